Context: an optimization exercise on an open-source flow, tuned for small area. The choices shown serve that exercise and are no tape-out recipe. RTL that was checked went through simulation tests only; none was proved equivalent to the original. Order is by start time. A run may have started before the one above it ended, and the first run may already hold edits. Some runs may be left out. An edit can pass the tests and still lose a function that they never use. Only the layout flow was run in runs 5, 6 and 9; the RTL was not checked for function there.

`design/flow/run.sh`:
```
#!/bin/bash
# synth_recipe.tcl (not shown) runs the flow's synth.tcl, then flattens the netlist and writes it again
# the make line also repeats each setting of config.mk as NAME=value (left out here)
make -C /OpenROAD-flow-scripts/flow DESIGN_CONFIG=/design/flow/config.mk WORK_HOME=/design/flow/orfs CLKGATE_MAP_FILE= SYNTH_SCRIPT=/design/flow/synth_recipe.tcl finish
```
`design/flow/config.mk`:
```
export PLATFORM = sky130hd
export DESIGN_NAME = hsv_to_rgb_converter_unit
export DESIGN_NICKNAME = hsv_to_rgb_converter_unit
export VERILOG_FILES = /design/flow/design.v
export SDC_FILE = /design/flow/constraint.sdc
export NUM_CORES = 4
export LEC_CHECK = 0
export CAP_MARGIN = 20
export CORE_MARGIN = 2
export CORE_UTILIZATION = 40
export SLEW_MARGIN = 20
```
`design/flow/constraint.sdc`:
```
create_clock -name core_clock -period 7.5 [get_ports {clk}]
set_input_delay 1.5000 -clock core_clock [delete_from_list [all_inputs] [get_ports {clk}]]
set_output_delay 1.5000 -clock core_clock [all_outputs]
set_load 0.01 [all_outputs]
```
`design/flow/design.v`:
```
`default_nettype none
package hsv2rgb_pkg;
  localparam int CHAN_BITS   = 8;
  localparam int HUE_BITS    = 9;
  localparam int SECTOR_BITS = 3;
  localparam int REM_BITS    = 6;
  localparam int CHAN_MAX   = (1 << CHAN_BITS) - 1;
  localparam int SECTOR_DEG = 60;
  localparam int FULL_TURN  = 360;
  localparam int BIG        = CHAN_MAX * SECTOR_DEG;
  localparam int BIG_W    = $clog2(BIG + 1);
  localparam int PROD_P_W = 2 * CHAN_BITS;
  localparam int PROD_Q_W = CHAN_BITS + BIG_W;
  localparam int RECIP_SHIFT = PROD_Q_W;
  localparam longint unsigned RECIP_ONE = 64'd1 << RECIP_SHIFT;
  localparam longint unsigned RECIP_MAX = RECIP_ONE / CHAN_MAX;
  localparam longint unsigned RECIP_BIG = RECIP_ONE / BIG;
  localparam int RECIP_PROD_W = RECIP_SHIFT + CHAN_BITS;
  localparam logic [SECTOR_BITS-1:0] SECT_RED_YELLOW    = 3'd0;
  localparam logic [SECTOR_BITS-1:0] SECT_YELLOW_GREEN  = 3'd1;
  localparam logic [SECTOR_BITS-1:0] SECT_GREEN_CYAN    = 3'd2;
  localparam logic [SECTOR_BITS-1:0] SECT_CYAN_BLUE     = 3'd3;
  localparam logic [SECTOR_BITS-1:0] SECT_BLUE_MAGENTA  = 3'd4;
  localparam logic [SECTOR_BITS-1:0] SECT_MAGENTA_RED   = 3'd5;
  typedef logic [CHAN_BITS-1:0] chan_t;
endpackage
`default_nettype wire
`default_nettype none
module hsv_to_rgb_converter_unit (
  input  wire logic                                 clk,
  input  wire logic                                 rst,
  input  wire logic                                 in_valid,
  output logic                                      in_stall,
  input  wire logic [hsv2rgb_pkg::HUE_BITS-1:0]     hue,
  input  wire logic [hsv2rgb_pkg::CHAN_BITS-1:0]    saturation,
  input  wire logic [hsv2rgb_pkg::CHAN_BITS-1:0]    value,
  output logic                                      out_valid,
  input  wire logic                                 out_stall,
  output logic [hsv2rgb_pkg::CHAN_BITS-1:0]         red,
  output logic [hsv2rgb_pkg::CHAN_BITS-1:0]         green,
  output logic [hsv2rgb_pkg::CHAN_BITS-1:0]         blue,
  output logic [3*hsv2rgb_pkg::CHAN_BITS-1:0]       packed_color
);
  localparam int CB   = hsv2rgb_pkg::CHAN_BITS;
  localparam int HB   = hsv2rgb_pkg::HUE_BITS;
  localparam int SB   = hsv2rgb_pkg::SECTOR_BITS;
  localparam int RB   = hsv2rgb_pkg::REM_BITS;
  localparam int BW   = hsv2rgb_pkg::BIG_W;
  localparam int PPW  = hsv2rgb_pkg::PROD_P_W;
  localparam int PQW  = hsv2rgb_pkg::PROD_Q_W;
  localparam int RPW  = hsv2rgb_pkg::RECIP_PROD_W;
  localparam int RSH  = hsv2rgb_pkg::RECIP_SHIFT;
  logic adv;
  assign adv      = !out_valid || !out_stall;
  assign in_stall = !adv;
  logic [HB-1:0] hue_w;
  logic [HB-1:0] sect_base;
  logic [SB-1:0] sect_c;
  always_comb begin
    if (hue >= HB'(hsv2rgb_pkg::FULL_TURN)) begin
      hue_w = hue - HB'(hsv2rgb_pkg::FULL_TURN);
    end else begin
      hue_w = hue;
    end
    priority if (hue_w >= HB'(5 * hsv2rgb_pkg::SECTOR_DEG)) begin
      sect_c    = hsv2rgb_pkg::SECT_MAGENTA_RED;
      sect_base = HB'(5 * hsv2rgb_pkg::SECTOR_DEG);
    end else if (hue_w >= HB'(4 * hsv2rgb_pkg::SECTOR_DEG)) begin
      sect_c    = hsv2rgb_pkg::SECT_BLUE_MAGENTA;
      sect_base = HB'(4 * hsv2rgb_pkg::SECTOR_DEG);
    end else if (hue_w >= HB'(3 * hsv2rgb_pkg::SECTOR_DEG)) begin
      sect_c    = hsv2rgb_pkg::SECT_CYAN_BLUE;
      sect_base = HB'(3 * hsv2rgb_pkg::SECTOR_DEG);
    end else if (hue_w >= HB'(2 * hsv2rgb_pkg::SECTOR_DEG)) begin
      sect_c    = hsv2rgb_pkg::SECT_GREEN_CYAN;
      sect_base = HB'(2 * hsv2rgb_pkg::SECTOR_DEG);
    end else if (hue_w >= HB'(hsv2rgb_pkg::SECTOR_DEG)) begin
      sect_c    = hsv2rgb_pkg::SECT_YELLOW_GREEN;
      sect_base = HB'(hsv2rgb_pkg::SECTOR_DEG);
    end else begin
      sect_c    = hsv2rgb_pkg::SECT_RED_YELLOW;
      sect_base = '0;
    end
  end
  logic          s1_valid;
  logic [SB-1:0] s1_sector;
  logic [RB-1:0] s1_rem;
  logic [CB-1:0] s1_sat;
  logic [CB-1:0] s1_val;
  logic [HB-1:0] rem_full;
  assign rem_full = hue_w - sect_base;
  always_ff @(posedge clk) begin
    if (rst) begin
      s1_valid <= 1'b0;
    end else if (adv) begin
      s1_valid <= in_valid;
    end
  end
  always_ff @(posedge clk) begin
    if (adv) begin
      s1_sector <= sect_c;
      s1_rem    <= rem_full[RB-1:0];
      s1_sat    <= saturation;
      s1_val    <= value;
    end
  end
  logic          s2_valid;
  logic [SB-1:0] s2_sector;
  logic [CB-1:0] s2_val;
  logic [CB-1:0] s2_pnum;
  logic [BW-1:0] s2_sq;
  logic [BW-1:0] s2_st;
  logic [RB-1:0] rem_inv;
  assign rem_inv = RB'(hsv2rgb_pkg::SECTOR_DEG) - s1_rem;
  always_ff @(posedge clk) begin
    if (rst) begin
      s2_valid <= 1'b0;
    end else if (adv) begin
      s2_valid <= s1_valid;
    end
  end
  always_ff @(posedge clk) begin
    if (adv) begin
      s2_sector <= s1_sector;
      s2_val    <= s1_val;
      s2_pnum   <= CB'(hsv2rgb_pkg::CHAN_MAX) - s1_sat;
      s2_sq     <= BW'(s1_sat) * BW'(s1_rem);
      s2_st     <= BW'(s1_sat) * BW'(rem_inv);
    end
  end
  logic           s3_valid;
  logic [SB-1:0]  s3_sector;
  logic [CB-1:0]  s3_val;
  logic [PPW-1:0] s3_xp;
  logic [PQW-1:0] s3_xq;
  logic [PQW-1:0] s3_xt;
  logic [BW-1:0]  qnum;
  logic [BW-1:0]  tnum;
  assign qnum = BW'(hsv2rgb_pkg::BIG) - s2_sq;
  assign tnum = BW'(hsv2rgb_pkg::BIG) - s2_st;
  always_ff @(posedge clk) begin
    if (rst) begin
      s3_valid <= 1'b0;
    end else if (adv) begin
      s3_valid <= s2_valid;
    end
  end
  always_ff @(posedge clk) begin
    if (adv) begin
      s3_sector <= s2_sector;
      s3_val    <= s2_val;
      s3_xp     <= PPW'(s2_val) * PPW'(s2_pnum);
      s3_xq     <= PQW'(s2_val) * PQW'(qnum);
      s3_xt     <= PQW'(s2_val) * PQW'(tnum);
    end
  end
  logic           s4_valid;
  logic [SB-1:0]  s4_sector;
  logic [CB-1:0]  s4_val;
  logic [PPW-1:0] s4_xp;
  logic [PQW-1:0] s4_xq;
  logic [PQW-1:0] s4_xt;
  logic [CB-1:0]  s4_ep;
  logic [CB-1:0]  s4_eq;
  logic [CB-1:0]  s4_et;
  logic [RPW-1:0] mp;
  logic [RPW-1:0] mq;
  logic [RPW-1:0] mt;
  assign mp = RPW'(s3_xp) * RPW'(hsv2rgb_pkg::RECIP_MAX);
  assign mq = RPW'(s3_xq) * RPW'(hsv2rgb_pkg::RECIP_BIG);
  assign mt = RPW'(s3_xt) * RPW'(hsv2rgb_pkg::RECIP_BIG);
  always_ff @(posedge clk) begin
    if (rst) begin
      s4_valid <= 1'b0;
    end else if (adv) begin
      s4_valid <= s3_valid;
    end
  end
  always_ff @(posedge clk) begin
    if (adv) begin
      s4_sector <= s3_sector;
      s4_val    <= s3_val;
      s4_xp     <= s3_xp;
      s4_xq     <= s3_xq;
      s4_xt     <= s3_xt;
      s4_ep     <= mp[RSH +: CB];
      s4_eq     <= mq[RSH +: CB];
      s4_et     <= mt[RSH +: CB];
    end
  end
  logic           s5_valid;
  logic [SB-1:0]  s5_sector;
  logic [CB-1:0]  s5_val;
  logic [CB-1:0]  s5_p;
  logic [CB-1:0]  s5_q;
  logic [CB-1:0]  s5_t;
  logic [PPW-1:0] rp;
  logic [PQW-1:0] rq;
  logic [PQW-1:0] rt;
  assign rp = s4_xp - PPW'(s4_ep) * PPW'(hsv2rgb_pkg::CHAN_MAX);
  assign rq = s4_xq - PQW'(s4_eq) * PQW'(hsv2rgb_pkg::BIG);
  assign rt = s4_xt - PQW'(s4_et) * PQW'(hsv2rgb_pkg::BIG);
  always_ff @(posedge clk) begin
    if (rst) begin
      s5_valid <= 1'b0;
    end else if (adv) begin
      s5_valid <= s4_valid;
    end
  end
  always_ff @(posedge clk) begin
    if (adv) begin
      s5_sector <= s4_sector;
      s5_val    <= s4_val;
      s5_p      <= s4_ep + CB'(rp >= PPW'(hsv2rgb_pkg::CHAN_MAX));
      s5_q      <= s4_eq + CB'(rq >= PQW'(hsv2rgb_pkg::BIG));
      s5_t      <= s4_et + CB'(rt >= PQW'(hsv2rgb_pkg::BIG));
    end
  end
  hsv2rgb_pkg::chan_t red_next;
  hsv2rgb_pkg::chan_t green_next;
  hsv2rgb_pkg::chan_t blue_next;
  always_comb begin
    unique case (s5_sector)
      hsv2rgb_pkg::SECT_RED_YELLOW: begin
        red_next = s5_val; green_next = s5_t;   blue_next = s5_p;
      end
      hsv2rgb_pkg::SECT_YELLOW_GREEN: begin
        red_next = s5_q;   green_next = s5_val; blue_next = s5_p;
      end
      hsv2rgb_pkg::SECT_GREEN_CYAN: begin
        red_next = s5_p;   green_next = s5_val; blue_next = s5_t;
      end
      hsv2rgb_pkg::SECT_CYAN_BLUE: begin
        red_next = s5_p;   green_next = s5_q;   blue_next = s5_val;
      end
      hsv2rgb_pkg::SECT_BLUE_MAGENTA: begin
        red_next = s5_t;   green_next = s5_p;   blue_next = s5_val;
      end
      default: begin
        red_next = s5_val; green_next = s5_p;   blue_next = s5_q;
      end
    endcase
  end
  always_ff @(posedge clk) begin
    if (rst) begin
      out_valid <= 1'b0;
    end else if (adv) begin
      out_valid <= s5_valid;
    end
  end
  always_ff @(posedge clk) begin
    if (adv) begin
      red   <= red_next;
      green <= green_next;
      blue  <= blue_next;
    end
  end
  assign packed_color = {red, green, blue};
endmodule
`default_nettype wire
```
==> impl_results.md, run 1 <==
* Least-Margin Pin Slew at 1070 ps
* Hold Path Stages at 0
* DIE HEIGHT at 296 µm
* Final-stage net count at 4329
* Final period demand of the worst path at 6930 ps
* Critical path fanouts, max at 8
* Ratio of routed vias to standard cells at 4.89
* Post-synth EDFFs at approximately 290
* Largest net degree at the start of global routing at roughly 140
* I/O pin count at 79
* Remaining antenna violation count after routing at 0
* Path category of the worst min-delay check: reg -> reg
* Drt total wl at approximately 67000 µm
* TritonCTS Buffers at 39
* Yosys warning count at 1
* Final hold violation count at 0
* Setup repair after global routing missed its margin: no
* Required @ worst endpoint at 7830 ps
* Layout-stage area growth over the synthesis result at 9.62%
* Post-DP HPWL at 54300 µm
* Share of the cycle needed by the critical path after routing at 0.924
* WL/cell at 14.6 µm
* Post-CTS sizing at 0
* Average footprint of a synthesized cell at 10.1 µm²
* Detailed-routing iteration count for the pre-antenna-repair pass at 5
* Setup CP Type: reg -> reg
* Total gr overflow at 0
* Final hold slack at 416 ps
* Final core utilization at 0.441
* Clock transition time at the flip-flop clock pins of the worst setup and hold paths at approximately 70 ps
* Clock tree from TritonCTS: done
* DR DRC count at 0
* Reg2reg path depth at 27
* Seq cells post-synth at ~300
* Dominant cell type by area after synthesis: sky130_fd_sc_hd__edfxtp_1
* Arrival time reported for the critical path endpoint at 7250 ps
* Share of layout cells above drive strength 1 at 0.0364
* Share of flip-flops with an asynchronous set or reset after synthesis at 0
* Number of levels in the clock H-tree at 2
* Worst-Skew Late Latency at 580 ps
* Proportion of synthesized chip area in sequential cells at 0.259
* Count of different cell masters after synthesis at 75
* Final TNS setup at 0 ps
* Synthesized netlist net count at approximately 4.3k
* Total via count after detailed routing at 22.5k
* Setup Buffers After CTS at 0
* Critical Path Start Type: flop
* CTS Hold Buffers Added at 0
* Die X-Extent at a little under 300 µm
* Via count of the first global-routing pass at ~23k
* Top cells by area, synth: sky130_fd_sc_hd__edfxtp_1 (26%), sky130_fd_sc_hd__fa_1 (21%), sky130_fd_sc_hd__ha_1 (19%)
* Post-synthesis instance area at 34200 µm²
* Post-route cell area at 37500 µm²
* Initial standard-cell utilization of the core at 0.403
* # setup viols final at 0
* Outcome: no timing/DRC/antenna violations
* Num Clock Sinks at 297
* DP Area at 36200 µm²
* Maximum clock path buffer count at 3
* Achievable clock frequency at 144 MHz
* Syn Inst Count at about 3.4k
* # Max-Cap Violations at 0
* CP endpoint kind: flop
* Port bufs at 78
* Headroom to the max-slew limit at 0.282
* First-pass GRT wire length at approximately 120000 µm
* Prevailing post-synth register cell: sky130_fd_sc_hd__edfxtp_1
* Placeable core region at 84900 µm²
* Max-slew violation count at 0
* Site row count at 107
* Number of violations reported at the end of detailed-routing iteration 0 at 967
* Total GRT Usage at 0.161
* Gp weighted congestion at between 0.8 and 0.9
* Overall die area at ~88000 µm²
* Clock tree root buffer cell: sky130_fd_sc_hd__clkbuf_16
* Clock tree skew after final layout at around 30 ps
* Fraction of post-synthesis cell area in the top cell type by area at 0.256
* Number of antenna violations at the first check in global routing at 3
[cells in the mapped netlist, types with 5 or more instances]
cell,count
sky130_fd_sc_hd__nor2_1,121
sky130_fd_sc_hd__a211oi_1,25
sky130_fd_sc_hd__o21bai_1,17
sky130_fd_sc_hd__or3_1,10
sky130_fd_sc_hd__o31ai_1,7
sky130_fd_sc_hd__o211ai_1,7
sky130_fd_sc_hd__buf_4,24
sky130_fd_sc_hd__fa_1,357
sky130_fd_sc_hd__xor2_1,66
sky130_fd_sc_hd__inv_1,655
sky130_fd_sc_hd__or2_2,5
sky130_fd_sc_hd__a211o_1,7
sky130_fd_sc_hd__mux2_2,22
sky130_fd_sc_hd__and3_1,15
sky130_fd_sc_hd__a21o_1,39
sky130_fd_sc_hd__a21boi_0,5
sky130_fd_sc_hd__o21ai_1,5
sky130_fd_sc_hd__a21oi_2,5
sky130_fd_sc_hd__nor3_1,46
sky130_fd_sc_hd__nor4_1,6
sky130_fd_sc_hd__a221oi_1,7
sky130_fd_sc_hd__ha_1,511
sky130_fd_sc_hd__o21a_1,22
sky130_fd_sc_hd__o2111ai_1,11
sky130_fd_sc_hd__nand4_1,21
sky130_fd_sc_hd__dfxtp_1,6
sky130_fd_sc_hd__and2_1,183
sky130_fd_sc_hd__nor2b_1,35
sky130_fd_sc_hd__mux2i_1,27
sky130_fd_sc_hd__a31oi_1,11
sky130_fd_sc_hd__nand2_1,296
sky130_fd_sc_hd__a21oi_1,111
sky130_fd_sc_hd__nand2b_1,20
sky130_fd_sc_hd__edfxtp_1,291
sky130_fd_sc_hd__xnor2_1,115
sky130_fd_sc_hd__o22ai_1,15
sky130_fd_sc_hd__o21ai_0,97
sky130_fd_sc_hd__a41o_1,5
sky130_fd_sc_hd__clkbuf_1,54
sky130_fd_sc_hd__nand3_1,32
[kinds of logic (layout without fill, tap and decap cells)]
group | Yosys count | in the layout | synth area share
compound gates | 438 | 438 | 0.0835
fa+ha+maj | 869 | 869 | 0.397
simple gates | 802 | 802 | 0.115
buf+inv | 737 | 823 | 0.0836
other cells | 0 | 1 | 0
mux | 50 | 50 | 0.0156
xor+xnor | 182 | 182 | 0.0469
flops | 297 | 297 | 0.259
[routing by layer]
layer	global-route usage	share of wire
met5	0	0
met4	0.0333	0.017
met3	0.0202	0.038
met2	0.268	0.46
met1	0.224	0.49
[stage by stage]
step,instances,setup slack (ps)
2_1_floorplan,3375,175
3_3_place_gp,4535,712
3_5_place_dp,4535,551
4_1_cts,4605,532
5_1_grt,4605,35.2
6_report,4606,573
[final cells by class]
type	count	area [µm²]
fillers	8084	47400
well taps	1144	1430
inverters	657	2470
flip-flops and latches	297	8860
clock buffers	41	983
clock inverters	29	317
repair buffers	96	928
diodes	1	2.50
multi-input cells	2341	22500
[sequential cells by signal (all words and copies together) (netlist names), 13 cells and up]
| register | flops |
|---|---|
| s2_sq | 14 |
| s3_xq | 22 |
| s2_st | 13 |
| s3_xp | 16 |
| s4_xp | 16 |
| s4_xq | 20 |
| s4_xt | 20 |
| s3_xt | 21 |
[worst max-delay path, cell delays in order, from the launching register on]
cell	delay, ps
sky130_fd_sc_hd__edfxtp_1	530
sky130_fd_sc_hd__fa_1	510
sky130_fd_sc_hd__inv_1	130
sky130_fd_sc_hd__fa_1	440
sky130_fd_sc_hd__fa_1	480
sky130_fd_sc_hd__fa_1	550
sky130_fd_sc_hd__inv_1	40
sky130_fd_sc_hd__ha_1	310
sky130_fd_sc_hd__inv_1	80
sky130_fd_sc_hd__a21oi_1	50
sky130_fd_sc_hd__o21ai_0	150
sky130_fd_sc_hd__nand2b_1	100
sky130_fd_sc_hd__a21o_1	200
sky130_fd_sc_hd__a41o_1	260
sky130_fd_sc_hd__o41ai_1	330
sky130_fd_sc_hd__xor2_1	190
sky130_fd_sc_hd__ha_1	300
sky130_fd_sc_hd__o21a_1	130
sky130_fd_sc_hd__nor2_1	120
sky130_fd_sc_hd__xnor2_1	130
sky130_fd_sc_hd__a2111o_1	380
sky130_fd_sc_hd__a211oi_1	220
sky130_fd_sc_hd__nand4_1	100
sky130_fd_sc_hd__a211o_1	320
sky130_fd_sc_hd__ha_1	200
sky130_fd_sc_hd__and2_1	200
sky130_fd_sc_hd__nand4_1	140
sky130_fd_sc_hd__xnor2_1	80
[layout by cell type (no fill, tap or decap), types with 7 or more instances in the layout]
master,count
sky130_fd_sc_hd__inv_1,655
sky130_fd_sc_hd__ha_1,511
sky130_fd_sc_hd__fa_1,357
sky130_fd_sc_hd__nand2_1,295
sky130_fd_sc_hd__edfxtp_1,291
sky130_fd_sc_hd__and2_1,183
sky130_fd_sc_hd__nor2_1,121
sky130_fd_sc_hd__xnor2_1,115
sky130_fd_sc_hd__a21oi_1,111
sky130_fd_sc_hd__o21ai_0,97
sky130_fd_sc_hd__clkdlybuf4s50_1,78
sky130_fd_sc_hd__xor2_1,66
sky130_fd_sc_hd__nor3_1,46
sky130_fd_sc_hd__a21o_1,39
sky130_fd_sc_hd__clkbuf_16,39
sky130_fd_sc_hd__nor2b_1,35
sky130_fd_sc_hd__nand3_1,32
sky130_fd_sc_hd__mux2i_1,27
sky130_fd_sc_hd__a211oi_1,25
sky130_fd_sc_hd__o21a_1,22
sky130_fd_sc_hd__mux2_2,22
sky130_fd_sc_hd__nand4_1,21
sky130_fd_sc_hd__nand2b_1,20
sky130_fd_sc_hd__o21bai_1,17
sky130_fd_sc_hd__buf_4,17
sky130_fd_sc_hd__and3_1,15
sky130_fd_sc_hd__o22ai_1,15
sky130_fd_sc_hd__o2111ai_1,11
sky130_fd_sc_hd__a31oi_1,11
sky130_fd_sc_hd__or3_1,10
sky130_fd_sc_hd__o211ai_1,7
sky130_fd_sc_hd__a221oi_1,7
sky130_fd_sc_hd__o31ai_1,7
sky130_fd_sc_hd__a211o_1,7
sky130_fd_sc_hd__clkinv_2,7
[path summary, 6_finish.rpt]
| check | startpoint | slack (ps) | to |
|---|---|---|---|
| worst min register to register | s3_val[7] | 420 | s4_val[7] |
| worst max register to register | s4_et[2] | 570 | s5_t[6] |
| worst max-delay path | s4_et[2] | 570 | s5_t[6] |
| worst min-delay path | s3_val[7] | 420 | s4_val[7] |
Power of run 1 is not shown: default switching activity piles up to over one toggle a cycle in this logic, so the estimate is an artifact.
==> inputs of run 2 (changes only) <==
==> design/flow/design.v (replaced) <==
`default_nettype none
package hsv2rgb_pkg;
  localparam int CHAN_BITS = 8;
  localparam int HUE_BITS  = 9;
endpackage
`default_nettype wire
`default_nettype none
module hsv_to_rgb_converter_unit (
  input  wire logic                                 clk,
  input  wire logic                                 rst,
  input  wire logic                                 in_valid,
  output logic                                      in_stall,
  input  wire logic [hsv2rgb_pkg::HUE_BITS-1:0]     hue,
  input  wire logic [hsv2rgb_pkg::CHAN_BITS-1:0]    saturation,
  input  wire logic [hsv2rgb_pkg::CHAN_BITS-1:0]    value,
  output logic                                      out_valid,
  input  wire logic                                 out_stall,
  output logic [hsv2rgb_pkg::CHAN_BITS-1:0]         red,
  output logic [hsv2rgb_pkg::CHAN_BITS-1:0]         green,
  output logic [hsv2rgb_pkg::CHAN_BITS-1:0]         blue,
  output logic [3*hsv2rgb_pkg::CHAN_BITS-1:0]       packed_color
);
  logic adv;
  assign adv      = !out_valid || !out_stall;
  assign in_stall = !adv;
  logic [8:0] hw;
  logic [2:0] sect;
  logic [8:0] base;
  logic [5:0] rem;
  logic [5:0] r;
  always_comb begin
    hw = (hue >= 9'd360) ? hue - 9'd360 : hue;
    if      (hw >= 9'd300) begin sect = 3'd5; base = 9'd300; end
    else if (hw >= 9'd240) begin sect = 3'd4; base = 9'd240; end
    else if (hw >= 9'd180) begin sect = 3'd3; base = 9'd180; end
    else if (hw >= 9'd120) begin sect = 3'd2; base = 9'd120; end
    else if (hw >= 9'd60)  begin sect = 3'd1; base = 9'd60;  end
    else                   begin sect = 3'd0; base = 9'd0;   end
    rem = 6'(hw - base);
    r   = sect[0] ? rem : 6'd60 - rem;
  end
  wire a0 = value[0] & saturation[0];
  wire a1 = value[0] & saturation[1];
  wire a2 = value[0] & saturation[2];
  wire a3 = value[0] & saturation[3];
  wire a4 = value[0] & saturation[4];
  wire a5 = value[0] & saturation[5];
  wire a6 = value[0] & saturation[6];
  wire a7 = value[0] & saturation[7];
  wire a8 = value[1] & saturation[0];
  wire a9 = value[1] & saturation[1];
  wire a10 = value[1] & saturation[2];
  wire a11 = value[1] & saturation[3];
  wire a12 = value[1] & saturation[4];
  wire a13 = value[1] & saturation[5];
  wire a14 = value[1] & saturation[6];
  wire a15 = value[1] & saturation[7];
  wire a16 = value[2] & saturation[0];
  wire a17 = value[2] & saturation[1];
  wire a18 = value[2] & saturation[2];
  wire a19 = value[2] & saturation[3];
  wire a20 = value[2] & saturation[4];
  wire a21 = value[2] & saturation[5];
  wire a22 = value[2] & saturation[6];
  wire a23 = value[2] & saturation[7];
  wire a24 = value[3] & saturation[0];
  wire a25 = value[3] & saturation[1];
  wire a26 = value[3] & saturation[2];
  wire a27 = value[3] & saturation[3];
  wire a28 = value[3] & saturation[4];
  wire a29 = value[3] & saturation[5];
  wire a30 = value[3] & saturation[6];
  wire a31 = value[3] & saturation[7];
  wire a32 = value[4] & saturation[0];
  wire a33 = value[4] & saturation[1];
  wire a34 = value[4] & saturation[2];
  wire a35 = value[4] & saturation[3];
  wire a36 = value[4] & saturation[4];
  wire a37 = value[4] & saturation[5];
  wire a38 = value[4] & saturation[6];
  wire a39 = value[4] & saturation[7];
  wire a40 = value[5] & saturation[0];
  wire a41 = value[5] & saturation[1];
  wire a42 = value[5] & saturation[2];
  wire a43 = value[5] & saturation[3];
  wire a44 = value[5] & saturation[4];
  wire a45 = value[5] & saturation[5];
  wire a46 = value[5] & saturation[6];
  wire a47 = value[5] & saturation[7];
  wire a48 = value[6] & saturation[0];
  wire a49 = value[6] & saturation[1];
  wire a50 = value[6] & saturation[2];
  wire a51 = value[6] & saturation[3];
  wire a52 = value[6] & saturation[4];
  wire a53 = value[6] & saturation[5];
  wire a54 = value[6] & saturation[6];
  wire a55 = value[6] & saturation[7];
  wire a56 = value[7] & saturation[0];
  wire a57 = value[7] & saturation[1];
  wire a58 = value[7] & saturation[2];
  wire a59 = value[7] & saturation[3];
  wire a60 = value[7] & saturation[4];
  wire a61 = value[7] & saturation[5];
  wire a62 = value[7] & saturation[6];
  wire a63 = value[7] & saturation[7];
  wire a64 = a6 ^ a13;
  wire a65 = a6 & a13;
  wire a66 = a7 ^ a14 ^ a21;
  wire a67 = (a7 & a14) | (a7 & a21) | (a14 & a21);
  wire a68 = a28 ^ a35;
  wire a69 = a28 & a35;
  wire a70 = a15 ^ a22 ^ a29;
  wire a71 = (a15 & a22) | (a15 & a29) | (a22 & a29);
  wire a72 = a36 ^ a43;
  wire a73 = a36 & a43;
  wire a74 = a23 ^ a30 ^ a37;
  wire a75 = (a23 & a30) | (a23 & a37) | (a30 & a37);
  wire a76 = a4 ^ a11;
  wire a77 = a4 & a11;
  wire a78 = a5 ^ a12 ^ a19;
  wire a79 = (a5 & a12) | (a5 & a19) | (a12 & a19);
  wire a80 = a26 ^ a33;
  wire a81 = a26 & a33;
  wire a82 = a20 ^ a27 ^ a34;
  wire a83 = (a20 & a27) | (a20 & a34) | (a27 & a34);
  wire a84 = a41 ^ a48 ^ a64;
  wire a85 = (a41 & a48) | (a41 & a64) | (a48 & a64);
  wire a86 = a42 ^ a49 ^ a56;
  wire a87 = (a42 & a49) | (a42 & a56) | (a49 & a56);
  wire a88 = a65 ^ a66 ^ a68;
  wire a89 = (a65 & a66) | (a65 & a68) | (a66 & a68);
  wire a90 = a50 ^ a57 ^ a67;
  wire a91 = (a50 & a57) | (a50 & a67) | (a57 & a67);
  wire a92 = a69 ^ a70 ^ a72;
  wire a93 = (a69 & a70) | (a69 & a72) | (a70 & a72);
  wire a94 = a44 ^ a51 ^ a58;
  wire a95 = (a44 & a51) | (a44 & a58) | (a51 & a58);
  wire a96 = a71 ^ a73 ^ a74;
  wire a97 = (a71 & a73) | (a71 & a74) | (a73 & a74);
  wire a98 = a31 ^ a38 ^ a45;
  wire a99 = (a31 & a38) | (a31 & a45) | (a38 & a45);
  wire a100 = a52 ^ a59 ^ a75;
  wire a101 = (a52 & a59) | (a52 & a75) | (a59 & a75);
  wire a102 = a39 ^ a46 ^ a53;
  wire a103 = (a39 & a46) | (a39 & a53) | (a46 & a53);
  wire a104 = a3 ^ a10;
  wire a105 = a3 & a10;
  wire a106 = a18 ^ a25 ^ a32;
  wire a107 = (a18 & a25) | (a18 & a32) | (a25 & a32);
  wire a108 = a40 ^ a77 ^ a78;
  wire a109 = (a40 & a77) | (a40 & a78) | (a77 & a78);
  wire a110 = a79 ^ a81 ^ a82;
  wire a111 = (a79 & a81) | (a79 & a82) | (a81 & a82);
  wire a112 = a83 ^ a85 ^ a86;
  wire a113 = (a83 & a85) | (a83 & a86) | (a85 & a86);
  wire a114 = a87 ^ a89 ^ a90;
  wire a115 = (a87 & a89) | (a87 & a90) | (a89 & a90);
  wire a116 = a91 ^ a93 ^ a94;
  wire a117 = (a91 & a93) | (a91 & a94) | (a93 & a94);
  wire a118 = a95 ^ a97 ^ a98;
  wire a119 = (a95 & a97) | (a95 & a98) | (a97 & a98);
  wire a120 = a60 ^ a99 ^ a101;
  wire a121 = (a60 & a99) | (a60 & a101) | (a99 & a101);
  wire a122 = a47 ^ a54 ^ a61;
  wire a123 = (a47 & a54) | (a47 & a61) | (a54 & a61);
  wire a124 = a2 ^ a9;
  wire a125 = a2 & a9;
  wire a126 = a17 ^ a24 ^ a104;
  wire a127 = (a17 & a24) | (a17 & a104) | (a24 & a104);
  wire a128 = a76 ^ a105 ^ a106;
  wire a129 = (a76 & a105) | (a76 & a106) | (a105 & a106);
  wire a130 = a80 ^ a107 ^ a108;
  wire a131 = (a80 & a107) | (a80 & a108) | (a107 & a108);
  wire a132 = a84 ^ a109 ^ a110;
  wire a133 = (a84 & a109) | (a84 & a110) | (a109 & a110);
  wire a134 = a88 ^ a111 ^ a112;
  wire a135 = (a88 & a111) | (a88 & a112) | (a111 & a112);
  wire a136 = a92 ^ a113 ^ a114;
  wire a137 = (a92 & a113) | (a92 & a114) | (a113 & a114);
  wire a138 = a96 ^ a115 ^ a116;
  wire a139 = (a96 & a115) | (a96 & a116) | (a115 & a116);
  wire a140 = a100 ^ a117 ^ a118;
  wire a141 = (a100 & a117) | (a100 & a118) | (a117 & a118);
  wire a142 = a102 ^ a119 ^ a120;
  wire a143 = (a102 & a119) | (a102 & a120) | (a119 & a120);
  wire a144 = a103 ^ a121 ^ a122;
  wire a145 = (a103 & a121) | (a103 & a122) | (a121 & a122);
  wire a146 = a55 ^ a62 ^ a123;
  wire a147 = (a55 & a62) | (a55 & a123) | (a62 & a123);
  wire a148 = a1 & a8;
  wire a149 = a16 & a124;
  wire a150 = a125 & a126;
  wire a151 = a127 & a128;
  wire a152 = a129 & a130;
  wire a153 = a131 & a132;
  wire a154 = a133 & a134;
  wire a155 = a135 & a136;
  wire a156 = a137 & a138;
  wire a157 = a139 & a140;
  wire a158 = a141 & a142;
  wire a159 = a143 & a144;
  wire a160 = a145 & a146;
  wire a161 = a63 & a147;
  wire a162 = a1 ^ a8;
  wire a163 = a16 ^ a124;
  wire a164 = a125 ^ a126;
  wire a165 = a127 ^ a128;
  wire a166 = a129 ^ a130;
  wire a167 = a131 ^ a132;
  wire a168 = a133 ^ a134;
  wire a169 = a135 ^ a136;
  wire a170 = a137 ^ a138;
  wire a171 = a139 ^ a140;
  wire a172 = a141 ^ a142;
  wire a173 = a143 ^ a144;
  wire a174 = a145 ^ a146;
  wire a175 = a63 ^ a147;
  wire a176 = a162 & a0;
  wire a177 = a164 & a149;
  wire a178 = a150 | a177;
  wire a179 = a164 & a163;
  wire a180 = a166 & a151;
  wire a181 = a152 | a180;
  wire a182 = a166 & a165;
  wire a183 = a168 & a153;
  wire a184 = a154 | a183;
  wire a185 = a168 & a167;
  wire a186 = a170 & a155;
  wire a187 = a156 | a186;
  wire a188 = a170 & a169;
  wire a189 = a172 & a157;
  wire a190 = a158 | a189;
  wire a191 = a172 & a171;
  wire a192 = a174 & a159;
  wire a193 = a160 | a192;
  wire a194 = a174 & a173;
  wire a195 = a163 & a148;
  wire a196 = a149 | a195;
  wire a197 = a163 & a176;
  wire a198 = a179 & a148;
  wire a199 = a178 | a198;
  wire a200 = a179 & a176;
  wire a201 = a167 & a181;
  wire a202 = a153 | a201;
  wire a203 = a167 & a182;
  wire a204 = a185 & a181;
  wire a205 = a184 | a204;
  wire a206 = a185 & a182;
  wire a207 = a171 & a187;
  wire a208 = a157 | a207;
  wire a209 = a171 & a188;
  wire a210 = a191 & a187;
  wire a211 = a190 | a210;
  wire a212 = a191 & a188;
  wire a213 = a175 & a193;
  wire a214 = a161 | a213;
  wire a215 = a175 & a194;
  wire a216 = a165 & a199;
  wire a217 = a151 | a216;
  wire a218 = a165 & a200;
  wire a219 = a182 & a199;
  wire a220 = a181 | a219;
  wire a221 = a182 & a200;
  wire a222 = a203 & a199;
  wire a223 = a202 | a222;
  wire a224 = a203 & a200;
  wire a225 = a206 & a199;
  wire a226 = a205 | a225;
  wire a227 = a206 & a200;
  wire a228 = a173 & a211;
  wire a229 = a159 | a228;
  wire a230 = a173 & a212;
  wire a231 = a194 & a211;
  wire a232 = a193 | a231;
  wire a233 = a194 & a212;
  wire a234 = a215 & a211;
  wire a235 = a214 | a234;
  wire a236 = a215 & a212;
  wire a237 = a169 & a226;
  wire a238 = a155 | a237;
  wire a239 = a169 & a227;
  wire a240 = a188 & a226;
  wire a241 = a187 | a240;
  wire a242 = a188 & a227;
  wire a243 = a209 & a226;
  wire a244 = a208 | a243;
  wire a245 = a209 & a227;
  wire a246 = a212 & a226;
  wire a247 = a211 | a246;
  wire a248 = a212 & a227;
  wire a249 = a230 & a226;
  wire a250 = a229 | a249;
  wire a251 = a230 & a227;
  wire a252 = a233 & a226;
  wire a253 = a232 | a252;
  wire a254 = a233 & a227;
  wire a255 = a236 & a226;
  wire a256 = a235 | a255;
  wire a257 = a236 & a227;
  wire a258 = a163 ^ a148;
  wire a259 = a164 ^ a196;
  wire a260 = a165 ^ a199;
  wire a261 = a166 ^ a217;
  wire a262 = a167 ^ a220;
  wire a263 = a168 ^ a223;
  wire a264 = a169 ^ a226;
  wire a265 = a170 ^ a238;
  wire a266 = a171 ^ a241;
  wire a267 = a172 ^ a244;
  wire a268 = a173 ^ a247;
  wire a269 = a174 ^ a250;
  wire a270 = a175 ^ a253;
  logic        valid_q1;
  logic [2:0]  sect_q1;
  logic [5:0]  r_q1;
  logic [7:0]  v_q1;
  logic [15:0] m_q1;
  logic        nz_q1;
  always_ff @(posedge clk) begin
    if (rst) begin
      valid_q1 <= 1'b0;
    end else if (adv) begin
      valid_q1 <= in_valid;
    end
  end
  always_ff @(posedge clk) begin
    if (adv) begin
      sect_q1 <= sect;
      r_q1    <= r;
      v_q1    <= value;
      m_q1    <= {a256, a270, a269, a268, a267, a266, a265, a264, a263, a262, a261, a260, a259, a258, a162, a0};
      nz_q1   <= (|value) & (|saturation);
    end
  end
  wire nz1 = nz_q1;
  logic [3:0] cm15;
  logic [3:0] rm15;
  logic [3:0] w15;
  logic [5:0] w;
  logic [7:0] c1;
  logic [1:0] e10_lo;
  logic [4:0] ct;
  logic [3:0] mh15;
  logic [4:0] ck;
  logic [1:0] c1k;
  logic [4:0] rt;
  logic [7:0] wp;
  logic [4:0] wt;
  logic [1:0] wk;
  wire b0 = m_q1[8] & m_q1[0];
  wire b1 = m_q1[9] & m_q1[1];
  wire b2 = m_q1[10] & m_q1[2];
  wire b3 = m_q1[11] & m_q1[3];
  wire b4 = m_q1[12] & m_q1[4];
  wire b5 = m_q1[13] & m_q1[5];
  wire b6 = m_q1[14] & m_q1[6];
  wire b7 = m_q1[15] & m_q1[7];
  wire b8 = m_q1[8] ^ m_q1[0];
  wire b9 = m_q1[9] ^ m_q1[1];
  wire b10 = m_q1[10] ^ m_q1[2];
  wire b11 = m_q1[11] ^ m_q1[3];
  wire b12 = m_q1[12] ^ m_q1[4];
  wire b13 = m_q1[13] ^ m_q1[5];
  wire b14 = m_q1[14] ^ m_q1[6];
  wire b15 = m_q1[15] ^ m_q1[7];
  wire b16 = b9 & b0;
  wire b17 = b1 | b16;
  wire b18 = b9 & b8;
  wire b19 = b11 & b2;
  wire b20 = b3 | b19;
  wire b21 = b11 & b10;
  wire b22 = b13 & b4;
  wire b23 = b5 | b22;
  wire b24 = b13 & b12;
  wire b25 = b15 & b6;
  wire b26 = b7 | b25;
  wire b27 = b15 & b14;
  wire b28 = b10 & b17;
  wire b29 = b2 | b28;
  wire b30 = b10 & b18;
  wire b31 = b21 & b17;
  wire b32 = b20 | b31;
  wire b33 = b21 & b18;
  wire b34 = b14 & b23;
  wire b35 = b6 | b34;
  wire b36 = b14 & b24;
  wire b37 = b27 & b23;
  wire b38 = b26 | b37;
  wire b39 = b27 & b24;
  wire b40 = b12 & b32;
  wire b41 = b4 | b40;
  wire b42 = b12 & b33;
  wire b43 = b24 & b32;
  wire b44 = b23 | b43;
  wire b45 = b24 & b33;
  wire b46 = b36 & b32;
  wire b47 = b35 | b46;
  wire b48 = b36 & b33;
  wire b49 = b39 & b32;
  wire b50 = b38 | b49;
  wire b51 = b39 & b33;
  wire b52 = b9 ^ b0;
  wire b53 = b10 ^ b17;
  wire b54 = b11 ^ b29;
  wire b55 = b12 ^ b32;
  wire b56 = b13 ^ b41;
  wire b57 = b14 ^ b44;
  wire b58 = b15 ^ b47;
  wire b59 = ~b50;
  wire b60 = nz_q1 & b59;
  wire b61 = m_q1[8] & b60;
  wire b62 = m_q1[9] & b50;
  wire b63 = m_q1[8] ^ b60;
  wire b64 = m_q1[9] ^ b50;
  wire b65 = b64 & b61;
  wire b66 = b62 | b65;
  wire b67 = b64 & b63;
  wire b68 = m_q1[11] & m_q1[10];
  wire b69 = m_q1[13] & m_q1[12];
  wire b70 = m_q1[15] & m_q1[14];
  wire b71 = m_q1[10] & b66;
  wire b72 = m_q1[10] & b67;
  wire b73 = b68 & b66;
  wire b74 = b68 & b67;
  wire b75 = m_q1[14] & b69;
  wire b76 = b70 & b69;
  wire b77 = m_q1[12] & b73;
  wire b78 = m_q1[12] & b74;
  wire b79 = b69 & b73;
  wire b80 = b69 & b74;
  wire b81 = b75 & b73;
  wire b82 = b75 & b74;
  wire b83 = b76 & b73;
  wire b84 = b76 & b74;
  wire b85 = b64 ^ b61;
  wire b86 = m_q1[10] ^ b66;
  wire b87 = m_q1[11] ^ b71;
  wire b88 = m_q1[12] ^ b73;
  wire b89 = m_q1[13] ^ b77;
  wire b90 = m_q1[14] ^ b79;
  wire b91 = m_q1[15] ^ b81;
  wire b92 = ~b63;
  wire b93 = ~b85;
  wire b94 = ~b86;
  wire b95 = ~b87;
  wire b96 = ~b88;
  wire b97 = ~b89;
  wire b98 = ~b90;
  wire b99 = ~b91;
  wire b100 = v_q1[0] & b92;
  wire b101 = v_q1[1] & b93;
  wire b102 = v_q1[2] & b94;
  wire b103 = v_q1[3] & b95;
  wire b104 = v_q1[4] & b96;
  wire b105 = v_q1[5] & b97;
  wire b106 = v_q1[6] & b98;
  wire b107 = v_q1[7] & b99;
  wire b108 = v_q1[0] ^ b92;
  wire b109 = v_q1[1] ^ b93;
  wire b110 = v_q1[2] ^ b94;
  wire b111 = v_q1[3] ^ b95;
  wire b112 = v_q1[4] ^ b96;
  wire b113 = v_q1[5] ^ b97;
  wire b114 = v_q1[6] ^ b98;
  wire b115 = v_q1[7] ^ b99;
  wire b116 = b100 | b108;
  wire b117 = b109 & b116;
  wire b118 = b101 | b117;
  wire b119 = b109 & b108;
  wire b120 = b111 & b102;
  wire b121 = b103 | b120;
  wire b122 = b111 & b110;
  wire b123 = b113 & b104;
  wire b124 = b105 | b123;
  wire b125 = b113 & b112;
  wire b126 = b115 & b106;
  wire b127 = b107 | b126;
  wire b128 = b115 & b114;
  wire b129 = b110 & b118;
  wire b130 = b102 | b129;
  wire b131 = b110 & b119;
  wire b132 = b122 & b118;
  wire b133 = b121 | b132;
  wire b134 = b122 & b119;
  wire b135 = b114 & b124;
  wire b136 = b106 | b135;
  wire b137 = b114 & b125;
  wire b138 = b128 & b124;
  wire b139 = b127 | b138;
  wire b140 = b128 & b125;
  wire b141 = b112 & b133;
  wire b142 = b104 | b141;
  wire b143 = b112 & b134;
  wire b144 = b125 & b133;
  wire b145 = b124 | b144;
  wire b146 = b125 & b134;
  wire b147 = b137 & b133;
  wire b148 = b136 | b147;
  wire b149 = b137 & b134;
  wire b150 = b140 & b133;
  wire b151 = b139 | b150;
  wire b152 = b140 & b134;
  wire b153 = ~b108;
  wire b154 = b109 ^ b116;
  wire b155 = b110 ^ b118;
  wire b156 = b111 ^ b130;
  wire b157 = b112 ^ b133;
  wire b158 = b113 ^ b142;
  wire b159 = b114 ^ b145;
  wire b160 = b115 ^ b148;
  wire b161 = m_q1[8] & r_q1[0];
  wire b162 = m_q1[8] & r_q1[1];
  wire b163 = m_q1[8] & r_q1[2];
  wire b164 = m_q1[8] & r_q1[3];
  wire b165 = m_q1[8] & r_q1[4];
  wire b166 = m_q1[8] & r_q1[5];
  wire b167 = m_q1[9] & r_q1[0];
  wire b168 = m_q1[9] & r_q1[1];
  wire b169 = m_q1[9] & r_q1[2];
  wire b170 = m_q1[9] & r_q1[3];
  wire b171 = m_q1[9] & r_q1[4];
  wire b172 = m_q1[9] & r_q1[5];
  wire b173 = m_q1[10] & r_q1[0];
  wire b174 = m_q1[10] & r_q1[1];
  wire b175 = m_q1[10] & r_q1[2];
  wire b176 = m_q1[10] & r_q1[3];
  wire b177 = m_q1[10] & r_q1[4];
  wire b178 = m_q1[10] & r_q1[5];
  wire b179 = m_q1[11] & r_q1[0];
  wire b180 = m_q1[11] & r_q1[1];
  wire b181 = m_q1[11] & r_q1[2];
  wire b182 = m_q1[11] & r_q1[3];
  wire b183 = m_q1[11] & r_q1[4];
  wire b184 = m_q1[11] & r_q1[5];
  wire b185 = m_q1[12] & r_q1[0];
  wire b186 = m_q1[12] & r_q1[1];
  wire b187 = m_q1[12] & r_q1[2];
  wire b188 = m_q1[12] & r_q1[3];
  wire b189 = m_q1[12] & r_q1[4];
  wire b190 = m_q1[12] & r_q1[5];
  wire b191 = m_q1[13] & r_q1[0];
  wire b192 = m_q1[13] & r_q1[1];
  wire b193 = m_q1[13] & r_q1[2];
  wire b194 = m_q1[13] & r_q1[3];
  wire b195 = m_q1[13] & r_q1[4];
  wire b196 = m_q1[14] & r_q1[0];
  wire b197 = m_q1[14] & r_q1[1];
  wire b198 = m_q1[14] & r_q1[2];
  wire b199 = m_q1[14] & r_q1[3];
  wire b200 = m_q1[15] & r_q1[0];
  wire b201 = m_q1[15] & r_q1[1];
  wire b202 = m_q1[15] & r_q1[2];
  wire b203 = b60 & r_q1[0];
  wire b204 = b50 & r_q1[0];
  wire b205 = b60 & r_q1[1];
  wire b206 = b50 & r_q1[1];
  wire b207 = b60 & r_q1[2];
  wire b208 = b50 & r_q1[2];
  wire b209 = b60 & r_q1[3];
  wire b210 = b50 & r_q1[3];
  wire b211 = b60 & r_q1[4];
  wire b212 = b50 & r_q1[4];
  wire b213 = b60 & r_q1[5];
  wire b214 = b50 & r_q1[5];
  wire b215 = b165 ^ b170;
  wire b216 = b165 & b170;
  wire b217 = b166 ^ b171 ^ b176;
  wire b218 = (b166 & b171) | (b166 & b176) | (b171 & b176);
  wire b219 = b181 ^ b186;
  wire b220 = b181 & b186;
  wire b221 = b172 ^ b177 ^ b182;
  wire b222 = (b172 & b177) | (b172 & b182) | (b177 & b182);
  wire b223 = b187 ^ b192;
  wire b224 = b187 & b192;
  wire b225 = b178 ^ b183 ^ b188;
  wire b226 = (b178 & b183) | (b178 & b188) | (b183 & b188);
  wire b227 = b163 ^ b168;
  wire b228 = b163 & b168;
  wire b229 = b164 ^ b169 ^ b174;
  wire b230 = (b164 & b169) | (b164 & b174) | (b169 & b174);
  wire b231 = b179 ^ b208;
  wire b232 = b179 & b208;
  wire b233 = b175 ^ b180 ^ b185;
  wire b234 = (b175 & b180) | (b175 & b185) | (b180 & b185);
  wire b235 = b210 ^ b211 ^ b215;
  wire b236 = (b210 & b211) | (b210 & b215) | (b211 & b215);
  wire b237 = b191 ^ b212 ^ b213;
  wire b238 = (b191 & b212) | (b191 & b213) | (b212 & b213);
  wire b239 = b216 ^ b217 ^ b219;
  wire b240 = (b216 & b217) | (b216 & b219) | (b217 & b219);
  wire b241 = b196 ^ b214 ^ b218;
  wire b242 = (b196 & b214) | (b196 & b218) | (b214 & b218);
  wire b243 = b220 ^ b221 ^ b223;
  wire b244 = (b220 & b221) | (b220 & b223) | (b221 & b223);
  wire b245 = b193 ^ b197 ^ b200;
  wire b246 = (b193 & b197) | (b193 & b200) | (b197 & b200);
  wire b247 = b222 ^ b224 ^ b225;
  wire b248 = (b222 & b224) | (b222 & b225) | (b224 & b225);
  wire b249 = b184 ^ b189 ^ b194;
  wire b250 = (b184 & b189) | (b184 & b194) | (b189 & b194);
  wire b251 = b198 ^ b201 ^ b226;
  wire b252 = (b198 & b201) | (b198 & b226) | (b201 & b226);
  wire b253 = b190 ^ b195 ^ b199;
  wire b254 = (b190 & b195) | (b190 & b199) | (b195 & b199);
  wire b255 = b162 ^ b167;
  wire b256 = b162 & b167;
  wire b257 = b173 ^ b206 ^ b207;
  wire b258 = (b173 & b206) | (b173 & b207) | (b206 & b207);
  wire b259 = b209 ^ b228 ^ b229;
  wire b260 = (b209 & b228) | (b209 & b229) | (b228 & b229);
  wire b261 = b230 ^ b232 ^ b233;
  wire b262 = (b230 & b232) | (b230 & b233) | (b232 & b233);
  wire b263 = b234 ^ b236 ^ b237;
  wire b264 = (b234 & b236) | (b234 & b237) | (b236 & b237);
  wire b265 = b238 ^ b240 ^ b241;
  wire b266 = (b238 & b240) | (b238 & b241) | (b240 & b241);
  wire b267 = b242 ^ b244 ^ b245;
  wire b268 = (b242 & b244) | (b242 & b245) | (b244 & b245);
  wire b269 = b246 ^ b248 ^ b249;
  wire b270 = (b246 & b248) | (b246 & b249) | (b248 & b249);
  wire b271 = b202 ^ b250 ^ b252;
  wire b272 = (b202 & b250) | (b202 & b252) | (b250 & b252);
  wire b273 = b204 ^ b205;
  wire b274 = b204 & b205;
  wire b275 = b227 ^ b256 ^ b257;
  wire b276 = (b227 & b256) | (b227 & b257) | (b256 & b257);
  wire b277 = b231 ^ b258 ^ b259;
  wire b278 = (b231 & b258) | (b231 & b259) | (b258 & b259);
  wire b279 = b235 ^ b260 ^ b261;
  wire b280 = (b235 & b260) | (b235 & b261) | (b260 & b261);
  wire b281 = b239 ^ b262 ^ b263;
  wire b282 = (b239 & b262) | (b239 & b263) | (b262 & b263);
  wire b283 = b243 ^ b264 ^ b265;
  wire b284 = (b243 & b264) | (b243 & b265) | (b264 & b265);
  wire b285 = b247 ^ b266 ^ b267;
  wire b286 = (b247 & b266) | (b247 & b267) | (b266 & b267);
  wire b287 = b251 ^ b268 ^ b269;
  wire b288 = (b251 & b268) | (b251 & b269) | (b268 & b269);
  wire b289 = b253 ^ b270 ^ b271;
  wire b290 = (b253 & b270) | (b253 & b271) | (b270 & b271);
  wire b291 = b161 & b203;
  wire b292 = b255 & b273;
  wire b293 = b274 & b275;
  wire b294 = b276 & b277;
  wire b295 = b278 & b279;
  wire b296 = b280 & b281;
  wire b297 = b282 & b283;
  wire b298 = b284 & b285;
  wire b299 = b286 & b287;
  wire b300 = b288 & b289;
  wire b301 = b161 ^ b203;
  wire b302 = b255 ^ b273;
  wire b303 = b274 ^ b275;
  wire b304 = b276 ^ b277;
  wire b305 = b278 ^ b279;
  wire b306 = b280 ^ b281;
  wire b307 = b282 ^ b283;
  wire b308 = b284 ^ b285;
  wire b309 = b286 ^ b287;
  wire b310 = b288 ^ b289;
  wire b311 = b302 & b291;
  wire b312 = b292 | b311;
  wire b313 = b302 & b301;
  wire b314 = b304 & b293;
  wire b315 = b294 | b314;
  wire b316 = b304 & b303;
  wire b317 = b306 & b295;
  wire b318 = b296 | b317;
  wire b319 = b306 & b305;
  wire b320 = b308 & b297;
  wire b321 = b298 | b320;
  wire b322 = b308 & b307;
  wire b323 = b310 & b299;
  wire b324 = b300 | b323;
  wire b325 = b310 & b309;
  wire b326 = b303 & b312;
  wire b327 = b293 | b326;
  wire b328 = b303 & b313;
  wire b329 = b316 & b312;
  wire b330 = b315 | b329;
  wire b331 = b316 & b313;
  wire b332 = b307 & b318;
  wire b333 = b297 | b332;
  wire b334 = b307 & b319;
  wire b335 = b322 & b318;
  wire b336 = b321 | b335;
  wire b337 = b322 & b319;
  wire b338 = b305 & b330;
  wire b339 = b295 | b338;
  wire b340 = b305 & b331;
  wire b341 = b319 & b330;
  wire b342 = b318 | b341;
  wire b343 = b319 & b331;
  wire b344 = b334 & b330;
  wire b345 = b333 | b344;
  wire b346 = b334 & b331;
  wire b347 = b337 & b330;
  wire b348 = b336 | b347;
  wire b349 = b337 & b331;
  wire b350 = b309 & b348;
  wire b351 = b299 | b350;
  wire b352 = b309 & b349;
  wire b353 = b325 & b348;
  wire b354 = b324 | b353;
  wire b355 = b325 & b349;
  wire b356 = b302 ^ b291;
  wire b357 = b303 ^ b312;
  wire b358 = b304 ^ b327;
  wire b359 = b305 ^ b330;
  wire b360 = b306 ^ b339;
  wire b361 = b307 ^ b342;
  wire b362 = b308 ^ b345;
  wire b363 = b309 ^ b348;
  wire b364 = b310 ^ b351;
  wire b365 = v_q1[4] ^ b361;
  wire b366 = v_q1[4] & b361;
  wire b367 = v_q1[5] ^ b362 ^ b358;
  wire b368 = (v_q1[5] & b362) | (v_q1[5] & b358) | (b362 & b358);
  wire b369 = v_q1[6] ^ b363 ^ b359;
  wire b370 = (v_q1[6] & b363) | (v_q1[6] & b359) | (b363 & b359);
  wire b371 = v_q1[7] ^ b364 ^ b360;
  wire b372 = (v_q1[7] & b364) | (v_q1[7] & b360) | (b364 & b360);
  wire b373 = v_q1[0] & b357;
  wire b374 = v_q1[1] & b358;
  wire b375 = v_q1[2] & b359;
  wire b376 = v_q1[3] & b360;
  wire b377 = b357 & b365;
  wire b378 = b366 & b367;
  wire b379 = b368 & b369;
  wire b380 = b370 & b371;
  wire b381 = v_q1[0] ^ b357;
  wire b382 = v_q1[1] ^ b358;
  wire b383 = v_q1[2] ^ b359;
  wire b384 = v_q1[3] ^ b360;
  wire b385 = b357 ^ b365;
  wire b386 = b366 ^ b367;
  wire b387 = b368 ^ b369;
  wire b388 = b370 ^ b371;
  wire b389 = b382 & b373;
  wire b390 = b374 | b389;
  wire b391 = b382 & b381;
  wire b392 = b384 & b375;
  wire b393 = b376 | b392;
  wire b394 = b384 & b383;
  wire b395 = b386 & b377;
  wire b396 = b378 | b395;
  wire b397 = b386 & b385;
  wire b398 = b388 & b379;
  wire b399 = b380 | b398;
  wire b400 = b388 & b387;
  wire b401 = b383 & b390;
  wire b402 = b375 | b401;
  wire b403 = b383 & b391;
  wire b404 = b394 & b390;
  wire b405 = b393 | b404;
  wire b406 = b394 & b391;
  wire b407 = b387 & b396;
  wire b408 = b379 | b407;
  wire b409 = b387 & b397;
  wire b410 = b400 & b396;
  wire b411 = b399 | b410;
  wire b412 = b400 & b397;
  wire b413 = b385 & b405;
  wire b414 = b377 | b413;
  wire b415 = b385 & b406;
  wire b416 = b397 & b405;
  wire b417 = b396 | b416;
  wire b418 = b397 & b406;
  wire b419 = b409 & b405;
  wire b420 = b408 | b419;
  wire b421 = b409 & b406;
  wire b422 = b412 & b405;
  wire b423 = b411 | b422;
  wire b424 = b412 & b406;
  wire b425 = b382 ^ b373;
  wire b426 = b383 ^ b390;
  wire b427 = b384 ^ b402;
  wire b428 = b385 ^ b405;
  wire b429 = b386 ^ b414;
  wire b430 = b387 ^ b417;
  wire b431 = b388 ^ b420;
  wire b432 = ~b8;
  wire b433 = ~b52;
  wire b434 = ~b53;
  wire b435 = ~b54;
  wire b436 = ~b55;
  wire b437 = ~b56;
  wire b438 = ~b57;
  wire b439 = ~b58;
  wire b440 = b432 & r_q1[0];
  wire b441 = b432 & r_q1[1];
  wire b442 = b432 & r_q1[2];
  wire b443 = b432 & r_q1[3];
  wire b444 = b432 & r_q1[4];
  wire b445 = b432 & r_q1[5];
  wire b446 = b433 & r_q1[0];
  wire b447 = b433 & r_q1[1];
  wire b448 = b433 & r_q1[2];
  wire b449 = b433 & r_q1[3];
  wire b450 = b433 & r_q1[4];
  wire b451 = b433 & r_q1[5];
  wire b452 = b434 & r_q1[0];
  wire b453 = b434 & r_q1[1];
  wire b454 = b434 & r_q1[2];
  wire b455 = b434 & r_q1[3];
  wire b456 = b434 & r_q1[4];
  wire b457 = b434 & r_q1[5];
  wire b458 = b435 & r_q1[0];
  wire b459 = b435 & r_q1[1];
  wire b460 = b435 & r_q1[2];
  wire b461 = b435 & r_q1[3];
  wire b462 = b435 & r_q1[4];
  wire b463 = b435 & r_q1[5];
  wire b464 = b436 & r_q1[0];
  wire b465 = b436 & r_q1[1];
  wire b466 = b436 & r_q1[2];
  wire b467 = b436 & r_q1[3];
  wire b468 = b436 & r_q1[4];
  wire b469 = b436 & r_q1[5];
  wire b470 = b437 & r_q1[0];
  wire b471 = b437 & r_q1[1];
  wire b472 = b437 & r_q1[2];
  wire b473 = b437 & r_q1[3];
  wire b474 = b437 & r_q1[4];
  wire b475 = b437 & r_q1[5];
  wire b476 = b438 & r_q1[0];
  wire b477 = b438 & r_q1[1];
  wire b478 = b438 & r_q1[2];
  wire b479 = b438 & r_q1[3];
  wire b480 = b438 & r_q1[4];
  wire b481 = b438 & r_q1[5];
  wire b482 = b439 & r_q1[0];
  wire b483 = b439 & r_q1[1];
  wire b484 = b439 & r_q1[2];
  wire b485 = b439 & r_q1[3];
  wire b486 = b439 & r_q1[4];
  wire b487 = b439 & r_q1[5];
  wire b488 = ~r_q1[0];
  wire b489 = b50 & b488;
  wire b490 = ~r_q1[1];
  wire b491 = b50 & b490;
  wire b492 = ~r_q1[2];
  wire b493 = b50 & b492;
  wire b494 = ~r_q1[3];
  wire b495 = b50 & b494;
  wire b496 = ~r_q1[4];
  wire b497 = b50 & b496;
  wire b498 = ~r_q1[5];
  wire b499 = b50 & b498;
  wire b500 = b445 ^ b450;
  wire b501 = b445 & b450;
  wire b502 = b451 ^ b456 ^ b461;
  wire b503 = (b451 & b456) | (b451 & b461) | (b456 & b461);
  wire b504 = b457 ^ b462 ^ b467;
  wire b505 = (b457 & b462) | (b457 & b467) | (b462 & b467);
  wire b506 = b463 ^ b468;
  wire b507 = b463 & b468;
  wire b508 = b443 ^ b448;
  wire b509 = b443 & b448;
  wire b510 = b444 ^ b449 ^ b454;
  wire b511 = (b444 & b449) | (b444 & b454) | (b449 & b454);
  wire b512 = b459 ^ b464;
  wire b513 = b459 & b464;
  wire b514 = b455 ^ b460 ^ b465;
  wire b515 = (b455 & b460) | (b455 & b465) | (b460 & b465);
  wire b516 = b470 ^ b499 ^ b500;
  wire b517 = (b470 & b499) | (b470 & b500) | (b499 & b500);
  wire b518 = b466 ^ b471 ^ b476;
  wire b519 = (b466 & b471) | (b466 & b476) | (b471 & b476);
  wire b520 = b50 ^ b501 ^ b502;
  wire b521 = (b50 & b501) | (b50 & b502) | (b501 & b502);
  wire b522 = b472 ^ b477 ^ b482;
  wire b523 = (b472 & b477) | (b472 & b482) | (b477 & b482);
  wire b524 = b50 ^ b503 ^ b504;
  wire b525 = (b50 & b503) | (b50 & b504) | (b503 & b504);
  wire b526 = b473 ^ b478 ^ b483;
  wire b527 = (b473 & b478) | (b473 & b483) | (b478 & b483);
  wire b528 = b50 ^ b505 ^ b506;
  wire b529 = (b50 & b505) | (b50 & b506) | (b505 & b506);
  wire b530 = b469 ^ b474 ^ b479;
  wire b531 = (b469 & b474) | (b469 & b479) | (b474 & b479);
  wire b532 = b484 ^ b50 ^ b507;
  wire b533 = (b484 & b50) | (b484 & b507) | (b50 & b507);
  wire b534 = b475 ^ b480 ^ b485;
  wire b535 = (b475 & b480) | (b475 & b485) | (b480 & b485);
  wire b536 = b442 ^ b447;
  wire b537 = b442 & b447;
  wire b538 = b453 ^ b458 ^ b495;
  wire b539 = (b453 & b458) | (b453 & b495) | (b458 & b495);
  wire b540 = b497 ^ b509 ^ b510;
  wire b541 = (b497 & b509) | (b497 & b510) | (b509 & b510);
  wire b542 = b511 ^ b513 ^ b514;
  wire b543 = (b511 & b513) | (b511 & b514) | (b513 & b514);
  wire b544 = b515 ^ b517 ^ b518;
  wire b545 = (b515 & b517) | (b515 & b518) | (b517 & b518);
  wire b546 = b519 ^ b521 ^ b522;
  wire b547 = (b519 & b521) | (b519 & b522) | (b521 & b522);
  wire b548 = b523 ^ b525 ^ b526;
  wire b549 = (b523 & b525) | (b523 & b526) | (b525 & b526);
  wire b550 = b527 ^ b529 ^ b530;
  wire b551 = (b527 & b529) | (b527 & b530) | (b529 & b530);
  wire b552 = b50 ^ b531 ^ b533;
  wire b553 = (b50 & b531) | (b50 & b533) | (b531 & b533);
  wire b554 = b481 ^ b486 ^ b50;
  wire b555 = (b481 & b486) | (b481 & b50) | (b486 & b50);
  wire b556 = b440 ^ b489;
  wire b557 = b440 & b489;
  wire b558 = b441 ^ b446 ^ b491;
  wire b559 = (b441 & b446) | (b441 & b491) | (b446 & b491);
  wire b560 = b452 ^ b493 ^ b536;
  wire b561 = (b452 & b493) | (b452 & b536) | (b493 & b536);
  wire b562 = b508 ^ b537 ^ b538;
  wire b563 = (b508 & b537) | (b508 & b538) | (b537 & b538);
  wire b564 = b512 ^ b539 ^ b540;
  wire b565 = (b512 & b539) | (b512 & b540) | (b539 & b540);
  wire b566 = b516 ^ b541 ^ b542;
  wire b567 = (b516 & b541) | (b516 & b542) | (b541 & b542);
  wire b568 = b520 ^ b543 ^ b544;
  wire b569 = (b520 & b543) | (b520 & b544) | (b543 & b544);
  wire b570 = b524 ^ b545 ^ b546;
  wire b571 = (b524 & b545) | (b524 & b546) | (b545 & b546);
  wire b572 = b528 ^ b547 ^ b548;
  wire b573 = (b528 & b547) | (b528 & b548) | (b547 & b548);
  wire b574 = b532 ^ b549 ^ b550;
  wire b575 = (b532 & b549) | (b532 & b550) | (b549 & b550);
  wire b576 = b534 ^ b551 ^ b552;
  wire b577 = (b534 & b551) | (b534 & b552) | (b551 & b552);
  wire b578 = b535 ^ b553 ^ b554;
  wire b579 = (b535 & b553) | (b535 & b554) | (b553 & b554);
  wire b580 = b487 ^ b50 ^ b555;
  wire b581 = (b487 & b50) | (b487 & b555) | (b50 & b555);
  wire b582 = b50 & b556;
  wire b583 = b557 & b558;
  wire b584 = b559 & b560;
  wire b585 = b561 & b562;
  wire b586 = b563 & b564;
  wire b587 = b565 & b566;
  wire b588 = b567 & b568;
  wire b589 = b569 & b570;
  wire b590 = b571 & b572;
  wire b591 = b573 & b574;
  wire b592 = b575 & b576;
  wire b593 = b577 & b578;
  wire b594 = b579 & b580;
  wire b595 = b50 & b581;
  wire b596 = b50 ^ b556;
  wire b597 = b557 ^ b558;
  wire b598 = b559 ^ b560;
  wire b599 = b561 ^ b562;
  wire b600 = b563 ^ b564;
  wire b601 = b565 ^ b566;
  wire b602 = b567 ^ b568;
  wire b603 = b569 ^ b570;
  wire b604 = b571 ^ b572;
  wire b605 = b573 ^ b574;
  wire b606 = b575 ^ b576;
  wire b607 = b577 ^ b578;
  wire b608 = b579 ^ b580;
  wire b609 = b50 ^ b581;
  wire b610 = b597 & b582;
  wire b611 = b583 | b610;
  wire b612 = b597 & b596;
  wire b613 = b599 & b584;
  wire b614 = b585 | b613;
  wire b615 = b599 & b598;
  wire b616 = b601 & b586;
  wire b617 = b587 | b616;
  wire b618 = b601 & b600;
  wire b619 = b603 & b588;
  wire b620 = b589 | b619;
  wire b621 = b603 & b602;
  wire b622 = b605 & b590;
  wire b623 = b591 | b622;
  wire b624 = b605 & b604;
  wire b625 = b607 & b592;
  wire b626 = b593 | b625;
  wire b627 = b607 & b606;
  wire b628 = b609 & b594;
  wire b629 = b595 | b628;
  wire b630 = b609 & b608;
  wire b631 = b598 & b611;
  wire b632 = b584 | b631;
  wire b633 = b598 & b612;
  wire b634 = b615 & b611;
  wire b635 = b614 | b634;
  wire b636 = b615 & b612;
  wire b637 = b602 & b617;
  wire b638 = b588 | b637;
  wire b639 = b602 & b618;
  wire b640 = b621 & b617;
  wire b641 = b620 | b640;
  wire b642 = b621 & b618;
  wire b643 = b606 & b623;
  wire b644 = b592 | b643;
  wire b645 = b606 & b624;
  wire b646 = b627 & b623;
  wire b647 = b626 | b646;
  wire b648 = b627 & b624;
  wire b649 = b600 & b635;
  wire b650 = b586 | b649;
  wire b651 = b600 & b636;
  wire b652 = b618 & b635;
  wire b653 = b617 | b652;
  wire b654 = b618 & b636;
  wire b655 = b639 & b635;
  wire b656 = b638 | b655;
  wire b657 = b639 & b636;
  wire b658 = b642 & b635;
  wire b659 = b641 | b658;
  wire b660 = b642 & b636;
  wire b661 = b608 & b647;
  wire b662 = b594 | b661;
  wire b663 = b608 & b648;
  wire b664 = b630 & b647;
  wire b665 = b629 | b664;
  wire b666 = b630 & b648;
  wire b667 = b604 & b659;
  wire b668 = b590 | b667;
  wire b669 = b604 & b660;
  wire b670 = b624 & b659;
  wire b671 = b623 | b670;
  wire b672 = b624 & b660;
  wire b673 = b645 & b659;
  wire b674 = b644 | b673;
  wire b675 = b645 & b660;
  wire b676 = b648 & b659;
  wire b677 = b647 | b676;
  wire b678 = b648 & b660;
  wire b679 = b663 & b659;
  wire b680 = b662 | b679;
  wire b681 = b663 & b660;
  wire b682 = b666 & b659;
  wire b683 = b665 | b682;
  wire b684 = b666 & b660;
  wire b685 = b597 ^ b582;
  wire b686 = b598 ^ b611;
  wire b687 = b599 ^ b632;
  wire b688 = b600 ^ b635;
  wire b689 = b601 ^ b650;
  wire b690 = b602 ^ b653;
  wire b691 = b603 ^ b656;
  wire b692 = b604 ^ b659;
  wire b693 = b605 ^ b668;
  wire b694 = b606 ^ b671;
  wire b695 = b607 ^ b674;
  wire b696 = b608 ^ b677;
  wire b697 = b609 ^ b680;
  wire b698 = b596 & b692;
  wire b699 = b685 & b693;
  wire b700 = b686 & b694;
  wire b701 = b687 & b695;
  wire b702 = b688 & b696;
  wire b703 = b689 & b697;
  wire b704 = b596 ^ b692;
  wire b705 = b685 ^ b693;
  wire b706 = b686 ^ b694;
  wire b707 = b687 ^ b695;
  wire b708 = b688 ^ b696;
  wire b709 = b689 ^ b697;
  wire b710 = b698 | b704;
  wire b711 = b705 & b710;
  wire b712 = b699 | b711;
  wire b713 = b705 & b704;
  wire b714 = b707 & b700;
  wire b715 = b701 | b714;
  wire b716 = b707 & b706;
  wire b717 = b709 & b702;
  wire b718 = b703 | b717;
  wire b719 = b709 & b708;
  wire b720 = b691 & b690;
  wire b721 = b706 & b712;
  wire b722 = b700 | b721;
  wire b723 = b706 & b713;
  wire b724 = b716 & b712;
  wire b725 = b715 | b724;
  wire b726 = b716 & b713;
  wire b727 = b690 & b718;
  wire b728 = b690 & b719;
  wire b729 = b720 & b718;
  wire b730 = b720 & b719;
  wire b731 = b708 & b725;
  wire b732 = b702 | b731;
  wire b733 = b708 & b726;
  wire b734 = b719 & b725;
  wire b735 = b718 | b734;
  wire b736 = b719 & b726;
  wire b737 = b728 & b725;
  wire b738 = b727 | b737;
  wire b739 = b728 & b726;
  wire b740 = b730 & b725;
  wire b741 = b729 | b740;
  wire b742 = b730 & b726;
  wire b743 = ~b704;
  wire b744 = b705 ^ b710;
  wire b745 = b706 ^ b712;
  wire b746 = b707 ^ b722;
  wire b747 = b708 ^ b725;
  wire b748 = b709 ^ b732;
  wire b749 = b690 ^ b735;
  wire b750 = b691 ^ b738;
  wire b751 = b692 & b741;
  wire b752 = b692 ^ b741;
  wire b753 = b693 & b751;
  wire b754 = b693 & b752;
  wire b755 = b695 & b694;
  wire b756 = b697 & b696;
  wire b757 = b694 & b753;
  wire b758 = b694 & b754;
  wire b759 = b755 & b753;
  wire b760 = b755 & b754;
  wire b761 = b696 & b759;
  wire b762 = b696 & b760;
  wire b763 = b756 & b759;
  wire b764 = b756 & b760;
  wire b765 = b693 ^ b751;
  wire b766 = b694 ^ b753;
  wire b767 = b695 ^ b757;
  wire b768 = b696 ^ b759;
  wire b769 = b697 ^ b761;
  assign c1     = {b91, b90, b89, b88, b87, b86, b85, b63};
  assign c1k    = {b50, b60};
  assign e10_lo = {b356, b301};
  assign ct     = 5'(m_q1[15:12]) + 5'(m_q1[11:8]);
  assign mh15   = (ct >= 5'd15) ? 4'(ct - 5'd15) : ct[3:0];
  assign ck     = 5'(mh15) + 5'(c1k);
  assign cm15   = (ck >= 5'd15) ? 4'(ck - 5'd15) : ck[3:0];
  assign rt     = 5'(r_q1[5:4]) + 5'(r_q1[3:0]);
  assign rm15   = (rt >= 5'd15) ? 4'(rt - 5'd15) : rt[3:0];
  assign wp     = 8'(cm15) * 8'(rm15);
  assign wt     = 5'(wp[7:4]) + 5'(wp[3:0]);
  assign w15    = (wt >= 5'd15) ? 4'(wt - 5'd15) : wt[3:0];
  assign wk     = 2'(w15[1:0] - e10_lo);
  assign w      = 6'(w15) + 6'({wk, 4'b0000}) - 6'(wk);
  logic [2:0] sect_q2;
  logic [7:0] v_q2;
  logic [7:0] p_q2;
  logic [7:0] a_q2;
  logic [5:0] w_q2;
  logic [5:0] g_q2;
  always_ff @(posedge clk) begin
    if (rst) begin
      out_valid <= 1'b0;
    end else if (adv) begin
      out_valid <= valid_q1;
    end
  end
  always_ff @(posedge clk) begin
    if (adv) begin
      sect_q2 <= sect_q1;
      v_q2    <= v_q1;
      p_q2    <= {b160, b159, b158, b157, b156, b155, b154, b153};
      a_q2    <= {b431, b430, b429, b428, b427, b426, b425, b381};
      w_q2    <= w;
      g_q2    <= {b769, b768, b767, b766, b765, b752};
    end
  end
  logic [7:0] x;
  wire o0 = ~g_q2[0];
  wire o1 = ~g_q2[1];
  wire o2 = ~g_q2[2];
  wire o3 = ~g_q2[3];
  wire o4 = ~g_q2[4];
  wire o5 = ~g_q2[5];
  wire o6 = w_q2[0] & o0;
  wire o7 = w_q2[1] & o1;
  wire o8 = w_q2[2] & o2;
  wire o9 = w_q2[3] & o3;
  wire o10 = w_q2[4] & o4;
  wire o11 = w_q2[5] & o5;
  wire o12 = w_q2[0] ^ o0;
  wire o13 = w_q2[1] ^ o1;
  wire o14 = w_q2[2] ^ o2;
  wire o15 = w_q2[3] ^ o3;
  wire o16 = w_q2[4] ^ o4;
  wire o17 = w_q2[5] ^ o5;
  wire o18 = o13 & o6;
  wire o19 = o7 | o18;
  wire o20 = o13 & o12;
  wire o21 = o15 & o8;
  wire o22 = o9 | o21;
  wire o23 = o15 & o14;
  wire o24 = o17 & o10;
  wire o25 = o11 | o24;
  wire o26 = o17 & o16;
  wire o27 = o14 & o19;
  wire o28 = o8 | o27;
  wire o29 = o14 & o20;
  wire o30 = o23 & o19;
  wire o31 = o22 | o30;
  wire o32 = o23 & o20;
  wire o33 = o16 & o31;
  wire o34 = o10 | o33;
  wire o35 = o16 & o32;
  wire o36 = o26 & o31;
  wire o37 = o25 | o36;
  wire o38 = o26 & o32;
  wire o39 = o13 ^ o6;
  wire o40 = o14 ^ o19;
  wire o41 = o15 ^ o28;
  wire o42 = o16 ^ o31;
  wire o43 = o17 ^ o34;
  wire o44 = ~w_q2[2];
  wire o45 = ~w_q2[3];
  wire o46 = ~w_q2[4];
  wire o47 = ~w_q2[5];
  wire o48 = ~w_q2[2];
  wire o49 = ~w_q2[3];
  wire o50 = ~w_q2[4];
  wire o51 = ~w_q2[5];
  wire o52 = ~o37;
  wire o53 = a_q2[0] & o44;
  wire o54 = a_q2[1] & o45;
  wire o55 = a_q2[2] & o46;
  wire o56 = a_q2[3] & o47;
  wire o57 = a_q2[4] & o48;
  wire o58 = a_q2[5] & o49;
  wire o59 = a_q2[6] & o50;
  wire o60 = a_q2[7] & o51;
  wire o61 = a_q2[0] ^ o44;
  wire o62 = a_q2[1] ^ o45;
  wire o63 = a_q2[2] ^ o46;
  wire o64 = a_q2[3] ^ o47;
  wire o65 = a_q2[4] ^ o48;
  wire o66 = a_q2[5] ^ o49;
  wire o67 = a_q2[6] ^ o50;
  wire o68 = a_q2[7] ^ o51;
  wire o69 = o61 & o52;
  wire o70 = o53 | o69;
  wire o71 = o62 & o70;
  wire o72 = o54 | o71;
  wire o73 = o62 & o61;
  wire o74 = o64 & o55;
  wire o75 = o56 | o74;
  wire o76 = o64 & o63;
  wire o77 = o66 & o57;
  wire o78 = o58 | o77;
  wire o79 = o66 & o65;
  wire o80 = o68 & o59;
  wire o81 = o60 | o80;
  wire o82 = o68 & o67;
  wire o83 = o63 & o72;
  wire o84 = o55 | o83;
  wire o85 = o63 & o73;
  wire o86 = o76 & o72;
  wire o87 = o75 | o86;
  wire o88 = o76 & o73;
  wire o89 = o67 & o78;
  wire o90 = o59 | o89;
  wire o91 = o67 & o79;
  wire o92 = o82 & o78;
  wire o93 = o81 | o92;
  wire o94 = o82 & o79;
  wire o95 = o65 & o87;
  wire o96 = o57 | o95;
  wire o97 = o65 & o88;
  wire o98 = o79 & o87;
  wire o99 = o78 | o98;
  wire o100 = o79 & o88;
  wire o101 = o91 & o87;
  wire o102 = o90 | o101;
  wire o103 = o91 & o88;
  wire o104 = o94 & o87;
  wire o105 = o93 | o104;
  wire o106 = o94 & o88;
  wire o107 = o61 ^ o52;
  wire o108 = o62 ^ o70;
  wire o109 = o63 ^ o72;
  wire o110 = o64 ^ o84;
  wire o111 = o65 ^ o87;
  wire o112 = o66 ^ o96;
  wire o113 = o67 ^ o99;
  wire o114 = o68 ^ o102;
  assign x = {o114, o113, o112, o111, o110, o109, o108, o107};
  always_comb begin
    case (sect_q2)
      3'd0:    begin red = v_q2; green = x;    blue = p_q2; end
      3'd1:    begin red = x;    green = v_q2; blue = p_q2; end
      3'd2:    begin red = p_q2; green = v_q2; blue = x;    end
      3'd3:    begin red = p_q2; green = x;    blue = v_q2; end
      3'd4:    begin red = x;    green = p_q2; blue = v_q2; end
      default: begin red = v_q2; green = p_q2; blue = x;    end
    endcase
  end
  assign packed_color = {red, green, blue};
endmodule
`default_nettype wire
--- a/design/flow/config.mk
+++ b/design/flow/config.mk
@@ -5,6 +5,7 @@
 export SDC_FILE = /design/flow/constraint.sdc
 export NUM_CORES = 4
 export LEC_CHECK = 0
+export ABC_AREA = 1
 export CAP_MARGIN = 20
 export CORE_MARGIN = 2
 export CORE_UTILIZATION = 40
==> run 2 against run 1 <==
Compared with the run above:
- worst hold slack got worse by 1.0 ps
- now fails the layout checks on setup timing
- clock-buffer cell count fell by 32
- flip-flop and latch count is 222 lower
- synthesized cell count is 59% lower
- cell area shrank 64%
- critical path type unchanged
- synthesized area is 66% lower
- cell count decreased by 59%
- utilization up 3.7 points
- fmax down 15%
- global-route usage is 1.8 points higher
==> impl_results.md, run 2 <==
* Setup repair after global routing missed its margin: yes
* Gp weighted congestion at 0.875
* Arithmetic-cell share of the synthesized area counting full adders, half adders and majority gates at 0.377
* Share of the synthesized area in compound gates (AO/OA/AOI/OAI) at 0.0634
* Max reg flops at 16
* Post-DP HPWL at approximately 21000 µm
* Proportion of synthesized chip area in sequential cells at 0.194
* TritonCTS Buffers at 9
* Post-synth top cells: sky130_fd_sc_hd__inv_1 (334), sky130_fd_sc_hd__nand2_1 (288), sky130_fd_sc_hd__fa_1 (135), sky130_fd_sc_hd__ha_1 (131), sky130_fd_sc_hd__nor2_1 (87)
* Share of flip-flops with an asynchronous set or reset after synthesis at 0
* Syn Inst Count at 1389
* Seq cells post-synth at 75
* Clock transition time at the flip-flop clock pins of the worst setup and hold paths at 70 ps
* Clock tree skew after final layout at 11.3 ps
* Remaining antenna violation count after routing at 0
* Max-slew violation count at 0
* Dominant cell type by area after synthesis: sky130_fd_sc_hd__fa_1
* Startpoint of the lowest-slack register-to-register path: m_q1[8]
* Setup CP Type: reg -> reg
* Layout-stage area growth over the synthesis result at 18.5%
* Clock tree root buffer cell: sky130_fd_sc_hd__clkbuf_16
* Count of different cell masters after synthesis at 47
* Detailed-routing iteration count for the pre-antenna-repair pass at 5
* Die X-Extent at 174 µm
* Achievable clock frequency at 123 MHz
* Final core utilization at 0.478
* Overall die area at between 30000 and 40000 µm²
* Final-stage net count at around 1.8k
* Clock tree from TritonCTS: done
* Most common cell after layout, fill and taps aside: sky130_fd_sc_hd__inv_1
* Critical path fanouts, max at 4
* WL/cell at between 10 and 15 µm
* Worst min-delay path startpoint: sect_q1[0]
* Share of layout cells above drive strength 1 at 0.130
* I/O pin count at 79
* Average footprint of a synthesized cell at 8.29 µm²
* Delay contributed by the slowest stage of the critical path at 610 ps
* Met2 Resource Use GR at 0.333
* Reg with most FFs: m_q1
* DR DRC count at 0
* # Max-Cap Violations at 0
* Maximum clock path buffer count at 2
* Area share of xor/xnor cells in the synthesized design at 0.0570
* Dominant combinational cell family by area after synthesis: adder cells
* Most frequent cell after synthesis: sky130_fd_sc_hd__inv_1
* Total gr overflow at 0
* End of the worst register-to-register path: w_q2[5]
* Synthesized netlist net count at approximately 1.7k
* Ratio of routed vias to standard cells at about 4.8
* Post-synthesis instance area at ~12000 µm²
* Placeable core region at 28500 µm²
* Outcome: finished with violations
* Reg2reg path depth at 38
* Headroom to the max-slew limit at 0.361
* Most Used Layer, Global Route: met2
* Min-Delay Endpoint: sect_q2[0]
* Number of levels in the clock H-tree at 3
* Total via count after detailed routing at 8948
* Share of synthesized cell area in and, or, nand and nor gates at 0.171
* Top cells by area, synth: sky130_fd_sc_hd__fa_1 (23%), sky130_fd_sc_hd__edfxtp_1 (19%), sky130_fd_sc_hd__ha_1 (14%)
* Setup WS post-layout at -606 ps
* Drt total wl at 26100 µm
* Final period demand of the worst path at roughly 8100 ps
* Total GRT Usage at 0.178
* Port bufs at 78
* Worst-Skew Late Latency at about 350 ps
* Num Clock Sinks at 75
* Number of antenna violations at the first check in global routing at 0
* Yosys warning count at 1
* CTS Hold Buffers Added at 0
* Path category of the worst min-delay check: reg -> reg
* Arrival time reported for the critical path endpoint at 8210 ps
* Critical Path Start Type: flop
* Least-Margin Pin Slew at 959 ps
* Number of violations reported at the end of detailed-routing iteration 0 at 422
* Setup slack, reg-to-reg at -610 ps
* Most used cells in the layout excluding fill and tap cells: sky130_fd_sc_hd__inv_1 (325), sky130_fd_sc_hd__nand2_1 (278), sky130_fd_sc_hd__fa_1 (130)
* DIE HEIGHT at roughly 170 µm
* Library cell contributing the largest single delay on the critical path: sky130_fd_sc_hd__fa_2
* Routing usage on met1 at 0.217
* # fillers at about 2.8k
* Via count of the first global-routing pass at 9092
* Diode count at 0
* Checks that blocked a clean result: setup timing
* Site row count at 62
* Hold Path Stages at 0
* First-pass GRT wire length at approximately 43000 µm
* Multiplexer share of the synthesized area at 0.00185
* Final hold violation count at 0
* Required @ worst endpoint at ~7600 ps
* CP dominant cell by count: sky130_fd_sc_hd__fa_1
* Share of the cycle needed by the critical path after routing at 1.08
* Prevailing post-synth register cell: sky130_fd_sc_hd__edfxtp_1
* CP endpoint kind: flop
* Post-synth EDFFs at 73
* Global-route track usage on met3 at 0.0228
* Largest net degree at the start of global routing at 76
* # setup viols final at 2
* Fraction of post-synthesis cell area in the top cell type by area at 0.235
* Final hold slack at 415 ps
* Initial standard-cell utilization of the core at 0.404
[run 2: changes by cell type after synthesis, sizes merged, moves of 32 or more]
cell,previous run,this run
a21o,39,7
a21oi,116,39
and2,183,2
edfxtp,291,73
fa,357,135
ha,511,131
inv,655,341
nor2,121,89
nor2b,35,0
nor3,46,4
o21ai,103,26
xnor2,116,25
[run 2: worst max-delay path by stage]
stage,end,start
4_1_cts,w_q2[3],m_q1[8]
5_1_grt,w_q2[5],m_q1[8]
3_3_place_gp,w_q2[5],m_q1[12]
2_1_floorplan,w_q2[5],m_q1[8]
3_5_place_dp,w_q2[5],m_q1[8]
6_report,w_q2[5],m_q1[8]
[run 2: worst max-delay path, delay by kind of cell, from the launching register on]
family | cells | cell delay (ps)
and+or+nand+nor | 13 | 1190
adders and majority gates | 14 | 5010
muxes | 1 | 320
buffers and inverters | 5 | 240
xor gates and xnor gates | 2 | 320
DFF | 1 | 450
AOI/OAI and AO/OA | 3 | 340
[run 2: layer usage]
metal | up-vias | part of all wire
met4 | 0 | 0.015
met2 | 177 | 0.52
met5 | - | 0
li1 | 4433 | -
met1 | 4317 | 0.43
met3 | 21 | 0.034
[run 2: what timing repair did]
action                                 4_1_cts  5_1_grt
resized for setup                           12       50
endpoints found under the hold margin        0        0
setup endpoints to repair                    3        8
setup buffers                                2        8
pin swaps                                   17       44
[run 2: through the flow]
step	std cells	area, µm²	setup TNS (ps)	setup WS [ps]
after detailed placement	1855	13000	-1150	-620
final	1881	13700	-1090	-606
after global placement	1855	13000	-819	-444
after floorplan	1389	11600	-700	-379
after global routing	1881	13700	-2220	-969
after CTS	1873	13400	-1020	-519
[run 2: cell families (layout without fill, tap and decap cells)]
group                    Yosys count  after routing
AND/OR/NAND/NOR                  467            467
buffers and inverters            392            500
multiplexers                       2              2
XOR/XNOR                          75             75
AO/OA/AOI/OAI                    111            111
adder cells (fa/ha/maj)          266            266
other                              1              1
flip-flops                        75             75
[run 2: cell type report]
cell class | count | area [µm²] | area share
clock buffers | 9 | 225 | 0.0165
repair buffers | 143 | 1270 | 0.0932
flip-flops and latches | 75 | 2230 | 0.164
inverters | 341 | 1290 | 0.0945
clock inverters | 7 | 63.8 | 0.00467
multi-input cells | 922 | 8090 | 0.592
well taps | 384 | 480 | 0.0352
Power of run 2 is left out for the same reason.
==> inputs of run 3 (changes only) <==
==> design/flow/design.v (replaced) <==
`default_nettype none
package hsv2rgb_pkg;
  localparam int CHAN_BITS = 8;
  localparam int HUE_BITS  = 9;
endpackage
`default_nettype wire
`default_nettype none
module hsv_to_rgb_converter_unit (
  input  wire logic                                 clk,
  input  wire logic                                 rst,
  input  wire logic                                 in_valid,
  output logic                                      in_stall,
  input  wire logic [hsv2rgb_pkg::HUE_BITS-1:0]     hue,
  input  wire logic [hsv2rgb_pkg::CHAN_BITS-1:0]    saturation,
  input  wire logic [hsv2rgb_pkg::CHAN_BITS-1:0]    value,
  output logic                                      out_valid,
  input  wire logic                                 out_stall,
  output logic [hsv2rgb_pkg::CHAN_BITS-1:0]         red,
  output logic [hsv2rgb_pkg::CHAN_BITS-1:0]         green,
  output logic [hsv2rgb_pkg::CHAN_BITS-1:0]         blue,
  output logic [3*hsv2rgb_pkg::CHAN_BITS-1:0]       packed_color
);
  logic adv;
  assign adv      = !out_valid || !out_stall;
  assign in_stall = !adv;
  logic [8:0] hw;
  logic [2:0] sect;
  logic [8:0] base;
  logic [5:0] rem;
  logic [5:0] r;
  always_comb begin
    hw = (hue >= 9'd360) ? hue - 9'd360 : hue;
    if      (hw >= 9'd300) begin sect = 3'd5; base = 9'd300; end
    else if (hw >= 9'd240) begin sect = 3'd4; base = 9'd240; end
    else if (hw >= 9'd180) begin sect = 3'd3; base = 9'd180; end
    else if (hw >= 9'd120) begin sect = 3'd2; base = 9'd120; end
    else if (hw >= 9'd60)  begin sect = 3'd1; base = 9'd60;  end
    else                   begin sect = 3'd0; base = 9'd0;   end
    rem = 6'(hw - base);
    r   = sect[0] ? rem : 6'd60 - rem;
  end
  wire a0 = value[0] & saturation[0];
  wire a1 = value[0] & saturation[1];
  wire a2 = value[0] & saturation[2];
  wire a3 = value[0] & saturation[3];
  wire a4 = value[0] & saturation[4];
  wire a5 = value[0] & saturation[5];
  wire a6 = value[0] & saturation[6];
  wire a7 = value[0] & saturation[7];
  wire a8 = value[1] & saturation[0];
  wire a9 = value[1] & saturation[1];
  wire a10 = value[1] & saturation[2];
  wire a11 = value[1] & saturation[3];
  wire a12 = value[1] & saturation[4];
  wire a13 = value[1] & saturation[5];
  wire a14 = value[1] & saturation[6];
  wire a15 = value[1] & saturation[7];
  wire a16 = value[2] & saturation[0];
  wire a17 = value[2] & saturation[1];
  wire a18 = value[2] & saturation[2];
  wire a19 = value[2] & saturation[3];
  wire a20 = value[2] & saturation[4];
  wire a21 = value[2] & saturation[5];
  wire a22 = value[2] & saturation[6];
  wire a23 = value[2] & saturation[7];
  wire a24 = value[3] & saturation[0];
  wire a25 = value[3] & saturation[1];
  wire a26 = value[3] & saturation[2];
  wire a27 = value[3] & saturation[3];
  wire a28 = value[3] & saturation[4];
  wire a29 = value[3] & saturation[5];
  wire a30 = value[3] & saturation[6];
  wire a31 = value[3] & saturation[7];
  wire a32 = value[4] & saturation[0];
  wire a33 = value[4] & saturation[1];
  wire a34 = value[4] & saturation[2];
  wire a35 = value[4] & saturation[3];
  wire a36 = value[4] & saturation[4];
  wire a37 = value[4] & saturation[5];
  wire a38 = value[4] & saturation[6];
  wire a39 = value[4] & saturation[7];
  wire a40 = value[5] & saturation[0];
  wire a41 = value[5] & saturation[1];
  wire a42 = value[5] & saturation[2];
  wire a43 = value[5] & saturation[3];
  wire a44 = value[5] & saturation[4];
  wire a45 = value[5] & saturation[5];
  wire a46 = value[5] & saturation[6];
  wire a47 = value[5] & saturation[7];
  wire a48 = value[6] & saturation[0];
  wire a49 = value[6] & saturation[1];
  wire a50 = value[6] & saturation[2];
  wire a51 = value[6] & saturation[3];
  wire a52 = value[6] & saturation[4];
  wire a53 = value[6] & saturation[5];
  wire a54 = value[6] & saturation[6];
  wire a55 = value[6] & saturation[7];
  wire a56 = value[7] & saturation[0];
  wire a57 = value[7] & saturation[1];
  wire a58 = value[7] & saturation[2];
  wire a59 = value[7] & saturation[3];
  wire a60 = value[7] & saturation[4];
  wire a61 = value[7] & saturation[5];
  wire a62 = value[7] & saturation[6];
  wire a63 = value[7] & saturation[7];
  wire a64 = a6 ^ a13;
  wire a65 = a6 & a13;
  wire a66 = a7 ^ a14 ^ a21;
  wire a67 = (a7 & a14) | (a7 & a21) | (a14 & a21);
  wire a68 = a28 ^ a35;
  wire a69 = a28 & a35;
  wire a70 = a15 ^ a22 ^ a29;
  wire a71 = (a15 & a22) | (a15 & a29) | (a22 & a29);
  wire a72 = a36 ^ a43;
  wire a73 = a36 & a43;
  wire a74 = a23 ^ a30 ^ a37;
  wire a75 = (a23 & a30) | (a23 & a37) | (a30 & a37);
  wire a76 = a4 ^ a11;
  wire a77 = a4 & a11;
  wire a78 = a5 ^ a12 ^ a19;
  wire a79 = (a5 & a12) | (a5 & a19) | (a12 & a19);
  wire a80 = a26 ^ a33;
  wire a81 = a26 & a33;
  wire a82 = a20 ^ a27 ^ a34;
  wire a83 = (a20 & a27) | (a20 & a34) | (a27 & a34);
  wire a84 = a41 ^ a48 ^ a64;
  wire a85 = (a41 & a48) | (a41 & a64) | (a48 & a64);
  wire a86 = a42 ^ a49 ^ a56;
  wire a87 = (a42 & a49) | (a42 & a56) | (a49 & a56);
  wire a88 = a65 ^ a66 ^ a68;
  wire a89 = (a65 & a66) | (a65 & a68) | (a66 & a68);
  wire a90 = a50 ^ a57 ^ a67;
  wire a91 = (a50 & a57) | (a50 & a67) | (a57 & a67);
  wire a92 = a69 ^ a70 ^ a72;
  wire a93 = (a69 & a70) | (a69 & a72) | (a70 & a72);
  wire a94 = a44 ^ a51 ^ a58;
  wire a95 = (a44 & a51) | (a44 & a58) | (a51 & a58);
  wire a96 = a71 ^ a73 ^ a74;
  wire a97 = (a71 & a73) | (a71 & a74) | (a73 & a74);
  wire a98 = a31 ^ a38 ^ a45;
  wire a99 = (a31 & a38) | (a31 & a45) | (a38 & a45);
  wire a100 = a52 ^ a59 ^ a75;
  wire a101 = (a52 & a59) | (a52 & a75) | (a59 & a75);
  wire a102 = a39 ^ a46 ^ a53;
  wire a103 = (a39 & a46) | (a39 & a53) | (a46 & a53);
  wire a104 = a3 ^ a10;
  wire a105 = a3 & a10;
  wire a106 = a18 ^ a25 ^ a32;
  wire a107 = (a18 & a25) | (a18 & a32) | (a25 & a32);
  wire a108 = a40 ^ a77 ^ a78;
  wire a109 = (a40 & a77) | (a40 & a78) | (a77 & a78);
  wire a110 = a79 ^ a81 ^ a82;
  wire a111 = (a79 & a81) | (a79 & a82) | (a81 & a82);
  wire a112 = a83 ^ a85 ^ a86;
  wire a113 = (a83 & a85) | (a83 & a86) | (a85 & a86);
  wire a114 = a87 ^ a89 ^ a90;
  wire a115 = (a87 & a89) | (a87 & a90) | (a89 & a90);
  wire a116 = a91 ^ a93 ^ a94;
  wire a117 = (a91 & a93) | (a91 & a94) | (a93 & a94);
  wire a118 = a95 ^ a97 ^ a98;
  wire a119 = (a95 & a97) | (a95 & a98) | (a97 & a98);
  wire a120 = a60 ^ a99 ^ a101;
  wire a121 = (a60 & a99) | (a60 & a101) | (a99 & a101);
  wire a122 = a47 ^ a54 ^ a61;
  wire a123 = (a47 & a54) | (a47 & a61) | (a54 & a61);
  wire a124 = a2 ^ a9;
  wire a125 = a2 & a9;
  wire a126 = a17 ^ a24 ^ a104;
  wire a127 = (a17 & a24) | (a17 & a104) | (a24 & a104);
  wire a128 = a76 ^ a105 ^ a106;
  wire a129 = (a76 & a105) | (a76 & a106) | (a105 & a106);
  wire a130 = a80 ^ a107 ^ a108;
  wire a131 = (a80 & a107) | (a80 & a108) | (a107 & a108);
  wire a132 = a84 ^ a109 ^ a110;
  wire a133 = (a84 & a109) | (a84 & a110) | (a109 & a110);
  wire a134 = a88 ^ a111 ^ a112;
  wire a135 = (a88 & a111) | (a88 & a112) | (a111 & a112);
  wire a136 = a92 ^ a113 ^ a114;
  wire a137 = (a92 & a113) | (a92 & a114) | (a113 & a114);
  wire a138 = a96 ^ a115 ^ a116;
  wire a139 = (a96 & a115) | (a96 & a116) | (a115 & a116);
  wire a140 = a100 ^ a117 ^ a118;
  wire a141 = (a100 & a117) | (a100 & a118) | (a117 & a118);
  wire a142 = a102 ^ a119 ^ a120;
  wire a143 = (a102 & a119) | (a102 & a120) | (a119 & a120);
  wire a144 = a103 ^ a121 ^ a122;
  wire a145 = (a103 & a121) | (a103 & a122) | (a121 & a122);
  wire a146 = a55 ^ a62 ^ a123;
  wire a147 = (a55 & a62) | (a55 & a123) | (a62 & a123);
  wire a148 = a1 & a8;
  wire a149 = a16 & a124;
  wire a150 = a125 & a126;
  wire a151 = a127 & a128;
  wire a152 = a129 & a130;
  wire a153 = a131 & a132;
  wire a154 = a133 & a134;
  wire a155 = a135 & a136;
  wire a156 = a137 & a138;
  wire a157 = a139 & a140;
  wire a158 = a141 & a142;
  wire a159 = a143 & a144;
  wire a160 = a145 & a146;
  wire a161 = a63 & a147;
  wire a162 = a1 ^ a8;
  wire a163 = a16 ^ a124;
  wire a164 = a125 ^ a126;
  wire a165 = a127 ^ a128;
  wire a166 = a129 ^ a130;
  wire a167 = a131 ^ a132;
  wire a168 = a133 ^ a134;
  wire a169 = a135 ^ a136;
  wire a170 = a137 ^ a138;
  wire a171 = a139 ^ a140;
  wire a172 = a141 ^ a142;
  wire a173 = a143 ^ a144;
  wire a174 = a145 ^ a146;
  wire a175 = a63 ^ a147;
  wire a176 = a162 & a0;
  wire a177 = a164 & a149;
  wire a178 = a150 | a177;
  wire a179 = a164 & a163;
  wire a180 = a166 & a151;
  wire a181 = a152 | a180;
  wire a182 = a166 & a165;
  wire a183 = a168 & a153;
  wire a184 = a154 | a183;
  wire a185 = a168 & a167;
  wire a186 = a170 & a155;
  wire a187 = a156 | a186;
  wire a188 = a170 & a169;
  wire a189 = a172 & a157;
  wire a190 = a158 | a189;
  wire a191 = a172 & a171;
  wire a192 = a174 & a159;
  wire a193 = a160 | a192;
  wire a194 = a174 & a173;
  wire a195 = a163 & a148;
  wire a196 = a149 | a195;
  wire a197 = a163 & a176;
  wire a198 = a179 & a148;
  wire a199 = a178 | a198;
  wire a200 = a179 & a176;
  wire a201 = a167 & a181;
  wire a202 = a153 | a201;
  wire a203 = a167 & a182;
  wire a204 = a185 & a181;
  wire a205 = a184 | a204;
  wire a206 = a185 & a182;
  wire a207 = a171 & a187;
  wire a208 = a157 | a207;
  wire a209 = a171 & a188;
  wire a210 = a191 & a187;
  wire a211 = a190 | a210;
  wire a212 = a191 & a188;
  wire a213 = a175 & a193;
  wire a214 = a161 | a213;
  wire a215 = a175 & a194;
  wire a216 = a165 & a199;
  wire a217 = a151 | a216;
  wire a218 = a165 & a200;
  wire a219 = a182 & a199;
  wire a220 = a181 | a219;
  wire a221 = a182 & a200;
  wire a222 = a203 & a199;
  wire a223 = a202 | a222;
  wire a224 = a203 & a200;
  wire a225 = a206 & a199;
  wire a226 = a205 | a225;
  wire a227 = a206 & a200;
  wire a228 = a173 & a211;
  wire a229 = a159 | a228;
  wire a230 = a173 & a212;
  wire a231 = a194 & a211;
  wire a232 = a193 | a231;
  wire a233 = a194 & a212;
  wire a234 = a215 & a211;
  wire a235 = a214 | a234;
  wire a236 = a215 & a212;
  wire a237 = a169 & a226;
  wire a238 = a155 | a237;
  wire a239 = a169 & a227;
  wire a240 = a188 & a226;
  wire a241 = a187 | a240;
  wire a242 = a188 & a227;
  wire a243 = a209 & a226;
  wire a244 = a208 | a243;
  wire a245 = a209 & a227;
  wire a246 = a212 & a226;
  wire a247 = a211 | a246;
  wire a248 = a212 & a227;
  wire a249 = a230 & a226;
  wire a250 = a229 | a249;
  wire a251 = a230 & a227;
  wire a252 = a233 & a226;
  wire a253 = a232 | a252;
  wire a254 = a233 & a227;
  wire a255 = a236 & a226;
  wire a256 = a235 | a255;
  wire a257 = a236 & a227;
  wire a258 = a163 ^ a148;
  wire a259 = a164 ^ a196;
  wire a260 = a165 ^ a199;
  wire a261 = a166 ^ a217;
  wire a262 = a167 ^ a220;
  wire a263 = a168 ^ a223;
  wire a264 = a169 ^ a226;
  wire a265 = a170 ^ a238;
  wire a266 = a171 ^ a241;
  wire a267 = a172 ^ a244;
  wire a268 = a173 ^ a247;
  wire a269 = a174 ^ a250;
  wire a270 = a175 ^ a253;
  logic        valid_q1;
  logic [2:0]  sect_q1;
  logic [5:0]  r_q1;
  logic [7:0]  v_q1;
  logic [15:0] m_q1;
  logic        nz_q1;
  always_ff @(posedge clk) begin
    if (rst) begin
      valid_q1 <= 1'b0;
    end else if (adv) begin
      valid_q1 <= in_valid;
    end
  end
  always_ff @(posedge clk) begin
    if (adv) begin
      sect_q1 <= sect;
      r_q1    <= r;
      v_q1    <= value;
      m_q1    <= {a256, a270, a269, a268, a267, a266, a265, a264, a263, a262, a261, a260, a259, a258, a162, a0};
      nz_q1   <= (|value) & (|saturation);
    end
  end
  wire nz1 = nz_q1;
  logic [3:0] cm15;
  logic [3:0] rm15;
  logic [3:0] w15;
  logic [1:0] e10_lo;
  logic [4:0] ct;
  logic [3:0] mh15;
  logic [4:0] ck;
  logic [1:0] c1k;
  logic [4:0] rt;
  logic [7:0] wp;
  logic [4:0] wt;
  wire b0 = m_q1[8] & m_q1[0];
  wire b1 = m_q1[9] & m_q1[1];
  wire b2 = m_q1[10] & m_q1[2];
  wire b3 = m_q1[11] & m_q1[3];
  wire b4 = m_q1[12] & m_q1[4];
  wire b5 = m_q1[13] & m_q1[5];
  wire b6 = m_q1[14] & m_q1[6];
  wire b7 = m_q1[15] & m_q1[7];
  wire b8 = m_q1[8] ^ m_q1[0];
  wire b9 = m_q1[9] ^ m_q1[1];
  wire b10 = m_q1[10] ^ m_q1[2];
  wire b11 = m_q1[11] ^ m_q1[3];
  wire b12 = m_q1[12] ^ m_q1[4];
  wire b13 = m_q1[13] ^ m_q1[5];
  wire b14 = m_q1[14] ^ m_q1[6];
  wire b15 = m_q1[15] ^ m_q1[7];
  wire b16 = b9 & b0;
  wire b17 = b1 | b16;
  wire b18 = b9 & b8;
  wire b19 = b11 & b2;
  wire b20 = b3 | b19;
  wire b21 = b11 & b10;
  wire b22 = b13 & b4;
  wire b23 = b5 | b22;
  wire b24 = b13 & b12;
  wire b25 = b15 & b6;
  wire b26 = b7 | b25;
  wire b27 = b15 & b14;
  wire b28 = b10 & b17;
  wire b29 = b2 | b28;
  wire b30 = b10 & b18;
  wire b31 = b21 & b17;
  wire b32 = b20 | b31;
  wire b33 = b21 & b18;
  wire b34 = b14 & b23;
  wire b35 = b6 | b34;
  wire b36 = b14 & b24;
  wire b37 = b27 & b23;
  wire b38 = b26 | b37;
  wire b39 = b27 & b24;
  wire b40 = b12 & b32;
  wire b41 = b4 | b40;
  wire b42 = b12 & b33;
  wire b43 = b24 & b32;
  wire b44 = b23 | b43;
  wire b45 = b24 & b33;
  wire b46 = b36 & b32;
  wire b47 = b35 | b46;
  wire b48 = b36 & b33;
  wire b49 = b39 & b32;
  wire b50 = b38 | b49;
  wire b51 = b39 & b33;
  wire b52 = b9 ^ b0;
  wire b53 = b10 ^ b17;
  wire b54 = b11 ^ b29;
  wire b55 = b12 ^ b32;
  wire b56 = b13 ^ b41;
  wire b57 = b14 ^ b44;
  wire b58 = b15 ^ b47;
  wire b59 = ~b50;
  wire b60 = nz_q1 & b59;
  wire b61 = ~m_q1[8];
  wire b62 = ~m_q1[9];
  wire b63 = ~m_q1[10];
  wire b64 = ~m_q1[11];
  wire b65 = ~m_q1[12];
  wire b66 = ~m_q1[13];
  wire b67 = ~m_q1[14];
  wire b68 = ~m_q1[15];
  wire b69 = ~b60;
  wire b70 = ~b50;
  wire b71 = v_q1[1] ^ b62;
  wire b72 = v_q1[1] & b62;
  wire b73 = v_q1[2] ^ b63;
  wire b74 = v_q1[2] & b63;
  wire b75 = v_q1[3] ^ b64;
  wire b76 = v_q1[3] & b64;
  wire b77 = v_q1[4] ^ b65;
  wire b78 = v_q1[4] & b65;
  wire b79 = v_q1[5] ^ b66;
  wire b80 = v_q1[5] & b66;
  wire b81 = v_q1[6] ^ b67;
  wire b82 = v_q1[6] & b67;
  wire b83 = v_q1[7] ^ b68;
  wire b84 = v_q1[7] & b68;
  wire b85 = v_q1[0] ^ b61;
  wire b86 = v_q1[0] & b61;
  wire b87 = ~(b70 ^ b71);
  wire b88 = b70 | b71;
  wire b89 = ~(b72 ^ b73);
  wire b90 = b72 | b73;
  wire b91 = ~(b74 ^ b75);
  wire b92 = b74 | b75;
  wire b93 = ~(b76 ^ b77);
  wire b94 = b76 | b77;
  wire b95 = ~(b78 ^ b79);
  wire b96 = b78 | b79;
  wire b97 = ~(b80 ^ b81);
  wire b98 = b80 | b81;
  wire b99 = ~(b82 ^ b83);
  wire b100 = b82 | b83;
  wire b101 = b69 & b85;
  wire b102 = b86 & b87;
  wire b103 = b88 & b89;
  wire b104 = b90 & b91;
  wire b105 = b92 & b93;
  wire b106 = b94 & b95;
  wire b107 = b96 & b97;
  wire b108 = b98 & b99;
  wire b109 = b69 ^ b85;
  wire b110 = b86 ^ b87;
  wire b111 = b88 ^ b89;
  wire b112 = b90 ^ b91;
  wire b113 = b92 ^ b93;
  wire b114 = b94 ^ b95;
  wire b115 = b96 ^ b97;
  wire b116 = b98 ^ b99;
  wire b117 = b110 & b101;
  wire b118 = b102 | b117;
  wire b119 = b110 & b109;
  wire b120 = b112 & b103;
  wire b121 = b104 | b120;
  wire b122 = b112 & b111;
  wire b123 = b114 & b105;
  wire b124 = b106 | b123;
  wire b125 = b114 & b113;
  wire b126 = b116 & b107;
  wire b127 = b108 | b126;
  wire b128 = b116 & b115;
  wire b129 = b111 & b118;
  wire b130 = b103 | b129;
  wire b131 = b111 & b119;
  wire b132 = b122 & b118;
  wire b133 = b121 | b132;
  wire b134 = b122 & b119;
  wire b135 = b115 & b124;
  wire b136 = b107 | b135;
  wire b137 = b115 & b125;
  wire b138 = b128 & b124;
  wire b139 = b127 | b138;
  wire b140 = b128 & b125;
  wire b141 = b113 & b133;
  wire b142 = b105 | b141;
  wire b143 = b113 & b134;
  wire b144 = b125 & b133;
  wire b145 = b124 | b144;
  wire b146 = b125 & b134;
  wire b147 = b137 & b133;
  wire b148 = b136 | b147;
  wire b149 = b137 & b134;
  wire b150 = b140 & b133;
  wire b151 = b139 | b150;
  wire b152 = b140 & b134;
  wire b153 = b110 ^ b101;
  wire b154 = b111 ^ b118;
  wire b155 = b112 ^ b130;
  wire b156 = b113 ^ b133;
  wire b157 = b114 ^ b142;
  wire b158 = b115 ^ b145;
  wire b159 = b116 ^ b148;
  wire b160 = m_q1[8] & r_q1[0];
  wire b161 = m_q1[8] & r_q1[1];
  wire b162 = m_q1[8] & r_q1[2];
  wire b163 = m_q1[8] & r_q1[3];
  wire b164 = m_q1[8] & r_q1[4];
  wire b165 = m_q1[8] & r_q1[5];
  wire b166 = m_q1[9] & r_q1[0];
  wire b167 = m_q1[9] & r_q1[1];
  wire b168 = m_q1[9] & r_q1[2];
  wire b169 = m_q1[9] & r_q1[3];
  wire b170 = m_q1[9] & r_q1[4];
  wire b171 = m_q1[9] & r_q1[5];
  wire b172 = m_q1[10] & r_q1[0];
  wire b173 = m_q1[10] & r_q1[1];
  wire b174 = m_q1[10] & r_q1[2];
  wire b175 = m_q1[10] & r_q1[3];
  wire b176 = m_q1[10] & r_q1[4];
  wire b177 = m_q1[10] & r_q1[5];
  wire b178 = m_q1[11] & r_q1[0];
  wire b179 = m_q1[11] & r_q1[1];
  wire b180 = m_q1[11] & r_q1[2];
  wire b181 = m_q1[11] & r_q1[3];
  wire b182 = m_q1[11] & r_q1[4];
  wire b183 = m_q1[11] & r_q1[5];
  wire b184 = m_q1[12] & r_q1[0];
  wire b185 = m_q1[12] & r_q1[1];
  wire b186 = m_q1[12] & r_q1[2];
  wire b187 = m_q1[12] & r_q1[3];
  wire b188 = m_q1[12] & r_q1[4];
  wire b189 = m_q1[12] & r_q1[5];
  wire b190 = m_q1[13] & r_q1[0];
  wire b191 = m_q1[13] & r_q1[1];
  wire b192 = m_q1[13] & r_q1[2];
  wire b193 = m_q1[13] & r_q1[3];
  wire b194 = m_q1[13] & r_q1[4];
  wire b195 = m_q1[14] & r_q1[0];
  wire b196 = m_q1[14] & r_q1[1];
  wire b197 = m_q1[14] & r_q1[2];
  wire b198 = m_q1[14] & r_q1[3];
  wire b199 = m_q1[15] & r_q1[0];
  wire b200 = m_q1[15] & r_q1[1];
  wire b201 = m_q1[15] & r_q1[2];
  wire b202 = b60 & r_q1[0];
  wire b203 = b50 & r_q1[0];
  wire b204 = b60 & r_q1[1];
  wire b205 = b50 & r_q1[1];
  wire b206 = b60 & r_q1[2];
  wire b207 = b50 & r_q1[2];
  wire b208 = b60 & r_q1[3];
  wire b209 = b50 & r_q1[3];
  wire b210 = b60 & r_q1[4];
  wire b211 = b50 & r_q1[4];
  wire b212 = b60 & r_q1[5];
  wire b213 = b50 & r_q1[5];
  wire b214 = b164 ^ b169;
  wire b215 = b164 & b169;
  wire b216 = b165 ^ b170 ^ b175;
  wire b217 = (b165 & b170) | (b165 & b175) | (b170 & b175);
  wire b218 = b180 ^ b185;
  wire b219 = b180 & b185;
  wire b220 = b171 ^ b176 ^ b181;
  wire b221 = (b171 & b176) | (b171 & b181) | (b176 & b181);
  wire b222 = b186 ^ b191;
  wire b223 = b186 & b191;
  wire b224 = b177 ^ b182 ^ b187;
  wire b225 = (b177 & b182) | (b177 & b187) | (b182 & b187);
  wire b226 = b162 ^ b167;
  wire b227 = b162 & b167;
  wire b228 = b163 ^ b168 ^ b173;
  wire b229 = (b163 & b168) | (b163 & b173) | (b168 & b173);
  wire b230 = b178 ^ b207;
  wire b231 = b178 & b207;
  wire b232 = b174 ^ b179 ^ b184;
  wire b233 = (b174 & b179) | (b174 & b184) | (b179 & b184);
  wire b234 = b209 ^ b210 ^ b214;
  wire b235 = (b209 & b210) | (b209 & b214) | (b210 & b214);
  wire b236 = b190 ^ b211 ^ b212;
  wire b237 = (b190 & b211) | (b190 & b212) | (b211 & b212);
  wire b238 = b215 ^ b216 ^ b218;
  wire b239 = (b215 & b216) | (b215 & b218) | (b216 & b218);
  wire b240 = b195 ^ b213 ^ b217;
  wire b241 = (b195 & b213) | (b195 & b217) | (b213 & b217);
  wire b242 = b219 ^ b220 ^ b222;
  wire b243 = (b219 & b220) | (b219 & b222) | (b220 & b222);
  wire b244 = b192 ^ b196 ^ b199;
  wire b245 = (b192 & b196) | (b192 & b199) | (b196 & b199);
  wire b246 = b221 ^ b223 ^ b224;
  wire b247 = (b221 & b223) | (b221 & b224) | (b223 & b224);
  wire b248 = b183 ^ b188 ^ b193;
  wire b249 = (b183 & b188) | (b183 & b193) | (b188 & b193);
  wire b250 = b197 ^ b200 ^ b225;
  wire b251 = (b197 & b200) | (b197 & b225) | (b200 & b225);
  wire b252 = b189 ^ b194 ^ b198;
  wire b253 = (b189 & b194) | (b189 & b198) | (b194 & b198);
  wire b254 = b161 ^ b166;
  wire b255 = b161 & b166;
  wire b256 = b172 ^ b205 ^ b206;
  wire b257 = (b172 & b205) | (b172 & b206) | (b205 & b206);
  wire b258 = b208 ^ b227 ^ b228;
  wire b259 = (b208 & b227) | (b208 & b228) | (b227 & b228);
  wire b260 = b229 ^ b231 ^ b232;
  wire b261 = (b229 & b231) | (b229 & b232) | (b231 & b232);
  wire b262 = b233 ^ b235 ^ b236;
  wire b263 = (b233 & b235) | (b233 & b236) | (b235 & b236);
  wire b264 = b237 ^ b239 ^ b240;
  wire b265 = (b237 & b239) | (b237 & b240) | (b239 & b240);
  wire b266 = b241 ^ b243 ^ b244;
  wire b267 = (b241 & b243) | (b241 & b244) | (b243 & b244);
  wire b268 = b245 ^ b247 ^ b248;
  wire b269 = (b245 & b247) | (b245 & b248) | (b247 & b248);
  wire b270 = b201 ^ b249 ^ b251;
  wire b271 = (b201 & b249) | (b201 & b251) | (b249 & b251);
  wire b272 = b203 ^ b204;
  wire b273 = b203 & b204;
  wire b274 = b226 ^ b255 ^ b256;
  wire b275 = (b226 & b255) | (b226 & b256) | (b255 & b256);
  wire b276 = b230 ^ b257 ^ b258;
  wire b277 = (b230 & b257) | (b230 & b258) | (b257 & b258);
  wire b278 = b234 ^ b259 ^ b260;
  wire b279 = (b234 & b259) | (b234 & b260) | (b259 & b260);
  wire b280 = b238 ^ b261 ^ b262;
  wire b281 = (b238 & b261) | (b238 & b262) | (b261 & b262);
  wire b282 = b242 ^ b263 ^ b264;
  wire b283 = (b242 & b263) | (b242 & b264) | (b263 & b264);
  wire b284 = b246 ^ b265 ^ b266;
  wire b285 = (b246 & b265) | (b246 & b266) | (b265 & b266);
  wire b286 = b250 ^ b267 ^ b268;
  wire b287 = (b250 & b267) | (b250 & b268) | (b267 & b268);
  wire b288 = b252 ^ b269 ^ b270;
  wire b289 = (b252 & b269) | (b252 & b270) | (b269 & b270);
  wire b290 = b160 & b202;
  wire b291 = b254 & b272;
  wire b292 = b273 & b274;
  wire b293 = b275 & b276;
  wire b294 = b277 & b278;
  wire b295 = b279 & b280;
  wire b296 = b281 & b282;
  wire b297 = b283 & b284;
  wire b298 = b285 & b286;
  wire b299 = b287 & b288;
  wire b300 = b160 ^ b202;
  wire b301 = b254 ^ b272;
  wire b302 = b273 ^ b274;
  wire b303 = b275 ^ b276;
  wire b304 = b277 ^ b278;
  wire b305 = b279 ^ b280;
  wire b306 = b281 ^ b282;
  wire b307 = b283 ^ b284;
  wire b308 = b285 ^ b286;
  wire b309 = b287 ^ b288;
  wire b310 = b301 & b290;
  wire b311 = b291 | b310;
  wire b312 = b301 & b300;
  wire b313 = b303 & b292;
  wire b314 = b293 | b313;
  wire b315 = b303 & b302;
  wire b316 = b305 & b294;
  wire b317 = b295 | b316;
  wire b318 = b305 & b304;
  wire b319 = b307 & b296;
  wire b320 = b297 | b319;
  wire b321 = b307 & b306;
  wire b322 = b309 & b298;
  wire b323 = b299 | b322;
  wire b324 = b309 & b308;
  wire b325 = b302 & b311;
  wire b326 = b292 | b325;
  wire b327 = b302 & b312;
  wire b328 = b315 & b311;
  wire b329 = b314 | b328;
  wire b330 = b315 & b312;
  wire b331 = b306 & b317;
  wire b332 = b296 | b331;
  wire b333 = b306 & b318;
  wire b334 = b321 & b317;
  wire b335 = b320 | b334;
  wire b336 = b321 & b318;
  wire b337 = b304 & b329;
  wire b338 = b294 | b337;
  wire b339 = b304 & b330;
  wire b340 = b318 & b329;
  wire b341 = b317 | b340;
  wire b342 = b318 & b330;
  wire b343 = b333 & b329;
  wire b344 = b332 | b343;
  wire b345 = b333 & b330;
  wire b346 = b336 & b329;
  wire b347 = b335 | b346;
  wire b348 = b336 & b330;
  wire b349 = b308 & b347;
  wire b350 = b298 | b349;
  wire b351 = b308 & b348;
  wire b352 = b324 & b347;
  wire b353 = b323 | b352;
  wire b354 = b324 & b348;
  wire b355 = b301 ^ b290;
  wire b356 = b302 ^ b311;
  wire b357 = b303 ^ b326;
  wire b358 = b304 ^ b329;
  wire b359 = b305 ^ b338;
  wire b360 = b306 ^ b341;
  wire b361 = b307 ^ b344;
  wire b362 = b308 ^ b347;
  wire b363 = b309 ^ b350;
  wire b364 = v_q1[4] ^ b360;
  wire b365 = v_q1[4] & b360;
  wire b366 = v_q1[5] ^ b361 ^ b357;
  wire b367 = (v_q1[5] & b361) | (v_q1[5] & b357) | (b361 & b357);
  wire b368 = v_q1[6] ^ b362 ^ b358;
  wire b369 = (v_q1[6] & b362) | (v_q1[6] & b358) | (b362 & b358);
  wire b370 = v_q1[7] ^ b363 ^ b359;
  wire b371 = (v_q1[7] & b363) | (v_q1[7] & b359) | (b363 & b359);
  wire b372 = v_q1[0] & b356;
  wire b373 = v_q1[1] & b357;
  wire b374 = v_q1[2] & b358;
  wire b375 = v_q1[3] & b359;
  wire b376 = b356 & b364;
  wire b377 = b365 & b366;
  wire b378 = b367 & b368;
  wire b379 = b369 & b370;
  wire b380 = v_q1[0] ^ b356;
  wire b381 = v_q1[1] ^ b357;
  wire b382 = v_q1[2] ^ b358;
  wire b383 = v_q1[3] ^ b359;
  wire b384 = b356 ^ b364;
  wire b385 = b365 ^ b366;
  wire b386 = b367 ^ b368;
  wire b387 = b369 ^ b370;
  wire b388 = b381 & b372;
  wire b389 = b373 | b388;
  wire b390 = b381 & b380;
  wire b391 = b383 & b374;
  wire b392 = b375 | b391;
  wire b393 = b383 & b382;
  wire b394 = b385 & b376;
  wire b395 = b377 | b394;
  wire b396 = b385 & b384;
  wire b397 = b387 & b378;
  wire b398 = b379 | b397;
  wire b399 = b387 & b386;
  wire b400 = b382 & b389;
  wire b401 = b374 | b400;
  wire b402 = b382 & b390;
  wire b403 = b393 & b389;
  wire b404 = b392 | b403;
  wire b405 = b393 & b390;
  wire b406 = b386 & b395;
  wire b407 = b378 | b406;
  wire b408 = b386 & b396;
  wire b409 = b399 & b395;
  wire b410 = b398 | b409;
  wire b411 = b399 & b396;
  wire b412 = b384 & b404;
  wire b413 = b376 | b412;
  wire b414 = b384 & b405;
  wire b415 = b396 & b404;
  wire b416 = b395 | b415;
  wire b417 = b396 & b405;
  wire b418 = b408 & b404;
  wire b419 = b407 | b418;
  wire b420 = b408 & b405;
  wire b421 = b411 & b404;
  wire b422 = b410 | b421;
  wire b423 = b411 & b405;
  wire b424 = b381 ^ b372;
  wire b425 = b382 ^ b389;
  wire b426 = b383 ^ b401;
  wire b427 = b384 ^ b404;
  wire b428 = b385 ^ b413;
  wire b429 = b386 ^ b416;
  wire b430 = b387 ^ b419;
  wire b431 = ~b8;
  wire b432 = ~b52;
  wire b433 = ~b53;
  wire b434 = ~b54;
  wire b435 = ~b55;
  wire b436 = ~b56;
  wire b437 = ~b57;
  wire b438 = ~b58;
  wire b439 = b431 & r_q1[0];
  wire b440 = b431 & r_q1[1];
  wire b441 = b431 & r_q1[2];
  wire b442 = b431 & r_q1[3];
  wire b443 = b431 & r_q1[4];
  wire b444 = b431 & r_q1[5];
  wire b445 = b432 & r_q1[0];
  wire b446 = b432 & r_q1[1];
  wire b447 = b432 & r_q1[2];
  wire b448 = b432 & r_q1[3];
  wire b449 = b432 & r_q1[4];
  wire b450 = b432 & r_q1[5];
  wire b451 = b433 & r_q1[0];
  wire b452 = b433 & r_q1[1];
  wire b453 = b433 & r_q1[2];
  wire b454 = b433 & r_q1[3];
  wire b455 = b433 & r_q1[4];
  wire b456 = b433 & r_q1[5];
  wire b457 = b434 & r_q1[0];
  wire b458 = b434 & r_q1[1];
  wire b459 = b434 & r_q1[2];
  wire b460 = b434 & r_q1[3];
  wire b461 = b434 & r_q1[4];
  wire b462 = b434 & r_q1[5];
  wire b463 = b435 & r_q1[0];
  wire b464 = b435 & r_q1[1];
  wire b465 = b435 & r_q1[2];
  wire b466 = b435 & r_q1[3];
  wire b467 = b435 & r_q1[4];
  wire b468 = b435 & r_q1[5];
  wire b469 = b436 & r_q1[0];
  wire b470 = b436 & r_q1[1];
  wire b471 = b436 & r_q1[2];
  wire b472 = b436 & r_q1[3];
  wire b473 = b436 & r_q1[4];
  wire b474 = b436 & r_q1[5];
  wire b475 = b437 & r_q1[0];
  wire b476 = b437 & r_q1[1];
  wire b477 = b437 & r_q1[2];
  wire b478 = b437 & r_q1[3];
  wire b479 = b437 & r_q1[4];
  wire b480 = b437 & r_q1[5];
  wire b481 = b438 & r_q1[0];
  wire b482 = b438 & r_q1[1];
  wire b483 = b438 & r_q1[2];
  wire b484 = b438 & r_q1[3];
  wire b485 = b438 & r_q1[4];
  wire b486 = b438 & r_q1[5];
  wire b487 = ~r_q1[0];
  wire b488 = b50 & b487;
  wire b489 = ~r_q1[1];
  wire b490 = b50 & b489;
  wire b491 = ~r_q1[2];
  wire b492 = b50 & b491;
  wire b493 = ~r_q1[3];
  wire b494 = b50 & b493;
  wire b495 = ~r_q1[4];
  wire b496 = b50 & b495;
  wire b497 = ~r_q1[5];
  wire b498 = b50 & b497;
  wire b499 = b444 ^ b449;
  wire b500 = b444 & b449;
  wire b501 = b450 ^ b455 ^ b460;
  wire b502 = (b450 & b455) | (b450 & b460) | (b455 & b460);
  wire b503 = b456 ^ b461 ^ b466;
  wire b504 = (b456 & b461) | (b456 & b466) | (b461 & b466);
  wire b505 = b462 ^ b467;
  wire b506 = b462 & b467;
  wire b507 = b442 ^ b447;
  wire b508 = b442 & b447;
  wire b509 = b443 ^ b448 ^ b453;
  wire b510 = (b443 & b448) | (b443 & b453) | (b448 & b453);
  wire b511 = b458 ^ b463;
  wire b512 = b458 & b463;
  wire b513 = b454 ^ b459 ^ b464;
  wire b514 = (b454 & b459) | (b454 & b464) | (b459 & b464);
  wire b515 = b469 ^ b498 ^ b499;
  wire b516 = (b469 & b498) | (b469 & b499) | (b498 & b499);
  wire b517 = b465 ^ b470 ^ b475;
  wire b518 = (b465 & b470) | (b465 & b475) | (b470 & b475);
  wire b519 = b50 ^ b500 ^ b501;
  wire b520 = (b50 & b500) | (b50 & b501) | (b500 & b501);
  wire b521 = b471 ^ b476 ^ b481;
  wire b522 = (b471 & b476) | (b471 & b481) | (b476 & b481);
  wire b523 = b50 ^ b502 ^ b503;
  wire b524 = (b50 & b502) | (b50 & b503) | (b502 & b503);
  wire b525 = b472 ^ b477 ^ b482;
  wire b526 = (b472 & b477) | (b472 & b482) | (b477 & b482);
  wire b527 = b50 ^ b504 ^ b505;
  wire b528 = (b50 & b504) | (b50 & b505) | (b504 & b505);
  wire b529 = b468 ^ b473 ^ b478;
  wire b530 = (b468 & b473) | (b468 & b478) | (b473 & b478);
  wire b531 = b483 ^ b50 ^ b506;
  wire b532 = (b483 & b50) | (b483 & b506) | (b50 & b506);
  wire b533 = b474 ^ b479 ^ b484;
  wire b534 = (b474 & b479) | (b474 & b484) | (b479 & b484);
  wire b535 = b441 ^ b446;
  wire b536 = b441 & b446;
  wire b537 = b452 ^ b457 ^ b494;
  wire b538 = (b452 & b457) | (b452 & b494) | (b457 & b494);
  wire b539 = b496 ^ b508 ^ b509;
  wire b540 = (b496 & b508) | (b496 & b509) | (b508 & b509);
  wire b541 = b510 ^ b512 ^ b513;
  wire b542 = (b510 & b512) | (b510 & b513) | (b512 & b513);
  wire b543 = b514 ^ b516 ^ b517;
  wire b544 = (b514 & b516) | (b514 & b517) | (b516 & b517);
  wire b545 = b518 ^ b520 ^ b521;
  wire b546 = (b518 & b520) | (b518 & b521) | (b520 & b521);
  wire b547 = b522 ^ b524 ^ b525;
  wire b548 = (b522 & b524) | (b522 & b525) | (b524 & b525);
  wire b549 = b526 ^ b528 ^ b529;
  wire b550 = (b526 & b528) | (b526 & b529) | (b528 & b529);
  wire b551 = b50 ^ b530 ^ b532;
  wire b552 = (b50 & b530) | (b50 & b532) | (b530 & b532);
  wire b553 = b480 ^ b485 ^ b50;
  wire b554 = (b480 & b485) | (b480 & b50) | (b485 & b50);
  wire b555 = b439 ^ b488;
  wire b556 = b439 & b488;
  wire b557 = b440 ^ b445 ^ b490;
  wire b558 = (b440 & b445) | (b440 & b490) | (b445 & b490);
  wire b559 = b451 ^ b492 ^ b535;
  wire b560 = (b451 & b492) | (b451 & b535) | (b492 & b535);
  wire b561 = b507 ^ b536 ^ b537;
  wire b562 = (b507 & b536) | (b507 & b537) | (b536 & b537);
  wire b563 = b511 ^ b538 ^ b539;
  wire b564 = (b511 & b538) | (b511 & b539) | (b538 & b539);
  wire b565 = b515 ^ b540 ^ b541;
  wire b566 = (b515 & b540) | (b515 & b541) | (b540 & b541);
  wire b567 = b519 ^ b542 ^ b543;
  wire b568 = (b519 & b542) | (b519 & b543) | (b542 & b543);
  wire b569 = b523 ^ b544 ^ b545;
  wire b570 = (b523 & b544) | (b523 & b545) | (b544 & b545);
  wire b571 = b527 ^ b546 ^ b547;
  wire b572 = (b527 & b546) | (b527 & b547) | (b546 & b547);
  wire b573 = b531 ^ b548 ^ b549;
  wire b574 = (b531 & b548) | (b531 & b549) | (b548 & b549);
  wire b575 = b533 ^ b550 ^ b551;
  wire b576 = (b533 & b550) | (b533 & b551) | (b550 & b551);
  wire b577 = b534 ^ b552 ^ b553;
  wire b578 = (b534 & b552) | (b534 & b553) | (b552 & b553);
  wire b579 = b486 ^ b50 ^ b554;
  wire b580 = (b486 & b50) | (b486 & b554) | (b50 & b554);
  wire b581 = b50 & b555;
  wire b582 = b556 & b557;
  wire b583 = b558 & b559;
  wire b584 = b560 & b561;
  wire b585 = b562 & b563;
  wire b586 = b564 & b565;
  wire b587 = b566 & b567;
  wire b588 = b568 & b569;
  wire b589 = b570 & b571;
  wire b590 = b572 & b573;
  wire b591 = b574 & b575;
  wire b592 = b576 & b577;
  wire b593 = b578 & b579;
  wire b594 = b50 & b580;
  wire b595 = b50 ^ b555;
  wire b596 = b556 ^ b557;
  wire b597 = b558 ^ b559;
  wire b598 = b560 ^ b561;
  wire b599 = b562 ^ b563;
  wire b600 = b564 ^ b565;
  wire b601 = b566 ^ b567;
  wire b602 = b568 ^ b569;
  wire b603 = b570 ^ b571;
  wire b604 = b572 ^ b573;
  wire b605 = b574 ^ b575;
  wire b606 = b576 ^ b577;
  wire b607 = b578 ^ b579;
  wire b608 = b50 ^ b580;
  wire b609 = b596 & b581;
  wire b610 = b582 | b609;
  wire b611 = b596 & b595;
  wire b612 = b598 & b583;
  wire b613 = b584 | b612;
  wire b614 = b598 & b597;
  wire b615 = b600 & b585;
  wire b616 = b586 | b615;
  wire b617 = b600 & b599;
  wire b618 = b602 & b587;
  wire b619 = b588 | b618;
  wire b620 = b602 & b601;
  wire b621 = b604 & b589;
  wire b622 = b590 | b621;
  wire b623 = b604 & b603;
  wire b624 = b606 & b591;
  wire b625 = b592 | b624;
  wire b626 = b606 & b605;
  wire b627 = b608 & b593;
  wire b628 = b594 | b627;
  wire b629 = b608 & b607;
  wire b630 = b597 & b610;
  wire b631 = b583 | b630;
  wire b632 = b597 & b611;
  wire b633 = b614 & b610;
  wire b634 = b613 | b633;
  wire b635 = b614 & b611;
  wire b636 = b601 & b616;
  wire b637 = b587 | b636;
  wire b638 = b601 & b617;
  wire b639 = b620 & b616;
  wire b640 = b619 | b639;
  wire b641 = b620 & b617;
  wire b642 = b605 & b622;
  wire b643 = b591 | b642;
  wire b644 = b605 & b623;
  wire b645 = b626 & b622;
  wire b646 = b625 | b645;
  wire b647 = b626 & b623;
  wire b648 = b599 & b634;
  wire b649 = b585 | b648;
  wire b650 = b599 & b635;
  wire b651 = b617 & b634;
  wire b652 = b616 | b651;
  wire b653 = b617 & b635;
  wire b654 = b638 & b634;
  wire b655 = b637 | b654;
  wire b656 = b638 & b635;
  wire b657 = b641 & b634;
  wire b658 = b640 | b657;
  wire b659 = b641 & b635;
  wire b660 = b607 & b646;
  wire b661 = b593 | b660;
  wire b662 = b607 & b647;
  wire b663 = b629 & b646;
  wire b664 = b628 | b663;
  wire b665 = b629 & b647;
  wire b666 = b603 & b658;
  wire b667 = b589 | b666;
  wire b668 = b603 & b659;
  wire b669 = b623 & b658;
  wire b670 = b622 | b669;
  wire b671 = b623 & b659;
  wire b672 = b644 & b658;
  wire b673 = b643 | b672;
  wire b674 = b644 & b659;
  wire b675 = b647 & b658;
  wire b676 = b646 | b675;
  wire b677 = b647 & b659;
  wire b678 = b662 & b658;
  wire b679 = b661 | b678;
  wire b680 = b662 & b659;
  wire b681 = b665 & b658;
  wire b682 = b664 | b681;
  wire b683 = b665 & b659;
  wire b684 = b596 ^ b581;
  wire b685 = b597 ^ b610;
  wire b686 = b598 ^ b631;
  wire b687 = b599 ^ b634;
  wire b688 = b600 ^ b649;
  wire b689 = b601 ^ b652;
  wire b690 = b602 ^ b655;
  wire b691 = b603 ^ b658;
  wire b692 = b604 ^ b667;
  wire b693 = b605 ^ b670;
  wire b694 = b606 ^ b673;
  wire b695 = b607 ^ b676;
  wire b696 = b608 ^ b679;
  wire b697 = b595 & b691;
  wire b698 = b684 & b692;
  wire b699 = b685 & b693;
  wire b700 = b686 & b694;
  wire b701 = b687 & b695;
  wire b702 = b688 & b696;
  wire b703 = b595 ^ b691;
  wire b704 = b684 ^ b692;
  wire b705 = b685 ^ b693;
  wire b706 = b686 ^ b694;
  wire b707 = b687 ^ b695;
  wire b708 = b688 ^ b696;
  wire b709 = b697 | b703;
  wire b710 = b704 & b709;
  wire b711 = b698 | b710;
  wire b712 = b704 & b703;
  wire b713 = b706 & b699;
  wire b714 = b700 | b713;
  wire b715 = b706 & b705;
  wire b716 = b708 & b701;
  wire b717 = b702 | b716;
  wire b718 = b708 & b707;
  wire b719 = b690 & b689;
  wire b720 = b705 & b711;
  wire b721 = b699 | b720;
  wire b722 = b705 & b712;
  wire b723 = b715 & b711;
  wire b724 = b714 | b723;
  wire b725 = b715 & b712;
  wire b726 = b689 & b717;
  wire b727 = b689 & b718;
  wire b728 = b719 & b717;
  wire b729 = b719 & b718;
  wire b730 = b707 & b724;
  wire b731 = b701 | b730;
  wire b732 = b707 & b725;
  wire b733 = b718 & b724;
  wire b734 = b717 | b733;
  wire b735 = b718 & b725;
  wire b736 = b727 & b724;
  wire b737 = b726 | b736;
  wire b738 = b727 & b725;
  wire b739 = b729 & b724;
  wire b740 = b728 | b739;
  wire b741 = b729 & b725;
  wire b742 = ~b703;
  wire b743 = b704 ^ b709;
  wire b744 = b705 ^ b711;
  wire b745 = b706 ^ b721;
  wire b746 = b707 ^ b724;
  wire b747 = b708 ^ b731;
  wire b748 = b689 ^ b734;
  wire b749 = b690 ^ b737;
  wire b750 = b691 & b740;
  wire b751 = b691 ^ b740;
  wire b752 = b692 & b750;
  wire b753 = b692 & b751;
  wire b754 = b694 & b693;
  wire b755 = b696 & b695;
  wire b756 = b693 & b752;
  wire b757 = b693 & b753;
  wire b758 = b754 & b752;
  wire b759 = b754 & b753;
  wire b760 = b695 & b758;
  wire b761 = b695 & b759;
  wire b762 = b755 & b758;
  wire b763 = b755 & b759;
  wire b764 = b692 ^ b750;
  wire b765 = b693 ^ b752;
  wire b766 = b694 ^ b756;
  wire b767 = b695 ^ b758;
  wire b768 = b696 ^ b760;
  assign c1k    = {b50, b60};
  assign e10_lo = {b355, b300};
  assign ct     = 5'(m_q1[15:12]) + 5'(m_q1[11:8]);
  assign mh15   = (ct >= 5'd15) ? 4'(ct - 5'd15) : ct[3:0];
  assign ck     = 5'(mh15) + 5'(c1k);
  assign cm15   = (ck >= 5'd15) ? 4'(ck - 5'd15) : ck[3:0];
  assign rt     = 5'(r_q1[5:4]) + 5'(r_q1[3:0]);
  assign rm15   = (rt >= 5'd15) ? 4'(rt - 5'd15) : rt[3:0];
  assign wp     = 8'(cm15) * 8'(rm15);
  assign wt     = 5'(wp[7:4]) + 5'(wp[3:0]);
  assign w15    = (wt >= 5'd15) ? 4'(wt - 5'd15) : wt[3:0];
  logic [2:0] sect_q2;
  logic [7:0] v_q2;
  logic [7:0] p_q2;
  logic [7:0] a_q2;
  logic [3:0] w15_q2;
  logic [1:0] w4_q2;
  logic [5:0] g_q2;
  always_ff @(posedge clk) begin
    if (rst) begin
      out_valid <= 1'b0;
    end else if (adv) begin
      out_valid <= valid_q1;
    end
  end
  always_ff @(posedge clk) begin
    if (adv) begin
      sect_q2 <= sect_q1;
      v_q2    <= v_q1;
      p_q2    <= {b159, b158, b157, b156, b155, b154, b153, b109};
      a_q2    <= {b430, b429, b428, b427, b426, b425, b424, b380};
      w15_q2  <= w15;
      w4_q2   <= e10_lo;
      g_q2    <= {b768, b767, b766, b765, b764, b751};
    end
  end
  logic [7:0] x;
  logic [5:0] w;
  logic [1:0] wk;
  assign wk = 2'(w15_q2[1:0] - w4_q2);
  assign w  = 6'(w15_q2) + 6'({wk, 4'b0000}) - 6'(wk);
  wire o0 = ~g_q2[0];
  wire o1 = ~g_q2[1];
  wire o2 = ~g_q2[2];
  wire o3 = ~g_q2[3];
  wire o4 = ~g_q2[4];
  wire o5 = ~g_q2[5];
  wire o6 = w[0] & o0;
  wire o7 = w[1] & o1;
  wire o8 = w[2] & o2;
  wire o9 = w[3] & o3;
  wire o10 = w[4] & o4;
  wire o11 = w[5] & o5;
  wire o12 = w[0] ^ o0;
  wire o13 = w[1] ^ o1;
  wire o14 = w[2] ^ o2;
  wire o15 = w[3] ^ o3;
  wire o16 = w[4] ^ o4;
  wire o17 = w[5] ^ o5;
  wire o18 = o13 & o6;
  wire o19 = o7 | o18;
  wire o20 = o13 & o12;
  wire o21 = o15 & o8;
  wire o22 = o9 | o21;
  wire o23 = o15 & o14;
  wire o24 = o17 & o10;
  wire o25 = o11 | o24;
  wire o26 = o17 & o16;
  wire o27 = o14 & o19;
  wire o28 = o8 | o27;
  wire o29 = o14 & o20;
  wire o30 = o23 & o19;
  wire o31 = o22 | o30;
  wire o32 = o23 & o20;
  wire o33 = o16 & o31;
  wire o34 = o10 | o33;
  wire o35 = o16 & o32;
  wire o36 = o26 & o31;
  wire o37 = o25 | o36;
  wire o38 = o26 & o32;
  wire o39 = o13 ^ o6;
  wire o40 = o14 ^ o19;
  wire o41 = o15 ^ o28;
  wire o42 = o16 ^ o31;
  wire o43 = o17 ^ o34;
  wire o44 = ~w[2];
  wire o45 = ~w[3];
  wire o46 = ~w[4];
  wire o47 = ~w[5];
  wire o48 = ~w[2];
  wire o49 = ~w[3];
  wire o50 = ~w[4];
  wire o51 = ~w[5];
  wire o52 = ~o37;
  wire o53 = a_q2[0] & o44;
  wire o54 = a_q2[1] & o45;
  wire o55 = a_q2[2] & o46;
  wire o56 = a_q2[3] & o47;
  wire o57 = a_q2[4] & o48;
  wire o58 = a_q2[5] & o49;
  wire o59 = a_q2[6] & o50;
  wire o60 = a_q2[7] & o51;
  wire o61 = a_q2[0] ^ o44;
  wire o62 = a_q2[1] ^ o45;
  wire o63 = a_q2[2] ^ o46;
  wire o64 = a_q2[3] ^ o47;
  wire o65 = a_q2[4] ^ o48;
  wire o66 = a_q2[5] ^ o49;
  wire o67 = a_q2[6] ^ o50;
  wire o68 = a_q2[7] ^ o51;
  wire o69 = o61 & o52;
  wire o70 = o53 | o69;
  wire o71 = o62 & o70;
  wire o72 = o54 | o71;
  wire o73 = o62 & o61;
  wire o74 = o64 & o55;
  wire o75 = o56 | o74;
  wire o76 = o64 & o63;
  wire o77 = o66 & o57;
  wire o78 = o58 | o77;
  wire o79 = o66 & o65;
  wire o80 = o68 & o59;
  wire o81 = o60 | o80;
  wire o82 = o68 & o67;
  wire o83 = o63 & o72;
  wire o84 = o55 | o83;
  wire o85 = o63 & o73;
  wire o86 = o76 & o72;
  wire o87 = o75 | o86;
  wire o88 = o76 & o73;
  wire o89 = o67 & o78;
  wire o90 = o59 | o89;
  wire o91 = o67 & o79;
  wire o92 = o82 & o78;
  wire o93 = o81 | o92;
  wire o94 = o82 & o79;
  wire o95 = o65 & o87;
  wire o96 = o57 | o95;
  wire o97 = o65 & o88;
  wire o98 = o79 & o87;
  wire o99 = o78 | o98;
  wire o100 = o79 & o88;
  wire o101 = o91 & o87;
  wire o102 = o90 | o101;
  wire o103 = o91 & o88;
  wire o104 = o94 & o87;
  wire o105 = o93 | o104;
  wire o106 = o94 & o88;
  wire o107 = o61 ^ o52;
  wire o108 = o62 ^ o70;
  wire o109 = o63 ^ o72;
  wire o110 = o64 ^ o84;
  wire o111 = o65 ^ o87;
  wire o112 = o66 ^ o96;
  wire o113 = o67 ^ o99;
  wire o114 = o68 ^ o102;
  assign x = {o114, o113, o112, o111, o110, o109, o108, o107};
  always_comb begin
    case (sect_q2)
      3'd0:    begin red = v_q2; green = x;    blue = p_q2; end
      3'd1:    begin red = x;    green = v_q2; blue = p_q2; end
      3'd2:    begin red = p_q2; green = v_q2; blue = x;    end
      3'd3:    begin red = p_q2; green = x;    blue = v_q2; end
      3'd4:    begin red = x;    green = p_q2; blue = v_q2; end
      default: begin red = v_q2; green = p_q2; blue = x;    end
    endcase
  end
  assign packed_color = {red, green, blue};
endmodule
`default_nettype wire
==> run 3 against run 2 <==
Compared with the run above:
- now clean on timing, DRC and antenna
- via count is 0.93% lower
- register-to-register slack improved by 950 ps
- worst setup slack improved by 950 ps
- die area rose by 0.51%
- fmax up 13%
- synthesized area up 0.52%
- synthesized cell count increased by 1.7%
- cell count down 0.90%
- clock skew shrank 1.8 ps
- critical path type unchanged
- clock-buffer cell count is the same
==> impl_results.md, run 3 <==
* Critical path fanouts, max at 4
* Most used cells in the layout excluding fill and tap cells: sky130_fd_sc_hd__inv_1 (355), sky130_fd_sc_hd__nand2_1 (298), sky130_fd_sc_hd__ha_1 (137)
* Total gr overflow at 0
* Launching element of the worst setup path: m_q1[8]
* CP endpoint kind: flop
* Share of the cycle needed by the critical path after routing at 0.954
* Share of synthesized cell area in and, or, nand and nor gates at 0.164
* Maximum clock path buffer count at 2
* Number of antenna violations at the first check in global routing at 0
* Multiplexer share of the synthesized area at 0.00194
* TritonCTS Buffers at 9
* Gp weighted congestion at 0.880
* Share of the synthesized area in compound gates (AO/OA/AOI/OAI) at 0.0621
* Delay contributed by the slowest stage of the critical path at 560 ps
* Number of levels in the clock H-tree at 3
* Critical Path Start Type: flop
* Overall die area at 30300 µm²
* Count of different cell masters after synthesis at 41
* Worst-Skew Late Latency at ~350 ps
* Clock transition time at the flip-flop clock pins of the worst setup and hold paths at roughly 60 ps
* Arithmetic-cell share of the synthesized area counting full adders, half adders and majority gates at 0.385
* Dominant combinational cell family by area after synthesis: adder cells
* Required @ worst endpoint at about 7600 ps
* Port bufs at just under 80
* Post-synth EDFFs at 73
* Setup repair after global routing missed its margin: yes
* Post-route non-filler standard cell count at 1864
* Number of violations reported at the end of detailed-routing iteration 0 at 458
* Prevailing post-synth register cell: sky130_fd_sc_hd__edfxtp_1
* Initial standard-cell utilization of the core at 0.405
* Diode count at 0
* Post-synthesis instance area at 11600 µm²
* Total via count after detailed routing at roughly 8.9k
* Share of flip-flops with an asynchronous set or reset after synthesis at 0
* Fraction of post-synthesis cell area in the top cell type by area at 0.233
* # setup viols final at 0
* First-pass GRT wire length at ~43000 µm
* Most common cell after layout, fill and taps aside: sky130_fd_sc_hd__inv_1
* Largest net degree at the start of global routing at 65
* Layout-stage area growth over the synthesis result at 13.5%
* Final hold slack at approximately 460 ps
* Via count of the first global-routing pass at 8853
* DIE HEIGHT at 174 µm
* Max-slew violation count at 0
* Most frequent cell after synthesis: sky130_fd_sc_hd__inv_1
* Final period demand of the worst path at 7160 ps
* Reg with most FFs: m_q1
* I/O pin count at 79
* CP dominant cell by count: sky130_fd_sc_hd__nand3_1
* Placeable core region at 28600 µm²
* Area share of xor/xnor cells in the synthesized design at 0.0545
* Num Clock Sinks at 75
* Average footprint of a synthesized cell at ~8 µm²
* DR DRC count at 0
* Drt total wl at 25300 µm
* Achievable clock frequency at 140 MHz
* Site row count at just over 60
* Total GRT Usage at 0.173
* Post-synth top cells: sky130_fd_sc_hd__inv_1 (355), sky130_fd_sc_hd__nand2_1 (300), sky130_fd_sc_hd__ha_1 (140), sky130_fd_sc_hd__fa_1 (135), sky130_fd_sc_hd__nor2_1 (86)
* Post-placement setup slack at -71.8 ps
* Final-stage net count at 1779
* WL/cell at 13.6 µm
* Setup CP Type: reg -> reg
* Dominant cell type by area after synthesis: sky130_fd_sc_hd__fa_1
* Detailed-routing iteration count for the pre-antenna-repair pass at 5
* Seq cells post-synth at 75
* Ratio of routed vias to standard cells at 4.76
* Library cell contributing the largest single delay on the critical path: sky130_fd_sc_hd__fa_2
* Least-Margin Pin Slew at 835 ps
* Clock tree skew after final layout at approximately 9.5 ps
* Remaining antenna violation count after routing at 0
* Post-DP HPWL at between 20000 and 25000 µm
* Final hold violation count at 0
* Die X-Extent at 174 µm
* CTS Hold Buffers Added at 0
* Path category of the worst min-delay check: reg -> reg
* Setup WS post-layout at 344 ps
* Headroom to the max-slew limit at 0.443
* Placed cells at 1842
* Startpoint of the lowest-slack register-to-register path: m_q1[8]
* Syn Inst Count at 1413
* Top cells by area, synth: sky130_fd_sc_hd__fa_1 (23%), sky130_fd_sc_hd__edfxtp_1 (19%), sky130_fd_sc_hd__ha_1 (15%)
* Share of layout cells above drive strength 1 at 0.0574
* Proportion of synthesized chip area in sequential cells at 0.193
* Yosys warning count at 1
* Synthesized netlist net count at 1717
* Arrival time reported for the critical path endpoint at around 7300 ps
* Clock tree root buffer cell: sky130_fd_sc_hd__clkbuf_16
* Outcome: no timing/DRC/antenna violations
* # Max-Cap Violations at 0
* Worst min-delay path startpoint: valid_q1
* Max reg flops at 16
* Clock tree from TritonCTS: done
## run 3: cells by family after synthesis
family,Yosys count
flip-flops,75
adder cells (fa/ha/maj),275
AO/OA/AOI/OAI,116
other,1
AND/OR/NAND/NOR,466
buffers and inverters,406
multiplexers,2
XOR/XNOR,72
## run 3: layer usage
layer  vias up  part of all wire  track usage  wire, µm
met5         -                 0            0         0
met4         0             0.017       0.0515       427
met3        26             0.036       0.0166       914
met2       196              0.48        0.301     12200
met1      4222              0.46        0.229     11700
li1       4421                 -            -         -
## run 3: timing repair
item | 4_1_cts | 5_1_grt
gates cloned | 0 | 0
endpoints found under the setup margin | 1 | 19
gates resized for setup | 1 | 23
pin swaps | 0 | 5
setup buffers | 1 | 5
## run 3: critical path, delay by kind of cell (launching register included)
family | cells | cell delay [ps]
AOI/OAI and AO/OA | 3 | 470
xor gates and xnor gates | 2 | 340
adders and majority gates | 9 | 3550
buffers and inverters | 3 | 160
DFF | 1 | 440
muxes | 2 | 750
and+or+nand+nor | 10 | 1210
## run 3: final timing paths
kind,to,cells past startpoint,slack [ps]
worst max-delay path,w15_q2[1],29,340
worst min-delay path,out_valid,2,460
worst max register to register,w15_q2[1],29,340
worst min register to register,out_valid,2,460
## run 3: area by class of cell
cell class,instances,area [µm²]
clock inverters,7,76.3
clock buffers,9,225
inverters,359,1350
fillers,2739,15500
well taps,384,480
multi-input cells,932,7830
repair buffers,98,943
flip-flops and latches,75,2230
## run 3: through the flow
step                      utilization  setup TNS [ps]  cell area (µm²)
after global placement          0.443               0            12700
final                           0.459               0            13100
after global routing            0.459           -87.5            13100
after floorplan                     -               0            11600
after detailed placement        0.443           -71.8            12700
after CTS                       0.454               0            13000
Power of run 3 is left out for the same reason.
==> inputs of run 4 (changes only) <==
==> design/flow/flow/run.sh (new file) <==
#!/bin/bash
# Layout flow: the standard flow with two changes to synthesis and one
# to placement.
#  - Synthesis: Yosys's synth runs without its quick ABC pass (-noabc), so
#    the full adders written in the RTL reach extract_fa without inverted
#    polarities, and the final ABC mapping uses flow/area.abc (area-oriented
#    mapping). Registers, their names and cell types are unchanged.
#  - Ports are buffered with sky130_fd_sc_hd__buf_1.
# Each tool's output goes to the ORFS logs under orfs/logs; make's output to
# standard.log.
set -euo pipefail
WORK=$PWD
FLOW=$WORK/flow
{
  echo 'proc synth {args} { yosys synth -nofsm -noshare -noabc {*}$args }'
  echo 'proc abc {args} {'
  echo '  set i [lsearch $args -script]'
  echo "  if { \$i >= 0 } { set args [lreplace \$args \$i [expr {\$i + 1}] -script $FLOW/area.abc] }"
  echo '  yosys abc {*}$args'
  echo '}'
  tail -n +2 synth_recipe.tcl
} > my_synth.tcl
bash standard.sh SYNTH_SCRIPT=$WORK/my_synth.tcl \
  "BUFFER_PORTS_ARGS=-buffer_cell sky130_fd_sc_hd__buf_1" finish > standard.log 2>&1
==> design/flow/flow/area.abc (new file) <==
strash
dch -f
amap
topo
==> design/flow/standard.sh (new file) <==
#!/bin/bash
# synth_recipe.tcl (not shown) runs the flow's synth.tcl, then flattens the netlist and writes it again
# the make line also repeats each setting of config.mk as NAME=value (left out here)
make -C /OpenROAD-flow-scripts/flow DESIGN_CONFIG=/design/flow/config.mk WORK_HOME=/design/flow/orfs CLKGATE_MAP_FILE= SYNTH_SCRIPT=/design/flow/synth_recipe.tcl "${@:-finish}"
--- a/design/flow/config.mk
+++ b/design/flow/config.mk
@@ -8,5 +8,5 @@
 export ABC_AREA = 1
 export CAP_MARGIN = 20
 export CORE_MARGIN = 2
-export CORE_UTILIZATION = 40
+export CORE_UTILIZATION = 65
 export SLEW_MARGIN = 20
removed: design/flow/run.sh
==> run 4 against run 3 <==
Compared with the run above:
- still clean on timing, DRC and antenna
- register-to-register slack improved by 30 ps
- fmax is 0.45% higher
- sequential share of layout area grew 2.7 points
- critical path type unchanged
- largest cell class unchanged
==> impl_results.md, run 4 <==
* Remaining antenna violation count after routing at 0
* Total gr overflow at 0
* CTS Hold Buffers Added at 0
* Share of layout cells above drive strength 1 at 0.0628
* WL/cell at 15.7 µm
* First-pass GRT wire length at roughly 37000 µm
* Post-DP HPWL at 18000 µm
* Startpoint of the lowest-slack register-to-register path: m_q1[8]
* TritonCTS Buffers at 9
* Critical path fanouts, max at 4
* Total GRT Usage at 0.283
* Library cell contributing the largest single delay on the critical path: sky130_fd_sc_hd__fa_1
* Placeable core region at approximately 16000 µm²
* Critical path buffer and inverter count at 5
* Post-synth EDFFs at 73
* Maximum clock path buffer count at 2
* Syn Inst Count at 1135
* Drt total wl at 22600 µm
* Clock tree root buffer cell: sky130_fd_sc_hd__clkbuf_16
* Required @ worst endpoint at around 7600 ps
* CP endpoint kind: flop
* Delay contributed by the slowest stage of the critical path at 500 ps
* Max reg flops at 16
* # Max-Cap Violations at 0
* Proportion of synthesized chip area in sequential cells at 0.216
* Dominant delay contributor by cell family on the critical path: adder cells
* Diode count at 0
* Overall die area at about 17000 µm²
* DIE HEIGHT at 130 µm
* Num Clock Sinks at 75
* DP Area at approximately 11000 µm²
* Setup slack, reg-to-reg at roughly 380 ps
* Gp weighted congestion at 0.872
* Post-route cell area at 11400 µm²
* Critical Path Start Type: flop
* Final hold violation count at 0
* Reg with most FFs: m_q1
* Fraction of post-synthesis cell area in the top cell type by area at 0.260
* Most common cell after layout, fill and taps aside: sky130_fd_sc_hd__nor2_1
* Average footprint of a synthesized cell at 9.10 µm²
* Most used cells in the layout excluding fill and tap cells: sky130_fd_sc_hd__nor2_1 (285), sky130_fd_sc_hd__ha_1 (140), sky130_fd_sc_hd__clkinv_1 (137)
* Largest net degree at the start of global routing at 76
* Layout-stage area growth over the synthesis result at 9.91%
* Path category of the worst min-delay check: reg -> reg
* Share of flip-flops with an asynchronous set or reset after synthesis at 0
* Hold Path Stages at 0
* Headroom to the max-slew limit at 0.345
* Clock transition time at the flip-flop clock pins of the worst setup and hold paths at around 60 ps
* Detailed-routing iteration count for the pre-antenna-repair pass at 5
* Reg2reg path depth at 34
* DR DRC count at 0
* Number of levels in the clock H-tree at 3
* End of the worst register-to-register path: w15_q2[1]
* Achievable clock frequency at approximately 140 MHz
* I/O pin count at 79
* Arrival time reported for the critical path endpoint at 7230 ps
* Port bufs at 78
* Post-synth top cells: sky130_fd_sc_hd__nor2_1 (291), sky130_fd_sc_hd__clkinv_1 (143), sky130_fd_sc_hd__ha_1 (143), sky130_fd_sc_hd__fa_1 (134), sky130_fd_sc_hd__a21oi_1 (102)
* Synthesized netlist net count at 1441
* Worst min-delay path startpoint: sect_q1[1]
* Share of the cycle needed by the critical path after routing at 0.950
* Initial standard-cell utilization of the core at 0.658
* Site row count at 46
* Most frequent cell after synthesis: sky130_fd_sc_hd__nor2_1
* Prevailing post-synth register cell: sky130_fd_sc_hd__edfxtp_1
* Final TNS setup at 0 ps
* Worst-Skew Late Latency at 350 ps
* Number of antenna violations at the first check in global routing at 0
* Least-Margin Pin Slew at 982 ps
* Final period demand of the worst path at 7120 ps
* Clock tree skew after final layout at 4.73 ps
* # setup viols final at 0
* Count of different cell masters after synthesis at 39
* Ratio of routed vias to standard cells at 5.57
* Dominant cell type by area after synthesis: sky130_fd_sc_hd__fa_1
* Number of violations reported at the end of detailed-routing iteration 0 at roughly 470
* Post-synthesis instance area at ~10000 µm²
* Setup CP Type: reg -> reg
* Die X-Extent at around 130 µm
* Final-stage net count at about 1.5k
* Via count of the first global-routing pass at ~7.6k
* Total via count after detailed routing at roughly 8k
* Top cells by area, synth: sky130_fd_sc_hd__fa_1 (26%), sky130_fd_sc_hd__edfxtp_1 (21%), sky130_fd_sc_hd__ha_1 (17%)
* Seq cells post-synth at 75
* Clock tree from TritonCTS: done
* Yosys warning count at 1
* Outcome: no timing/DRC/antenna violations
* Min-Delay Endpoint: sect_q2[1]
* Max-slew violation count at 0
## run 4: per-stage QoR
stage | worst slack [ps] | util | std cells | hold WS [ps]
2_1_floorplan | 6.18 | - | 1135 | 400
3_3_place_gp | 54.3 | 0.692 | 1422 | 452
3_5_place_dp | -187 | 0.692 | 1422 | 456
4_1_cts | 0.630 | 0.711 | 1438 | 471
5_1_grt | -64.1 | 0.723 | 1443 | 488
6_report | 376 | 0.723 | 1443 | 460
## run 4: how the worst max path moves through the flow
stage	startpoint	depth (start not counted)	slack (ps)	end
floorplan	m_q1[8]	34	6	w15_q2[2]
global placement	m_q1[8]	34	50	w15_q2[2]
detailed placement	m_q1[8]	34	-190	w15_q2[2]
CTS	m_q1[8]	37	0.6	w15_q2[2]
global route	m_q1[8]	37	-60	w15_q2[0]
finish	m_q1[8]	34	380	w15_q2[1]
## run 4: routing by layer
metal | GRT usage | vias up | part of all wire
met2 | 0.485 | 213 | 0.49
met5 | 0 | - | 0
li1 | - | 4012 | -
met1 | 0.370 | 3777 | 0.44
met4 | 0.0942 | 0 | 0.023
met3 | 0.0447 | 37 | 0.043
## run 4: layout make-up
cell class | count | area, µm²
multi-input cells | 892 | 7550
well taps | 216 | 270
clock inverters | 5 | 62.6
fillers | 1248 | 4360
flip-flops and latches | 75 | 2230
repair buffers | 101 | 465
inverters | 143 | 542
clock buffers | 11 | 233
## run 4: kinds of logic (layout without fill, tap and decap cells)
kind of cell             Yosys count  in the layout  synth area share
AO/OA/AOI/OAI                    240            240             0.138
XOR/XNOR                           3              3           0.00254
adder cells (fa/ha/maj)          277            277             0.433
buffers and inverters            168            260            0.0698
flip-flops                        75             75             0.216
AND/OR/NAND/NOR                  372            372             0.141
## run 4: worst reg2reg max path, delay by kind of cell, from the launching register on
kind,cells,cell delay [ps]
adders and majority gates,9,3110
buffers and inverters,5,570
AOI/OAI and AO/OA,15,2230
and+or+nand+nor,5,560
DFF,1,430
## run 4: timing repair
item	in CTS	in global routing
setup buffers	0	5
endpoints found under the setup margin	6	25
pin swaps	0	11
gates resized for setup	4	44
Power of run 4 is left out for the same reason.
==> inputs of run 5 (changes only) <==
==> design/flow/design.v (replaced) <==
`default_nettype none
package hsv2rgb_pkg;
  localparam int CHAN_BITS = 8;
  localparam int HUE_BITS  = 9;
endpackage
`default_nettype wire
`default_nettype none
module hsv_to_rgb_converter_unit (
  input  wire logic                                 clk,
  input  wire logic                                 rst,
  input  wire logic                                 in_valid,
  output logic                                      in_stall,
  input  wire logic [hsv2rgb_pkg::HUE_BITS-1:0]     hue,
  input  wire logic [hsv2rgb_pkg::CHAN_BITS-1:0]    saturation,
  input  wire logic [hsv2rgb_pkg::CHAN_BITS-1:0]    value,
  output logic                                      out_valid,
  input  wire logic                                 out_stall,
  output logic [hsv2rgb_pkg::CHAN_BITS-1:0]         red,
  output logic [hsv2rgb_pkg::CHAN_BITS-1:0]         green,
  output logic [hsv2rgb_pkg::CHAN_BITS-1:0]         blue,
  output logic [3*hsv2rgb_pkg::CHAN_BITS-1:0]       packed_color
);
  logic adv;
  assign adv      = !out_valid || !out_stall;
  assign in_stall = !adv;
  logic [8:0] hw;
  logic [2:0] sect;
  logic [8:0] base;
  logic [5:0] rem;
  logic [5:0] r;
  always_comb begin
    hw = (hue >= 9'd360) ? hue - 9'd360 : hue;
    if      (hw >= 9'd300) begin sect = 3'd5; base = 9'd300; end
    else if (hw >= 9'd240) begin sect = 3'd4; base = 9'd240; end
    else if (hw >= 9'd180) begin sect = 3'd3; base = 9'd180; end
    else if (hw >= 9'd120) begin sect = 3'd2; base = 9'd120; end
    else if (hw >= 9'd60)  begin sect = 3'd1; base = 9'd60;  end
    else                   begin sect = 3'd0; base = 9'd0;   end
    rem = 6'(hw - base);
    r   = sect[0] ? rem : 6'd60 - rem;
  end
  wire a0 = value[0] & saturation[0];
  wire a1 = value[0] & saturation[1];
  wire a2 = value[0] & saturation[2];
  wire a3 = value[0] & saturation[3];
  wire a4 = value[0] & saturation[4];
  wire a5 = value[0] & saturation[5];
  wire a6 = value[0] & saturation[6];
  wire a7 = value[0] & saturation[7];
  wire a8 = value[1] & saturation[0];
  wire a9 = value[1] & saturation[1];
  wire a10 = value[1] & saturation[2];
  wire a11 = value[1] & saturation[3];
  wire a12 = value[1] & saturation[4];
  wire a13 = value[1] & saturation[5];
  wire a14 = value[1] & saturation[6];
  wire a15 = value[1] & saturation[7];
  wire a16 = value[2] & saturation[0];
  wire a17 = value[2] & saturation[1];
  wire a18 = value[2] & saturation[2];
  wire a19 = value[2] & saturation[3];
  wire a20 = value[2] & saturation[4];
  wire a21 = value[2] & saturation[5];
  wire a22 = value[2] & saturation[6];
  wire a23 = value[2] & saturation[7];
  wire a24 = value[3] & saturation[0];
  wire a25 = value[3] & saturation[1];
  wire a26 = value[3] & saturation[2];
  wire a27 = value[3] & saturation[3];
  wire a28 = value[3] & saturation[4];
  wire a29 = value[3] & saturation[5];
  wire a30 = value[3] & saturation[6];
  wire a31 = value[3] & saturation[7];
  wire a32 = value[4] & saturation[0];
  wire a33 = value[4] & saturation[1];
  wire a34 = value[4] & saturation[2];
  wire a35 = value[4] & saturation[3];
  wire a36 = value[4] & saturation[4];
  wire a37 = value[4] & saturation[5];
  wire a38 = value[4] & saturation[6];
  wire a39 = value[4] & saturation[7];
  wire a40 = value[5] & saturation[0];
  wire a41 = value[5] & saturation[1];
  wire a42 = value[5] & saturation[2];
  wire a43 = value[5] & saturation[3];
  wire a44 = value[5] & saturation[4];
  wire a45 = value[5] & saturation[5];
  wire a46 = value[5] & saturation[6];
  wire a47 = value[5] & saturation[7];
  wire a48 = value[6] & saturation[0];
  wire a49 = value[6] & saturation[1];
  wire a50 = value[6] & saturation[2];
  wire a51 = value[6] & saturation[3];
  wire a52 = value[6] & saturation[4];
  wire a53 = value[6] & saturation[5];
  wire a54 = value[6] & saturation[6];
  wire a55 = value[6] & saturation[7];
  wire a56 = value[7] & saturation[0];
  wire a57 = value[7] & saturation[1];
  wire a58 = value[7] & saturation[2];
  wire a59 = value[7] & saturation[3];
  wire a60 = value[7] & saturation[4];
  wire a61 = value[7] & saturation[5];
  wire a62 = value[7] & saturation[6];
  wire a63 = value[7] & saturation[7];
  wire a64 = a6 ^ a13;
  wire a65 = a6 & a13;
  wire a66 = a7 ^ a14 ^ a21;
  wire a67 = (a7 & a14) | (a7 & a21) | (a14 & a21);
  wire a68 = a28 ^ a35;
  wire a69 = a28 & a35;
  wire a70 = a15 ^ a22 ^ a29;
  wire a71 = (a15 & a22) | (a15 & a29) | (a22 & a29);
  wire a72 = a36 ^ a43;
  wire a73 = a36 & a43;
  wire a74 = a23 ^ a30 ^ a37;
  wire a75 = (a23 & a30) | (a23 & a37) | (a30 & a37);
  wire a76 = a4 ^ a11;
  wire a77 = a4 & a11;
  wire a78 = a5 ^ a12 ^ a19;
  wire a79 = (a5 & a12) | (a5 & a19) | (a12 & a19);
  wire a80 = a26 ^ a33;
  wire a81 = a26 & a33;
  wire a82 = a20 ^ a27 ^ a34;
  wire a83 = (a20 & a27) | (a20 & a34) | (a27 & a34);
  wire a84 = a41 ^ a48 ^ a64;
  wire a85 = (a41 & a48) | (a41 & a64) | (a48 & a64);
  wire a86 = a42 ^ a49 ^ a56;
  wire a87 = (a42 & a49) | (a42 & a56) | (a49 & a56);
  wire a88 = a65 ^ a66 ^ a68;
  wire a89 = (a65 & a66) | (a65 & a68) | (a66 & a68);
  wire a90 = a50 ^ a57 ^ a67;
  wire a91 = (a50 & a57) | (a50 & a67) | (a57 & a67);
  wire a92 = a69 ^ a70 ^ a72;
  wire a93 = (a69 & a70) | (a69 & a72) | (a70 & a72);
  wire a94 = a44 ^ a51 ^ a58;
  wire a95 = (a44 & a51) | (a44 & a58) | (a51 & a58);
  wire a96 = a71 ^ a73 ^ a74;
  wire a97 = (a71 & a73) | (a71 & a74) | (a73 & a74);
  wire a98 = a31 ^ a38 ^ a45;
  wire a99 = (a31 & a38) | (a31 & a45) | (a38 & a45);
  wire a100 = a52 ^ a59 ^ a75;
  wire a101 = (a52 & a59) | (a52 & a75) | (a59 & a75);
  wire a102 = a39 ^ a46 ^ a53;
  wire a103 = (a39 & a46) | (a39 & a53) | (a46 & a53);
  wire a104 = a3 ^ a10;
  wire a105 = a3 & a10;
  wire a106 = a18 ^ a25 ^ a32;
  wire a107 = (a18 & a25) | (a18 & a32) | (a25 & a32);
  wire a108 = a40 ^ a77 ^ a78;
  wire a109 = (a40 & a77) | (a40 & a78) | (a77 & a78);
  wire a110 = a79 ^ a81 ^ a82;
  wire a111 = (a79 & a81) | (a79 & a82) | (a81 & a82);
  wire a112 = a83 ^ a85 ^ a86;
  wire a113 = (a83 & a85) | (a83 & a86) | (a85 & a86);
  wire a114 = a87 ^ a89 ^ a90;
  wire a115 = (a87 & a89) | (a87 & a90) | (a89 & a90);
  wire a116 = a91 ^ a93 ^ a94;
  wire a117 = (a91 & a93) | (a91 & a94) | (a93 & a94);
  wire a118 = a95 ^ a97 ^ a98;
  wire a119 = (a95 & a97) | (a95 & a98) | (a97 & a98);
  wire a120 = a60 ^ a99 ^ a101;
  wire a121 = (a60 & a99) | (a60 & a101) | (a99 & a101);
  wire a122 = a47 ^ a54 ^ a61;
  wire a123 = (a47 & a54) | (a47 & a61) | (a54 & a61);
  wire a124 = a2 ^ a9;
  wire a125 = a2 & a9;
  wire a126 = a17 ^ a24 ^ a104;
  wire a127 = (a17 & a24) | (a17 & a104) | (a24 & a104);
  wire a128 = a76 ^ a105 ^ a106;
  wire a129 = (a76 & a105) | (a76 & a106) | (a105 & a106);
  wire a130 = a80 ^ a107 ^ a108;
  wire a131 = (a80 & a107) | (a80 & a108) | (a107 & a108);
  wire a132 = a84 ^ a109 ^ a110;
  wire a133 = (a84 & a109) | (a84 & a110) | (a109 & a110);
  wire a134 = a88 ^ a111 ^ a112;
  wire a135 = (a88 & a111) | (a88 & a112) | (a111 & a112);
  wire a136 = a92 ^ a113 ^ a114;
  wire a137 = (a92 & a113) | (a92 & a114) | (a113 & a114);
  wire a138 = a96 ^ a115 ^ a116;
  wire a139 = (a96 & a115) | (a96 & a116) | (a115 & a116);
  wire a140 = a100 ^ a117 ^ a118;
  wire a141 = (a100 & a117) | (a100 & a118) | (a117 & a118);
  wire a142 = a102 ^ a119 ^ a120;
  wire a143 = (a102 & a119) | (a102 & a120) | (a119 & a120);
  wire a144 = a103 ^ a121 ^ a122;
  wire a145 = (a103 & a121) | (a103 & a122) | (a121 & a122);
  wire a146 = a55 ^ a62 ^ a123;
  wire a147 = (a55 & a62) | (a55 & a123) | (a62 & a123);
  wire a148 = a1 & a8;
  wire a149 = a16 & a124;
  wire a150 = a125 & a126;
  wire a151 = a127 & a128;
  wire a152 = a129 & a130;
  wire a153 = a131 & a132;
  wire a154 = a133 & a134;
  wire a155 = a135 & a136;
  wire a156 = a137 & a138;
  wire a157 = a139 & a140;
  wire a158 = a141 & a142;
  wire a159 = a143 & a144;
  wire a160 = a145 & a146;
  wire a161 = a63 & a147;
  wire a162 = a1 ^ a8;
  wire a163 = a16 ^ a124;
  wire a164 = a125 ^ a126;
  wire a165 = a127 ^ a128;
  wire a166 = a129 ^ a130;
  wire a167 = a131 ^ a132;
  wire a168 = a133 ^ a134;
  wire a169 = a135 ^ a136;
  wire a170 = a137 ^ a138;
  wire a171 = a139 ^ a140;
  wire a172 = a141 ^ a142;
  wire a173 = a143 ^ a144;
  wire a174 = a145 ^ a146;
  wire a175 = a63 ^ a147;
  wire a176 = a162 & a0;
  wire a177 = a164 & a149;
  wire a178 = a150 | a177;
  wire a179 = a164 & a163;
  wire a180 = a166 & a151;
  wire a181 = a152 | a180;
  wire a182 = a166 & a165;
  wire a183 = a168 & a153;
  wire a184 = a154 | a183;
  wire a185 = a168 & a167;
  wire a186 = a170 & a155;
  wire a187 = a156 | a186;
  wire a188 = a170 & a169;
  wire a189 = a172 & a157;
  wire a190 = a158 | a189;
  wire a191 = a172 & a171;
  wire a192 = a174 & a159;
  wire a193 = a160 | a192;
  wire a194 = a174 & a173;
  wire a195 = a179 & a148;
  wire a196 = a178 | a195;
  wire a197 = a179 & a176;
  wire a198 = a185 & a181;
  wire a199 = a184 | a198;
  wire a200 = a185 & a182;
  wire a201 = a191 & a187;
  wire a202 = a190 | a201;
  wire a203 = a191 & a188;
  wire a204 = a200 & a196;
  wire a205 = a199 | a204;
  wire a206 = a200 & a197;
  wire a207 = a203 & a205;
  wire a208 = a202 | a207;
  wire a209 = a203 & a206;
  wire a210 = a182 & a196;
  wire a211 = a181 | a210;
  wire a212 = a182 & a197;
  wire a213 = a188 & a205;
  wire a214 = a187 | a213;
  wire a215 = a188 & a206;
  wire a216 = a194 & a208;
  wire a217 = a193 | a216;
  wire a218 = a194 & a209;
  wire a219 = a163 & a148;
  wire a220 = a149 | a219;
  wire a221 = a163 & a176;
  wire a222 = a165 & a196;
  wire a223 = a151 | a222;
  wire a224 = a165 & a197;
  wire a225 = a167 & a211;
  wire a226 = a153 | a225;
  wire a227 = a167 & a212;
  wire a228 = a169 & a205;
  wire a229 = a155 | a228;
  wire a230 = a169 & a206;
  wire a231 = a171 & a214;
  wire a232 = a157 | a231;
  wire a233 = a171 & a215;
  wire a234 = a173 & a208;
  wire a235 = a159 | a234;
  wire a236 = a173 & a209;
  wire a237 = a175 & a217;
  wire a238 = a161 | a237;
  wire a239 = a175 & a218;
  wire a240 = a163 ^ a148;
  wire a241 = a164 ^ a220;
  wire a242 = a165 ^ a196;
  wire a243 = a166 ^ a223;
  wire a244 = a167 ^ a211;
  wire a245 = a168 ^ a226;
  wire a246 = a169 ^ a205;
  wire a247 = a170 ^ a229;
  wire a248 = a171 ^ a214;
  wire a249 = a172 ^ a232;
  wire a250 = a173 ^ a208;
  wire a251 = a174 ^ a235;
  wire a252 = a175 ^ a217;
  logic        valid_q1;
  logic [2:0]  sect_q1;
  logic [5:0]  r_q1;
  logic [7:0]  v_q1;
  logic [15:0] m_q1;
  logic        nz_q1;
  always_ff @(posedge clk) begin
    if (rst) begin
      valid_q1 <= 1'b0;
    end else if (adv) begin
      valid_q1 <= in_valid;
    end
  end
  always_ff @(posedge clk) begin
    if (adv) begin
      sect_q1 <= sect;
      r_q1    <= r;
      v_q1    <= value;
      m_q1    <= {a238, a252, a251, a250, a249, a248, a247, a246, a245, a244, a243, a242, a241, a240, a162, a0};
      nz_q1   <= (|value) & (|saturation);
    end
  end
  wire nz1 = nz_q1;
  logic [3:0] cm15;
  logic [3:0] rm15;
  logic [3:0] w15;
  logic [1:0] e10_lo;
  logic [4:0] ct;
  logic [3:0] mh15;
  logic [4:0] ck;
  logic [1:0] c1k;
  logic [4:0] rt;
  logic [7:0] wp;
  logic [4:0] wt;
  wire b0 = m_q1[8] & m_q1[0];
  wire b1 = m_q1[9] & m_q1[1];
  wire b2 = m_q1[10] & m_q1[2];
  wire b3 = m_q1[11] & m_q1[3];
  wire b4 = m_q1[12] & m_q1[4];
  wire b5 = m_q1[13] & m_q1[5];
  wire b6 = m_q1[14] & m_q1[6];
  wire b7 = m_q1[15] & m_q1[7];
  wire b8 = m_q1[8] ^ m_q1[0];
  wire b9 = m_q1[9] ^ m_q1[1];
  wire b10 = m_q1[10] ^ m_q1[2];
  wire b11 = m_q1[11] ^ m_q1[3];
  wire b12 = m_q1[12] ^ m_q1[4];
  wire b13 = m_q1[13] ^ m_q1[5];
  wire b14 = m_q1[14] ^ m_q1[6];
  wire b15 = m_q1[15] ^ m_q1[7];
  wire b16 = b9 & b0;
  wire b17 = b1 | b16;
  wire b18 = b9 & b8;
  wire b19 = b11 & b2;
  wire b20 = b3 | b19;
  wire b21 = b11 & b10;
  wire b22 = b13 & b4;
  wire b23 = b5 | b22;
  wire b24 = b13 & b12;
  wire b25 = b15 & b6;
  wire b26 = b7 | b25;
  wire b27 = b15 & b14;
  wire b28 = b10 & b17;
  wire b29 = b2 | b28;
  wire b30 = b10 & b18;
  wire b31 = b21 & b17;
  wire b32 = b20 | b31;
  wire b33 = b21 & b18;
  wire b34 = b14 & b23;
  wire b35 = b6 | b34;
  wire b36 = b14 & b24;
  wire b37 = b27 & b23;
  wire b38 = b26 | b37;
  wire b39 = b27 & b24;
  wire b40 = b12 & b32;
  wire b41 = b4 | b40;
  wire b42 = b12 & b33;
  wire b43 = b24 & b32;
  wire b44 = b23 | b43;
  wire b45 = b24 & b33;
  wire b46 = b36 & b32;
  wire b47 = b35 | b46;
  wire b48 = b36 & b33;
  wire b49 = b39 & b32;
  wire b50 = b38 | b49;
  wire b51 = b39 & b33;
  wire b52 = b9 ^ b0;
  wire b53 = b10 ^ b17;
  wire b54 = b11 ^ b29;
  wire b55 = b12 ^ b32;
  wire b56 = b13 ^ b41;
  wire b57 = b14 ^ b44;
  wire b58 = b15 ^ b47;
  wire b59 = ~b50;
  wire b60 = nz_q1 & b59;
  wire b61 = ~m_q1[8];
  wire b62 = ~m_q1[9];
  wire b63 = ~m_q1[10];
  wire b64 = ~m_q1[11];
  wire b65 = ~m_q1[12];
  wire b66 = ~m_q1[13];
  wire b67 = ~m_q1[14];
  wire b68 = ~m_q1[15];
  wire b69 = ~b60;
  wire b70 = ~b50;
  wire b71 = v_q1[1] ^ b62;
  wire b72 = v_q1[1] & b62;
  wire b73 = v_q1[2] ^ b63;
  wire b74 = v_q1[2] & b63;
  wire b75 = v_q1[3] ^ b64;
  wire b76 = v_q1[3] & b64;
  wire b77 = v_q1[4] ^ b65;
  wire b78 = v_q1[4] & b65;
  wire b79 = v_q1[5] ^ b66;
  wire b80 = v_q1[5] & b66;
  wire b81 = v_q1[6] ^ b67;
  wire b82 = v_q1[6] & b67;
  wire b83 = v_q1[7] ^ b68;
  wire b84 = v_q1[7] & b68;
  wire b85 = v_q1[0] ^ b61;
  wire b86 = v_q1[0] & b61;
  wire b87 = ~(b70 ^ b71);
  wire b88 = b70 | b71;
  wire b89 = ~(b72 ^ b73);
  wire b90 = b72 | b73;
  wire b91 = ~(b74 ^ b75);
  wire b92 = b74 | b75;
  wire b93 = ~(b76 ^ b77);
  wire b94 = b76 | b77;
  wire b95 = ~(b78 ^ b79);
  wire b96 = b78 | b79;
  wire b97 = ~(b80 ^ b81);
  wire b98 = b80 | b81;
  wire b99 = ~(b82 ^ b83);
  wire b100 = b82 | b83;
  wire b101 = b69 ^ b85;
  wire b102 = b69 & b85;
  wire b103 = b86 ^ b87 ^ b102;
  wire b104 = (b86 & b87) | (b86 & b102) | (b87 & b102);
  wire b105 = b88 ^ b89 ^ b104;
  wire b106 = (b88 & b89) | (b88 & b104) | (b89 & b104);
  wire b107 = b90 ^ b91 ^ b106;
  wire b108 = (b90 & b91) | (b90 & b106) | (b91 & b106);
  wire b109 = b92 ^ b93 ^ b108;
  wire b110 = (b92 & b93) | (b92 & b108) | (b93 & b108);
  wire b111 = b94 ^ b95 ^ b110;
  wire b112 = (b94 & b95) | (b94 & b110) | (b95 & b110);
  wire b113 = b96 ^ b97 ^ b112;
  wire b114 = (b96 & b97) | (b96 & b112) | (b97 & b112);
  wire b115 = b98 ^ b99 ^ b114;
  wire b116 = (b98 & b99) | (b98 & b114) | (b99 & b114);
  wire b117 = m_q1[8] & r_q1[0];
  wire b118 = m_q1[8] & r_q1[1];
  wire b119 = m_q1[8] & r_q1[2];
  wire b120 = m_q1[8] & r_q1[3];
  wire b121 = m_q1[8] & r_q1[4];
  wire b122 = m_q1[8] & r_q1[5];
  wire b123 = m_q1[9] & r_q1[0];
  wire b124 = m_q1[9] & r_q1[1];
  wire b125 = m_q1[9] & r_q1[2];
  wire b126 = m_q1[9] & r_q1[3];
  wire b127 = m_q1[9] & r_q1[4];
  wire b128 = m_q1[9] & r_q1[5];
  wire b129 = m_q1[10] & r_q1[0];
  wire b130 = m_q1[10] & r_q1[1];
  wire b131 = m_q1[10] & r_q1[2];
  wire b132 = m_q1[10] & r_q1[3];
  wire b133 = m_q1[10] & r_q1[4];
  wire b134 = m_q1[10] & r_q1[5];
  wire b135 = m_q1[11] & r_q1[0];
  wire b136 = m_q1[11] & r_q1[1];
  wire b137 = m_q1[11] & r_q1[2];
  wire b138 = m_q1[11] & r_q1[3];
  wire b139 = m_q1[11] & r_q1[4];
  wire b140 = m_q1[11] & r_q1[5];
  wire b141 = m_q1[12] & r_q1[0];
  wire b142 = m_q1[12] & r_q1[1];
  wire b143 = m_q1[12] & r_q1[2];
  wire b144 = m_q1[12] & r_q1[3];
  wire b145 = m_q1[12] & r_q1[4];
  wire b146 = m_q1[12] & r_q1[5];
  wire b147 = m_q1[13] & r_q1[0];
  wire b148 = m_q1[13] & r_q1[1];
  wire b149 = m_q1[13] & r_q1[2];
  wire b150 = m_q1[13] & r_q1[3];
  wire b151 = m_q1[13] & r_q1[4];
  wire b152 = m_q1[14] & r_q1[0];
  wire b153 = m_q1[14] & r_q1[1];
  wire b154 = m_q1[14] & r_q1[2];
  wire b155 = m_q1[14] & r_q1[3];
  wire b156 = m_q1[15] & r_q1[0];
  wire b157 = m_q1[15] & r_q1[1];
  wire b158 = m_q1[15] & r_q1[2];
  wire b159 = b60 & r_q1[0];
  wire b160 = b50 & r_q1[0];
  wire b161 = b60 & r_q1[1];
  wire b162 = b50 & r_q1[1];
  wire b163 = b60 & r_q1[2];
  wire b164 = b50 & r_q1[2];
  wire b165 = b60 & r_q1[3];
  wire b166 = b50 & r_q1[3];
  wire b167 = b60 & r_q1[4];
  wire b168 = b50 & r_q1[4];
  wire b169 = b60 & r_q1[5];
  wire b170 = b50 & r_q1[5];
  wire b171 = b121 ^ b126;
  wire b172 = b121 & b126;
  wire b173 = b122 ^ b127 ^ b132;
  wire b174 = (b122 & b127) | (b122 & b132) | (b127 & b132);
  wire b175 = b137 ^ b142;
  wire b176 = b137 & b142;
  wire b177 = b128 ^ b133 ^ b138;
  wire b178 = (b128 & b133) | (b128 & b138) | (b133 & b138);
  wire b179 = b143 ^ b148;
  wire b180 = b143 & b148;
  wire b181 = b134 ^ b139 ^ b144;
  wire b182 = (b134 & b139) | (b134 & b144) | (b139 & b144);
  wire b183 = b119 ^ b124;
  wire b184 = b119 & b124;
  wire b185 = b120 ^ b125 ^ b130;
  wire b186 = (b120 & b125) | (b120 & b130) | (b125 & b130);
  wire b187 = b135 ^ b164;
  wire b188 = b135 & b164;
  wire b189 = b131 ^ b136 ^ b141;
  wire b190 = (b131 & b136) | (b131 & b141) | (b136 & b141);
  wire b191 = b166 ^ b167 ^ b171;
  wire b192 = (b166 & b167) | (b166 & b171) | (b167 & b171);
  wire b193 = b147 ^ b168 ^ b169;
  wire b194 = (b147 & b168) | (b147 & b169) | (b168 & b169);
  wire b195 = b172 ^ b173 ^ b175;
  wire b196 = (b172 & b173) | (b172 & b175) | (b173 & b175);
  wire b197 = b152 ^ b170 ^ b174;
  wire b198 = (b152 & b170) | (b152 & b174) | (b170 & b174);
  wire b199 = b176 ^ b177 ^ b179;
  wire b200 = (b176 & b177) | (b176 & b179) | (b177 & b179);
  wire b201 = b149 ^ b153 ^ b156;
  wire b202 = (b149 & b153) | (b149 & b156) | (b153 & b156);
  wire b203 = b178 ^ b180 ^ b181;
  wire b204 = (b178 & b180) | (b178 & b181) | (b180 & b181);
  wire b205 = b140 ^ b145 ^ b150;
  wire b206 = (b140 & b145) | (b140 & b150) | (b145 & b150);
  wire b207 = b154 ^ b157 ^ b182;
  wire b208 = (b154 & b157) | (b154 & b182) | (b157 & b182);
  wire b209 = b146 ^ b151 ^ b155;
  wire b210 = (b146 & b151) | (b146 & b155) | (b151 & b155);
  wire b211 = b118 ^ b123;
  wire b212 = b118 & b123;
  wire b213 = b129 ^ b162 ^ b163;
  wire b214 = (b129 & b162) | (b129 & b163) | (b162 & b163);
  wire b215 = b165 ^ b184 ^ b185;
  wire b216 = (b165 & b184) | (b165 & b185) | (b184 & b185);
  wire b217 = b186 ^ b188 ^ b189;
  wire b218 = (b186 & b188) | (b186 & b189) | (b188 & b189);
  wire b219 = b190 ^ b192 ^ b193;
  wire b220 = (b190 & b192) | (b190 & b193) | (b192 & b193);
  wire b221 = b194 ^ b196 ^ b197;
  wire b222 = (b194 & b196) | (b194 & b197) | (b196 & b197);
  wire b223 = b198 ^ b200 ^ b201;
  wire b224 = (b198 & b200) | (b198 & b201) | (b200 & b201);
  wire b225 = b202 ^ b204 ^ b205;
  wire b226 = (b202 & b204) | (b202 & b205) | (b204 & b205);
  wire b227 = b158 ^ b206 ^ b208;
  wire b228 = (b158 & b206) | (b158 & b208) | (b206 & b208);
  wire b229 = b160 ^ b161;
  wire b230 = b160 & b161;
  wire b231 = b183 ^ b212 ^ b213;
  wire b232 = (b183 & b212) | (b183 & b213) | (b212 & b213);
  wire b233 = b187 ^ b214 ^ b215;
  wire b234 = (b187 & b214) | (b187 & b215) | (b214 & b215);
  wire b235 = b191 ^ b216 ^ b217;
  wire b236 = (b191 & b216) | (b191 & b217) | (b216 & b217);
  wire b237 = b195 ^ b218 ^ b219;
  wire b238 = (b195 & b218) | (b195 & b219) | (b218 & b219);
  wire b239 = b199 ^ b220 ^ b221;
  wire b240 = (b199 & b220) | (b199 & b221) | (b220 & b221);
  wire b241 = b203 ^ b222 ^ b223;
  wire b242 = (b203 & b222) | (b203 & b223) | (b222 & b223);
  wire b243 = b207 ^ b224 ^ b225;
  wire b244 = (b207 & b224) | (b207 & b225) | (b224 & b225);
  wire b245 = b209 ^ b226 ^ b227;
  wire b246 = (b209 & b226) | (b209 & b227) | (b226 & b227);
  wire b247 = b117 & b159;
  wire b248 = b211 & b229;
  wire b249 = b230 & b231;
  wire b250 = b232 & b233;
  wire b251 = b234 & b235;
  wire b252 = b236 & b237;
  wire b253 = b238 & b239;
  wire b254 = b240 & b241;
  wire b255 = b242 & b243;
  wire b256 = b244 & b245;
  wire b257 = b117 ^ b159;
  wire b258 = b211 ^ b229;
  wire b259 = b230 ^ b231;
  wire b260 = b232 ^ b233;
  wire b261 = b234 ^ b235;
  wire b262 = b236 ^ b237;
  wire b263 = b238 ^ b239;
  wire b264 = b240 ^ b241;
  wire b265 = b242 ^ b243;
  wire b266 = b244 ^ b245;
  wire b267 = b258 & b247;
  wire b268 = b248 | b267;
  wire b269 = b258 & b257;
  wire b270 = b260 & b249;
  wire b271 = b250 | b270;
  wire b272 = b260 & b259;
  wire b273 = b262 & b251;
  wire b274 = b252 | b273;
  wire b275 = b262 & b261;
  wire b276 = b264 & b253;
  wire b277 = b254 | b276;
  wire b278 = b264 & b263;
  wire b279 = b266 & b255;
  wire b280 = b256 | b279;
  wire b281 = b266 & b265;
  wire b282 = b272 & b268;
  wire b283 = b271 | b282;
  wire b284 = b272 & b269;
  wire b285 = b278 & b274;
  wire b286 = b277 | b285;
  wire b287 = b278 & b275;
  wire b288 = b287 & b283;
  wire b289 = b286 | b288;
  wire b290 = b287 & b284;
  wire b291 = b275 & b283;
  wire b292 = b274 | b291;
  wire b293 = b275 & b284;
  wire b294 = b281 & b289;
  wire b295 = b280 | b294;
  wire b296 = b281 & b290;
  wire b297 = b259 & b268;
  wire b298 = b249 | b297;
  wire b299 = b259 & b269;
  wire b300 = b261 & b283;
  wire b301 = b251 | b300;
  wire b302 = b261 & b284;
  wire b303 = b263 & b292;
  wire b304 = b253 | b303;
  wire b305 = b263 & b293;
  wire b306 = b265 & b289;
  wire b307 = b255 | b306;
  wire b308 = b265 & b290;
  wire b309 = b258 ^ b247;
  wire b310 = b259 ^ b268;
  wire b311 = b260 ^ b298;
  wire b312 = b261 ^ b283;
  wire b313 = b262 ^ b301;
  wire b314 = b263 ^ b292;
  wire b315 = b264 ^ b304;
  wire b316 = b265 ^ b289;
  wire b317 = b266 ^ b307;
  wire b318 = v_q1[4] ^ b314;
  wire b319 = v_q1[4] & b314;
  wire b320 = v_q1[5] ^ b315 ^ b311;
  wire b321 = (v_q1[5] & b315) | (v_q1[5] & b311) | (b315 & b311);
  wire b322 = v_q1[6] ^ b316 ^ b312;
  wire b323 = (v_q1[6] & b316) | (v_q1[6] & b312) | (b316 & b312);
  wire b324 = v_q1[7] ^ b317 ^ b313;
  wire b325 = (v_q1[7] & b317) | (v_q1[7] & b313) | (b317 & b313);
  wire b326 = v_q1[0] & b310;
  wire b327 = v_q1[1] & b311;
  wire b328 = v_q1[2] & b312;
  wire b329 = v_q1[3] & b313;
  wire b330 = b310 & b318;
  wire b331 = b319 & b320;
  wire b332 = b321 & b322;
  wire b333 = b323 & b324;
  wire b334 = v_q1[0] ^ b310;
  wire b335 = v_q1[1] ^ b311;
  wire b336 = v_q1[2] ^ b312;
  wire b337 = v_q1[3] ^ b313;
  wire b338 = b310 ^ b318;
  wire b339 = b319 ^ b320;
  wire b340 = b321 ^ b322;
  wire b341 = b323 ^ b324;
  wire b342 = b335 & b326;
  wire b343 = b327 | b342;
  wire b344 = b335 & b334;
  wire b345 = b337 & b328;
  wire b346 = b329 | b345;
  wire b347 = b337 & b336;
  wire b348 = b339 & b330;
  wire b349 = b331 | b348;
  wire b350 = b339 & b338;
  wire b351 = b341 & b332;
  wire b352 = b333 | b351;
  wire b353 = b341 & b340;
  wire b354 = b347 & b343;
  wire b355 = b346 | b354;
  wire b356 = b347 & b344;
  wire b357 = b353 & b349;
  wire b358 = b352 | b357;
  wire b359 = b353 & b350;
  wire b360 = b359 & b355;
  wire b361 = b358 | b360;
  wire b362 = b359 & b356;
  wire b363 = b350 & b355;
  wire b364 = b349 | b363;
  wire b365 = b350 & b356;
  wire b366 = b336 & b343;
  wire b367 = b328 | b366;
  wire b368 = b336 & b344;
  wire b369 = b338 & b355;
  wire b370 = b330 | b369;
  wire b371 = b338 & b356;
  wire b372 = b340 & b364;
  wire b373 = b332 | b372;
  wire b374 = b340 & b365;
  wire b375 = b335 ^ b326;
  wire b376 = b336 ^ b343;
  wire b377 = b337 ^ b367;
  wire b378 = b338 ^ b355;
  wire b379 = b339 ^ b370;
  wire b380 = b340 ^ b364;
  wire b381 = b341 ^ b373;
  wire b382 = ~b8;
  wire b383 = ~b52;
  wire b384 = ~b53;
  wire b385 = ~b54;
  wire b386 = ~b55;
  wire b387 = ~b56;
  wire b388 = ~b57;
  wire b389 = ~b58;
  wire b390 = b382 & r_q1[0];
  wire b391 = b382 & r_q1[1];
  wire b392 = b382 & r_q1[2];
  wire b393 = b382 & r_q1[3];
  wire b394 = b382 & r_q1[4];
  wire b395 = b382 & r_q1[5];
  wire b396 = b383 & r_q1[0];
  wire b397 = b383 & r_q1[1];
  wire b398 = b383 & r_q1[2];
  wire b399 = b383 & r_q1[3];
  wire b400 = b383 & r_q1[4];
  wire b401 = b383 & r_q1[5];
  wire b402 = b384 & r_q1[0];
  wire b403 = b384 & r_q1[1];
  wire b404 = b384 & r_q1[2];
  wire b405 = b384 & r_q1[3];
  wire b406 = b384 & r_q1[4];
  wire b407 = b384 & r_q1[5];
  wire b408 = b385 & r_q1[0];
  wire b409 = b385 & r_q1[1];
  wire b410 = b385 & r_q1[2];
  wire b411 = b385 & r_q1[3];
  wire b412 = b385 & r_q1[4];
  wire b413 = b385 & r_q1[5];
  wire b414 = b386 & r_q1[0];
  wire b415 = b386 & r_q1[1];
  wire b416 = b386 & r_q1[2];
  wire b417 = b386 & r_q1[3];
  wire b418 = b386 & r_q1[4];
  wire b419 = b386 & r_q1[5];
  wire b420 = b387 & r_q1[0];
  wire b421 = b387 & r_q1[1];
  wire b422 = b387 & r_q1[2];
  wire b423 = b387 & r_q1[3];
  wire b424 = b387 & r_q1[4];
  wire b425 = b387 & r_q1[5];
  wire b426 = b388 & r_q1[0];
  wire b427 = b388 & r_q1[1];
  wire b428 = b388 & r_q1[2];
  wire b429 = b388 & r_q1[3];
  wire b430 = b388 & r_q1[4];
  wire b431 = b388 & r_q1[5];
  wire b432 = b389 & r_q1[0];
  wire b433 = b389 & r_q1[1];
  wire b434 = b389 & r_q1[2];
  wire b435 = b389 & r_q1[3];
  wire b436 = b389 & r_q1[4];
  wire b437 = b389 & r_q1[5];
  wire b438 = ~r_q1[0];
  wire b439 = b50 & b438;
  wire b440 = ~r_q1[1];
  wire b441 = b50 & b440;
  wire b442 = ~r_q1[2];
  wire b443 = b50 & b442;
  wire b444 = ~r_q1[3];
  wire b445 = b50 & b444;
  wire b446 = ~r_q1[4];
  wire b447 = b50 & b446;
  wire b448 = ~r_q1[5];
  wire b449 = b50 & b448;
  wire b450 = b395 ^ b400;
  wire b451 = b395 & b400;
  wire b452 = b401 ^ b406 ^ b411;
  wire b453 = (b401 & b406) | (b401 & b411) | (b406 & b411);
  wire b454 = b407 ^ b412 ^ b417;
  wire b455 = (b407 & b412) | (b407 & b417) | (b412 & b417);
  wire b456 = b413 ^ b418;
  wire b457 = b413 & b418;
  wire b458 = b393 ^ b398;
  wire b459 = b393 & b398;
  wire b460 = b394 ^ b399 ^ b404;
  wire b461 = (b394 & b399) | (b394 & b404) | (b399 & b404);
  wire b462 = b409 ^ b414;
  wire b463 = b409 & b414;
  wire b464 = b405 ^ b410 ^ b415;
  wire b465 = (b405 & b410) | (b405 & b415) | (b410 & b415);
  wire b466 = b420 ^ b449 ^ b450;
  wire b467 = (b420 & b449) | (b420 & b450) | (b449 & b450);
  wire b468 = b416 ^ b421 ^ b426;
  wire b469 = (b416 & b421) | (b416 & b426) | (b421 & b426);
  wire b470 = b50 ^ b451 ^ b452;
  wire b471 = (b50 & b451) | (b50 & b452) | (b451 & b452);
  wire b472 = b422 ^ b427 ^ b432;
  wire b473 = (b422 & b427) | (b422 & b432) | (b427 & b432);
  wire b474 = b50 ^ b453 ^ b454;
  wire b475 = (b50 & b453) | (b50 & b454) | (b453 & b454);
  wire b476 = b423 ^ b428 ^ b433;
  wire b477 = (b423 & b428) | (b423 & b433) | (b428 & b433);
  wire b478 = b50 ^ b455 ^ b456;
  wire b479 = (b50 & b455) | (b50 & b456) | (b455 & b456);
  wire b480 = b419 ^ b424 ^ b429;
  wire b481 = (b419 & b424) | (b419 & b429) | (b424 & b429);
  wire b482 = b434 ^ b50 ^ b457;
  wire b483 = (b434 & b50) | (b434 & b457) | (b50 & b457);
  wire b484 = b425 ^ b430 ^ b435;
  wire b485 = (b425 & b430) | (b425 & b435) | (b430 & b435);
  wire b486 = b392 ^ b397;
  wire b487 = b392 & b397;
  wire b488 = b403 ^ b408 ^ b445;
  wire b489 = (b403 & b408) | (b403 & b445) | (b408 & b445);
  wire b490 = b447 ^ b459 ^ b460;
  wire b491 = (b447 & b459) | (b447 & b460) | (b459 & b460);
  wire b492 = b461 ^ b463 ^ b464;
  wire b493 = (b461 & b463) | (b461 & b464) | (b463 & b464);
  wire b494 = b465 ^ b467 ^ b468;
  wire b495 = (b465 & b467) | (b465 & b468) | (b467 & b468);
  wire b496 = b469 ^ b471 ^ b472;
  wire b497 = (b469 & b471) | (b469 & b472) | (b471 & b472);
  wire b498 = b473 ^ b475 ^ b476;
  wire b499 = (b473 & b475) | (b473 & b476) | (b475 & b476);
  wire b500 = b477 ^ b479 ^ b480;
  wire b501 = (b477 & b479) | (b477 & b480) | (b479 & b480);
  wire b502 = b50 ^ b481 ^ b483;
  wire b503 = (b50 & b481) | (b50 & b483) | (b481 & b483);
  wire b504 = b431 ^ b436 ^ b50;
  wire b505 = (b431 & b436) | (b431 & b50) | (b436 & b50);
  wire b506 = b390 ^ b439;
  wire b507 = b390 & b439;
  wire b508 = b391 ^ b396 ^ b441;
  wire b509 = (b391 & b396) | (b391 & b441) | (b396 & b441);
  wire b510 = b402 ^ b443 ^ b486;
  wire b511 = (b402 & b443) | (b402 & b486) | (b443 & b486);
  wire b512 = b458 ^ b487 ^ b488;
  wire b513 = (b458 & b487) | (b458 & b488) | (b487 & b488);
  wire b514 = b462 ^ b489 ^ b490;
  wire b515 = (b462 & b489) | (b462 & b490) | (b489 & b490);
  wire b516 = b466 ^ b491 ^ b492;
  wire b517 = (b466 & b491) | (b466 & b492) | (b491 & b492);
  wire b518 = b470 ^ b493 ^ b494;
  wire b519 = (b470 & b493) | (b470 & b494) | (b493 & b494);
  wire b520 = b474 ^ b495 ^ b496;
  wire b521 = (b474 & b495) | (b474 & b496) | (b495 & b496);
  wire b522 = b478 ^ b497 ^ b498;
  wire b523 = (b478 & b497) | (b478 & b498) | (b497 & b498);
  wire b524 = b482 ^ b499 ^ b500;
  wire b525 = (b482 & b499) | (b482 & b500) | (b499 & b500);
  wire b526 = b484 ^ b501 ^ b502;
  wire b527 = (b484 & b501) | (b484 & b502) | (b501 & b502);
  wire b528 = b485 ^ b503 ^ b504;
  wire b529 = (b485 & b503) | (b485 & b504) | (b503 & b504);
  wire b530 = b437 ^ b50 ^ b505;
  wire b531 = (b437 & b50) | (b437 & b505) | (b50 & b505);
  wire b532 = b50 & b506;
  wire b533 = b507 & b508;
  wire b534 = b509 & b510;
  wire b535 = b511 & b512;
  wire b536 = b513 & b514;
  wire b537 = b515 & b516;
  wire b538 = b517 & b518;
  wire b539 = b519 & b520;
  wire b540 = b521 & b522;
  wire b541 = b523 & b524;
  wire b542 = b525 & b526;
  wire b543 = b527 & b528;
  wire b544 = b529 & b530;
  wire b545 = b50 & b531;
  wire b546 = b50 ^ b506;
  wire b547 = b507 ^ b508;
  wire b548 = b509 ^ b510;
  wire b549 = b511 ^ b512;
  wire b550 = b513 ^ b514;
  wire b551 = b515 ^ b516;
  wire b552 = b517 ^ b518;
  wire b553 = b519 ^ b520;
  wire b554 = b521 ^ b522;
  wire b555 = b523 ^ b524;
  wire b556 = b525 ^ b526;
  wire b557 = b527 ^ b528;
  wire b558 = b529 ^ b530;
  wire b559 = b50 ^ b531;
  wire b560 = b547 & b532;
  wire b561 = b533 | b560;
  wire b562 = b547 & b546;
  wire b563 = b549 & b534;
  wire b564 = b535 | b563;
  wire b565 = b549 & b548;
  wire b566 = b551 & b536;
  wire b567 = b537 | b566;
  wire b568 = b551 & b550;
  wire b569 = b553 & b538;
  wire b570 = b539 | b569;
  wire b571 = b553 & b552;
  wire b572 = b555 & b540;
  wire b573 = b541 | b572;
  wire b574 = b555 & b554;
  wire b575 = b557 & b542;
  wire b576 = b543 | b575;
  wire b577 = b557 & b556;
  wire b578 = b559 & b544;
  wire b579 = b545 | b578;
  wire b580 = b559 & b558;
  wire b581 = b548 & b561;
  wire b582 = b534 | b581;
  wire b583 = b548 & b562;
  wire b584 = b565 & b561;
  wire b585 = b564 | b584;
  wire b586 = b565 & b562;
  wire b587 = b552 & b567;
  wire b588 = b538 | b587;
  wire b589 = b552 & b568;
  wire b590 = b571 & b567;
  wire b591 = b570 | b590;
  wire b592 = b571 & b568;
  wire b593 = b556 & b573;
  wire b594 = b542 | b593;
  wire b595 = b556 & b574;
  wire b596 = b577 & b573;
  wire b597 = b576 | b596;
  wire b598 = b577 & b574;
  wire b599 = b550 & b585;
  wire b600 = b536 | b599;
  wire b601 = b550 & b586;
  wire b602 = b568 & b585;
  wire b603 = b567 | b602;
  wire b604 = b568 & b586;
  wire b605 = b589 & b585;
  wire b606 = b588 | b605;
  wire b607 = b589 & b586;
  wire b608 = b592 & b585;
  wire b609 = b591 | b608;
  wire b610 = b592 & b586;
  wire b611 = b558 & b597;
  wire b612 = b544 | b611;
  wire b613 = b558 & b598;
  wire b614 = b580 & b597;
  wire b615 = b579 | b614;
  wire b616 = b580 & b598;
  wire b617 = b554 & b609;
  wire b618 = b540 | b617;
  wire b619 = b554 & b610;
  wire b620 = b574 & b609;
  wire b621 = b573 | b620;
  wire b622 = b574 & b610;
  wire b623 = b595 & b609;
  wire b624 = b594 | b623;
  wire b625 = b595 & b610;
  wire b626 = b598 & b609;
  wire b627 = b597 | b626;
  wire b628 = b598 & b610;
  wire b629 = b613 & b609;
  wire b630 = b612 | b629;
  wire b631 = b613 & b610;
  wire b632 = b616 & b609;
  wire b633 = b615 | b632;
  wire b634 = b616 & b610;
  wire b635 = b547 ^ b532;
  wire b636 = b548 ^ b561;
  wire b637 = b549 ^ b582;
  wire b638 = b550 ^ b585;
  wire b639 = b551 ^ b600;
  wire b640 = b552 ^ b603;
  wire b641 = b553 ^ b606;
  wire b642 = b554 ^ b609;
  wire b643 = b555 ^ b618;
  wire b644 = b556 ^ b621;
  wire b645 = b557 ^ b624;
  wire b646 = b558 ^ b627;
  wire b647 = b559 ^ b630;
  wire b648 = b546 & b642;
  wire b649 = b635 & b643;
  wire b650 = b636 & b644;
  wire b651 = b637 & b645;
  wire b652 = b638 & b646;
  wire b653 = b639 & b647;
  wire b654 = b546 ^ b642;
  wire b655 = b635 ^ b643;
  wire b656 = b636 ^ b644;
  wire b657 = b637 ^ b645;
  wire b658 = b638 ^ b646;
  wire b659 = b639 ^ b647;
  wire b660 = b648 | b654;
  wire b661 = b655 & b660;
  wire b662 = b649 | b661;
  wire b663 = b655 & b654;
  wire b664 = b657 & b650;
  wire b665 = b651 | b664;
  wire b666 = b657 & b656;
  wire b667 = b659 & b652;
  wire b668 = b653 | b667;
  wire b669 = b659 & b658;
  wire b670 = b641 & b640;
  wire b671 = b656 & b662;
  wire b672 = b650 | b671;
  wire b673 = b656 & b663;
  wire b674 = b666 & b662;
  wire b675 = b665 | b674;
  wire b676 = b666 & b663;
  wire b677 = b640 & b668;
  wire b678 = b640 & b669;
  wire b679 = b670 & b668;
  wire b680 = b670 & b669;
  wire b681 = b658 & b675;
  wire b682 = b652 | b681;
  wire b683 = b658 & b676;
  wire b684 = b669 & b675;
  wire b685 = b668 | b684;
  wire b686 = b669 & b676;
  wire b687 = b678 & b675;
  wire b688 = b677 | b687;
  wire b689 = b678 & b676;
  wire b690 = b680 & b675;
  wire b691 = b679 | b690;
  wire b692 = b680 & b676;
  wire b693 = ~b654;
  wire b694 = b655 ^ b660;
  wire b695 = b656 ^ b662;
  wire b696 = b657 ^ b672;
  wire b697 = b658 ^ b675;
  wire b698 = b659 ^ b682;
  wire b699 = b640 ^ b685;
  wire b700 = b641 ^ b688;
  wire b701 = b642 & b691;
  wire b702 = b642 ^ b691;
  wire b703 = b643 & b701;
  wire b704 = b643 & b702;
  wire b705 = b645 & b644;
  wire b706 = b647 & b646;
  wire b707 = b644 & b703;
  wire b708 = b644 & b704;
  wire b709 = b705 & b703;
  wire b710 = b705 & b704;
  wire b711 = b646 & b709;
  wire b712 = b646 & b710;
  wire b713 = b706 & b709;
  wire b714 = b706 & b710;
  wire b715 = b643 ^ b701;
  wire b716 = b644 ^ b703;
  wire b717 = b645 ^ b707;
  wire b718 = b646 ^ b709;
  wire b719 = b647 ^ b711;
  assign c1k    = {b50, b60};
  assign e10_lo = {b309, b257};
  assign ct     = 5'(m_q1[15:12]) + 5'(m_q1[11:8]);
  assign mh15   = (ct >= 5'd15) ? 4'(ct - 5'd15) : ct[3:0];
  assign ck     = 5'(mh15) + 5'(c1k);
  assign cm15   = (ck >= 5'd15) ? 4'(ck - 5'd15) : ck[3:0];
  assign rt     = 5'(r_q1[5:4]) + 5'(r_q1[3:0]);
  assign rm15   = (rt >= 5'd15) ? 4'(rt - 5'd15) : rt[3:0];
  assign wp     = 8'(cm15) * 8'(rm15);
  assign wt     = 5'(wp[7:4]) + 5'(wp[3:0]);
  assign w15    = (wt >= 5'd15) ? 4'(wt - 5'd15) : wt[3:0];
  logic [2:0] sect_q2;
  logic [7:0] v_q2;
  logic [7:0] p_q2;
  logic [7:0] a_q2;
  logic [3:0] w15_q2;
  logic [1:0] w4_q2;
  logic [5:0] g_q2;
  always_ff @(posedge clk) begin
    if (rst) begin
      out_valid <= 1'b0;
    end else if (adv) begin
      out_valid <= valid_q1;
    end
  end
  always_ff @(posedge clk) begin
    if (adv) begin
      sect_q2 <= sect_q1;
      v_q2    <= v_q1;
      p_q2    <= {b115, b113, b111, b109, b107, b105, b103, b101};
      a_q2    <= {b381, b380, b379, b378, b377, b376, b375, b334};
      w15_q2  <= w15;
      w4_q2   <= e10_lo;
      g_q2    <= {b719, b718, b717, b716, b715, b702};
    end
  end
  logic [7:0] x;
  logic [5:0] w;
  logic [1:0] wk;
  assign wk = 2'(w15_q2[1:0] - w4_q2);
  assign w  = 6'(w15_q2) + 6'({wk, 4'b0000}) - 6'(wk);
  wire o0 = ~g_q2[0];
  wire o1 = ~g_q2[1];
  wire o2 = ~g_q2[2];
  wire o3 = ~g_q2[3];
  wire o4 = ~g_q2[4];
  wire o5 = ~g_q2[5];
  wire o6 = w[0] & o0;
  wire o7 = w[1] & o1;
  wire o8 = w[2] & o2;
  wire o9 = w[3] & o3;
  wire o10 = w[4] & o4;
  wire o11 = w[5] & o5;
  wire o12 = w[0] ^ o0;
  wire o13 = w[1] ^ o1;
  wire o14 = w[2] ^ o2;
  wire o15 = w[3] ^ o3;
  wire o16 = w[4] ^ o4;
  wire o17 = w[5] ^ o5;
  wire o18 = o13 & o6;
  wire o19 = o7 | o18;
  wire o20 = o13 & o12;
  wire o21 = o15 & o8;
  wire o22 = o9 | o21;
  wire o23 = o15 & o14;
  wire o24 = o17 & o10;
  wire o25 = o11 | o24;
  wire o26 = o17 & o16;
  wire o27 = o23 & o19;
  wire o28 = o22 | o27;
  wire o29 = o23 & o20;
  wire o30 = o26 & o28;
  wire o31 = o25 | o30;
  wire o32 = o26 & o29;
  wire o33 = o14 & o19;
  wire o34 = o8 | o33;
  wire o35 = o14 & o20;
  wire o36 = o16 & o28;
  wire o37 = o10 | o36;
  wire o38 = o16 & o29;
  wire o39 = o13 ^ o6;
  wire o40 = o14 ^ o19;
  wire o41 = o15 ^ o34;
  wire o42 = o16 ^ o28;
  wire o43 = o17 ^ o37;
  wire o44 = ~w[2];
  wire o45 = ~w[3];
  wire o46 = ~w[4];
  wire o47 = ~w[5];
  wire o48 = ~w[2];
  wire o49 = ~w[3];
  wire o50 = ~w[4];
  wire o51 = ~w[5];
  wire o52 = ~o31;
  wire o53 = a_q2[0] & o44;
  wire o54 = a_q2[1] & o45;
  wire o55 = a_q2[2] & o46;
  wire o56 = a_q2[3] & o47;
  wire o57 = a_q2[4] & o48;
  wire o58 = a_q2[5] & o49;
  wire o59 = a_q2[6] & o50;
  wire o60 = a_q2[7] & o51;
  wire o61 = a_q2[0] ^ o44;
  wire o62 = a_q2[1] ^ o45;
  wire o63 = a_q2[2] ^ o46;
  wire o64 = a_q2[3] ^ o47;
  wire o65 = a_q2[4] ^ o48;
  wire o66 = a_q2[5] ^ o49;
  wire o67 = a_q2[6] ^ o50;
  wire o68 = a_q2[7] ^ o51;
  wire o69 = o61 & o52;
  wire o70 = o53 | o69;
  wire o71 = o62 & o70;
  wire o72 = o54 | o71;
  wire o73 = o62 & o61;
  wire o74 = o64 & o55;
  wire o75 = o56 | o74;
  wire o76 = o64 & o63;
  wire o77 = o66 & o57;
  wire o78 = o58 | o77;
  wire o79 = o66 & o65;
  wire o80 = o68 & o59;
  wire o81 = o60 | o80;
  wire o82 = o68 & o67;
  wire o83 = o76 & o72;
  wire o84 = o75 | o83;
  wire o85 = o76 & o73;
  wire o86 = o82 & o78;
  wire o87 = o81 | o86;
  wire o88 = o82 & o79;
  wire o89 = o88 & o84;
  wire o90 = o87 | o89;
  wire o91 = o88 & o85;
  wire o92 = o79 & o84;
  wire o93 = o78 | o92;
  wire o94 = o79 & o85;
  wire o95 = o63 & o72;
  wire o96 = o55 | o95;
  wire o97 = o63 & o73;
  wire o98 = o65 & o84;
  wire o99 = o57 | o98;
  wire o100 = o65 & o85;
  wire o101 = o67 & o93;
  wire o102 = o59 | o101;
  wire o103 = o67 & o94;
  wire o104 = o61 ^ o52;
  wire o105 = o62 ^ o70;
  wire o106 = o63 ^ o72;
  wire o107 = o64 ^ o96;
  wire o108 = o65 ^ o84;
  wire o109 = o66 ^ o99;
  wire o110 = o67 ^ o93;
  wire o111 = o68 ^ o102;
  assign x = {o111, o110, o109, o108, o107, o106, o105, o104};
  always_comb begin
    case (sect_q2)
      3'd0:    begin red = v_q2; green = x;    blue = p_q2; end
      3'd1:    begin red = x;    green = v_q2; blue = p_q2; end
      3'd2:    begin red = p_q2; green = v_q2; blue = x;    end
      3'd3:    begin red = p_q2; green = x;    blue = v_q2; end
      3'd4:    begin red = x;    green = p_q2; blue = v_q2; end
      default: begin red = v_q2; green = p_q2; blue = x;    end
    endcase
  end
  assign packed_color = {red, green, blue};
endmodule
`default_nettype wire
==> run 5 against run 4 <==
Compared with the run above:
- worst setup slack got worse by 59 ps
- sequential share of layout area decreased by 0.17 points
- cell area increased by 0.89%
- global-route usage increased by 0.27 points
- worst hold slack improved by 1.3 ps
- flip-flop and latch count unchanged
- first-iteration DRC count increased by 6.1%
- synthesized area decreased by 0.94%
- via count decreased by 1.0%
- non-clock buffer count increased by 10
- utilization increased by 2.5 points
==> impl_results.md, run 5 <==
* Ratio of routed vias to standard cells at approximately 5.7
* Arithmetic-cell share of the synthesized area counting full adders, half adders and majority gates at 0.447
* Reg with most FFs: m_q1
* Placed cells at ~1.4k
* WL/cell at 16.3 µm
* Final hold violation count at 0
* Remaining antenna violation count after routing at 0
* TritonCTS Buffers at 9
* Worst min-delay path startpoint: sect_q1[0]
* Synthesized netlist net count at 1401
* Most used cells in the layout excluding fill and tap cells: sky130_fd_sc_hd__nor2_1 (284), sky130_fd_sc_hd__fa_1 (139), sky130_fd_sc_hd__ha_1 (128)
* Diode count at 0
* Proportion of synthesized chip area in sequential cells at 0.218
* Total gr overflow at 0
* Fraction of post-synthesis cell area in the top cell type by area at 0.282
* Initial standard-cell utilization of the core at 0.668
* Final TNS setup at 0 ps
* Gp weighted congestion at 0.875
* Max reg flops at 16
* Critical Path Start Type: flop
* Number of levels in the clock H-tree at 3
* Multiplexer share of the synthesized area at 0
* Headroom to the max-slew limit at 0.370
* Startpoint of the lowest-slack register-to-register path: m_q1[8]
* Share of layout cells above drive strength 1 at 0.0895
* First-pass GRT wire length at ~37000 µm
* # fillers at 1158
* Most frequent cell after synthesis: sky130_fd_sc_hd__nor2_1
* Total GRT Usage at 0.286
* CP endpoint kind: flop
* Average footprint of a synthesized cell at between 9 and 10 µm²
* Dominant cell type by area after synthesis: sky130_fd_sc_hd__fa_1
* Post-synth top cells: sky130_fd_sc_hd__nor2_1 (286), sky130_fd_sc_hd__fa_1 (144), sky130_fd_sc_hd__ha_1 (135), sky130_fd_sc_hd__clkinv_1 (128), sky130_fd_sc_hd__a21oi_1 (94)
* Placeable core region at 15300 µm²
* Clock tree skew after final layout at 8.80 ps
* Share of flip-flops with an asynchronous set or reset after synthesis at 0
* Setup CP Type: reg -> reg
* Clock tree from TritonCTS: done
* Count of different cell masters after synthesis at 39
* Layout-stage area growth over the synthesis result at 11.9%
* Delay contributed by the slowest stage of the critical path at 540 ps
* Share of synthesized cell area in and, or, nand and nor gates at 0.142
* DR DRC count at 0
* # Max-Cap Violations at 0
* Achievable clock frequency at 139 MHz
* Dominant combinational cell family by area after synthesis: adder cells
* # setup viols final at 0
* Library cell contributing the largest single delay on the critical path: sky130_fd_sc_hd__fa_1
* Maximum clock path buffer count at 2
* Via count of the first global-routing pass at 7838
* Most common cell after layout, fill and taps aside: sky130_fd_sc_hd__nor2_1
* Top cells by area, synth: sky130_fd_sc_hd__fa_1 (28%), sky130_fd_sc_hd__edfxtp_1 (21%), sky130_fd_sc_hd__ha_1 (17%)
* Drt total wl at 22900 µm
* Number of antenna violations at the first check in global routing at 0
* Post-route non-filler standard cell count at 1406
* Worst-Skew Late Latency at 350 ps
* Final-stage net count at 1498
* DIE HEIGHT at 129 µm
* Share of the synthesized area in compound gates (AO/OA/AOI/OAI) at 0.124
* Largest net degree at the start of global routing at 76
* Clock tree root buffer cell: sky130_fd_sc_hd__clkbuf_16
* Launching element of the worst setup path: m_q1[8]
* Num Clock Sinks at 75
* Share of the cycle needed by the critical path after routing at 0.958
* Total via count after detailed routing at around 8.0k
* Die X-Extent at 129 µm
* I/O pin count at 79
* Post-synthesis instance area at slightly above 10000 µm²
* Syn Inst Count at 1093
* Port bufs at between 70 and 80
* Path category of the worst min-delay check: reg -> reg
* Yosys warning count at 1
* Least-Margin Pin Slew at 945 ps
* Number of violations reported at the end of detailed-routing iteration 0 at 503
* Seq cells post-synth at 75
* Max-slew violation count at 0
* Arrival time reported for the critical path endpoint at 7280 ps
* Outcome: no timing/DRC/antenna violations
* Post-DP HPWL at 18100 µm
* Clock transition time at the flip-flop clock pins of the worst setup and hold paths at 60 ps
* Final period demand of the worst path at 7180 ps
* Site row count at 45
* Detailed-routing iteration count for the pre-antenna-repair pass at 5
* Overall die area at ~17000 µm²
* CTS Hold Buffers Added at 0
* Prevailing post-synth register cell: sky130_fd_sc_hd__edfxtp_1
* Area share of xor/xnor cells in the synthesized design at 0.00428
* Required @ worst endpoint at 7600 ps
* Post-synth EDFFs at 73
* Critical path fanouts, max at 12
[run 5: cell count changes after synthesis, moves of 3 or more]
cell                       delta
sky130_fd_sc_hd__fa_1        +10
sky130_fd_sc_hd__ha_1         -8
sky130_fd_sc_hd__clkinv_1    -15
sky130_fd_sc_hd__nand3_1      +8
sky130_fd_sc_hd__nand2_1      -9
sky130_fd_sc_hd__o22ai_1      -3
sky130_fd_sc_hd__nor2_1       -5
sky130_fd_sc_hd__o21ai_0      -9
sky130_fd_sc_hd__a211oi_1     -3
sky130_fd_sc_hd__a21o_1       -5
sky130_fd_sc_hd__a21oi_1      -8
[run 5: repair_timing]
action	CTS	global route
gates resized for setup	10	63
pin swaps	0	23
setup buffers	0	15
endpoints found under the setup margin	10	17
[run 5: layout make-up]
class / instances / area (µm²) / share of cell area
clock buffer: 10 / 229 / 0.0200
clock inverter: 6 / 97.6 / 0.00852
inverter: 128 / 488 / 0.0426
multi-input combinational: 865 / 7600 / 0.664
sequential: 75 / 2230 / 0.195
tap: 211 / 264 / 0.0230
timing repair buffer: 111 / 542 / 0.0473
[run 5: final timing paths]
path                              endpoint  slack, ps  depth (start not counted)
worst max-delay path               g_q2[5]        320                         32
worst min-delay path            sect_q2[0]        460                          0
worst max register to register     g_q2[5]        320                         32
worst min register to register  sect_q2[0]        460                          0
[run 5: kinds of logic (layout without fill, tap and decap cells)]
family	after synthesis	in the layout
AOI/OAI and AO/OA	213	213
xor gates and xnor gates	5	5
adders and majority gates	279	279
buffers and inverters	153	255
DFF	75	75
and+or+nand+nor	368	368
[run 5: worst max-delay path: cells and delay by family, from the launching register on]
kind	cells	cell delay, ps
fa+ha+maj	11	3570
buf+inv	3	420
flops	1	450
simple gates	5	590
compound gates	13	1870
[run 5: layer usage]
metal	global-route usage	share of wire	vias up
li1	-	-	3878
met1	0.370	0.43	3810
met2	0.491	0.49	229
met3	0.0471	0.056	38
met4	0.0999	0.022	0
met5	0	0	-
[run 5: stage by stage]
stage / area, µm² / setup WS (ps) / util / hold slack (ps)
3_5_place_dp: 10800 / -229 / 0.703 / 454
3_3_place_gp: 10800 / 28.7 / 0.703 / 451
4_1_cts: 11100 / 15.0 / 0.725 / 462
2_1_floorplan: 10200 / 0.163 / - / 400
5_1_grt: 11500 / -94.8 / 0.748 / 466
6_report: 11500 / 317 / 0.748 / 461
Power of run 5 is left out for the same reason.
==> inputs of run 6 (changes only) <==
--- a/design/flow/flow/run.sh
+++ b/design/flow/flow/run.sh
@@ -5,7 +5,8 @@
 #    the full adders written in the RTL reach extract_fa without inverted
 #    polarities, and the final ABC mapping uses flow/area.abc (area-oriented
 #    mapping). Registers, their names and cell types are unchanged.
-#  - Ports are buffered with sky130_fd_sc_hd__buf_1.
+#  - Ports are buffered with sky130_fd_sc_hd__buf_1, and the buffers that
+#    synthesis puts between outputs sharing a net are buf_1 too.
 # Each tool's output goes to the ORFS logs under orfs/logs; make's output to
 # standard.log.
 set -euo pipefail
@@ -21,4 +22,5 @@
   tail -n +2 synth_recipe.tcl
 } > my_synth.tcl
 bash standard.sh SYNTH_SCRIPT=$WORK/my_synth.tcl \
-  "BUFFER_PORTS_ARGS=-buffer_cell sky130_fd_sc_hd__buf_1" finish > standard.log 2>&1
+  "BUFFER_PORTS_ARGS=-buffer_cell sky130_fd_sc_hd__buf_1" \
+  "MIN_BUF_CELL_AND_PORTS=sky130_fd_sc_hd__buf_1 A X" finish > standard.log 2>&1
--- a/design/flow/config.mk
+++ b/design/flow/config.mk
@@ -8,5 +8,6 @@
 export ABC_AREA = 1
 export CAP_MARGIN = 20
 export CORE_MARGIN = 2
-export CORE_UTILIZATION = 65
+export CORE_UTILIZATION = 75
+export CTS_BUF_LIST = sky130_fd_sc_hd__clkbuf_2 sky130_fd_sc_hd__clkbuf_4 sky130_fd_sc_hd__clkbuf_8
 export SLEW_MARGIN = 20
==> run 6 against run 5 <==
Compared with the run above:
- fmax fell by 1.9%
- register-to-register slack got worse by 140 ps
- flip-flop and latch count unchanged
- synthesized area fell by 0.88%
- worst setup slack got worse by 140 ps
- synthesized cell count stayed put
- utilization increased by 9.4 points
- cell area fell by 2.7%
- non-clock buffer count decreased by 9
- die area shrank 14%
- via count increased by 2.6%
- largest cell class unchanged
==> impl_results.md, run 6 <==
* Clock tree from TritonCTS: done
* Syn Inst Count at 1093
* Achievable clock frequency at 137 MHz
* Critical path fanouts, max at 4
* Delay contributed by the slowest stage of the critical path at 600 ps
* Site row count at 42
* Fraction of post-synthesis cell area in the top cell type by area at 0.284
* # fillers at slightly below 800
* Post-synth top cells: sky130_fd_sc_hd__nor2_1 (286), sky130_fd_sc_hd__fa_1 (144), sky130_fd_sc_hd__ha_1 (135), sky130_fd_sc_hd__clkinv_1 (128), sky130_fd_sc_hd__a21oi_1 (94)
* WL/cell at 17.0 µm
* Average footprint of a synthesized cell at 9.28 µm²
* Outcome: no timing/DRC/antenna violations
* Max reg flops at 16
* Most used cells in the layout excluding fill and tap cells: sky130_fd_sc_hd__nor2_1 (283), sky130_fd_sc_hd__fa_1 (138), sky130_fd_sc_hd__ha_1 (130)
* Drt total wl at 23200 µm
* Critical Path Start Type: flop
* Ratio of routed vias to standard cells at 5.99
* Headroom to the max-slew limit at 0.358
* Total GRT Usage at 0.324
* Number of violations reported at the end of detailed-routing iteration 0 at roughly 630
* Share of flip-flops with an asynchronous set or reset after synthesis at 0
* Layout-stage area growth over the synthesis result at 9.92%
* Via count of the first global-routing pass at 7955
* Routing usage on met1 at 0.407
* Library cell contributing the largest single delay on the critical path: sky130_fd_sc_hd__fa_2
* # setup viols final at 0
* Total gr overflow at 0
* Setup CP Type: reg -> reg
* TritonCTS Buffers at 9
* Post-DP HPWL at roughly 18000 µm
* Reg with most FFs: m_q1
* Maximum clock path buffer count at 2
* Die X-Extent at 120 µm
* Global-route track usage on met3 at 0.0675
* Least-Margin Pin Slew at 964 ps
* Most frequent cell after synthesis: sky130_fd_sc_hd__nor2_1
* First-pass GRT wire length at 36700 µm
* CP endpoint kind: flop
* Dominant delay contributor by cell family on the critical path: adder cells
* Largest net degree at the start of global routing at 76
* Synthesized netlist net count at 1401
* Setup repair after global routing missed its margin: yes
* Required @ worst endpoint at 7630 ps
* Clock tree skew after final layout at 11.0 ps
* Post-synth EDFFs at 73
* Post-synthesis instance area at 10100 µm²
* Total via count after detailed routing at 8165
* I/O pin count at 79
* Final hold slack at 428 ps
* Top cells by area, synth: sky130_fd_sc_hd__fa_1 (28%), sky130_fd_sc_hd__edfxtp_1 (22%), sky130_fd_sc_hd__ha_1 (17%)
* Share of the cycle needed by the critical path after routing at 0.976
* DIE HEIGHT at 120 µm
* Share of layout cells above drive strength 1 at 0.0725
* CTS Hold Buffers Added at 0
* Placeable core region at approximately 13000 µm²
* Proportion of synthesized chip area in sequential cells at 0.220
* Overall die area at 14500 µm²
* Port bufs at 78
* Met2 Resource Use GR at 0.550
* # Max-Cap Violations at 0
* DR DRC count at 0
* Path category of the worst min-delay check: reg -> reg
* Prevailing post-synth register cell: sky130_fd_sc_hd__edfxtp_1
* Most Used Layer, Global Route: met2
* Gp weighted congestion at 0.879
* Num Clock Sinks at 75
* Remaining antenna violation count after routing at 0
* Most common cell after layout, fill and taps aside: sky130_fd_sc_hd__nor2_1
* Clock tree root buffer cell: sky130_fd_sc_hd__clkbuf_8
* Arrival time reported for the critical path endpoint at 7450 ps
* Worst-Skew Late Latency at around 380 ps
* Final-stage net count at 1489
* Critical path buffer and inverter count at 1
* Number of antenna violations at the first check in global routing at 0
* Yosys warning count at 1
* Initial standard-cell utilization of the core at 0.766
* Seq cells post-synth at 75
* CP dominant cell by count: sky130_fd_sc_hd__ha_1
* Final period demand of the worst path at roughly 7300 ps
* Number of levels in the clock H-tree at 3
* Clock transition time at the flip-flop clock pins of the worst setup and hold paths at 80 ps
* Count of different cell masters after synthesis at 38
* Max-slew violation count at 0
* Dominant cell type by area after synthesis: sky130_fd_sc_hd__fa_1
* Detailed-routing iteration count for the pre-antenna-repair pass at 5
* Diode count at 0
* Final hold violation count at 0
==> run 6: cell count changes in the layout (fill, tap and decap cells not counted), moves of 2 or more <==
cell	previous run	this run
sky130_fd_sc_hd__ha_2	4	2
sky130_fd_sc_hd__clkinv_1	118	123
sky130_fd_sc_hd__clkbuf_16	9	0
sky130_fd_sc_hd__ha_1	128	130
sky130_fd_sc_hd__clkbuf_8	0	9
sky130_fd_sc_hd__inv_2	7	3
sky130_fd_sc_hd__buf_4	33	24
sky130_fd_sc_hd__clkinvlp_4	0	2
==> run 6: final timing paths <==
| kind | from | endpoint | slack (ps) | depth (start not counted) |
|---|---|---|---|---|
| max | m_q1[8] | g_q2[5] | 180 | 29 |
| min | sect_q1[0] | sect_q2[0] | 430 | 0 |
| max reg2reg | m_q1[8] | g_q2[5] | 180 | 29 |
| min reg2reg | sect_q1[0] | sect_q2[0] | 430 | 0 |
==> run 6: cell families (layout without fill, tap and decap cells) <==
kind of cell,after synthesis,after routing,share of synthesized area
AND/OR/NAND/NOR,368,368,0.144
flip-flops,75,75,0.220
buffers and inverters,153,246,0.0566
XOR/XNOR,5,5,0.00432
adder cells (fa/ha/maj),279,279,0.451
AO/OA/AOI/OAI,213,213,0.125
==> run 6: repair_timing <==
item | in CTS | in global routing
pin swaps | 1 | 12
gates resized for setup | 14 | 40
setup buffers | 1 | 8
setup endpoints to repair | 12 | 16
cloned | 0 | 0
endpoints found under the hold margin | 0 | 0
==> run 6: metal layers <==
metal	vias to the layer above	routed length (µm)
li1	3854	-
met1	3875	9130
met2	355	11400
met3	81	1630
met4	0	976
met5	-	0
==> run 6: layout make-up <==
| class | instances | area, µm² | area share |
|---|---|---|---|
| clock buffers | 10 | 131 | 0.0118 |
| clock inverters | 6 | 66.3 | 0.00595 |
| multi-input cells | 865 | 7540 | 0.676 |
| well taps | 176 | 220 | 0.0198 |
| flip-flops and latches | 75 | 2230 | 0.200 |
| inverters | 128 | 488 | 0.0438 |
| repair buffers | 102 | 473 | 0.0424 |
==> run 6: worst reg2reg max path: cells and delay by family (launching register included) <==
family,cells,cell delay (ps)
flops,1,430
compound gates,8,1130
simple gates,8,1140
buf+inv,1,120
fa+ha+maj,12,4260
==> run 6: stage by stage <==
step	TNS (ps)	worst slack (ps)	area, µm²	instances	utilization
floorplan	0	0.163	10200	1093	-
global placement	0	118	10700	1337	0.808
detailed placement	-584	-194	10700	1337	0.808
CTS	0	5.48	10900	1354	0.825
global route	-304	-90.6	11100	1362	0.842
finish	0	177	11100	1362	0.842
Power of run 6 is left out for the same reason.
## Run 7: large edit since run 6, in outline
design/flow/design.v: 1215 -> 1294 lines; modules unchanged: 0
  hsv_to_rgb_converter_unit: edited, 1207 -> 1286 lines, shown in part
==> module hsv_to_rgb_converter_unit as of run 7, first 41 of 1286 lines <==
module hsv_to_rgb_converter_unit (
  input  wire logic                                 clk,
  input  wire logic                                 rst,
  input  wire logic                                 in_valid,
  output logic                                      in_stall,
  input  wire logic [hsv2rgb_pkg::HUE_BITS-1:0]     hue,
  input  wire logic [hsv2rgb_pkg::CHAN_BITS-1:0]    saturation,
  input  wire logic [hsv2rgb_pkg::CHAN_BITS-1:0]    value,
  output logic                                      out_valid,
  input  wire logic                                 out_stall,
  output logic [hsv2rgb_pkg::CHAN_BITS-1:0]         red,
  output logic [hsv2rgb_pkg::CHAN_BITS-1:0]         green,
  output logic [hsv2rgb_pkg::CHAN_BITS-1:0]         blue,
  output logic [3*hsv2rgb_pkg::CHAN_BITS-1:0]       packed_color
);
  logic adv;
  assign adv      = !out_valid || !out_stall;
  assign in_stall = !adv;
  logic [8:0] hw;
  logic [2:0] sect;
  logic [8:0] base;
  logic [5:0] rem;
  logic [5:0] r;
  always_comb begin
    hw = (hue >= 9'd360) ? hue - 9'd360 : hue;
    if      (hw >= 9'd300) begin sect = 3'd5; base = 9'd300; end
    else if (hw >= 9'd240) begin sect = 3'd4; base = 9'd240; end
    else if (hw >= 9'd180) begin sect = 3'd3; base = 9'd180; end
    else if (hw >= 9'd120) begin sect = 3'd2; base = 9'd120; end
    else if (hw >= 9'd60)  begin sect = 3'd1; base = 9'd60;  end
    else                   begin sect = 3'd0; base = 9'd0;   end
    rem = 6'(hw - base);
    r   = sect[0] ? rem : 6'd60 - rem;
  end
  wire a0 = value[0] & saturation[0];
  wire a1 = value[0] & saturation[1];
  wire a2 = value[0] & saturation[2];
  wire a3 = value[0] & saturation[3];
  wire a4 = value[0] & saturation[4];
  wire a5 = value[0] & saturation[5];
  wire a6 = value[0] & saturation[6];
==> run 7 against run 6 <==
Compared with the run above:
- the layout now fails its checks (setup timing)
- critical endpoint is now w52_q2[2]
- cell count decreased by 8.3%
- first-iteration DRC count shrank 15%
- cell area shrank 5.4%
- wire length shrank 8.4%
- fmax down 3.5%
- critical path depth rose by 4
- global-route usage down 0.15 points
==> impl_results.md, run 7 <==
* Path category of the worst min-delay check: reg -> reg
* Prevailing post-synth register cell: sky130_fd_sc_hd__edfxtp_1
* Required @ worst endpoint at between 7000 and 8000 ps
* Least-Margin Pin Slew at 910 ps
* Port bufs at approximately 80
* Ratio of routed vias to standard cells at 5.95
* Most frequent cell after synthesis: sky130_fd_sc_hd__nor2_1
* Library cell contributing the largest single delay on the critical path: sky130_fd_sc_hd__fa_2
* Checks that blocked a clean result: setup timing
* Initial standard-cell utilization of the core at 0.760
* First-pass GRT wire length at 33500 µm
* Number of antenna violations at the first check in global routing at 0
* Max-slew violation count at 0
* Most used cells in the layout excluding fill and tap cells: sky130_fd_sc_hd__nor2_1 (247), sky130_fd_sc_hd__fa_1 (141), sky130_fd_sc_hd__clkinv_1 (116)
* Number of logic stages on the critical path including buffering at 33
* Outcome: finished with violations
* Average footprint of a synthesized cell at 9.71 µm²
* Share of the cycle needed by the critical path after routing at 1.01
* DP Area at a little over 10000 µm²
* Most common cell after layout, fill and taps aside: sky130_fd_sc_hd__nor2_1
* Achievable clock frequency at 132 MHz
* TritonCTS Buffers at 9
* Syn Inst Count at 975
* Count of different cell masters after synthesis at 34
* Diode count at 0
* Clock tree skew after final layout at about 9.3 ps
* Drt total wl at 21200 µm
* Critical path buffer and inverter count at 1
* Critical Path Start Type: flop
* Final period demand of the worst path at approximately 7600 ps
* Top cells by area, synth: sky130_fd_sc_hd__fa_1 (31%), sky130_fd_sc_hd__edfxtp_1 (23%), sky130_fd_sc_hd__ha_1 (15%)
* Detailed-routing iteration count for the pre-antenna-repair pass at 5
* Share of layout cells above drive strength 1 at 0.0864
* Hold Path Stages at 2
* Post-synth EDFFs at 73
* Die X-Extent at ~120 µm
* Setup repair after global routing missed its margin: yes
* Headroom to the max-slew limit at 0.393
* Max reg flops at 16
* CP endpoint kind: flop
* Dominant delay contributor by cell family on the critical path: adder cells
* Placeable core region at 12500 µm²
* Overall die area at 13500 µm²
* Post-route cell area at 10500 µm²
* Via count of the first global-routing pass at 7262
* Worst-Skew Late Latency at 360 ps
* Largest net degree at the start of global routing at 76
* Arrival time reported for the critical path endpoint at about 7700 ps
* Layout-stage area growth over the synthesis result at 11.4%
* Post-synthesis instance area at 9470 µm²
* Critical path fanouts, max at 4
* CTS Hold Buffers Added at 0
* Number of violations reported at the end of detailed-routing iteration 0 at around 540
* Dominant cell type by area after synthesis: sky130_fd_sc_hd__fa_1
* DIE HEIGHT at around 120 µm
* Total GRT Usage at 0.322
* # Max-Cap Violations at 0
* Gp weighted congestion at about 0.90
* # fillers at 713
* Seq cells post-synth at 75
* WL/cell at 17.0 µm
* Share of flip-flops with an asynchronous set or reset after synthesis at 0
* DR DRC count at 0
* Total gr overflow at 0
* Synthesized netlist net count at 1268
* Post-synth top cells: sky130_fd_sc_hd__nor2_1 (255), sky130_fd_sc_hd__fa_1 (147), sky130_fd_sc_hd__clkinv_1 (117), sky130_fd_sc_hd__ha_1 (117), sky130_fd_sc_hd__edfxtp_1 (73)
* Fraction of post-synthesis cell area in the top cell type by area at 0.311
* Maximum clock path buffer count at 2
* Number of levels in the clock H-tree at 3
* Post-DP HPWL at 16300 µm
* Reg with most FFs: m_q1
* # setup viols final at 4
* Remaining antenna violation count after routing at 0
* Final-stage net count at 1368
* Clock transition time at the flip-flop clock pins of the worst setup and hold paths at 70 ps
* Setup WS post-layout at -84.7 ps
* Final core utilization at 0.846
* Yosys warning count at 1
* Clock tree from TritonCTS: done
* Total via count after detailed routing at 7436
* Clock tree root buffer cell: sky130_fd_sc_hd__clkbuf_8
* Site row count at 41
* Setup CP Type: reg -> reg
* Reg2reg path depth at 33
* I/O pin count at 79
* Final hold violation count at 0
* Num Clock Sinks at 75
* Proportion of synthesized chip area in sequential cells at 0.236
* Delay contributed by the slowest stage of the critical path at 570 ps
==> run 7: final timing paths <==
path                                from         to  slack (ps)
worst min-delay path            valid_q1  out_valid         490
worst min register to register  valid_q1  out_valid         490
worst max-delay path             m_q1[8]  w52_q2[2]         -80
worst max register to register   m_q1[8]  w52_q2[2]         -80
==> run 7: routing by layer <==
layer	vias up	GRT usage	part of all wire
met1	3519	0.402	0.38
met3	67	0.0503	0.074
met4	0	0.148	0.039
met5	-	0	0
met2	396	0.559	0.50
li1	3454	-	-
==> run 7: area by class of cell <==
type / instances / area, µm² / area share
clock inverters: 1 / 3.75 / 0.000356
multi-input cells: 758 / 6930 / 0.657
flip-flops and latches: 75 / 2230 / 0.212
clock buffers: 12 / 146 / 0.0139
well taps: 172 / 215 / 0.0204
repair buffers: 114 / 574 / 0.0545
inverters: 117 / 443 / 0.0420
==> run 7: logic make-up after synthesis <==
group	after synthesis	share of synthesized area
xor gates and xnor gates	3	0.00278
DFF	75	0.236
adders and majority gates	264	0.465
and+or+nand+nor	322	0.133
AOI/OAI and AO/OA	169	0.107
buffers and inverters	142	0.0563
==> run 7: timing repair <==
action	4_1_cts	5_1_grt
pin swaps	6	29
setup buffers	2	9
setup endpoints to repair	4	8
resized for setup	15	35
==> run 7: per-stage QoR <==
step	TNS (ps)	setup WS [ps]	hold slack (ps)	std cells
floorplan	0	11.9	400	975
global placement	0	62.1	455	1225
detailed placement	-670	-227	477	1225
CTS	0	29.2	492	1240
global route	-1170	-280	525	1249
finish	-234	-84.7	492	1249
==> run 7: worst reg2reg max path, delay by kind of cell (launching register included) <==
family          cells  cell delay [ps]
fa+ha+maj          12             4420
compound gates      8             1270
simple gates       12             1170
buf+inv             1               50
flops               1              430
Power of run 7 is left out for the same reason.
==> inputs of run 8 (changes only) <==
--- a/design/flow/config.mk
+++ b/design/flow/config.mk
@@ -10,4 +10,5 @@
 export CORE_MARGIN = 2
 export CORE_UTILIZATION = 75
 export CTS_BUF_LIST = sky130_fd_sc_hd__clkbuf_2 sky130_fd_sc_hd__clkbuf_4 sky130_fd_sc_hd__clkbuf_8
+export GPL_TIMING_DRIVEN = 0
 export SLEW_MARGIN = 20
==> run 8 against run 7 <==
Compared with the run above:
- the layout still fails its checks (setup timing)
- die area is the same
- first-iteration DRC count rose by 1.5%
- critical path depth is the same
- worst hold slack got worse by 68 ps
- wire length decreased by 1.1%
- global-route usage down 1.3 points
- register-to-register slack worse by 50 ps
- sequential share of layout area fell by 0.16 points
- critical endpoint is now w52_q2[3]
- largest cell class unchanged
==> impl_results.md, run 8 <==
* Reg with most FFs: m_q1
* Share of layout cells above drive strength 1 at 0.0727
* Reg2reg path depth at 33
* Arrival time reported for the critical path endpoint at 7740 ps
* Dominant cell type by area after synthesis: sky130_fd_sc_hd__fa_1
* Clock tree from TritonCTS: done
* Setup WS post-layout at -137 ps
* Number of antenna violations at the first check in global routing at 0
* Critical Path Start Type: flop
* Drt total wl at 21000 µm
* Number of logic stages on the critical path including buffering at 33
* Most used cells in the layout excluding fill and tap cells: sky130_fd_sc_hd__nor2_1 (246), sky130_fd_sc_hd__fa_1 (140), sky130_fd_sc_hd__clkinv_1 (115)
* Placeable core region at between 10000 and 15000 µm²
* First-pass GRT wire length at 32200 µm
* Seq cells post-synth at 75
* Overall die area at around 14000 µm²
* # Max-Cap Violations at 0
* Total via count after detailed routing at approximately 7.4k
* Maximum clock path buffer count at 2
* Headroom to the max-slew limit at 0.466
* Largest net degree at the start of global routing at 41
* Proportion of synthesized chip area in sequential cells at 0.236
* TritonCTS Buffers at 9
* Critical path buffer and inverter count at 2
* CP endpoint kind: flop
* Detailed route wirelength on metal2 at between 10000 and 15000 µm
* Synthesized netlist net count at 1268
* Checks that blocked a clean result: setup timing
* Gp weighted congestion at 0.898
* Layout-stage area growth over the synthesis result at 12.2%
* Most common cell after layout, fill and taps aside: sky130_fd_sc_hd__nor2_1
* DIE HEIGHT at 116 µm
* Top cells by area, synth: sky130_fd_sc_hd__fa_1 (31%), sky130_fd_sc_hd__edfxtp_1 (23%), sky130_fd_sc_hd__ha_1 (15%)
* WL/cell at 16.7 µm
* Outcome: finished with violations
* Remaining antenna violation count after routing at 0
* Hold Path Stages at 0
* Critical path fanouts, max at 6
* Share of the cycle needed by the critical path after routing at 1.02
* Setup repair after global routing missed its margin: yes
* # setup viols final at 3
* Wire length the detailed router placed on met1 at between 8000 and 9000 µm
* Metal3 WL at 1380 µm
* Uppermost metal layer occupied by signal nets: met4
* CTS Hold Buffers Added at 0
* Path category of the worst min-delay check: reg -> reg
* Post-DP HPWL at 16000 µm
* Count of different cell masters after synthesis at 34
* Most frequent cell after synthesis: sky130_fd_sc_hd__nor2_1
* Final-stage net count at 1374
* Post-synth top cells: sky130_fd_sc_hd__nor2_1 (255), sky130_fd_sc_hd__fa_1 (147), sky130_fd_sc_hd__clkinv_1 (117), sky130_fd_sc_hd__ha_1 (117), sky130_fd_sc_hd__edfxtp_1 (73)
* Diode count at 0
* Die X-Extent at 116 µm
* Port bufs at 78
* Library cell contributing the largest single delay on the critical path: sky130_fd_sc_hd__fa_2
* Max reg flops at 16
* Post-synthesis instance area at around 9500 µm²
* Post-placement setup slack at -684 ps
* Num Clock Sinks at 75
* Post-synth EDFFs at between 70 and 80
* DR DRC count at 0
* Clock tree root buffer cell: sky130_fd_sc_hd__clkbuf_8
* Final hold slack at 424 ps
* Final TNS setup at -306 ps
* Number of levels in the clock H-tree at 3
* Initial standard-cell utilization of the core at 0.760
* Clock transition time at the flip-flop clock pins of the worst setup and hold paths at approximately 70 ps
* Final core utilization at 0.852
* Via count of the first global-routing pass at 6946
* Detailed-routing iteration count for the pre-antenna-repair pass at 5
* Average footprint of a synthesized cell at 9.71 µm²
* Syn Inst Count at 975
* Yosys warning count at 1
* Least-Margin Pin Slew at 781 ps
* Total GRT Usage at 0.309
* Prevailing post-synth register cell: sky130_fd_sc_hd__edfxtp_1
* Ratio of routed vias to standard cells at 5.90
* Total gr overflow at 0
* Final hold violation count at 0
* I/O pin count at between 70 and 80
* Number of violations reported at the end of detailed-routing iteration 0 at 544
* Share of flip-flops with an asynchronous set or reset after synthesis at 0
* Site row count at 41
* Dominant delay contributor by cell family on the critical path: adder cells
* Max-slew violation count at 0
* Final period demand of the worst path at 7640 ps
* Setup CP Type: reg -> reg
* Required @ worst endpoint at 7600 ps
* Fraction of post-synthesis cell area in the top cell type by area at 0.311
* Clock tree skew after final layout at 9.97 ps
* Worst-Skew Late Latency at approximately 360 ps
* Achievable clock frequency at about 130 MHz
* Delay contributed by the slowest stage of the critical path at 580 ps
==> run 8: cell counts after synthesis <==
Identical to the previous run, type by type.
==> run 8: worst reg2reg max path: cells and delay by family (launching register included) <==
kind / cells / cell delay (ps)
buffers and inverters: 2 / 200
adder cells (fa/ha/maj): 12 / 4440
flip-flops: 1 / 410
AO/OA/AOI/OAI: 8 / 1350
AND/OR/NAND/NOR: 11 / 990
==> run 8: layer usage <==
layer  global-route usage  up-vias
met1                0.410     3530
met5                    0        -
met3               0.0311       62
li1                     -     3471
met2                0.533      360
met4                0.123        0
==> run 8: area by class of cell <==
type | count | area (µm²)
timing repair buffer | 95 | 437
buffer | 25 | 93.8
sequential | 75 | 2230
fill | 719 | 1840
clock inverter | 6 | 104
multi-input combinational | 758 | 6970
inverter | 117 | 445
clock buffer | 10 | 131
tap | 172 | 215
==> run 8: timing repair <==
action                                  4_1_cts  5_1_grt
endpoints found under the setup margin        9        9
gates cloned                                  0        0
resized for setup                            25       31
pin swaps                                    13       27
setup buffers                                 7        9
==> run 8: logic make-up after synthesis <==
family	synth area share
xor gates and xnor gates	0.00278
and+or+nand+nor	0.133
DFF	0.236
adders and majority gates	0.465
AOI/OAI and AO/OA	0.107
buffers and inverters	0.0563
==> run 8: path summary, 6_finish.rpt <==
check / from / endpoint / slack (ps)
worst min-delay path: sect_q1[0] / sect_q2[0] / 420
worst max-delay path: m_q1[8] / w52_q2[3] / -140
worst max register to register: m_q1[8] / w52_q2[3] / -140
worst min register to register: sect_q1[0] / sect_q2[0] / 420
==> run 8: metrics by stage <==
stage	instances	cell area, µm²
2_1_floorplan	975	9500
3_5_place_dp	1226	10000
4_1_cts	1249	10400
5_1_grt	1258	10600
3_3_place_gp	1225	10000
6_report	1258	10600
Power of run 8 is left out for the same reason.
==> inputs of run 9 (changes only) <==
==> design/flow/design.v (replaced) <==
`default_nettype none
package hsv2rgb_pkg;
  localparam int CHAN_BITS = 8;
  localparam int HUE_BITS  = 9;
endpackage
`default_nettype wire
`default_nettype none
module hsv_to_rgb_converter_unit (
  input  wire logic                                 clk,
  input  wire logic                                 rst,
  input  wire logic                                 in_valid,
  output logic                                      in_stall,
  input  wire logic [hsv2rgb_pkg::HUE_BITS-1:0]     hue,
  input  wire logic [hsv2rgb_pkg::CHAN_BITS-1:0]    saturation,
  input  wire logic [hsv2rgb_pkg::CHAN_BITS-1:0]    value,
  output logic                                      out_valid,
  input  wire logic                                 out_stall,
  output logic [hsv2rgb_pkg::CHAN_BITS-1:0]         red,
  output logic [hsv2rgb_pkg::CHAN_BITS-1:0]         green,
  output logic [hsv2rgb_pkg::CHAN_BITS-1:0]         blue,
  output logic [3*hsv2rgb_pkg::CHAN_BITS-1:0]       packed_color
);
  logic adv;
  assign adv      = !out_valid || !out_stall;
  assign in_stall = !adv;
  logic [8:0] hw;
  logic [2:0] sect;
  logic [8:0] base;
  logic [5:0] rem;
  logic [5:0] r;
  always_comb begin
    hw = (hue >= 9'd360) ? hue - 9'd360 : hue;
    if      (hw >= 9'd300) begin sect = 3'd5; base = 9'd300; end
    else if (hw >= 9'd240) begin sect = 3'd4; base = 9'd240; end
    else if (hw >= 9'd180) begin sect = 3'd3; base = 9'd180; end
    else if (hw >= 9'd120) begin sect = 3'd2; base = 9'd120; end
    else if (hw >= 9'd60)  begin sect = 3'd1; base = 9'd60;  end
    else                   begin sect = 3'd0; base = 9'd0;   end
    rem = 6'(hw - base);
    r   = sect[0] ? rem : 6'd60 - rem;
  end
  wire nz0 = (|value) & (|saturation);
  wire a0 = value[0] & saturation[0];
  wire a1 = value[0] & saturation[1];
  wire a2 = value[0] & saturation[2];
  wire a3 = value[0] & saturation[3];
  wire a4 = value[0] & saturation[4];
  wire a5 = value[0] & saturation[5];
  wire a6 = value[0] & saturation[6];
  wire a7 = value[0] & saturation[7];
  wire a8 = value[1] & saturation[0];
  wire a9 = value[1] & saturation[1];
  wire a10 = value[1] & saturation[2];
  wire a11 = value[1] & saturation[3];
  wire a12 = value[1] & saturation[4];
  wire a13 = value[1] & saturation[5];
  wire a14 = value[1] & saturation[6];
  wire a15 = value[1] & saturation[7];
  wire a16 = value[2] & saturation[0];
  wire a17 = value[2] & saturation[1];
  wire a18 = value[2] & saturation[2];
  wire a19 = value[2] & saturation[3];
  wire a20 = value[2] & saturation[4];
  wire a21 = value[2] & saturation[5];
  wire a22 = value[2] & saturation[6];
  wire a23 = value[2] & saturation[7];
  wire a24 = value[3] & saturation[0];
  wire a25 = value[3] & saturation[1];
  wire a26 = value[3] & saturation[2];
  wire a27 = value[3] & saturation[3];
  wire a28 = value[3] & saturation[4];
  wire a29 = value[3] & saturation[5];
  wire a30 = value[3] & saturation[6];
  wire a31 = value[3] & saturation[7];
  wire a32 = value[4] & saturation[0];
  wire a33 = value[4] & saturation[1];
  wire a34 = value[4] & saturation[2];
  wire a35 = value[4] & saturation[3];
  wire a36 = value[4] & saturation[4];
  wire a37 = value[4] & saturation[5];
  wire a38 = value[4] & saturation[6];
  wire a39 = value[4] & saturation[7];
  wire a40 = value[5] & saturation[0];
  wire a41 = value[5] & saturation[1];
  wire a42 = value[5] & saturation[2];
  wire a43 = value[5] & saturation[3];
  wire a44 = value[5] & saturation[4];
  wire a45 = value[5] & saturation[5];
  wire a46 = value[5] & saturation[6];
  wire a47 = value[5] & saturation[7];
  wire a48 = value[6] & saturation[0];
  wire a49 = value[6] & saturation[1];
  wire a50 = value[6] & saturation[2];
  wire a51 = value[6] & saturation[3];
  wire a52 = value[6] & saturation[4];
  wire a53 = value[6] & saturation[5];
  wire a54 = value[6] & saturation[6];
  wire a55 = value[6] & saturation[7];
  wire a56 = value[7] & saturation[0];
  wire a57 = value[7] & saturation[1];
  wire a58 = value[7] & saturation[2];
  wire a59 = value[7] & saturation[3];
  wire a60 = value[7] & saturation[4];
  wire a61 = value[7] & saturation[5];
  wire a62 = value[7] & saturation[6];
  wire a63 = value[7] & saturation[7];
  wire a64 = a6 ^ a13;
  wire a65 = a6 & a13;
  wire a66 = a7 ^ a14 ^ a21;
  wire a67 = (a7 & a14) | (a7 & a21) | (a14 & a21);
  wire a68 = a28 ^ a35;
  wire a69 = a28 & a35;
  wire a70 = a15 ^ a22 ^ a29;
  wire a71 = (a15 & a22) | (a15 & a29) | (a22 & a29);
  wire a72 = a36 ^ a43;
  wire a73 = a36 & a43;
  wire a74 = a23 ^ a30 ^ a37;
  wire a75 = (a23 & a30) | (a23 & a37) | (a30 & a37);
  wire a76 = a4 ^ a11;
  wire a77 = a4 & a11;
  wire a78 = a5 ^ a12 ^ a19;
  wire a79 = (a5 & a12) | (a5 & a19) | (a12 & a19);
  wire a80 = a26 ^ a33;
  wire a81 = a26 & a33;
  wire a82 = a20 ^ a27 ^ a34;
  wire a83 = (a20 & a27) | (a20 & a34) | (a27 & a34);
  wire a84 = a41 ^ a48 ^ a64;
  wire a85 = (a41 & a48) | (a41 & a64) | (a48 & a64);
  wire a86 = a42 ^ a49 ^ a56;
  wire a87 = (a42 & a49) | (a42 & a56) | (a49 & a56);
  wire a88 = a65 ^ a66 ^ a68;
  wire a89 = (a65 & a66) | (a65 & a68) | (a66 & a68);
  wire a90 = a50 ^ a57 ^ a67;
  wire a91 = (a50 & a57) | (a50 & a67) | (a57 & a67);
  wire a92 = a69 ^ a70 ^ a72;
  wire a93 = (a69 & a70) | (a69 & a72) | (a70 & a72);
  wire a94 = a44 ^ a51 ^ a58;
  wire a95 = (a44 & a51) | (a44 & a58) | (a51 & a58);
  wire a96 = a71 ^ a73 ^ a74;
  wire a97 = (a71 & a73) | (a71 & a74) | (a73 & a74);
  wire a98 = a31 ^ a38 ^ a45;
  wire a99 = (a31 & a38) | (a31 & a45) | (a38 & a45);
  wire a100 = a52 ^ a59 ^ a75;
  wire a101 = (a52 & a59) | (a52 & a75) | (a59 & a75);
  wire a102 = a39 ^ a46 ^ a53;
  wire a103 = (a39 & a46) | (a39 & a53) | (a46 & a53);
  wire a104 = a3 ^ a10;
  wire a105 = a3 & a10;
  wire a106 = a18 ^ a25 ^ a32;
  wire a107 = (a18 & a25) | (a18 & a32) | (a25 & a32);
  wire a108 = a40 ^ a77 ^ a78;
  wire a109 = (a40 & a77) | (a40 & a78) | (a77 & a78);
  wire a110 = a79 ^ a81 ^ a82;
  wire a111 = (a79 & a81) | (a79 & a82) | (a81 & a82);
  wire a112 = a83 ^ a85 ^ a86;
  wire a113 = (a83 & a85) | (a83 & a86) | (a85 & a86);
  wire a114 = a87 ^ a89 ^ a90;
  wire a115 = (a87 & a89) | (a87 & a90) | (a89 & a90);
  wire a116 = a91 ^ a93 ^ a94;
  wire a117 = (a91 & a93) | (a91 & a94) | (a93 & a94);
  wire a118 = a95 ^ a97 ^ a98;
  wire a119 = (a95 & a97) | (a95 & a98) | (a97 & a98);
  wire a120 = a60 ^ a99 ^ a101;
  wire a121 = (a60 & a99) | (a60 & a101) | (a99 & a101);
  wire a122 = a47 ^ a54 ^ a61;
  wire a123 = (a47 & a54) | (a47 & a61) | (a54 & a61);
  wire a124 = a2 ^ a9;
  wire a125 = a2 & a9;
  wire a126 = a17 ^ a24 ^ a104;
  wire a127 = (a17 & a24) | (a17 & a104) | (a24 & a104);
  wire a128 = a76 ^ a105 ^ a106;
  wire a129 = (a76 & a105) | (a76 & a106) | (a105 & a106);
  wire a130 = a80 ^ a107 ^ a108;
  wire a131 = (a80 & a107) | (a80 & a108) | (a107 & a108);
  wire a132 = a84 ^ a109 ^ a110;
  wire a133 = (a84 & a109) | (a84 & a110) | (a109 & a110);
  wire a134 = a88 ^ a111 ^ a112;
  wire a135 = (a88 & a111) | (a88 & a112) | (a111 & a112);
  wire a136 = a92 ^ a113 ^ a114;
  wire a137 = (a92 & a113) | (a92 & a114) | (a113 & a114);
  wire a138 = a96 ^ a115 ^ a116;
  wire a139 = (a96 & a115) | (a96 & a116) | (a115 & a116);
  wire a140 = a100 ^ a117 ^ a118;
  wire a141 = (a100 & a117) | (a100 & a118) | (a117 & a118);
  wire a142 = a102 ^ a119 ^ a120;
  wire a143 = (a102 & a119) | (a102 & a120) | (a119 & a120);
  wire a144 = a103 ^ a121 ^ a122;
  wire a145 = (a103 & a121) | (a103 & a122) | (a121 & a122);
  wire a146 = a55 ^ a62 ^ a123;
  wire a147 = (a55 & a62) | (a55 & a123) | (a62 & a123);
  wire a148 = a1 & a8;
  wire a149 = a16 & a124;
  wire a150 = a125 & a126;
  wire a151 = a127 & a128;
  wire a152 = a129 & a130;
  wire a153 = a131 & a132;
  wire a154 = a133 & a134;
  wire a155 = a135 & a136;
  wire a156 = a137 & a138;
  wire a157 = a139 & a140;
  wire a158 = a141 & a142;
  wire a159 = a143 & a144;
  wire a160 = a145 & a146;
  wire a161 = a63 & a147;
  wire a162 = a1 ^ a8;
  wire a163 = a16 ^ a124;
  wire a164 = a125 ^ a126;
  wire a165 = a127 ^ a128;
  wire a166 = a129 ^ a130;
  wire a167 = a131 ^ a132;
  wire a168 = a133 ^ a134;
  wire a169 = a135 ^ a136;
  wire a170 = a137 ^ a138;
  wire a171 = a139 ^ a140;
  wire a172 = a141 ^ a142;
  wire a173 = a143 ^ a144;
  wire a174 = a145 ^ a146;
  wire a175 = a63 ^ a147;
  wire a176 = a162 & a0;
  wire a177 = a164 & a149;
  wire a178 = a150 | a177;
  wire a179 = a164 & a163;
  wire a180 = a166 & a151;
  wire a181 = a152 | a180;
  wire a182 = a166 & a165;
  wire a183 = a168 & a153;
  wire a184 = a154 | a183;
  wire a185 = a168 & a167;
  wire a186 = a170 & a155;
  wire a187 = a156 | a186;
  wire a188 = a170 & a169;
  wire a189 = a172 & a157;
  wire a190 = a158 | a189;
  wire a191 = a172 & a171;
  wire a192 = a174 & a159;
  wire a193 = a160 | a192;
  wire a194 = a174 & a173;
  wire a195 = a163 & a148;
  wire a196 = a149 | a195;
  wire a197 = a163 & a176;
  wire a198 = a179 & a148;
  wire a199 = a178 | a198;
  wire a200 = a179 & a176;
  wire a201 = a167 & a181;
  wire a202 = a153 | a201;
  wire a203 = a167 & a182;
  wire a204 = a185 & a181;
  wire a205 = a184 | a204;
  wire a206 = a185 & a182;
  wire a207 = a171 & a187;
  wire a208 = a157 | a207;
  wire a209 = a171 & a188;
  wire a210 = a191 & a187;
  wire a211 = a190 | a210;
  wire a212 = a191 & a188;
  wire a213 = a175 & a193;
  wire a214 = a161 | a213;
  wire a215 = a175 & a194;
  wire a216 = a165 & a199;
  wire a217 = a151 | a216;
  wire a218 = a165 & a200;
  wire a219 = a182 & a199;
  wire a220 = a181 | a219;
  wire a221 = a182 & a200;
  wire a222 = a203 & a199;
  wire a223 = a202 | a222;
  wire a224 = a203 & a200;
  wire a225 = a206 & a199;
  wire a226 = a205 | a225;
  wire a227 = a206 & a200;
  wire a228 = a173 & a211;
  wire a229 = a159 | a228;
  wire a230 = a173 & a212;
  wire a231 = a194 & a211;
  wire a232 = a193 | a231;
  wire a233 = a194 & a212;
  wire a234 = a215 & a211;
  wire a235 = a214 | a234;
  wire a236 = a215 & a212;
  wire a237 = a169 & a226;
  wire a238 = a155 | a237;
  wire a239 = a169 & a227;
  wire a240 = a188 & a226;
  wire a241 = a187 | a240;
  wire a242 = a188 & a227;
  wire a243 = a209 & a226;
  wire a244 = a208 | a243;
  wire a245 = a209 & a227;
  wire a246 = a212 & a226;
  wire a247 = a211 | a246;
  wire a248 = a212 & a227;
  wire a249 = a230 & a226;
  wire a250 = a229 | a249;
  wire a251 = a230 & a227;
  wire a252 = a233 & a226;
  wire a253 = a232 | a252;
  wire a254 = a233 & a227;
  wire a255 = a236 & a226;
  wire a256 = a235 | a255;
  wire a257 = a236 & a227;
  wire a258 = a163 ^ a148;
  wire a259 = a164 ^ a196;
  wire a260 = a165 ^ a199;
  wire a261 = a166 ^ a217;
  wire a262 = a167 ^ a220;
  wire a263 = a168 ^ a223;
  wire a264 = a169 ^ a226;
  wire a265 = a170 ^ a238;
  wire a266 = a171 ^ a241;
  wire a267 = a172 ^ a244;
  wire a268 = a173 ^ a247;
  wire a269 = a174 ^ a250;
  wire a270 = a175 ^ a253;
  wire a271 = a264 & a0;
  wire a272 = a265 & a162;
  wire a273 = a266 & a258;
  wire a274 = a267 & a259;
  wire a275 = a268 & a260;
  wire a276 = a269 & a261;
  wire a277 = a270 & a262;
  wire a278 = a256 & a263;
  wire a279 = a264 ^ a0;
  wire a280 = a265 ^ a162;
  wire a281 = a266 ^ a258;
  wire a282 = a267 ^ a259;
  wire a283 = a268 ^ a260;
  wire a284 = a269 ^ a261;
  wire a285 = a270 ^ a262;
  wire a286 = a256 ^ a263;
  wire a287 = a280 & a271;
  wire a288 = a272 | a287;
  wire a289 = a280 & a279;
  wire a290 = a282 & a273;
  wire a291 = a274 | a290;
  wire a292 = a282 & a281;
  wire a293 = a284 & a275;
  wire a294 = a276 | a293;
  wire a295 = a284 & a283;
  wire a296 = a286 & a277;
  wire a297 = a278 | a296;
  wire a298 = a286 & a285;
  wire a299 = a281 & a288;
  wire a300 = a273 | a299;
  wire a301 = a281 & a289;
  wire a302 = a292 & a288;
  wire a303 = a291 | a302;
  wire a304 = a292 & a289;
  wire a305 = a285 & a294;
  wire a306 = a277 | a305;
  wire a307 = a285 & a295;
  wire a308 = a298 & a294;
  wire a309 = a297 | a308;
  wire a310 = a298 & a295;
  wire a311 = a283 & a303;
  wire a312 = a275 | a311;
  wire a313 = a283 & a304;
  wire a314 = a295 & a303;
  wire a315 = a294 | a314;
  wire a316 = a295 & a304;
  wire a317 = a307 & a303;
  wire a318 = a306 | a317;
  wire a319 = a307 & a304;
  wire a320 = a310 & a303;
  wire a321 = a309 | a320;
  wire a322 = a310 & a304;
  wire a323 = a280 ^ a271;
  wire a324 = a281 ^ a288;
  wire a325 = a282 ^ a300;
  wire a326 = a283 ^ a303;
  wire a327 = a284 ^ a312;
  wire a328 = a285 ^ a315;
  wire a329 = a286 ^ a318;
  wire a330 = ~a321;
  wire a331 = nz0 & a330;
  wire a332 = a264 & a331;
  wire a333 = a265 & a321;
  wire a334 = a264 ^ a331;
  wire a335 = a265 ^ a321;
  wire a336 = a335 & a332;
  wire a337 = a333 | a336;
  wire a338 = a335 & a334;
  wire a339 = a267 & a266;
  wire a340 = a269 & a268;
  wire a341 = a256 & a270;
  wire a342 = a266 & a337;
  wire a343 = a266 & a338;
  wire a344 = a339 & a337;
  wire a345 = a339 & a338;
  wire a346 = a270 & a340;
  wire a347 = a341 & a340;
  wire a348 = a268 & a344;
  wire a349 = a268 & a345;
  wire a350 = a340 & a344;
  wire a351 = a340 & a345;
  wire a352 = a346 & a344;
  wire a353 = a346 & a345;
  wire a354 = a347 & a344;
  wire a355 = a347 & a345;
  wire a356 = a335 ^ a332;
  wire a357 = a266 ^ a337;
  wire a358 = a267 ^ a342;
  wire a359 = a268 ^ a344;
  wire a360 = a269 ^ a348;
  wire a361 = a270 ^ a350;
  wire a362 = a256 ^ a352;
  wire a363 = ~a279;
  wire a364 = ~a323;
  wire a365 = ~a324;
  wire a366 = ~a325;
  wire a367 = ~a326;
  wire a368 = ~a327;
  wire a369 = ~a328;
  wire a370 = ~a329;
  wire a371 = a363 & a321;
  wire a372 = a364 & a321;
  wire a373 = a365 & a321;
  wire a374 = a366 & a321;
  wire a375 = a367 & a321;
  wire a376 = a368 & a321;
  wire a377 = a369 & a321;
  wire a378 = a370 & a321;
  wire a379 = a363 ^ a321;
  wire a380 = a364 ^ a321;
  wire a381 = a365 ^ a321;
  wire a382 = a366 ^ a321;
  wire a383 = a367 ^ a321;
  wire a384 = a368 ^ a321;
  wire a385 = a369 ^ a321;
  wire a386 = a370 ^ a321;
  wire a387 = a380 & a371;
  wire a388 = a372 | a387;
  wire a389 = a380 & a379;
  wire a390 = a382 & a373;
  wire a391 = a374 | a390;
  wire a392 = a382 & a381;
  wire a393 = a384 & a375;
  wire a394 = a376 | a393;
  wire a395 = a384 & a383;
  wire a396 = a386 & a377;
  wire a397 = a378 | a396;
  wire a398 = a386 & a385;
  wire a399 = a381 & a388;
  wire a400 = a373 | a399;
  wire a401 = a381 & a389;
  wire a402 = a392 & a388;
  wire a403 = a391 | a402;
  wire a404 = a392 & a389;
  wire a405 = a385 & a394;
  wire a406 = a377 | a405;
  wire a407 = a385 & a395;
  wire a408 = a398 & a394;
  wire a409 = a397 | a408;
  wire a410 = a398 & a395;
  wire a411 = a383 & a403;
  wire a412 = a375 | a411;
  wire a413 = a383 & a404;
  wire a414 = a395 & a403;
  wire a415 = a394 | a414;
  wire a416 = a395 & a404;
  wire a417 = a407 & a403;
  wire a418 = a406 | a417;
  wire a419 = a407 & a404;
  wire a420 = a410 & a403;
  wire a421 = a409 | a420;
  wire a422 = a410 & a404;
  wire a423 = a380 ^ a371;
  wire a424 = a381 ^ a388;
  wire a425 = a382 ^ a400;
  wire a426 = a383 ^ a403;
  wire a427 = a384 ^ a412;
  wire a428 = a385 ^ a415;
  wire a429 = a386 ^ a418;
  logic        valid_q1;
  logic [2:0]  sect_q1;
  logic [5:0]  r_q1;
  logic [7:0]  v_q1;
  logic [7:0]  c_q1;
  logic [7:0]  d_q1;
  always_ff @(posedge clk) begin
    if (rst) begin
      valid_q1 <= 1'b0;
    end else if (adv) begin
      valid_q1 <= in_valid;
    end
  end
  always_ff @(posedge clk) begin
    if (adv) begin
      sect_q1 <= sect;
      r_q1    <= r;
      v_q1    <= value;
      c_q1    <= {a362, a361, a360, a359, a358, a357, a356, a334};
      d_q1    <= {a429, a428, a427, a426, a425, a424, a423, a379};
    end
  end
  logic [3:0] w52;
  logic [4:0] hsum;
  wire b0 = ~c_q1[0];
  wire b1 = ~c_q1[1];
  wire b2 = ~c_q1[2];
  wire b3 = ~c_q1[3];
  wire b4 = ~c_q1[4];
  wire b5 = ~c_q1[5];
  wire b6 = ~c_q1[6];
  wire b7 = ~c_q1[7];
  wire b8 = ~(v_q1[0] ^ b0);
  wire b9 = v_q1[0] | b0;
  wire b10 = v_q1[1] ^ b1 ^ b9;
  wire b11 = (v_q1[1] & b1) | (v_q1[1] & b9) | (b1 & b9);
  wire b12 = v_q1[2] ^ b2 ^ b11;
  wire b13 = (v_q1[2] & b2) | (v_q1[2] & b11) | (b2 & b11);
  wire b14 = v_q1[3] ^ b3 ^ b13;
  wire b15 = (v_q1[3] & b3) | (v_q1[3] & b13) | (b3 & b13);
  wire b16 = v_q1[4] ^ b4 ^ b15;
  wire b17 = (v_q1[4] & b4) | (v_q1[4] & b15) | (b4 & b15);
  wire b18 = v_q1[5] ^ b5 ^ b17;
  wire b19 = (v_q1[5] & b5) | (v_q1[5] & b17) | (b5 & b17);
  wire b20 = v_q1[6] ^ b6 ^ b19;
  wire b21 = (v_q1[6] & b6) | (v_q1[6] & b19) | (b6 & b19);
  wire b22 = v_q1[7] ^ b7 ^ b21;
  wire b23 = (v_q1[7] & b7) | (v_q1[7] & b21) | (b7 & b21);
  wire b24 = c_q1[0] & r_q1[0];
  wire b25 = c_q1[0] & r_q1[1];
  wire b26 = c_q1[0] & r_q1[2];
  wire b27 = c_q1[0] & r_q1[3];
  wire b28 = c_q1[0] & r_q1[4];
  wire b29 = c_q1[0] & r_q1[5];
  wire b30 = c_q1[1] & r_q1[0];
  wire b31 = c_q1[1] & r_q1[1];
  wire b32 = c_q1[1] & r_q1[2];
  wire b33 = c_q1[1] & r_q1[3];
  wire b34 = c_q1[1] & r_q1[4];
  wire b35 = c_q1[1] & r_q1[5];
  wire b36 = c_q1[2] & r_q1[0];
  wire b37 = c_q1[2] & r_q1[1];
  wire b38 = c_q1[2] & r_q1[2];
  wire b39 = c_q1[2] & r_q1[3];
  wire b40 = c_q1[2] & r_q1[4];
  wire b41 = c_q1[2] & r_q1[5];
  wire b42 = c_q1[3] & r_q1[0];
  wire b43 = c_q1[3] & r_q1[1];
  wire b44 = c_q1[3] & r_q1[2];
  wire b45 = c_q1[3] & r_q1[3];
  wire b46 = c_q1[3] & r_q1[4];
  wire b47 = c_q1[3] & r_q1[5];
  wire b48 = c_q1[4] & r_q1[0];
  wire b49 = c_q1[4] & r_q1[1];
  wire b50 = c_q1[4] & r_q1[2];
  wire b51 = c_q1[4] & r_q1[3];
  wire b52 = c_q1[4] & r_q1[4];
  wire b53 = c_q1[4] & r_q1[5];
  wire b54 = c_q1[5] & r_q1[0];
  wire b55 = c_q1[5] & r_q1[1];
  wire b56 = c_q1[5] & r_q1[2];
  wire b57 = c_q1[5] & r_q1[3];
  wire b58 = c_q1[5] & r_q1[4];
  wire b59 = c_q1[5] & r_q1[5];
  wire b60 = c_q1[6] & r_q1[0];
  wire b61 = c_q1[6] & r_q1[1];
  wire b62 = c_q1[6] & r_q1[2];
  wire b63 = c_q1[6] & r_q1[3];
  wire b64 = c_q1[6] & r_q1[4];
  wire b65 = c_q1[6] & r_q1[5];
  wire b66 = c_q1[7] & r_q1[0];
  wire b67 = c_q1[7] & r_q1[1];
  wire b68 = c_q1[7] & r_q1[2];
  wire b69 = c_q1[7] & r_q1[3];
  wire b70 = c_q1[7] & r_q1[4];
  wire b71 = c_q1[7] & r_q1[5];
  wire b72 = b28 ^ b33;
  wire b73 = b28 & b33;
  wire b74 = b29 ^ b34 ^ b39;
  wire b75 = (b29 & b34) | (b29 & b39) | (b34 & b39);
  wire b76 = b44 ^ b49;
  wire b77 = b44 & b49;
  wire b78 = b35 ^ b40 ^ b45;
  wire b79 = (b35 & b40) | (b35 & b45) | (b40 & b45);
  wire b80 = b50 ^ b55 ^ b60;
  wire b81 = (b50 & b55) | (b50 & b60) | (b55 & b60);
  wire b82 = b41 ^ b46 ^ b51;
  wire b83 = (b41 & b46) | (b41 & b51) | (b46 & b51);
  wire b84 = b56 ^ b61 ^ b66;
  wire b85 = (b56 & b61) | (b56 & b66) | (b61 & b66);
  wire b86 = b47 ^ b52 ^ b57;
  wire b87 = (b47 & b52) | (b47 & b57) | (b52 & b57);
  wire b88 = b62 ^ b67;
  wire b89 = b62 & b67;
  wire b90 = b53 ^ b58 ^ b63;
  wire b91 = (b53 & b58) | (b53 & b63) | (b58 & b63);
  wire b92 = b27 ^ b32;
  wire b93 = b27 & b32;
  wire b94 = b38 ^ b43 ^ b48;
  wire b95 = (b38 & b43) | (b38 & b48) | (b43 & b48);
  wire b96 = b54 ^ b73 ^ b74;
  wire b97 = (b54 & b73) | (b54 & b74) | (b73 & b74);
  wire b98 = b75 ^ b77 ^ b78;
  wire b99 = (b75 & b77) | (b75 & b78) | (b77 & b78);
  wire b100 = b79 ^ b81 ^ b82;
  wire b101 = (b79 & b81) | (b79 & b82) | (b81 & b82);
  wire b102 = b83 ^ b85 ^ b86;
  wire b103 = (b83 & b85) | (b83 & b86) | (b85 & b86);
  wire b104 = b68 ^ b87 ^ b89;
  wire b105 = (b68 & b87) | (b68 & b89) | (b87 & b89);
  wire b106 = b59 ^ b64 ^ b69;
  wire b107 = (b59 & b64) | (b59 & b69) | (b64 & b69);
  wire b108 = b26 ^ b31;
  wire b109 = b26 & b31;
  wire b110 = b37 ^ b42 ^ b92;
  wire b111 = (b37 & b42) | (b37 & b92) | (b42 & b92);
  wire b112 = b72 ^ b93 ^ b94;
  wire b113 = (b72 & b93) | (b72 & b94) | (b93 & b94);
  wire b114 = b76 ^ b95 ^ b96;
  wire b115 = (b76 & b95) | (b76 & b96) | (b95 & b96);
  wire b116 = b80 ^ b97 ^ b98;
  wire b117 = (b80 & b97) | (b80 & b98) | (b97 & b98);
  wire b118 = b84 ^ b99 ^ b100;
  wire b119 = (b84 & b99) | (b84 & b100) | (b99 & b100);
  wire b120 = b88 ^ b101 ^ b102;
  wire b121 = (b88 & b101) | (b88 & b102) | (b101 & b102);
  wire b122 = b90 ^ b103 ^ b104;
  wire b123 = (b90 & b103) | (b90 & b104) | (b103 & b104);
  wire b124 = b91 ^ b105 ^ b106;
  wire b125 = (b91 & b105) | (b91 & b106) | (b105 & b106);
  wire b126 = b65 ^ b70 ^ b107;
  wire b127 = (b65 & b70) | (b65 & b107) | (b70 & b107);
  wire b128 = b25 & b30;
  wire b129 = b36 & b108;
  wire b130 = b109 & b110;
  wire b131 = b111 & b112;
  wire b132 = b113 & b114;
  wire b133 = b115 & b116;
  wire b134 = b117 & b118;
  wire b135 = b119 & b120;
  wire b136 = b121 & b122;
  wire b137 = b123 & b124;
  wire b138 = b125 & b126;
  wire b139 = b71 & b127;
  wire b140 = b25 ^ b30;
  wire b141 = b36 ^ b108;
  wire b142 = b109 ^ b110;
  wire b143 = b111 ^ b112;
  wire b144 = b113 ^ b114;
  wire b145 = b115 ^ b116;
  wire b146 = b117 ^ b118;
  wire b147 = b119 ^ b120;
  wire b148 = b121 ^ b122;
  wire b149 = b123 ^ b124;
  wire b150 = b125 ^ b126;
  wire b151 = b71 ^ b127;
  wire b152 = b140 & b24;
  wire b153 = b142 & b129;
  wire b154 = b130 | b153;
  wire b155 = b142 & b141;
  wire b156 = b144 & b131;
  wire b157 = b132 | b156;
  wire b158 = b144 & b143;
  wire b159 = b146 & b133;
  wire b160 = b134 | b159;
  wire b161 = b146 & b145;
  wire b162 = b148 & b135;
  wire b163 = b136 | b162;
  wire b164 = b148 & b147;
  wire b165 = b150 & b137;
  wire b166 = b138 | b165;
  wire b167 = b150 & b149;
  wire b168 = b155 & b128;
  wire b169 = b154 | b168;
  wire b170 = b155 & b152;
  wire b171 = b161 & b157;
  wire b172 = b160 | b171;
  wire b173 = b161 & b158;
  wire b174 = b167 & b163;
  wire b175 = b166 | b174;
  wire b176 = b167 & b164;
  wire b177 = b173 & b169;
  wire b178 = b172 | b177;
  wire b179 = b173 & b170;
  wire b180 = b176 & b178;
  wire b181 = b175 | b180;
  wire b182 = b176 & b179;
  wire b183 = b158 & b169;
  wire b184 = b157 | b183;
  wire b185 = b158 & b170;
  wire b186 = b164 & b178;
  wire b187 = b163 | b186;
  wire b188 = b164 & b179;
  wire b189 = b141 & b128;
  wire b190 = b129 | b189;
  wire b191 = b141 & b152;
  wire b192 = b143 & b169;
  wire b193 = b131 | b192;
  wire b194 = b143 & b170;
  wire b195 = b145 & b184;
  wire b196 = b133 | b195;
  wire b197 = b145 & b185;
  wire b198 = b147 & b178;
  wire b199 = b135 | b198;
  wire b200 = b147 & b179;
  wire b201 = b149 & b187;
  wire b202 = b137 | b201;
  wire b203 = b149 & b188;
  wire b204 = b151 & b181;
  wire b205 = b139 | b204;
  wire b206 = b151 & b182;
  wire b207 = b141 ^ b128;
  wire b208 = b142 ^ b190;
  wire b209 = b143 ^ b169;
  wire b210 = b144 ^ b193;
  wire b211 = b145 ^ b184;
  wire b212 = b146 ^ b196;
  wire b213 = b147 ^ b178;
  wire b214 = b148 ^ b199;
  wire b215 = b149 ^ b187;
  wire b216 = b150 ^ b202;
  wire b217 = b151 ^ b181;
  wire b218 = b211 & b207;
  wire b219 = b212 & b208;
  wire b220 = b213 & b209;
  wire b221 = b214 & b210;
  wire b222 = b211 ^ b207;
  wire b223 = b212 ^ b208;
  wire b224 = b213 ^ b209;
  wire b225 = b214 ^ b210;
  wire b226 = b223 & b218;
  wire b227 = b219 | b226;
  wire b228 = b223 & b222;
  wire b229 = b225 & b220;
  wire b230 = b221 | b229;
  wire b231 = b225 & b224;
  wire b232 = b216 & b215;
  wire b233 = b205 & b217;
  wire b234 = b231 & b227;
  wire b235 = b230 | b234;
  wire b236 = b231 & b228;
  wire b237 = b233 & b232;
  wire b238 = b237 & b235;
  wire b239 = b237 & b236;
  wire b240 = b232 & b235;
  wire b241 = b232 & b236;
  wire b242 = b224 & b227;
  wire b243 = b220 | b242;
  wire b244 = b224 & b228;
  wire b245 = b215 & b235;
  wire b246 = b215 & b236;
  wire b247 = b217 & b240;
  wire b248 = b217 & b241;
  wire b249 = b223 ^ b218;
  wire b250 = b224 ^ b227;
  wire b251 = b225 ^ b243;
  wire b252 = b215 ^ b235;
  wire b253 = b216 ^ b245;
  wire b254 = b217 ^ b240;
  wire b255 = b205 ^ b247;
  wire b256 = b252 & b222;
  wire b257 = b253 & b249;
  wire b258 = b254 & b250;
  wire b259 = b255 & b251;
  wire b260 = b252 ^ b222;
  wire b261 = b253 ^ b249;
  wire b262 = b254 ^ b250;
  wire b263 = b255 ^ b251;
  wire b264 = b261 & b256;
  wire b265 = b257 | b264;
  wire b266 = b261 & b260;
  wire b267 = b263 & b258;
  wire b268 = b259 | b267;
  wire b269 = b263 & b262;
  wire b270 = b269 & b265;
  wire b271 = b268 | b270;
  wire b272 = b269 & b266;
  wire b273 = b262 & b265;
  wire b274 = b258 | b273;
  wire b275 = b262 & b266;
  wire b276 = b261 ^ b256;
  wire b277 = b262 ^ b265;
  wire b278 = b263 ^ b274;
  wire b279 = v_q1[4] ^ b211;
  wire b280 = v_q1[4] & b211;
  wire b281 = v_q1[5] ^ b212 ^ b208;
  wire b282 = (v_q1[5] & b212) | (v_q1[5] & b208) | (b212 & b208);
  wire b283 = v_q1[6] ^ b213 ^ b209;
  wire b284 = (v_q1[6] & b213) | (v_q1[6] & b209) | (b213 & b209);
  wire b285 = v_q1[7] ^ b214 ^ b210;
  wire b286 = (v_q1[7] & b214) | (v_q1[7] & b210) | (b214 & b210);
  wire b287 = v_q1[0] & b207;
  wire b288 = v_q1[1] & b208;
  wire b289 = v_q1[2] & b209;
  wire b290 = v_q1[3] & b210;
  wire b291 = b207 & b279;
  wire b292 = b280 & b281;
  wire b293 = b282 & b283;
  wire b294 = b284 & b285;
  wire b295 = v_q1[0] ^ b207;
  wire b296 = v_q1[1] ^ b208;
  wire b297 = v_q1[2] ^ b209;
  wire b298 = v_q1[3] ^ b210;
  wire b299 = b207 ^ b279;
  wire b300 = b280 ^ b281;
  wire b301 = b282 ^ b283;
  wire b302 = b284 ^ b285;
  wire b303 = b296 & b287;
  wire b304 = b288 | b303;
  wire b305 = b296 & b295;
  wire b306 = b298 & b289;
  wire b307 = b290 | b306;
  wire b308 = b298 & b297;
  wire b309 = b300 & b291;
  wire b310 = b292 | b309;
  wire b311 = b300 & b299;
  wire b312 = b302 & b293;
  wire b313 = b294 | b312;
  wire b314 = b302 & b301;
  wire b315 = b308 & b304;
  wire b316 = b307 | b315;
  wire b317 = b308 & b305;
  wire b318 = b314 & b310;
  wire b319 = b313 | b318;
  wire b320 = b314 & b311;
  wire b321 = b320 & b316;
  wire b322 = b319 | b321;
  wire b323 = b320 & b317;
  wire b324 = b311 & b316;
  wire b325 = b310 | b324;
  wire b326 = b311 & b317;
  wire b327 = b297 & b304;
  wire b328 = b289 | b327;
  wire b329 = b297 & b305;
  wire b330 = b299 & b316;
  wire b331 = b291 | b330;
  wire b332 = b299 & b317;
  wire b333 = b301 & b325;
  wire b334 = b293 | b333;
  wire b335 = b301 & b326;
  wire b336 = b296 ^ b287;
  wire b337 = b297 ^ b304;
  wire b338 = b298 ^ b328;
  wire b339 = b299 ^ b316;
  wire b340 = b300 ^ b331;
  wire b341 = b301 ^ b325;
  wire b342 = b302 ^ b334;
  wire b343 = d_q1[0] & r_q1[0];
  wire b344 = d_q1[0] & r_q1[1];
  wire b345 = d_q1[0] & r_q1[2];
  wire b346 = d_q1[0] & r_q1[3];
  wire b347 = d_q1[0] & r_q1[4];
  wire b348 = d_q1[0] & r_q1[5];
  wire b349 = d_q1[1] & r_q1[0];
  wire b350 = d_q1[1] & r_q1[1];
  wire b351 = d_q1[1] & r_q1[2];
  wire b352 = d_q1[1] & r_q1[3];
  wire b353 = d_q1[1] & r_q1[4];
  wire b354 = d_q1[1] & r_q1[5];
  wire b355 = d_q1[2] & r_q1[0];
  wire b356 = d_q1[2] & r_q1[1];
  wire b357 = d_q1[2] & r_q1[2];
  wire b358 = d_q1[2] & r_q1[3];
  wire b359 = d_q1[2] & r_q1[4];
  wire b360 = d_q1[2] & r_q1[5];
  wire b361 = d_q1[3] & r_q1[0];
  wire b362 = d_q1[3] & r_q1[1];
  wire b363 = d_q1[3] & r_q1[2];
  wire b364 = d_q1[3] & r_q1[3];
  wire b365 = d_q1[3] & r_q1[4];
  wire b366 = d_q1[3] & r_q1[5];
  wire b367 = d_q1[4] & r_q1[0];
  wire b368 = d_q1[4] & r_q1[1];
  wire b369 = d_q1[4] & r_q1[2];
  wire b370 = d_q1[4] & r_q1[3];
  wire b371 = d_q1[4] & r_q1[4];
  wire b372 = d_q1[4] & r_q1[5];
  wire b373 = d_q1[5] & r_q1[0];
  wire b374 = d_q1[5] & r_q1[1];
  wire b375 = d_q1[5] & r_q1[2];
  wire b376 = d_q1[5] & r_q1[3];
  wire b377 = d_q1[5] & r_q1[4];
  wire b378 = d_q1[5] & r_q1[5];
  wire b379 = d_q1[6] & r_q1[0];
  wire b380 = d_q1[6] & r_q1[1];
  wire b381 = d_q1[6] & r_q1[2];
  wire b382 = d_q1[6] & r_q1[3];
  wire b383 = d_q1[6] & r_q1[4];
  wire b384 = d_q1[6] & r_q1[5];
  wire b385 = d_q1[7] & r_q1[0];
  wire b386 = d_q1[7] & r_q1[1];
  wire b387 = d_q1[7] & r_q1[2];
  wire b388 = d_q1[7] & r_q1[3];
  wire b389 = d_q1[7] & r_q1[4];
  wire b390 = d_q1[7] & r_q1[5];
  wire b391 = b347 ^ b352;
  wire b392 = b347 & b352;
  wire b393 = b348 ^ b353 ^ b358;
  wire b394 = (b348 & b353) | (b348 & b358) | (b353 & b358);
  wire b395 = b363 ^ b368;
  wire b396 = b363 & b368;
  wire b397 = b354 ^ b359 ^ b364;
  wire b398 = (b354 & b359) | (b354 & b364) | (b359 & b364);
  wire b399 = b369 ^ b374 ^ b379;
  wire b400 = (b369 & b374) | (b369 & b379) | (b374 & b379);
  wire b401 = b360 ^ b365 ^ b370;
  wire b402 = (b360 & b365) | (b360 & b370) | (b365 & b370);
  wire b403 = b375 ^ b380 ^ b385;
  wire b404 = (b375 & b380) | (b375 & b385) | (b380 & b385);
  wire b405 = b366 ^ b371 ^ b376;
  wire b406 = (b366 & b371) | (b366 & b376) | (b371 & b376);
  wire b407 = b381 ^ b386;
  wire b408 = b381 & b386;
  wire b409 = b372 ^ b377 ^ b382;
  wire b410 = (b372 & b377) | (b372 & b382) | (b377 & b382);
  wire b411 = b346 ^ b351;
  wire b412 = b346 & b351;
  wire b413 = b357 ^ b362 ^ b367;
  wire b414 = (b357 & b362) | (b357 & b367) | (b362 & b367);
  wire b415 = b373 ^ b392 ^ b393;
  wire b416 = (b373 & b392) | (b373 & b393) | (b392 & b393);
  wire b417 = b394 ^ b396 ^ b397;
  wire b418 = (b394 & b396) | (b394 & b397) | (b396 & b397);
  wire b419 = b398 ^ b400 ^ b401;
  wire b420 = (b398 & b400) | (b398 & b401) | (b400 & b401);
  wire b421 = b402 ^ b404 ^ b405;
  wire b422 = (b402 & b404) | (b402 & b405) | (b404 & b405);
  wire b423 = b387 ^ b406 ^ b408;
  wire b424 = (b387 & b406) | (b387 & b408) | (b406 & b408);
  wire b425 = b378 ^ b383 ^ b388;
  wire b426 = (b378 & b383) | (b378 & b388) | (b383 & b388);
  wire b427 = b345 ^ b350;
  wire b428 = b345 & b350;
  wire b429 = b356 ^ b361 ^ b411;
  wire b430 = (b356 & b361) | (b356 & b411) | (b361 & b411);
  wire b431 = b391 ^ b412 ^ b413;
  wire b432 = (b391 & b412) | (b391 & b413) | (b412 & b413);
  wire b433 = b395 ^ b414 ^ b415;
  wire b434 = (b395 & b414) | (b395 & b415) | (b414 & b415);
  wire b435 = b399 ^ b416 ^ b417;
  wire b436 = (b399 & b416) | (b399 & b417) | (b416 & b417);
  wire b437 = b403 ^ b418 ^ b419;
  wire b438 = (b403 & b418) | (b403 & b419) | (b418 & b419);
  wire b439 = b407 ^ b420 ^ b421;
  wire b440 = (b407 & b420) | (b407 & b421) | (b420 & b421);
  wire b441 = b409 ^ b422 ^ b423;
  wire b442 = (b409 & b422) | (b409 & b423) | (b422 & b423);
  wire b443 = b410 ^ b424 ^ b425;
  wire b444 = (b410 & b424) | (b410 & b425) | (b424 & b425);
  wire b445 = b384 ^ b389 ^ b426;
  wire b446 = (b384 & b389) | (b384 & b426) | (b389 & b426);
  wire b447 = b344 & b349;
  wire b448 = b355 & b427;
  wire b449 = b428 & b429;
  wire b450 = b430 & b431;
  wire b451 = b432 & b433;
  wire b452 = b434 & b435;
  wire b453 = b436 & b437;
  wire b454 = b438 & b439;
  wire b455 = b440 & b441;
  wire b456 = b442 & b443;
  wire b457 = b444 & b445;
  wire b458 = b390 & b446;
  wire b459 = b344 ^ b349;
  wire b460 = b355 ^ b427;
  wire b461 = b428 ^ b429;
  wire b462 = b430 ^ b431;
  wire b463 = b432 ^ b433;
  wire b464 = b434 ^ b435;
  wire b465 = b436 ^ b437;
  wire b466 = b438 ^ b439;
  wire b467 = b440 ^ b441;
  wire b468 = b442 ^ b443;
  wire b469 = b444 ^ b445;
  wire b470 = b390 ^ b446;
  wire b471 = b459 & b343;
  wire b472 = b461 & b448;
  wire b473 = b449 | b472;
  wire b474 = b461 & b460;
  wire b475 = b463 & b450;
  wire b476 = b451 | b475;
  wire b477 = b463 & b462;
  wire b478 = b465 & b452;
  wire b479 = b453 | b478;
  wire b480 = b465 & b464;
  wire b481 = b467 & b454;
  wire b482 = b455 | b481;
  wire b483 = b467 & b466;
  wire b484 = b469 & b456;
  wire b485 = b457 | b484;
  wire b486 = b469 & b468;
  wire b487 = b460 & b447;
  wire b488 = b448 | b487;
  wire b489 = b460 & b471;
  wire b490 = b474 & b447;
  wire b491 = b473 | b490;
  wire b492 = b474 & b471;
  wire b493 = b464 & b476;
  wire b494 = b452 | b493;
  wire b495 = b464 & b477;
  wire b496 = b480 & b476;
  wire b497 = b479 | b496;
  wire b498 = b480 & b477;
  wire b499 = b468 & b482;
  wire b500 = b456 | b499;
  wire b501 = b468 & b483;
  wire b502 = b486 & b482;
  wire b503 = b485 | b502;
  wire b504 = b486 & b483;
  wire b505 = b462 & b491;
  wire b506 = b450 | b505;
  wire b507 = b462 & b492;
  wire b508 = b477 & b491;
  wire b509 = b476 | b508;
  wire b510 = b477 & b492;
  wire b511 = b495 & b491;
  wire b512 = b494 | b511;
  wire b513 = b495 & b492;
  wire b514 = b498 & b491;
  wire b515 = b497 | b514;
  wire b516 = b498 & b492;
  wire b517 = b470 & b503;
  wire b518 = b458 | b517;
  wire b519 = b470 & b504;
  wire b520 = b466 & b515;
  wire b521 = b454 | b520;
  wire b522 = b466 & b516;
  wire b523 = b483 & b515;
  wire b524 = b482 | b523;
  wire b525 = b483 & b516;
  wire b526 = b501 & b515;
  wire b527 = b500 | b526;
  wire b528 = b501 & b516;
  wire b529 = b504 & b515;
  wire b530 = b503 | b529;
  wire b531 = b504 & b516;
  wire b532 = b519 & b515;
  wire b533 = b518 | b532;
  wire b534 = b519 & b516;
  wire b535 = b460 ^ b447;
  wire b536 = b461 ^ b488;
  wire b537 = b462 ^ b491;
  wire b538 = b463 ^ b506;
  wire b539 = b464 ^ b509;
  wire b540 = b465 ^ b512;
  wire b541 = b466 ^ b515;
  wire b542 = b467 ^ b521;
  wire b543 = b468 ^ b524;
  wire b544 = b469 ^ b527;
  wire b545 = b470 ^ b530;
  wire b546 = b343 & b541;
  wire b547 = b459 & b542;
  wire b548 = b535 & b543;
  wire b549 = b536 & b544;
  wire b550 = b537 & b545;
  wire b551 = b538 & b533;
  wire b552 = b343 ^ b541;
  wire b553 = b459 ^ b542;
  wire b554 = b535 ^ b543;
  wire b555 = b536 ^ b544;
  wire b556 = b537 ^ b545;
  wire b557 = b538 ^ b533;
  wire b558 = b546 | b552;
  wire b559 = b553 & b558;
  wire b560 = b547 | b559;
  wire b561 = b553 & b552;
  wire b562 = b555 & b548;
  wire b563 = b549 | b562;
  wire b564 = b555 & b554;
  wire b565 = b557 & b550;
  wire b566 = b551 | b565;
  wire b567 = b557 & b556;
  wire b568 = b540 & b539;
  wire b569 = b554 & b560;
  wire b570 = b548 | b569;
  wire b571 = b554 & b561;
  wire b572 = b564 & b560;
  wire b573 = b563 | b572;
  wire b574 = b564 & b561;
  wire b575 = b539 & b566;
  wire b576 = b539 & b567;
  wire b577 = b568 & b566;
  wire b578 = b568 & b567;
  wire b579 = b556 & b573;
  wire b580 = b550 | b579;
  wire b581 = b556 & b574;
  wire b582 = b567 & b573;
  wire b583 = b566 | b582;
  wire b584 = b567 & b574;
  wire b585 = b576 & b573;
  wire b586 = b575 | b585;
  wire b587 = b576 & b574;
  wire b588 = b578 & b573;
  wire b589 = b577 | b588;
  wire b590 = b578 & b574;
  wire b591 = ~b552;
  wire b592 = b553 ^ b558;
  wire b593 = b554 ^ b560;
  wire b594 = b555 ^ b570;
  wire b595 = b556 ^ b573;
  wire b596 = b557 ^ b580;
  wire b597 = b539 ^ b583;
  wire b598 = b540 ^ b586;
  wire b599 = b541 & b589;
  wire b600 = b541 ^ b589;
  wire b601 = b542 & b599;
  wire b602 = b542 & b600;
  wire b603 = b544 & b543;
  wire b604 = b533 & b545;
  wire b605 = b543 & b601;
  wire b606 = b543 & b602;
  wire b607 = b603 & b601;
  wire b608 = b603 & b602;
  wire b609 = b545 & b607;
  wire b610 = b545 & b608;
  wire b611 = b604 & b607;
  wire b612 = b604 & b608;
  wire b613 = b542 ^ b599;
  wire b614 = b543 ^ b601;
  wire b615 = b544 ^ b605;
  wire b616 = b545 ^ b607;
  wire b617 = b533 ^ b609;
  wire b618 = ~b600;
  wire b619 = ~b613;
  wire b620 = ~b614;
  wire b621 = ~b615;
  wire b622 = ~b616;
  wire b623 = ~b617;
  wire b624 = b24 & b618;
  wire b625 = b140 & b619;
  wire b626 = w52[0] & b620;
  wire b627 = w52[1] & b621;
  wire b628 = w52[2] & b622;
  wire b629 = w52[3] & b623;
  wire b630 = b24 ^ b618;
  wire b631 = b140 ^ b619;
  wire b632 = w52[0] ^ b620;
  wire b633 = w52[1] ^ b621;
  wire b634 = w52[2] ^ b622;
  wire b635 = w52[3] ^ b623;
  wire b636 = b631 & b624;
  wire b637 = b625 | b636;
  wire b638 = b631 & b630;
  wire b639 = b633 & b626;
  wire b640 = b627 | b639;
  wire b641 = b633 & b632;
  wire b642 = b635 & b628;
  wire b643 = b629 | b642;
  wire b644 = b635 & b634;
  wire b645 = b632 & b637;
  wire b646 = b626 | b645;
  wire b647 = b632 & b638;
  wire b648 = b641 & b637;
  wire b649 = b640 | b648;
  wire b650 = b641 & b638;
  wire b651 = b634 & b649;
  wire b652 = b628 | b651;
  wire b653 = b634 & b650;
  wire b654 = b644 & b649;
  wire b655 = b643 | b654;
  wire b656 = b644 & b650;
  wire b657 = b631 ^ b624;
  wire b658 = b632 ^ b637;
  wire b659 = b633 ^ b646;
  wire b660 = b634 ^ b649;
  wire b661 = b635 ^ b652;
  assign hsum   = {b271, b278, b277, b276, b260};
  assign w52    = (hsum >= 5'd15) ? 4'(hsum - 5'd15) : hsum[3:0];
  logic [2:0] sect_q2;
  logic [7:0] v_q2;
  logic [7:0] p_q2;
  logic [7:0] a_q2;
  logic [3:0] w52_q2;
  logic       bit_q2;
  always_ff @(posedge clk) begin
    if (rst) begin
      out_valid <= 1'b0;
    end else if (adv) begin
      out_valid <= valid_q1;
    end
  end
  always_ff @(posedge clk) begin
    if (adv) begin
      sect_q2 <= sect_q1;
      v_q2    <= v_q1;
      p_q2    <= {b22, b20, b18, b16, b14, b12, b10, b8};
      a_q2    <= {b342, b341, b340, b339, b338, b337, b336, b295};
      w52_q2  <= w52;
      bit_q2  <= b655;
    end
  end
  logic [7:0] x;
  wire o0 = ~w52_q2[0];
  wire o1 = ~w52_q2[1];
  wire o2 = ~w52_q2[2];
  wire o3 = ~w52_q2[3];
  wire o4 = ~w52_q2[0];
  wire o5 = ~w52_q2[1];
  wire o6 = ~w52_q2[2];
  wire o7 = ~w52_q2[3];
  wire o8 = ~bit_q2;
  wire o9 = a_q2[0] & o0;
  wire o10 = a_q2[1] & o1;
  wire o11 = a_q2[2] & o2;
  wire o12 = a_q2[3] & o3;
  wire o13 = a_q2[4] & o4;
  wire o14 = a_q2[5] & o5;
  wire o15 = a_q2[6] & o6;
  wire o16 = a_q2[7] & o7;
  wire o17 = a_q2[0] ^ o0;
  wire o18 = a_q2[1] ^ o1;
  wire o19 = a_q2[2] ^ o2;
  wire o20 = a_q2[3] ^ o3;
  wire o21 = a_q2[4] ^ o4;
  wire o22 = a_q2[5] ^ o5;
  wire o23 = a_q2[6] ^ o6;
  wire o24 = a_q2[7] ^ o7;
  wire o25 = o17 & o8;
  wire o26 = o9 | o25;
  wire o27 = o18 & o26;
  wire o28 = o10 | o27;
  wire o29 = o18 & o17;
  wire o30 = o20 & o11;
  wire o31 = o12 | o30;
  wire o32 = o20 & o19;
  wire o33 = o22 & o13;
  wire o34 = o14 | o33;
  wire o35 = o22 & o21;
  wire o36 = o24 & o15;
  wire o37 = o16 | o36;
  wire o38 = o24 & o23;
  wire o39 = o32 & o28;
  wire o40 = o31 | o39;
  wire o41 = o32 & o29;
  wire o42 = o38 & o34;
  wire o43 = o37 | o42;
  wire o44 = o38 & o35;
  wire o45 = o44 & o40;
  wire o46 = o43 | o45;
  wire o47 = o44 & o41;
  wire o48 = o35 & o40;
  wire o49 = o34 | o48;
  wire o50 = o35 & o41;
  wire o51 = o19 & o28;
  wire o52 = o11 | o51;
  wire o53 = o19 & o29;
  wire o54 = o21 & o40;
  wire o55 = o13 | o54;
  wire o56 = o21 & o41;
  wire o57 = o23 & o49;
  wire o58 = o15 | o57;
  wire o59 = o23 & o50;
  wire o60 = o17 ^ o8;
  wire o61 = o18 ^ o26;
  wire o62 = o19 ^ o28;
  wire o63 = o20 ^ o52;
  wire o64 = o21 ^ o40;
  wire o65 = o22 ^ o55;
  wire o66 = o23 ^ o49;
  wire o67 = o24 ^ o58;
  assign x = {o67, o66, o65, o64, o63, o62, o61, o60};
  always_comb begin
    case (sect_q2)
      3'd0:    begin red = v_q2; green = x;    blue = p_q2; end
      3'd1:    begin red = x;    green = v_q2; blue = p_q2; end
      3'd2:    begin red = p_q2; green = v_q2; blue = x;    end
      3'd3:    begin red = p_q2; green = x;    blue = v_q2; end
      3'd4:    begin red = x;    green = p_q2; blue = v_q2; end
      default: begin red = v_q2; green = p_q2; blue = x;    end
    endcase
  end
  assign packed_color = {red, green, blue};
endmodule
`default_nettype wire
--- a/design/flow/config.mk
+++ b/design/flow/config.mk
@@ -10,5 +10,4 @@
 export CORE_MARGIN = 2
 export CORE_UTILIZATION = 75
 export CTS_BUF_LIST = sky130_fd_sc_hd__clkbuf_2 sky130_fd_sc_hd__clkbuf_4 sky130_fd_sc_hd__clkbuf_8
-export GPL_TIMING_DRIVEN = 0
 export SLEW_MARGIN = 20
==> run 9 against run 8 <==
Compared with the run above:
- still fails the layout checks on setup timing
- worst hold slack lost 1.9 ps
- cell count shrank 0.87%
- clock skew grew 7.0 ps
- synthesized area is 7.5% lower
- worst setup slack improved by 91 ps
- critical path depth unchanged
- largest cell class unchanged
==> impl_results.md, run 9 <==
* Clock transition time at the flip-flop clock pins of the worst setup and hold paths at 80 ps
* Final hold violation count at 0
* Ratio of routed vias to standard cells at 6.27
* Delay contributed by the slowest stage of the critical path at 620 ps
* Headroom to the max-slew limit at 0.381
* Overall die area at between 10000 and 15000 µm²
* Library cell contributing the largest single delay on the critical path: sky130_fd_sc_hd__fa_1
* Die X-Extent at 112 µm
* Yosys warning count at 1
* Clock tree from TritonCTS: done
* Share of flip-flops with an asynchronous set or reset after synthesis at 0
* Average footprint of a synthesized cell at 9.13 µm²
* Post-synth EDFFs at 65
* Post-synth top cells: sky130_fd_sc_hd__nor2_1 (239), sky130_fd_sc_hd__clkinv_1 (131), sky130_fd_sc_hd__fa_1 (122), sky130_fd_sc_hd__ha_1 (111), sky130_fd_sc_hd__a21oi_1 (75)
* Diode count at 0
* Port bufs at 78
* Required @ worst endpoint at 7640 ps
* Num Clock Sinks at 67
* Placeable core region at approximately 11000 µm²
* CP endpoint kind: flop
* Maximum clock path buffer count at 2
* Final hold slack at 422 ps
* Post-synthesis instance area at 8760 µm²
* Final period demand of the worst path at 7550 ps
* Final-stage net count at 1361
* Number of antenna violations at the first check in global routing at 0
* Number of violations reported at the end of detailed-routing iteration 0 at 646
* Clock tree root buffer cell: sky130_fd_sc_hd__clkbuf_8
* Most common cell after layout, fill and taps aside: sky130_fd_sc_hd__nor2_1
* # setup viols final at 3
* Max-slew violation count at 0
* Layout-stage area growth over the synthesis result at 16.5%
* Setup WS post-layout at -45.6 ps
* Remaining antenna violation count after routing at 0
* Drt total wl at around 24000 µm
* Syn Inst Count at 959
* Post-DP HPWL at 16900 µm
* Prevailing post-synth register cell: sky130_fd_sc_hd__edfxtp_1
* Critical path fanouts, max at 6
* Total GRT Usage at 0.353
* First-pass GRT wire length at 35000 µm
* Proportion of synthesized chip area in sequential cells at 0.227
* Area taken by multi-input logic gates at ~6400 µm²
* Count of different cell masters after synthesis at 34
* # fillers at 541
* Most frequent cell after synthesis: sky130_fd_sc_hd__nor2_1
* Share of the cycle needed by the critical path after routing at 1.01
* Total gr overflow at 0
* Fraction of post-synthesis cell area in the top cell type by area at 0.279
* Initial standard-cell utilization of the core at 0.767
* Detailed-routing iteration count for the pre-antenna-repair pass at 6
* Via count of the first global-routing pass at 7693
* Achievable clock frequency at 133 MHz
* Post-route non-filler standard cell count at 1247
* Share of layout cells above drive strength 1 at 0.139
* DIE HEIGHT at 112 µm
* Path category of the worst min-delay check: reg -> reg
* I/O pin count at 79
* Top cells by area, synth: sky130_fd_sc_hd__fa_1 (28%), sky130_fd_sc_hd__edfxtp_1 (22%), sky130_fd_sc_hd__ha_1 (16%)
* Gp weighted congestion at 0.952
* Critical Path Start Type: input port
* Setup CP Type: in -> reg
* Number of levels in the clock H-tree at 3
* WL/cell at 19.3 µm
* Arrival time reported for the critical path endpoint at roughly 7700 ps
* Seq cells post-synth at 67
* Checks that blocked a clean result: setup timing
* Site row count at 39
* # Max-Cap Violations at 0
* Outcome: finished with violations
* Setup repair after global routing missed its margin: yes
* DR DRC count at 0
* Synthesized netlist net count at ~1.2k
* Largest net degree at the start of global routing at 68
* Sequential standard cell area at 1990 µm²
* Worst-Skew Late Latency at between 300 and 400 ps
* Most used cells in the layout excluding fill and tap cells: sky130_fd_sc_hd__nor2_1 (227), sky130_fd_sc_hd__fa_1 (119), sky130_fd_sc_hd__clkinv_1 (116)
* Dominant cell type by area after synthesis: sky130_fd_sc_hd__fa_1
* Clock tree skew after final layout at 16.9 ps
* TritonCTS Buffers at 9
* CTS Hold Buffers Added at 0
* Final TNS setup at -98.7 ps
* Total via count after detailed routing at 7814
* Placed cells at around 1.2k
* Least-Margin Pin Slew at 919 ps
[run 9: final cells by class]
| class | count | share of cell area |
|---|---|---|
| multi-input combinational | 736 | 0.628 |
| timing repair buffer | 154 | 0.0883 |
| sequential | 67 | 0.195 |
| clock buffer | 9 | 0.0121 |
| inverter | 131 | 0.0510 |
| tap | 143 | 0.0175 |
| clock inverter | 7 | 0.00760 |
[run 9: cells by family (layout without fill, tap and decap cells)]
group | count (synthesis) | after routing | share of synthesized area
DFF | 67 | 67 | 0.227
xor gates and xnor gates | 2 | 2 | 0.00200
adders and majority gates | 233 | 233 | 0.437
AOI/OAI and AO/OA | 182 | 182 | 0.123
buffers and inverters | 156 | 301 | 0.0668
and+or+nand+nor | 319 | 319 | 0.143
[run 9: final timing paths]
check / from / to / slack (ps) / cells after the start
setup / recovery: saturation[4] / d_q1[5] / -50 / 33
hold / removal: sect_q1[2] / sect_q2[2] / 420 / 0
setup reg to reg: r_q1[5] / bit_q2 / 370 / 29
hold reg to reg: sect_q1[2] / sect_q2[2] / 420 / 0
[run 9: worst max-delay path, delay by kind of cell]
family                     cells  cell delay (ps)
adders and majority gates      7             2820
AOI/OAI and AO/OA             10             1780
and+or+nand+nor               10             1000
buffers and inverters          6              570
[run 9: routing by layer]
layer	GRT usage	vias to the layer above	wire [µm]
met4	0.179	0	1520
met5	0	-	0
met1	0.416	3724	8530
li1	-	3483	-
met3	0.0459	132	1770
met2	0.640	475	12200
[run 9: timing repair]
| item | in CTS | in global routing |
|---|---|---|
| endpoints found under the setup margin | 0 | 12 |
| resized for setup | 0 | 81 |
| hold endpoints to repair | 0 | 0 |
| setup buffers | 0 | 9 |
[run 9: through the flow]
step                      setup WS (ps)  cell area (µm²)  utilization
after floorplan                    6.18             8810            -
after global placement            -30.2             9690        0.849
after detailed placement           -265             9690        0.849
after CTS                          29.5             9890        0.866
after global routing               -409            10200        0.893
final                             -45.6            10200        0.893
Power of run 9 is left out for the same reason.
--- run 10: outline of the changes from run 9 ---
design/flow/design.v: 1266 -> 1296 lines; modules unchanged: 0
  hsv_to_rgb_converter_unit: edited, 1258 -> 1288 lines, shown in part
==> module hsv_to_rgb_converter_unit as of run 10, first 41 of 1288 lines <==
module hsv_to_rgb_converter_unit (
  input  wire logic                                 clk,
  input  wire logic                                 rst,
  input  wire logic                                 in_valid,
  output logic                                      in_stall,
  input  wire logic [hsv2rgb_pkg::HUE_BITS-1:0]     hue,
  input  wire logic [hsv2rgb_pkg::CHAN_BITS-1:0]    saturation,
  input  wire logic [hsv2rgb_pkg::CHAN_BITS-1:0]    value,
  output logic                                      out_valid,
  input  wire logic                                 out_stall,
  output logic [hsv2rgb_pkg::CHAN_BITS-1:0]         red,
  output logic [hsv2rgb_pkg::CHAN_BITS-1:0]         green,
  output logic [hsv2rgb_pkg::CHAN_BITS-1:0]         blue,
  output logic [3*hsv2rgb_pkg::CHAN_BITS-1:0]       packed_color
);
  logic adv;
  assign adv      = !out_valid || !out_stall;
  assign in_stall = !adv;
  logic [8:0] hw;
  logic [2:0] sect;
  logic [8:0] base;
  logic [5:0] rem;
  logic [5:0] r;
  always_comb begin
    hw = (hue >= 9'd360) ? hue - 9'd360 : hue;
    if      (hw >= 9'd300) begin sect = 3'd5; base = 9'd300; end
    else if (hw >= 9'd240) begin sect = 3'd4; base = 9'd240; end
    else if (hw >= 9'd180) begin sect = 3'd3; base = 9'd180; end
    else if (hw >= 9'd120) begin sect = 3'd2; base = 9'd120; end
    else if (hw >= 9'd60)  begin sect = 3'd1; base = 9'd60;  end
    else                   begin sect = 3'd0; base = 9'd0;   end
    rem = 6'(hw - base);
    r   = sect[0] ? rem : 6'd60 - rem;
  end
  wire nz0 = (|value) & (|saturation);
  wire a0 = value[0] & saturation[0];
  wire a1 = value[0] & saturation[1];
  wire a2 = value[0] & saturation[2];
  wire a3 = value[0] & saturation[3];
  wire a4 = value[0] & saturation[4];
  wire a5 = value[0] & saturation[5];
==> run 10 against run 9 <==
Compared with the run above:
- the run now finishes clean
- clock-buffer cell count rose by 1
- synthesized area rose by 8.5%
- clock skew fell by 0.72 ps
- utilization fell by 7.6 points
- global-route usage fell by 5.2 points
- cell area rose by 0.32%
- critical path type is now reg -> reg
- highest routed layer unchanged
==> impl_results.md, run 10 <==
* Clock tree root buffer cell: sky130_fd_sc_hd__clkbuf_8
* Post-DP HPWL at 16000 µm
* Final hold violation count at 0
* Startpoint of the lowest-slack register-to-register path: r_q1[5]
* Number of levels in the clock H-tree at 3
* Seq cells post-synth at 76
* Reg2reg path depth at 23
* Average footprint of a synthesized cell at 9.78 µm²
* Post-synth EDFFs at 74
* Post-synthesis instance area at 9500 µm²
* Synthesized netlist net count at 1265
* Launching element of the worst setup path: r_q1[5]
* Proportion of synthesized chip area in sequential cells at 0.238
* Achievable clock frequency at 141 MHz
* Prevailing post-synth register cell: sky130_fd_sc_hd__edfxtp_1
* DIE HEIGHT at 117 µm
* Detailed-routing iteration count for the pre-antenna-repair pass at 6
* Count of different cell masters after synthesis at 32
* I/O pin count at 79
* # fillers at 822
* Layout-stage area growth over the synthesis result at 7.72%
* Syn Inst Count at 972
* DR DRC count at 0
* Required @ worst endpoint at 7600 ps
* Clock tree skew after final layout at 16.2 ps
* Share of synthesized cell area in and, or, nand and nor gates at 0.131
* Critical path fanouts, max at 9
* Most used cells in the layout excluding fill and tap cells: sky130_fd_sc_hd__nor2_1 (247), sky130_fd_sc_hd__fa_1 (147), sky130_fd_sc_hd__ha_1 (117)
* Final-stage net count at ~1.3k
* CP dominant cell by count: sky130_fd_sc_hd__fa_1
* Top cells by area, synth: sky130_fd_sc_hd__fa_1 (31%), sky130_fd_sc_hd__edfxtp_1 (23%), sky130_fd_sc_hd__ha_1 (15%)
* Placeable core region at 12500 µm²
* Share of the cycle needed by the critical path after routing at 0.947
* Number of antenna violations at the first check in global routing at 0
* WL/cell at 15.8 µm
* Library cell contributing the largest single delay on the critical path: sky130_fd_sc_hd__fa_1
* Final TNS setup at 0 ps
* Dominant combinational cell family by area after synthesis: adder cells
* Crit path capture: w52_q2[1]
* Ratio of routed vias to standard cells at 5.81
* Gp weighted congestion at 0.918
* Drt total wl at 19300 µm
* End of the worst register-to-register path: w52_q2[1]
* Path category of the worst min-delay check: reg -> reg
* Clock tree from TritonCTS: done
* Share of flip-flops with an asynchronous set or reset after synthesis at 0
* Critical path buffer and inverter count at 2
* Total gr overflow at 0
* Placed cells at 1204
* Dominant cell type by area after synthesis: sky130_fd_sc_hd__fa_1
* Arithmetic-cell share of the synthesized area counting full adders, half adders and majority gates at 0.464
* Dominant delay contributor by cell family on the critical path: adder cells
* Clock transition time at the flip-flop clock pins of the worst setup and hold paths at about 70 ps
* Number of violations reported at the end of detailed-routing iteration 0 at 497
* Site row count at 41
* Total GRT Usage at 0.302
* First-pass GRT wire length at 31400 µm
* # setup viols final at 0
* Number of logic stages on the critical path including buffering at 23
* Total via count after detailed routing at 7118
* CP endpoint kind: flop
* Post-route non-filler standard cell count at 1225
* Post-synth top cells: sky130_fd_sc_hd__nor2_1 (248), sky130_fd_sc_hd__fa_1 (147), sky130_fd_sc_hd__ha_1 (117), sky130_fd_sc_hd__clkinv_1 (115), sky130_fd_sc_hd__edfxtp_1 (74)
* Via count of the first global-routing pass at 6837
* Largest net degree at the start of global routing at 77
* Final period demand of the worst path at 7100 ps
* Most common cell after layout, fill and taps aside: sky130_fd_sc_hd__nor2_1
* Share of the synthesized area in compound gates (AO/OA/AOI/OAI) at 0.108
* Hold Path Stages at 2
* Area share of xor/xnor cells in the synthesized design at 0.00369
* # Max-Cap Violations at 0
* Yosys warning count at 1
* Arrival time reported for the critical path endpoint at 7200 ps
* Die X-Extent at 117 µm
* TritonCTS Buffers at 9
* Diode count at 0
* Delay contributed by the slowest stage of the critical path at 550 ps
* Remaining antenna violation count after routing at 0
* Share of layout cells above drive strength 1 at 0.0313
* Num Clock Sinks at 76
* Overall die area at 13600 µm²
* Multiplexer share of the synthesized area at 0
* Most frequent cell after synthesis: sky130_fd_sc_hd__nor2_1
* Max-slew violation count at 0
* Port bufs at 78
* Least-Margin Pin Slew at 967 ps
* Setup slack, reg-to-reg at a little under 400 ps
* Setup CP Type: reg -> reg
* Worst-Skew Late Latency at 350 ps
* Initial standard-cell utilization of the core at 0.759
* Headroom to the max-slew limit at 0.356
* Outcome: no timing/DRC/antenna violations
* Critical Path Start Type: flop
* List of cells traversed by the critical path: clkinvlp_4 > nor2_2 > fa_1 > fa_1 > fa_1 > fa_1 > ha_1 > a21oi_1 > o21bai_1 > fa_1 > a21oi_1 > ha_1 > a21oi_1 > nand2_1 > ha_1 > ha_1 > fa_1 > fa_1 > nand3_1 > nand2_1 > a221oi_4 > clkinv_1 > o22a_1
* Fraction of post-synthesis cell area in the top cell type by area at 0.310
* Maximum clock path buffer count at 2
-- run 10: worst min path at each step --
stage / slack, ps / startpoint / to
detailed placement: 480 / valid_q1 / out_valid
finish: 500 / valid_q1 / out_valid
floorplan: 400 / sect_q1[0] / sect_q2[0]
CTS: 500 / valid_q1 / out_valid
global placement: 460 / valid_q1 / out_valid
global route: 540 / sect_q1[0] / sect_q2[0]
-- run 10: tightest hold or removal path, delay by kind of cell, from the launching register on --
family | cells | cell delay (ps)
and+or+nand+nor | 2 | 140
DFF | 1 | 320
-- run 10: what timing repair did --
action,in CTS,in global routing
resized for setup,0,7
setup buffers,0,5
endpoints found under the setup margin,0,4
hold buffers,0,0
-- run 10: metrics by stage --
stage | hold WS, ps | instance area (µm²) | setup WS [ps] | util
floorplan | 400 | 9500 | 469 | -
global placement | 458 | 9980 | 400 | 0.797
detailed placement | 481 | 9980 | 296 | 0.797
CTS | 499 | 10200 | 64.8 | 0.812
global route | 538 | 10200 | -3.97 | 0.818
finish | 500 | 10200 | 397 | 0.818
-- run 10: cell type report --
class	count	area, µm²	share of cell area
inverter	115	447	0.0436
multi-input combinational	756	6740	0.659
tap	172	215	0.0210
timing repair buffer	90	383	0.0374
clock buffer	10	131	0.0128
clock inverter	6	55.1	0.00538
sequential	76	2260	0.221
-- run 10: logic make-up after synthesis --
family                     after synthesis
DFF                                     76
buffers and inverters                  140
AOI/OAI and AO/OA                      171
xor gates and xnor gates                 4
adders and majority gates              264
and+or+nand+nor                        317
-- run 10: per-layer routing --
metal	wire (µm)	GRT usage	up-vias
met4	550	0.104	0
met3	1190	0.0420	47
met5	0	0	-
met1	7950	0.397	3369
met2	9650	0.522	294
li1	-	-	3408
Power of run 10 is left out for the same reason.
==> inputs of run 11 (changes only) <==
==> design/flow/design.v (replaced) <==
`default_nettype none
package hsv2rgb_pkg;
  localparam int CHAN_BITS = 8;
  localparam int HUE_BITS  = 9;
endpackage
`default_nettype wire
`default_nettype none
module hsv_to_rgb_converter_unit (
  input  wire logic                                 clk,
  input  wire logic                                 rst,
  input  wire logic                                 in_valid,
  output logic                                      in_stall,
  input  wire logic [hsv2rgb_pkg::HUE_BITS-1:0]     hue,
  input  wire logic [hsv2rgb_pkg::CHAN_BITS-1:0]    saturation,
  input  wire logic [hsv2rgb_pkg::CHAN_BITS-1:0]    value,
  output logic                                      out_valid,
  input  wire logic                                 out_stall,
  output logic [hsv2rgb_pkg::CHAN_BITS-1:0]         red,
  output logic [hsv2rgb_pkg::CHAN_BITS-1:0]         green,
  output logic [hsv2rgb_pkg::CHAN_BITS-1:0]         blue,
  output logic [3*hsv2rgb_pkg::CHAN_BITS-1:0]       packed_color
);
  logic adv;
  assign adv      = !out_valid || !out_stall;
  assign in_stall = !adv;
  logic [8:0] hw;
  logic [2:0] sect;
  logic [8:0] base;
  logic [5:0] rem;
  logic [5:0] r;
  always_comb begin
    hw = (hue >= 9'd360) ? hue - 9'd360 : hue;
    if      (hw >= 9'd300) begin sect = 3'd5; base = 9'd300; end
    else if (hw >= 9'd240) begin sect = 3'd4; base = 9'd240; end
    else if (hw >= 9'd180) begin sect = 3'd3; base = 9'd180; end
    else if (hw >= 9'd120) begin sect = 3'd2; base = 9'd120; end
    else if (hw >= 9'd60)  begin sect = 3'd1; base = 9'd60;  end
    else                   begin sect = 3'd0; base = 9'd0;   end
    rem = 6'(hw - base);
    r   = sect[0] ? rem : 6'd60 - rem;
  end
  wire nz0 = (|value) & (|saturation);
  wire a0 = value[0] & saturation[0];
  wire a1 = value[0] & saturation[1];
  wire a2 = value[0] & saturation[2];
  wire a3 = value[0] & saturation[3];
  wire a4 = value[0] & saturation[4];
  wire a5 = value[0] & saturation[5];
  wire a6 = value[0] & saturation[6];
  wire a7 = value[0] & saturation[7];
  wire a8 = value[1] & saturation[0];
  wire a9 = value[1] & saturation[1];
  wire a10 = value[1] & saturation[2];
  wire a11 = value[1] & saturation[3];
  wire a12 = value[1] & saturation[4];
  wire a13 = value[1] & saturation[5];
  wire a14 = value[1] & saturation[6];
  wire a15 = value[1] & saturation[7];
  wire a16 = value[2] & saturation[0];
  wire a17 = value[2] & saturation[1];
  wire a18 = value[2] & saturation[2];
  wire a19 = value[2] & saturation[3];
  wire a20 = value[2] & saturation[4];
  wire a21 = value[2] & saturation[5];
  wire a22 = value[2] & saturation[6];
  wire a23 = value[2] & saturation[7];
  wire a24 = value[3] & saturation[0];
  wire a25 = value[3] & saturation[1];
  wire a26 = value[3] & saturation[2];
  wire a27 = value[3] & saturation[3];
  wire a28 = value[3] & saturation[4];
  wire a29 = value[3] & saturation[5];
  wire a30 = value[3] & saturation[6];
  wire a31 = value[3] & saturation[7];
  wire a32 = value[4] & saturation[0];
  wire a33 = value[4] & saturation[1];
  wire a34 = value[4] & saturation[2];
  wire a35 = value[4] & saturation[3];
  wire a36 = value[4] & saturation[4];
  wire a37 = value[4] & saturation[5];
  wire a38 = value[4] & saturation[6];
  wire a39 = value[4] & saturation[7];
  wire a40 = value[5] & saturation[0];
  wire a41 = value[5] & saturation[1];
  wire a42 = value[5] & saturation[2];
  wire a43 = value[5] & saturation[3];
  wire a44 = value[5] & saturation[4];
  wire a45 = value[5] & saturation[5];
  wire a46 = value[5] & saturation[6];
  wire a47 = value[5] & saturation[7];
  wire a48 = value[6] & saturation[0];
  wire a49 = value[6] & saturation[1];
  wire a50 = value[6] & saturation[2];
  wire a51 = value[6] & saturation[3];
  wire a52 = value[6] & saturation[4];
  wire a53 = value[6] & saturation[5];
  wire a54 = value[6] & saturation[6];
  wire a55 = value[6] & saturation[7];
  wire a56 = value[7] & saturation[0];
  wire a57 = value[7] & saturation[1];
  wire a58 = value[7] & saturation[2];
  wire a59 = value[7] & saturation[3];
  wire a60 = value[7] & saturation[4];
  wire a61 = value[7] & saturation[5];
  wire a62 = value[7] & saturation[6];
  wire a63 = value[7] & saturation[7];
  wire a64 = a6 ^ a13;
  wire a65 = a6 & a13;
  wire a66 = a7 ^ a14 ^ a21;
  wire a67 = (a7 & a14) | (a7 & a21) | (a14 & a21);
  wire a68 = a28 ^ a35;
  wire a69 = a28 & a35;
  wire a70 = a15 ^ a22 ^ a29;
  wire a71 = (a15 & a22) | (a15 & a29) | (a22 & a29);
  wire a72 = a36 ^ a43;
  wire a73 = a36 & a43;
  wire a74 = a23 ^ a30 ^ a37;
  wire a75 = (a23 & a30) | (a23 & a37) | (a30 & a37);
  wire a76 = a4 ^ a11;
  wire a77 = a4 & a11;
  wire a78 = a5 ^ a12 ^ a19;
  wire a79 = (a5 & a12) | (a5 & a19) | (a12 & a19);
  wire a80 = a26 ^ a33;
  wire a81 = a26 & a33;
  wire a82 = a20 ^ a27 ^ a34;
  wire a83 = (a20 & a27) | (a20 & a34) | (a27 & a34);
  wire a84 = a41 ^ a48 ^ a64;
  wire a85 = (a41 & a48) | (a41 & a64) | (a48 & a64);
  wire a86 = a42 ^ a49 ^ a56;
  wire a87 = (a42 & a49) | (a42 & a56) | (a49 & a56);
  wire a88 = a65 ^ a66 ^ a68;
  wire a89 = (a65 & a66) | (a65 & a68) | (a66 & a68);
  wire a90 = a50 ^ a57 ^ a67;
  wire a91 = (a50 & a57) | (a50 & a67) | (a57 & a67);
  wire a92 = a69 ^ a70 ^ a72;
  wire a93 = (a69 & a70) | (a69 & a72) | (a70 & a72);
  wire a94 = a44 ^ a51 ^ a58;
  wire a95 = (a44 & a51) | (a44 & a58) | (a51 & a58);
  wire a96 = a71 ^ a73 ^ a74;
  wire a97 = (a71 & a73) | (a71 & a74) | (a73 & a74);
  wire a98 = a31 ^ a38 ^ a45;
  wire a99 = (a31 & a38) | (a31 & a45) | (a38 & a45);
  wire a100 = a52 ^ a59 ^ a75;
  wire a101 = (a52 & a59) | (a52 & a75) | (a59 & a75);
  wire a102 = a39 ^ a46 ^ a53;
  wire a103 = (a39 & a46) | (a39 & a53) | (a46 & a53);
  wire a104 = a3 ^ a10;
  wire a105 = a3 & a10;
  wire a106 = a18 ^ a25 ^ a32;
  wire a107 = (a18 & a25) | (a18 & a32) | (a25 & a32);
  wire a108 = a40 ^ a77 ^ a78;
  wire a109 = (a40 & a77) | (a40 & a78) | (a77 & a78);
  wire a110 = a79 ^ a81 ^ a82;
  wire a111 = (a79 & a81) | (a79 & a82) | (a81 & a82);
  wire a112 = a83 ^ a85 ^ a86;
  wire a113 = (a83 & a85) | (a83 & a86) | (a85 & a86);
  wire a114 = a87 ^ a89 ^ a90;
  wire a115 = (a87 & a89) | (a87 & a90) | (a89 & a90);
  wire a116 = a91 ^ a93 ^ a94;
  wire a117 = (a91 & a93) | (a91 & a94) | (a93 & a94);
  wire a118 = a95 ^ a97 ^ a98;
  wire a119 = (a95 & a97) | (a95 & a98) | (a97 & a98);
  wire a120 = a60 ^ a99 ^ a101;
  wire a121 = (a60 & a99) | (a60 & a101) | (a99 & a101);
  wire a122 = a47 ^ a54 ^ a61;
  wire a123 = (a47 & a54) | (a47 & a61) | (a54 & a61);
  wire a124 = a2 ^ a9;
  wire a125 = a2 & a9;
  wire a126 = a17 ^ a24 ^ a104;
  wire a127 = (a17 & a24) | (a17 & a104) | (a24 & a104);
  wire a128 = a76 ^ a105 ^ a106;
  wire a129 = (a76 & a105) | (a76 & a106) | (a105 & a106);
  wire a130 = a80 ^ a107 ^ a108;
  wire a131 = (a80 & a107) | (a80 & a108) | (a107 & a108);
  wire a132 = a84 ^ a109 ^ a110;
  wire a133 = (a84 & a109) | (a84 & a110) | (a109 & a110);
  wire a134 = a88 ^ a111 ^ a112;
  wire a135 = (a88 & a111) | (a88 & a112) | (a111 & a112);
  wire a136 = a92 ^ a113 ^ a114;
  wire a137 = (a92 & a113) | (a92 & a114) | (a113 & a114);
  wire a138 = a96 ^ a115 ^ a116;
  wire a139 = (a96 & a115) | (a96 & a116) | (a115 & a116);
  wire a140 = a100 ^ a117 ^ a118;
  wire a141 = (a100 & a117) | (a100 & a118) | (a117 & a118);
  wire a142 = a102 ^ a119 ^ a120;
  wire a143 = (a102 & a119) | (a102 & a120) | (a119 & a120);
  wire a144 = a103 ^ a121 ^ a122;
  wire a145 = (a103 & a121) | (a103 & a122) | (a121 & a122);
  wire a146 = a55 ^ a62 ^ a123;
  wire a147 = (a55 & a62) | (a55 & a123) | (a62 & a123);
  wire a148 = a1 & a8;
  wire a149 = a16 & a124;
  wire a150 = a125 & a126;
  wire a151 = a127 & a128;
  wire a152 = a129 & a130;
  wire a153 = a131 & a132;
  wire a154 = a133 & a134;
  wire a155 = a135 & a136;
  wire a156 = a137 & a138;
  wire a157 = a139 & a140;
  wire a158 = a141 & a142;
  wire a159 = a143 & a144;
  wire a160 = a145 & a146;
  wire a161 = a63 & a147;
  wire a162 = a1 ^ a8;
  wire a163 = a16 ^ a124;
  wire a164 = a125 ^ a126;
  wire a165 = a127 ^ a128;
  wire a166 = a129 ^ a130;
  wire a167 = a131 ^ a132;
  wire a168 = a133 ^ a134;
  wire a169 = a135 ^ a136;
  wire a170 = a137 ^ a138;
  wire a171 = a139 ^ a140;
  wire a172 = a141 ^ a142;
  wire a173 = a143 ^ a144;
  wire a174 = a145 ^ a146;
  wire a175 = a63 ^ a147;
  wire a176 = a162 & a0;
  wire a177 = a164 & a149;
  wire a178 = a150 | a177;
  wire a179 = a164 & a163;
  wire a180 = a166 & a151;
  wire a181 = a152 | a180;
  wire a182 = a166 & a165;
  wire a183 = a168 & a153;
  wire a184 = a154 | a183;
  wire a185 = a168 & a167;
  wire a186 = a170 & a155;
  wire a187 = a156 | a186;
  wire a188 = a170 & a169;
  wire a189 = a172 & a157;
  wire a190 = a158 | a189;
  wire a191 = a172 & a171;
  wire a192 = a174 & a159;
  wire a193 = a160 | a192;
  wire a194 = a174 & a173;
  wire a195 = a163 & a148;
  wire a196 = a149 | a195;
  wire a197 = a163 & a176;
  wire a198 = a179 & a148;
  wire a199 = a178 | a198;
  wire a200 = a179 & a176;
  wire a201 = a167 & a181;
  wire a202 = a153 | a201;
  wire a203 = a167 & a182;
  wire a204 = a185 & a181;
  wire a205 = a184 | a204;
  wire a206 = a185 & a182;
  wire a207 = a171 & a187;
  wire a208 = a157 | a207;
  wire a209 = a171 & a188;
  wire a210 = a191 & a187;
  wire a211 = a190 | a210;
  wire a212 = a191 & a188;
  wire a213 = a175 & a193;
  wire a214 = a161 | a213;
  wire a215 = a175 & a194;
  wire a216 = a165 & a199;
  wire a217 = a151 | a216;
  wire a218 = a165 & a200;
  wire a219 = a182 & a199;
  wire a220 = a181 | a219;
  wire a221 = a182 & a200;
  wire a222 = a203 & a199;
  wire a223 = a202 | a222;
  wire a224 = a203 & a200;
  wire a225 = a206 & a199;
  wire a226 = a205 | a225;
  wire a227 = a206 & a200;
  wire a228 = a173 & a211;
  wire a229 = a159 | a228;
  wire a230 = a173 & a212;
  wire a231 = a194 & a211;
  wire a232 = a193 | a231;
  wire a233 = a194 & a212;
  wire a234 = a215 & a211;
  wire a235 = a214 | a234;
  wire a236 = a215 & a212;
  wire a237 = a169 & a226;
  wire a238 = a155 | a237;
  wire a239 = a169 & a227;
  wire a240 = a188 & a226;
  wire a241 = a187 | a240;
  wire a242 = a188 & a227;
  wire a243 = a209 & a226;
  wire a244 = a208 | a243;
  wire a245 = a209 & a227;
  wire a246 = a212 & a226;
  wire a247 = a211 | a246;
  wire a248 = a212 & a227;
  wire a249 = a230 & a226;
  wire a250 = a229 | a249;
  wire a251 = a230 & a227;
  wire a252 = a233 & a226;
  wire a253 = a232 | a252;
  wire a254 = a233 & a227;
  wire a255 = a236 & a226;
  wire a256 = a235 | a255;
  wire a257 = a236 & a227;
  wire a258 = a163 ^ a148;
  wire a259 = a164 ^ a196;
  wire a260 = a165 ^ a199;
  wire a261 = a166 ^ a217;
  wire a262 = a167 ^ a220;
  wire a263 = a168 ^ a223;
  wire a264 = a169 ^ a226;
  wire a265 = a170 ^ a238;
  wire a266 = a171 ^ a241;
  wire a267 = a172 ^ a244;
  wire a268 = a173 ^ a247;
  wire a269 = a174 ^ a250;
  wire a270 = a175 ^ a253;
  wire a271 = a264 & a0;
  wire a272 = a265 & a162;
  wire a273 = a266 & a258;
  wire a274 = a267 & a259;
  wire a275 = a268 & a260;
  wire a276 = a269 & a261;
  wire a277 = a270 & a262;
  wire a278 = a256 & a263;
  wire a279 = a264 ^ a0;
  wire a280 = a265 ^ a162;
  wire a281 = a266 ^ a258;
  wire a282 = a267 ^ a259;
  wire a283 = a268 ^ a260;
  wire a284 = a269 ^ a261;
  wire a285 = a270 ^ a262;
  wire a286 = a256 ^ a263;
  wire a287 = a280 & a271;
  wire a288 = a272 | a287;
  wire a289 = a280 & a279;
  wire a290 = a282 & a273;
  wire a291 = a274 | a290;
  wire a292 = a282 & a281;
  wire a293 = a284 & a275;
  wire a294 = a276 | a293;
  wire a295 = a284 & a283;
  wire a296 = a286 & a277;
  wire a297 = a278 | a296;
  wire a298 = a286 & a285;
  wire a299 = a281 & a288;
  wire a300 = a273 | a299;
  wire a301 = a281 & a289;
  wire a302 = a292 & a288;
  wire a303 = a291 | a302;
  wire a304 = a292 & a289;
  wire a305 = a285 & a294;
  wire a306 = a277 | a305;
  wire a307 = a285 & a295;
  wire a308 = a298 & a294;
  wire a309 = a297 | a308;
  wire a310 = a298 & a295;
  wire a311 = a283 & a303;
  wire a312 = a275 | a311;
  wire a313 = a283 & a304;
  wire a314 = a295 & a303;
  wire a315 = a294 | a314;
  wire a316 = a295 & a304;
  wire a317 = a307 & a303;
  wire a318 = a306 | a317;
  wire a319 = a307 & a304;
  wire a320 = a310 & a303;
  wire a321 = a309 | a320;
  wire a322 = a310 & a304;
  wire a323 = a279 ^ a321;
  wire a324 = ~a323;
  wire a325 = a321 & a279;
  wire a326 = a271 | a325;
  wire a327 = a280 ^ a326;
  wire a328 = ~a327;
  wire a329 = a321 & a289;
  wire a330 = a288 | a329;
  wire a331 = a281 ^ a330;
  wire a332 = ~a331;
  wire a333 = a321 & a301;
  wire a334 = a300 | a333;
  wire a335 = a282 ^ a334;
  wire a336 = ~a335;
  wire a337 = a321 & a304;
  wire a338 = a303 | a337;
  wire a339 = a283 ^ a338;
  wire a340 = ~a339;
  wire a341 = a321 & a313;
  wire a342 = a312 | a341;
  wire a343 = a284 ^ a342;
  wire a344 = ~a343;
  wire a345 = a321 & a316;
  wire a346 = a315 | a345;
  wire a347 = a285 ^ a346;
  wire a348 = ~a347;
  wire a349 = a321 & a319;
  wire a350 = a318 | a349;
  wire a351 = a286 ^ a350;
  wire a352 = ~a351;
  wire a353 = ~a264;
  wire a354 = a265 & a264;
  wire a355 = a265 & a353;
  wire a356 = a267 & a266;
  wire a357 = a269 & a268;
  wire a358 = a256 & a270;
  wire a359 = a266 & a354;
  wire a360 = a266 & a355;
  wire a361 = a356 & a354;
  wire a362 = a356 & a355;
  wire a363 = a270 & a357;
  wire a364 = a358 & a357;
  wire a365 = a268 & a361;
  wire a366 = a268 & a362;
  wire a367 = a357 & a361;
  wire a368 = a357 & a362;
  wire a369 = a363 & a361;
  wire a370 = a363 & a362;
  wire a371 = a364 & a361;
  wire a372 = a364 & a362;
  wire a373 = a265 ^ a264;
  wire a374 = a266 ^ a354;
  wire a375 = a267 ^ a359;
  wire a376 = a268 ^ a361;
  wire a377 = a269 ^ a365;
  wire a378 = a270 ^ a367;
  wire a379 = a256 ^ a369;
  wire a380 = ~a265;
  wire a381 = a380 & a264;
  wire a382 = a267 & a266;
  wire a383 = a269 & a268;
  wire a384 = a256 & a270;
  wire a385 = a266 & a265;
  wire a386 = a266 & a381;
  wire a387 = a382 & a265;
  wire a388 = a382 & a381;
  wire a389 = a270 & a383;
  wire a390 = a384 & a383;
  wire a391 = a268 & a387;
  wire a392 = a268 & a388;
  wire a393 = a383 & a387;
  wire a394 = a383 & a388;
  wire a395 = a389 & a387;
  wire a396 = a389 & a388;
  wire a397 = a390 & a387;
  wire a398 = a390 & a388;
  wire a399 = a266 ^ a265;
  wire a400 = a267 ^ a385;
  wire a401 = a268 ^ a387;
  wire a402 = a269 ^ a391;
  wire a403 = a270 ^ a393;
  wire a404 = a256 ^ a395;
  wire a405 = ~a321;
  wire a406 = nz0 & a405;
  wire a407 = a406 & a353;
  wire a408 = ~nz0;
  wire a409 = a408 & a264;
  wire a410 = a407 | a409;
  wire a411 = a321 & a264;
  wire a412 = ~a321;
  wire a413 = a412 & a410;
  wire a414 = a411 | a413;
  wire a415 = a406 & a373;
  wire a416 = ~nz0;
  wire a417 = a416 & a265;
  wire a418 = a415 | a417;
  wire a419 = a321 & a380;
  wire a420 = ~a321;
  wire a421 = a420 & a418;
  wire a422 = a419 | a421;
  wire a423 = a406 & a374;
  wire a424 = ~nz0;
  wire a425 = a424 & a266;
  wire a426 = a423 | a425;
  wire a427 = a321 & a399;
  wire a428 = ~a321;
  wire a429 = a428 & a426;
  wire a430 = a427 | a429;
  wire a431 = a406 & a375;
  wire a432 = ~nz0;
  wire a433 = a432 & a267;
  wire a434 = a431 | a433;
  wire a435 = a321 & a400;
  wire a436 = ~a321;
  wire a437 = a436 & a434;
  wire a438 = a435 | a437;
  wire a439 = a406 & a376;
  wire a440 = ~nz0;
  wire a441 = a440 & a268;
  wire a442 = a439 | a441;
  wire a443 = a321 & a401;
  wire a444 = ~a321;
  wire a445 = a444 & a442;
  wire a446 = a443 | a445;
  wire a447 = a406 & a377;
  wire a448 = ~nz0;
  wire a449 = a448 & a269;
  wire a450 = a447 | a449;
  wire a451 = a321 & a402;
  wire a452 = ~a321;
  wire a453 = a452 & a450;
  wire a454 = a451 | a453;
  wire a455 = a406 & a378;
  wire a456 = ~nz0;
  wire a457 = a456 & a270;
  wire a458 = a455 | a457;
  wire a459 = a321 & a403;
  wire a460 = ~a321;
  wire a461 = a460 & a458;
  wire a462 = a459 | a461;
  wire a463 = a406 & a379;
  wire a464 = ~nz0;
  wire a465 = a464 & a256;
  wire a466 = a463 | a465;
  wire a467 = a321 & a404;
  wire a468 = ~a321;
  wire a469 = a468 & a466;
  wire a470 = a467 | a469;
  logic        valid_q1;
  logic [2:0]  sect_q1;
  logic [5:0]  r_q1;
  logic [7:0]  v_q1;
  logic [7:0]  c_q1;
  logic [7:0]  d_q1;
  always_ff @(posedge clk) begin
    if (rst) begin
      valid_q1 <= 1'b0;
    end else if (adv) begin
      valid_q1 <= in_valid;
    end
  end
  always_ff @(posedge clk) begin
    if (adv) begin
      sect_q1 <= sect;
      r_q1    <= r;
      v_q1    <= value;
      c_q1    <= {a470, a462, a454, a446, a438, a430, a422, a414};
      d_q1    <= {a352, a348, a344, a340, a336, a332, a328, a324};
    end
  end
  logic [3:0] w52;
  logic [4:0] hsum;
  wire b0 = ~c_q1[0];
  wire b1 = ~c_q1[1];
  wire b2 = ~c_q1[2];
  wire b3 = ~c_q1[3];
  wire b4 = ~c_q1[4];
  wire b5 = ~c_q1[5];
  wire b6 = ~c_q1[6];
  wire b7 = ~c_q1[7];
  wire b8 = ~(v_q1[0] ^ b0);
  wire b9 = v_q1[0] | b0;
  wire b10 = v_q1[1] ^ b1 ^ b9;
  wire b11 = (v_q1[1] & b1) | (v_q1[1] & b9) | (b1 & b9);
  wire b12 = v_q1[2] ^ b2 ^ b11;
  wire b13 = (v_q1[2] & b2) | (v_q1[2] & b11) | (b2 & b11);
  wire b14 = v_q1[3] ^ b3 ^ b13;
  wire b15 = (v_q1[3] & b3) | (v_q1[3] & b13) | (b3 & b13);
  wire b16 = v_q1[4] ^ b4 ^ b15;
  wire b17 = (v_q1[4] & b4) | (v_q1[4] & b15) | (b4 & b15);
  wire b18 = v_q1[5] ^ b5 ^ b17;
  wire b19 = (v_q1[5] & b5) | (v_q1[5] & b17) | (b5 & b17);
  wire b20 = v_q1[6] ^ b6 ^ b19;
  wire b21 = (v_q1[6] & b6) | (v_q1[6] & b19) | (b6 & b19);
  wire b22 = v_q1[7] ^ b7 ^ b21;
  wire b23 = (v_q1[7] & b7) | (v_q1[7] & b21) | (b7 & b21);
  wire b24 = c_q1[0] & r_q1[0];
  wire b25 = c_q1[0] & r_q1[1];
  wire b26 = c_q1[0] & r_q1[2];
  wire b27 = c_q1[0] & r_q1[3];
  wire b28 = c_q1[0] & r_q1[4];
  wire b29 = c_q1[0] & r_q1[5];
  wire b30 = c_q1[1] & r_q1[0];
  wire b31 = c_q1[1] & r_q1[1];
  wire b32 = c_q1[1] & r_q1[2];
  wire b33 = c_q1[1] & r_q1[3];
  wire b34 = c_q1[1] & r_q1[4];
  wire b35 = c_q1[1] & r_q1[5];
  wire b36 = c_q1[2] & r_q1[0];
  wire b37 = c_q1[2] & r_q1[1];
  wire b38 = c_q1[2] & r_q1[2];
  wire b39 = c_q1[2] & r_q1[3];
  wire b40 = c_q1[2] & r_q1[4];
  wire b41 = c_q1[2] & r_q1[5];
  wire b42 = c_q1[3] & r_q1[0];
  wire b43 = c_q1[3] & r_q1[1];
  wire b44 = c_q1[3] & r_q1[2];
  wire b45 = c_q1[3] & r_q1[3];
  wire b46 = c_q1[3] & r_q1[4];
  wire b47 = c_q1[3] & r_q1[5];
  wire b48 = c_q1[4] & r_q1[0];
  wire b49 = c_q1[4] & r_q1[1];
  wire b50 = c_q1[4] & r_q1[2];
  wire b51 = c_q1[4] & r_q1[3];
  wire b52 = c_q1[4] & r_q1[4];
  wire b53 = c_q1[4] & r_q1[5];
  wire b54 = c_q1[5] & r_q1[0];
  wire b55 = c_q1[5] & r_q1[1];
  wire b56 = c_q1[5] & r_q1[2];
  wire b57 = c_q1[5] & r_q1[3];
  wire b58 = c_q1[5] & r_q1[4];
  wire b59 = c_q1[5] & r_q1[5];
  wire b60 = c_q1[6] & r_q1[0];
  wire b61 = c_q1[6] & r_q1[1];
  wire b62 = c_q1[6] & r_q1[2];
  wire b63 = c_q1[6] & r_q1[3];
  wire b64 = c_q1[6] & r_q1[4];
  wire b65 = c_q1[6] & r_q1[5];
  wire b66 = c_q1[7] & r_q1[0];
  wire b67 = c_q1[7] & r_q1[1];
  wire b68 = c_q1[7] & r_q1[2];
  wire b69 = c_q1[7] & r_q1[3];
  wire b70 = c_q1[7] & r_q1[4];
  wire b71 = c_q1[7] & r_q1[5];
  wire b72 = b28 ^ b33;
  wire b73 = b28 & b33;
  wire b74 = b29 ^ b34 ^ b39;
  wire b75 = (b29 & b34) | (b29 & b39) | (b34 & b39);
  wire b76 = b44 ^ b49;
  wire b77 = b44 & b49;
  wire b78 = b35 ^ b40 ^ b45;
  wire b79 = (b35 & b40) | (b35 & b45) | (b40 & b45);
  wire b80 = b50 ^ b55 ^ b60;
  wire b81 = (b50 & b55) | (b50 & b60) | (b55 & b60);
  wire b82 = b41 ^ b46 ^ b51;
  wire b83 = (b41 & b46) | (b41 & b51) | (b46 & b51);
  wire b84 = b56 ^ b61 ^ b66;
  wire b85 = (b56 & b61) | (b56 & b66) | (b61 & b66);
  wire b86 = b47 ^ b52 ^ b57;
  wire b87 = (b47 & b52) | (b47 & b57) | (b52 & b57);
  wire b88 = b62 ^ b67;
  wire b89 = b62 & b67;
  wire b90 = b53 ^ b58 ^ b63;
  wire b91 = (b53 & b58) | (b53 & b63) | (b58 & b63);
  wire b92 = b27 ^ b32;
  wire b93 = b27 & b32;
  wire b94 = b38 ^ b43 ^ b48;
  wire b95 = (b38 & b43) | (b38 & b48) | (b43 & b48);
  wire b96 = b54 ^ b73 ^ b74;
  wire b97 = (b54 & b73) | (b54 & b74) | (b73 & b74);
  wire b98 = b75 ^ b77 ^ b78;
  wire b99 = (b75 & b77) | (b75 & b78) | (b77 & b78);
  wire b100 = b79 ^ b81 ^ b82;
  wire b101 = (b79 & b81) | (b79 & b82) | (b81 & b82);
  wire b102 = b83 ^ b85 ^ b86;
  wire b103 = (b83 & b85) | (b83 & b86) | (b85 & b86);
  wire b104 = b68 ^ b87 ^ b89;
  wire b105 = (b68 & b87) | (b68 & b89) | (b87 & b89);
  wire b106 = b59 ^ b64 ^ b69;
  wire b107 = (b59 & b64) | (b59 & b69) | (b64 & b69);
  wire b108 = b26 ^ b31;
  wire b109 = b26 & b31;
  wire b110 = b37 ^ b42 ^ b92;
  wire b111 = (b37 & b42) | (b37 & b92) | (b42 & b92);
  wire b112 = b72 ^ b93 ^ b94;
  wire b113 = (b72 & b93) | (b72 & b94) | (b93 & b94);
  wire b114 = b76 ^ b95 ^ b96;
  wire b115 = (b76 & b95) | (b76 & b96) | (b95 & b96);
  wire b116 = b80 ^ b97 ^ b98;
  wire b117 = (b80 & b97) | (b80 & b98) | (b97 & b98);
  wire b118 = b84 ^ b99 ^ b100;
  wire b119 = (b84 & b99) | (b84 & b100) | (b99 & b100);
  wire b120 = b88 ^ b101 ^ b102;
  wire b121 = (b88 & b101) | (b88 & b102) | (b101 & b102);
  wire b122 = b90 ^ b103 ^ b104;
  wire b123 = (b90 & b103) | (b90 & b104) | (b103 & b104);
  wire b124 = b91 ^ b105 ^ b106;
  wire b125 = (b91 & b105) | (b91 & b106) | (b105 & b106);
  wire b126 = b65 ^ b70 ^ b107;
  wire b127 = (b65 & b70) | (b65 & b107) | (b70 & b107);
  wire b128 = b25 & b30;
  wire b129 = b36 & b108;
  wire b130 = b109 & b110;
  wire b131 = b111 & b112;
  wire b132 = b113 & b114;
  wire b133 = b115 & b116;
  wire b134 = b117 & b118;
  wire b135 = b119 & b120;
  wire b136 = b121 & b122;
  wire b137 = b123 & b124;
  wire b138 = b125 & b126;
  wire b139 = b71 & b127;
  wire b140 = b25 ^ b30;
  wire b141 = b36 ^ b108;
  wire b142 = b109 ^ b110;
  wire b143 = b111 ^ b112;
  wire b144 = b113 ^ b114;
  wire b145 = b115 ^ b116;
  wire b146 = b117 ^ b118;
  wire b147 = b119 ^ b120;
  wire b148 = b121 ^ b122;
  wire b149 = b123 ^ b124;
  wire b150 = b125 ^ b126;
  wire b151 = b71 ^ b127;
  wire b152 = b140 & b24;
  wire b153 = b142 & b129;
  wire b154 = b130 | b153;
  wire b155 = b142 & b141;
  wire b156 = b144 & b131;
  wire b157 = b132 | b156;
  wire b158 = b144 & b143;
  wire b159 = b146 & b133;
  wire b160 = b134 | b159;
  wire b161 = b146 & b145;
  wire b162 = b148 & b135;
  wire b163 = b136 | b162;
  wire b164 = b148 & b147;
  wire b165 = b150 & b137;
  wire b166 = b138 | b165;
  wire b167 = b150 & b149;
  wire b168 = b155 & b128;
  wire b169 = b154 | b168;
  wire b170 = b155 & b152;
  wire b171 = b161 & b157;
  wire b172 = b160 | b171;
  wire b173 = b161 & b158;
  wire b174 = b167 & b163;
  wire b175 = b166 | b174;
  wire b176 = b167 & b164;
  wire b177 = b173 & b169;
  wire b178 = b172 | b177;
  wire b179 = b173 & b170;
  wire b180 = b176 & b178;
  wire b181 = b175 | b180;
  wire b182 = b176 & b179;
  wire b183 = b158 & b169;
  wire b184 = b157 | b183;
  wire b185 = b158 & b170;
  wire b186 = b164 & b178;
  wire b187 = b163 | b186;
  wire b188 = b164 & b179;
  wire b189 = b141 & b128;
  wire b190 = b129 | b189;
  wire b191 = b141 & b152;
  wire b192 = b143 & b169;
  wire b193 = b131 | b192;
  wire b194 = b143 & b170;
  wire b195 = b145 & b184;
  wire b196 = b133 | b195;
  wire b197 = b145 & b185;
  wire b198 = b147 & b178;
  wire b199 = b135 | b198;
  wire b200 = b147 & b179;
  wire b201 = b149 & b187;
  wire b202 = b137 | b201;
  wire b203 = b149 & b188;
  wire b204 = b151 & b181;
  wire b205 = b139 | b204;
  wire b206 = b151 & b182;
  wire b207 = b141 ^ b128;
  wire b208 = b142 ^ b190;
  wire b209 = b143 ^ b169;
  wire b210 = b144 ^ b193;
  wire b211 = b145 ^ b184;
  wire b212 = b146 ^ b196;
  wire b213 = b147 ^ b178;
  wire b214 = b148 ^ b199;
  wire b215 = b149 ^ b187;
  wire b216 = b150 ^ b202;
  wire b217 = b151 ^ b181;
  wire b218 = b211 & b207;
  wire b219 = b212 & b208;
  wire b220 = b213 & b209;
  wire b221 = b214 & b210;
  wire b222 = b211 ^ b207;
  wire b223 = b212 ^ b208;
  wire b224 = b213 ^ b209;
  wire b225 = b214 ^ b210;
  wire b226 = b223 & b218;
  wire b227 = b219 | b226;
  wire b228 = b223 & b222;
  wire b229 = b225 & b220;
  wire b230 = b221 | b229;
  wire b231 = b225 & b224;
  wire b232 = b216 & b215;
  wire b233 = b205 & b217;
  wire b234 = b231 & b227;
  wire b235 = b230 | b234;
  wire b236 = b231 & b228;
  wire b237 = b233 & b232;
  wire b238 = b237 & b235;
  wire b239 = b237 & b236;
  wire b240 = b232 & b235;
  wire b241 = b232 & b236;
  wire b242 = b224 & b227;
  wire b243 = b220 | b242;
  wire b244 = b224 & b228;
  wire b245 = b215 & b235;
  wire b246 = b215 & b236;
  wire b247 = b217 & b240;
  wire b248 = b217 & b241;
  wire b249 = b223 ^ b218;
  wire b250 = b224 ^ b227;
  wire b251 = b225 ^ b243;
  wire b252 = b215 ^ b235;
  wire b253 = b216 ^ b245;
  wire b254 = b217 ^ b240;
  wire b255 = b205 ^ b247;
  wire b256 = b252 & b222;
  wire b257 = b253 & b249;
  wire b258 = b254 & b250;
  wire b259 = b255 & b251;
  wire b260 = b252 ^ b222;
  wire b261 = b253 ^ b249;
  wire b262 = b254 ^ b250;
  wire b263 = b255 ^ b251;
  wire b264 = b261 & b256;
  wire b265 = b257 | b264;
  wire b266 = b261 & b260;
  wire b267 = b263 & b258;
  wire b268 = b259 | b267;
  wire b269 = b263 & b262;
  wire b270 = b269 & b265;
  wire b271 = b268 | b270;
  wire b272 = b269 & b266;
  wire b273 = b262 & b265;
  wire b274 = b258 | b273;
  wire b275 = b262 & b266;
  wire b276 = b261 ^ b256;
  wire b277 = b262 ^ b265;
  wire b278 = b263 ^ b274;
  wire b279 = v_q1[4] ^ b211;
  wire b280 = v_q1[4] & b211;
  wire b281 = v_q1[5] ^ b212 ^ b208;
  wire b282 = (v_q1[5] & b212) | (v_q1[5] & b208) | (b212 & b208);
  wire b283 = v_q1[6] ^ b213 ^ b209;
  wire b284 = (v_q1[6] & b213) | (v_q1[6] & b209) | (b213 & b209);
  wire b285 = v_q1[7] ^ b214 ^ b210;
  wire b286 = (v_q1[7] & b214) | (v_q1[7] & b210) | (b214 & b210);
  wire b287 = v_q1[0] ^ b207;
  wire b288 = v_q1[0] & b207;
  wire b289 = v_q1[1] ^ b208 ^ b288;
  wire b290 = (v_q1[1] & b208) | (v_q1[1] & b288) | (b208 & b288);
  wire b291 = v_q1[2] ^ b209 ^ b290;
  wire b292 = (v_q1[2] & b209) | (v_q1[2] & b290) | (b209 & b290);
  wire b293 = v_q1[3] ^ b210 ^ b292;
  wire b294 = (v_q1[3] & b210) | (v_q1[3] & b292) | (b210 & b292);
  wire b295 = b207 ^ b279 ^ b294;
  wire b296 = (b207 & b279) | (b207 & b294) | (b279 & b294);
  wire b297 = b280 ^ b281 ^ b296;
  wire b298 = (b280 & b281) | (b280 & b296) | (b281 & b296);
  wire b299 = b282 ^ b283 ^ b298;
  wire b300 = (b282 & b283) | (b282 & b298) | (b283 & b298);
  wire b301 = b284 ^ b285 ^ b300;
  wire b302 = (b284 & b285) | (b284 & b300) | (b285 & b300);
  wire b303 = d_q1[0] & r_q1[0];
  wire b304 = d_q1[0] & r_q1[1];
  wire b305 = d_q1[0] & r_q1[2];
  wire b306 = d_q1[0] & r_q1[3];
  wire b307 = d_q1[0] & r_q1[4];
  wire b308 = d_q1[0] & r_q1[5];
  wire b309 = d_q1[1] & r_q1[0];
  wire b310 = d_q1[1] & r_q1[1];
  wire b311 = d_q1[1] & r_q1[2];
  wire b312 = d_q1[1] & r_q1[3];
  wire b313 = d_q1[1] & r_q1[4];
  wire b314 = d_q1[1] & r_q1[5];
  wire b315 = d_q1[2] & r_q1[0];
  wire b316 = d_q1[2] & r_q1[1];
  wire b317 = d_q1[2] & r_q1[2];
  wire b318 = d_q1[2] & r_q1[3];
  wire b319 = d_q1[2] & r_q1[4];
  wire b320 = d_q1[2] & r_q1[5];
  wire b321 = d_q1[3] & r_q1[0];
  wire b322 = d_q1[3] & r_q1[1];
  wire b323 = d_q1[3] & r_q1[2];
  wire b324 = d_q1[3] & r_q1[3];
  wire b325 = d_q1[3] & r_q1[4];
  wire b326 = d_q1[3] & r_q1[5];
  wire b327 = d_q1[4] & r_q1[0];
  wire b328 = d_q1[4] & r_q1[1];
  wire b329 = d_q1[4] & r_q1[2];
  wire b330 = d_q1[4] & r_q1[3];
  wire b331 = d_q1[4] & r_q1[4];
  wire b332 = d_q1[4] & r_q1[5];
  wire b333 = d_q1[5] & r_q1[0];
  wire b334 = d_q1[5] & r_q1[1];
  wire b335 = d_q1[5] & r_q1[2];
  wire b336 = d_q1[5] & r_q1[3];
  wire b337 = d_q1[5] & r_q1[4];
  wire b338 = d_q1[5] & r_q1[5];
  wire b339 = d_q1[6] & r_q1[0];
  wire b340 = d_q1[6] & r_q1[1];
  wire b341 = d_q1[6] & r_q1[2];
  wire b342 = d_q1[6] & r_q1[3];
  wire b343 = d_q1[6] & r_q1[4];
  wire b344 = d_q1[6] & r_q1[5];
  wire b345 = d_q1[7] & r_q1[0];
  wire b346 = d_q1[7] & r_q1[1];
  wire b347 = d_q1[7] & r_q1[2];
  wire b348 = d_q1[7] & r_q1[3];
  wire b349 = d_q1[7] & r_q1[4];
  wire b350 = d_q1[7] & r_q1[5];
  wire b351 = b307 ^ b312;
  wire b352 = b307 & b312;
  wire b353 = b308 ^ b313 ^ b318;
  wire b354 = (b308 & b313) | (b308 & b318) | (b313 & b318);
  wire b355 = b323 ^ b328;
  wire b356 = b323 & b328;
  wire b357 = b314 ^ b319 ^ b324;
  wire b358 = (b314 & b319) | (b314 & b324) | (b319 & b324);
  wire b359 = b329 ^ b334 ^ b339;
  wire b360 = (b329 & b334) | (b329 & b339) | (b334 & b339);
  wire b361 = b320 ^ b325 ^ b330;
  wire b362 = (b320 & b325) | (b320 & b330) | (b325 & b330);
  wire b363 = b335 ^ b340 ^ b345;
  wire b364 = (b335 & b340) | (b335 & b345) | (b340 & b345);
  wire b365 = b326 ^ b331 ^ b336;
  wire b366 = (b326 & b331) | (b326 & b336) | (b331 & b336);
  wire b367 = b341 ^ b346;
  wire b368 = b341 & b346;
  wire b369 = b332 ^ b337 ^ b342;
  wire b370 = (b332 & b337) | (b332 & b342) | (b337 & b342);
  wire b371 = b306 ^ b311;
  wire b372 = b306 & b311;
  wire b373 = b317 ^ b322 ^ b327;
  wire b374 = (b317 & b322) | (b317 & b327) | (b322 & b327);
  wire b375 = b333 ^ b352 ^ b353;
  wire b376 = (b333 & b352) | (b333 & b353) | (b352 & b353);
  wire b377 = b354 ^ b356 ^ b357;
  wire b378 = (b354 & b356) | (b354 & b357) | (b356 & b357);
  wire b379 = b358 ^ b360 ^ b361;
  wire b380 = (b358 & b360) | (b358 & b361) | (b360 & b361);
  wire b381 = b362 ^ b364 ^ b365;
  wire b382 = (b362 & b364) | (b362 & b365) | (b364 & b365);
  wire b383 = b347 ^ b366 ^ b368;
  wire b384 = (b347 & b366) | (b347 & b368) | (b366 & b368);
  wire b385 = b338 ^ b343 ^ b348;
  wire b386 = (b338 & b343) | (b338 & b348) | (b343 & b348);
  wire b387 = b305 ^ b310;
  wire b388 = b305 & b310;
  wire b389 = b316 ^ b321 ^ b371;
  wire b390 = (b316 & b321) | (b316 & b371) | (b321 & b371);
  wire b391 = b351 ^ b372 ^ b373;
  wire b392 = (b351 & b372) | (b351 & b373) | (b372 & b373);
  wire b393 = b355 ^ b374 ^ b375;
  wire b394 = (b355 & b374) | (b355 & b375) | (b374 & b375);
  wire b395 = b359 ^ b376 ^ b377;
  wire b396 = (b359 & b376) | (b359 & b377) | (b376 & b377);
  wire b397 = b363 ^ b378 ^ b379;
  wire b398 = (b363 & b378) | (b363 & b379) | (b378 & b379);
  wire b399 = b367 ^ b380 ^ b381;
  wire b400 = (b367 & b380) | (b367 & b381) | (b380 & b381);
  wire b401 = b369 ^ b382 ^ b383;
  wire b402 = (b369 & b382) | (b369 & b383) | (b382 & b383);
  wire b403 = b370 ^ b384 ^ b385;
  wire b404 = (b370 & b384) | (b370 & b385) | (b384 & b385);
  wire b405 = b344 ^ b349 ^ b386;
  wire b406 = (b344 & b349) | (b344 & b386) | (b349 & b386);
  wire b407 = b304 & b309;
  wire b408 = b315 & b387;
  wire b409 = b388 & b389;
  wire b410 = b390 & b391;
  wire b411 = b392 & b393;
  wire b412 = b394 & b395;
  wire b413 = b396 & b397;
  wire b414 = b398 & b399;
  wire b415 = b400 & b401;
  wire b416 = b402 & b403;
  wire b417 = b404 & b405;
  wire b418 = b350 & b406;
  wire b419 = b304 ^ b309;
  wire b420 = b315 ^ b387;
  wire b421 = b388 ^ b389;
  wire b422 = b390 ^ b391;
  wire b423 = b392 ^ b393;
  wire b424 = b394 ^ b395;
  wire b425 = b396 ^ b397;
  wire b426 = b398 ^ b399;
  wire b427 = b400 ^ b401;
  wire b428 = b402 ^ b403;
  wire b429 = b404 ^ b405;
  wire b430 = b350 ^ b406;
  wire b431 = b419 & b303;
  wire b432 = b421 & b408;
  wire b433 = b409 | b432;
  wire b434 = b421 & b420;
  wire b435 = b423 & b410;
  wire b436 = b411 | b435;
  wire b437 = b423 & b422;
  wire b438 = b425 & b412;
  wire b439 = b413 | b438;
  wire b440 = b425 & b424;
  wire b441 = b427 & b414;
  wire b442 = b415 | b441;
  wire b443 = b427 & b426;
  wire b444 = b429 & b416;
  wire b445 = b417 | b444;
  wire b446 = b429 & b428;
  wire b447 = b420 & b407;
  wire b448 = b408 | b447;
  wire b449 = b420 & b431;
  wire b450 = b434 & b407;
  wire b451 = b433 | b450;
  wire b452 = b434 & b431;
  wire b453 = b424 & b436;
  wire b454 = b412 | b453;
  wire b455 = b424 & b437;
  wire b456 = b440 & b436;
  wire b457 = b439 | b456;
  wire b458 = b440 & b437;
  wire b459 = b428 & b442;
  wire b460 = b416 | b459;
  wire b461 = b428 & b443;
  wire b462 = b446 & b442;
  wire b463 = b445 | b462;
  wire b464 = b446 & b443;
  wire b465 = b422 & b451;
  wire b466 = b410 | b465;
  wire b467 = b422 & b452;
  wire b468 = b437 & b451;
  wire b469 = b436 | b468;
  wire b470 = b437 & b452;
  wire b471 = b455 & b451;
  wire b472 = b454 | b471;
  wire b473 = b455 & b452;
  wire b474 = b458 & b451;
  wire b475 = b457 | b474;
  wire b476 = b458 & b452;
  wire b477 = b430 & b463;
  wire b478 = b418 | b477;
  wire b479 = b430 & b464;
  wire b480 = b426 & b475;
  wire b481 = b414 | b480;
  wire b482 = b426 & b476;
  wire b483 = b443 & b475;
  wire b484 = b442 | b483;
  wire b485 = b443 & b476;
  wire b486 = b461 & b475;
  wire b487 = b460 | b486;
  wire b488 = b461 & b476;
  wire b489 = b464 & b475;
  wire b490 = b463 | b489;
  wire b491 = b464 & b476;
  wire b492 = b479 & b475;
  wire b493 = b478 | b492;
  wire b494 = b479 & b476;
  wire b495 = b420 ^ b407;
  wire b496 = b421 ^ b448;
  wire b497 = b422 ^ b451;
  wire b498 = b423 ^ b466;
  wire b499 = b424 ^ b469;
  wire b500 = b425 ^ b472;
  wire b501 = b426 ^ b475;
  wire b502 = b427 ^ b481;
  wire b503 = b428 ^ b484;
  wire b504 = b429 ^ b487;
  wire b505 = b430 ^ b490;
  wire b506 = b303 & b501;
  wire b507 = b419 & b502;
  wire b508 = b495 & b503;
  wire b509 = b496 & b504;
  wire b510 = b497 & b505;
  wire b511 = b498 & b493;
  wire b512 = b303 ^ b501;
  wire b513 = b419 ^ b502;
  wire b514 = b495 ^ b503;
  wire b515 = b496 ^ b504;
  wire b516 = b497 ^ b505;
  wire b517 = b498 ^ b493;
  wire b518 = b506 | b512;
  wire b519 = b513 & b518;
  wire b520 = b507 | b519;
  wire b521 = b513 & b512;
  wire b522 = b515 & b508;
  wire b523 = b509 | b522;
  wire b524 = b515 & b514;
  wire b525 = b517 & b510;
  wire b526 = b511 | b525;
  wire b527 = b517 & b516;
  wire b528 = b500 & b499;
  wire b529 = b514 & b520;
  wire b530 = b508 | b529;
  wire b531 = b514 & b521;
  wire b532 = b524 & b520;
  wire b533 = b523 | b532;
  wire b534 = b524 & b521;
  wire b535 = b499 & b526;
  wire b536 = b499 & b527;
  wire b537 = b528 & b526;
  wire b538 = b528 & b527;
  wire b539 = b516 & b533;
  wire b540 = b510 | b539;
  wire b541 = b516 & b534;
  wire b542 = b527 & b533;
  wire b543 = b526 | b542;
  wire b544 = b527 & b534;
  wire b545 = b536 & b533;
  wire b546 = b535 | b545;
  wire b547 = b536 & b534;
  wire b548 = b538 & b533;
  wire b549 = b537 | b548;
  wire b550 = b538 & b534;
  wire b551 = ~b512;
  wire b552 = b513 ^ b518;
  wire b553 = b514 ^ b520;
  wire b554 = b515 ^ b530;
  wire b555 = b516 ^ b533;
  wire b556 = b517 ^ b540;
  wire b557 = b499 ^ b543;
  wire b558 = b500 ^ b546;
  wire b559 = b501 & b549;
  wire b560 = b501 ^ b549;
  wire b561 = b502 & b559;
  wire b562 = b502 & b560;
  wire b563 = b504 & b503;
  wire b564 = b493 & b505;
  wire b565 = b503 & b561;
  wire b566 = b503 & b562;
  wire b567 = b563 & b561;
  wire b568 = b563 & b562;
  wire b569 = b505 & b567;
  wire b570 = b505 & b568;
  wire b571 = b564 & b567;
  wire b572 = b564 & b568;
  wire b573 = b502 ^ b559;
  wire b574 = b503 ^ b561;
  wire b575 = b504 ^ b565;
  wire b576 = b505 ^ b567;
  wire b577 = b493 ^ b569;
  wire b578 = ~b560;
  wire b579 = ~b573;
  wire b580 = ~b574;
  wire b581 = ~b575;
  wire b582 = ~b576;
  wire b583 = ~b577;
  wire b584 = b24 & b578;
  wire b585 = b140 & b579;
  wire b586 = w52[0] & b580;
  wire b587 = w52[1] & b581;
  wire b588 = w52[2] & b582;
  wire b589 = w52[3] & b583;
  wire b590 = b24 ^ b578;
  wire b591 = b140 ^ b579;
  wire b592 = w52[0] ^ b580;
  wire b593 = w52[1] ^ b581;
  wire b594 = w52[2] ^ b582;
  wire b595 = w52[3] ^ b583;
  wire b596 = b591 & b584;
  wire b597 = b585 | b596;
  wire b598 = b591 & b590;
  wire b599 = b593 & b586;
  wire b600 = b587 | b599;
  wire b601 = b593 & b592;
  wire b602 = b595 & b588;
  wire b603 = b589 | b602;
  wire b604 = b595 & b594;
  wire b605 = b592 & b597;
  wire b606 = b586 | b605;
  wire b607 = b592 & b598;
  wire b608 = b601 & b597;
  wire b609 = b600 | b608;
  wire b610 = b601 & b598;
  wire b611 = b594 & b609;
  wire b612 = b588 | b611;
  wire b613 = b594 & b610;
  wire b614 = b604 & b609;
  wire b615 = b603 | b614;
  wire b616 = b604 & b610;
  wire b617 = b591 ^ b584;
  wire b618 = b592 ^ b597;
  wire b619 = b593 ^ b606;
  wire b620 = b594 ^ b609;
  wire b621 = b595 ^ b612;
  assign hsum   = {b271, b278, b277, b276, b260};
  assign w52    = (hsum >= 5'd15) ? 4'(hsum - 5'd15) : hsum[3:0];
  logic [2:0] sect_q2;
  logic [7:0] v_q2;
  logic [7:0] p_q2;
  logic [7:0] a_q2;
  logic [3:0] w52_q2;
  logic       bit_q2;
  always_ff @(posedge clk) begin
    if (rst) begin
      out_valid <= 1'b0;
    end else if (adv) begin
      out_valid <= valid_q1;
    end
  end
  always_ff @(posedge clk) begin
    if (adv) begin
      sect_q2 <= sect_q1;
      v_q2    <= v_q1;
      p_q2    <= {b22, b20, b18, b16, b14, b12, b10, b8};
      a_q2    <= {b301, b299, b297, b295, b293, b291, b289, b287};
      w52_q2  <= w52;
      bit_q2  <= b615;
    end
  end
  logic [7:0] x;
  wire o0 = ~w52_q2[0];
  wire o1 = ~w52_q2[1];
  wire o2 = ~w52_q2[2];
  wire o3 = ~w52_q2[3];
  wire o4 = ~w52_q2[0];
  wire o5 = ~w52_q2[1];
  wire o6 = ~w52_q2[2];
  wire o7 = ~w52_q2[3];
  wire o8 = ~bit_q2;
  wire o9 = a_q2[0] ^ o0 ^ o8;
  wire o10 = (a_q2[0] & o0) | (a_q2[0] & o8) | (o0 & o8);
  wire o11 = a_q2[1] ^ o1 ^ o10;
  wire o12 = (a_q2[1] & o1) | (a_q2[1] & o10) | (o1 & o10);
  wire o13 = a_q2[2] ^ o2 ^ o12;
  wire o14 = (a_q2[2] & o2) | (a_q2[2] & o12) | (o2 & o12);
  wire o15 = a_q2[3] ^ o3 ^ o14;
  wire o16 = (a_q2[3] & o3) | (a_q2[3] & o14) | (o3 & o14);
  wire o17 = a_q2[4] ^ o4 ^ o16;
  wire o18 = (a_q2[4] & o4) | (a_q2[4] & o16) | (o4 & o16);
  wire o19 = a_q2[5] ^ o5 ^ o18;
  wire o20 = (a_q2[5] & o5) | (a_q2[5] & o18) | (o5 & o18);
  wire o21 = a_q2[6] ^ o6 ^ o20;
  wire o22 = (a_q2[6] & o6) | (a_q2[6] & o20) | (o6 & o20);
  wire o23 = a_q2[7] ^ o7 ^ o22;
  wire o24 = (a_q2[7] & o7) | (a_q2[7] & o22) | (o7 & o22);
  assign x = {o23, o21, o19, o17, o15, o13, o11, o9};
  always_comb begin
    case (sect_q2)
      3'd0:    begin red = v_q2; green = x;    blue = p_q2; end
      3'd1:    begin red = x;    green = v_q2; blue = p_q2; end
      3'd2:    begin red = p_q2; green = v_q2; blue = x;    end
      3'd3:    begin red = p_q2; green = x;    blue = v_q2; end
      3'd4:    begin red = x;    green = p_q2; blue = v_q2; end
      default: begin red = v_q2; green = p_q2; blue = x;    end
    endcase
  end
  assign packed_color = {red, green, blue};
endmodule
`default_nettype wire
==> run 11 against run 10 <==
Compared with the run above:
- sequential share of layout area fell by 1.1 points
- flip-flop and latch count down 9
- synthesized area is 10% lower
- synthesized cell count decreased by 5.3%
- critical path depth increased by 3
- global-route usage is 7.2 points higher
- utilization up 4.6 points
- die area down 10%
- wire length up 15%
- critical endpoint is now c_q1[2]
- largest cell class unchanged
==> impl_results.md, run 11 <==
* Post-route non-filler standard cell count at 1167
* Top cells by area, synth: sky130_fd_sc_hd__fa_1 (28%), sky130_fd_sc_hd__edfxtp_1 (23%), sky130_fd_sc_hd__ha_1 (15%)
* Dominant cell type by area after synthesis: sky130_fd_sc_hd__fa_1
* Share of layout cells above drive strength 1 at 0.0721
* Share of flip-flops with an asynchronous set or reset after synthesis at 0
* Final-stage net count at 1271
* Largest net degree at the start of global routing at just under 70
* Max-slew violation count at 0
* Num Clock Sinks at 67
* Initial standard-cell utilization of the core at 0.776
* TritonCTS Buffers at 9
* Least-Margin Pin Slew at between 800 and 900 ps
* Reg2reg path depth at 27
* Post-placement setup slack at -198 ps
* Worst-Skew Late Latency at 370 ps
* Hold Path Stages at 0
* Clock tree skew after final layout at 13.3 ps
* Critical path fanouts, max at 9
* Most common cell after layout, fill and taps aside: sky130_fd_sc_hd__nor2_1
* Final core utilization at 0.864
* Gp weighted congestion at 0.933
* DIE HEIGHT at ~110 µm
* Most used cells in the layout excluding fill and tap cells: sky130_fd_sc_hd__nor2_1 (231), sky130_fd_sc_hd__fa_1 (118), sky130_fd_sc_hd__clkinv_1 (111)
* CTS Hold Buffers Added at 0
* Via count of the first global-routing pass at 7986
* Site row count at 38
* Setup repair after global routing missed its margin: yes
* Outcome: no timing/DRC/antenna violations
* Prevailing post-synth register cell: sky130_fd_sc_hd__edfxtp_1
* Seq cells post-synth at 67
* Count of different cell masters after synthesis at 34
* Detailed-routing iteration count for the pre-antenna-repair pass at 8
* Number of levels in the clock H-tree at 3
* Fraction of post-synthesis cell area in the top cell type by area at 0.282
* Ratio of routed vias to standard cells at 6.37
* Layout-stage area growth over the synthesis result at 11.4%
* Share of the cycle needed by the critical path after routing at 0.958
* Post-synth EDFFs at 65
* CP dominant cell by count: sky130_fd_sc_hd__clkinv_1
* CP endpoint kind: flop
* Total GRT Usage at 0.373
* Critical Path Start Type: input port
* Required @ worst endpoint at about 7600 ps
* Port bufs at just under 80
* DR DRC count at 0
* # fillers at 572
* Critical path buffer and inverter count at 7
* Total via count after detailed routing at 7435
* Library cell contributing the largest single delay on the critical path: sky130_fd_sc_hd__fa_1
* Most frequent cell after synthesis: sky130_fd_sc_hd__nor2_1
* Placed cells at 1149
* # Max-Cap Violations at 0
* Arrival time reported for the critical path endpoint at 7280 ps
* Number of violations reported at the end of detailed-routing iteration 0 at 755
* Drt total wl at between 20000 and 25000 µm
* Area taken by multi-input logic gates at 6090 µm²
* Number of antenna violations at the first check in global routing at 0
* Clock tree from TritonCTS: done
* # setup viols final at 0
* Headroom to the max-slew limit at 0.397
* Achievable clock frequency at 139 MHz
* Sequential standard cell area at roughly 2000 µm²
* Post-synth top cells: sky130_fd_sc_hd__nor2_1 (235), sky130_fd_sc_hd__fa_1 (120), sky130_fd_sc_hd__clkinv_1 (115), sky130_fd_sc_hd__ha_1 (100), sky130_fd_sc_hd__edfxtp_1 (65)
* Dominant delay contributor by cell family on the critical path: compound AO/OA/AOI/OAI gates
* Total gr overflow at 0
* Final TNS setup at 0 ps
* Delay contributed by the slowest stage of the critical path at slightly above 500 ps
* First-pass GRT wire length at 36400 µm
* Placeable core region at around 11000 µm²
* Final period demand of the worst path at around 7200 ps
* Yosys warning count at 1
* Setup CP Type: in -> reg
* Clock tree root buffer cell: sky130_fd_sc_hd__clkbuf_8
* Average footprint of a synthesized cell at approximately 9.3 µm²
* Maximum clock path buffer count at 2
* Overall die area at 12200 µm²
* Proportion of synthesized chip area in sequential cells at 0.234
* Post-DP HPWL at around 17000 µm
* Final hold violation count at 0
* I/O pin count at 79
* Die X-Extent at 111 µm
* Diode count at 0
* Post-synthesis instance area at about 8500 µm²
* Synthesized netlist net count at between 1k and 1.5k
* Remaining antenna violation count after routing at 0
* Setup WS post-layout at 319 ps
* Clock transition time at the flip-flop clock pins of the worst setup and hold paths at 80 ps
* Number of logic stages on the critical path including buffering at 26
* Path category of the worst min-delay check: reg -> reg
* WL/cell at 19.1 µm
* Syn Inst Count at 920
-- run 11: kinds of logic after synthesis --
group | after synthesis | synth area share
compound gates | 183 | 0.132
xor+xnor | 1 | 0.00103
fa+ha+maj | 220 | 0.429
buf+inv | 140 | 0.0617
flops | 67 | 0.234
simple gates | 309 | 0.142
-- run 11: layout make-up --
class	count	share of cell area
timing repair buffer	116	0.0609
clock inverter	7	0.0104
tap	140	0.0185
clock buffer	9	0.0131
inverter	115	0.0455
multi-input combinational	713	0.642
sequential	67	0.210
-- run 11: final timing paths --
path                                    start          to  slack (ps)
worst max register to register        r_q1[5]      bit_q2         330
worst max-delay path            saturation[4]     c_q1[2]         320
worst min register to register     sect_q1[0]  sect_q2[0]         420
worst min-delay path               sect_q1[0]  sect_q2[0]         420
-- run 11: repair_timing --
| item | 4_1_cts | 5_1_grt |
|---|---|---|
| endpoints found under the setup margin | 1 | 15 |
| setup buffers | 0 | 2 |
| gates resized for setup | 2 | 21 |
| gates cloned | 0 | 0 |
| pin swaps | 0 | 2 |
-- run 11: metrics by stage --
| stage | instance area (µm²) | hold WS [ps] |
|---|---|---|
| detailed placement | 9170 | 405 |
| global placement | 9170 | 409 |
| global route | 9490 | 443 |
| finish | 9490 | 423 |
| floorplan | 8520 | 400 |
| CTS | 9400 | 423 |
-- run 11: worst register-to-register path: cells and delay by family (launching register included) --
kind	cells	cell delay, ps
AO/OA/AOI/OAI	5	1030
AND/OR/NAND/NOR	7	700
buffers and inverters	4	550
flip-flops	1	350
adder cells (fa/ha/maj)	11	4280
-- run 11: per-layer routing --
layer | up-vias | GRT usage | wire length [µm]
met5 | - | 0 | 0
met1 | 3562 | 0.420 | 7850
li1 | 3293 | - | -
met4 | 0 | 0.213 | 1160
met3 | 120 | 0.0576 | 1700
met2 | 460 | 0.674 | 11600
Power of run 11 is left out for the same reason.
==> inputs of run 12 (changes only) <==
--- a/design/flow/design.v
+++ b/design/flow/design.v
@@ -23,21 +23,22 @@
   logic adv;
   assign adv      = !out_valid || !out_stall;
   assign in_stall = !adv;
-  logic [8:0] hw;
-  logic [2:0] sect;
   logic [8:0] base;
-  logic [5:0] rem;
+  logic [1:0] k2;
+  logic [6:0] h1;
+  logic       up;
+  logic [2:0] sect;
   logic [5:0] r;
   always_comb begin
-    hw = (hue >= 9'd360) ? hue - 9'd360 : hue;
-    if      (hw >= 9'd300) begin sect = 3'd5; base = 9'd300; end
-    else if (hw >= 9'd240) begin sect = 3'd4; base = 9'd240; end
-    else if (hw >= 9'd180) begin sect = 3'd3; base = 9'd180; end
-    else if (hw >= 9'd120) begin sect = 3'd2; base = 9'd120; end
-    else if (hw >= 9'd60)  begin sect = 3'd1; base = 9'd60;  end
-    else                   begin sect = 3'd0; base = 9'd0;   end
-    rem = 6'(hw - base);
-    r   = sect[0] ? rem : 6'd60 - rem;
+    if      (hue >= 9'd480) begin k2 = 2'd1; base = 9'd480; end
+    else if (hue >= 9'd360) begin k2 = 2'd0; base = 9'd360; end
+    else if (hue >= 9'd240) begin k2 = 2'd2; base = 9'd240; end
+    else if (hue >= 9'd120) begin k2 = 2'd1; base = 9'd120; end
+    else                    begin k2 = 2'd0; base = 9'd0;   end
+    h1   = 7'(hue - base);
+    up   = (h1 >= 7'd60);
+    r    = up ? 6'(h1 - 7'd60) : 6'(7'd60 - h1);
+    sect = {k2, up};
   end
   wire nz0 = (|value) & (|saturation);
   wire a0 = value[0] & saturation[0];
--- a/design/flow/config.mk
+++ b/design/flow/config.mk
@@ -6,8 +6,8 @@
 export NUM_CORES = 4
 export LEC_CHECK = 0
 export ABC_AREA = 1
-export CAP_MARGIN = 20
+export CAP_MARGIN = 0
 export CORE_MARGIN = 2
 export CORE_UTILIZATION = 75
 export CTS_BUF_LIST = sky130_fd_sc_hd__clkbuf_2 sky130_fd_sc_hd__clkbuf_4 sky130_fd_sc_hd__clkbuf_8
-export SLEW_MARGIN = 20
+export SLEW_MARGIN = 0
==> run 12 against run 11 <==
Compared with the run above:
- flip-flop and latch count is the same
- wire length fell by 3.3%
- clock-buffer cell count did not move
- global-route usage barely moved
- via count decreased by 2.8%
- first-iteration DRC count is 7.5% lower
- cell area fell by 0.96%
- die area decreased by 0.70%
- critical endpoint is now bit_q2
==> impl_results.md, run 12 <==
* Most frequent cell after synthesis: sky130_fd_sc_hd__nor2_1
* Share of layout cells above drive strength 1 at 0.0740
* Total via count after detailed routing at 7229
* Post-DP HPWL at ~17000 µm
* DIE HEIGHT at 110 µm
* Least-Margin Pin Slew at 1120 ps
* Via count of the first global-routing pass at between 7k and 8k
* Final TNS setup at 0 ps
* Critical path fanouts, max at 4
* # Max-Cap Violations at 0
* Gp weighted congestion at roughly 0.97
* Worst-Skew Late Latency at 360 ps
* # fillers at 598
* Maximum clock path buffer count at 2
* Average footprint of a synthesized cell at 9.33 µm²
* Clock tree root buffer cell: sky130_fd_sc_hd__clkbuf_8
* Achievable clock frequency at 139 MHz
* Largest net degree at the start of global routing at 68
* Syn Inst Count at 907
* DR DRC count at 0
* Most common cell after layout, fill and taps aside: sky130_fd_sc_hd__nor2_1
* Total gr overflow at 0
* Library cell contributing the largest single delay on the critical path: sky130_fd_sc_hd__fa_1
* Diode count at 0
* Clock tree from TritonCTS: done
* Share of the cycle needed by the critical path after routing at 0.961
* Number of antenna violations at the first check in global routing at 0
* WL/cell at 18.7 µm
* Post-synth EDFFs at 65
* Total GRT Usage at 0.374
* First-pass GRT wire length at 34100 µm
* Drt total wl at 21600 µm
* CP endpoint kind: flop
* I/O pin count at between 70 and 80
* Clock tree skew after final layout at 12.2 ps
* Prevailing post-synth register cell: sky130_fd_sc_hd__edfxtp_1
* Clock transition time at the flip-flop clock pins of the worst setup and hold paths at about 80 ps
* Remaining antenna violation count after routing at 0
* Share of flip-flops with an asynchronous set or reset after synthesis at 0
* Dominant delay contributor by cell family on the critical path: adder cells
* Final period demand of the worst path at 7210 ps
* Delay contributed by the slowest stage of the critical path at 510 ps
* Critical Path Start Type: flop
* Die X-Extent at 110 µm
* Max-slew violation count at 0
* Proportion of synthesized chip area in sequential cells at 0.235
* Setup repair after global routing missed its margin: yes
* Yosys warning count at 1
* Num Clock Sinks at 67
* Most used cells in the layout excluding fill and tap cells: sky130_fd_sc_hd__nor2_1 (222), sky130_fd_sc_hd__fa_1 (118), sky130_fd_sc_hd__clkinv_1 (106)
* Critical path buffer and inverter count at 2
* Overall die area at about 12000 µm²
* Post-synth top cells: sky130_fd_sc_hd__nor2_1 (225), sky130_fd_sc_hd__fa_1 (120), sky130_fd_sc_hd__clkinv_1 (113), sky130_fd_sc_hd__ha_1 (101), sky130_fd_sc_hd__a21oi_1 (68)
* Layout-stage area growth over the synthesis result at 11.1%
* Final hold violation count at 0
* Arrival time reported for the critical path endpoint at 7320 ps
* Final hold slack at roughly 430 ps
* Number of levels in the clock H-tree at 3
* Number of violations reported at the end of detailed-routing iteration 0 at approximately 700
* Required @ worst endpoint at 7610 ps
* Dominant cell type by area after synthesis: sky130_fd_sc_hd__fa_1
* Final-stage net count at 1258
* Top cells by area, synth: sky130_fd_sc_hd__fa_1 (28%), sky130_fd_sc_hd__edfxtp_1 (23%), sky130_fd_sc_hd__ha_1 (15%)
* Setup WS post-layout at approximately 290 ps
* # setup viols final at 0
* Fraction of post-synthesis cell area in the top cell type by area at 0.284
* Setup CP Type: reg -> reg
* Outcome: no timing/DRC/antenna violations
* Ratio of routed vias to standard cells at between 6 and 7
* Site row count at 38
* TritonCTS Buffers at 9
* Placeable core region at around 11000 µm²
* Port bufs at 78
* Initial standard-cell utilization of the core at 0.774
* Post-synthesis instance area at around 8500 µm²
* Detailed-routing iteration count for the pre-antenna-repair pass at 6
* Synthesized netlist net count at 1157
* Seq cells post-synth at 67
* Count of different cell masters after synthesis at 37
* Headroom to the max-slew limit at 0.243
* Post-placement setup slack at -191 ps
* Path category of the worst min-delay check: reg -> reg
==> run 12: per-layer routing <==
layer  vias up  global-route usage  share of wire
met1      3415               0.406           0.36
met5         -                   0              0
li1       3255                   -              -
met2       447               0.684           0.51
met3       112              0.0852          0.075
met4         0               0.182          0.050
==> run 12: cell type report <==
class                      count  area (µm²)  share of cell area
sequential                    67        1990               0.212
timing repair buffer         114         563              0.0599
clock inverter                 7        76.3             0.00812
inverter                     113         432              0.0459
clock buffer                   9         124              0.0132
multi-input combinational    703        6040               0.642
tap                          140         175              0.0186
==> run 12: through the flow <==
| stage | area (µm²) | std cells | util |
|---|---|---|---|
| floorplan | 8460 | 907 | - |
| global placement | 9090 | 1134 | 0.831 |
| detailed placement | 9090 | 1134 | 0.831 |
| CTS | 9320 | 1152 | 0.852 |
| global route | 9400 | 1153 | 0.859 |
| finish | 9400 | 1153 | 0.859 |
==> run 12: kinds of logic (layout without fill, tap and decap cells) <==
| kind of cell | count (synthesis) | after routing | share of synthesized area |
|---|---|---|---|
| buffers and inverters | 137 | 243 | 0.0608 |
| XOR/XNOR | 1 | 1 | 0.00104 |
| AND/OR/NAND/NOR | 307 | 307 | 0.143 |
| AO/OA/AOI/OAI | 174 | 174 | 0.127 |
| adder cells (fa/ha/maj) | 221 | 221 | 0.433 |
| flip-flops | 67 | 67 | 0.235 |
==> run 12: what timing repair did <==
item                                    4_1_cts  5_1_grt
cloned                                        0        0
hold buffers                                  0        0
endpoints found under the setup margin        1       17
gates resized for setup                       3       22
setup buffers                                 2        1
pin swaps                                     0        2
==> run 12: worst reg2reg max path, delay by kind of cell (launching register included) <==
kind | cells | cell delay (ps)
adder cells (fa/ha/maj) | 11 | 4080
AO/OA/AOI/OAI | 9 | 1540
AND/OR/NAND/NOR | 7 | 700
flip-flops | 1 | 400
buffers and inverters | 2 | 220
==> run 12: final timing paths <==
| kind | from | to | slack [ps] | depth (start not counted) |
|---|---|---|---|---|
| worst max-delay path | c_q1[1] | bit_q2 | 290 | 29 |
| worst min-delay path | sect_q1[1] | sect_q2[1] | 430 | 0 |
| worst max register to register | c_q1[1] | bit_q2 | 290 | 29 |
| worst min register to register | sect_q1[1] | sect_q2[1] | 430 | 0 |
Power of run 12 is left out for the same reason.
==> inputs of run 13 (changes only) <==
--- a/design/flow/config.mk
+++ b/design/flow/config.mk
@@ -6,8 +6,9 @@
 export NUM_CORES = 4
 export LEC_CHECK = 0
 export ABC_AREA = 1
-export CAP_MARGIN = 0
+export CAP_MARGIN = 20
 export CORE_MARGIN = 2
 export CORE_UTILIZATION = 75
 export CTS_BUF_LIST = sky130_fd_sc_hd__clkbuf_2 sky130_fd_sc_hd__clkbuf_4 sky130_fd_sc_hd__clkbuf_8
-export SLEW_MARGIN = 0
+export GPL_TIMING_DRIVEN = 0
+export SLEW_MARGIN = 20
==> run 13 against run 12 <==
Compared with the run above:
- non-clock buffer count is 5 higher
- utilization is 0.74 points higher
- wire length down 5.9%
- first-iteration DRC count shrank 4.3%
==> impl_results.md, run 13 <==
* Prevailing post-synth register cell: sky130_fd_sc_hd__edfxtp_1
* Post-route non-filler standard cell count at 1158
* Number of antenna violations at the first check in global routing at 0
* DR DRC count at 0
* Yosys warning count at 1
* Dominant cell type by area after synthesis: sky130_fd_sc_hd__fa_1
* Required @ worst endpoint at 7600 ps
* Multiplexer share of the synthesized area at 0
* Overall die area at 12100 µm²
* Post-DP HPWL at 15900 µm
* Largest net degree at the start of global routing at 65
* WL/cell at 17.5 µm
* Top cells by area, synth: sky130_fd_sc_hd__fa_1 (28%), sky130_fd_sc_hd__edfxtp_1 (23%), sky130_fd_sc_hd__ha_1 (15%)
* Initial standard-cell utilization of the core at 0.774
* Post-synth top cells: sky130_fd_sc_hd__nor2_1 (225), sky130_fd_sc_hd__fa_1 (120), sky130_fd_sc_hd__clkinv_1 (113), sky130_fd_sc_hd__ha_1 (101), sky130_fd_sc_hd__a21oi_1 (68)
* Setup slack, reg-to-reg at 440 ps
* Most used cells in the layout excluding fill and tap cells: sky130_fd_sc_hd__nor2_1 (223), sky130_fd_sc_hd__fa_1 (117), sky130_fd_sc_hd__buf_1 (101)
* Area share of xor/xnor cells in the synthesized design at 0.00104
* Layout-stage area growth over the synthesis result at 12.1%
* # setup viols final at 0
* Maximum clock path buffer count at 2
* Fraction of post-synthesis cell area in the top cell type by area at 0.284
* Path category of the worst min-delay check: reg -> reg
* CP endpoint kind: flop
* Remaining antenna violation count after routing at 0
* Share of the cycle needed by the critical path after routing at 0.967
* Achievable clock frequency at 138 MHz
* Final-stage net count at roughly 1.3k
* Headroom to the max-slew limit at 0.372
* Final hold slack at 437 ps
* Final hold violation count at 0
* Critical path fanouts, max at 8
* Total via count after detailed routing at between 7k and 8k
* Detailed-routing iteration count for the pre-antenna-repair pass at 7
* CTS Hold Buffers Added at 0
* Hold Path Stages at 0
* Port bufs at around 80
* Ratio of routed vias to standard cells at 6.12
* Sequential standard cell area at ~2000 µm²
* # fillers at 550
* Placeable core region at 10900 µm²
* Clock tree skew after final layout at 11.0 ps
* Number of levels in the clock H-tree at 3
* Most common cell after layout, fill and taps aside: sky130_fd_sc_hd__nor2_1
* TritonCTS Buffers at 9
* Clock tree from TritonCTS: done
* Num Clock Sinks at 67
* Post-synth EDFFs at 65
* Worst min-delay path startpoint: sect_q1[0]
* # Max-Cap Violations at 0
* Setup CP Type: in -> reg
* Proportion of synthesized chip area in sequential cells at 0.235
* Final period demand of the worst path at approximately 7300 ps
* Gp weighted congestion at 0.901
* Most frequent cell after synthesis: sky130_fd_sc_hd__nor2_1
* Die X-Extent at ~110 µm
* Via count of the first global-routing pass at between 7k and 8k
* Site row count at 38
* Share of synthesized cell area in and, or, nand and nor gates at 0.143
* Count of different cell masters after synthesis at 37
* Synthesized netlist net count at around 1.2k
* Startpoint of the lowest-slack register-to-register path: r_q1[5]
* Arrival time reported for the critical path endpoint at 7350 ps
* Seq cells post-synth at 67
* DIE HEIGHT at between 100 and 150 µm
* Number of violations reported at the end of detailed-routing iteration 0 at 668
* Total GRT Usage at 0.349
* Post-synthesis instance area at around 8500 µm²
* Syn Inst Count at 907
* Placed cells at 1126
* First-pass GRT wire length at between 30000 and 40000 µm
* Least-Margin Pin Slew at 933 ps
* Arithmetic-cell share of the synthesized area counting full adders, half adders and majority gates at 0.433
* Clock transition time at the flip-flop clock pins of the worst setup and hold paths at 80 ps
* Outcome: no timing/DRC/antenna violations
* Reg2reg path depth at 30
* Clock tree root buffer cell: sky130_fd_sc_hd__clkbuf_8
* Drt total wl at 20300 µm
* Max-slew violation count at 0
* Total gr overflow at 0
* I/O pin count at 79
* Diode count at 0
* Min-Delay Endpoint: sect_q2[0]
* Area taken by multi-input logic gates at 6090 µm²
* Dominant combinational cell family by area after synthesis: adder cells
* Average footprint of a synthesized cell at 9.33 µm²
* Worst-Skew Late Latency at 350 ps
* Share of the synthesized area in compound gates (AO/OA/AOI/OAI) at 0.127
* End of the worst register-to-register path: bit_q2
* Share of layout cells above drive strength 1 at 0.0737
* Critical Path Start Type: input port
* Share of flip-flops with an asynchronous set or reset after synthesis at 0
[run 13: changes by cell type in the layout (fill, tap and decap cells not counted), moves of 3 or more]
cell	previous run	this run
sky130_fd_sc_hd__buf_1	78	101
sky130_fd_sc_hd__buf_4	36	16
sky130_fd_sc_hd__clkinv_1	106	95
sky130_fd_sc_hd__o21ai_2	0	5
sky130_fd_sc_hd__o21ai_0	40	36
sky130_fd_sc_hd__clkinv_2	2	5
sky130_fd_sc_hd__clkinv_4	1	4
sky130_fd_sc_hd__inv_4	0	3
[run 13: metal layers]
layer	global-route usage	routed length [µm]
met1	0.405	7530
met5	0	0
met3	0.0553	1440
met4	0.141	835
met2	0.644	10500
[run 13: cell type report]
cell class	instances	area share
plain buffers	24	0.00950
clock buffers	11	0.0153
clock inverters	5	0.00897
inverters	113	0.0486
multi-input cells	703	0.642
flip-flops and latches	67	0.210
well taps	140	0.0185
repair buffers	95	0.0466
[run 13: what timing repair did]
item	CTS	global route
setup endpoints to repair	17	17
endpoints found under the hold margin	0	0
gates resized for setup	27	28
setup buffers	1	15
pin swaps	1	4
[run 13: how the worst max path moves through the flow]
stage | from | end | slack [ps] | depth (start not counted)
floorplan | saturation[6] | c_q1[3] | 110 | 24
global placement | value[1] | c_q1[3] | -1090 | 25
detailed placement | value[1] | c_q1[5] | -1230 | 25
CTS | c_q1[1] | bit_q2 | 0.9 | 30
global route | saturation[4] | d_q1[0] | -40 | 22
finish | value[0] | d_q1[7] | 240 | 26
[run 13: logic make-up after synthesis]
family                     count (synthesis)
xor gates and xnor gates                   1
adders and majority gates                221
buffers and inverters                    137
AOI/OAI and AO/OA                        174
DFF                                       67
and+or+nand+nor                          307
[run 13: worst max-delay path, stage by stage]
cell                       delay [ps]
sky130_fd_sc_hd__buf_1            180
sky130_fd_sc_hd__clkinv_2         180
sky130_fd_sc_hd__nor2_1           210
sky130_fd_sc_hd__fa_1             460
sky130_fd_sc_hd__fa_1             430
sky130_fd_sc_hd__fa_1             430
sky130_fd_sc_hd__fa_1             470
sky130_fd_sc_hd__ha_1             370
sky130_fd_sc_hd__a21oi_2          220
sky130_fd_sc_hd__nor3_1            70
sky130_fd_sc_hd__a211oi_1         220
sky130_fd_sc_hd__o41ai_2          140
sky130_fd_sc_hd__and2_0           220
sky130_fd_sc_hd__o32a_1           330
sky130_fd_sc_hd__o21ai_2          220
sky130_fd_sc_hd__inv_2            110
sky130_fd_sc_hd__ha_4             300
sky130_fd_sc_hd__nand3_1           70
sky130_fd_sc_hd__o21ai_0          220
sky130_fd_sc_hd__a21oi_2           90
sky130_fd_sc_hd__buf_4            170
sky130_fd_sc_hd__o31ai_4          320
sky130_fd_sc_hd__a31o_1           220
sky130_fd_sc_hd__a21oi_1           90
sky130_fd_sc_hd__nor2_1            90
sky130_fd_sc_hd__a21oi_1           40
[run 13: stage by stage]
step,setup TNS [ps],cell area [µm²],util,setup slack [ps]
detailed placement,-14220,8960,0.820,-1230
floorplan,0,8460,-,115
finish,0,9480,0.867,244
CTS,0,9280,0.849,0.913
global route,-125,9480,0.867,-37.9
global placement,-11540,8930,0.816,-1090
Power of run 13 is left out for the same reason.
==> inputs of run 14 (changes only) <==
--- a/design/flow/config.mk
+++ b/design/flow/config.mk
@@ -10,5 +10,6 @@
 export CORE_MARGIN = 2
 export CORE_UTILIZATION = 75
 export CTS_BUF_LIST = sky130_fd_sc_hd__clkbuf_2 sky130_fd_sc_hd__clkbuf_4 sky130_fd_sc_hd__clkbuf_8
-export GPL_TIMING_DRIVEN = 0
+export CTS_CLUSTER_DIAMETER = 100
+export CTS_CLUSTER_SIZE = 30
 export SLEW_MARGIN = 20
==> run 14 against run 13 <==
Compared with the run above:
- still clean on timing, DRC and antenna
- non-clock buffer count is 5 lower
- via count is 2.0% higher
- flip-flop and latch count stayed put
- first-iteration DRC count is 4.5% higher
- critical path type is now reg -> reg
- critical endpoint is now bit_q2
- largest cell class unchanged
- highest routed layer unchanged
==> impl_results.md, run 14 <==
* Outcome: no timing/DRC/antenna violations
* Initial standard-cell utilization of the core at 0.774
* Required @ worst endpoint at 7610 ps
* Total gr overflow at 0
* Number of antenna violations at the first check in global routing at 0
* Total via count after detailed routing at about 7.2k
* Clock tree skew after final layout at 12.2 ps
* Prevailing post-synth register cell: sky130_fd_sc_hd__edfxtp_1
* Dominant cell type by area after synthesis: sky130_fd_sc_hd__fa_1
* Fraction of post-synthesis cell area in the top cell type by area at 0.284
* Most frequent cell after synthesis: sky130_fd_sc_hd__nor2_1
* Share of the synthesized area in compound gates (AO/OA/AOI/OAI) at 0.127
* Synthesized netlist net count at 1157
* Site row count at 38
* Remaining antenna violation count after routing at 0
* Overall die area at 12100 µm²
* Path category of the worst min-delay check: reg -> reg
* Achievable clock frequency at 139 MHz
* Total GRT Usage at 0.374
* Gp weighted congestion at 0.971
* Proportion of synthesized chip area in sequential cells at 0.235
* # fillers at 598
* Max-slew violation count at 0
* Critical Path Start Type: flop
* Headroom to the max-slew limit at 0.243
* Library cell contributing the largest single delay on the critical path: sky130_fd_sc_hd__fa_1
* DIE HEIGHT at 110 µm
* Ratio of routed vias to standard cells at 6.27
* Post-DP HPWL at around 17000 µm
* Post-synth EDFFs at 65
* Least-Margin Pin Slew at 1120 ps
* Detailed-routing iteration count for the pre-antenna-repair pass at 6
* Share of flip-flops with an asynchronous set or reset after synthesis at 0
* Share of the cycle needed by the critical path after routing at 0.961
* Die X-Extent at ~110 µm
* Clock transition time at the flip-flop clock pins of the worst setup and hold paths at 80 ps
* Final-stage net count at 1258
* Arrival time reported for the critical path endpoint at 7320 ps
* Post-placement setup slack at -191 ps
* Arithmetic-cell share of the synthesized area counting full adders, half adders and majority gates at 0.433
* Port bufs at 78
* Final hold violation count at 0
* Count of different cell masters after synthesis at 37
* I/O pin count at 79
* Diode count at 0
* Clock tree from TritonCTS: done
* Worst-Skew Late Latency at 360 ps
* Final period demand of the worst path at between 7000 and 8000 ps
* Most common cell after layout, fill and taps aside: sky130_fd_sc_hd__nor2_1
* Drt total wl at about 22000 µm
* Num Clock Sinks at 67
* Placeable core region at about 11000 µm²
* Post-synthesis instance area at 8460 µm²
* First-pass GRT wire length at ~34000 µm
* Share of layout cells above drive strength 1 at 0.0740
* Setup repair after global routing missed its margin: yes
* Seq cells post-synth at 67
* Setup WS post-layout at slightly below 300 ps
* Multiplexer share of the synthesized area at 0
* Clock tree root buffer cell: sky130_fd_sc_hd__clkbuf_8
* Critical path buffer and inverter count at 2
* Number of violations reported at the end of detailed-routing iteration 0 at between 600 and 700
* Final hold slack at 433 ps
* Yosys warning count at 1
* Largest net degree at the start of global routing at 68
* Number of levels in the clock H-tree at 3
* Most used cells in the layout excluding fill and tap cells: sky130_fd_sc_hd__nor2_1 (222), sky130_fd_sc_hd__fa_1 (118), sky130_fd_sc_hd__clkinv_1 (106)
* TritonCTS Buffers at 9
* Syn Inst Count at 907
* WL/cell at 18.7 µm
* Dominant combinational cell family by area after synthesis: adder cells
* Top cells by area, synth: sky130_fd_sc_hd__fa_1 (28%), sky130_fd_sc_hd__edfxtp_1 (23%), sky130_fd_sc_hd__ha_1 (15%)
* CTS Hold Buffers Added at 0
* Via count of the first global-routing pass at 7453
* Post-synth top cells: sky130_fd_sc_hd__nor2_1 (225), sky130_fd_sc_hd__fa_1 (120), sky130_fd_sc_hd__clkinv_1 (113), sky130_fd_sc_hd__ha_1 (101), sky130_fd_sc_hd__a21oi_1 (68)
* Average footprint of a synthesized cell at a little over 9 µm²
* # setup viols final at 0
* Critical path fanouts, max at 4
* Dominant delay contributor by cell family on the critical path: adder cells
* DR DRC count at 0
* # Max-Cap Violations at 0
* Share of synthesized cell area in and, or, nand and nor gates at 0.143
* Delay contributed by the slowest stage of the critical path at 510 ps
* CP endpoint kind: flop
* Setup CP Type: reg -> reg
* Maximum clock path buffer count at 2
* Area share of xor/xnor cells in the synthesized design at 0.00104
* Layout-stage area growth over the synthesis result at 11.1%
==> run 14: cell counts after synthesis <==
Identical to the previous run, type by type.
==> run 14: what timing repair did <==
item / 4_1_cts / 5_1_grt
pin swaps: 0 / 2
endpoints found under the setup margin: 1 / 17
setup buffers: 2 / 1
resized for setup: 3 / 22
==> run 14: logic make-up (layout without fill, tap and decap cells) <==
logic type | Yosys count | count (layout)
xor+xnor | 1 | 1
simple gates | 307 | 307
fa+ha+maj | 221 | 221
compound gates | 174 | 174
buf+inv | 137 | 243
flops | 67 | 67
==> run 14: through the flow <==
stage                     setup TNS, ps  utilization  instances  instance area [µm²]
after global routing                  0        0.859       1153                 9400
after detailed placement          -1100        0.831       1134                 9090
final                                 0        0.859       1153                 9400
after CTS                             0        0.852       1152                 9320
after global placement                0        0.831       1134                 9090
after floorplan                       0            -        907                 8460
==> run 14: path summary, 6_finish.rpt <==
check / startpoint / end / slack, ps / depth (start not counted)
max: c_q1[1] / bit_q2 / 290 / 29
max reg2reg: c_q1[1] / bit_q2 / 290 / 29
min reg2reg: sect_q1[1] / sect_q2[1] / 430 / 0
min: sect_q1[1] / sect_q2[1] / 430 / 0
==> run 14: cell type report <==
cell class	count	area (µm²)	area share
clock buffer	9	124	0.0132
clock inverter	7	76.3	0.00812
inverter	113	432	0.0459
multi-input combinational	703	6040	0.642
sequential	67	1990	0.212
tap	140	175	0.0186
timing repair buffer	114	563	0.0599
==> run 14: per-layer routing <==
layer	GRT usage	share of wire
met2	0.684	0.51
met4	0.182	0.050
met1	0.406	0.36
met5	0	0
met3	0.0852	0.075
Power of run 14 is left out for the same reason.
==> inputs of run 15 (changes only) <==
--- a/design/flow/config.mk
+++ b/design/flow/config.mk
@@ -10,6 +10,4 @@
 export CORE_MARGIN = 2
 export CORE_UTILIZATION = 75
 export CTS_BUF_LIST = sky130_fd_sc_hd__clkbuf_2 sky130_fd_sc_hd__clkbuf_4 sky130_fd_sc_hd__clkbuf_8
-export CTS_CLUSTER_DIAMETER = 100
-export CTS_CLUSTER_SIZE = 30
 export SLEW_MARGIN = 20
==> run 15 against run 14 <==
Compared with the run above:
- critical endpoint unchanged
- synthesized area unchanged
- clock-buffer cell count unchanged
- register-to-register slack about the same
- cell count unchanged
- highest routed layer unchanged
- largest cell class unchanged
- worst hold slack unchanged
- wire length unchanged
- still clean on timing, DRC and antenna
- utilization unchanged
- first-iteration DRC count unchanged
- cell area unchanged
- critical path depth unchanged
==> impl_results.md, run 15 <==
* Post-synth EDFFs at 65
* Final TNS setup at 0 ps
* Achievable clock frequency at around 140 MHz
* Site row count at 38
* Clock tree skew after final layout at approximately 12 ps
* Number of levels in the clock H-tree at 3
* Average footprint of a synthesized cell at ~9.3 µm²
* Syn Inst Count at 907
* Diode count at 0
* Dominant cell type by area after synthesis: sky130_fd_sc_hd__fa_1
* Number of violations reported at the end of detailed-routing iteration 0 at 698
* Seq cells post-synth at 67
* Post-route non-filler standard cell count at about 1.2k
* Number of antenna violations at the first check in global routing at 0
* # setup viols final at 0
* Top cells by area, synth: sky130_fd_sc_hd__fa_1 (28%), sky130_fd_sc_hd__edfxtp_1 (23%), sky130_fd_sc_hd__ha_1 (15%)
* Clock tree root buffer cell: sky130_fd_sc_hd__clkbuf_8
* Area taken by multi-input logic gates at 6040 µm²
* CP endpoint kind: flop
* Die X-Extent at 110 µm
* Arrival time reported for the critical path endpoint at 7320 ps
* Post-synthesis instance area at 8460 µm²
* Synthesized netlist net count at roughly 1.2k
* Layout-stage area growth over the synthesis result at 11.1%
* Worst-Skew Late Latency at 360 ps
* # Max-Cap Violations at 0
* Final period demand of the worst path at 7210 ps
* Count of different cell masters after synthesis at 37
* Post-placement setup slack at -191 ps
* Delay contributed by the slowest stage of the critical path at roughly 510 ps
* CTS Hold Buffers Added at 0
* Total gr overflow at 0
* Placed cells at approximately 1.1k
* Setup WS post-layout at 293 ps
* TritonCTS Buffers at 9
* Most used cells in the layout excluding fill and tap cells: sky130_fd_sc_hd__nor2_1 (222), sky130_fd_sc_hd__fa_1 (118), sky130_fd_sc_hd__clkinv_1 (106)
* Arithmetic-cell share of the synthesized area counting full adders, half adders and majority gates at 0.433
* Proportion of synthesized chip area in sequential cells at 0.235
* Dominant combinational cell family by area after synthesis: adder cells
* Largest net degree at the start of global routing at around 70
* Total via count after detailed routing at 7229
* Setup repair after global routing missed its margin: yes
* Library cell contributing the largest single delay on the critical path: sky130_fd_sc_hd__fa_1
* Drt total wl at 21600 µm
* Clock tree from TritonCTS: done
* Setup CP Type: reg -> reg
* Max-slew violation count at 0
* Routing usage on met1 at 0.406
* Met2 Resource Use GR at 0.684
* Final hold violation count at 0
* Port bufs at 78
* Via count of the first global-routing pass at 7453
* DIE HEIGHT at 110 µm
* Share of the cycle needed by the critical path after routing at 0.961
* Final-stage net count at 1258
* I/O pin count at 79
* Gp weighted congestion at 0.971
* Most frequent cell after synthesis: sky130_fd_sc_hd__nor2_1
* Initial standard-cell utilization of the core at 0.774
* Fraction of post-synthesis cell area in the top cell type by area at 0.284
* Multiplexer share of the synthesized area at 0
* Final hold slack at 433 ps
* Critical Path Start Type: flop
* WL/cell at between 15 and 20 µm
* Critical path fanouts, max at 4
* Global-route track usage on met3 at 0.0852
* Total GRT Usage at 0.374
* Clock transition time at the flip-flop clock pins of the worst setup and hold paths at 80 ps
* Area share of xor/xnor cells in the synthesized design at 0.00104
* Sequential standard cell area at 1990 µm²
* Least-Margin Pin Slew at 1120 ps
* Most common cell after layout, fill and taps aside: sky130_fd_sc_hd__nor2_1
* Required @ worst endpoint at 7610 ps
* Maximum clock path buffer count at 2
* Outcome: no timing/DRC/antenna violations
* DR DRC count at 0
* Most Used Layer, Global Route: met2
* Yosys warning count at 1
* First-pass GRT wire length at between 30000 and 40000 µm
* Share of the synthesized area in compound gates (AO/OA/AOI/OAI) at 0.127
* Post-synth top cells: sky130_fd_sc_hd__nor2_1 (225), sky130_fd_sc_hd__fa_1 (120), sky130_fd_sc_hd__clkinv_1 (113), sky130_fd_sc_hd__ha_1 (101), sky130_fd_sc_hd__a21oi_1 (68)
* Post-DP HPWL at 17300 µm
* Prevailing post-synth register cell: sky130_fd_sc_hd__edfxtp_1
* Path category of the worst min-delay check: reg -> reg
* # fillers at ~600
* Share of synthesized cell area in and, or, nand and nor gates at 0.143
* Placeable core region at 10900 µm²
* Detailed-routing iteration count for the pre-antenna-repair pass at 6
* Remaining antenna violation count after routing at 0
* Headroom to the max-slew limit at 0.243
* Share of layout cells above drive strength 1 at 0.0740
* Num Clock Sinks at 67
* Overall die area at 12100 µm²
* Ratio of routed vias to standard cells at 6.27
* Share of flip-flops with an asynchronous set or reset after synthesis at 0
## run 15: cell counts after synthesis
No cell type changed its count.
## run 15: layer usage
layer / share of wire / wire length, µm
met5: 0 / 0
met4: 0.050 / 1070
met3: 0.075 / 1620
met2: 0.51 / 11100
met1: 0.36 / 7770
## run 15: path summary, 6_finish.rpt
check	start	end	slack [ps]	depth (start not counted)
setup reg to reg	c_q1[1]	bit_q2	290	29
setup / recovery	c_q1[1]	bit_q2	290	29
hold reg to reg	sect_q1[1]	sect_q2[1]	430	0
hold / removal	sect_q1[1]	sect_q2[1]	430	0
## run 15: cell families after synthesis
kind of cell | Yosys count
buffers and inverters | 137
AO/OA/AOI/OAI | 174
flip-flops | 67
AND/OR/NAND/NOR | 307
XOR/XNOR | 1
adder cells (fa/ha/maj) | 221
## run 15: worst max-delay path, delay by kind of cell, from the launching register on
family / cells / cell delay [ps]
adders and majority gates: 11 / 4080
AOI/OAI and AO/OA: 9 / 1540
and+or+nand+nor: 7 / 700
DFF: 1 / 400
buffers and inverters: 2 / 220
## run 15: layout make-up
cell class / count / share of cell area
Timing Repair Buffer: 114 / 0.0599
Inverter: 113 / 0.0459
Tap cell: 140 / 0.0186
Clock buffer: 9 / 0.0132
Multi-Input combinational cell: 703 / 0.642
Clock inverter: 7 / 0.00812
Sequential cell: 67 / 0.212
## run 15: stage by stage
step,instance area [µm²],util
6_report,9400,0.859
3_3_place_gp,9090,0.831
5_1_grt,9400,0.859
3_5_place_dp,9090,0.831
4_1_cts,9320,0.852
2_1_floorplan,8460,-
## run 15: timing repair
| action | in CTS | in global routing |
|---|---|---|
| setup buffers | 2 | 1 |
| pin swaps | 0 | 2 |
| gates resized for setup | 3 | 22 |
| endpoints found under the setup margin | 1 | 17 |
Power of run 15 is left out for the same reason.
==> inputs of run 16 (changes only) <==
--- a/design/flow/config.mk
+++ b/design/flow/config.mk
@@ -8,6 +8,6 @@
 export ABC_AREA = 1
 export CAP_MARGIN = 20
 export CORE_MARGIN = 2
-export CORE_UTILIZATION = 75
+export CORE_UTILIZATION = 85
 export CTS_BUF_LIST = sky130_fd_sc_hd__clkbuf_2 sky130_fd_sc_hd__clkbuf_4 sky130_fd_sc_hd__clkbuf_8
 export SLEW_MARGIN = 20
==> run 16 against run 15 <==
Compared with the run above:
- synthesized area unchanged
- the run now fails in 5_1_grt
- synthesized cell count unchanged
==> impl_results.md, run 16 <==
* CTS Hold Buffers Added at 0
* Num Clock Sinks at 67
* Site row count at 36
* Die X-Extent at 104 µm
* First-pass GRT wire length at 63900 µm
* Post-synth EDFFs at 65
* Average footprint of a synthesized cell at 9.33 µm²
* Outcome: did not finish
* Clock tree root buffer cell: sky130_fd_sc_hd__clkbuf_8
* Total GRT Usage at 0.785
* I/O pin count at slightly below 80
* Synthesized netlist net count at 1157
* Initial standard-cell utilization of the core at 0.870
* Gp weighted congestion at between 1 and 1.5
* Dominant cell type by area after synthesis: sky130_fd_sc_hd__fa_1
* Top cells by area, synth: sky130_fd_sc_hd__fa_1 (28%), sky130_fd_sc_hd__edfxtp_1 (23%), sky130_fd_sc_hd__ha_1 (15%)
* Maximum clock path buffer count at 2
* Syn Inst Count at 907
* Most frequent cell after synthesis: sky130_fd_sc_hd__nor2_1
* Total gr overflow at ~100
* Largest net degree at the start of global routing at 68
* Share of flip-flops with an asynchronous set or reset after synthesis at 0
* Yosys warning count at 1
* Port bufs at 78
* Fail Step: 5_1_grt
* Error text reported by the tool: [ERROR GRT-0116] Global routing finished with congestion. Check the congestion regions in the DRC Viewer.
* TritonCTS Buffers at 9
* Via count of the first global-routing pass at 10.7k
* Fraction of post-synthesis cell area in the top cell type by area at 0.284
* Seq cells post-synth at 67
* Post-DP HPWL at 19700 µm
* Proportion of synthesized chip area in sequential cells at 0.235
* DIE HEIGHT at 104 µm
* Post-synth top cells: sky130_fd_sc_hd__nor2_1 (225), sky130_fd_sc_hd__fa_1 (120), sky130_fd_sc_hd__clkinv_1 (113), sky130_fd_sc_hd__ha_1 (101), sky130_fd_sc_hd__a21oi_1 (68)
* Prevailing post-synth register cell: sky130_fd_sc_hd__edfxtp_1
* Post-synthesis instance area at 8460 µm²
* Count of different cell masters after synthesis at 37
* Number of levels in the clock H-tree at 3
==> run 16: worst max-delay path by stage <==
| stage | start | endpoint | slack, ps |
|---|---|---|---|
| detailed placement | c_q1[1] | bit_q2 | -380 |
| floorplan | saturation[6] | c_q1[3] | 110 |
| global placement | value[2] | d_q1[0] | 130 |
| CTS | value[2] | c_q1[3] | 20 |
==> run 16: timing repair <==
action	CTS
pin swaps	4
endpoints found under the hold margin	0
setup buffers	4
endpoints found under the setup margin	15
resized for setup	23
==> run 16: metal layers <==
layer / global-route usage / overflow
met5: 0.0762 / 0
met4: 0.888 / 46
met3: 0.558 / 2
met2: 0.969 / 49
met1: 0.790 / 6
==> run 16: metrics by stage <==
stage | setup WS, ps | area, µm² | util | instances
CTS | 18.8 | 9370 | 0.963 | 1148
floorplan | 115 | 8460 | - | 907
detailed placement | -377 | 9090 | 0.934 | 1128
global placement | 128 | 9090 | 0.934 | 1128
==> run 16: cell families after synthesis <==
logic type | Yosys count | synth area share
xor gates and xnor gates | 1 | 0.00104
DFF | 67 | 0.235
AOI/OAI and AO/OA | 174 | 0.127
adders and majority gates | 221 | 0.433
buffers and inverters | 137 | 0.0608
and+or+nand+nor | 307 | 0.143
==> inputs of run 17 (changes only) <==
--- a/design/flow/config.mk
+++ b/design/flow/config.mk
@@ -8,6 +8,7 @@
 export ABC_AREA = 1
 export CAP_MARGIN = 20
 export CORE_MARGIN = 2
-export CORE_UTILIZATION = 85
+export CORE_UTILIZATION = 75
 export CTS_BUF_LIST = sky130_fd_sc_hd__clkbuf_2 sky130_fd_sc_hd__clkbuf_4 sky130_fd_sc_hd__clkbuf_8
+export PLACE_DENSITY = 0.8
 export SLEW_MARGIN = 20
==> run 17 against run 16 <==
Compared with the run above:
- the run now finishes clean
- synthesized area unchanged
- synthesized cell count is the same
==> impl_results.md, run 17 <==
* Outcome: no timing/DRC/antenna violations
* Overall die area at between 10000 and 15000 µm²
* Post-synth EDFFs at between 60 and 70
* Post-synthesis instance area at ~8500 µm²
* # Max-Cap Violations at 0
* Detailed-routing iteration count for the pre-antenna-repair pass at 6
* WL/cell at 18.7 µm
* Post-DP HPWL at 17300 µm
* Total GRT Usage at 0.374
* Dominant delay contributor by cell family on the critical path: adder cells
* Ratio of routed vias to standard cells at about 6.3
* Max-slew violation count at 0
* Path category of the worst min-delay check: reg -> reg
* TritonCTS Buffers at 9
* Final-stage net count at 1258
* Clock transition time at the flip-flop clock pins of the worst setup and hold paths at 80 ps
* Achievable clock frequency at 139 MHz
* First-pass GRT wire length at between 30000 and 40000 µm
* Average footprint of a synthesized cell at a little over 9 µm²
* Most common cell after layout, fill and taps aside: sky130_fd_sc_hd__nor2_1
* Worst-Skew Late Latency at 360 ps
* Number of levels in the clock H-tree at 3
* Final period demand of the worst path at between 7000 and 8000 ps
* Top cells by area, synth: sky130_fd_sc_hd__fa_1 (28%), sky130_fd_sc_hd__edfxtp_1 (23%), sky130_fd_sc_hd__ha_1 (15%)
* Critical path buffer and inverter count at 2
* Most frequent cell after synthesis: sky130_fd_sc_hd__nor2_1
* Setup CP Type: reg -> reg
* Fraction of post-synthesis cell area in the top cell type by area at 0.284
* Site row count at 38
* Clock tree skew after final layout at 12.2 ps
* Delay contributed by the slowest stage of the critical path at 510 ps
* Required @ worst endpoint at 7610 ps
* Initial standard-cell utilization of the core at 0.774
* DIE HEIGHT at 110 µm
* Number of violations reported at the end of detailed-routing iteration 0 at 698
* Layout-stage area growth over the synthesis result at 11.1%
* Headroom to the max-slew limit at 0.243
* Arrival time reported for the critical path endpoint at ~7300 ps
* Remaining antenna violation count after routing at 0
* Clock tree from TritonCTS: done
* Total gr overflow at 0
* Dominant cell type by area after synthesis: sky130_fd_sc_hd__fa_1
* Share of flip-flops with an asynchronous set or reset after synthesis at 0
* Clock tree root buffer cell: sky130_fd_sc_hd__clkbuf_8
* I/O pin count at 79
* Final hold violation count at 0
* Share of the cycle needed by the critical path after routing at 0.961
* Synthesized netlist net count at 1157
* Share of layout cells above drive strength 1 at 0.0740
* Drt total wl at 21600 µm
* Critical path fanouts, max at 4
* Least-Margin Pin Slew at 1120 ps
* Prevailing post-synth register cell: sky130_fd_sc_hd__edfxtp_1
* Die X-Extent at 110 µm
* Num Clock Sinks at 67
* Syn Inst Count at around 900
* Post-placement setup slack at -191 ps
* CP endpoint kind: flop
* Placeable core region at ~11000 µm²
* Number of antenna violations at the first check in global routing at 0
* Setup repair after global routing missed its margin: yes
* Total via count after detailed routing at 7229
* Port bufs at between 70 and 80
* Via count of the first global-routing pass at 7453
* Count of different cell masters after synthesis at 37
* Diode count at 0
* DR DRC count at 0
* Critical Path Start Type: flop
* Setup WS post-layout at 293 ps
* Largest net degree at the start of global routing at 68
* Proportion of synthesized chip area in sequential cells at 0.235
* Library cell contributing the largest single delay on the critical path: sky130_fd_sc_hd__fa_1
* Post-synth top cells: sky130_fd_sc_hd__nor2_1 (225), sky130_fd_sc_hd__fa_1 (120), sky130_fd_sc_hd__clkinv_1 (113), sky130_fd_sc_hd__ha_1 (101), sky130_fd_sc_hd__a21oi_1 (68)
* Most used cells in the layout excluding fill and tap cells: sky130_fd_sc_hd__nor2_1 (222), sky130_fd_sc_hd__fa_1 (118), sky130_fd_sc_hd__clkinv_1 (106)
* Maximum clock path buffer count at 2
* Seq cells post-synth at 67
* Yosys warning count at 1
* Gp weighted congestion at 0.971
* # setup viols final at 0
-- run 17: cell counts after synthesis --
No cell type changed its count.
-- run 17: layout make-up --
type	count	area [µm²]
multi-input cells	703	6040
flip-flops and latches	67	1990
fillers	598	1540
repair buffers	114	563
inverters	113	432
well taps	140	175
clock buffers	9	124
clock inverters	7	76.3
-- run 17: repair_timing --
| action | in CTS | in global routing |
|---|---|---|
| hold buffers | 0 | 0 |
| resized for setup | 3 | 22 |
| pin swaps | 0 | 2 |
| setup endpoints to repair | 1 | 17 |
| setup buffers | 2 | 1 |
-- run 17: stage by stage --
step / util / setup TNS (ps) / area [µm²] / cells / hold slack (ps)
final: 0.859 / 0 / 9400 / 1153 / 433
after global routing: 0.859 / 0 / 9400 / 1153 / 442
after CTS: 0.852 / 0 / 9320 / 1152 / 435
after detailed placement: 0.831 / -1100 / 9090 / 1134 / 409
after global placement: 0.831 / 0 / 9090 / 1134 / 404
after floorplan: - / 0 / 8460 / 907 / 400
-- run 17: path summary, 6_finish.rpt --
path              slack, ps         end  cells past startpoint       start
hold reg to reg         430  sect_q2[1]                      0  sect_q1[1]
setup / recovery        290      bit_q2                     29     c_q1[1]
setup reg to reg        290      bit_q2                     29     c_q1[1]
hold / removal          430  sect_q2[1]                      0  sect_q1[1]
-- run 17: routing by layer --
metal,track usage,vias to the layer above,wire (µm)
met4,0.182,0,1070
met1,0.406,3415,7770
met5,0,-,0
met3,0.0852,112,1620
li1,-,3255,-
met2,0.684,447,11100
-- run 17: kinds of logic after synthesis --
family,after synthesis,share of synthesized area
AO/OA/AOI/OAI,174,0.127
XOR/XNOR,1,0.00104
adder cells (fa/ha/maj),221,0.433
buffers and inverters,137,0.0608
flip-flops,67,0.235
AND/OR/NAND/NOR,307,0.143
Power of run 17 is left out for the same reason.
==> inputs of run 18 (changes only) <==
==> design/flow/flow/area.abc (replaced) <==
strash
dch -f
amap
topo
strash
dch -f
amap
topo
--- a/design/flow/config.mk
+++ b/design/flow/config.mk
@@ -10,5 +10,4 @@
 export CORE_MARGIN = 2
 export CORE_UTILIZATION = 75
 export CTS_BUF_LIST = sky130_fd_sc_hd__clkbuf_2 sky130_fd_sc_hd__clkbuf_4 sky130_fd_sc_hd__clkbuf_8
-export PLACE_DENSITY = 0.8
 export SLEW_MARGIN = 20
==> run 18 against run 17 <==
Compared with the run above:
- now fails the layout checks on setup timing
- global-route usage barely moved
- register-to-register slack got worse by 420 ps
- worst setup slack lost 420 ps
- die area decreased by 0.72%
- synthesized area is 0.74% lower
- fmax is 5.5% lower
- sequential share of layout area shrank 0.12 points
- highest routed layer unchanged
==> impl_results.md, run 18 <==
* Max-slew violation count at 0
* Uppermost metal layer occupied by signal nets: met4
* Library cell contributing the largest single delay on the critical path: sky130_fd_sc_hd__fa_2
* Detailed-routing iteration count for the pre-antenna-repair pass at 6
* Total GRT Usage at 0.374
* WL/cell at 19.9 µm
* Detailed route wirelength on metal2 at 11400 µm
* Setup CP Type: reg -> reg
* Largest net degree at the start of global routing at 68
* Yosys warning count at 1
* Dominant cell type by area after synthesis: sky130_fd_sc_hd__fa_1
* Site row count at 38
* CP endpoint kind: flop
* Count of different cell masters after synthesis at 33
* Outcome: finished with violations
* Number of levels in the clock H-tree at 3
* Fraction of post-synthesis cell area in the top cell type by area at 0.286
* Top cells by area, synth: sky130_fd_sc_hd__fa_1 (29%), sky130_fd_sc_hd__edfxtp_1 (23%), sky130_fd_sc_hd__ha_1 (15%)
* Final hold slack at 438 ps
* Least-Margin Pin Slew at 977 ps
* Setup WS post-layout at -123 ps
* Most used cells in the layout excluding fill and tap cells: sky130_fd_sc_hd__nor2_1 (205), sky130_fd_sc_hd__fa_1 (117), sky130_fd_sc_hd__clkinv_1 (104)
* DIE HEIGHT at about 110 µm
* Ratio of routed vias to standard cells at 6.42
* Number of antenna violations at the first check in global routing at 0
* Wire length the detailed router placed on met1 at 7960 µm
* Arrival time reported for the critical path endpoint at around 7800 ps
* # Max-Cap Violations at 0
* First-pass GRT wire length at 33800 µm
* Initial standard-cell utilization of the core at 0.771
* Die X-Extent at 110 µm
* Synthesized netlist net count at 1147
* Final period demand of the worst path at 7620 ps
* Share of flip-flops with an asynchronous set or reset after synthesis at 0
* # setup viols final at 1
* DP Area at 9000 µm²
* Checks that blocked a clean result: setup timing
* Post-route cell area at 9450 µm²
* Critical path fanouts, max at 5
* Clock transition time at the flip-flop clock pins of the worst setup and hold paths at 90 ps
* Gp weighted congestion at 0.973
* Via count of the first global-routing pass at 7242
* Delay contributed by the slowest stage of the critical path at roughly 610 ps
* Port bufs at 78
* DR DRC count at 0
* Placed cells at 1120
* Headroom to the max-slew limit at 0.342
* Worst-Skew Late Latency at 380 ps
* Number of violations reported at the end of detailed-routing iteration 0 at 835
* Post-route non-filler standard cell count at 1148
* Setup repair after global routing missed its margin: yes
* Maximum clock path buffer count at 2
* Post-synth top cells: sky130_fd_sc_hd__nor2_1 (213), sky130_fd_sc_hd__fa_1 (120), sky130_fd_sc_hd__clkinv_1 (115), sky130_fd_sc_hd__ha_1 (101)
* Final TNS setup at -123 ps
* Post-synthesis instance area at 8400 µm²
* Layout-stage area growth over the synthesis result at 12.5%
* Share of the cycle needed by the critical path after routing at 1.02
* TritonCTS Buffers at 9
* Achievable clock frequency at 131 MHz
* Most common cell after layout, fill and taps aside: sky130_fd_sc_hd__nor2_1
* Clock tree from TritonCTS: done
* Path category of the worst min-delay check: reg -> reg
* Average footprint of a synthesized cell at 9.36 µm²
* Total gr overflow at 0
* Clock tree root buffer cell: sky130_fd_sc_hd__clkbuf_8
* Most frequent cell after synthesis: sky130_fd_sc_hd__nor2_1
* CTS Hold Buffers Added at 0
* Placeable core region at 10900 µm²
* Total via count after detailed routing at 7368
* # fillers at 568
* Critical Path Start Type: flop
* Num Clock Sinks at 67
* Seq cells post-synth at 67
* Syn Inst Count at 897
* Post-synth EDFFs at 65
* Proportion of synthesized chip area in sequential cells at 0.237
* Post-DP HPWL at between 15000 and 20000 µm
* Final hold violation count at 0
* Final-stage net count at 1253
* Prevailing post-synth register cell: sky130_fd_sc_hd__edfxtp_1
* I/O pin count at 79
* Drt total wl at about 23000 µm
* Diode count at 0
* Required @ worst endpoint at about 7600 ps
* Share of layout cells above drive strength 1 at 0.0952
* Metal3 WL at about 1800 µm
* Remaining antenna violation count after routing at 0
* Overall die area at 12100 µm²
* Clock tree skew after final layout at around 16 ps
==> run 18: cell count changes after synthesis, sizes merged, moves of 4 or more <==
cell,before,now
nor2,225,213
nand2,51,58
or3,0,7
o31ai,4,0
o21ai,41,36
o221ai,11,23
o22a,16,0
==> run 18: worst max-delay path, delay by kind of cell, from the launching register on <==
kind / cells / cell delay [ps]
compound gates: 10 / 1520
fa+ha+maj: 11 / 4280
buf+inv: 4 / 410
flops: 1 / 440
simple gates: 5 / 710
==> run 18: logic make-up after synthesis <==
logic type,synth area share
adders and majority gates,0.437
AOI/OAI and AO/OA,0.113
buffers and inverters,0.0621
DFF,0.237
and+or+nand+nor,0.150
xor gates and xnor gates,0.00104
==> run 18: routing by layer <==
layer,vias to the layer above,GRT usage
li1,3223,-
met1,3521,0.431
met2,486,0.654
met3,138,0.0646
met4,0,0.216
met5,-,0
==> run 18: layout make-up <==
type | count | area (µm²) | share of cell area
Sequential cell | 67 | 1990 | 0.211
Timing Repair Buffer | 119 | 617 | 0.0653
Inverter | 115 | 434 | 0.0459
Tap cell | 140 | 175 | 0.0185
Clock buffer | 9 | 124 | 0.0131
Clock inverter | 7 | 98.8 | 0.0105
Multi-Input combinational cell | 691 | 6010 | 0.636
==> run 18: per-stage QoR <==
stage	worst slack (ps)	utilization
2_1_floorplan	21.1	-
3_3_place_gp	162	0.826
3_5_place_dp	-248	0.826
4_1_cts	12.0	0.848
5_1_grt	-330	0.868
6_report	-123	0.868
==> run 18: repair_timing <==
action	4_1_cts	5_1_grt
setup endpoints to repair	1	14
resized for setup	5	44
setup buffers	0	12
pin swaps	0	23
==> run 18: path summary, 6_finish.rpt <==
check	from	end	slack (ps)	cells past startpoint
min	sect_q1[0]	sect_q2[0]	440	0
max reg2reg	c_q1[2]	bit_q2	-120	30
min reg2reg	sect_q1[0]	sect_q2[0]	440	0
max	c_q1[2]	bit_q2	-120	30
Power of run 18 is left out for the same reason.
==> inputs of run 19 (changes only) <==
==> design/flow/flow/area.abc (replaced) <==
strash
dch -f
amap
topo
--- a/design/flow/config.mk
+++ b/design/flow/config.mk
@@ -8,6 +8,6 @@
 export ABC_AREA = 1
 export CAP_MARGIN = 20
 export CORE_MARGIN = 2
-export CORE_UTILIZATION = 75
+export CORE_UTILIZATION = 70
 export CTS_BUF_LIST = sky130_fd_sc_hd__clkbuf_2 sky130_fd_sc_hd__clkbuf_4 sky130_fd_sc_hd__clkbuf_8
 export SLEW_MARGIN = 20
==> run 19 against run 18 <==
Compared with the run above:
- now clean on timing, DRC and antenna
- first-iteration DRC count decreased by 46%
- non-clock buffer count decreased by 6
- worst setup slack improved by 480 ps
- global-route usage decreased by 5.0 points
- critical endpoint unchanged
- largest cell class unchanged
==> impl_results.md, run 19 <==
* Outcome: no timing/DRC/antenna violations
* Delay contributed by the slowest stage of the critical path at between 500 and 600 ps
* Achievable clock frequency at around 140 MHz
* Clock transition time at the flip-flop clock pins of the worst setup and hold paths at 80 ps
* Required @ worst endpoint at 7610 ps
* Maximum clock path buffer count at 2
* Share of the cycle needed by the critical path after routing at 0.953
* Area taken by multi-input logic gates at 6010 µm²
* Via count of the first global-routing pass at 7115
* Final-stage net count at 1257
* Detailed-routing iteration count for the pre-antenna-repair pass at 6
* Synthesized netlist net count at around 1.2k
* Top cells by area, synth: sky130_fd_sc_hd__fa_1 (28%), sky130_fd_sc_hd__edfxtp_1 (23%), sky130_fd_sc_hd__ha_1 (15%)
* Diode count at 0
* I/O pin count at roughly 80
* Share of synthesized cell area in and, or, nand and nor gates at 0.143
* CP dominant cell by count: sky130_fd_sc_hd__ha_1
* Min-Delay Endpoint: sect_q2[0]
* Gp weighted congestion at 0.957
* Share of the synthesized area in compound gates (AO/OA/AOI/OAI) at 0.127
* Yosys warning count at 1
* Final period demand of the worst path at approximately 7000 ps
* Arrival time reported for the critical path endpoint at 7260 ps
* Dominant combinational cell family by area after synthesis: adder cells
* DIE HEIGHT at about 110 µm
* Path category of the worst min-delay check: reg -> reg
* # Max-Cap Violations at 0
* Area share of xor/xnor cells in the synthesized design at 0.00104
* Proportion of synthesized chip area in sequential cells at 0.235
* Final hold violation count at 0
* # fillers at between 800 and 900
* Post-route cell area at 9400 µm²
* Worst-Skew Late Latency at 370 ps
* Critical Path Start Type: flop
* TritonCTS Buffers at 9
* Headroom to the max-slew limit at 0.343
* Drt total wl at between 15000 and 20000 µm
* Post-synthesis instance area at 8460 µm²
* Fraction of post-synthesis cell area in the top cell type by area at 0.284
* Initial standard-cell utilization of the core at 0.710
* WL/cell at 16.7 µm
* Max-slew violation count at 0
* Remaining antenna violation count after routing at 0
* Setup slack, reg-to-reg at 350 ps
* Most used cells in the layout excluding fill and tap cells: sky130_fd_sc_hd__nor2_1 (222), sky130_fd_sc_hd__fa_1 (118), sky130_fd_sc_hd__clkinv_1 (111)
* DP Area at 9100 µm²
* Num Clock Sinks at 67
* Largest net degree at the start of global routing at just under 70
* Clock tree skew after final layout at between 15 and 20 ps
* Hold Path Stages at 0
* # setup viols final at 0
* Site row count at 40
* Port bufs at just under 80
* Setup WS post-layout at around 350 ps
* Post-synth top cells: sky130_fd_sc_hd__nor2_1 (225), sky130_fd_sc_hd__fa_1 (120), sky130_fd_sc_hd__clkinv_1 (113), sky130_fd_sc_hd__ha_1 (101), sky130_fd_sc_hd__a21oi_1 (68)
* Number of antenna violations at the first check in global routing at 0
* Share of flip-flops with an asynchronous set or reset after synthesis at 0
* Ratio of routed vias to standard cells at 5.96
* Total gr overflow at 0
* Startpoint of the lowest-slack register-to-register path: c_q1[0]
* Syn Inst Count at 907
* Overall die area at 13000 µm²
* Setup CP Type: reg -> reg
* Setup repair after global routing missed its margin: no
* Clock tree root buffer cell: sky130_fd_sc_hd__clkbuf_8
* Multiplexer share of the synthesized area at 0
* Sequential standard cell area at approximately 2000 µm²
* Seq cells post-synth at 67
* Critical path fanouts, max at 4
* Arithmetic-cell share of the synthesized area counting full adders, half adders and majority gates at 0.433
* Post-route non-filler standard cell count at 1159
* Post-placement setup slack at -151 ps
* Least-Margin Pin Slew at roughly 980 ps
* Prevailing post-synth register cell: sky130_fd_sc_hd__edfxtp_1
* Clock tree from TritonCTS: done
* Reg2reg path depth at 29
* Post-DP HPWL at 16100 µm
* Share of layout cells above drive strength 1 at 0.0662
* DR DRC count at 0
* Total via count after detailed routing at 6906
* Number of violations reported at the end of detailed-routing iteration 0 at 454
* Library cell contributing the largest single delay on the critical path: sky130_fd_sc_hd__fa_1
* CP endpoint kind: flop
* Placed cells at 1141
* Dominant cell type by area after synthesis: sky130_fd_sc_hd__fa_1
* Average footprint of a synthesized cell at 9.33 µm²
* Die X-Extent at 114 µm
* Post-synth EDFFs at 65
* First-pass GRT wire length at around 33000 µm
* CTS Hold Buffers Added at 0
* Total GRT Usage at 0.324
* Layout-stage area growth over the synthesis result at 11.1%
* Placeable core region at 11900 µm²
* Most common cell after layout, fill and taps aside: sky130_fd_sc_hd__nor2_1
* Worst min-delay path startpoint: sect_q1[0]
* Most frequent cell after synthesis: sky130_fd_sc_hd__nor2_1
* Number of levels in the clock H-tree at 3
* Final hold slack at around 430 ps
* Count of different cell masters after synthesis at 37
* End of the worst register-to-register path: bit_q2
## run 19: cell types whose count changed after synthesis, moves of 3 or more
cell                       change
sky130_fd_sc_hd__nor2_1       +12
sky130_fd_sc_hd__or3_1         -7
sky130_fd_sc_hd__a211oi_1      +3
sky130_fd_sc_hd__o21bai_1      -3
sky130_fd_sc_hd__o21ai_0       +5
sky130_fd_sc_hd__o31ai_1       +4
sky130_fd_sc_hd__nand2_1       -7
sky130_fd_sc_hd__a21oi_1       +3
sky130_fd_sc_hd__o22a_1       +16
sky130_fd_sc_hd__and3_1        -3
sky130_fd_sc_hd__o221ai_1     -12
sky130_fd_sc_hd__nand4_1       -3
## run 19: cell families (layout without fill, tap and decap cells)
kind of cell             count (synthesis)  count (layout)
buffers and inverters                  137             242
AND/OR/NAND/NOR                        307             307
adder cells (fa/ha/maj)                221             221
XOR/XNOR                                 1               1
flip-flops                              67              67
AO/OA/AOI/OAI                          174             174
## run 19: stage by stage
stage / utilization / TNS, ps
2_1_floorplan: - / 0
3_3_place_gp: 0.764 / 0
3_5_place_dp: 0.764 / -871
4_1_cts: 0.784 / 0
5_1_grt: 0.789 / 0
6_report: 0.789 / 0
## run 19: routing by layer
layer	wire length [µm]	GRT usage	part of all wire	vias to the layer above
met5	0	0	0	-
met4	413	0.113	0.021	0
met3	1020	0.0505	0.053	43
met2	10100	0.582	0.52	266
met1	7860	0.398	0.41	3345
li1	-	-	-	3252
## run 19: worst max-delay path: cells and delay by family (launching register included)
family	cells	cell delay (ps)
AO/OA/AOI/OAI	9	1540
flip-flops	1	420
adder cells (fa/ha/maj)	11	4240
AND/OR/NAND/NOR	7	520
buffers and inverters	2	180
## run 19: worst max path at each step
| stage | startpoint | to | slack [ps] | cells after the start |
|---|---|---|---|---|
| 2_1_floorplan | saturation[6] | c_q1[3] | 110 | 24 |
| 3_3_place_gp | value[2] | d_q1[0] | 100 | 25 |
| 3_5_place_dp | saturation[5] | d_q1[0] | -150 | 23 |
| 4_1_cts | c_q1[1] | bit_q2 | 50 | 30 |
| 5_1_grt | r_q1[4] | bit_q2 | 6 | 29 |
| 6_report | c_q1[0] | bit_q2 | 350 | 29 |
## run 19: timing repair
item                                   4_1_cts  5_1_grt
setup endpoints to repair                    1       17
pin swaps                                    0        1
setup buffers                                0        2
resized for setup                            2       15
endpoints found under the hold margin        0        0
## run 19: layout make-up
cell class	count	area share
clock inverter	7	0.0113
timing repair buffer	113	0.0591
multi-input combinational	703	0.640
clock buffer	9	0.0132
tap	147	0.0196
sequential	67	0.212
inverter	113	0.0451
Power of run 19 is left out for the same reason.
==> inputs of run 20 (changes only) <==
--- a/design/flow/config.mk
+++ b/design/flow/config.mk
@@ -8,6 +8,6 @@
 export ABC_AREA = 1
 export CAP_MARGIN = 20
 export CORE_MARGIN = 2
-export CORE_UTILIZATION = 70
+export CORE_UTILIZATION = 80
 export CTS_BUF_LIST = sky130_fd_sc_hd__clkbuf_2 sky130_fd_sc_hd__clkbuf_4 sky130_fd_sc_hd__clkbuf_8
 export SLEW_MARGIN = 20
==> run 20 against run 19 <==
Compared with the run above:
- the run now fails in 5_1_grt
- synthesized cell count unchanged
- synthesized area stayed put
==> impl_results.md, run 20 <==
* Seq cells post-synth at between 60 and 70
* TritonCTS Buffers at 9
* Num Clock Sinks at 67
* Average footprint of a synthesized cell at 9.33 µm²
* Post-synth top cells: sky130_fd_sc_hd__nor2_1 (225), sky130_fd_sc_hd__fa_1 (120), sky130_fd_sc_hd__clkinv_1 (113), sky130_fd_sc_hd__ha_1 (101), sky130_fd_sc_hd__a21oi_1 (68)
* Gp weighted congestion at 1.00
* Largest net degree at the start of global routing at 68
* Fail Step: 5_1_grt
* Outcome: did not finish
* Error text reported by the tool: [ERROR GRT-0232] Routing congestion too high. Check the congestion heatmap in the GUI.
* Synthesized netlist net count at roughly 1.2k
* Number of levels in the clock H-tree at 3
* DP Area at 9080 µm²
* Count of different cell masters after synthesis at 37
* Proportion of synthesized chip area in sequential cells at 0.235
* DIE HEIGHT at approximately 110 µm
* Prevailing post-synth register cell: sky130_fd_sc_hd__edfxtp_1
* Share of flip-flops with an asynchronous set or reset after synthesis at 0
* Clock tree root buffer cell: sky130_fd_sc_hd__clkbuf_8
* I/O pin count at 79
* Port bufs at slightly below 80
* Syn Inst Count at 907
* Maximum clock path buffer count at 2
* Kind of the worst endpoint: register data pin
* Site row count at 37
* Most frequent cell after synthesis: sky130_fd_sc_hd__nor2_1
* Post-synthesis instance area at 8460 µm²
* CTS Hold Buffers Added at 0
* Fraction of post-synthesis cell area in the top cell type by area at 0.284
* Die X-Extent at 107 µm
* Post-DP HPWL at 17600 µm
* Total GRT Usage at 0.791
* Post-synth EDFFs at 65
* Total gr overflow at 81
* Dominant cell type by area after synthesis: sky130_fd_sc_hd__fa_1
* Yosys warning count at 1
* Initial standard-cell utilization of the core at 0.823
* Top cells by area, synth: sky130_fd_sc_hd__fa_1 (28%), sky130_fd_sc_hd__edfxtp_1 (23%), sky130_fd_sc_hd__ha_1 (15%)
* Pin ending the worst setup path after global-route repair: bit_q2$_DFFE_PP_/D
==> run 20: cell counts after synthesis <==
No cell type changed its count.
==> run 20: logic make-up after synthesis <==
family                     share of synthesized area
DFF                                            0.235
AOI/OAI and AO/OA                              0.127
xor gates and xnor gates                     0.00104
buffers and inverters                         0.0608
adders and majority gates                      0.433
and+or+nand+nor                                0.143
==> run 20: per-layer routing <==
metal | GRT usage | overflow
met5 | 0.305 | 0
met4 | 0.811 | 34
met3 | 0.675 | 0
met2 | 0.948 | 47
met1 | 0.758 | 0
==> run 20: metrics by stage <==
stage / cells / hold slack [ps] / setup WS [ps] / TNS, ps
3_3_place_gp: 1130 / 406 / 105 / 0
4_1_cts: 1150 / 422 / 15.5 / 0
3_5_place_dp: 1130 / 405 / -199 / -1130
2_1_floorplan: 907 / 400 / 115 / 0
==> run 20: worst max path at each step <==
stage	from	endpoint	slack [ps]
floorplan	saturation[6]	c_q1[3]	110
detailed placement	value[2]	d_q1[7]	-200
CTS	r_q1[5]	bit_q2	20
global placement	value[1]	d_q1[7]	100
==> run 20: repair_timing <==
action                     CTS
pin swaps                    4
setup endpoints to repair    3
setup buffers                4
resized for setup           17
==> inputs of run 21 (changes only) <==
--- a/design/flow/design.v
+++ b/design/flow/design.v
@@ -394,124 +394,61 @@
   wire a350 = a318 | a349;
   wire a351 = a286 ^ a350;
   wire a352 = ~a351;
-  wire a353 = ~a264;
-  wire a354 = a265 & a264;
-  wire a355 = a265 & a353;
-  wire a356 = a267 & a266;
-  wire a357 = a269 & a268;
-  wire a358 = a256 & a270;
-  wire a359 = a266 & a354;
-  wire a360 = a266 & a355;
-  wire a361 = a356 & a354;
-  wire a362 = a356 & a355;
-  wire a363 = a270 & a357;
-  wire a364 = a358 & a357;
-  wire a365 = a268 & a361;
-  wire a366 = a268 & a362;
-  wire a367 = a357 & a361;
-  wire a368 = a357 & a362;
-  wire a369 = a363 & a361;
-  wire a370 = a363 & a362;
-  wire a371 = a364 & a361;
-  wire a372 = a364 & a362;
-  wire a373 = a265 ^ a264;
-  wire a374 = a266 ^ a354;
-  wire a375 = a267 ^ a359;
-  wire a376 = a268 ^ a361;
-  wire a377 = a269 ^ a365;
-  wire a378 = a270 ^ a367;
-  wire a379 = a256 ^ a369;
-  wire a380 = ~a265;
-  wire a381 = a380 & a264;
-  wire a382 = a267 & a266;
-  wire a383 = a269 & a268;
-  wire a384 = a256 & a270;
-  wire a385 = a266 & a265;
-  wire a386 = a266 & a381;
-  wire a387 = a382 & a265;
-  wire a388 = a382 & a381;
-  wire a389 = a270 & a383;
-  wire a390 = a384 & a383;
-  wire a391 = a268 & a387;
-  wire a392 = a268 & a388;
-  wire a393 = a383 & a387;
-  wire a394 = a383 & a388;
-  wire a395 = a389 & a387;
-  wire a396 = a389 & a388;
-  wire a397 = a390 & a387;
-  wire a398 = a390 & a388;
-  wire a399 = a266 ^ a265;
-  wire a400 = a267 ^ a385;
-  wire a401 = a268 ^ a387;
-  wire a402 = a269 ^ a391;
-  wire a403 = a270 ^ a393;
-  wire a404 = a256 ^ a395;
-  wire a405 = ~a321;
-  wire a406 = nz0 & a405;
-  wire a407 = a406 & a353;
-  wire a408 = ~nz0;
-  wire a409 = a408 & a264;
-  wire a410 = a407 | a409;
-  wire a411 = a321 & a264;
-  wire a412 = ~a321;
-  wire a413 = a412 & a410;
-  wire a414 = a411 | a413;
-  wire a415 = a406 & a373;
-  wire a416 = ~nz0;
-  wire a417 = a416 & a265;
-  wire a418 = a415 | a417;
-  wire a419 = a321 & a380;
-  wire a420 = ~a321;
-  wire a421 = a420 & a418;
-  wire a422 = a419 | a421;
-  wire a423 = a406 & a374;
-  wire a424 = ~nz0;
-  wire a425 = a424 & a266;
-  wire a426 = a423 | a425;
-  wire a427 = a321 & a399;
-  wire a428 = ~a321;
-  wire a429 = a428 & a426;
-  wire a430 = a427 | a429;
-  wire a431 = a406 & a375;
-  wire a432 = ~nz0;
-  wire a433 = a432 & a267;
-  wire a434 = a431 | a433;
-  wire a435 = a321 & a400;
-  wire a436 = ~a321;
-  wire a437 = a436 & a434;
-  wire a438 = a435 | a437;
-  wire a439 = a406 & a376;
-  wire a440 = ~nz0;
-  wire a441 = a440 & a268;
-  wire a442 = a439 | a441;
-  wire a443 = a321 & a401;
-  wire a444 = ~a321;
-  wire a445 = a444 & a442;
-  wire a446 = a443 | a445;
-  wire a447 = a406 & a377;
-  wire a448 = ~nz0;
-  wire a449 = a448 & a269;
-  wire a450 = a447 | a449;
-  wire a451 = a321 & a402;
-  wire a452 = ~a321;
-  wire a453 = a452 & a450;
-  wire a454 = a451 | a453;
-  wire a455 = a406 & a378;
-  wire a456 = ~nz0;
-  wire a457 = a456 & a270;
-  wire a458 = a455 | a457;
-  wire a459 = a321 & a403;
-  wire a460 = ~a321;
-  wire a461 = a460 & a458;
-  wire a462 = a459 | a461;
-  wire a463 = a406 & a379;
-  wire a464 = ~nz0;
-  wire a465 = a464 & a256;
-  wire a466 = a463 | a465;
-  wire a467 = a321 & a404;
-  wire a468 = ~a321;
-  wire a469 = a468 & a466;
-  wire a470 = a467 | a469;
+  wire a353 = ~a265;
+  wire a354 = a266 & a265;
+  wire a355 = a266 & a353;
+  wire a356 = a268 & a267;
+  wire a357 = a270 & a269;
+  wire a358 = a267 & a354;
+  wire a359 = a267 & a355;
+  wire a360 = a356 & a354;
+  wire a361 = a356 & a355;
+  wire a362 = a256 & a357;
+  wire a363 = a269 & a360;
+  wire a364 = a269 & a361;
+  wire a365 = a357 & a360;
+  wire a366 = a357 & a361;
+  wire a367 = a362 & a360;
+  wire a368 = a362 & a361;
+  wire a369 = a266 ^ a265;
+  wire a370 = a267 ^ a354;
+  wire a371 = a268 ^ a358;
+  wire a372 = a269 ^ a360;
+  wire a373 = a270 ^ a363;
+  wire a374 = a256 ^ a365;
+  wire a375 = ~a321;
+  wire a376 = nz0 & a375;
+  wire a377 = nz0 & a264;
+  wire a378 = a321 | a377;
+  wire a379 = a264 ^ a376;
+  wire a380 = a378 & a353;
+  wire a381 = ~a378;
+  wire a382 = a381 & a265;
+  wire a383 = a380 | a382;
+  wire a384 = a378 & a369;
+  wire a385 = ~a378;
+  wire a386 = a385 & a266;
+  wire a387 = a384 | a386;
+  wire a388 = a378 & a370;
+  wire a389 = ~a378;
+  wire a390 = a389 & a267;
+  wire a391 = a388 | a390;
+  wire a392 = a378 & a371;
+  wire a393 = ~a378;
+  wire a394 = a393 & a268;
+  wire a395 = a392 | a394;
+  wire a396 = a378 & a372;
+  wire a397 = ~a378;
+  wire a398 = a397 & a269;
+  wire a399 = a396 | a398;
+  wire a400 = a378 & a373;
+  wire a401 = ~a378;
+  wire a402 = a401 & a270;
+  wire a403 = a400 | a402;
+  wire a404 = a378 & a374;
+  wire a405 = ~a378;
+  wire a406 = a405 & a256;
+  wire a407 = a404 | a406;
   logic        valid_q1;
   logic [2:0]  sect_q1;
   logic [5:0]  r_q1;
@@ -530,7 +467,7 @@
       sect_q1 <= sect;
       r_q1    <= r;
       v_q1    <= value;
-      c_q1    <= {a470, a462, a454, a446, a438, a430, a422, a414};
+      c_q1    <= {a407, a403, a399, a395, a391, a387, a383, a379};
       d_q1    <= {a352, a348, a344, a340, a336, a332, a328, a324};
     end
   end
--- a/design/flow/config.mk
+++ b/design/flow/config.mk
@@ -8,6 +8,6 @@
 export ABC_AREA = 1
 export CAP_MARGIN = 20
 export CORE_MARGIN = 2
-export CORE_UTILIZATION = 80
+export CORE_UTILIZATION = 70
 export CTS_BUF_LIST = sky130_fd_sc_hd__clkbuf_2 sky130_fd_sc_hd__clkbuf_4 sky130_fd_sc_hd__clkbuf_8
 export SLEW_MARGIN = 20
==> run 21 against run 20 <==
Compared with the run above:
- now clean on timing, DRC and antenna
- synthesized cell count decreased by 0.55%
- synthesized area decreased by 0.50%
==> impl_results.md, run 21 <==
* CP endpoint kind: flop
* Placeable core region at 11900 µm²
* Total via count after detailed routing at 6799
* Site row count at 40
* Post-placement setup slack at -218 ps
* Final hold violation count at 0
* Startpoint of the lowest-slack register-to-register path: r_q1[5]
* Share of layout cells above drive strength 1 at 0.0639
* Headroom to the max-slew limit at 0.284
* Final period demand of the worst path at 7260 ps
* Dominant cell type by area after synthesis: sky130_fd_sc_hd__fa_1
* Maximum clock path buffer count at 2
* Library cell contributing the largest single delay on the critical path: sky130_fd_sc_hd__fa_1
* Clock transition time at the flip-flop clock pins of the worst setup and hold paths at about 80 ps
* Required @ worst endpoint at 7600 ps
* Post-synthesis instance area at 8420 µm²
* Diode count at 0
* Clock tree from TritonCTS: done
* Uppermost metal layer occupied by signal nets: met4
* Synthesized netlist net count at 1151
* Syn Inst Count at 902
* Via count of the first global-routing pass at approximately 7.0k
* Initial standard-cell utilization of the core at 0.710
* Seq cells post-synth at 67
* Fraction of post-synthesis cell area in the top cell type by area at 0.285
* DIE HEIGHT at 114 µm
* Post-DP HPWL at 16100 µm
* Port bufs at 78
* Total gr overflow at 0
* Detailed route wirelength on metal2 at just over 10000 µm
* Delay contributed by the slowest stage of the critical path at 560 ps
* # setup viols final at 0
* Count of different cell masters after synthesis at 35
* Most used cells in the layout excluding fill and tap cells: sky130_fd_sc_hd__nor2_1 (235), sky130_fd_sc_hd__fa_1 (119), sky130_fd_sc_hd__clkinv_1 (118)
* Detailed-routing iteration count for the pre-antenna-repair pass at 5
* Clock tree root buffer cell: sky130_fd_sc_hd__clkbuf_8
* Launching element of the worst setup path: r_q1[5]
* Drt total wl at roughly 19000 µm
* Setup WS post-layout at 237 ps
* Most common cell after layout, fill and taps aside: sky130_fd_sc_hd__nor2_1
* # Max-Cap Violations at 0
* Final TNS setup at 0 ps
* WL/cell at about 17 µm
* DR DRC count at 0
* Arrival time reported for the critical path endpoint at about 7400 ps
* Top cells by area, synth: sky130_fd_sc_hd__fa_1 (29%), sky130_fd_sc_hd__edfxtp_1 (23%), sky130_fd_sc_hd__ha_1 (15%)
* Worst-Skew Late Latency at 350 ps
* Remaining antenna violation count after routing at 0
* Metal3 WL at between 1000 and 1500 µm
* Ratio of routed vias to standard cells at 5.92
* Number of violations reported at the end of detailed-routing iteration 0 at 497
* Share of flip-flops with an asynchronous set or reset after synthesis at 0
* Total GRT Usage at 0.321
* Final-stage net count at 1245
* Share of the cycle needed by the critical path after routing at 0.968
* Prevailing post-synth register cell: sky130_fd_sc_hd__edfxtp_1
* Post-synth top cells: sky130_fd_sc_hd__nor2_1 (237), sky130_fd_sc_hd__clkinv_1 (121), sky130_fd_sc_hd__fa_1 (120), sky130_fd_sc_hd__ha_1 (100), sky130_fd_sc_hd__a21oi_1 (67)
* Overall die area at 12900 µm²
* Die X-Extent at 114 µm
* Least-Margin Pin Slew at roughly 1100 ps
* Wire length the detailed router placed on met1 at 7550 µm
* Worst min-delay path startpoint: sect_q1[1]
* Critical path fanouts, max at 15
* Largest net degree at the start of global routing at 68
* I/O pin count at 79
* Post-synth EDFFs at 65
* Proportion of synthesized chip area in sequential cells at 0.237
* Clock tree skew after final layout at 8.44 ps
* Num Clock Sinks at 67
* Post-route non-filler standard cell count at approximately 1.1k
* Average footprint of a synthesized cell at between 9 and 10 µm²
* Yosys warning count at 1
* Setup CP Type: reg -> reg
* First-pass GRT wire length at 32700 µm
* Achievable clock frequency at 138 MHz
* Number of levels in the clock H-tree at 3
* Outcome: no timing/DRC/antenna violations
* Most frequent cell after synthesis: sky130_fd_sc_hd__nor2_1
* TritonCTS Buffers at 9
* Number of antenna violations at the first check in global routing at 0
* Placed cells at 1129
* Gp weighted congestion at 0.987
* Layout-stage area growth over the synthesis result at 10.6%
* Critical Path Start Type: flop
* Path category of the worst min-delay check: reg -> reg
* CTS Hold Buffers Added at 0
* Max-slew violation count at 0
## run 21: cell types whose count changed after synthesis, moves of 4 or more
cell | before | now
sky130_fd_sc_hd__o221ai_1 | 11 | 2
sky130_fd_sc_hd__nor2_1 | 225 | 237
sky130_fd_sc_hd__nor3_1 | 7 | 3
sky130_fd_sc_hd__clkinv_1 | 113 | 121
sky130_fd_sc_hd__a22oi_1 | 6 | 2
sky130_fd_sc_hd__nand2_1 | 51 | 40
sky130_fd_sc_hd__a221o_1 | 0 | 6
## run 21: worst max-delay path, delay by kind of cell, from the launching register on
family                   cells  cell delay (ps)
adder cells (fa/ha/maj)     11             4260
AND/OR/NAND/NOR              7              620
buffers and inverters        3              430
flip-flops                   1              390
AO/OA/AOI/OAI                8             1330
## run 21: kinds of logic (layout without fill, tap and decap cells)
kind of cell    after synthesis  count (layout)  share of synthesized area
compound gates              168             168                      0.125
flops                        67              67                      0.237
simple gates                302             302                      0.140
fa+ha+maj                   220             220                      0.434
buf+inv                     145             244                     0.0647
## run 21: per-stage QoR
stage / hold slack (ps) / area [µm²] / utilization
after detailed placement: 409 / 9000 / 0.759
after floorplan: 400 / 8420 / -
after global routing: 448 / 9310 / 0.785
after global placement: 404 / 9000 / 0.759
after CTS: 428 / 9210 / 0.777
final: 425 / 9310 / 0.785
## run 21: worst paths after layout
path | to | slack (ps) | cells past startpoint
setup reg to reg | bit_q2 | 240 | 29
setup / recovery | bit_q2 | 240 | 29
hold / removal | sect_q2[1] | 430 | 0
hold reg to reg | sect_q2[1] | 430 | 0
## run 21: final cells by class
class / count / area [µm²]
Tap cell: 147 / 184
Clock buffer: 9 / 124
Sequential cell: 67 / 1990
Timing Repair Buffer: 107 / 510
Clock inverter: 7 / 76.3
Inverter: 121 / 458
Multi-Input combinational cell: 690 / 5960
Fill cell: 802 / 2550
## run 21: per-layer routing
layer  GRT usage  vias up
met5           0        -
met2       0.587      276
met3      0.0356       52
met1       0.392     3259
met4       0.128        0
li1            -     3212
## run 21: what timing repair did
action,4_1_cts,5_1_grt
setup buffers,0,3
setup endpoints to repair,1,16
resized for setup,2,22
pin swaps,0,2
Power of run 21 is left out for the same reason.
==> inputs of run 22 (changes only) <==
--- a/design/flow/config.mk
+++ b/design/flow/config.mk
@@ -8,6 +8,6 @@
 export ABC_AREA = 1
 export CAP_MARGIN = 20
 export CORE_MARGIN = 2
-export CORE_UTILIZATION = 70
+export CORE_UTILIZATION = 60
 export CTS_BUF_LIST = sky130_fd_sc_hd__clkbuf_2 sky130_fd_sc_hd__clkbuf_4 sky130_fd_sc_hd__clkbuf_8
 export SLEW_MARGIN = 20
==> run 22 against run 21 <==
Compared with the run above:
- non-clock buffer count did not move
- worst hold slack got worse by 2.1 ps
- cell count rose by 2.9%
- via count fell by 2.1%
- sequential share of layout area fell by 0.097 points
- flip-flop and latch count did not move
- worst setup slack improved by 160 ps
- fmax rose by 2.3%
- global-route usage fell by 5.1 points
- synthesized area did not move
- critical endpoint unchanged
==> impl_results.md, run 22 <==
* Synthesized netlist net count at 1151
* Achievable clock frequency at 141 MHz
* Remaining antenna violation count after routing at 0
* Share of flip-flops with an asynchronous set or reset after synthesis at 0
* Critical path fanouts, max at 4
* Site row count at 43
* Setup CP Type: reg -> reg
* # setup viols final at 0
* Overall die area at roughly 15000 µm²
* Final hold slack at 423 ps
* Ratio of routed vias to standard cells at approximately 5.6
* Post-route non-filler standard cell count at 1181
* Top cells by area, synth: sky130_fd_sc_hd__fa_1 (29%), sky130_fd_sc_hd__edfxtp_1 (23%), sky130_fd_sc_hd__ha_1 (15%)
* Setup slack, reg-to-reg at approximately 400 ps
* Max-slew violation count at 0
* Total gr overflow at 0
* Share of the cycle needed by the critical path after routing at 0.947
* Number of levels in the clock H-tree at 3
* Fraction of post-synthesis cell area in the top cell type by area at 0.285
* WL/cell at 15.7 µm
* First-pass GRT wire length at 31700 µm
* Total via count after detailed routing at around 6.7k
* Post-synth EDFFs at 65
* Drt total wl at 18500 µm
* Post-DP HPWL at 15800 µm
* Most frequent cell after synthesis: sky130_fd_sc_hd__nor2_1
* Library cell contributing the largest single delay on the critical path: sky130_fd_sc_hd__fa_2
* Least-Margin Pin Slew at 990 ps
* CP endpoint kind: flop
* Clock transition time at the flip-flop clock pins of the worst setup and hold paths at 70 ps
* Arrival time reported for the critical path endpoint at 7190 ps
* Number of violations reported at the end of detailed-routing iteration 0 at 332
* Gp weighted congestion at slightly above 0.9
* Clock tree root buffer cell: sky130_fd_sc_hd__clkbuf_8
* Clock tree skew after final layout at roughly 11 ps
* # fillers at 1128
* # Max-Cap Violations at 0
* Most common cell after layout, fill and taps aside: sky130_fd_sc_hd__nor2_1
* Path category of the worst min-delay check: reg -> reg
* Final hold violation count at 0
* Post-synth top cells: sky130_fd_sc_hd__nor2_1 (237), sky130_fd_sc_hd__clkinv_1 (121), sky130_fd_sc_hd__fa_1 (120), sky130_fd_sc_hd__ha_1 (100), sky130_fd_sc_hd__a21oi_1 (67)
* Critical Path Start Type: flop
* Placeable core region at between 10000 and 15000 µm²
* Yosys warning count at 1
* Diode count at 0
* Average footprint of a synthesized cell at 9.33 µm²
* Worst-Skew Late Latency at 350 ps
* Num Clock Sinks at 67
* Proportion of synthesized chip area in sequential cells at 0.237
* Count of different cell masters after synthesis at 35
* Syn Inst Count at 902
* Initial standard-cell utilization of the core at 0.611
* Seq cells post-synth at 67
* TritonCTS Buffers at 9
* Required @ worst endpoint at 7590 ps
* Clock tree from TritonCTS: done
* DR DRC count at 0
* Detailed-routing iteration count for the pre-antenna-repair pass at 8
* Die X-Extent at between 100 and 150 µm
* Prevailing post-synth register cell: sky130_fd_sc_hd__edfxtp_1
* Number of antenna violations at the first check in global routing at 0
* Outcome: no timing/DRC/antenna violations
* Final core utilization at 0.679
* Most used cells in the layout excluding fill and tap cells: sky130_fd_sc_hd__nor2_1 (234), sky130_fd_sc_hd__fa_1 (119), sky130_fd_sc_hd__clkinv_1 (116)
* Total GRT Usage at 0.270
* CTS Hold Buffers Added at 0
* Post-synthesis instance area at about 8400 µm²
* Dominant delay contributor by cell family on the critical path: adder cells
* Via count of the first global-routing pass at 6838
* Headroom to the max-slew limit at 0.333
* Share of layout cells above drive strength 1 at 0.0619
* DIE HEIGHT at 122 µm
* Final period demand of the worst path at 7100 ps
* Dominant cell type by area after synthesis: sky130_fd_sc_hd__fa_1
* I/O pin count at 79
* Maximum clock path buffer count at 2
* Port bufs at 78
* Final-stage net count at about 1.2k
* Largest net degree at the start of global routing at between 60 and 70
* Delay contributed by the slowest stage of the critical path at 590 ps
* Layout-stage area growth over the synthesis result at 11.1%
* Placed cells at 1164
* Critical path buffer and inverter count at 2
run 22: what timing repair did:
action | in CTS | in global routing
setup buffers | 0 | 1
endpoints found under the setup margin | 0 | 12
gates resized for setup | 0 | 17
run 22: through the flow:
stage	worst slack [ps]	setup TNS (ps)	instance area, µm²
2_1_floorplan	295	0	8420
3_5_place_dp	-109	-324	9060
4_1_cts	4.05	0	9290
6_report	399	0	9350
3_3_place_gp	97.9	0	9060
5_1_grt	-16.1	-16.1	9350
run 22: layout make-up:
cell class	count	area [µm²]	area share
well taps	180	225	0.0241
clock inverters	4	72.6	0.00776
inverters	121	462	0.0494
multi-input cells	690	5930	0.634
repair buffers	107	510	0.0546
clock buffers	12	159	0.0170
flip-flops and latches	67	1990	0.213
run 22: kinds of logic after synthesis:
family / after synthesis / synth area share
AO/OA/AOI/OAI: 168 / 0.125
adder cells (fa/ha/maj): 220 / 0.434
buffers and inverters: 145 / 0.0647
flip-flops: 67 / 0.237
AND/OR/NAND/NOR: 302 / 0.140
run 22: final timing paths:
path | endpoint | cells past startpoint | from
worst max-delay path | bit_q2 | 30 | c_q1[0]
worst min-delay path | sect_q2[2] | 0 | sect_q1[2]
worst max register to register | bit_q2 | 30 | c_q1[0]
worst min register to register | sect_q2[2] | 0 | sect_q1[2]
run 22: routing by layer:
metal | GRT usage | share of wire | vias to the layer above
met2 | 0.493 | 0.51 | 197
met4 | 0.0841 | 0.022 | 0
met3 | 0.0293 | 0.045 | 31
met5 | 0 | 0 | -
met1 | 0.336 | 0.42 | 3222
li1 | - | - | 3205
Power of run 22 is left out for the same reason.
==> inputs of run 23 (changes only) <==
--- a/design/flow/config.mk
+++ b/design/flow/config.mk
@@ -8,6 +8,6 @@
 export ABC_AREA = 1
 export CAP_MARGIN = 20
 export CORE_MARGIN = 2
-export CORE_UTILIZATION = 60
+export CORE_UTILIZATION = 55
 export CTS_BUF_LIST = sky130_fd_sc_hd__clkbuf_2 sky130_fd_sc_hd__clkbuf_4 sky130_fd_sc_hd__clkbuf_8
 export SLEW_MARGIN = 20
==> run 23 against run 22 <==
Compared with the run above:
- first-iteration DRC count decreased by 13%
- clock-buffer cell count decreased by 2
- worst hold slack improved by 4.0 ps
- critical path type unchanged
- synthesized cell count unchanged
- non-clock buffer count increased by 1
==> impl_results.md, run 23 <==
* Path category of the worst min-delay check: reg -> reg
* Syn Inst Count at 902
* Top cells by area, synth: sky130_fd_sc_hd__fa_1 (29%), sky130_fd_sc_hd__edfxtp_1 (23%), sky130_fd_sc_hd__ha_1 (15%)
* Least-Margin Pin Slew at 964 ps
* Outcome: no timing/DRC/antenna violations
* Headroom to the max-slew limit at 0.350
* Final hold violation count at 0
* Number of antenna violations at the first check in global routing at 0
* Most common cell after layout, fill and taps aside: sky130_fd_sc_hd__nor2_1
* Remaining antenna violation count after routing at 0
* Drt total wl at 18600 µm
* I/O pin count at 79
* Clock transition time at the flip-flop clock pins of the worst setup and hold paths at 70 ps
* Setup repair after global routing missed its margin: no
* Setup CP Type: reg -> reg
* Total gr overflow at 0
* First-pass GRT wire length at 31600 µm
* Post-synthesis instance area at 8420 µm²
* Final period demand of the worst path at 7080 ps
* Setup slack, reg-to-reg at roughly 420 ps
* Proportion of synthesized chip area in sequential cells at 0.237
* Number of logic stages on the critical path including buffering at 30
* # Max-Cap Violations at 0
* Fraction of post-synthesis cell area in the top cell type by area at 0.285
* Achievable clock frequency at between 100 and 150 MHz
* Reg2reg path depth at 30
* WL/cell at 15.7 µm
* Number of violations reported at the end of detailed-routing iteration 0 at 289
* Average footprint of a synthesized cell at 9.33 µm²
* Required @ worst endpoint at 7600 ps
* Yosys warning count at 1
* Share of the cycle needed by the critical path after routing at 0.943
* Port bufs at between 70 and 80
* Overall die area at about 16000 µm²
* Total via count after detailed routing at 6566
* Final-stage net count at roughly 1.2k
* Critical path buffer and inverter count at 2
* Post-synth EDFFs at 65
* Max-slew violation count at 0
* Maximum clock path buffer count at 2
* DR DRC count at 0
* End of the worst register-to-register path: bit_q2
* TritonCTS Buffers at 9
* Worst-Skew Late Latency at 340 ps
* CP endpoint kind: flop
* Clock tree from TritonCTS: done
* Most frequent cell after synthesis: sky130_fd_sc_hd__nor2_1
* Most used cells in the layout excluding fill and tap cells: sky130_fd_sc_hd__nor2_1 (233), sky130_fd_sc_hd__fa_1 (119), sky130_fd_sc_hd__clkinv_1 (113)
* Final hold slack at 427 ps
* Site row count at 45
* Dominant cell type by area after synthesis: sky130_fd_sc_hd__fa_1
* Clock tree skew after final layout at 11.2 ps
* Num Clock Sinks at 67
* Total GRT Usage at 0.242
* # setup viols final at 0
* Post-synth top cells: sky130_fd_sc_hd__nor2_1 (237), sky130_fd_sc_hd__clkinv_1 (121), sky130_fd_sc_hd__fa_1 (120), sky130_fd_sc_hd__ha_1 (100), sky130_fd_sc_hd__a21oi_1 (67)
* Ratio of routed vias to standard cells at 5.52
* Share of layout cells above drive strength 1 at 0.0709
* Clock tree root buffer cell: sky130_fd_sc_hd__clkbuf_8
* Detailed-routing iteration count for the pre-antenna-repair pass at 5
* Count of different cell masters after synthesis at 35
* Via count of the first global-routing pass at 6782
* DP Area at 9060 µm²
* Largest net degree at the start of global routing at 68
* Arrival time reported for the critical path endpoint at between 7000 and 8000 ps
* Synthesized netlist net count at 1151
* Launching element of the worst setup path: c_q1[0]
* Critical Path Start Type: flop
* Seq cells post-synth at 67
* # fillers at approximately 1.3k
* DIE HEIGHT at 128 µm
* Post-route cell area at 9370 µm²
* Gp weighted congestion at 0.948
* Library cell contributing the largest single delay on the critical path: sky130_fd_sc_hd__fa_1
* Crit path capture: bit_q2
* Prevailing post-synth register cell: sky130_fd_sc_hd__edfxtp_1
* Post-DP HPWL at 16000 µm
* Final TNS setup at 0 ps
* Diode count at 0
* Initial standard-cell utilization of the core at 0.558
* Placeable core region at 15100 µm²
* Die X-Extent at 128 µm
* Dominant delay contributor by cell family on the critical path: adder cells
* Layout-stage area growth over the synthesis result at 11.3%
* Share of flip-flops with an asynchronous set or reset after synthesis at 0
* Startpoint of the lowest-slack register-to-register path: c_q1[0]
* Hold Path Stages at 0
* Number of levels in the clock H-tree at 3
* Critical path fanouts, max at 4
* Delay contributed by the slowest stage of the critical path at around 560 ps
==> run 23: cell counts after synthesis <==
No cell type changed its count.
==> run 23: metal layers <==
metal  up-vias  global-route usage  share of wire
met3        27              0.0367          0.033
met4         0              0.0659          0.018
met1      3162               0.300           0.43
met5         -                   0              0
met2       157               0.442           0.52
li1       3220                   -              -
==> run 23: worst register-to-register path: cells and delay by family, from the launching register on <==
family,cells,cell delay (ps)
flops,1,430
simple gates,8,650
buf+inv,2,180
fa+ha+maj,11,4230
compound gates,9,1360
==> run 23: through the flow <==
stage | setup slack, ps | cells | util
global placement | 109 | 1171 | 0.600
global route | 21.5 | 1190 | 0.621
CTS | 56.0 | 1187 | 0.614
finish | 425 | 1190 | 0.621
detailed placement | -91.7 | 1171 | 0.600
floorplan | 295 | 902 | -
==> run 23: how the worst min path moves through the flow <==
stage,startpoint,endpoint,slack (ps)
finish,sect_q1[0],sect_q2[0],430
detailed placement,sect_q1[0],sect_q2[0],410
CTS,sect_q1[0],sect_q2[0],420
floorplan,sect_q1[0],sect_q2[0],400
global route,sect_q1[0],sect_q2[0],420
global placement,sect_q1[2],sect_q2[2],400
==> run 23: cell families (layout without fill, tap and decap cells) <==
kind of cell             after synthesis  in the layout  share of synthesized area
buffers and inverters                145            245                     0.0647
flip-flops                            67             67                      0.237
adder cells (fa/ha/maj)              220            220                      0.434
AND/OR/NAND/NOR                      302            302                      0.140
AO/OA/AOI/OAI                        168            168                      0.125
==> run 23: cell type report <==
cell class	count	area, µm²	area share
multi-input cells	690	5970	0.637
clock inverters	6	66.3	0.00708
clock buffers	10	131	0.0140
repair buffers	108	518	0.0553
inverters	121	458	0.0489
well taps	188	235	0.0251
flip-flops and latches	67	1990	0.213
==> run 23: repair_timing <==
action                     in CTS  in global routing
setup buffers                   0                  3
hold buffers                    0                  0
setup endpoints to repair       0                 15
resized for setup               0                 27
Power of run 23 is left out for the same reason.
==> inputs of run 24 (changes only) <==
--- a/design/flow/config.mk
+++ b/design/flow/config.mk
@@ -8,6 +8,6 @@
 export ABC_AREA = 1
 export CAP_MARGIN = 20
 export CORE_MARGIN = 2
-export CORE_UTILIZATION = 55
+export CORE_UTILIZATION = 65
 export CTS_BUF_LIST = sky130_fd_sc_hd__clkbuf_2 sky130_fd_sc_hd__clkbuf_4 sky130_fd_sc_hd__clkbuf_8
 export SLEW_MARGIN = 20
==> run 24 against run 23 <==
Compared with the run above:
- still clean on timing, DRC and antenna
- worst hold slack worse by 10 ps
- global-route usage up 4.0 points
- register-to-register slack worse by 130 ps
- worst setup slack worse by 130 ps
- critical path type unchanged
==> impl_results.md, run 24 <==
* Clock tree skew after final layout at 8.69 ps
* Proportion of synthesized chip area in sequential cells at 0.237
* Max-slew violation count at 0
* DP Area at 9030 µm²
* Gp weighted congestion at 0.948
* Number of violations reported at the end of detailed-routing iteration 0 at 334
* Required @ worst endpoint at 7600 ps
* Share of layout cells above drive strength 1 at 0.0541
* Placed cells at 1153
* I/O pin count at between 70 and 80
* Number of levels in the clock H-tree at 3
* Clock transition time at the flip-flop clock pins of the worst setup and hold paths at 70 ps
* Setup WS post-layout at 297 ps
* End of the worst register-to-register path: bit_q2
* Number of antenna violations at the first check in global routing at 0
* Prevailing post-synth register cell: sky130_fd_sc_hd__edfxtp_1
* Ratio of routed vias to standard cells at 5.70
* Average footprint of a synthesized cell at approximately 9.3 µm²
* Library cell contributing the largest single delay on the critical path: sky130_fd_sc_hd__fa_1
* Setup slack, reg-to-reg at ~300 ps
* # setup viols final at 0
* Post-route non-filler standard cell count at 1171
* Post-synth EDFFs at 65
* Total GRT Usage at 0.282
* Maximum clock path buffer count at 2
* Post-DP HPWL at 15900 µm
* Placeable core region at ~13000 µm²
* Setup repair after global routing missed its margin: yes
* Worst-Skew Late Latency at 360 ps
* DIE HEIGHT at between 100 and 150 µm
* Site row count at 41
* Initial standard-cell utilization of the core at 0.667
* Fraction of post-synthesis cell area in the top cell type by area at 0.285
* Clock tree root buffer cell: sky130_fd_sc_hd__clkbuf_8
* Drt total wl at around 19000 µm
* WL/cell at 15.8 µm
* Share of the cycle needed by the critical path after routing at 0.960
* Top cells by area, synth: sky130_fd_sc_hd__fa_1 (29%), sky130_fd_sc_hd__edfxtp_1 (23%), sky130_fd_sc_hd__ha_1 (15%)
* Largest net degree at the start of global routing at 68
* Via count of the first global-routing pass at 6935
* CP endpoint kind: flop
* Final-stage net count at 1243
* TritonCTS Buffers at 9
* Total gr overflow at 0
* Least-Margin Pin Slew at 1010 ps
* Headroom to the max-slew limit at 0.321
* Delay contributed by the slowest stage of the critical path at 580 ps
* Reg2reg path depth at 29
* Share of flip-flops with an asynchronous set or reset after synthesis at 0
* Setup CP Type: reg -> reg
* Startpoint of the lowest-slack register-to-register path: r_q1[5]
* Final hold violation count at 0
* Dominant cell type by area after synthesis: sky130_fd_sc_hd__fa_1
* Launching element of the worst setup path: r_q1[5]
* First-pass GRT wire length at 31400 µm
* Seq cells post-synth at 67
* Achievable clock frequency at 139 MHz
* Final period demand of the worst path at 7200 ps
* Die X-Extent at 118 µm
* Port bufs at 78
* # Max-Cap Violations at 0
* Synthesized netlist net count at around 1.2k
* Outcome: no timing/DRC/antenna violations
* CTS Hold Buffers Added at 0
* Layout-stage area growth over the synthesis result at 9.91%
* Clock tree from TritonCTS: done
* DR DRC count at 0
* Min-Delay Endpoint: sect_q2[0]
* Yosys warning count at 1
* Post-synth top cells: sky130_fd_sc_hd__nor2_1 (237), sky130_fd_sc_hd__clkinv_1 (121), sky130_fd_sc_hd__fa_1 (120), sky130_fd_sc_hd__ha_1 (100), sky130_fd_sc_hd__a21oi_1 (67)
* Most frequent cell after synthesis: sky130_fd_sc_hd__nor2_1
* Critical Path Start Type: flop
* Diode count at 0
* Detailed-routing iteration count for the pre-antenna-repair pass at 5
* Total via count after detailed routing at ~6.7k
* Most common cell after layout, fill and taps aside: sky130_fd_sc_hd__nor2_1
* Most used cells in the layout excluding fill and tap cells: sky130_fd_sc_hd__nor2_1 (235), sky130_fd_sc_hd__clkinv_1 (119), sky130_fd_sc_hd__fa_1 (119)
* Num Clock Sinks at 67
* Hold Path Stages at 0
* Syn Inst Count at 902
* Count of different cell masters after synthesis at 35
* Critical path fanouts, max at 15
* Post-route cell area at around 9300 µm²
* Arrival time reported for the critical path endpoint at 7310 ps
* Post-synthesis instance area at 8420 µm²
* Worst min-delay path startpoint: sect_q1[0]
* Remaining antenna violation count after routing at 0
* Post-placement setup slack at -14.6 ps
* Overall die area at 13900 µm²
* Path category of the worst min-delay check: reg -> reg
-- run 24: cell counts after synthesis --
Identical to the previous run, type by type.
-- run 24: repair_timing --
item,CTS,global route
gates resized for setup,0,11
endpoints found under the hold margin,0,0
setup buffers,0,2
endpoints found under the setup margin,0,7
-- run 24: cells by family (layout without fill, tap and decap cells) --
| kind of cell | after synthesis | count (layout) | synth area share |
|---|---|---|---|
| AO/OA/AOI/OAI | 168 | 168 | 0.125 |
| adder cells (fa/ha/maj) | 220 | 220 | 0.434 |
| buffers and inverters | 145 | 242 | 0.0647 |
| flip-flops | 67 | 67 | 0.237 |
| AND/OR/NAND/NOR | 302 | 302 | 0.140 |
-- run 24: worst max-delay path by stage --
stage          endpoint  slack [ps]  depth (start not counted)
2_1_floorplan    bit_q2         290                         29
3_3_place_gp    d_q1[7]         140                         25
3_5_place_dp    d_q1[7]         -10                         26
4_1_cts          bit_q2           9                         29
5_1_grt          bit_q2         -80                         30
6_report         bit_q2         300                         29
-- run 24: metrics by stage --
stage / hold slack, ps / setup TNS, ps / util
final: 417 / 0 / 0.733
after floorplan: 400 / 0 / -
after CTS: 421 / 0 / 0.729
after global routing: 422 / -78.0 / 0.733
after global placement: 406 / 0 / 0.715
after detailed placement: 409 / -14.6 / 0.715
-- run 24: critical path, delay by kind of cell (launching register included) --
| kind | cells | cell delay, ps |
|---|---|---|
| simple gates | 7 | 670 |
| fa+ha+maj | 11 | 4170 |
| compound gates | 8 | 1190 |
| buf+inv | 3 | 510 |
| flops | 1 | 370 |
-- run 24: per-layer routing --
metal | track usage | vias to the layer above | routed length, µm
met5 | 0 | - | 0
met4 | 0.0881 | 0 | 389
met3 | 0.0514 | 34 | 1040
met2 | 0.513 | 227 | 9650
met1 | 0.339 | 3201 | 7470
li1 | - | 3207 | -
-- run 24: area by class of cell --
class,instances,area [µm²]
clock buffers,10,138
clock inverters,6,41.3
fillers,937,3370
inverters,121,454
multi-input cells,690,5920
flip-flops and latches,67,1990
well taps,172,215
repair buffers,105,495
Power of run 24 is left out for the same reason.
==> inputs of run 25 (changes only) <==
--- a/design/flow/config.mk
+++ b/design/flow/config.mk
@@ -9,5 +9,5 @@
 export CAP_MARGIN = 20
 export CORE_MARGIN = 2
 export CORE_UTILIZATION = 65
-export CTS_BUF_LIST = sky130_fd_sc_hd__clkbuf_2 sky130_fd_sc_hd__clkbuf_4 sky130_fd_sc_hd__clkbuf_8
+export CTS_BUF_LIST = sky130_fd_sc_hd__clkbuf_4
 export SLEW_MARGIN = 20
==> run 25 against run 24 <==
Compared with the run above:
- synthesized cell count did not move
- via count increased by 0.61%
- largest cell class unchanged
- clock skew up 7.6 ps
- highest routed layer unchanged
- utilization is 0.49 points lower
- worst hold slack got worse by 1.1 ps
- worst setup slack lost 9.9 ps
- global-route usage fell by 0.19 points
- first-iteration DRC count grew 3.9%
==> impl_results.md, run 25 <==
* CP endpoint kind: flop
* Delay contributed by the slowest stage of the critical path at 580 ps
* Post-synth EDFFs at 65
* Final-stage net count at 1244
* Share of flip-flops with an asynchronous set or reset after synthesis at 0
* Post-route cell area at 9190 µm²
* Initial standard-cell utilization of the core at 0.667
* Seq cells post-synth at 67
* DIE HEIGHT at 118 µm
* Dominant delay contributor by cell family on the critical path: adder cells
* Diode count at 0
* DR DRC count at 0
* Least-Margin Pin Slew at 1020 ps
* Clock tree root buffer cell: sky130_fd_sc_hd__clkbuf_4
* Drt total wl at between 15000 and 20000 µm
* WL/cell at 15.8 µm
* # setup viols final at 0
* Outcome: no timing/DRC/antenna violations
* Port bufs at about 80
* Syn Inst Count at around 900
* TritonCTS Buffers at 9
* First-pass GRT wire length at 31300 µm
* Share of layout cells above drive strength 1 at 0.0530
* Synthesized netlist net count at 1151
* Num Clock Sinks at 67
* Final hold violation count at 0
* Gp weighted congestion at around 0.95
* Most used cells in the layout excluding fill and tap cells: sky130_fd_sc_hd__nor2_1 (235), sky130_fd_sc_hd__clkinv_1 (121), sky130_fd_sc_hd__fa_1 (119)
* Total gr overflow at 0
* Final period demand of the worst path at between 7000 and 8000 ps
* Arrival time reported for the critical path endpoint at 7400 ps
* CTS Hold Buffers Added at 0
* I/O pin count at 79
* Yosys warning count at 1
* Critical path buffer and inverter count at 3
* Sequential standard cell area at 1990 µm²
* # fillers at 953
* Total GRT Usage at 0.280
* # Max-Cap Violations at 0
* Clock transition time at the flip-flop clock pins of the worst setup and hold paths at between 100 and 150 ps
* Setup CP Type: reg -> reg
* Critical path fanouts, max at 15
* Share of the cycle needed by the critical path after routing at 0.962
* Proportion of synthesized chip area in sequential cells at 0.237
* Max-slew violation count at 0
* Post-synth top cells: sky130_fd_sc_hd__nor2_1 (237), sky130_fd_sc_hd__clkinv_1 (121), sky130_fd_sc_hd__fa_1 (120), sky130_fd_sc_hd__ha_1 (100), sky130_fd_sc_hd__a21oi_1 (67)
* Startpoint of the lowest-slack register-to-register path: r_q1[5]
* Total via count after detailed routing at ~6.7k
* Placeable core region at 12600 µm²
* Average footprint of a synthesized cell at between 9 and 10 µm²
* Library cell contributing the largest single delay on the critical path: sky130_fd_sc_hd__fa_1
* Launching element of the worst setup path: r_q1[5]
* Critical Path Start Type: flop
* Overall die area at about 14000 µm²
* Number of violations reported at the end of detailed-routing iteration 0 at 347
* End of the worst register-to-register path: bit_q2
* Number of antenna violations at the first check in global routing at 0
* Clock tree skew after final layout at between 15 and 20 ps
* Post-DP HPWL at approximately 16000 µm
* Achievable clock frequency at approximately 140 MHz
* Area taken by multi-input logic gates at 5910 µm²
* Count of different cell masters after synthesis at 35
* Reg2reg path depth at 29
* Via count of the first global-routing pass at 6932
* Headroom to the max-slew limit at 0.310
* Die X-Extent at 118 µm
* Remaining antenna violation count after routing at 0
* Layout-stage area growth over the synthesis result at 9.19%
* Fraction of post-synthesis cell area in the top cell type by area at 0.285
* Site row count at 41
* Ratio of routed vias to standard cells at between 5 and 6
* Prevailing post-synth register cell: sky130_fd_sc_hd__edfxtp_1
* Min-Delay Endpoint: sect_q2[0]
* Most common cell after layout, fill and taps aside: sky130_fd_sc_hd__nor2_1
* Number of levels in the clock H-tree at 3
* Dominant cell type by area after synthesis: sky130_fd_sc_hd__fa_1
* Setup slack, reg-to-reg at 290 ps
* Largest net degree at the start of global routing at 68
* Top cells by area, synth: sky130_fd_sc_hd__fa_1 (29%), sky130_fd_sc_hd__edfxtp_1 (23%), sky130_fd_sc_hd__ha_1 (15%)
* Worst-Skew Late Latency at 430 ps
* Detailed-routing iteration count for the pre-antenna-repair pass at 4
* Path category of the worst min-delay check: reg -> reg
* Worst min-delay path startpoint: sect_q1[0]
* Clock tree from TritonCTS: done
* Post-synthesis instance area at 8420 µm²
* Required @ worst endpoint at approximately 7700 ps
* Maximum clock path buffer count at 2
* DP Area at roughly 9000 µm²
* Most frequent cell after synthesis: sky130_fd_sc_hd__nor2_1
* Hold Path Stages at 0
==> run 25: worst max path at each step <==
stage | depth (start not counted) | endpoint | slack (ps)
floorplan | 29 | bit_q2 | 290
global placement | 25 | d_q1[7] | 140
detailed placement | 26 | d_q1[7] | -10
CTS | 29 | bit_q2 | 0.7
global route | 30 | bit_q2 | -70
finish | 29 | bit_q2 | 290
==> run 25: repair_timing <==
item                                    in CTS  in global routing
resized for setup                            0                 10
setup buffers                                0                  3
endpoints found under the setup margin       0                  5
hold endpoints to repair                     0                  0
==> run 25: stage by stage <==
stage | hold slack (ps) | TNS [ps] | setup slack, ps | util | std cells
after floorplan | 400 | 0 | 295 | - | 902
after global placement | 406 | 0 | 144 | 0.715 | 1153
after detailed placement | 409 | -14.6 | -14.6 | 0.715 | 1153
after CTS | 424 | 0 | 0.712 | 0.724 | 1169
after global routing | 425 | -70.7 | -70.7 | 0.728 | 1172
final | 416 | 0 | 287 | 0.728 | 1172
==> run 25: per-layer routing <==
layer  vias up  GRT usage  wire length, µm
li1       3209          -                -
met1      3211      0.336             7360
met2       241      0.508             9670
met3        49     0.0397              979
met4         0      0.110              539
met5         -          0                0
==> run 25: cell type report <==
cell class	count	area share
clock buffers	9	0.00735
clock inverters	7	0.00490
inverters	121	0.0494
multi-input cells	690	0.643
flip-flops and latches	67	0.217
well taps	172	0.0234
repair buffers	106	0.0547
==> run 25: kinds of logic (layout without fill, tap and decap cells) <==
family | Yosys count | in the layout | share of synthesized area
compound gates | 168 | 168 | 0.125
fa+ha+maj | 220 | 220 | 0.434
buf+inv | 145 | 243 | 0.0647
flops | 67 | 67 | 0.237
simple gates | 302 | 302 | 0.140
Power of run 25 is left out for the same reason.
==> inputs of run 26 (changes only) <==
==> design/flow/flow/area.abc (replaced) <==
strash
dch -f
amap
topo
strash
dch -f
amap
topo
--- a/design/flow/config.mk
+++ b/design/flow/config.mk
@@ -9,5 +9,5 @@
 export CAP_MARGIN = 20
 export CORE_MARGIN = 2
 export CORE_UTILIZATION = 65
-export CTS_BUF_LIST = sky130_fd_sc_hd__clkbuf_4
+export CTS_BUF_LIST = sky130_fd_sc_hd__clkbuf_2 sky130_fd_sc_hd__clkbuf_4 sky130_fd_sc_hd__clkbuf_8
 export SLEW_MARGIN = 20
==> run 26 against run 25 <==
Compared with the run above:
- sequential share of layout area about the same
- cell area decreased by 0.16%
- clock-buffer cell count rose by 1
- critical path type unchanged
- critical path depth did not move
- worst hold slack gained 8.1 ps
- still clean on timing, DRC and antenna
- via count is 1.2% lower
- die area shrank 0.91%
- first-iteration DRC count is 13% lower
- worst setup slack improved by 100 ps
==> impl_results.md, run 26 <==
* Critical Path Start Type: flop
* Critical path fanouts, max at 15
* Remaining antenna violation count after routing at 0
* Total GRT Usage at 0.304
* Dominant cell type by area after synthesis: sky130_fd_sc_hd__fa_1
* Initial standard-cell utilization of the core at 0.663
* Post-synth EDFFs at 65
* Most used cells in the layout excluding fill and tap cells: sky130_fd_sc_hd__nor2_1 (214), sky130_fd_sc_hd__fa_1 (120), sky130_fd_sc_hd__clkinv_1 (105)
* Setup CP Type: reg -> reg
* WL/cell at 16.4 µm
* Path category of the worst min-delay check: reg -> reg
* Num Clock Sinks at 67
* Share of flip-flops with an asynchronous set or reset after synthesis at 0
* Diode count at 0
* Worst-Skew Late Latency at roughly 350 ps
* Total via count after detailed routing at 6632
* DIE HEIGHT at 117 µm
* Syn Inst Count at roughly 900
* CTS Hold Buffers Added at 0
* Clock transition time at the flip-flop clock pins of the worst setup and hold paths at around 80 ps
* Die X-Extent at around 120 µm
* Clock tree root buffer cell: sky130_fd_sc_hd__clkbuf_8
* Share of the cycle needed by the critical path after routing at 0.948
* Proportion of synthesized chip area in sequential cells at 0.239
* Count of different cell masters after synthesis at 33
* Final core utilization at 0.730
* Post-DP HPWL at 15900 µm
* Number of antenna violations at the first check in global routing at 0
* Achievable clock frequency at 141 MHz
* Setup repair after global routing missed its margin: yes
* Most frequent cell after synthesis: sky130_fd_sc_hd__nor2_1
* Largest net degree at the start of global routing at 68
* # Max-Cap Violations at 0
* Headroom to the max-slew limit at 0.362
* Overall die area at 13700 µm²
* Post-synthesis instance area at 8340 µm²
* First-pass GRT wire length at about 32000 µm
* Least-Margin Pin Slew at about 950 ps
* Drt total wl at 19000 µm
* Number of violations reported at the end of detailed-routing iteration 0 at 301
* Site row count at 41
* Max-slew violation count at 0
* Port bufs at 78
* Number of levels in the clock H-tree at 3
* I/O pin count at 79
* Ratio of routed vias to standard cells at between 5 and 6
* Library cell contributing the largest single delay on the critical path: sky130_fd_sc_hd__fa_1
* Maximum clock path buffer count at 2
* Final-stage net count at 1229
* Average footprint of a synthesized cell at 9.39 µm²
* Clock tree skew after final layout at roughly 12 ps
* Share of layout cells above drive strength 1 at 0.0609
* Setup slack, reg-to-reg at 390 ps
* Arrival time reported for the critical path endpoint at a little over 7000 ps
* Required @ worst endpoint at ~7600 ps
* Placeable core region at between 10000 and 15000 µm²
* Seq cells post-synth at 67
* Clock tree from TritonCTS: done
* Most common cell after layout, fill and taps aside: sky130_fd_sc_hd__nor2_1
* Gp weighted congestion at 0.962
* Post-synth top cells: sky130_fd_sc_hd__nor2_1 (219), sky130_fd_sc_hd__fa_1 (120), sky130_fd_sc_hd__clkinv_1 (111), sky130_fd_sc_hd__ha_1 (100), sky130_fd_sc_hd__a21oi_1 (66)
* CP dominant cell by count: sky130_fd_sc_hd__fa_1
* Final period demand of the worst path at 7110 ps
* TritonCTS Buffers at 9
* Outcome: no timing/DRC/antenna violations
* Delay contributed by the slowest stage of the critical path at 540 ps
* Via count of the first global-routing pass at 6857
* Yosys warning count at 1
* # setup viols final at 0
* Synthesized netlist net count at 1137
* Layout-stage area growth over the synthesis result at 10.1%
* Detailed-routing iteration count for the pre-antenna-repair pass at 5
* Final hold slack at 424 ps
* DR DRC count at 0
* Top cells by area, synth: sky130_fd_sc_hd__fa_1 (29%), sky130_fd_sc_hd__edfxtp_1 (23%), sky130_fd_sc_hd__ha_1 (15%)
* Final hold violation count at 0
* CP endpoint kind: flop
* # fillers at 942
* Prevailing post-synth register cell: sky130_fd_sc_hd__edfxtp_1
* Fraction of post-synthesis cell area in the top cell type by area at 0.288
* Total gr overflow at 0
-- run 26: changes by cell type after synthesis, sizes merged, moves of 4 or more --
cell    previous run  this run
a211oi             5         1
a21o               6        11
clkinv           121       111
nand2             40        59
nor2             237       219
o21ai             39        29
o221ai             2        17
o22a              18         0
o22ai              2         6
or2                1         5
-- run 26: cell type report --
type                            count  area (µm²)  area share
Clock buffer                       10         131      0.0143
Tap cell                          172         215      0.0235
Sequential cell                    67        1990       0.217
Inverter                          111         420      0.0458
Clock inverter                      6        42.5     0.00464
Multi-Input combinational cell    686        5880       0.641
Timing Repair Buffer              105         495      0.0540
-- run 26: stage by stage --
stage / worst slack, ps / area (µm²) / TNS (ps) / instances
after CTS: 110 / 9130 / 0 / 1156
final: 391 / 9180 / 0 / 1157
after detailed placement: -22.9 / 8950 / -22.9 / 1140
after global routing: -38.2 / 9180 / -47.8 / 1157
after floorplan: 437 / 8340 / 0 / 888
after global placement: 220 / 8950 / 0 / 1140
-- run 26: layer usage --
layer | GRT usage | share of wire | vias up
met4 | 0.129 | 0.036 | 0
met5 | 0 | 0 | -
met2 | 0.541 | 0.51 | 257
met1 | 0.372 | 0.40 | 3154
met3 | 0.0422 | 0.056 | 54
li1 | - | - | 3167
-- run 26: logic make-up after synthesis --
| logic type | count (synthesis) | share of synthesized area |
|---|---|---|
| xor+xnor | 1 | 0.00105 |
| flops | 67 | 0.239 |
| fa+ha+maj | 220 | 0.438 |
| buf+inv | 135 | 0.0608 |
| simple gates | 312 | 0.148 |
| compound gates | 153 | 0.113 |
-- run 26: final timing paths --
| kind | from | end | cells after the start |
|---|---|---|---|
| hold reg to reg | sect_q1[2] | sect_q2[2] | 0 |
| setup reg to reg | r_q1[3] | bit_q2 | 29 |
| setup / recovery | r_q1[3] | bit_q2 | 29 |
| hold / removal | sect_q1[2] | sect_q2[2] | 0 |
-- run 26: repair_timing --
action	4_1_cts	5_1_grt
gates resized for setup	0	19
setup endpoints to repair	0	5
setup buffers	0	1
-- run 26: worst max-delay path, delay by kind of cell, from the launching register on --
| family | cells | cell delay (ps) |
|---|---|---|
| buf+inv | 4 | 530 |
| simple gates | 4 | 470 |
| flops | 1 | 330 |
| fa+ha+maj | 11 | 4160 |
| compound gates | 10 | 1350 |
Power of run 26 is left out for the same reason.

[afterwards: timing with drivers on the ports]
The results above use ideal ports. As a check the final layouts listed here were re-extracted and re-timed, cells and wires unchanged.
Step 1: set_driving_cell puts a clkbuf_16 on clk and a buf_2 on each other input, an assumption about the parent block.
Step 2 also shifts input and output timing later by t, the mid clock arrival at the registers, as if the neighbouring blocks saw the same clock.
Slacks: no drivers / after step 1 / after step 2; pairs: no drivers / after step 1.
run | t (ns) | setup slack, ns | hold WS [ns]
run 1 | 0.627 | 0.573 / 0.573 / 0.573 | 0.416 / 0.416 / 0.416
run 2 | 0.393 | -0.606 / -0.606 / -0.606 | 0.415 / 0.415 / 0.415
run 3 | 0.391 | 0.344 / 0.344 / 0.344 | 0.457 / 0.457 / 0.457
run 4 | 0.393 | 0.376 / 0.376 / 0.376 | 0.460 / 0.460 / 0.460
run 5 | 0.391 | 0.317 / 0.290 / 0.317 | 0.461 / 0.461 / 0.461
run 6 | 0.415 | 0.177 / 0.177 / 0.177 | 0.428 / 0.428 / 0.428
run 7 | 0.389 | -0.085 / -0.085 / -0.085 | 0.492 / 0.492 / 0.492
run 8 | 0.399 | -0.137 / -0.137 / -0.137 | 0.424 / 0.424 / 0.424
run 9 | 0.414 | -0.046 / -0.058 / -0.472 | 0.422 / 0.422 / 0.422
run 10 | 0.387 | 0.397 / 0.397 / 0.284 | 0.500 / 0.500 / 0.500
run 11 | 0.401 | 0.319 / 0.327 / -0.074 | 0.423 / 0.423 / 0.423
run 12 | 0.393 | 0.293 / 0.293 / 0.065 | 0.433 / 0.433 / 0.433
run 13 | 0.378 | 0.244 / 0.255 / -0.123 | 0.437 / 0.437 / 0.437
run 14 | 0.393 | 0.293 / 0.293 / 0.065 | 0.433 / 0.433 / 0.433
run 15 | 0.393 | 0.293 / 0.293 / 0.065 | 0.433 / 0.433 / 0.433
run 17 | 0.393 | 0.293 / 0.293 / 0.065 | 0.433 / 0.433 / 0.433
run 18 | 0.404 | -0.123 / -0.123 / -0.123 | 0.438 / 0.438 / 0.438
run 19 | 0.396 | 0.353 / 0.353 / 0.052 | 0.430 / 0.430 / 0.430
run 21 | 0.385 | 0.237 / 0.237 / -0.030 | 0.425 / 0.425 / 0.425
run 22 | 0.376 | 0.399 / 0.399 / 0.078 | 0.423 / 0.423 / 0.423
run 23 | 0.374 | 0.425 / 0.425 / 0.119 | 0.427 / 0.427 / 0.427
run 24 | 0.388 | 0.297 / 0.297 / 0.044 | 0.417 / 0.417 / 0.417
run 25 | 0.454 | 0.287 / 0.287 / 0.031 | 0.416 / 0.416 / 0.416
run 26 | 0.382 | 0.391 / 0.391 / 0.118 | 0.424 / 0.424 / 0.424
With both steps, setup timing fails in run 11, run 13 and run 21, where it was met with ideal ports. For run 9, which loses most, drivers alone change the setup slack by -0.012 ns; drivers and shift together by -0.426 ns.
